Context: an optimization exercise on an open-source flow, tuned for small area, a short achievable clock period and few clock cycles. The choices shown serve that exercise and are no tape-out recipe.
The RTL was checked by simulation tests, not by an equivalence proof against the original design.
The runs stand in the order in which they began. Some may have run side by side, so a run need not build on the results above it, and the first need not be the original design.
Not every run is shown, and edits may drop behaviour that the tests do not exercise.
No activity file was given, so power comes from the tool's default toggle rates.

<file path="design/flow/run.sh">
#!/bin/bash
# synth_recipe.tcl (not shown) runs the flow's synth.tcl, then flattens the netlist and writes it again
# the make line also repeats each setting of config.mk as NAME=value (left out here)
make -C /OpenROAD-flow-scripts/flow DESIGN_CONFIG=/design/flow/config.mk WORK_HOME=/design/flow/orfs CLKGATE_MAP_FILE= SYNTH_SCRIPT=/design/flow/synth_recipe.tcl finish
</file>
<file path="design/flow/constraint.sdc">
create_clock -name core_clock -period 10.0 [get_ports {clk}]
set_input_delay 2.0000 -clock core_clock [delete_from_list [all_inputs] [get_ports {clk}]]
set_output_delay 2.0000 -clock core_clock [all_outputs]
set_load 0.01 [all_outputs]
</file>
<file path="design/flow/config.mk">
export PLATFORM = sky130hd
export DESIGN_NAME = matmul_top
export DESIGN_NICKNAME = matmul_top
export VERILOG_FILES = /design/flow/design.v
export SDC_FILE = /design/flow/constraint.sdc
export NUM_CORES = 4
export LEC_CHECK = 0
export CAP_MARGIN = 20
export CORE_MARGIN = 2
export CORE_UTILIZATION = 25
export SLEW_MARGIN = 20
</file>
<file path="design/flow/design.v">
`default_nettype none
package matmul_pkg;
    localparam int ELEM_W = 16;
    localparam int FRAC_W = 8;
    localparam int ACC_W  = 40;      
    localparam int IDX_W  = 8;
    typedef logic signed [ELEM_W-1:0] elem_t;    
    typedef logic signed [ACC_W-1:0]  acc_t;     
    typedef logic        [IDX_W-1:0]  res_idx_t;  
    typedef enum logic [2:0] {
        IDLE,
        LOAD,    
        DRAIN,   
        STORE,   
        NEXT     
    } seq_state_t;
    typedef struct packed {
        logic     en;
        res_idx_t row;
        res_idx_t col;
        acc_t     acc;       
    } res_wr_t;
endpackage
`default_nettype wire
`timescale 1ns/1ps
`default_nettype none
import matmul_pkg::*;
module matrix_bram
#(
    parameter  int DEPTH = 8,
    parameter  int BLOCK = 2,
    localparam int AW    = (DEPTH > 1) ? $clog2(DEPTH) : 1
) (
    input  logic              clk,
    input  logic              we,
    input  logic [AW-1:0]     waddr,
    input  logic [BLOCK-1:0][ELEM_W-1:0]  wdata,
    input  logic              rd_en,
    input  logic [AW-1:0]     raddr,
    output logic [BLOCK-1:0][ELEM_W-1:0]  rdata
);
    logic [BLOCK-1:0][ELEM_W-1:0]  mem [DEPTH];      
    always_ff @(posedge clk) begin
        if (we) begin
            mem[waddr] <= wdata;
        end
    end
    always_ff @(posedge clk) begin
        if (rd_en) begin
            rdata <= mem[raddr];         
        end
    end
endmodule
`default_nettype wire
`timescale 1ns/1ps
`default_nettype none
import matmul_pkg::*;
module systolic_pe
(
    input  logic  clk,
    input  logic  rst_n,
    input  logic  clear,
    input  logic  valid_in,
    input  logic signed [ELEM_W-1:0] a_in,
    input  logic signed [ELEM_W-1:0] b_in,
    output logic  valid_out,
    output logic signed [ELEM_W-1:0] a_out,
    output logic signed [ELEM_W-1:0] b_out,
    output logic signed [ACC_W-1:0]  acc
);
    logic signed [2*ELEM_W-1:0] prod;    
    assign prod = a_in * b_in;
    always_ff @(posedge clk) begin
        if (!rst_n) begin
            acc       <= '0;
            valid_out <= 1'b0;
        end else begin
            valid_out <= valid_in;
            if (clear) begin
                acc <= '0;                       
            end else if (valid_in) begin
                acc <= acc + ACC_W'(prod);       
            end
        end
    end
    always_ff @(posedge clk) begin
        a_out <= a_in;   
        b_out <= b_in;   
    end
endmodule
`default_nettype wire
`timescale 1ns/1ps
`default_nettype none
import matmul_pkg::*;
module systolic_array
#(
    parameter int BLOCK = 2
) (
    input  logic                     clk,
    input  logic                     rst_n,
    input  logic                     clear,
    input  logic                     feed_valid,
    input  logic [BLOCK-1:0][ELEM_W-1:0]         a_col,      
    input  logic [BLOCK-1:0][ELEM_W-1:0]         b_row,      
    output logic [BLOCK*BLOCK-1:0][ACC_W-1:0]    acc_all
);
    logic signed [ELEM_W-1:0] a_h [BLOCK][BLOCK+1];     
    logic  v_h [BLOCK][BLOCK+1];     
    logic signed [ELEM_W-1:0] b_v [BLOCK+1][BLOCK];     
    genvar i, j;
    for (i = 0; i < BLOCK; i++) begin : g_skew
        if (i == 0) begin : g_direct
            assign a_h[0][0] = a_col[0];
            assign v_h[0][0] = feed_valid;
            assign b_v[0][0] = b_row[0];
        end else begin : g_delay
            logic signed [ELEM_W-1:0] a_sr [i];
            logic signed [ELEM_W-1:0] b_sr [i];
            logic  v_sr [i];
            always_ff @(posedge clk) begin
                a_sr[0] <= a_col[i];
                b_sr[0] <= b_row[i];
                for (int d = 1; d < i; d++) begin
                    a_sr[d] <= a_sr[d-1];
                    b_sr[d] <= b_sr[d-1];
                end
            end
            always_ff @(posedge clk) begin
                if (!rst_n) begin
                    for (int d = 0; d < i; d++) begin
                        v_sr[d] <= 1'b0;
                    end
                end else begin
                    v_sr[0] <= feed_valid;
                    for (int d = 1; d < i; d++) begin
                        v_sr[d] <= v_sr[d-1];
                    end
                end
            end
            assign a_h[i][0] = a_sr[i-1];    
            assign v_h[i][0] = v_sr[i-1];
            assign b_v[0][i] = b_sr[i-1];    
        end
    end
    for (i = 0; i < BLOCK; i++) begin : g_row
        for (j = 0; j < BLOCK; j++) begin : g_col
            systolic_pe u_pe (
                .clk       (clk),
                .rst_n     (rst_n),
                .clear     (clear),
                .valid_in  (v_h[i][j]),
                .a_in      (a_h[i][j]),
                .b_in      (b_v[i][j]),
                .valid_out (v_h[i][j+1]),
                .a_out     (a_h[i][j+1]),
                .b_out     (b_v[i+1][j]),
                .acc       (acc_all[i*BLOCK+j])
            );
        end
    end
endmodule
`default_nettype wire
`timescale 1ns/1ps
`default_nettype none
import matmul_pkg::*;
module tile_sequencer
#(
    parameter  int BLOCK     = 2,
    parameter  int INNER     = 4,
    parameter  int A_ROWS    = 4,
    parameter  int B_COLS    = 4,
    localparam int TILE_ROWS = A_ROWS / BLOCK,
    localparam int TILE_COLS = B_COLS / BLOCK,
    localparam int A_DEPTH   = TILE_ROWS * INNER,
    localparam int B_DEPTH   = TILE_COLS * INNER,
    localparam int A_AW      = (A_DEPTH > 1) ? $clog2(A_DEPTH) : 1,
    localparam int B_AW      = (B_DEPTH > 1) ? $clog2(B_DEPTH) : 1
) (
    input  logic                    clk,
    input  logic                    rst_n,
    input  logic                    start,
    output logic                    busy,
    output logic                    done,
    output logic                    rd_en,
    output logic [A_AW-1:0]         a_rd_addr,
    output logic [B_AW-1:0]         b_rd_addr,
    output logic                    feed_valid,
    output logic                    clear,
    input  logic [BLOCK*BLOCK-1:0][ACC_W-1:0]   acc_all,
    output matmul_pkg::res_wr_t                 res_wr
);
    localparam int K_W  = $clog2(INNER + 1);
    localparam int D_W  = $clog2(2 * BLOCK + 1);
    localparam int E_W  = $clog2(BLOCK * BLOCK + 1);
    localparam int TR_W = $clog2(TILE_ROWS + 1);
    localparam int TC_W = $clog2(TILE_COLS + 1);
    matmul_pkg::seq_state_t      state;
    logic [K_W-1:0]  k_cnt;
    logic [D_W-1:0]  drain_cnt;
    logic [E_W-1:0]  st_cnt;         
    logic [TR_W-1:0] tile_row;
    logic [TC_W-1:0] tile_col;
    logic last_k, last_drain, last_st, last_tile;
    assign last_k     = (k_cnt == K_W'(INNER - 1));
    assign last_drain = (drain_cnt == D_W'(2 * BLOCK - 1));
    assign last_st    = (st_cnt == E_W'(BLOCK * BLOCK - 1));
    assign last_tile  = (tile_row == TR_W'(TILE_ROWS - 1)) &&
                        (tile_col == TC_W'(TILE_COLS - 1));
    assign rd_en     = (state == LOAD);
    assign a_rd_addr = A_AW'(tile_row * INNER + k_cnt);
    assign b_rd_addr = B_AW'(tile_col * INNER + k_cnt);
    assign clear     = (state == NEXT);      
    assign busy      = (state != IDLE);
    always_ff @(posedge clk) begin
        if (!rst_n) begin
            state     <= IDLE;
            k_cnt     <= '0;
            drain_cnt <= '0;
            st_cnt    <= '0;
            tile_row  <= '0;
            tile_col  <= '0;
        end else begin
            case (state)
                IDLE: begin
                    if (start) begin             
                        state    <= LOAD;
                        k_cnt    <= '0;
                        tile_row <= '0;
                        tile_col <= '0;
                    end
                end
                LOAD: begin
                    k_cnt <= k_cnt + 1'b1;
                    if (last_k) begin
                        state     <= DRAIN;
                        drain_cnt <= '0;
                    end
                end
                DRAIN: begin
                    drain_cnt <= drain_cnt + 1'b1;
                    if (last_drain) begin        
                        state  <= STORE;
                        st_cnt <= '0;
                    end
                end
                STORE: begin
                    st_cnt <= st_cnt + 1'b1;
                    if (last_st) begin
                        state <= NEXT;
                    end
                end
                NEXT: begin
                    k_cnt <= '0;
                    if (last_tile) begin
                        state <= IDLE;
                    end else begin
                        state <= LOAD;
                        if (tile_col == TC_W'(TILE_COLS - 1)) begin
                            tile_col <= '0;
                            tile_row <= tile_row + 1'b1;
                        end else begin
                            tile_col <= tile_col + 1'b1;
                        end
                    end
                end
                default: state <= IDLE;
            endcase
        end
    end
    always_ff @(posedge clk) begin
        if (!rst_n) begin
            feed_valid <= 1'b0;
            done       <= 1'b0;
            res_wr.en  <= 1'b0;
        end else begin
            feed_valid <= rd_en;         
            done       <= (state == STORE) && last_st && last_tile;
            res_wr.en  <= (state == STORE);
        end
        res_wr.row <= IDX_W'(tile_row * BLOCK + st_cnt / BLOCK);
        res_wr.col <= IDX_W'(tile_col * BLOCK + st_cnt % BLOCK);
        res_wr.acc <= acc_all[st_cnt];
    end
endmodule
`default_nettype wire
`timescale 1ns/1ps
`default_nettype none
import matmul_pkg::*;
module result_buffer
#(
    parameter  int A_ROWS = 4,
    parameter  int B_COLS = 4,
    localparam int DEPTH  = A_ROWS * B_COLS,
    localparam int R_AW   = (DEPTH > 1) ? $clog2(DEPTH) : 1
) (
    input  logic            clk,
    input  matmul_pkg::res_wr_t         res_wr,
    input  logic [R_AW-1:0] res_addr,
    output logic signed [ELEM_W-1:0]           res_data
);
    localparam logic signed [ACC_W-1:0] SAT_HI = ACC_W'((1 << (ELEM_W - 1)) - 1);
    localparam logic signed [ACC_W-1:0] SAT_LO = ACC_W'(-(1 << (ELEM_W - 1)));
    logic signed [ELEM_W-1:0]           mem [DEPTH];
    logic signed [ACC_W-1:0]            scaled;
    logic signed [ELEM_W-1:0]           sat_val;
    logic [R_AW-1:0] waddr;
    assign scaled = $signed(res_wr.acc) >>> FRAC_W;      
    assign waddr  = R_AW'(res_wr.row * B_COLS + res_wr.col);
    always_comb begin
        if (scaled > SAT_HI) begin
            sat_val = ELEM_W'(SAT_HI);
        end else if (scaled < SAT_LO) begin
            sat_val = ELEM_W'(SAT_LO);
        end else begin
            sat_val = ELEM_W'(scaled);           
        end
    end
    always_ff @(posedge clk) begin
        if (res_wr.en) begin
            mem[waddr] <= sat_val;
        end
    end
    always_ff @(posedge clk) begin
        res_data <= mem[res_addr];
    end
endmodule
`default_nettype wire
`timescale 1ns/1ps
`default_nettype none
import matmul_pkg::*;
module matmul_top
#(
    parameter  int BLOCK   = 4,
    parameter  int INNER   = 4,
    parameter  int A_ROWS  = 8,      
    parameter  int B_COLS  = 8,      
    localparam int A_DEPTH = (A_ROWS / BLOCK) * INNER,
    localparam int B_DEPTH = (B_COLS / BLOCK) * INNER,
    localparam int A_AW    = (A_DEPTH > 1) ? $clog2(A_DEPTH) : 1,
    localparam int B_AW    = (B_DEPTH > 1) ? $clog2(B_DEPTH) : 1,
    localparam int R_AW    = (A_ROWS * B_COLS > 1) ? $clog2(A_ROWS * B_COLS) : 1
) (
    input  logic              clk,
    input  logic              rst_n,
    input  logic              a_we,
    input  logic [A_AW-1:0]   a_addr,      
    input  logic [BLOCK-1:0][ELEM_W-1:0]  a_data,
    input  logic              b_we,
    input  logic [B_AW-1:0]   b_addr,      
    input  logic [BLOCK-1:0][ELEM_W-1:0]  b_data,
    input  logic              start,
    output logic              busy,
    output logic              done,
    input  logic [R_AW-1:0]   res_addr,
    output logic signed [ELEM_W-1:0]             res_data
);
    logic                    rd_en;
    logic [A_AW-1:0]         a_rd_addr;
    logic [B_AW-1:0]         b_rd_addr;
    logic [BLOCK-1:0][ELEM_W-1:0]        a_rd_data;    
    logic [BLOCK-1:0][ELEM_W-1:0]        b_rd_data;    
    logic                    feed_valid;
    logic                    clear;
    logic [BLOCK*BLOCK-1:0][ACC_W-1:0]   acc_all;
    matmul_pkg::res_wr_t                 res_wr;
    matrix_bram #(.DEPTH(A_DEPTH), .BLOCK(BLOCK)) a_mem (
        .clk   (clk),
        .we    (a_we),
        .waddr (a_addr),
        .wdata (a_data),
        .rd_en (rd_en),
        .raddr (a_rd_addr),
        .rdata (a_rd_data)
    );
    matrix_bram #(.DEPTH(B_DEPTH), .BLOCK(BLOCK)) b_mem (
        .clk   (clk),
        .we    (b_we),
        .waddr (b_addr),
        .wdata (b_data),
        .rd_en (rd_en),
        .raddr (b_rd_addr),
        .rdata (b_rd_data)
    );
    systolic_array #(.BLOCK(BLOCK)) u_array (
        .clk        (clk),
        .rst_n      (rst_n),
        .clear      (clear),
        .feed_valid (feed_valid),
        .a_col      (a_rd_data),
        .b_row      (b_rd_data),
        .acc_all    (acc_all)
    );
    tile_sequencer #(
        .BLOCK  (BLOCK),
        .INNER  (INNER),
        .A_ROWS (A_ROWS),
        .B_COLS (B_COLS)
    ) u_seq (
        .clk        (clk),
        .rst_n      (rst_n),
        .start      (start),
        .busy       (busy),
        .done       (done),
        .rd_en      (rd_en),
        .a_rd_addr  (a_rd_addr),
        .b_rd_addr  (b_rd_addr),
        .feed_valid (feed_valid),
        .clear      (clear),
        .acc_all    (acc_all),
        .res_wr     (res_wr)
    );
    result_buffer #(.A_ROWS(A_ROWS), .B_COLS(B_COLS)) u_res (
        .clk      (clk),
        .res_wr   (res_wr),
        .res_addr (res_addr),
        .res_data (res_data)
    );
endmodule
`default_nettype wire
</file>
==> results of run 1 <==
==> cell usage after synthesis (16+ instances only) <==
cell         n
nand2b_1   112
edfxtp_1  2176
fa_1      5280
o211ai_1    36
mux2_2     129
o21ai_0    293
nand4_1     40
nor3_1     103
dfxtp_1   1299
xor2_1     204
buf_1      113
nand2_1   2474
or2_2       16
nand3_1    128
a31oi_1     59
a21oi_1    525
or3_1       31
mux4_2     752
inv_1     6423
and3_1      65
ha_1      1848
a21o_1     295
o21a_1      89
o21bai_1    82
xnor2_1    421
a211oi_1    79
and2_1    1873
nor2b_1     80
o31ai_1     30
clkbuf_1   779
a21boi_0    18
o21ai_1    109
nor2_1    1063
nand3b_1    20
mux2i_1    373
==> metrics by stage <==
stage	area (um2)	setup slack (ns)
after global routing	351000	1.70
after CTS	351000	1.81
after global placement	338000	1.97
final	351000	2.08
after floorplan	316000	2.91
after detailed placement	338000	1.92
==> cell usage in the layout, fill, tap and decap left out, types with 109 or more instances in the layout <==
master,n
clkdlybuf4s50_1,157
mux2i_1,373
mux2_2,129
o21ai_0,293
a21o_1,295
dfxtp_1,1279
nand3_1,128
clkbuf_16,408
a21oi_1,525
buf_4,268
xnor2_1,421
nor2_1,1044
xor2_1,202
and2_1,1872
ha_1,1848
nand2b_1,112
inv_1,6422
o21ai_1,109
fa_1,5280
edfxtp_1,2176
nand2_1,2472
mux4_2,752
==> worst max path at each step <==
stage | to | slack (ns)
after global placement | u_array.g_row[1].g_col[0].u_pe.acc[39] | 1.97
after floorplan | a_mem.mem[0][0] | 2.91
after detailed placement | u_array.g_row[1].g_col[0].u_pe.acc[39] | 1.92
final | u_array.g_row[0].g_col[1].u_pe.acc[36] | 2.08
after global routing | u_array.g_row[0].g_col[1].u_pe.acc[36] | 1.70
after CTS | u_array.g_row[1].g_col[0].u_pe.acc[39] | 1.81
==> layout make-up <==
cell class / instances / area share
Clock inverter: 234 / 0.00700
Antenna cell: 80 / 0.000570
Timing Repair Buffer: 440 / 0.0110
Clock buffer: 498 / 0.0310
Tap cell: 16800 / 0.0599
Inverter: 6425 / 0.0687
Multi-Input combinational cell: 16900 / 0.562
Sequential cell: 3475 / 0.260
==> metal layers <==
| layer | share of wire | routed length [um] | global-route usage | vias to the layer above |
|---|---|---|---|---|
| met3 | 0.061 | 51400 | 0.0227 | 1350 |
| met2 | 0.49 | 414000 | 0.231 | 5525 |
| met1 | 0.40 | 339000 | 0.165 | 104000 |
| li1 | - | - | - | 86300 |
| met4 | 0.045 | 37700 | 0.0530 | 46 |
| met5 | 0.00055 | 464 | 0 | - |
==> registers in the layout, summed over array words and instances (netlist names), 2 cells and up <==
signal / cells
u_res.mem: 1024
u_array.g_row.g_col.u_pe.acc: 640
a_mem.mem: 512
b_mem.mem: 512
u_array.g_row.g_col.u_pe.a_out: 192
u_array.g_row.g_col.u_pe.b_out: 192
u_array.g_skew.g_delay.a_sr: 96
u_array.g_skew.g_delay.b_sr: 96
a_mem.rdata: 64
b_mem.rdata: 64
u_seq.res_wr: 40
u_res.res_data: 16
u_seq.st_cnt: 5
u_seq.drain_cnt: 4
u_array.g_row.g_col.u_pe.valid_out: 3
u_array.g_skew.g_delay.v_sr: 3
u_seq.k_cnt: 3
u_seq.state: 3
u_seq.tile_col: 2
u_seq.tile_row: 2
==> worst reg2reg max path: stages, from the launching register on <==
cell,delay [ns]
dfxtp_1,0.91
nand2_1,0.30
inv_1,0.15
fa_1,0.53
fa_1,0.54
inv_1,0.05
fa_1,0.50
inv_1,0.06
fa_1,0.51
fa_1,0.50
inv_1,0.05
fa_1,0.49
inv_1,0.05
ha_1,0.36
nand2_1,0.17
or3_1,0.46
nor4_1,0.77
nor2_1,0.19
o221ai_1,0.46
a21o_1,0.30
o41ai_1,0.10
xnor2_1,0.14
mux2i_1,0.14
nor2_1,0.05
==> logic make-up after synthesis <==
group,count (synthesis)
buffers and inverters,7317
adders and majority gates,7128
and+or+nand+nor,6072
DFF,3475
AOI/OAI and AO/OA,1833
muxes,1254
xor gates and xnor gates,625
==> results_dict.tcl, run 1 <==
set metrics [dict create \
    grt_max_degree 133 \
    grt_pass1_vias 220000 \
    clock_latency_ns 1.14 \
    syn_avg_cell_area_um2 11.4 \
    syn2layout_area_growth_pct 11.2 \
    routabilityCongestion 0.913 \
    slowest_stage "dfxtp_1" \
    cts_resized 0 \
    hold_end "u_array.g_skew[2].g_delay.a_sr[1][3]" \
    dp_hpwl_mm 655 \
    clock.fmax_mhz 126 \
    synth_area_um2 316000 \
    yosys.area_share.simple 0.0917 \
    antenna_found_initial 99 \
    synth_cell_type_count 86 \
    synth_adder_area_share 0.408 \
    clk_pin_slew_ns 0.07 \
    setup_viol 0 \
    r2r_end "u_array.g_row[0].g_col[1].u_pe.acc[36]" \
    dp.cells 44100 \
    fin_cells 44900 \
    grt_pass1_wl_mm 1320 \
    dieArea_um2 1270000 \
    slowest_delay_ns 0.91 \
    grt-ovfl-total 0 \
    synth-xor-area-share 0.0173 \
    path_common_cell "fa_1" \
    clockBufferDepth 5 \
    cts_buffers 403 \
    ios 163 \
    die_h_mm 1.13 \
    drive_above_1_share 0.0679 \
    hp-class "reg2reg" \
    r2r_cells 23 \
    whs_ns 0.295 \
    critPathLaunchType "flop" \
    final_nets 34900 \
    maxSlewViolCount 0 \
    finalCritPeriodShare 0.792 \
    rsz0062_at_grt "false" \
    synth_compound_area_frac 0.0370 \
    yosysWarnings 29 \
    synth_flop_cell "edfxtp_1" \
    ys_seq_elements 3475 \
    drtIter0Drc 13500 \
    fin_crit_ns 7.92 \
    postRouteAntennaNets 0 \
    rr_startpoint "u_array.g_skew[1].g_delay.b_sr[0][1]" \
    hold_depth 0 \
    maxCapViolations 0 \
    worst_slew_pin_slew_ns 1.17 \
    clock-sinks 3475 \
    maxSlewHeadroom 0.203 \
    reg2reg_slack_ns 2.08 \
    vias 197000 \
    hold_buffers 0 \
    critPathKind "reg2reg" \
    wl_per_cell_um 18.8 \
    cp.depth 23 \
    grt.total_usage 0.133 \
    drcViolationCount 0 \
    synth_comb_area_leader "adder cells" \
    synth_mux_area_frac 0.0700 \
    crit_chain "nand2_1 > inv_1 > fa_1 > fa_1 > inv_1 > fa_1 > inv_1 > fa_1 > fa_1 > inv_1 > fa_1 > inv_1 > ha_1 > nand2_1 > or3_1 > nor4_1 > nor2_1 > o221ai_1 > a21o_1 > o41ai_1 > xnor2_1 > mux2i_1 > nor2_1" \
    fin_util 0.278 \
    yosysTopAreaCellShare 0.335 \
    cts_root_buf "clkbuf_16" \
    crit_buf_inv 5 \
    synth_edf_count 2176 \
    cts_tree "built" \
    cp-end-kind "flop" \
    crit_path_max_fanout 17 \
    clock_skew_ns 0.144 \
    htree_levels 5 \
    fill_cells 130000 \
    setup_tns_ns 0 \
    async_flop_share 0 \
    required_ns 10.98 \
    initial_utilization 0.250 \
    seq_area_um2 91400 \
    netlist_instances 27700 \
    cts_setup_buffers 0 \
    critical_path.top_delay_family "adder cells" \
    wl_mm 842 \
    outcome "finished clean" \
    arrival_ns 8.91 \
    die_width_mm 1.13 \
    drt-pass1-iter-count 6 \
    synth_seq_area_share 0.289 \
    port_buffers 162 \
    cp-startpoint "u_array.g_skew[1].g_delay.b_sr[0][1]" \
    placementRows 413 \
    hp-start "u_array.g_skew[2].g_delay.a_sr[0][3]" \
    yosysTopAreaCell "fa_1" \
    multi_input_area_um2 197000 \
    hold_violations 0 \
    synth.top_cells.by_area "fa_1 (33%), edfxtp_1 (21%), dfxtp_1 (8.2%), inv_1 (7.6%), ha_1 (7.3%)" \
    coreArea_um2 1260000 \
    viasPerCell 4.39 \
]
Testbench counts, summed over its fixed seeds: cycles 11,656.
Power of run 1 is not shown: default switching activity piles up to over one toggle a cycle in this logic, so the estimate is an artifact.
==> run 2: too many edits to list; what changed since run 1 <==
design/flow/design.v: 419 -> 4193 lines; modules unchanged: 0
  matrix_bram: edited, 26 -> 27 lines
  systolic_pe: edited, 33 -> 13 lines
  dot4_csa: new, 4010 lines, shown in part
  tile_sequencer: edited, 119 -> 20 lines
  result_buffer: edited, 38 -> 33 lines
  matmul_top: edited, 88 -> 61 lines
  removed: systolic_array
  code outside the modules changed too, not shown
==> module matrix_bram as of run 2 <==
module matrix_bram
#(
    parameter  int DEPTH = 8,
    parameter  int BLOCK = 4,
    localparam int AW    = (DEPTH > 1) ? $clog2(DEPTH) : 1
) (
    input  logic              clk,
    input  logic              we,
    input  logic [AW-1:0]     waddr,
    input  logic [BLOCK-1:0][ELEM_W-1:0]  wdata,
    input  logic              snap,        
    output logic [DEPTH-1:0][BLOCK-1:0][ELEM_W-1:0] snap_q
);
    logic [DEPTH-1:0][BLOCK-1:0][ELEM_W-1:0] mem;
    always_ff @(posedge clk) begin
        for (int w = 0; w < DEPTH; w++) begin
            if (we && waddr == AW'(w)) begin
                mem[w] <= wdata;
            end
        end
    end
    always_ff @(posedge clk) begin
        if (snap) begin
            snap_q <= mem;
        end
    end
endmodule
==> module systolic_pe as of run 2 <==
module systolic_pe (
    input  logic [7:0][3:0][ELEM_W-1:0] a_snap,    
    input  logic [7:0][3:0][ELEM_W-1:0] b_snap,    
    input  logic [2:0]                  row,
    input  logic [2:0]                  col,
    output logic [3:0][ELEM_W-1:0]      a_row,
    output logic [3:0][ELEM_W-1:0]      b_col
);
    for (genvar k = 0; k < 4; k++) begin : g_k
        assign a_row[k] = row[2] ? a_snap[4 + k][row[1:0]] : a_snap[k][row[1:0]];
        assign b_col[k] = col[2] ? b_snap[4 + k][col[1:0]] : b_snap[k][col[1:0]];
    end
endmodule
==> module dot4_csa as of run 2, first 84 of 4010 lines <==
module dot4_csa (
    input  logic               clk,
    input  logic signed [15:0] a0, a1, a2, a3,
    input  logic signed [15:0] b0, b1, b2, b3,
    output logic [33:0]        sum_x,
    output logic [33:0]        sum_y
);
    logic one_0_0;
    logic two_0_0;
    logic neg_0_0;
    logic pp_0_0_0;
    logic pp_0_0_1;
    logic pp_0_0_2;
    logic pp_0_0_3;
    logic pp_0_0_4;
    logic pp_0_0_5;
    logic pp_0_0_6;
    logic pp_0_0_7;
    logic pp_0_0_8;
    logic pp_0_0_9;
    logic pp_0_0_10;
    logic pp_0_0_11;
    logic pp_0_0_12;
    logic pp_0_0_13;
    logic pp_0_0_14;
    logic pp_0_0_15;
    logic pp_0_0_16;
    logic one_0_1;
    logic two_0_1;
    logic neg_0_1;
    logic pp_0_1_0;
    logic pp_0_1_1;
    logic pp_0_1_2;
    logic pp_0_1_3;
    logic pp_0_1_4;
    logic pp_0_1_5;
    logic pp_0_1_6;
    logic pp_0_1_7;
    logic pp_0_1_8;
    logic pp_0_1_9;
    logic pp_0_1_10;
    logic pp_0_1_11;
    logic pp_0_1_12;
    logic pp_0_1_13;
    logic pp_0_1_14;
    logic pp_0_1_15;
    logic pp_0_1_16;
    logic one_0_2;
    logic two_0_2;
    logic neg_0_2;
    logic pp_0_2_0;
    logic pp_0_2_1;
    logic pp_0_2_2;
    logic pp_0_2_3;
    logic pp_0_2_4;
    logic pp_0_2_5;
    logic pp_0_2_6;
    logic pp_0_2_7;
    logic pp_0_2_8;
    logic pp_0_2_9;
    logic pp_0_2_10;
    logic pp_0_2_11;
    logic pp_0_2_12;
    logic pp_0_2_13;
    logic pp_0_2_14;
    logic pp_0_2_15;
    logic pp_0_2_16;
    logic one_0_3;
    logic two_0_3;
    logic neg_0_3;
    logic pp_0_3_0;
    logic pp_0_3_1;
    logic pp_0_3_2;
    logic pp_0_3_3;
    logic pp_0_3_4;
    logic pp_0_3_5;
    logic pp_0_3_6;
    logic pp_0_3_7;
    logic pp_0_3_8;
    logic pp_0_3_9;
    logic pp_0_3_10;
    logic pp_0_3_11;
    logic pp_0_3_12;
    logic pp_0_3_13;
==> module tile_sequencer as of run 2 <==
module tile_sequencer (
    input  logic clk,
    input  logic rst_n,
    input  logic start,
    output logic busy,
    output logic done,
    output logic snap            
);
    logic run_q;
    assign snap = start && !run_q;    
    assign busy = run_q;
    assign done = run_q;
    always_ff @(posedge clk) begin
        if (!rst_n) begin
            run_q <= 1'b0;
        end else begin
            run_q <= snap;
        end
    end
endmodule
==> module result_buffer as of run 2 <==
module result_buffer (
    input  logic                        clk,
    input  logic [7:0][3:0][ELEM_W-1:0] a_snap,
    input  logic [7:0][3:0][ELEM_W-1:0] b_snap,
    input  logic [5:0]                  res_addr,
    output logic signed [ELEM_W-1:0]    res_data
);
    logic [3:0][ELEM_W-1:0] a_row, b_col;
    logic [SUM_W-1:0]       sum_x, sum_y;
    logic signed [SUM_W-1:0] sum;
    logic signed [SUM_W-FRAC_W-1:0] scaled;
    logic                   ovf;
    systolic_pe u_sel (
        .a_snap (a_snap),
        .b_snap (b_snap),
        .row    (res_addr[5:3]),
        .col    (res_addr[2:0]),
        .a_row  (a_row),
        .b_col  (b_col)
    );
    dot4_csa u_dot (
        .clk   (clk),
        .a0    (a_row[0]), .a1 (a_row[1]), .a2 (a_row[2]), .a3 (a_row[3]),
        .b0    (b_col[0]), .b1 (b_col[1]), .b2 (b_col[2]), .b3 (b_col[3]),
        .sum_x (sum_x),
        .sum_y (sum_y)
    );
    assign sum    = sum_x + sum_y;
    assign scaled = sum[SUM_W-1:FRAC_W];          
    assign ovf = !((&scaled[SUM_W-FRAC_W-1:ELEM_W-1]) || !(|scaled[SUM_W-FRAC_W-1:ELEM_W-1]));
    assign res_data = !ovf ? scaled[ELEM_W-1:0] :
                      scaled[SUM_W-FRAC_W-1] ? 16'sh8000 : 16'sh7fff;
endmodule
==> module matmul_top as of run 2 <==
module matmul_top
#(
    parameter  int BLOCK   = 4,
    parameter  int INNER   = 4,
    parameter  int A_ROWS  = 8,      
    parameter  int B_COLS  = 8,      
    localparam int A_DEPTH = (A_ROWS / BLOCK) * INNER,
    localparam int B_DEPTH = (B_COLS / BLOCK) * INNER,
    localparam int A_AW    = (A_DEPTH > 1) ? $clog2(A_DEPTH) : 1,
    localparam int B_AW    = (B_DEPTH > 1) ? $clog2(B_DEPTH) : 1,
    localparam int R_AW    = (A_ROWS * B_COLS > 1) ? $clog2(A_ROWS * B_COLS) : 1
) (
    input  logic              clk,
    input  logic              rst_n,
    input  logic              a_we,
    input  logic [A_AW-1:0]   a_addr,      
    input  logic [BLOCK-1:0][ELEM_W-1:0]  a_data,
    input  logic              b_we,
    input  logic [B_AW-1:0]   b_addr,      
    input  logic [BLOCK-1:0][ELEM_W-1:0]  b_data,
    input  logic              start,
    output logic              busy,
    output logic              done,
    input  logic [R_AW-1:0]   res_addr,
    output logic signed [ELEM_W-1:0]             res_data
);
    logic snap;
    logic [A_DEPTH-1:0][BLOCK-1:0][ELEM_W-1:0] a_snap;
    logic [B_DEPTH-1:0][BLOCK-1:0][ELEM_W-1:0] b_snap;
    tile_sequencer u_seq (
        .clk   (clk),
        .rst_n (rst_n),
        .start (start),
        .busy  (busy),
        .done  (done),
        .snap  (snap)
    );
    matrix_bram #(.DEPTH(A_DEPTH), .BLOCK(BLOCK)) a_mem (
        .clk    (clk),
        .we     (a_we),
        .waddr  (a_addr),
        .wdata  (a_data),
        .snap   (snap),
        .snap_q (a_snap)
    );
    matrix_bram #(.DEPTH(B_DEPTH), .BLOCK(BLOCK)) b_mem (
        .clk    (clk),
        .we     (b_we),
        .waddr  (b_addr),
        .wdata  (b_data),
        .snap   (snap),
        .snap_q (b_snap)
    );
    result_buffer u_res (
        .clk      (clk),
        .a_snap   (a_snap),
        .b_snap   (b_snap),
        .res_addr (res_addr),
        .res_data (res_data)
    );
endmodule
--- a/design/flow/config.mk
+++ b/design/flow/config.mk
@@ -6,6 +6,8 @@
 export NUM_CORES = 4
 export LEC_CHECK = 0
+export ABC_CLOCK_PERIOD_IN_PS = 5000
 export CAP_MARGIN = 20
 export CORE_MARGIN = 2
-export CORE_UTILIZATION = 25
+export CORE_UTILIZATION = 40
+export SETUP_SLACK_MARGIN = 4.5
 export SLEW_MARGIN = 20
==> run 2 against run 1 <==
  * First-iteration DRC count is 21% lower
  * Register-to-register slack better by 3.2 ns
  * Final cell count is 74% lower
  * Global-route usage is 13 points higher
  * Synthesized cell count is 73% lower
  * Flip-flop and latch count is 1163 lower
  * Critical path depth is 2 lower
  * Clock-buffer cell count is 205 lower
  * Routed wire length is 56% lower
  * Sequential share of layout area is 26 points higher
  * Setup slack worse by 0.28 ns
  * Via count is 64% lower
  * Critical path type is now reg2out
==> results_dict.tcl, run 2 <==
set metrics [dict create \
    clockBufferDepth 4 \
    setup_viol 0 \
    critical_path.top_delay_family "adder cells" \
    layout_setup_ws_ns 1.79 \
    maxSlewViolCount 0 \
    post-place-ws_ns 1.70 \
    synth_seq_area_share 0.616 \
    seq_area_um2 66800 \
    maxCapViolations 0 \
    rsz0062_at_grt "true" \
    synth_edf_count 2048 \
    worst_slew_pin_slew_ns 1.37 \
    setup_tns_ns 0 \
    cts_tree "built" \
    fin_cells 11700 \
    yosysTopAreaCell "edfxtp_1" \
    viasPerCell 6.11 \
    drt-pass1-iter-count 9 \
    ios 163 \
    htree_levels 4 \
    layout_common_cells "edfxtp_1 (2048), o21ai_0 (685), inv_1 (479)" \
    wl_per_cell_um 32.1 \
    grt_max_degree 180 \
    maxSlewHeadroom 0.0894 \
    outcome "finished clean" \
    slowest_delay_ns 0.52 \
    clock_latency_ns 0.94 \
    grt.total_usage 0.263 \
    critPathKind "reg2out" \
    synth.top_cells.by_area "edfxtp_1 (57%), fa_1 (9.2%), mux4_2 (5.3%), dfxtp_1 (4.9%), o21ai_0 (3.3%)" \
    synth_flop_cell "edfxtp_1" \
    antenna_found_initial 53 \
    synth_cell_type_count 95 \
    arrival_ns 6.21 \
    required_ns 8.00 \
    ys_seq_elements 2312 \
    hold_buffers 0 \
    cp-end-kind "output port" \
    drtIter0Drc 10600 \
    netlist_instances 7581 \
    mostFrequentLayoutCell "edfxtp_1" \
    clock-sinks 2312 \
    grt-ovfl-total 0 \
    fill_cells 22900 \
    clock.fmax_mhz 122 \
    synth_comb_area_leader "compound AO/OA/AOI/OAI gates" \
    coreArea_um2 270000 \
    drcViolationCount 0 \
    critPathLaunchType "flop" \
    clk_pin_slew_ns 0.07 \
    final_nets 8615 \
    hold_violations 0 \
    synth_compound_area_frac 0.125 \
    slowest_stage "fa_1" \
    finalCritPeriodShare 0.821 \
    yosysTopAreaCellShare 0.567 \
    synth_mux_area_frac 0.0774 \
    postRouteAntennaNets 0 \
    dieArea_um2 275000 \
    crit_chain "fa_1 > fa_1 > inv_1 > fa_1 > fa_1 > inv_2 > ha_4 > nand4_1 > buf_4 > a21oi_4 > buf_4 > o32ai_4 > o21ai_2 > a2111o_1 > o211ai_2 > o211ai_2 > o31ai_4 > buf_6 > buf_16 > a21oi_2 > buf_2" \
    dp.cells 10900 \
    die_width_um 525 \
    placementRows 191 \
    routabilityCongestion 1.05 \
    yosys-top-cells-count "edfxtp_1 (2048), o21ai_0 (721), inv_1 (515), fa_1 (499), a21oi_1 (469)" \
    dp_hpwl_mm 251 \
    synth_area_um2 108000 \
    synth.most_common_cell "edfxtp_1" \
    cts_root_buf "clkbuf_16" \
    die_h_um 525 \
    cts_buffers 234 \
    synth-xor-area-share 0.00580 \
    path_common_cell "fa_1" \
    drive_above_1_share 0.223 \
    async_flop_share 0 \
    hp-class "reg2reg" \
    whs_ns 0.376 \
    synth_adder_area_share 0.100 \
    fin_crit_ns 8.21 \
    multi_input_area_um2 40100 \
    grt_pass1_wl_mm 518 \
    vias 71200 \
    yosysWarnings 3 \
    grt_pass1_vias 67400 \
    wl_mm 374 \
    crit_path_max_fanout 7 \
    syn_avg_cell_area_um2 14.3 \
    port_buffers 162 \
    clock_skew_ns 0.106 \
    syn2layout_area_growth_pct 18.5 \
    initial_utilization 0.401 \
    crit_buf_inv 7 \
    yosys.area_share.simple 0.0315 \
]
-- run 2: worst paths after layout --
kind / depth (start not counted) / to / slack, ns / start
worst min-delay path: 0 / a_mem.snap_q[280] / 0.38 / a_mem.mem[280]
worst max-delay path: 21 / res_data[11] / 1.79 / u_res.u_dot.q_neg_1_1
worst min register to register: 0 / a_mem.snap_q[280] / 0.38 / a_mem.mem[280]
worst max register to register: 16 / u_res.u_dot.q_s603 / 5.32 / b_mem.snap_q[307]
-- run 2: cell families (layout without fill, tap and decap cells) --
kind of cell	Yosys count	after routing
flip-flops	2312	2312
AO/OA/AOI/OAI	2199	2200
buffers and inverters	1177	1659
AND/OR/NAND/NOR	768	770
adder cells (fa/ha/maj)	573	573
multiplexers	481	492
XOR/XNOR	71	71
other	0	10
-- run 2: stage by stage --
step	area [um2]	utilization
6_report	129000	0.476
4_1_cts	126000	0.467
3_3_place_gp	114000	0.422
2_1_floorplan	109000	-
5_1_grt	129000	0.476
3_5_place_dp	114000	0.422
-- run 2: worst reg2reg max path, cell delays in order, from the launching register on --
cell and delay, ns:
edfxtp_1 0.36, mux4_2 0.57, buf_6 0.16, buf_6 0.10, mux2_4 0.31, buf_6 0.15, xnor2_4 0.19, nand2_4 0.11
buf_6 0.17, o22ai_4 0.09, a21oi_2 0.06, fa_1 0.57, inv_2 0.07, fa_2 0.56, inv_4 0.06, fa_2 0.58
fa_2 0.43
-- run 2: routing by layer --
metal,GRT usage,wire (um)
met3,0.0701,42300
met2,0.395,163000
met4,0.124,22800
met1,0.357,146000
met5,0,264
-- run 2: what timing repair did --
item,in CTS,in global routing
cloned,38,8
pin swaps,109,148
setup buffers,195,121
gates resized for setup,537,281
endpoints found under the setup margin,194,93
-- run 2: cell type report --
class	instances	share of cell area
diodes	10	0.000195
well taps	3570	0.0347
repair inverters	1	0.0000876
inverters	527	0.0160
flip-flops and latches	2312	0.520
repair buffers	725	0.0612
clock buffers	293	0.0481
multi-input cells	4106	0.312
clock inverters	113	0.00822
Testbench counts for the RTL of run 2, summed over its fixed seeds: cycles 4,296.
Power of run 2 is left out for the same reason.
==> inputs of run 3 (changes only) <==
--- a/design/flow/design.v
+++ b/design/flow/design.v
@@ -1385,267 +1385,4 @@
     logic s681;
     logic s682;
-    logic q_pp_0_0_0;
-    logic q_neg_0_0;
-    logic q_pp_1_0_0;
-    logic q_neg_1_0;
-    logic q_pp_2_0_0;
-    logic q_neg_2_0;
-    logic q_pp_3_0_0;
-    logic q_neg_3_0;
-    logic q_pp_0_0_1;
-    logic q_pp_1_0_1;
-    logic q_pp_2_0_1;
-    logic q_pp_3_0_1;
-    logic q_s487;
-    logic q_s489;
-    logic q_neg_1_1;
-    logic q_pp_2_0_2;
-    logic q_pp_2_1_0;
-    logic q_neg_2_1;
-    logic q_pp_3_0_2;
-    logic q_pp_3_1_0;
-    logic q_neg_3_1;
-    logic q_s491;
-    logic q_pp_1_0_3;
-    logic q_pp_1_1_1;
-    logic q_pp_2_0_3;
-    logic q_pp_2_1_1;
-    logic q_pp_3_0_3;
-    logic q_pp_3_1_1;
-    logic q_s488;
-    logic q_s490;
-    logic q_s493;
-    logic q_s495;
-    logic q_s497;
-    logic q_neg_2_2;
-    logic q_pp_3_0_4;
-    logic q_pp_3_1_2;
-    logic q_pp_3_2_0;
-    logic q_neg_3_2;
-    logic q_s492;
-    logic q_s499;
-    logic q_s501;
-    logic q_s503;
-    logic q_s505;
-    logic q_s258;
-    logic q_s260;
-    logic q_s494;
-    logic q_s496;
-    logic q_s498;
-    logic q_s507;
-    logic q_s509;
-    logic q_s511;
-    logic q_s513;
-    logic q_s262;
-    logic q_s500;
-    logic q_s502;
-    logic q_s504;
-    logic q_s506;
-    logic q_s515;
-    logic q_s517;
-    logic q_s519;
-    logic q_s521;
-    logic q_s270;
-    logic q_s508;
-    logic q_s510;
-    logic q_s512;
-    logic q_s514;
-    logic q_s523;
-    logic q_s525;
-    logic q_s527;
-    logic q_s529;
-    logic q_s278;
-    logic q_s516;
-    logic q_s518;
-    logic q_s520;
-    logic q_s522;
-    logic q_s531;
-    logic q_s533;
-    logic q_s535;
-    logic q_s537;
-    logic q_s288;
-    logic q_s524;
-    logic q_s526;
-    logic q_s528;
-    logic q_s530;
-    logic q_s539;
-    logic q_s541;
-    logic q_s543;
-    logic q_s545;
-    logic q_s300;
-    logic q_s532;
-    logic q_s534;
-    logic q_s536;
-    logic q_s538;
-    logic q_s547;
-    logic q_s549;
-    logic q_s551;
-    logic q_s553;
-    logic q_s312;
-    logic q_s540;
-    logic q_s542;
-    logic q_s544;
-    logic q_s546;
-    logic q_s555;
-    logic q_s557;
-    logic q_s559;
-    logic q_s561;
-    logic q_s324;
-    logic q_s548;
-    logic q_s550;
-    logic q_s552;
-    logic q_s554;
-    logic q_s563;
-    logic q_s565;
-    logic q_s567;
-    logic q_s569;
-    logic q_s336;
-    logic q_s556;
-    logic q_s558;
-    logic q_s560;
-    logic q_s562;
-    logic q_s571;
-    logic q_s573;
-    logic q_s575;
-    logic q_s577;
-    logic q_s348;
-    logic q_s564;
-    logic q_s566;
-    logic q_s568;
-    logic q_s570;
-    logic q_s579;
-    logic q_s581;
-    logic q_s583;
-    logic q_s585;
-    logic q_s360;
-    logic q_s572;
-    logic q_s574;
-    logic q_s576;
-    logic q_s578;
-    logic q_s587;
-    logic q_s589;
-    logic q_s591;
-    logic q_s593;
-    logic q_s372;
-    logic q_s580;
-    logic q_s582;
-    logic q_s584;
-    logic q_s586;
-    logic q_s595;
-    logic q_s597;
-    logic q_s599;
-    logic q_s601;
-    logic q_s384;
-    logic q_s588;
-    logic q_s590;
-    logic q_s592;
-    logic q_s594;
-    logic q_s603;
-    logic q_s605;
-    logic q_s607;
-    logic q_s609;
-    logic q_s396;
-    logic q_s596;
-    logic q_s598;
-    logic q_s600;
-    logic q_s602;
-    logic q_s611;
-    logic q_s613;
-    logic q_s615;
-    logic q_s617;
-    logic q_s408;
-    logic q_s604;
-    logic q_s606;
-    logic q_s608;
-    logic q_s610;
-    logic q_s619;
-    logic q_s621;
-    logic q_s623;
-    logic q_s625;
-    logic q_s420;
-    logic q_s612;
-    logic q_s614;
-    logic q_s616;
-    logic q_s618;
-    logic q_s627;
-    logic q_s629;
-    logic q_s631;
-    logic q_s633;
-    logic q_s432;
-    logic q_s620;
-    logic q_s622;
-    logic q_s624;
-    logic q_s626;
-    logic q_s635;
-    logic q_s637;
-    logic q_s639;
-    logic q_s641;
-    logic q_s444;
-    logic q_s628;
-    logic q_s630;
-    logic q_s632;
-    logic q_s634;
-    logic q_s643;
-    logic q_s645;
-    logic q_s647;
-    logic q_s649;
-    logic q_s456;
-    logic q_s636;
-    logic q_s638;
-    logic q_s640;
-    logic q_s642;
-    logic q_s651;
-    logic q_s653;
-    logic q_s655;
-    logic q_s657;
-    logic q_s468;
-    logic q_s644;
-    logic q_s646;
-    logic q_s648;
-    logic q_s650;
-    logic q_s659;
-    logic q_s661;
-    logic q_s663;
-    logic q_s665;
-    logic q_s478;
-    logic q_s652;
-    logic q_s654;
-    logic q_s656;
-    logic q_s658;
-    logic q_s667;
-    logic q_s669;
-    logic q_s671;
-    logic q_s673;
-    logic q_s484;
-    logic q_s660;
-    logic q_s662;
-    logic q_s664;
-    logic q_s666;
-    logic q_s675;
-    logic q_s677;
-    logic q_s679;
-    logic q_s486;
-    logic q_s668;
-    logic q_s670;
-    logic q_s672;
-    logic q_s674;
-    logic q_s681;
-    logic q_pp_1_7_14;
-    logic q_pp_2_6_16;
-    logic q_pp_2_7_14;
-    logic q_pp_3_6_16;
-    logic q_pp_3_7_14;
-    logic q_s676;
-    logic q_s678;
-    logic q_s680;
-    logic q_pp_0_7_15;
-    logic q_pp_1_7_15;
-    logic q_pp_2_7_15;
-    logic q_pp_3_7_15;
-    logic q_s682;
-    logic q_pp_0_7_16;
-    logic q_pp_1_7_16;
-    logic q_pp_2_7_16;
-    logic q_pp_3_7_16;
     logic s683;
     logic s684;
@@ -1934,4 +1671,130 @@
     logic s967;
     logic s968;
+    logic q_s849;
+    logic q_neg_2_0;
+    logic q_pp_3_0_0;
+    logic q_neg_3_0;
+    logic q_s851;
+    logic q_pp_3_0_1;
+    logic q_s684;
+    logic q_s850;
+    logic q_s853;
+    logic q_s855;
+    logic q_neg_3_1;
+    logic q_s852;
+    logic q_s857;
+    logic q_s859;
+    logic q_s854;
+    logic q_s856;
+    logic q_s861;
+    logic q_s863;
+    logic q_s858;
+    logic q_s860;
+    logic q_s865;
+    logic q_s867;
+    logic q_s862;
+    logic q_s864;
+    logic q_s869;
+    logic q_s871;
+    logic q_s866;
+    logic q_s868;
+    logic q_s873;
+    logic q_s875;
+    logic q_s870;
+    logic q_s872;
+    logic q_s877;
+    logic q_s879;
+    logic q_s874;
+    logic q_s876;
+    logic q_s881;
+    logic q_s883;
+    logic q_s878;
+    logic q_s880;
+    logic q_s885;
+    logic q_s887;
+    logic q_s882;
+    logic q_s884;
+    logic q_s889;
+    logic q_s891;
+    logic q_s886;
+    logic q_s888;
+    logic q_s893;
+    logic q_s895;
+    logic q_s890;
+    logic q_s892;
+    logic q_s897;
+    logic q_s899;
+    logic q_s894;
+    logic q_s896;
+    logic q_s901;
+    logic q_s903;
+    logic q_s898;
+    logic q_s900;
+    logic q_s905;
+    logic q_s907;
+    logic q_s902;
+    logic q_s904;
+    logic q_s909;
+    logic q_s911;
+    logic q_s906;
+    logic q_s908;
+    logic q_s913;
+    logic q_s915;
+    logic q_s910;
+    logic q_s912;
+    logic q_s917;
+    logic q_s919;
+    logic q_s914;
+    logic q_s916;
+    logic q_s921;
+    logic q_s923;
+    logic q_s918;
+    logic q_s920;
+    logic q_s925;
+    logic q_s927;
+    logic q_s922;
+    logic q_s924;
+    logic q_s929;
+    logic q_s931;
+    logic q_s926;
+    logic q_s928;
+    logic q_s933;
+    logic q_s935;
+    logic q_s930;
+    logic q_s932;
+    logic q_s937;
+    logic q_s939;
+    logic q_s934;
+    logic q_s936;
+    logic q_s941;
+    logic q_s943;
+    logic q_s938;
+    logic q_s940;
+    logic q_s945;
+    logic q_s947;
+    logic q_s942;
+    logic q_s944;
+    logic q_s949;
+    logic q_s951;
+    logic q_s946;
+    logic q_s948;
+    logic q_s953;
+    logic q_s955;
+    logic q_s950;
+    logic q_s952;
+    logic q_s957;
+    logic q_s959;
+    logic q_s954;
+    logic q_s956;
+    logic q_s961;
+    logic q_s963;
+    logic q_s958;
+    logic q_s960;
+    logic q_s965;
+    logic q_s967;
+    logic q_s962;
+    logic q_s964;
+    logic q_s966;
+    logic q_s968;
     logic s969;
     logic s970;
@@ -3384,447 +3247,182 @@
     assign s681 = pp_0_6_16 ^ pp_0_7_14 ^ pp_1_6_16;
     assign s682 = (pp_0_6_16 & pp_0_7_14) | (pp_0_6_16 & pp_1_6_16) | (pp_0_7_14 & pp_1_6_16);
-    always_ff @(posedge clk) begin
-        q_pp_0_0_0 <= pp_0_0_0;
-        q_neg_0_0 <= neg_0_0;
-        q_pp_1_0_0 <= pp_1_0_0;
-        q_neg_1_0 <= neg_1_0;
-        q_pp_2_0_0 <= pp_2_0_0;
-        q_neg_2_0 <= neg_2_0;
-        q_pp_3_0_0 <= pp_3_0_0;
-        q_neg_3_0 <= neg_3_0;
-        q_pp_0_0_1 <= pp_0_0_1;
-        q_pp_1_0_1 <= pp_1_0_1;
-        q_pp_2_0_1 <= pp_2_0_1;
-        q_pp_3_0_1 <= pp_3_0_1;
-        q_s487 <= s487;
-        q_s489 <= s489;
-        q_neg_1_1 <= neg_1_1;
-        q_pp_2_0_2 <= pp_2_0_2;
-        q_pp_2_1_0 <= pp_2_1_0;
-        q_neg_2_1 <= neg_2_1;
-        q_pp_3_0_2 <= pp_3_0_2;
-        q_pp_3_1_0 <= pp_3_1_0;
-        q_neg_3_1 <= neg_3_1;
-        q_s491 <= s491;
-        q_pp_1_0_3 <= pp_1_0_3;
-        q_pp_1_1_1 <= pp_1_1_1;
-        q_pp_2_0_3 <= pp_2_0_3;
-        q_pp_2_1_1 <= pp_2_1_1;
-        q_pp_3_0_3 <= pp_3_0_3;
-        q_pp_3_1_1 <= pp_3_1_1;
-        q_s488 <= s488;
-        q_s490 <= s490;
-        q_s493 <= s493;
-        q_s495 <= s495;
-        q_s497 <= s497;
-        q_neg_2_2 <= neg_2_2;
-        q_pp_3_0_4 <= pp_3_0_4;
-        q_pp_3_1_2 <= pp_3_1_2;
-        q_pp_3_2_0 <= pp_3_2_0;
-        q_neg_3_2 <= neg_3_2;
-        q_s492 <= s492;
-        q_s499 <= s499;
-        q_s501 <= s501;
-        q_s503 <= s503;
-        q_s505 <= s505;
-        q_s258 <= s258;
-        q_s260 <= s260;
-        q_s494 <= s494;
-        q_s496 <= s496;
-        q_s498 <= s498;
-        q_s507 <= s507;
-        q_s509 <= s509;
-        q_s511 <= s511;
-        q_s513 <= s513;
-        q_s262 <= s262;
-        q_s500 <= s500;
-        q_s502 <= s502;
-        q_s504 <= s504;
-        q_s506 <= s506;
-        q_s515 <= s515;
-        q_s517 <= s517;
-        q_s519 <= s519;
-        q_s521 <= s521;
-        q_s270 <= s270;
-        q_s508 <= s508;
-        q_s510 <= s510;
-        q_s512 <= s512;
-        q_s514 <= s514;
-        q_s523 <= s523;
-        q_s525 <= s525;
-        q_s527 <= s527;
-        q_s529 <= s529;
-        q_s278 <= s278;
-        q_s516 <= s516;
-        q_s518 <= s518;
-        q_s520 <= s520;
-        q_s522 <= s522;
-        q_s531 <= s531;
-        q_s533 <= s533;
-        q_s535 <= s535;
-        q_s537 <= s537;
-        q_s288 <= s288;
-        q_s524 <= s524;
-        q_s526 <= s526;
-        q_s528 <= s528;
-        q_s530 <= s530;
-        q_s539 <= s539;
-        q_s541 <= s541;
-        q_s543 <= s543;
-        q_s545 <= s545;
-        q_s300 <= s300;
-        q_s532 <= s532;
-        q_s534 <= s534;
-        q_s536 <= s536;
-        q_s538 <= s538;
-        q_s547 <= s547;
-        q_s549 <= s549;
-        q_s551 <= s551;
-        q_s553 <= s553;
-        q_s312 <= s312;
-        q_s540 <= s540;
-        q_s542 <= s542;
-        q_s544 <= s544;
-        q_s546 <= s546;
-        q_s555 <= s555;
-        q_s557 <= s557;
-        q_s559 <= s559;
-        q_s561 <= s561;
-        q_s324 <= s324;
-        q_s548 <= s548;
-        q_s550 <= s550;
-        q_s552 <= s552;
-        q_s554 <= s554;
-        q_s563 <= s563;
-        q_s565 <= s565;
-        q_s567 <= s567;
-        q_s569 <= s569;
-        q_s336 <= s336;
-        q_s556 <= s556;
-        q_s558 <= s558;
-        q_s560 <= s560;
-        q_s562 <= s562;
-        q_s571 <= s571;
-        q_s573 <= s573;
-        q_s575 <= s575;
-        q_s577 <= s577;
-        q_s348 <= s348;
-        q_s564 <= s564;
-        q_s566 <= s566;
-        q_s568 <= s568;
-        q_s570 <= s570;
-        q_s579 <= s579;
-        q_s581 <= s581;
-        q_s583 <= s583;
-        q_s585 <= s585;
-        q_s360 <= s360;
-        q_s572 <= s572;
-        q_s574 <= s574;
-        q_s576 <= s576;
-        q_s578 <= s578;
-        q_s587 <= s587;
-        q_s589 <= s589;
-        q_s591 <= s591;
-        q_s593 <= s593;
-        q_s372 <= s372;
-        q_s580 <= s580;
-        q_s582 <= s582;
-        q_s584 <= s584;
-        q_s586 <= s586;
-        q_s595 <= s595;
-        q_s597 <= s597;
-        q_s599 <= s599;
-        q_s601 <= s601;
-        q_s384 <= s384;
-        q_s588 <= s588;
-        q_s590 <= s590;
-        q_s592 <= s592;
-        q_s594 <= s594;
-        q_s603 <= s603;
-        q_s605 <= s605;
-        q_s607 <= s607;
-        q_s609 <= s609;
-        q_s396 <= s396;
-        q_s596 <= s596;
-        q_s598 <= s598;
-        q_s600 <= s600;
-        q_s602 <= s602;
-        q_s611 <= s611;
-        q_s613 <= s613;
-        q_s615 <= s615;
-        q_s617 <= s617;
-        q_s408 <= s408;
-        q_s604 <= s604;
-        q_s606 <= s606;
-        q_s608 <= s608;
-        q_s610 <= s610;
-        q_s619 <= s619;
-        q_s621 <= s621;
-        q_s623 <= s623;
-        q_s625 <= s625;
-        q_s420 <= s420;
-        q_s612 <= s612;
-        q_s614 <= s614;
-        q_s616 <= s616;
-        q_s618 <= s618;
-        q_s627 <= s627;
-        q_s629 <= s629;
-        q_s631 <= s631;
-        q_s633 <= s633;
-        q_s432 <= s432;
-        q_s620 <= s620;
-        q_s622 <= s622;
-        q_s624 <= s624;
-        q_s626 <= s626;
-        q_s635 <= s635;
-        q_s637 <= s637;
-        q_s639 <= s639;
-        q_s641 <= s641;
-        q_s444 <= s444;
-        q_s628 <= s628;
-        q_s630 <= s630;
-        q_s632 <= s632;
-        q_s634 <= s634;
-        q_s643 <= s643;
-        q_s645 <= s645;
-        q_s647 <= s647;
-        q_s649 <= s649;
-        q_s456 <= s456;
-        q_s636 <= s636;
-        q_s638 <= s638;
-        q_s640 <= s640;
-        q_s642 <= s642;
-        q_s651 <= s651;
-        q_s653 <= s653;
-        q_s655 <= s655;
-        q_s657 <= s657;
-        q_s468 <= s468;
-        q_s644 <= s644;
-        q_s646 <= s646;
-        q_s648 <= s648;
-        q_s650 <= s650;
-        q_s659 <= s659;
-        q_s661 <= s661;
-        q_s663 <= s663;
-        q_s665 <= s665;
-        q_s478 <= s478;
-        q_s652 <= s652;
-        q_s654 <= s654;
-        q_s656 <= s656;
-        q_s658 <= s658;
-        q_s667 <= s667;
-        q_s669 <= s669;
-        q_s671 <= s671;
-        q_s673 <= s673;
-        q_s484 <= s484;
-        q_s660 <= s660;
-        q_s662 <= s662;
-        q_s664 <= s664;
-        q_s666 <= s666;
-        q_s675 <= s675;
-        q_s677 <= s677;
-        q_s679 <= s679;
-        q_s486 <= s486;
-        q_s668 <= s668;
-        q_s670 <= s670;
-        q_s672 <= s672;
-        q_s674 <= s674;
-        q_s681 <= s681;
-        q_pp_1_7_14 <= pp_1_7_14;
-        q_pp_2_6_16 <= pp_2_6_16;
-        q_pp_2_7_14 <= pp_2_7_14;
-        q_pp_3_6_16 <= pp_3_6_16;
-        q_pp_3_7_14 <= pp_3_7_14;
-        q_s676 <= s676;
-        q_s678 <= s678;
-        q_s680 <= s680;
-        q_pp_0_7_15 <= pp_0_7_15;
-        q_pp_1_7_15 <= pp_1_7_15;
-        q_pp_2_7_15 <= pp_2_7_15;
-        q_pp_3_7_15 <= pp_3_7_15;
-        q_s682 <= s682;
-        q_pp_0_7_16 <= pp_0_7_16;
-        q_pp_1_7_16 <= pp_1_7_16;
-        q_pp_2_7_16 <= pp_2_7_16;
-        q_pp_3_7_16 <= pp_3_7_16;
-    end
-    assign s683 = q_pp_0_0_0 ^ q_neg_0_0 ^ q_pp_1_0_0;
-    assign s684 = (q_pp_0_0_0 & q_neg_0_0) | (q_pp_0_0_0 & q_pp_1_0_0) | (q_neg_0_0 & q_pp_1_0_0);
-    assign s685 = q_s487 ^ q_s489 ^ q_neg_1_1;
-    assign s686 = (q_s487 & q_s489) | (q_s487 & q_neg_1_1) | (q_s489 & q_neg_1_1);
-    assign s687 = q_pp_2_0_2 ^ q_pp_2_1_0;
-    assign s688 = q_pp_2_0_2 & q_pp_2_1_0;
-    assign s689 = q_s491 ^ q_pp_1_0_3 ^ q_pp_1_1_1;
-    assign s690 = (q_s491 & q_pp_1_0_3) | (q_s491 & q_pp_1_1_1) | (q_pp_1_0_3 & q_pp_1_1_1);
-    assign s691 = q_pp_2_0_3 ^ q_pp_2_1_1 ^ q_pp_3_0_3;
-    assign s692 = (q_pp_2_0_3 & q_pp_2_1_1) | (q_pp_2_0_3 & q_pp_3_0_3) | (q_pp_2_1_1 & q_pp_3_0_3);
-    assign s693 = q_pp_3_1_1 ^ q_s488;
-    assign s694 = q_pp_3_1_1 & q_s488;
-    assign s695 = q_s493 ^ q_s495 ^ q_s497;
-    assign s696 = (q_s493 & q_s495) | (q_s493 & q_s497) | (q_s495 & q_s497);
-    assign s697 = q_neg_2_2 ^ q_pp_3_0_4 ^ q_pp_3_1_2;
-    assign s698 = (q_neg_2_2 & q_pp_3_0_4) | (q_neg_2_2 & q_pp_3_1_2) | (q_pp_3_0_4 & q_pp_3_1_2);
-    assign s699 = q_pp_3_2_0 ^ q_neg_3_2 ^ q_s492;
-    assign s700 = (q_pp_3_2_0 & q_neg_3_2) | (q_pp_3_2_0 & q_s492) | (q_neg_3_2 & q_s492);
-    assign s701 = q_s499 ^ q_s501 ^ q_s503;
-    assign s702 = (q_s499 & q_s501) | (q_s499 & q_s503) | (q_s501 & q_s503);
-    assign s703 = q_s505 ^ q_s258 ^ q_s260;
-    assign s704 = (q_s505 & q_s258) | (q_s505 & q_s260) | (q_s258 & q_s260);
-    assign s705 = q_s494 ^ q_s496 ^ q_s498;
-    assign s706 = (q_s494 & q_s496) | (q_s494 & q_s498) | (q_s496 & q_s498);
-    assign s707 = q_s507 ^ q_s509 ^ q_s511;
-    assign s708 = (q_s507 & q_s509) | (q_s507 & q_s511) | (q_s509 & q_s511);
-    assign s709 = q_s513 ^ q_s262 ^ q_s500;
-    assign s710 = (q_s513 & q_s262) | (q_s513 & q_s500) | (q_s262 & q_s500);
-    assign s711 = q_s502 ^ q_s504 ^ q_s506;
-    assign s712 = (q_s502 & q_s504) | (q_s502 & q_s506) | (q_s504 & q_s506);
-    assign s713 = q_s515 ^ q_s517 ^ q_s519;
-    assign s714 = (q_s515 & q_s517) | (q_s515 & q_s519) | (q_s517 & q_s519);
-    assign s715 = q_s521 ^ q_s270 ^ q_s508;
-    assign s716 = (q_s521 & q_s270) | (q_s521 & q_s508) | (q_s270 & q_s508);
-    assign s717 = q_s510 ^ q_s512 ^ q_s514;
-    assign s718 = (q_s510 & q_s512) | (q_s510 & q_s514) | (q_s512 & q_s514);
-    assign s719 = q_s523 ^ q_s525 ^ q_s527;
-    assign s720 = (q_s523 & q_s525) | (q_s523 & q_s527) | (q_s525 & q_s527);
-    assign s721 = q_s529 ^ q_s278 ^ q_s516;
-    assign s722 = (q_s529 & q_s278) | (q_s529 & q_s516) | (q_s278 & q_s516);
-    assign s723 = q_s518 ^ q_s520 ^ q_s522;
-    assign s724 = (q_s518 & q_s520) | (q_s518 & q_s522) | (q_s520 & q_s522);
-    assign s725 = q_s531 ^ q_s533 ^ q_s535;
-    assign s726 = (q_s531 & q_s533) | (q_s531 & q_s535) | (q_s533 & q_s535);
-    assign s727 = q_s537 ^ q_s288 ^ q_s524;
-    assign s728 = (q_s537 & q_s288) | (q_s537 & q_s524) | (q_s288 & q_s524);
-    assign s729 = q_s526 ^ q_s528 ^ q_s530;
-    assign s730 = (q_s526 & q_s528) | (q_s526 & q_s530) | (q_s528 & q_s530);
-    assign s731 = q_s539 ^ q_s541 ^ q_s543;
-    assign s732 = (q_s539 & q_s541) | (q_s539 & q_s543) | (q_s541 & q_s543);
-    assign s733 = q_s545 ^ q_s300 ^ q_s532;
-    assign s734 = (q_s545 & q_s300) | (q_s545 & q_s532) | (q_s300 & q_s532);
-    assign s735 = q_s534 ^ q_s536 ^ q_s538;
-    assign s736 = (q_s534 & q_s536) | (q_s534 & q_s538) | (q_s536 & q_s538);
-    assign s737 = q_s547 ^ q_s549 ^ q_s551;
-    assign s738 = (q_s547 & q_s549) | (q_s547 & q_s551) | (q_s549 & q_s551);
-    assign s739 = q_s553 ^ q_s312 ^ q_s540;
-    assign s740 = (q_s553 & q_s312) | (q_s553 & q_s540) | (q_s312 & q_s540);
-    assign s741 = q_s542 ^ q_s544 ^ q_s546;
-    assign s742 = (q_s542 & q_s544) | (q_s542 & q_s546) | (q_s544 & q_s546);
-    assign s743 = q_s555 ^ q_s557 ^ q_s559;
-    assign s744 = (q_s555 & q_s557) | (q_s555 & q_s559) | (q_s557 & q_s559);
-    assign s745 = q_s561 ^ q_s324 ^ q_s548;
-    assign s746 = (q_s561 & q_s324) | (q_s561 & q_s548) | (q_s324 & q_s548);
-    assign s747 = q_s550 ^ q_s552 ^ q_s554;
-    assign s748 = (q_s550 & q_s552) | (q_s550 & q_s554) | (q_s552 & q_s554);
-    assign s749 = q_s563 ^ q_s565 ^ q_s567;
-    assign s750 = (q_s563 & q_s565) | (q_s563 & q_s567) | (q_s565 & q_s567);
-    assign s751 = q_s569 ^ q_s336 ^ q_s556;
-    assign s752 = (q_s569 & q_s336) | (q_s569 & q_s556) | (q_s336 & q_s556);
-    assign s753 = q_s558 ^ q_s560 ^ q_s562;
-    assign s754 = (q_s558 & q_s560) | (q_s558 & q_s562) | (q_s560 & q_s562);
-    assign s755 = q_s571 ^ q_s573 ^ q_s575;
-    assign s756 = (q_s571 & q_s573) | (q_s571 & q_s575) | (q_s573 & q_s575);
-    assign s757 = q_s577 ^ q_s348 ^ q_s564;
-    assign s758 = (q_s577 & q_s348) | (q_s577 & q_s564) | (q_s348 & q_s564);
-    assign s759 = q_s566 ^ q_s568 ^ q_s570;
-    assign s760 = (q_s566 & q_s568) | (q_s566 & q_s570) | (q_s568 & q_s570);
-    assign s761 = q_s579 ^ q_s581 ^ q_s583;
-    assign s762 = (q_s579 & q_s581) | (q_s579 & q_s583) | (q_s581 & q_s583);
-    assign s763 = q_s585 ^ q_s360 ^ q_s572;
-    assign s764 = (q_s585 & q_s360) | (q_s585 & q_s572) | (q_s360 & q_s572);
-    assign s765 = q_s574 ^ q_s576 ^ q_s578;
-    assign s766 = (q_s574 & q_s576) | (q_s574 & q_s578) | (q_s576 & q_s578);
-    assign s767 = q_s587 ^ q_s589 ^ q_s591;
-    assign s768 = (q_s587 & q_s589) | (q_s587 & q_s591) | (q_s589 & q_s591);
-    assign s769 = q_s593 ^ q_s372 ^ q_s580;
-    assign s770 = (q_s593 & q_s372) | (q_s593 & q_s580) | (q_s372 & q_s580);
-    assign s771 = q_s582 ^ q_s584 ^ q_s586;
-    assign s772 = (q_s582 & q_s584) | (q_s582 & q_s586) | (q_s584 & q_s586);
-    assign s773 = q_s595 ^ q_s597 ^ q_s599;
-    assign s774 = (q_s595 & q_s597) | (q_s595 & q_s599) | (q_s597 & q_s599);
-    assign s775 = q_s601 ^ q_s384 ^ q_s588;
-    assign s776 = (q_s601 & q_s384) | (q_s601 & q_s588) | (q_s384 & q_s588);
-    assign s777 = q_s590 ^ q_s592 ^ q_s594;
-    assign s778 = (q_s590 & q_s592) | (q_s590 & q_s594) | (q_s592 & q_s594);
-    assign s779 = q_s603 ^ q_s605 ^ q_s607;
-    assign s780 = (q_s603 & q_s605) | (q_s603 & q_s607) | (q_s605 & q_s607);
-    assign s781 = q_s609 ^ q_s396 ^ q_s596;
-    assign s782 = (q_s609 & q_s396) | (q_s609 & q_s596) | (q_s396 & q_s596);
-    assign s783 = q_s598 ^ q_s600 ^ q_s602;
-    assign s784 = (q_s598 & q_s600) | (q_s598 & q_s602) | (q_s600 & q_s602);
-    assign s785 = q_s611 ^ q_s613 ^ q_s615;
-    assign s786 = (q_s611 & q_s613) | (q_s611 & q_s615) | (q_s613 & q_s615);
-    assign s787 = q_s617 ^ q_s408 ^ q_s604;
-    assign s788 = (q_s617 & q_s408) | (q_s617 & q_s604) | (q_s408 & q_s604);
-    assign s789 = q_s606 ^ q_s608 ^ q_s610;
-    assign s790 = (q_s606 & q_s608) | (q_s606 & q_s610) | (q_s608 & q_s610);
-    assign s791 = q_s619 ^ q_s621 ^ q_s623;
-    assign s792 = (q_s619 & q_s621) | (q_s619 & q_s623) | (q_s621 & q_s623);
-    assign s793 = q_s625 ^ q_s420 ^ q_s612;
-    assign s794 = (q_s625 & q_s420) | (q_s625 & q_s612) | (q_s420 & q_s612);
-    assign s795 = q_s614 ^ q_s616 ^ q_s618;
-    assign s796 = (q_s614 & q_s616) | (q_s614 & q_s618) | (q_s616 & q_s618);
-    assign s797 = q_s627 ^ q_s629 ^ q_s631;
-    assign s798 = (q_s627 & q_s629) | (q_s627 & q_s631) | (q_s629 & q_s631);
-    assign s799 = q_s633 ^ q_s432 ^ q_s620;
-    assign s800 = (q_s633 & q_s432) | (q_s633 & q_s620) | (q_s432 & q_s620);
-    assign s801 = q_s622 ^ q_s624 ^ q_s626;
-    assign s802 = (q_s622 & q_s624) | (q_s622 & q_s626) | (q_s624 & q_s626);
-    assign s803 = q_s635 ^ q_s637 ^ q_s639;
-    assign s804 = (q_s635 & q_s637) | (q_s635 & q_s639) | (q_s637 & q_s639);
-    assign s805 = q_s641 ^ q_s444 ^ q_s628;
-    assign s806 = (q_s641 & q_s444) | (q_s641 & q_s628) | (q_s444 & q_s628);
-    assign s807 = q_s630 ^ q_s632 ^ q_s634;
-    assign s808 = (q_s630 & q_s632) | (q_s630 & q_s634) | (q_s632 & q_s634);
-    assign s809 = q_s643 ^ q_s645 ^ q_s647;
-    assign s810 = (q_s643 & q_s645) | (q_s643 & q_s647) | (q_s645 & q_s647);
-    assign s811 = q_s649 ^ q_s456 ^ q_s636;
-    assign s812 = (q_s649 & q_s456) | (q_s649 & q_s636) | (q_s456 & q_s636);
-    assign s813 = q_s638 ^ q_s640 ^ q_s642;
-    assign s814 = (q_s638 & q_s640) | (q_s638 & q_s642) | (q_s640 & q_s642);
-    assign s815 = q_s651 ^ q_s653 ^ q_s655;
-    assign s816 = (q_s651 & q_s653) | (q_s651 & q_s655) | (q_s653 & q_s655);
-    assign s817 = q_s657 ^ q_s468 ^ q_s644;
-    assign s818 = (q_s657 & q_s468) | (q_s657 & q_s644) | (q_s468 & q_s644);
-    assign s819 = q_s646 ^ q_s648 ^ q_s650;
-    assign s820 = (q_s646 & q_s648) | (q_s646 & q_s650) | (q_s648 & q_s650);
-    assign s821 = q_s659 ^ q_s661 ^ q_s663;
-    assign s822 = (q_s659 & q_s661) | (q_s659 & q_s663) | (q_s661 & q_s663);
-    assign s823 = q_s665 ^ q_s478 ^ q_s652;
-    assign s824 = (q_s665 & q_s478) | (q_s665 & q_s652) | (q_s478 & q_s652);
-    assign s825 = q_s654 ^ q_s656 ^ q_s658;
-    assign s826 = (q_s654 & q_s656) | (q_s654 & q_s658) | (q_s656 & q_s658);
-    assign s827 = q_s667 ^ q_s669 ^ q_s671;
-    assign s828 = (q_s667 & q_s669) | (q_s667 & q_s671) | (q_s669 & q_s671);
-    assign s829 = q_s673 ^ q_s484 ^ q_s660;
-    assign s830 = (q_s673 & q_s484) | (q_s673 & q_s660) | (q_s484 & q_s660);
-    assign s831 = q_s662 ^ q_s664 ^ q_s666;
-    assign s832 = (q_s662 & q_s664) | (q_s662 & q_s666) | (q_s664 & q_s666);
-    assign s833 = q_s675 ^ q_s677 ^ q_s679;
-    assign s834 = (q_s675 & q_s677) | (q_s675 & q_s679) | (q_s677 & q_s679);
-    assign s835 = 1'b1 ^ q_s486 ^ q_s668;
-    assign s836 = (1'b1 & q_s486) | (1'b1 & q_s668) | (q_s486 & q_s668);
-    assign s837 = q_s670 ^ q_s672 ^ q_s674;
-    assign s838 = (q_s670 & q_s672) | (q_s670 & q_s674) | (q_s672 & q_s674);
-    assign s839 = q_s681 ^ q_pp_1_7_14 ^ q_pp_2_6_16;
-    assign s840 = (q_s681 & q_pp_1_7_14) | (q_s681 & q_pp_2_6_16) | (q_pp_1_7_14 & q_pp_2_6_16);
-    assign s841 = q_pp_2_7_14 ^ q_pp_3_6_16 ^ q_pp_3_7_14;
-    assign s842 = (q_pp_2_7_14 & q_pp_3_6_16) | (q_pp_2_7_14 & q_pp_3_7_14) | (q_pp_3_6_16 & q_pp_3_7_14);
-    assign s843 = q_s676 ^ q_s678 ^ q_s680;
-    assign s844 = (q_s676 & q_s678) | (q_s676 & q_s680) | (q_s678 & q_s680);
-    assign s845 = q_pp_0_7_15 ^ q_pp_1_7_15 ^ q_pp_2_7_15;
-    assign s846 = (q_pp_0_7_15 & q_pp_1_7_15) | (q_pp_0_7_15 & q_pp_2_7_15) | (q_pp_1_7_15 & q_pp_2_7_15);
-    assign s847 = q_pp_3_7_15 ^ 1'b1;
-    assign s848 = q_pp_3_7_15 & 1'b1;
-    assign s849 = s683 ^ q_neg_1_0 ^ q_pp_2_0_0;
-    assign s850 = (s683 & q_neg_1_0) | (s683 & q_pp_2_0_0) | (q_neg_1_0 & q_pp_2_0_0);
-    assign s851 = q_pp_0_0_1 ^ q_pp_1_0_1 ^ q_pp_2_0_1;
-    assign s852 = (q_pp_0_0_1 & q_pp_1_0_1) | (q_pp_0_0_1 & q_pp_2_0_1) | (q_pp_1_0_1 & q_pp_2_0_1);
-    assign s853 = s685 ^ s687 ^ q_neg_2_1;
-    assign s854 = (s685 & s687) | (s685 & q_neg_2_1) | (s687 & q_neg_2_1);
-    assign s855 = q_pp_3_0_2 ^ q_pp_3_1_0;
-    assign s856 = q_pp_3_0_2 & q_pp_3_1_0;
+    assign s683 = pp_0_0_0 ^ neg_0_0 ^ pp_1_0_0;
+    assign s684 = (pp_0_0_0 & neg_0_0) | (pp_0_0_0 & pp_1_0_0) | (neg_0_0 & pp_1_0_0);
+    assign s685 = s487 ^ s489 ^ neg_1_1;
+    assign s686 = (s487 & s489) | (s487 & neg_1_1) | (s489 & neg_1_1);
+    assign s687 = pp_2_0_2 ^ pp_2_1_0;
+    assign s688 = pp_2_0_2 & pp_2_1_0;
+    assign s689 = s491 ^ pp_1_0_3 ^ pp_1_1_1;
+    assign s690 = (s491 & pp_1_0_3) | (s491 & pp_1_1_1) | (pp_1_0_3 & pp_1_1_1);
+    assign s691 = pp_2_0_3 ^ pp_2_1_1 ^ pp_3_0_3;
+    assign s692 = (pp_2_0_3 & pp_2_1_1) | (pp_2_0_3 & pp_3_0_3) | (pp_2_1_1 & pp_3_0_3);
+    assign s693 = pp_3_1_1 ^ s488;
+    assign s694 = pp_3_1_1 & s488;
+    assign s695 = s493 ^ s495 ^ s497;
+    assign s696 = (s493 & s495) | (s493 & s497) | (s495 & s497);
+    assign s697 = neg_2_2 ^ pp_3_0_4 ^ pp_3_1_2;
+    assign s698 = (neg_2_2 & pp_3_0_4) | (neg_2_2 & pp_3_1_2) | (pp_3_0_4 & pp_3_1_2);
+    assign s699 = pp_3_2_0 ^ neg_3_2 ^ s492;
+    assign s700 = (pp_3_2_0 & neg_3_2) | (pp_3_2_0 & s492) | (neg_3_2 & s492);
+    assign s701 = s499 ^ s501 ^ s503;
+    assign s702 = (s499 & s501) | (s499 & s503) | (s501 & s503);
+    assign s703 = s505 ^ s258 ^ s260;
+    assign s704 = (s505 & s258) | (s505 & s260) | (s258 & s260);
+    assign s705 = s494 ^ s496 ^ s498;
+    assign s706 = (s494 & s496) | (s494 & s498) | (s496 & s498);
+    assign s707 = s507 ^ s509 ^ s511;
+    assign s708 = (s507 & s509) | (s507 & s511) | (s509 & s511);
+    assign s709 = s513 ^ s262 ^ s500;
+    assign s710 = (s513 & s262) | (s513 & s500) | (s262 & s500);
+    assign s711 = s502 ^ s504 ^ s506;
+    assign s712 = (s502 & s504) | (s502 & s506) | (s504 & s506);
+    assign s713 = s515 ^ s517 ^ s519;
+    assign s714 = (s515 & s517) | (s515 & s519) | (s517 & s519);
+    assign s715 = s521 ^ s270 ^ s508;
+    assign s716 = (s521 & s270) | (s521 & s508) | (s270 & s508);
+    assign s717 = s510 ^ s512 ^ s514;
+    assign s718 = (s510 & s512) | (s510 & s514) | (s512 & s514);
+    assign s719 = s523 ^ s525 ^ s527;
+    assign s720 = (s523 & s525) | (s523 & s527) | (s525 & s527);
+    assign s721 = s529 ^ s278 ^ s516;
+    assign s722 = (s529 & s278) | (s529 & s516) | (s278 & s516);
+    assign s723 = s518 ^ s520 ^ s522;
+    assign s724 = (s518 & s520) | (s518 & s522) | (s520 & s522);
+    assign s725 = s531 ^ s533 ^ s535;
+    assign s726 = (s531 & s533) | (s531 & s535) | (s533 & s535);
+    assign s727 = s537 ^ s288 ^ s524;
+    assign s728 = (s537 & s288) | (s537 & s524) | (s288 & s524);
+    assign s729 = s526 ^ s528 ^ s530;
+    assign s730 = (s526 & s528) | (s526 & s530) | (s528 & s530);
+    assign s731 = s539 ^ s541 ^ s543;
+    assign s732 = (s539 & s541) | (s539 & s543) | (s541 & s543);
+    assign s733 = s545 ^ s300 ^ s532;
+    assign s734 = (s545 & s300) | (s545 & s532) | (s300 & s532);
+    assign s735 = s534 ^ s536 ^ s538;
+    assign s736 = (s534 & s536) | (s534 & s538) | (s536 & s538);
+    assign s737 = s547 ^ s549 ^ s551;
+    assign s738 = (s547 & s549) | (s547 & s551) | (s549 & s551);
+    assign s739 = s553 ^ s312 ^ s540;
+    assign s740 = (s553 & s312) | (s553 & s540) | (s312 & s540);
+    assign s741 = s542 ^ s544 ^ s546;
+    assign s742 = (s542 & s544) | (s542 & s546) | (s544 & s546);
+    assign s743 = s555 ^ s557 ^ s559;
+    assign s744 = (s555 & s557) | (s555 & s559) | (s557 & s559);
+    assign s745 = s561 ^ s324 ^ s548;
+    assign s746 = (s561 & s324) | (s561 & s548) | (s324 & s548);
+    assign s747 = s550 ^ s552 ^ s554;
+    assign s748 = (s550 & s552) | (s550 & s554) | (s552 & s554);
+    assign s749 = s563 ^ s565 ^ s567;
+    assign s750 = (s563 & s565) | (s563 & s567) | (s565 & s567);
+    assign s751 = s569 ^ s336 ^ s556;
+    assign s752 = (s569 & s336) | (s569 & s556) | (s336 & s556);
+    assign s753 = s558 ^ s560 ^ s562;
+    assign s754 = (s558 & s560) | (s558 & s562) | (s560 & s562);
+    assign s755 = s571 ^ s573 ^ s575;
+    assign s756 = (s571 & s573) | (s571 & s575) | (s573 & s575);
+    assign s757 = s577 ^ s348 ^ s564;
+    assign s758 = (s577 & s348) | (s577 & s564) | (s348 & s564);
+    assign s759 = s566 ^ s568 ^ s570;
+    assign s760 = (s566 & s568) | (s566 & s570) | (s568 & s570);
+    assign s761 = s579 ^ s581 ^ s583;
+    assign s762 = (s579 & s581) | (s579 & s583) | (s581 & s583);
+    assign s763 = s585 ^ s360 ^ s572;
+    assign s764 = (s585 & s360) | (s585 & s572) | (s360 & s572);
+    assign s765 = s574 ^ s576 ^ s578;
+    assign s766 = (s574 & s576) | (s574 & s578) | (s576 & s578);
+    assign s767 = s587 ^ s589 ^ s591;
+    assign s768 = (s587 & s589) | (s587 & s591) | (s589 & s591);
+    assign s769 = s593 ^ s372 ^ s580;
+    assign s770 = (s593 & s372) | (s593 & s580) | (s372 & s580);
+    assign s771 = s582 ^ s584 ^ s586;
+    assign s772 = (s582 & s584) | (s582 & s586) | (s584 & s586);
+    assign s773 = s595 ^ s597 ^ s599;
+    assign s774 = (s595 & s597) | (s595 & s599) | (s597 & s599);
+    assign s775 = s601 ^ s384 ^ s588;
+    assign s776 = (s601 & s384) | (s601 & s588) | (s384 & s588);
+    assign s777 = s590 ^ s592 ^ s594;
+    assign s778 = (s590 & s592) | (s590 & s594) | (s592 & s594);
+    assign s779 = s603 ^ s605 ^ s607;
+    assign s780 = (s603 & s605) | (s603 & s607) | (s605 & s607);
+    assign s781 = s609 ^ s396 ^ s596;
+    assign s782 = (s609 & s396) | (s609 & s596) | (s396 & s596);
+    assign s783 = s598 ^ s600 ^ s602;
+    assign s784 = (s598 & s600) | (s598 & s602) | (s600 & s602);
+    assign s785 = s611 ^ s613 ^ s615;
+    assign s786 = (s611 & s613) | (s611 & s615) | (s613 & s615);
+    assign s787 = s617 ^ s408 ^ s604;
+    assign s788 = (s617 & s408) | (s617 & s604) | (s408 & s604);
+    assign s789 = s606 ^ s608 ^ s610;
+    assign s790 = (s606 & s608) | (s606 & s610) | (s608 & s610);
+    assign s791 = s619 ^ s621 ^ s623;
+    assign s792 = (s619 & s621) | (s619 & s623) | (s621 & s623);
+    assign s793 = s625 ^ s420 ^ s612;
+    assign s794 = (s625 & s420) | (s625 & s612) | (s420 & s612);
+    assign s795 = s614 ^ s616 ^ s618;
+    assign s796 = (s614 & s616) | (s614 & s618) | (s616 & s618);
+    assign s797 = s627 ^ s629 ^ s631;
+    assign s798 = (s627 & s629) | (s627 & s631) | (s629 & s631);
+    assign s799 = s633 ^ s432 ^ s620;
+    assign s800 = (s633 & s432) | (s633 & s620) | (s432 & s620);
+    assign s801 = s622 ^ s624 ^ s626;
+    assign s802 = (s622 & s624) | (s622 & s626) | (s624 & s626);
+    assign s803 = s635 ^ s637 ^ s639;
+    assign s804 = (s635 & s637) | (s635 & s639) | (s637 & s639);
+    assign s805 = s641 ^ s444 ^ s628;
+    assign s806 = (s641 & s444) | (s641 & s628) | (s444 & s628);
+    assign s807 = s630 ^ s632 ^ s634;
+    assign s808 = (s630 & s632) | (s630 & s634) | (s632 & s634);
+    assign s809 = s643 ^ s645 ^ s647;
+    assign s810 = (s643 & s645) | (s643 & s647) | (s645 & s647);
+    assign s811 = s649 ^ s456 ^ s636;
+    assign s812 = (s649 & s456) | (s649 & s636) | (s456 & s636);
+    assign s813 = s638 ^ s640 ^ s642;
+    assign s814 = (s638 & s640) | (s638 & s642) | (s640 & s642);
+    assign s815 = s651 ^ s653 ^ s655;
+    assign s816 = (s651 & s653) | (s651 & s655) | (s653 & s655);
+    assign s817 = s657 ^ s468 ^ s644;
+    assign s818 = (s657 & s468) | (s657 & s644) | (s468 & s644);
+    assign s819 = s646 ^ s648 ^ s650;
+    assign s820 = (s646 & s648) | (s646 & s650) | (s648 & s650);
+    assign s821 = s659 ^ s661 ^ s663;
+    assign s822 = (s659 & s661) | (s659 & s663) | (s661 & s663);
+    assign s823 = s665 ^ s478 ^ s652;
+    assign s824 = (s665 & s478) | (s665 & s652) | (s478 & s652);
+    assign s825 = s654 ^ s656 ^ s658;
+    assign s826 = (s654 & s656) | (s654 & s658) | (s656 & s658);
+    assign s827 = s667 ^ s669 ^ s671;
+    assign s828 = (s667 & s669) | (s667 & s671) | (s669 & s671);
+    assign s829 = s673 ^ s484 ^ s660;
+    assign s830 = (s673 & s484) | (s673 & s660) | (s484 & s660);
+    assign s831 = s662 ^ s664 ^ s666;
+    assign s832 = (s662 & s664) | (s662 & s666) | (s664 & s666);
+    assign s833 = s675 ^ s677 ^ s679;
+    assign s834 = (s675 & s677) | (s675 & s679) | (s677 & s679);
+    assign s835 = 1'b1 ^ s486 ^ s668;
+    assign s836 = (1'b1 & s486) | (1'b1 & s668) | (s486 & s668);
+    assign s837 = s670 ^ s672 ^ s674;
+    assign s838 = (s670 & s672) | (s670 & s674) | (s672 & s674);
+    assign s839 = s681 ^ pp_1_7_14 ^ pp_2_6_16;
+    assign s840 = (s681 & pp_1_7_14) | (s681 & pp_2_6_16) | (pp_1_7_14 & pp_2_6_16);
+    assign s841 = pp_2_7_14 ^ pp_3_6_16 ^ pp_3_7_14;
+    assign s842 = (pp_2_7_14 & pp_3_6_16) | (pp_2_7_14 & pp_3_7_14) | (pp_3_6_16 & pp_3_7_14);
+    assign s843 = s676 ^ s678 ^ s680;
+    assign s844 = (s676 & s678) | (s676 & s680) | (s678 & s680);
+    assign s845 = pp_0_7_15 ^ pp_1_7_15 ^ pp_2_7_15;
+    assign s846 = (pp_0_7_15 & pp_1_7_15) | (pp_0_7_15 & pp_2_7_15) | (pp_1_7_15 & pp_2_7_15);
+    assign s847 = pp_3_7_15 ^ 1'b1;
+    assign s848 = pp_3_7_15 & 1'b1;
+    assign s849 = s683 ^ neg_1_0 ^ pp_2_0_0;
+    assign s850 = (s683 & neg_1_0) | (s683 & pp_2_0_0) | (neg_1_0 & pp_2_0_0);
+    assign s851 = pp_0_0_1 ^ pp_1_0_1 ^ pp_2_0_1;
+    assign s852 = (pp_0_0_1 & pp_1_0_1) | (pp_0_0_1 & pp_2_0_1) | (pp_1_0_1 & pp_2_0_1);
+    assign s853 = s685 ^ s687 ^ neg_2_1;
+    assign s854 = (s685 & s687) | (s685 & neg_2_1) | (s687 & neg_2_1);
+    assign s855 = pp_3_0_2 ^ pp_3_1_0;
+    assign s856 = pp_3_0_2 & pp_3_1_0;
     assign s857 = s689 ^ s691 ^ s693;
     assign s858 = (s689 & s691) | (s689 & s693) | (s691 & s693);
-    assign s859 = q_s490 ^ s686 ^ s688;
-    assign s860 = (q_s490 & s686) | (q_s490 & s688) | (s686 & s688);
+    assign s859 = s490 ^ s686 ^ s688;
+    assign s860 = (s490 & s686) | (s490 & s688) | (s686 & s688);
     assign s861 = s695 ^ s697 ^ s699;
     assign s862 = (s695 & s697) | (s695 & s699) | (s697 & s699);
@@ -3927,140 +3525,268 @@
     assign s959 = s834 ^ s836 ^ s838;
     assign s960 = (s834 & s836) | (s834 & s838) | (s836 & s838);
-    assign s961 = s845 ^ s847 ^ q_s682;
-    assign s962 = (s845 & s847) | (s845 & q_s682) | (s847 & q_s682);
+    assign s961 = s845 ^ s847 ^ s682;
+    assign s962 = (s845 & s847) | (s845 & s682) | (s847 & s682);
     assign s963 = s840 ^ s842 ^ s844;
     assign s964 = (s840 & s842) | (s840 & s844) | (s842 & s844);
-    assign s965 = q_pp_0_7_16 ^ q_pp_1_7_16 ^ q_pp_2_7_16;
-    assign s966 = (q_pp_0_7_16 & q_pp_1_7_16) | (q_pp_0_7_16 & q_pp_2_7_16) | (q_pp_1_7_16 & q_pp_2_7_16);
-    assign s967 = q_pp_3_7_16 ^ s846 ^ s848;
-    assign s968 = (q_pp_3_7_16 & s846) | (q_pp_3_7_16 & s848) | (s846 & s848);
-    assign s969 = s849 ^ q_neg_2_0;
-    assign s970 = s849 & q_neg_2_0;
-    assign s971 = s851 ^ q_pp_3_0_1 ^ s684;
-    assign s972 = (s851 & q_pp_3_0_1) | (s851 & s684) | (q_pp_3_0_1 & s684);
-    assign s973 = s853 ^ s855 ^ q_neg_3_1;
-    assign s974 = (s853 & s855) | (s853 & q_neg_3_1) | (s855 & q_neg_3_1);
-    assign s975 = s857 ^ s859 ^ s854;
-    assign s976 = (s857 & s859) | (s857 & s854) | (s859 & s854);
-    assign s977 = s861 ^ s863 ^ s858;
-    assign s978 = (s861 & s863) | (s861 & s858) | (s863 & s858);
-    assign s979 = s865 ^ s867 ^ s862;
-    assign s980 = (s865 & s867) | (s865 & s862) | (s867 & s862);
-    assign s981 = s869 ^ s871 ^ s866;
-    assign s982 = (s869 & s871) | (s869 & s866) | (s871 & s866);
-    assign s983 = s873 ^ s875 ^ s870;
-    assign s984 = (s873 & s875) | (s873 & s870) | (s875 & s870);
-    assign s985 = s877 ^ s879 ^ s874;
-    assign s986 = (s877 & s879) | (s877 & s874) | (s879 & s874);
-    assign s987 = s881 ^ s883 ^ s878;
-    assign s988 = (s881 & s883) | (s881 & s878) | (s883 & s878);
-    assign s989 = s885 ^ s887 ^ s882;
-    assign s990 = (s885 & s887) | (s885 & s882) | (s887 & s882);
-    assign s991 = s889 ^ s891 ^ s886;
-    assign s992 = (s889 & s891) | (s889 & s886) | (s891 & s886);
-    assign s993 = s893 ^ s895 ^ s890;
-    assign s994 = (s893 & s895) | (s893 & s890) | (s895 & s890);
-    assign s995 = s897 ^ s899 ^ s894;
-    assign s996 = (s897 & s899) | (s897 & s894) | (s899 & s894);
-    assign s997 = s901 ^ s903 ^ s898;
-    assign s998 = (s901 & s903) | (s901 & s898) | (s903 & s898);
-    assign s999 = s905 ^ s907 ^ s902;
-    assign s1000 = (s905 & s907) | (s905 & s902) | (s907 & s902);
-    assign s1001 = s909 ^ s911 ^ s906;
-    assign s1002 = (s909 & s911) | (s909 & s906) | (s911 & s906);
-    assign s1003 = s913 ^ s915 ^ s910;
-    assign s1004 = (s913 & s915) | (s913 & s910) | (s915 & s910);
-    assign s1005 = s917 ^ s919 ^ s914;
-    assign s1006 = (s917 & s919) | (s917 & s914) | (s919 & s914);
-    assign s1007 = s921 ^ s923 ^ s918;
-    assign s1008 = (s921 & s923) | (s921 & s918) | (s923 & s918);
-    assign s1009 = s925 ^ s927 ^ s922;
-    assign s1010 = (s925 & s927) | (s925 & s922) | (s927 & s922);
-    assign s1011 = s929 ^ s931 ^ s926;
-    assign s1012 = (s929 & s931) | (s929 & s926) | (s931 & s926);
-    assign s1013 = s933 ^ s935 ^ s930;
-    assign s1014 = (s933 & s935) | (s933 & s930) | (s935 & s930);
-    assign s1015 = s937 ^ s939 ^ s934;
-    assign s1016 = (s937 & s939) | (s937 & s934) | (s939 & s934);
-    assign s1017 = s941 ^ s943 ^ s938;
-    assign s1018 = (s941 & s943) | (s941 & s938) | (s943 & s938);
-    assign s1019 = s945 ^ s947 ^ s942;
-    assign s1020 = (s945 & s947) | (s945 & s942) | (s947 & s942);
-    assign s1021 = s949 ^ s951 ^ s946;
-    assign s1022 = (s949 & s951) | (s949 & s946) | (s951 & s946);
-    assign s1023 = s953 ^ s955 ^ s950;
-    assign s1024 = (s953 & s955) | (s953 & s950) | (s955 & s950);
-    assign s1025 = s957 ^ s959 ^ s954;
-    assign s1026 = (s957 & s959) | (s957 & s954) | (s959 & s954);
-    assign s1027 = s961 ^ s963 ^ s958;
-    assign s1028 = (s961 & s963) | (s961 & s958) | (s963 & s958);
-    assign s1029 = s965 ^ s967 ^ s962;
-    assign s1030 = (s965 & s967) | (s965 & s962) | (s967 & s962);
-    assign s1031 = 1'b1 ^ s966;
-    assign s1032 = 1'b1 & s966;
+    assign s965 = pp_0_7_16 ^ pp_1_7_16 ^ pp_2_7_16;
+    assign s966 = (pp_0_7_16 & pp_1_7_16) | (pp_0_7_16 & pp_2_7_16) | (pp_1_7_16 & pp_2_7_16);
+    assign s967 = pp_3_7_16 ^ s846 ^ s848;
+    assign s968 = (pp_3_7_16 & s846) | (pp_3_7_16 & s848) | (s846 & s848);
+    always_ff @(posedge clk) begin
+        q_s849 <= s849;
+        q_neg_2_0 <= neg_2_0;
+        q_pp_3_0_0 <= pp_3_0_0;
+        q_neg_3_0 <= neg_3_0;
+        q_s851 <= s851;
+        q_pp_3_0_1 <= pp_3_0_1;
+        q_s684 <= s684;
+        q_s850 <= s850;
+        q_s853 <= s853;
+        q_s855 <= s855;
+        q_neg_3_1 <= neg_3_1;
+        q_s852 <= s852;
+        q_s857 <= s857;
+        q_s859 <= s859;
+        q_s854 <= s854;
+        q_s856 <= s856;
+        q_s861 <= s861;
+        q_s863 <= s863;
+        q_s858 <= s858;
+        q_s860 <= s860;
+        q_s865 <= s865;
+        q_s867 <= s867;
+        q_s862 <= s862;
+        q_s864 <= s864;
+        q_s869 <= s869;
+        q_s871 <= s871;
+        q_s866 <= s866;
+        q_s868 <= s868;
+        q_s873 <= s873;
+        q_s875 <= s875;
+        q_s870 <= s870;
+        q_s872 <= s872;
+        q_s877 <= s877;
+        q_s879 <= s879;
+        q_s874 <= s874;
+        q_s876 <= s876;
+        q_s881 <= s881;
+        q_s883 <= s883;
+        q_s878 <= s878;
+        q_s880 <= s880;
+        q_s885 <= s885;
+        q_s887 <= s887;
+        q_s882 <= s882;
+        q_s884 <= s884;
+        q_s889 <= s889;
+        q_s891 <= s891;
+        q_s886 <= s886;
+        q_s888 <= s888;
+        q_s893 <= s893;
+        q_s895 <= s895;
+        q_s890 <= s890;
+        q_s892 <= s892;
+        q_s897 <= s897;
+        q_s899 <= s899;
+        q_s894 <= s894;
+        q_s896 <= s896;
+        q_s901 <= s901;
+        q_s903 <= s903;
+        q_s898 <= s898;
+        q_s900 <= s900;
+        q_s905 <= s905;
+        q_s907 <= s907;
+        q_s902 <= s902;
+        q_s904 <= s904;
+        q_s909 <= s909;
+        q_s911 <= s911;
+        q_s906 <= s906;
+        q_s908 <= s908;
+        q_s913 <= s913;
+        q_s915 <= s915;
+        q_s910 <= s910;
+        q_s912 <= s912;
+        q_s917 <= s917;
+        q_s919 <= s919;
+        q_s914 <= s914;
+        q_s916 <= s916;
+        q_s921 <= s921;
+        q_s923 <= s923;
+        q_s918 <= s918;
+        q_s920 <= s920;
+        q_s925 <= s925;
+        q_s927 <= s927;
+        q_s922 <= s922;
+        q_s924 <= s924;
+        q_s929 <= s929;
+        q_s931 <= s931;
+        q_s926 <= s926;
+        q_s928 <= s928;
+        q_s933 <= s933;
+        q_s935 <= s935;
+        q_s930 <= s930;
+        q_s932 <= s932;
+        q_s937 <= s937;
+        q_s939 <= s939;
+        q_s934 <= s934;
+        q_s936 <= s936;
+        q_s941 <= s941;
+        q_s943 <= s943;
+        q_s938 <= s938;
+        q_s940 <= s940;
+        q_s945 <= s945;
+        q_s947 <= s947;
+        q_s942 <= s942;
+        q_s944 <= s944;
+        q_s949 <= s949;
+        q_s951 <= s951;
+        q_s946 <= s946;
+        q_s948 <= s948;
+        q_s953 <= s953;
+        q_s955 <= s955;
+        q_s950 <= s950;
+        q_s952 <= s952;
+        q_s957 <= s957;
+        q_s959 <= s959;
+        q_s954 <= s954;
+        q_s956 <= s956;
+        q_s961 <= s961;
+        q_s963 <= s963;
+        q_s958 <= s958;
+        q_s960 <= s960;
+        q_s965 <= s965;
+        q_s967 <= s967;
+        q_s962 <= s962;
+        q_s964 <= s964;
+        q_s966 <= s966;
+        q_s968 <= s968;
+    end
+    assign s969 = q_s849 ^ q_neg_2_0;
+    assign s970 = q_s849 & q_neg_2_0;
+    assign s971 = q_s851 ^ q_pp_3_0_1 ^ q_s684;
+    assign s972 = (q_s851 & q_pp_3_0_1) | (q_s851 & q_s684) | (q_pp_3_0_1 & q_s684);
+    assign s973 = q_s853 ^ q_s855 ^ q_neg_3_1;
+    assign s974 = (q_s853 & q_s855) | (q_s853 & q_neg_3_1) | (q_s855 & q_neg_3_1);
+    assign s975 = q_s857 ^ q_s859 ^ q_s854;
+    assign s976 = (q_s857 & q_s859) | (q_s857 & q_s854) | (q_s859 & q_s854);
+    assign s977 = q_s861 ^ q_s863 ^ q_s858;
+    assign s978 = (q_s861 & q_s863) | (q_s861 & q_s858) | (q_s863 & q_s858);
+    assign s979 = q_s865 ^ q_s867 ^ q_s862;
+    assign s980 = (q_s865 & q_s867) | (q_s865 & q_s862) | (q_s867 & q_s862);
+    assign s981 = q_s869 ^ q_s871 ^ q_s866;
+    assign s982 = (q_s869 & q_s871) | (q_s869 & q_s866) | (q_s871 & q_s866);
+    assign s983 = q_s873 ^ q_s875 ^ q_s870;
+    assign s984 = (q_s873 & q_s875) | (q_s873 & q_s870) | (q_s875 & q_s870);
+    assign s985 = q_s877 ^ q_s879 ^ q_s874;
+    assign s986 = (q_s877 & q_s879) | (q_s877 & q_s874) | (q_s879 & q_s874);
+    assign s987 = q_s881 ^ q_s883 ^ q_s878;
+    assign s988 = (q_s881 & q_s883) | (q_s881 & q_s878) | (q_s883 & q_s878);
+    assign s989 = q_s885 ^ q_s887 ^ q_s882;
+    assign s990 = (q_s885 & q_s887) | (q_s885 & q_s882) | (q_s887 & q_s882);
+    assign s991 = q_s889 ^ q_s891 ^ q_s886;
+    assign s992 = (q_s889 & q_s891) | (q_s889 & q_s886) | (q_s891 & q_s886);
+    assign s993 = q_s893 ^ q_s895 ^ q_s890;
+    assign s994 = (q_s893 & q_s895) | (q_s893 & q_s890) | (q_s895 & q_s890);
+    assign s995 = q_s897 ^ q_s899 ^ q_s894;
+    assign s996 = (q_s897 & q_s899) | (q_s897 & q_s894) | (q_s899 & q_s894);
+    assign s997 = q_s901 ^ q_s903 ^ q_s898;
+    assign s998 = (q_s901 & q_s903) | (q_s901 & q_s898) | (q_s903 & q_s898);
+    assign s999 = q_s905 ^ q_s907 ^ q_s902;
+    assign s1000 = (q_s905 & q_s907) | (q_s905 & q_s902) | (q_s907 & q_s902);
+    assign s1001 = q_s909 ^ q_s911 ^ q_s906;
+    assign s1002 = (q_s909 & q_s911) | (q_s909 & q_s906) | (q_s911 & q_s906);
+    assign s1003 = q_s913 ^ q_s915 ^ q_s910;
+    assign s1004 = (q_s913 & q_s915) | (q_s913 & q_s910) | (q_s915 & q_s910);
+    assign s1005 = q_s917 ^ q_s919 ^ q_s914;
+    assign s1006 = (q_s917 & q_s919) | (q_s917 & q_s914) | (q_s919 & q_s914);
+    assign s1007 = q_s921 ^ q_s923 ^ q_s918;
+    assign s1008 = (q_s921 & q_s923) | (q_s921 & q_s918) | (q_s923 & q_s918);
+    assign s1009 = q_s925 ^ q_s927 ^ q_s922;
+    assign s1010 = (q_s925 & q_s927) | (q_s925 & q_s922) | (q_s927 & q_s922);
+    assign s1011 = q_s929 ^ q_s931 ^ q_s926;
+    assign s1012 = (q_s929 & q_s931) | (q_s929 & q_s926) | (q_s931 & q_s926);
+    assign s1013 = q_s933 ^ q_s935 ^ q_s930;
+    assign s1014 = (q_s933 & q_s935) | (q_s933 & q_s930) | (q_s935 & q_s930);
+    assign s1015 = q_s937 ^ q_s939 ^ q_s934;
+    assign s1016 = (q_s937 & q_s939) | (q_s937 & q_s934) | (q_s939 & q_s934);
+    assign s1017 = q_s941 ^ q_s943 ^ q_s938;
+    assign s1018 = (q_s941 & q_s943) | (q_s941 & q_s938) | (q_s943 & q_s938);
+    assign s1019 = q_s945 ^ q_s947 ^ q_s942;
+    assign s1020 = (q_s945 & q_s947) | (q_s945 & q_s942) | (q_s947 & q_s942);
+    assign s1021 = q_s949 ^ q_s951 ^ q_s946;
+    assign s1022 = (q_s949 & q_s951) | (q_s949 & q_s946) | (q_s951 & q_s946);
+    assign s1023 = q_s953 ^ q_s955 ^ q_s950;
+    assign s1024 = (q_s953 & q_s955) | (q_s953 & q_s950) | (q_s955 & q_s950);
+    assign s1025 = q_s957 ^ q_s959 ^ q_s954;
+    assign s1026 = (q_s957 & q_s959) | (q_s957 & q_s954) | (q_s959 & q_s954);
+    assign s1027 = q_s961 ^ q_s963 ^ q_s958;
+    assign s1028 = (q_s961 & q_s963) | (q_s961 & q_s958) | (q_s963 & q_s958);
+    assign s1029 = q_s965 ^ q_s967 ^ q_s962;
+    assign s1030 = (q_s965 & q_s967) | (q_s965 & q_s962) | (q_s967 & q_s962);
+    assign s1031 = 1'b1 ^ q_s966;
+    assign s1032 = 1'b1 & q_s966;
     assign s1033 = s969 ^ q_pp_3_0_0;
     assign s1034 = s969 & q_pp_3_0_0;
-    assign s1035 = s971 ^ s850 ^ s970;
-    assign s1036 = (s971 & s850) | (s971 & s970) | (s850 & s970);
-    assign s1037 = s973 ^ s852 ^ s972;
-    assign s1038 = (s973 & s852) | (s973 & s972) | (s852 & s972);
-    assign s1039 = s975 ^ s856 ^ s974;
-    assign s1040 = (s975 & s856) | (s975 & s974) | (s856 & s974);
-    assign s1041 = s977 ^ s860 ^ s976;
-    assign s1042 = (s977 & s860) | (s977 & s976) | (s860 & s976);
-    assign s1043 = s979 ^ s864 ^ s978;
-    assign s1044 = (s979 & s864) | (s979 & s978) | (s864 & s978);
-    assign s1045 = s981 ^ s868 ^ s980;
-    assign s1046 = (s981 & s868) | (s981 & s980) | (s868 & s980);
-    assign s1047 = s983 ^ s872 ^ s982;
-    assign s1048 = (s983 & s872) | (s983 & s982) | (s872 & s982);
-    assign s1049 = s985 ^ s876 ^ s984;
-    assign s1050 = (s985 & s876) | (s985 & s984) | (s876 & s984);
-    assign s1051 = s987 ^ s880 ^ s986;
-    assign s1052 = (s987 & s880) | (s987 & s986) | (s880 & s986);
-    assign s1053 = s989 ^ s884 ^ s988;
-    assign s1054 = (s989 & s884) | (s989 & s988) | (s884 & s988);
-    assign s1055 = s991 ^ s888 ^ s990;
-    assign s1056 = (s991 & s888) | (s991 & s990) | (s888 & s990);
-    assign s1057 = s993 ^ s892 ^ s992;
-    assign s1058 = (s993 & s892) | (s993 & s992) | (s892 & s992);
-    assign s1059 = s995 ^ s896 ^ s994;
-    assign s1060 = (s995 & s896) | (s995 & s994) | (s896 & s994);
-    assign s1061 = s997 ^ s900 ^ s996;
-    assign s1062 = (s997 & s900) | (s997 & s996) | (s900 & s996);
-    assign s1063 = s999 ^ s904 ^ s998;
-    assign s1064 = (s999 & s904) | (s999 & s998) | (s904 & s998);
-    assign s1065 = s1001 ^ s908 ^ s1000;
-    assign s1066 = (s1001 & s908) | (s1001 & s1000) | (s908 & s1000);
-    assign s1067 = s1003 ^ s912 ^ s1002;
-    assign s1068 = (s1003 & s912) | (s1003 & s1002) | (s912 & s1002);
-    assign s1069 = s1005 ^ s916 ^ s1004;
-    assign s1070 = (s1005 & s916) | (s1005 & s1004) | (s916 & s1004);
-    assign s1071 = s1007 ^ s920 ^ s1006;
-    assign s1072 = (s1007 & s920) | (s1007 & s1006) | (s920 & s1006);
-    assign s1073 = s1009 ^ s924 ^ s1008;
-    assign s1074 = (s1009 & s924) | (s1009 & s1008) | (s924 & s1008);
-    assign s1075 = s1011 ^ s928 ^ s1010;
-    assign s1076 = (s1011 & s928) | (s1011 & s1010) | (s928 & s1010);
-    assign s1077 = s1013 ^ s932 ^ s1012;
-    assign s1078 = (s1013 & s932) | (s1013 & s1012) | (s932 & s1012);
-    assign s1079 = s1015 ^ s936 ^ s1014;
-    assign s1080 = (s1015 & s936) | (s1015 & s1014) | (s936 & s1014);
-    assign s1081 = s1017 ^ s940 ^ s1016;
-    assign s1082 = (s1017 & s940) | (s1017 & s1016) | (s940 & s1016);
-    assign s1083 = s1019 ^ s944 ^ s1018;
-    assign s1084 = (s1019 & s944) | (s1019 & s1018) | (s944 & s1018);
-    assign s1085 = s1021 ^ s948 ^ s1020;
-    assign s1086 = (s1021 & s948) | (s1021 & s1020) | (s948 & s1020);
-    assign s1087 = s1023 ^ s952 ^ s1022;
-    assign s1088 = (s1023 & s952) | (s1023 & s1022) | (s952 & s1022);
-    assign s1089 = s1025 ^ s956 ^ s1024;
-    assign s1090 = (s1025 & s956) | (s1025 & s1024) | (s956 & s1024);
-    assign s1091 = s1027 ^ s960 ^ s1026;
-    assign s1092 = (s1027 & s960) | (s1027 & s1026) | (s960 & s1026);
-    assign s1093 = s1029 ^ s964 ^ s1028;
-    assign s1094 = (s1029 & s964) | (s1029 & s1028) | (s964 & s1028);
-    assign s1095 = s1031 ^ s968 ^ s1030;
-    assign s1096 = (s1031 & s968) | (s1031 & s1030) | (s968 & s1030);
+    assign s1035 = s971 ^ q_s850 ^ s970;
+    assign s1036 = (s971 & q_s850) | (s971 & s970) | (q_s850 & s970);
+    assign s1037 = s973 ^ q_s852 ^ s972;
+    assign s1038 = (s973 & q_s852) | (s973 & s972) | (q_s852 & s972);
+    assign s1039 = s975 ^ q_s856 ^ s974;
+    assign s1040 = (s975 & q_s856) | (s975 & s974) | (q_s856 & s974);
+    assign s1041 = s977 ^ q_s860 ^ s976;
+    assign s1042 = (s977 & q_s860) | (s977 & s976) | (q_s860 & s976);
+    assign s1043 = s979 ^ q_s864 ^ s978;
+    assign s1044 = (s979 & q_s864) | (s979 & s978) | (q_s864 & s978);
+    assign s1045 = s981 ^ q_s868 ^ s980;
+    assign s1046 = (s981 & q_s868) | (s981 & s980) | (q_s868 & s980);
+    assign s1047 = s983 ^ q_s872 ^ s982;
+    assign s1048 = (s983 & q_s872) | (s983 & s982) | (q_s872 & s982);
+    assign s1049 = s985 ^ q_s876 ^ s984;
+    assign s1050 = (s985 & q_s876) | (s985 & s984) | (q_s876 & s984);
+    assign s1051 = s987 ^ q_s880 ^ s986;
+    assign s1052 = (s987 & q_s880) | (s987 & s986) | (q_s880 & s986);
+    assign s1053 = s989 ^ q_s884 ^ s988;
+    assign s1054 = (s989 & q_s884) | (s989 & s988) | (q_s884 & s988);
+    assign s1055 = s991 ^ q_s888 ^ s990;
+    assign s1056 = (s991 & q_s888) | (s991 & s990) | (q_s888 & s990);
+    assign s1057 = s993 ^ q_s892 ^ s992;
+    assign s1058 = (s993 & q_s892) | (s993 & s992) | (q_s892 & s992);
+    assign s1059 = s995 ^ q_s896 ^ s994;
+    assign s1060 = (s995 & q_s896) | (s995 & s994) | (q_s896 & s994);
+    assign s1061 = s997 ^ q_s900 ^ s996;
+    assign s1062 = (s997 & q_s900) | (s997 & s996) | (q_s900 & s996);
+    assign s1063 = s999 ^ q_s904 ^ s998;
+    assign s1064 = (s999 & q_s904) | (s999 & s998) | (q_s904 & s998);
+    assign s1065 = s1001 ^ q_s908 ^ s1000;
+    assign s1066 = (s1001 & q_s908) | (s1001 & s1000) | (q_s908 & s1000);
+    assign s1067 = s1003 ^ q_s912 ^ s1002;
+    assign s1068 = (s1003 & q_s912) | (s1003 & s1002) | (q_s912 & s1002);
+    assign s1069 = s1005 ^ q_s916 ^ s1004;
+    assign s1070 = (s1005 & q_s916) | (s1005 & s1004) | (q_s916 & s1004);
+    assign s1071 = s1007 ^ q_s920 ^ s1006;
+    assign s1072 = (s1007 & q_s920) | (s1007 & s1006) | (q_s920 & s1006);
+    assign s1073 = s1009 ^ q_s924 ^ s1008;
+    assign s1074 = (s1009 & q_s924) | (s1009 & s1008) | (q_s924 & s1008);
+    assign s1075 = s1011 ^ q_s928 ^ s1010;
+    assign s1076 = (s1011 & q_s928) | (s1011 & s1010) | (q_s928 & s1010);
+    assign s1077 = s1013 ^ q_s932 ^ s1012;
+    assign s1078 = (s1013 & q_s932) | (s1013 & s1012) | (q_s932 & s1012);
+    assign s1079 = s1015 ^ q_s936 ^ s1014;
+    assign s1080 = (s1015 & q_s936) | (s1015 & s1014) | (q_s936 & s1014);
+    assign s1081 = s1017 ^ q_s940 ^ s1016;
+    assign s1082 = (s1017 & q_s940) | (s1017 & s1016) | (q_s940 & s1016);
+    assign s1083 = s1019 ^ q_s944 ^ s1018;
+    assign s1084 = (s1019 & q_s944) | (s1019 & s1018) | (q_s944 & s1018);
+    assign s1085 = s1021 ^ q_s948 ^ s1020;
+    assign s1086 = (s1021 & q_s948) | (s1021 & s1020) | (q_s948 & s1020);
+    assign s1087 = s1023 ^ q_s952 ^ s1022;
+    assign s1088 = (s1023 & q_s952) | (s1023 & s1022) | (q_s952 & s1022);
+    assign s1089 = s1025 ^ q_s956 ^ s1024;
+    assign s1090 = (s1025 & q_s956) | (s1025 & s1024) | (q_s956 & s1024);
+    assign s1091 = s1027 ^ q_s960 ^ s1026;
+    assign s1092 = (s1027 & q_s960) | (s1027 & s1026) | (q_s960 & s1026);
+    assign s1093 = s1029 ^ q_s964 ^ s1028;
+    assign s1094 = (s1029 & q_s964) | (s1029 & s1028) | (q_s964 & s1028);
+    assign s1095 = s1031 ^ q_s968 ^ s1030;
+    assign s1096 = (s1031 & q_s968) | (s1031 & s1030) | (q_s968 & s1030);
     assign sum_x = {1'b1, s1032, s1095, s1093, s1091, s1089, s1087, s1085, s1083, s1081, s1079, s1077, s1075, s1073, s1071, s1069, s1067, s1065, s1063, s1061, s1059, s1057, s1055, s1053, s1051, s1049, s1047, s1045, s1043, s1041, s1039, s1037, s1035, s1033};
     assign sum_y = {1'b0, s1096, s1094, s1092, s1090, s1088, s1086, s1084, s1082, s1080, s1078, s1076, s1074, s1072, s1070, s1068, s1066, s1064, s1062, s1060, s1058, s1056, s1054, s1052, s1050, s1048, s1046, s1044, s1042, s1040, s1038, s1036, s1034, q_neg_3_0};
@@ -4102,7 +3828,4 @@
     logic [3:0][ELEM_W-1:0] a_row, b_col;
     logic [SUM_W-1:0]       sum_x, sum_y;
-    logic signed [SUM_W-1:0] sum;
-    logic signed [SUM_W-FRAC_W-1:0] scaled;
-    logic                   ovf;
     systolic_pe u_sel (
         .a_snap (a_snap),
@@ -4120,9 +3843,24 @@
         .sum_y (sum_y)
     );
-    assign sum    = sum_x + sum_y;
-    assign scaled = sum[SUM_W-1:FRAC_W];          
-    assign ovf = !((&scaled[SUM_W-FRAC_W-1:ELEM_W-1]) || !(|scaled[SUM_W-FRAC_W-1:ELEM_W-1]));
-    assign res_data = !ovf ? scaled[ELEM_W-1:0] :
-                      scaled[SUM_W-FRAC_W-1] ? 16'sh8000 : 16'sh7fff;
+    logic [23:0] lo;
+    logic        c23;
+    assign {c23, lo[22:0]} = {1'b0, sum_x[22:0]} + {1'b0, sum_y[22:0]};
+    assign lo[23] = sum_x[23] ^ sum_y[23] ^ c23;
+    logic [10:0] hx, hy, hp, hg, ho;
+    logic        zero_rest, ones_rest, in_rng, sgn0, sgn1, sgn;
+    logic [10:0] h0, h1;
+    assign hx = sum_x[33:23];
+    assign hy = sum_y[33:23];
+    assign hp = hx ^ hy;
+    assign hg = hx & hy;
+    assign ho = hx | hy;
+    assign zero_rest = &(hp[10:1] ~^ ho[9:0]);
+    assign ones_rest = &(hp[10:1] ^ hg[9:0]);
+    assign in_rng = c23 ? ((zero_rest & hp[0]) | (ones_rest & ~hp[0]))
+                        : ((zero_rest & ~hp[0]) | (ones_rest & hp[0]));
+    assign h0  = hx + hy;
+    assign h1  = hx + hy + 11'd1;
+    assign sgn = c23 ? h1[10] : h0[10];
+    assign res_data = in_rng ? lo[23:8] : (sgn ? 16'sh8000 : 16'sh7fff);
 endmodule
 `default_nettype wire
==> run 3 against run 2 <==
  * Still clean
  * Cell area shrank 0.41%
  * Maximum frequency grew 21%
  * Register-to-register slack lost 0.92 ns
  * Via count shrank 1.5%
  * Clock-buffer cell count shrank 55
  * Core utilization grew 1.3 points
  * Sequential share of layout area shrank 1.9 points
  * Non-clock buffer count grew 142
  * Critical path depth shrank 6
  * Critical endpoint is now res_data[4]
  * Highest routed layer unchanged
==> results_dict.tcl, run 3 <==
set metrics [dict create \
    viasPerCell 6.06 \
    synth.most_common_cell "edfxtp_1" \
    maxSlewViolCount 0 \
    arrival_ns 4.80 \
    final_cell_area_um2 128000 \
    hp-class "reg2reg" \
    hold_buffers 0 \
    placed_area_um2 111000 \
    clock-sinks 2175 \
    maxCapViolations 0 \
    setup_viol 0 \
    fill_cells 22100 \
    ios 163 \
    cp-end-kind "output port" \
    yosysTopAreaCellShare 0.584 \
    crit_path_max_fanout 7 \
    port_buffers 162 \
    clock_latency_ns 0.90 \
    power.leakage_uw 0.0439 \
    mostFrequentLayoutCell "edfxtp_1" \
    setup_tns_ns 0 \
    yosys-top-cells-count "edfxtp_1 (2048), a21oi_1 (553), fa_1 (506), inv_1 (428), o21ai_0 (415)" \
    yosysTopAreaCell "edfxtp_1" \
    synth_cell_type_count 78 \
    coreArea_um2 262000 \
    initial_utilization 0.402 \
    antenna_found_initial 19 \
    hold_violations 0 \
    htree_levels 4 \
    synth.top_cells.by_area "edfxtp_1 (58%), fa_1 (9.6%), mux4_2 (5.5%), a21oi_1 (2.6%), dfxtp_1 (2.4%)" \
    final_nets 8594 \
    yosysWarnings 3 \
    dieArea_um2 267000 \
    grt_pass1_vias 66600 \
    clock_skew_ns 0.0915 \
    outcome "finished clean" \
    finalCritPeriodShare 0.680 \
    drive_above_1_share 0.269 \
    worst_slew_pin_slew_ns 1.21 \
    async_flop_share 0 \
    rsz0062_at_grt "true" \
    fin_crit_ns 6.80 \
    ir_worst_vdd_uv 489 \
    clk_pin_slew_ns 0.06 \
    drcViolationCount 0 \
    vias 70100 \
    layout_common_cells "edfxtp_1 (2048), a21oi_1 (505), buf_4 (433)" \
    drt-pass1-iter-count 7 \
    ys_seq_elements 2175 \
    die_width_um 517 \
    netlist_instances 7373 \
    cts_tree "built" \
    wl_mm 376 \
    critPathLaunchType "flop" \
    maxSlewHeadroom 0.193 \
    drtIter0Drc 10500 \
    syn_avg_cell_area_um2 14.3 \
    syn2layout_area_growth_pct 21.6 \
    synth_edf_count 2048 \
    critPathKind "reg2out" \
    die_h_um 517 \
    grt.total_usage 0.276 \
    synth_seq_area_share 0.608 \
    grt_pass1_wl_mm 519 \
    required_ns 8.00 \
    power-per-cell-area_nw_per_um2 341 \
    synth_flop_cell "edfxtp_1" \
    synth_area_um2 105000 \
    dp_hpwl_mm 250 \
    grt_max_degree 177 \
    routabilityCongestion 1.04 \
    placementRows 188 \
    postRouteAntennaNets 0 \
    clock.fmax_mhz 147 \
    grt-ovfl-total 0 \
    cts_buffers 209 \
    cts_root_buf "clkbuf_16" \
    wl_per_cell_um 32.5 \
    clockBufferDepth 3 \
]
[run 3: cell count changes after synthesis, sizes merged, moves of 19 or more]
cell	delta
maj3	+24
nand2	+19
a21oi	+70
nor2	+110
clkbuf	-34
inv	-80
nor3	-33
o21ai	-90
a31oi	-28
o221ai	-27
dfxtp	-137
[run 3: through the flow]
step | util | hold WS (ns) | std cells | worst slack (ns) | power (uW)
6_report | 0.489 | 0.339 | 11600 | 3.20 | 43600
5_1_grt | 0.488 | 0.343 | 11600 | 3.07 | 46100
4_1_cts | 0.482 | 0.324 | 11500 | 3.17 | 42600
3_5_place_dp | 0.425 | 0.405 | 10700 | 1.14 | 32300
2_1_floorplan | - | 0.400 | 7373 | -7.75 | 24500
3_3_place_gp | 0.425 | 0.400 | 10700 | 1.19 | 31700
[run 3: area by class of cell]
cell class / count / area, um2 / area share
Antenna cell: 10 / 25.0 / 0.000195
Clock buffer: 238 / 5370 / 0.0419
Clock inverter: 150 / 1780 / 0.0139
Inverter: 444 / 1740 / 0.0136
Multi-Input combinational cell: 4171 / 41100 / 0.321
Sequential cell: 2175 / 64000 / 0.500
Tap cell: 3515 / 4400 / 0.0344
Timing Repair Buffer: 867 / 9600 / 0.0750
Timing Repair inverter: 1 / 6.26 / 0.0000489
[run 3: power breakdown]
part	switching [uW]	leakage (uW)	internal [uW]
logic	14400	0.0202	9890
registers	247	0.0202	11000
clock network	3430	0.00346	4660
[run 3: final timing paths]
path,from,slack (ns),depth (start not counted),endpoint
worst max-delay path,u_res.u_dot.q_s909,3.20,15,res_data[4]
worst min register to register,a_mem.mem[244],0.34,0,a_mem.snap_q[244]
worst max register to register,b_mem.snap_q[306],4.40,16,u_res.u_dot.q_s905
worst min-delay path,a_mem.mem[244],0.34,0,a_mem.snap_q[244]
[run 3: cells by family (layout without fill, tap and decap cells)]
group,Yosys count,count (layout),synth area share
flops,2175,2175,0.608
buf+inv,1056,1700,0.0417
simple gates,845,850,0.0339
xor+xnor,83,83,0.00690
fa+ha+maj,614,614,0.108
other cells,0,10,0
compound gates,2116,2116,0.122
mux,484,508,0.0792
[run 3: repair_timing]
action                                  in CTS  in global routing
hold endpoints to repair                     0                  0
cloned                                      54                  7
pin swaps                                  241                128
gates resized for setup                    911                219
endpoints found under the setup margin     129                121
setup buffers                              359                 69
[run 3: worst max-delay path: stages, from the launching register on]
cell and delay, ns:
dfxtp_1 0.32, fa_1 0.51, fa_1 0.68, ha_1 0.36, a21oi_1 0.17, o21ai_0 0.11, a211oi_2 0.32, o31ai_4 0.09
buf_12 0.15, o21a_1 0.23, o21a_4 0.25, buf_6 0.14, nor3_4 0.20, buf_6 0.15, a21o_1 0.09, buf_2 0.12
[run 3: per-layer routing]
metal | track usage | share of wire | vias to the layer above
met5 | 0 | 0.00024 | -
met4 | 0.151 | 0.069 | 14
met3 | 0.0671 | 0.10 | 943
met2 | 0.410 | 0.43 | 4201
met1 | 0.374 | 0.39 | 35700
li1 | - | - | 29200
Testbench counts for the RTL of run 3, summed over its fixed seeds: cycles 4,296.
==> inputs of run 4 (changes only) <==
--- a/design/flow/config.mk
+++ b/design/flow/config.mk
@@ -6,8 +6,8 @@
 export NUM_CORES = 4
 export LEC_CHECK = 0
-export ABC_CLOCK_PERIOD_IN_PS = 5000
 export CAP_MARGIN = 20
 export CORE_MARGIN = 2
-export CORE_UTILIZATION = 40
+export CORE_UTILIZATION = 55
+export CTS_CLUSTER_SIZE = 30
 export SETUP_SLACK_MARGIN = 4.5
 export SLEW_MARGIN = 20
==> run 4 against run 3 <==
  * Synthesized cell count unchanged
  * Clock-buffer cell count up 25
  * Still clean
  * Combinational power about the same
  * Hold slack better by 0.022 ns
==> results_dict.tcl, run 4 <==
set metrics [dict create \
    total_power_uw 43100 \
    setup_viol 0 \
    grt_pass1_vias 66400 \
    crit_chain "fa_1 > fa_1 > ha_4 > a211oi_1 > or2_4 > a211o_4 > a31oi_4 > buf_12 > o21a_4 > o21a_4 > nor3_4 > buf_12 > buf_6 > a21o_1 > buf_2" \
    critical_path.top_delay_family "adder cells" \
    synth_cell_type_count 78 \
    die_h_um 442 \
    cts_root_buf "clkbuf_16" \
    clock_latency_ns 0.88 \
    synth_area_um2 105000 \
    syn2layout_area_growth_pct 20.7 \
    worst_slew_pin_slew_ns 1.20 \
    maxCapViolations 0 \
    synth_seq_area_share 0.608 \
    ios 163 \
    finalCritPeriodShare 0.672 \
    final_nets 8646 \
    yosysWarnings 3 \
    htree_levels 4 \
    whs_ns 0.361 \
    grt.total_usage 0.369 \
    vias 71300 \
    arrival_ns 4.72 \
    met2_length_mm 151 \
    yosys-top-cells-count "edfxtp_1 (2048), a21oi_1 (553), fa_1 (506), inv_1 (428), o21ai_0 (415)" \
    power-per-cell-area_nw_per_um2 339 \
    postRouteAntennaNets 0 \
    cts_tree "built" \
    fin_util 0.668 \
    maxSlewViolCount 0 \
    synth_edf_count 2048 \
    synth_flop_cell "edfxtp_1" \
    synth_mux_area_frac 0.0792 \
    grt-ovfl-total 0 \
    grt_pass1_wl_mm 500 \
    synth_adder_area_share 0.108 \
    placementRows 160 \
    clock_skew_ns 0.0762 \
    yosys.area_share.simple 0.0339 \
    drcViolationCount 0 \
    met1_length_mm 138 \
    maxSlewHeadroom 0.202 \
    die_width_um 442 \
    power.leakage_uw 0.0440 \
    clock.fmax_mhz 149 \
    fill_cells 13300 \
    fin_crit_ns 6.72 \
    viasPerCell 6.72 \
    syn_avg_cell_area_um2 14.3 \
    synth_comb_area_leader "compound AO/OA/AOI/OAI gates" \
    mostFrequentLayoutCell "edfxtp_1" \
    critPathKind "reg2out" \
    p_switching_uw 17900 \
    netlist_instances 7373 \
    power_frac_comb 0.567 \
    required_ns 8.00 \
    drt-pass1-iter-count 8 \
    seq_power_share 0.260 \
    internal_power_uw 25200 \
    routabilityCongestion 1.09 \
    swShare 0.415 \
    coreArea_um2 190000 \
    port_buffers 162 \
    antenna_found_initial 19 \
    power_frac_clock 0.173 \
    ir_worst_vdd_uv 493 \
    yosysTopAreaCellShare 0.584 \
    synth_compound_area_frac 0.122 \
    dieArea_um2 195000 \
    synth.top_cells.by_area "edfxtp_1 (58%), fa_1 (9.6%), mux4_2 (5.5%), a21oi_1 (2.6%), dfxtp_1 (2.4%)" \
    clockBufferDepth 3 \
    wl_met3_mm 46.8 \
    drtIter0Drc 11900 \
    slowest_stage "fa_1" \
    clk_pin_slew_ns 0.06 \
    cts_buffers 207 \
    synth-xor-area-share 0.00690 \
    clock-sinks 2175 \
    async_flop_share 0 \
    slowest_delay_ns 0.55 \
    grt_max_degree 154 \
    wl_mm 364 \
    hold_violations 0 \
    rsz0062_at_grt "true" \
    cp-end-kind "output port" \
    yosysTopAreaCell "edfxtp_1" \
    crit_path_max_fanout 8 \
    initial_utilization 0.554 \
    wl_per_cell_um 34.3 \
    dp_hpwl_mm 234 \
    ys_seq_elements 2175 \
    critPathLaunchType "flop" \
    outcome "finished clean" \
    hp-class "reg2reg" \
    layout_common_cells "edfxtp_1 (2048), a21oi_1 (493), buf_4 (481)" \
    top_layer "met5" \
    synth.most_common_cell "edfxtp_1" \
    drive_above_1_share 0.274 \
    setup_tns_ns 0 \
    crit_buf_inv 4 \
]
==> run 4: cell count changes in the layout (fill, tap and decap cells not counted), sizes merged, moves of 2 or more <==
cell / change
buf: +47
bufinv: -22
clkbuf: +27
clkinv: -6
clkinvlp: -5
diode: -2
mux2i: +2
or2: +2
==> run 4: cell type report <==
cell class,count,area [um2],share of cell area
diodes,8,20.0,0.000158
clock buffers,263,5550,0.0436
repair buffers,916,10100,0.0796
clock inverters,113,956,0.00752
repair inverters,4,35.0,0.000276
flip-flops and latches,2175,64000,0.504
inverters,444,1760,0.0138
well taps,2511,3140,0.0247
multi-input cells,4173,41500,0.326
==> run 4: path summary, 6_finish.rpt <==
| kind | from | to | cells after the start | slack (ns) |
|---|---|---|---|---|
| setup reg to reg | b_mem.snap_q[307] | u_res.u_dot.q_s893 | 17 | 4.35 |
| hold reg to reg | b_mem.mem[138] | b_mem.snap_q[138] | 0 | 0.36 |
| setup / recovery | u_res.u_dot.q_s865 | res_data[14] | 15 | 3.28 |
| hold / removal | b_mem.mem[138] | b_mem.snap_q[138] | 0 | 0.36 |
==> run 4: logic make-up after synthesis <==
kind of cell	after synthesis
AO/OA/AOI/OAI	2116
XOR/XNOR	83
adder cells (fa/ha/maj)	614
buffers and inverters	1056
flip-flops	2175
multiplexers	484
AND/OR/NAND/NOR	845
==> run 4: power by group through the flow <==
stage,registers [uW],logic [uW],clock network [uW]
final,11200,24500,7440
after global routing,11300,26300,7920
after CTS,11200,22800,7580
after detailed placement,11400,20400,0
after global placement,11400,19800,0
after floorplan,11500,13000,0
==> run 4: what timing repair did <==
action,4_1_cts,5_1_grt
pin swaps,234,137
hold buffers,0,0
setup endpoints to repair,127,118
cloned,64,9
gates resized for setup,984,214
setup buffers,404,96
==> run 4: routing by layer <==
| layer | global-route usage | vias to the layer above |
|---|---|---|
| li1 | - | 29300 |
| met1 | 0.506 | 35800 |
| met2 | 0.514 | 4960 |
| met3 | 0.118 | 1186 |
| met4 | 0.226 | 8 |
| met5 | 0 | - |
==> run 4: stage by stage <==
| step | instance area [um2] | setup slack (ns) | std cells |
|---|---|---|---|
| after floorplan | 106000 | -7.75 | 7373 |
| after detailed placement | 110000 | 1.46 | 9649 |
| final | 127000 | 3.28 | 10600 |
| after CTS | 125000 | 3.20 | 10500 |
| after global placement | 110000 | 1.46 | 9647 |
| after global routing | 127000 | 3.16 | 10600 |
==> inputs of run 5 (changes only) <==
--- a/design/flow/config.mk
+++ b/design/flow/config.mk
@@ -10,4 +10,4 @@
 export CORE_UTILIZATION = 55
 export CTS_CLUSTER_SIZE = 30
-export SETUP_SLACK_MARGIN = 4.5
+export SETUP_SLACK_MARGIN = 3.6
 export SLEW_MARGIN = 20
==> run 5 against run 4 <==
  * Still clean
  * Core utilization shrank 1.4 points
  * Register-to-register slack about the same
  * Non-clock buffer count shrank 119
  * Global-route usage shrank 1.2 points
  * Setup slack better by 0.0070 ns
  * Routed wire length decreased by 2.2%
  * Clock power about the same
  * Final cell count shrank 1.2%
  * Critical path depth unchanged
  * Synthesized area unchanged
  * Sequential power is essentially flat
  * Die area unchanged
  * Critical endpoint unchanged
  * Largest cell class unchanged
  * Largest power group unchanged
==> results_dict.tcl, run 5 <==
set metrics [dict create \
    power-per-cell-area_nw_per_um2 339 \
    wl_per_cell_um 34.0 \
    synth_flop_cell "edfxtp_1" \
    final_nets 8525 \
    syn_avg_cell_area_um2 14.3 \
    cp-end-kind "output port" \
    die_h_um 442 \
    synth_area_um2 105000 \
    async_flop_share 0 \
    maxSlewHeadroom 0.141 \
    synth_seq_area_share 0.608 \
    reg2reg_slack_ns 4.36 \
    cts_buffers 207 \
    finalCritPeriodShare 0.671 \
    drtIter0Drc 11600 \
    dieArea_um2 195000 \
    vias 70200 \
    internal_power_uw 24700 \
    grt_pass1_vias 64300 \
    mostFrequentLayoutCell "edfxtp_1" \
    dp_hpwl_mm 234 \
    power.leakage_uw 0.0432 \
    maxSlewViolCount 0 \
    wl_mm 356 \
    r2r_end "u_res.u_dot.q_s893" \
    htree_levels 4 \
    hold_violations 0 \
    seq_area_um2 64000 \
    fin_cells 10500 \
    r2r_cells 17 \
    viasPerCell 6.70 \
    fin_crit_ns 6.71 \
    syn2layout_area_growth_pct 18.2 \
    cts_tree "built" \
    hp-start "b_mem.mem[138]" \
    layout_common_cells "edfxtp_1 (2048), a21oi_1 (522), fa_1 (441)" \
    outcome "finished clean" \
    rsz0062_at_grt "true" \
    clock_skew_ns 0.0718 \
    die_width_um 442 \
    p_switching_uw 17500 \
    seq_power_share 0.266 \
    critPathLaunchType "flop" \
    hold_buffers 0 \
    coreArea_um2 190000 \
    port_buffers 162 \
    setup_tns_ns 0 \
    initial_utilization 0.554 \
    clock-sinks 2175 \
    crit_path_max_fanout 8 \
    drcViolationCount 0 \
    drive_above_1_share 0.230 \
    grt.total_usage 0.357 \
    placed_area_um2 110000 \
    rr_startpoint "b_mem.snap_q[307]" \
    cts_root_buf "clkbuf_16" \
    power_frac_comb 0.558 \
    ios 163 \
    grt-ovfl-total 0 \
    clock.fmax_mhz 149 \
    clk_pin_slew_ns 0.06 \
    worst_slew_pin_slew_ns 1.29 \
    synth_edf_count 2048 \
    hp-class "reg2reg" \
    required_ns 8.00 \
    clockBufferDepth 3 \
    ys_seq_elements 2175 \
    multi_input_area_um2 40400 \
    hold_depth 0 \
    routabilityCongestion 1.09 \
    grt_max_degree 154 \
    postRouteAntennaNets 0 \
    fill_cells 13600 \
    netlist_instances 7373 \
    clock_latency_ns 0.88 \
    placementRows 160 \
    arrival_ns 4.71 \
    post-place-ws_ns 1.46 \
    maxCapViolations 0 \
    final_cell_area_um2 125000 \
    yosysTopAreaCellShare 0.584 \
    synth.top_cells.by_area "edfxtp_1 (58%), fa_1 (9.6%), mux4_2 (5.5%), a21oi_1 (2.6%), dfxtp_1 (2.4%)" \
    ir_worst_vdd_uv 505 \
    hold_end "b_mem.snap_q[138]" \
    layout_setup_ws_ns 3.29 \
    power_frac_clock 0.176 \
    yosysWarnings 3 \
    drt-pass1-iter-count 10 \
    critPathKind "reg2out" \
    setup_viol 0 \
    yosys-top-cells-count "edfxtp_1 (2048), a21oi_1 (553), fa_1 (506), inv_1 (428), o21ai_0 (415)" \
    yosysTopAreaCell "edfxtp_1" \
    fin_util 0.655 \
    grt_pass1_wl_mm 484 \
    synth_cell_type_count 78 \
    synth.most_common_cell "edfxtp_1" \
    antenna_found_initial 18 \
    swShare 0.415 \
    dp.cells 9649 \
]
-- run 5: cell counts after synthesis --
No cell type changed its count.
-- run 5: cells by family after synthesis --
logic type,count (synthesis),share of synthesized area
muxes,484,0.0792
DFF,2175,0.608
xor gates and xnor gates,83,0.00690
adders and majority gates,614,0.108
buffers and inverters,1056,0.0417
and+or+nand+nor,845,0.0339
AOI/OAI and AO/OA,2116,0.122
-- run 5: power groups by stage --
stage / Combinational [uW] / Clock [uW] / Sequential (uW)
floorplan: 13000 / 0 / 11500
global placement: 19800 / 0 / 11400
detailed placement: 20400 / 0 / 11400
CTS: 21800 / 7580 / 11200
global route: 25400 / 7920 / 11300
finish: 23500 / 7440 / 11200
-- run 5: worst max path at each step --
stage	startpoint	end	cells after the start
after detailed placement	res_addr[2]	u_res.u_dot.q_s905	17
after CTS	u_res.u_dot.q_pp_3_0_1	res_data[14]	16
after global placement	res_addr[2]	u_res.u_dot.q_s905	17
after floorplan	start	u_seq.run_q	2
after global routing	u_res.u_dot.q_s851	res_data[14]	17
final	u_res.u_dot.q_s909	res_data[14]	15
-- run 5: routing by layer --
| layer | vias up | part of all wire | global-route usage |
|---|---|---|---|
| li1 | 29100 | - | - |
| met1 | 35200 | 0.39 | 0.504 |
| met2 | 4792 | 0.42 | 0.501 |
| met3 | 1140 | 0.12 | 0.0955 |
| met4 | 16 | 0.077 | 0.209 |
| met5 | - | 0.00032 | 0 |
-- run 5: critical path: stages, from the launching register on --
cell      delay (ns)
dfxtp_1         0.33
fa_1            0.54
fa_2            0.65
ha_4            0.24
a21oi_1         0.16
o21ai_0         0.13
a211oi_2        0.29
o31ai_4         0.12
buf_12          0.16
o21a_4          0.23
o21a_4          0.25
nor3_4          0.24
buf_12          0.15
buf_6           0.10
a21o_1          0.11
buf_2           0.13
-- run 5: final cells by class --
class	count	area share
diodes	3	0.0000603
clock inverters	113	0.00768
inverters	444	0.0139
clock buffers	263	0.0445
well taps	2511	0.0252
repair inverters	2	0.000141
multi-input cells	4173	0.325
repair buffers	797	0.0695
flip-flops and latches	2175	0.514
-- run 5: metrics by stage --
stage / hold WS, ns / total power, uW
after floorplan: 0.400 / 24500
after global placement: 0.400 / 31200
after detailed placement: 0.405 / 31800
after CTS: 0.349 / 40600
after global routing: 0.366 / 44600
final: 0.358 / 42200
-- run 5: repair_timing --
action | 4_1_cts | 5_1_grt
resized for setup | 503 | 307
cloned | 42 | 19
pin swaps | 79 | 112
setup buffers | 236 | 155
endpoints found under the setup margin | 109 | 88
==> inputs of run 6 (changes only) <==
--- a/design/flow/config.mk
+++ b/design/flow/config.mk
@@ -8,6 +8,6 @@
 export CAP_MARGIN = 20
 export CORE_MARGIN = 2
-export CORE_UTILIZATION = 55
+export CORE_UTILIZATION = 60
 export CTS_CLUSTER_SIZE = 30
-export SETUP_SLACK_MARGIN = 3.6
+export SETUP_SLACK_MARGIN = 3.1
 export SLEW_MARGIN = 20
==> run 6 against run 5 <==
  * Still clean
  * Power is 2.7% lower
  * Routed wire length is 4.6% lower
  * Hold slack better by 0.0015 ns
  * Synthesized area stayed put
  * Critical endpoint is now u_res.u_dot.q_s901
==> results_dict.tcl, run 6 <==
set metrics [dict create \
    clock-sinks 2175 \
    maxSlewViolCount 0 \
    critPathKind "in2reg" \
    postRouteAntennaNets 0 \
    hold_violations 0 \
    drt-pass1-iter-count 10 \
    synth_mux_area_frac 0.0792 \
    yosysTopAreaCell "edfxtp_1" \
    r2r_cells 15 \
    cp-end-kind "flop" \
    critical_path.top_delay_family "adder cells" \
    clock_latency_ns 0.90 \
    path_common_cell "fa_1" \
    dp_hpwl_mm 230 \
    clock.fmax_mhz 144 \
    total_power_uw 41100 \
    synth.most_common_cell "edfxtp_1" \
    drcViolationCount 0 \
    synth_flop_cell "edfxtp_1" \
    synth_seq_area_share 0.608 \
    mostFrequentLayoutCell "edfxtp_1" \
    setup_tns_ns 0 \
    fin_util 0.684 \
    hp-class "reg2reg" \
    synth_compound_area_frac 0.122 \
    htree_levels 4 \
    syn2layout_area_growth_pct 13.2 \
    cp.depth 16 \
    required_ns 10.72 \
    synth_comb_area_leader "compound AO/OA/AOI/OAI gates" \
    power.leakage_uw 0.0408 \
    slowest_delay_ns 0.57 \
    yosys.area_share.simple 0.0339 \
    die_h_um 423 \
    maxCapViolations 0 \
    synth_area_um2 105000 \
    crit_path_max_fanout 39 \
    drtIter0Drc 11300 \
    clk_pin_slew_ns 0.07 \
    crit_buf_inv 5 \
    synth_adder_area_share 0.108 \
    yosysWarnings 3 \
    port_buffers 162 \
    grt_pass1_wl_mm 475 \
    arrival_ns 7.64 \
    finalCritPeriodShare 0.692 \
    synth-xor-area-share 0.00690 \
    hold_depth 0 \
    post-place-ws_ns 1.32 \
    grt-ovfl-total 0 \
    critPathLaunchType "primary input" \
    final_nets 8190 \
    grt_max_degree 179 \
    grt_pass1_vias 64500 \
    grt.total_usage 0.376 \
    slowest_stage "fa_1" \
    fill_cells 11600 \
    wl_per_cell_um 34.1 \
    placementRows 153 \
    rsz0062_at_grt "true" \
    worst_slew_pin_slew_ns 1.14 \
    cts_buffers 202 \
    synth.top_cells.by_area "edfxtp_1 (58%), fa_1 (9.6%), mux4_2 (5.5%), a21oi_1 (2.6%), dfxtp_1 (2.4%)" \
    reg2reg_slack_ns 4.02 \
    hold_buffers 0 \
    fin_cells 9966 \
    clockBufferDepth 3 \
    synth_cell_type_count 78 \
    maxSlewHeadroom 0.243 \
    viasPerCell 6.83 \
    dp.cells 9465 \
    layout_setup_ws_ns 3.08 \
    ir_worst_vdd_uv 396 \
    fin_crit_ns 6.92 \
    syn_avg_cell_area_um2 14.3 \
    clock_skew_ns 0.0829 \
    wl_mm 340 \
    synth_edf_count 2048 \
    die_width_um 423 \
    setup_viol 0 \
    crit_chain "buf_16 > mux4_2 > mux2_4 > inv_4 > nand2b_4 > o221ai_1 > a21oi_2 > fa_1 > fa_1 > inv_1 > fa_1 > inv_1 > fa_1 > inv_1 > fa_1 > fa_1" \
    coreArea_um2 174000 \
    yosysTopAreaCellShare 0.584 \
    ys_seq_elements 2175 \
    initial_utilization 0.604 \
    dieArea_um2 179000 \
    cts_root_buf "clkbuf_16" \
    antenna_found_initial 21 \
    routabilityCongestion 1.09 \
    layout_common_cells "edfxtp_1 (2048), a21oi_1 (546), fa_1 (495)" \
    vias 68100 \
    yosys-top-cells-count "edfxtp_1 (2048), a21oi_1 (553), fa_1 (506), inv_1 (428), o21ai_0 (415)" \
    multi_input_area_um2 38600 \
    outcome "finished clean" \
    ios 163 \
    seq_area_um2 64000 \
    cts_tree "built" \
    netlist_instances 7373 \
    async_flop_share 0 \
    drive_above_1_share 0.169 \
    power-per-cell-area_nw_per_um2 345 \
]
==> run 6: cell counts after synthesis <==
No cell type changed its count.
==> run 6: power by group <==
part           leakage (uW)  internal [uW]  switching, uW  total [uW]
clock network       0.00332           4520           3420        7950
logic                0.0173           8620          13300       21900
registers            0.0202          11000            247       11200
total                0.0408          24100          16900       41100
==> run 6: path summary, 6_finish.rpt <==
| kind | from | end |
|---|---|---|
| max reg2reg | b_mem.snap_q[83] | u_res.u_dot.q_s901 |
| max | res_addr[2] | u_res.u_dot.q_s901 |
| min | b_mem.mem[6] | b_mem.snap_q[6] |
| min reg2reg | b_mem.mem[6] | b_mem.snap_q[6] |
==> run 6: stage by stage <==
step,hold WS (ns),instance area (um2)
finish,0.359,119000
global route,0.361,119000
CTS,0.354,118000
detailed placement,0.405,110000
global placement,0.400,110000
floorplan,0.400,106000
==> run 6: layout make-up <==
| class | count | area share |
|---|---|---|
| Sequential cell | 2175 | 0.537 |
| Tap cell | 2325 | 0.0244 |
| Clock buffer | 248 | 0.0440 |
| Clock inverter | 126 | 0.0140 |
| Antenna cell | 6 | 0.000126 |
| Multi-Input combinational cell | 4147 | 0.324 |
| Timing Repair Buffer | 493 | 0.0419 |
| Inverter | 444 | 0.0143 |
| Timing Repair inverter | 2 | 0.000115 |
==> run 6: logic make-up (layout without fill, tap and decap cells) <==
kind of cell	after synthesis	count (layout)
DFF	2175	2175
muxes	484	487
buffers and inverters	1056	1313
adders and majority gates	614	614
xor gates and xnor gates	83	83
other	0	6
AOI/OAI and AO/OA	2116	2116
and+or+nand+nor	845	847
==> run 6: what timing repair did <==
item	4_1_cts	5_1_grt
endpoints found under the hold margin	0	0
resized for setup	147	158
gates cloned	9	9
pin swaps	12	24
setup buffers	37	65
endpoints found under the setup margin	89	68
==> run 6: layer usage <==
metal / vias up / share of wire / track usage
li1: 28300 / - / -
met1: 34300 / 0.38 / 0.525
met2: 4621 / 0.44 / 0.551
met3: 890 / 0.13 / 0.110
met4: 24 / 0.058 / 0.170
met5: - / 0.00053 / 0
## Run 7: large edit since run 6, in outline
design/flow/design.v: 3931 -> 4475 lines; modules unchanged: 5
  dot4_csa: edited, 3736 -> 4280 lines, shown in part
==> module dot4_csa, changes in run 7, first 84 of 1923 lines <==
@@ -9,4 +9,5 @@
     logic two_0_0;
     logic neg_0_0;
+    logic [15:0] an_0_0;
     logic pp_0_0_0;
     logic pp_0_0_1;
@@ -29,4 +30,5 @@
     logic two_0_1;
     logic neg_0_1;
+    logic [15:0] an_0_1;
     logic pp_0_1_0;
     logic pp_0_1_1;
@@ -49,4 +51,5 @@
     logic two_0_2;
     logic neg_0_2;
+    logic [15:0] an_0_2;
     logic pp_0_2_0;
     logic pp_0_2_1;
@@ -69,4 +72,5 @@
     logic two_0_3;
     logic neg_0_3;
+    logic [15:0] an_0_3;
     logic pp_0_3_0;
     logic pp_0_3_1;
@@ -89,4 +93,5 @@
     logic two_0_4;
     logic neg_0_4;
+    logic [15:0] an_0_4;
     logic pp_0_4_0;
     logic pp_0_4_1;
@@ -109,4 +114,5 @@
     logic two_0_5;
     logic neg_0_5;
+    logic [15:0] an_0_5;
     logic pp_0_5_0;
     logic pp_0_5_1;
@@ -129,4 +135,5 @@
     logic two_0_6;
     logic neg_0_6;
+    logic [15:0] an_0_6;
     logic pp_0_6_0;
     logic pp_0_6_1;
@@ -149,4 +156,5 @@
     logic two_0_7;
     logic neg_0_7;
+    logic [15:0] an_0_7;
     logic pp_0_7_0;
     logic pp_0_7_1;
@@ -169,4 +177,5 @@
     logic two_1_0;
     logic neg_1_0;
+    logic [15:0] an_1_0;
     logic pp_1_0_0;
     logic pp_1_0_1;
@@ -189,4 +198,5 @@
     logic two_1_1;
     logic neg_1_1;
+    logic [15:0] an_1_1;
     logic pp_1_1_0;
     logic pp_1_1_1;
@@ -209,4 +219,5 @@
     logic two_1_2;
     logic neg_1_2;
+    logic [15:0] an_1_2;
     logic pp_1_2_0;
     logic pp_1_2_1;
@@ -229,4 +240,5 @@
     logic two_1_3;
     logic neg_1_3;
+    logic [15:0] an_1_3;
     logic pp_1_3_0;
     logic pp_1_3_1;
@@ -249,4 +261,5 @@
     logic two_1_4;
     logic neg_1_4;
+    logic [15:0] an_1_4;
     logic pp_1_4_0;
     logic pp_1_4_1;
@@ -269,4 +282,5 @@
     logic two_1_5;
     logic neg_1_5;
+    logic [15:0] an_1_5;
     logic pp_1_5_0;
     logic pp_1_5_1;
--- a/design/flow/config.mk
+++ b/design/flow/config.mk
@@ -8,6 +8,6 @@
 export CAP_MARGIN = 20
 export CORE_MARGIN = 2
-export CORE_UTILIZATION = 60
+export CORE_UTILIZATION = 55
 export CTS_CLUSTER_SIZE = 30
-export SETUP_SLACK_MARGIN = 3.1
+export SETUP_SLACK_MARGIN = 3.6
 export SLEW_MARGIN = 20
==> run 7 against run 6 <==
  * Still clean on timing, DRC and antenna
  * Cell area decreased by 0.75%
  * Hold slack gained 0.028 ns
  * Die area grew 3.5%
  * Synthesized cell count down 18%
==> results_dict.tcl, run 7 <==
set metrics [dict create \
    grt_max_degree 185 \
    vias 54700 \
    antenna_found_initial 17 \
    crit_path_max_fanout 7 \
    grt_pass1_wl_mm 379 \
    clock_skew_ns 0.0412 \
    placed_area_um2 106000 \
    yosys-top-cells-count "edfxtp_1 (2048), fa_1 (522), inv_1 (463), nor2_1 (327), xnor2_1 (325)" \
    clock_latency_ns 0.85 \
    clk_pin_slew_ns 0.06 \
    viasPerCell 5.99 \
    final_cell_area_um2 118000 \
    synth_area_um2 99900 \
    routabilityCongestion 0.944 \
    syn_avg_cell_area_um2 16.6 \
    syn2layout_area_growth_pct 18.3 \
    layout_setup_ws_ns 3.21 \
    postRouteAntennaNets 0 \
    critPathCapture "res_data[1]" \
    post-place-ws_ns 1.39 \
    reg2reg_slack_ns 4.46 \
    synth_flop_cell "edfxtp_1" \
    clock.fmax_mhz 147 \
    cp-end-kind "output port" \
    r2r_cells 17 \
    setup_tns_ns 0 \
    drtIter0Drc 6360 \
    ys_seq_elements 2175 \
    yosysWarnings 3 \
    dieArea_um2 185000 \
    hp-class "reg2reg" \
    yosysTopAreaCell "edfxtp_1" \
    grt_use_met1 0.428 \
    rr_startpoint "b_mem.snap_q[39]" \
    finalCritPeriodShare 0.679 \
    rsz0062_at_grt "true" \
    grtUsageMet2 0.428 \
    cts_root_buf "clkbuf_16" \
    drt-pass1-iter-count 6 \
    yosysTopAreaCellShare 0.615 \
    grt-ovfl-total 0 \
    arrival_ns 4.79 \
    critPathLaunchType "flop" \
    maxSlewViolCount 0 \
    synth.most_common_cell "edfxtp_1" \
    mostFrequentLayoutCell "edfxtp_1" \
    layout_common_cells "edfxtp_1 (2048), fa_1 (454), inv_1 (402)" \
    fin_crit_ns 6.79 \
    r2r_end "u_res.u_dot.q_s893" \
    drcViolationCount 0 \
    die_h_um 430 \
    hp-start "a_mem.mem[202]" \
    drive_above_1_share 0.240 \
    maxCapViolations 0 \
    dp_hpwl_mm 177 \
    cts_buffers 204 \
    clock-sinks 2175 \
    critPathKind "reg2out" \
    worst_slew_pin_slew_ns 1.19 \
    die_width_um 430 \
    hold_buffers 0 \
    maxSlewHeadroom 0.206 \
    wl_mm 265 \
    grt.total_usage 0.287 \
    cp-startpoint "u_res.u_dot.q_s962" \
    final_nets 7334 \
    synth_seq_area_share 0.641 \
    initial_utilization 0.553 \
    wl_per_cell_um 29.0 \
    globalRoute.busiestLayer "met1" \
    placementRows 156 \
    required_ns 8.00 \
    synth.top_cells.by_area "edfxtp_1 (62%), fa_1 (10%), mux4_2 (5.8%), xnor2_1 (2.8%), dfxtp_1 (2.5%)" \
    netlist_instances 6018 \
    coreArea_um2 181000 \
    outcome "finished clean" \
    port_buffers 162 \
    async_flop_share 0 \
    hold_violations 0 \
    grt_util_met3 0.0560 \
    clockBufferDepth 3 \
    ios 163 \
    setup_viol 0 \
    cts_tree "built" \
    grt_pass1_vias 53500 \
    synth_edf_count 2048 \
    htree_levels 4 \
    synth_cell_type_count 87 \
]
-- run 7: cell types whose count changed after synthesis, moves of 92 or more --
cell / previous run / this run
o21ai_0: 415 / 66
clkbuf_1: 368 / 111
mux2_2: 103 / 11
xor2_1: 23 / 158
o21ai_1: 243 / 13
a21oi_1: 553 / 137
a22oi_1: 139 / 37
xnor2_1: 60 / 325
o22ai_1: 300 / 134
-- run 7: repair_timing --
item / CTS / global route
setup buffers: 261 / 78
endpoints found under the setup margin: 100 / 77
cloned: 23 / 4
pin swaps: 105 / 117
gates resized for setup: 347 / 241
-- run 7: worst min path at each step --
stage / to / slack [ns] / cells past startpoint
3_5_place_dp: a_mem.snap_q[111] / 0.40 / 0
2_1_floorplan: a_mem.snap_q[0] / 0.40 / 0
4_1_cts: a_mem.snap_q[202] / 0.38 / 0
6_report: a_mem.snap_q[202] / 0.39 / 0
5_1_grt: a_mem.snap_q[362] / 0.39 / 0
3_3_place_gp: a_mem.snap_q[282] / 0.40 / 0
-- run 7: critical path: stages, from the launching register on --
cell and delay [ns]:
dfxtp_2 0.32, fa_1 0.50, fa_2 0.58, ha_2 0.18, inv_2 0.04, fa_2 0.34, xor2_2 0.17, a2111oi_4 0.29
o2111ai_1 0.15, nor3_1 0.18, nand4_1 0.23, nor3_2 0.18, xor2_1 0.10, buf_6 0.13, buf_12 0.13, buf_4 0.14
mux2i_1 0.13, buf_2 0.15
-- run 7: cell families (layout without fill, tap and decap cells) --
family / count (synthesis) / after routing / share of synthesized area
DFF: 2175 / 2175 / 0.641
buffers and inverters: 833 / 1570 / 0.0366
AOI/OAI and AO/OA: 762 / 762 / 0.0538
and+or+nand+nor: 703 / 705 / 0.0306
adders and majority gates: 596 / 596 / 0.114
xor gates and xnor gates: 487 / 487 / 0.0430
muxes: 462 / 470 / 0.0815
other: 0 / 1 / 0
-- run 7: cell type report --
class	instances	area, um2
Multi-Input combinational cell	3020	35100
Timing Repair Buffer	726	7790
Sequential cell	2175	64000
Antenna cell	1	2.50
Clock buffer	260	5420
Inverter	466	1760
Fill cell	12500	62500
Tap cell	2370	2970
Clock inverter	118	1170
-- run 7: metal layers --
metal,share of wire,wire length (um)
met1,0.43,114000
met2,0.45,119000
met3,0.081,21600
met4,0.041,10800
met5,0.00056,149
-- run 7: stage by stage --
step / hold WS, ns / cells / util
2_1_floorplan: 0.400 / 6018 / -
3_3_place_gp: 0.400 / 8391 / 0.584
3_5_place_dp: 0.405 / 8391 / 0.584
4_1_cts: 0.377 / 9053 / 0.645
5_1_grt: 0.388 / 9136 / 0.654
6_report: 0.387 / 9136 / 0.654
Testbench counts for the RTL of run 7, summed over its fixed seeds: cycles 4,296.
Power of run 7 is not shown: the default activity estimate is doubtful for this run.
==> inputs of run 8 (changes only) <==
--- a/design/flow/config.mk
+++ b/design/flow/config.mk
@@ -12,2 +12,3 @@
 export SETUP_SLACK_MARGIN = 3.6
 export SLEW_MARGIN = 20
+export SYNTH_HIERARCHICAL = 1
==> run 8 against run 7 <==
  * Die area increased by 1.8%
  * Critical path depth is 2 lower
  * Routed wire length is 0.54% higher
  * Core utilization shrank 2.3 points
  * Clock skew grew 0.024 ns
  * Cell area down 2.0%
  * Clock-buffer cell count increased by 2
  * Via count shrank 1.1%
  * First-iteration DRC count down 1.5%
  * Critical path type unchanged
  * Highest routed layer unchanged
==> results_dict.tcl, run 8 <==
set metrics [dict create \
    placed_area_um2 104000 \
    yosysWarnings 9 \
    hp-class "reg2reg" \
    clock_latency_ns 0.87 \
    ios 163 \
    netlist_instances 6246 \
    synth_cell_type_count 73 \
    critPathLaunchType "flop" \
    final_cell_area_um2 116000 \
    vias 54100 \
    yosys.area_share.simple 0.0351 \
    port_buffers 162 \
    hold_violations 0 \
    grt.total_usage 0.285 \
    yosys-top-cells-count "edfxtp_1 (2048), fa_1 (522), inv_1 (460), nor2_1 (282), xor2_1 (278)" \
    synth.top_cells.by_area "edfxtp_1 (60%), fa_1 (10%), mux4_2 (5.7%), dfxtp_1 (2.5%), xor2_1 (2.4%)" \
    layout_common_cells "edfxtp_1 (2048), fa_1 (474), inv_1 (420)" \
    synth_compound_area_frac 0.0567 \
    wl_per_cell_um 29.5 \
    cp-startpoint "u_res.u_dot.q_s885" \
    maxSlewHeadroom 0.179 \
    critPathKind "reg2out" \
    rsz0062_at_grt "true" \
    required_ns 8.00 \
    yosysTopAreaCell "edfxtp_1" \
    grt_max_degree 171 \
    synth-xor-area-share 0.0431 \
    antenna_found_initial 17 \
    coreArea_um2 183000 \
    crit_path_max_fanout 4 \
    synth_adder_area_share 0.112 \
    clockBufferDepth 3 \
    mostFrequentLayoutCell "edfxtp_1" \
    synth_mux_area_frac 0.0733 \
    cts_tree "built" \
    clock.fmax_mhz 146 \
    initial_utilization 0.554 \
    hp-start "a_mem.mem[211]" \
    drive_above_1_share 0.218 \
    setup_viol 0 \
    grt-ovfl-total 0 \
    rr_startpoint "b_mem.snap_q[293]" \
    die_width_um 434 \
    die_h_um 434 \
    r2r_end "u_res.u_dot.q_s917" \
    synth_edf_count 2048 \
    arrival_ns 4.83 \
    async_flop_share 0 \
    r2r_cells 15 \
    finalCritPeriodShare 0.683 \
    dieArea_um2 188000 \
    drt-pass1-iter-count 5 \
    hold_depth 0 \
    critPathCapture "res_data[7]" \
    grt_pass1_wl_mm 379 \
    synth_comb_area_leader "adder cells" \
    synth_flop_cell "edfxtp_1" \
    clock-sinks 2175 \
    cts_root_buf "clkbuf_16" \
    placementRows 157 \
    ys_seq_elements 2175 \
    hold_buffers 0 \
    post-place-ws_ns 1.52 \
    outcome "finished clean" \
    routabilityCongestion 0.976 \
    viasPerCell 5.99 \
    syn2layout_area_growth_pct 13.9 \
    layout_setup_ws_ns 3.17 \
    fill_cells 13300 \
    clock_skew_ns 0.0651 \
    maxSlewViolCount 0 \
    synth.most_common_cell "edfxtp_1" \
    synth_area_um2 102000 \
    htree_levels 4 \
    cts_buffers 210 \
    setup_tns_ns 0 \
    clk_pin_slew_ns 0.07 \
    fin_crit_ns 6.83 \
    maxCapViolations 0 \
    synth_seq_area_share 0.630 \
    worst_slew_pin_slew_ns 1.22 \
    yosysTopAreaCellShare 0.605 \
    wl_mm 267 \
    drcViolationCount 0 \
    final_nets 7117 \
    postRouteAntennaNets 0 \
    drtIter0Drc 6267 \
    reg2reg_slack_ns 4.50 \
    dp_hpwl_mm 177 \
    cp-end-kind "output port" \
    syn_avg_cell_area_um2 16.3 \
    grt_pass1_vias 53200 \
]
## run 8: changes by cell type after synthesis, sizes merged, moves of 75 or more
| cell | change |
|---|---|
| mux2i | -171 |
| clkbuf | +75 |
| mux2 | +118 |
| xnor2 | -104 |
| xor2 | +117 |
| a221oi | +135 |
| buf | +147 |
| o22ai | -100 |
## run 8: logic make-up (layout without fill, tap and decap cells)
kind of cell	Yosys count	in the layout
other	2	4
AND/OR/NAND/NOR	748	752
adder cells (fa/ha/maj)	596	596
multiplexers	409	423
AO/OA/AOI/OAI	763	763
buffers and inverters	1053	1345
XOR/XNOR	500	500
flip-flops	2175	2175
## run 8: how the worst min path moves through the flow
stage	endpoint
global placement	a_mem.snap_q[106]
finish	a_mem.snap_q[211]
CTS	a_mem.snap_q[211]
global route	a_mem.snap_q[211]
detailed placement	a_mem.snap_q[0]
floorplan	a_mem.snap_q[0]
## run 8: metrics by stage
stage	cells	hold WS [ns]	util
after detailed placement	8383	0.405	0.568
after global placement	8383	0.400	0.568
after global routing	9020	0.393	0.632
after floorplan	6246	0.400	-
after CTS	8907	0.379	0.621
final	9022	0.386	0.632
## run 8: per-layer routing
| metal | track usage | up-vias | part of all wire |
|---|---|---|---|
| li1 | - | 23200 | - |
| met1 | 0.415 | 28300 | 0.42 |
| met2 | 0.438 | 2163 | 0.46 |
| met3 | 0.0512 | 458 | 0.080 |
| met4 | 0.0954 | 16 | 0.035 |
| met5 | 0 | - | 0.00039 |
## run 8: layout make-up
| type | count | area, um2 | area share |
|---|---|---|---|
| Sequential cell | 2175 | 64000 | 0.553 |
| Multi-Input combinational cell | 3036 | 35100 | 0.303 |
| Clock buffer | 262 | 5520 | 0.0476 |
| Timing Repair Buffer | 489 | 5150 | 0.0444 |
| Tap cell | 2464 | 3080 | 0.0266 |
| Inverter | 464 | 1750 | 0.0151 |
| Clock inverter | 130 | 1250 | 0.0108 |
| Antenna cell | 2 | 5.00 | 0.0000432 |
## run 8: critical path: stages, from the launching register on
cell and delay [ns]:
dfxtp_2 0.32, fa_1 0.58, fa_1 0.48, ha_4 0.29, a211oi_2 0.20, o21ai_2 0.11, a221oi_4 0.27, buf_12 0.17
a21oi_4 0.08, or3_4 0.37, and4_4 0.26, or2_4 0.32, buf_6 0.14, buf_6 0.10, a21o_1 0.14, buf_2 0.13
## run 8: what timing repair did
item                       in CTS  in global routing
pin swaps                      77                 77
resized for setup             414                208
cloned                         22                  8
setup endpoints to repair      97                 70
setup buffers                 110                105
## run 8: per-module statistics from Yosys, one instance, submodules excluded, excerpt
module | copies in the design | cell area (um2) | flip-flops and latches
dot4_csa | 1 | 30400 | 126
result_buffer | 1 | 1950 | 0
tile_sequencer | 1 | 42.5 | 1
systolic_pe | 1 | 7670 | 0
Power of run 8 is not shown: the default activity estimate is doubtful for this run.
## Run 9: large edit since run 8, in outline
design/flow/design.v: 4475 -> 2692 lines; modules unchanged: 5
  booth_pp: new, 27 lines
  dot4_csa: edited, 4280 -> 2468 lines, shown in part
  code outside the modules changed too, not shown
==> module booth_pp as of run 9 <==
module booth_pp (
    input  logic [15:0]       a,
    input  logic [15:0]       b,
    output logic [7:0][16:0]  pp,
    output logic [7:0]        neg
);
    for (genvar j = 0; j < 8; j++) begin : g_row
        logic b2, b1, b0, one, two;
        logic [15:0] an;
        assign b2  = b[2*j+1];
        assign b1  = b[2*j];
        if (j == 0) begin : g_b0
            assign b0 = 1'b0;
        end else begin : g_bn
            assign b0 = b[2*j-1];
        end
        assign one = b1 ^ b0;
        assign two = (b2 & ~b1 & ~b0) | (~b2 & b1 & b0);
        assign neg[j] = b2 & (one | two);            
        assign an  = a ^ {16{b2}};                   
        assign pp[j][0] = (one & an[0]) | (two & b2);
        for (genvar i = 1; i < 16; i++) begin : g_bit
            assign pp[j][i] = (one & an[i]) | (two & an[i-1]);
        end
        assign pp[j][16] = ~((one | two) & an[15]);  
    end
endmodule
==> module dot4_csa as of run 9, first 106 of 2468 lines <==
module dot4_csa (
    input  logic               clk,
    input  logic signed [15:0] a0, a1, a2, a3,
    input  logic signed [15:0] b0, b1, b2, b3,
    output logic [33:0]        sum_x,
    output logic [33:0]        sum_y
);
    logic [7:0][16:0] pp_0;
    logic [7:0] neg_0;
    logic [7:0][16:0] pp_1;
    logic [7:0] neg_1;
    logic [7:0][16:0] pp_2;
    logic [7:0] neg_2;
    logic [7:0][16:0] pp_3;
    logic [7:0] neg_3;
    logic s1;
    logic s2;
    logic s3;
    logic s4;
    logic s5;
    logic s6;
    logic s7;
    logic s8;
    logic s9;
    logic s10;
    logic s11;
    logic s12;
    logic s13;
    logic s14;
    logic s15;
    logic s16;
    logic s17;
    logic s18;
    logic s19;
    logic s20;
    logic s21;
    logic s22;
    logic s23;
    logic s24;
    logic s25;
    logic s26;
    logic s27;
    logic s28;
    logic s29;
    logic s30;
    logic s31;
    logic s32;
    logic s33;
    logic s34;
    logic s35;
    logic s36;
    logic s37;
    logic s38;
    logic s39;
    logic s40;
    logic s41;
    logic s42;
    logic s43;
    logic s44;
    logic s45;
    logic s46;
    logic s47;
    logic s48;
    logic s49;
    logic s50;
    logic s51;
    logic s52;
    logic s53;
    logic s54;
    logic s55;
    logic s56;
    logic s57;
    logic s58;
    logic s59;
    logic s60;
    logic s61;
    logic s62;
    logic s63;
    logic s64;
    logic s65;
    logic s66;
    logic s67;
    logic s68;
    logic s69;
    logic s70;
    logic s71;
    logic s72;
    logic s73;
    logic s74;
    logic s75;
    logic s76;
    logic s77;
    logic s78;
    logic s79;
    logic s80;
    logic s81;
    logic s82;
    logic s83;
    logic s84;
    logic s85;
    logic s86;
    logic s87;
    logic s88;
    logic s89;
    logic s90;
    logic s91;
==> run 9 against run 8 <==
  * First-iteration DRC count decreased by 2.0%
  * Non-clock buffer count decreased by 31
  * Hold slack improved by 0.0083 ns
  * Core utilization decreased by 0.23 points
  * Clock-buffer cell count decreased by 10
  * Synthesized area increased by 0.15%
  * Via count increased by 0.65%
  * Critical path type unchanged
  * Critical endpoint is now res_data[14]
==> results_dict.tcl, run 9 <==
set metrics [dict create \
    synth_edf_count 2048 \
    antenna_found_initial 13 \
    grt_pass1_vias 53300 \
    die_h_um 434 \
    setup_viol 0 \
    mostFrequentLayoutCell "edfxtp_1" \
    clock_latency_ns 0.87 \
    maxCapViolations 0 \
    hold_buffers 0 \
    drcViolationCount 0 \
    clock_skew_ns 0.0672 \
    synth_cell_type_count 64 \
    synth.top_cells.by_area "edfxtp_1 (60%), fa_1 (10%), mux4_2 (5.7%), xnor2_1 (4.0%), o221ai_1 (3.3%)" \
    crit_path_max_fanout 2 \
    crit_chain "fa_1 > fa_2 > ha_4 > inv_2 > fa_2 > xor2_1 > a311o_1 > a2111oi_2 > o2111a_2 > xnor2_4 > nor3_4 > buf_6 > buf_6 > a21o_1 > buf_6" \
    arrival_ns 4.76 \
    wl_mm 266 \
    clock.fmax_mhz 148 \
    hold_violations 0 \
    initial_utilization 0.555 \
    drt-pass1-iter-count 5 \
    crit_buf_inv 4 \
    async_flop_share 0 \
    synth_flop_cell "edfxtp_1" \
    die_width_um 434 \
    viasPerCell 5.99 \
    worst_slew_pin_slew_ns 1.14 \
    ys_seq_elements 2175 \
    fin_cells 9090 \
    multi_input_area_um2 34400 \
    coreArea_um2 183000 \
    whs_ns 0.395 \
    syn_avg_cell_area_um2 16.1 \
    htree_levels 4 \
    ios 163 \
    clock-sinks 2175 \
    path_common_cell "buf_6" \
    finalCritPeriodShare 0.676 \
    critical_path.top_delay_family "adder cells" \
    critPathLaunchType "flop" \
    synth_seq_area_share 0.629 \
    synth_area_um2 102000 \
    drtIter0Drc 6139 \
    dp.cells 8485 \
    grt.total_usage 0.280 \
    layout_common_cells "edfxtp_1 (2048), inv_1 (541), nand2_1 (500)" \
    cts_tree "built" \
    yosys-top-cells-count "edfxtp_1 (2048), inv_1 (548), nand2_1 (525), fa_1 (522), xnor2_1 (463)" \
    drive_above_1_share 0.200 \
    cts_root_buf "clkbuf_16" \
    required_ns 8.00 \
    routabilityCongestion 0.935 \
    slowest_delay_ns 0.64 \
    port_buffers 162 \
    netlist_instances 6333 \
    clockBufferDepth 3 \
    fill_cells 13300 \
    cp-end-kind "output port" \
    final_nets 7183 \
    cts_buffers 209 \
    yosysTopAreaCell "edfxtp_1" \
    outcome "finished clean" \
    grt_pass1_wl_mm 376 \
    maxSlewHeadroom 0.240 \
    rsz0062_at_grt "true" \
    syn2layout_area_growth_pct 13.4 \
    seq_area_um2 64000 \
    synth.most_common_cell "edfxtp_1" \
    dieArea_um2 189000 \
    hp-class "reg2reg" \
    postRouteAntennaNets 0 \
    dp_hpwl_mm 174 \
    grt-ovfl-total 0 \
    yosysWarnings 9 \
    wl_per_cell_um 29.3 \
    fin_crit_ns 6.76 \
    critPathKind "reg2out" \
    vias 54400 \
    maxSlewViolCount 0 \
    placementRows 157 \
    slowest_stage "fa_2" \
    clk_pin_slew_ns 0.06 \
    grt_max_degree 191 \
    yosysTopAreaCellShare 0.604 \
]
run 9: changes by cell type after synthesis, moves of 40 or more:
cell	delta
a221oi_1	-199
nand2_1	+289
xnor2_1	+241
o221ai_2	+40
xor2_1	-264
nor2_1	-224
inv_1	+88
o221ai_1	+229
buf_4	+41
clkbuf_1	-65
buf_2	+105
buf_6	-52
run 9: Yosys stat by module, one instance, submodules excluded, excerpt:
module,cell area [um2],cells,flops+latches,times used
dot4_csa,15500,1230,126,1
booth_pp,3740,582,0,4
result_buffer,1950,253,0,1
systolic_pe,7670,454,0,1
tile_sequencer,42.5,4,1,1
run 9: final timing paths:
check | startpoint | endpoint | slack (ns) | depth (start not counted)
setup / recovery | u_res.u_dot.q_s955 | res_data[14] | 3.24 | 15
hold / removal | a_mem.mem[230] | a_mem.snap_q[230] | 0.39 | 0
setup reg to reg | a_mem.snap_q[288] | u_res.u_dot.q_s885 | 4.53 | 11
hold reg to reg | a_mem.mem[230] | a_mem.snap_q[230] | 0.39 | 0
run 9: through the flow:
stage | cell area, um2 | utilization | setup slack [ns] | TNS [ns]
CTS | 114000 | 0.621 | 3.04 | 0
detailed placement | 104000 | 0.569 | 1.45 | 0
finish | 115000 | 0.629 | 3.24 | 0
global route | 115000 | 0.629 | 3.08 | 0
floorplan | 102000 | - | -7.71 | -7897.11
global placement | 104000 | 0.569 | 1.52 | 0
run 9: cell type report:
cell class / instances / share of cell area
Timing Repair Buffer: 458 / 0.0409
Tap cell: 2464 / 0.0267
Sequential cell: 2175 / 0.555
Antenna cell: 1 / 0.0000217
Inverter: 548 / 0.0178
Clock inverter: 142 / 0.0145
Clock buffer: 252 / 0.0473
Multi-Input combinational cell: 3050 / 0.298
run 9: logic make-up (layout without fill, tap and decap cells):
group,after synthesis,count (layout),synth area share
flip-flops,2175,2175,0.629
buffers and inverters,1130,1400,0.0526
AND/OR/NAND/NOR,837,840,0.0383
AO/OA/AOI/OAI,720,720,0.0555
adder cells (fa/ha/maj),596,596,0.112
XOR/XNOR,481,481,0.0416
multiplexers,392,411,0.0716
other,2,3,0.0000737
run 9: what timing repair did:
action | 4_1_cts | 5_1_grt
cloned | 17 | 17
setup buffers | 93 | 81
gates resized for setup | 348 | 137
endpoints found under the setup margin | 100 | 65
pin swaps | 27 | 40
run 9: layer usage:
| layer | up-vias | track usage | routed length (um) |
|---|---|---|---|
| li1 | 23300 | - | - |
| met1 | 28400 | 0.417 | 116000 |
| met3 | 457 | 0.0560 | 22300 |
| met5 | - | 0 | 53 |
| met4 | 8 | 0.0872 | 8420 |
| met2 | 2196 | 0.420 | 119000 |
Testbench counts for the RTL of run 9, summed over its fixed seeds: cycles 4,296.
Power of run 9 is not shown: the default activity estimate is doubtful for this run.
--- run 10: outline of the changes from run 9 ---
design/flow/design.v: 2692 -> 2158 lines; modules unchanged: 6
  dot4_csa: edited, 2468 -> 1920 lines, shown in part
  csa_fa: new, 7 lines
  csa_ha: new, 7 lines
==> module dot4_csa as of run 10, first 106 of 1920 lines <==
module dot4_csa (
    input  logic               clk,
    input  logic signed [15:0] a0, a1, a2, a3,
    input  logic signed [15:0] b0, b1, b2, b3,
    output logic [33:0]        sum_x,
    output logic [33:0]        sum_y
);
    logic [7:0][16:0] pp_0;
    logic [7:0] neg_0;
    logic [7:0][16:0] pp_1;
    logic [7:0] neg_1;
    logic [7:0][16:0] pp_2;
    logic [7:0] neg_2;
    logic [7:0][16:0] pp_3;
    logic [7:0] neg_3;
    logic s1;
    logic s2;
    logic s3;
    logic s4;
    logic s5;
    logic s6;
    logic s7;
    logic s8;
    logic s9;
    logic s10;
    logic s11;
    logic s12;
    logic s13;
    logic s14;
    logic s15;
    logic s16;
    logic s17;
    logic s18;
    logic s19;
    logic s20;
    logic s21;
    logic s22;
    logic s23;
    logic s24;
    logic s25;
    logic s26;
    logic s27;
    logic s28;
    logic s29;
    logic s30;
    logic s31;
    logic s32;
    logic s33;
    logic s34;
    logic s35;
    logic s36;
    logic s37;
    logic s38;
    logic s39;
    logic s40;
    logic s41;
    logic s42;
    logic s43;
    logic s44;
    logic s45;
    logic s46;
    logic s47;
    logic s48;
    logic s49;
    logic s50;
    logic s51;
    logic s52;
    logic s53;
    logic s54;
    logic s55;
    logic s56;
    logic s57;
    logic s58;
    logic s59;
    logic s60;
    logic s61;
    logic s62;
    logic s63;
    logic s64;
    logic s65;
    logic s66;
    logic s67;
    logic s68;
    logic s69;
    logic s70;
    logic s71;
    logic s72;
    logic s73;
    logic s74;
    logic s75;
    logic s76;
    logic s77;
    logic s78;
    logic s79;
    logic s80;
    logic s81;
    logic s82;
    logic s83;
    logic s84;
    logic s85;
    logic s86;
    logic s87;
    logic s88;
    logic s89;
    logic s90;
    logic s91;
==> module csa_fa as of run 10 <==
module csa_fa (
    input  logic a, b, c,
    output logic s, co
);
    assign s  = a ^ b ^ c;
    assign co = (a & b) | (a & c) | (b & c);
endmodule
==> module csa_ha as of run 10 <==
module csa_ha (
    input  logic a, b,
    output logic s, co
);
    assign s  = a ^ b;
    assign co = a & b;
endmodule
==> run 10 against run 9 <==
  * Global-route usage is 0.57 points lower
  * Hold slack worse by 0.0045 ns
  * Clock-buffer cell count is 9 higher
  * Largest cell class unchanged
  * Still clean on timing, DRC and antenna
  * Die area is 1.7% lower
==> results_dict.tcl, run 10 <==
set metrics [dict create \
    die_width_um 431 \
    clockBufferDepth 3 \
    grt.total_usage 0.274 \
    netlist_instances 5847 \
    synth_seq_area_share 0.640 \
    maxCapViolations 0 \
    crit_path_max_fanout 7 \
    outcome "finished clean" \
    syn_avg_cell_area_um2 17.1 \
    critical_path.top_delay_family "adder cells" \
    cts_tree "built" \
    synth_area_um2 100000 \
    vias 52300 \
    drcViolationCount 0 \
    clock_latency_ns 0.87 \
    grt_max_degree 168 \
    arrival_ns 4.87 \
    layout_common_cells "edfxtp_1 (2048), nand2_1 (501), fa_1 (501)" \
    syn2layout_area_growth_pct 12.5 \
    synth_cell_type_count 64 \
    path_common_cell "buf_6" \
    clock_skew_ns 0.0569 \
    port_buffers 162 \
    die_h_um 431 \
    clock-sinks 2175 \
    initial_utilization 0.554 \
    htree_levels 4 \
    clk_pin_slew_ns 0.06 \
    placed_area_um2 103000 \
    crit_buf_inv 6 \
    drt-pass1-iter-count 5 \
    ys_seq_elements 2175 \
    cts_root_buf "clkbuf_16" \
    yosysTopAreaCell "edfxtp_1" \
    critPathKind "reg2out" \
    synth.most_common_cell "edfxtp_1" \
    required_ns 8.00 \
    coreArea_um2 181000 \
    drive_above_1_share 0.204 \
    fill_cells 13000 \
    routabilityCongestion 0.937 \
    wl_mm 256 \
    grt_pass1_wl_mm 364 \
    r2r_cells 12 \
    crit_chain "fa_1 > fa_2 > ha_1 > nand2_1 > o21ai_1 > a21bo_2 > a21o_4 > or3_4 > a21oi_4 > buf_6 > buf_6 > nor3_4 > buf_6 > buf_16 > buf_6 > a21o_1 > buf_2" \
    placementRows 156 \
    setup_viol 0 \
    final_cell_area_um2 113000 \
    ios 163 \
    viasPerCell 6.19 \
    final_nets 6660 \
    yosysWarnings 9 \
    grt-ovfl-total 0 \
    slowest_delay_ns 0.67 \
    yosys-top-cells-count "edfxtp_1 (2048), fa_1 (527), nand2_1 (525), xnor2_1 (463), o221ai_1 (380)" \
    grt_pass1_vias 51300 \
    antenna_found_initial 16 \
    synth.top_cells.by_area "edfxtp_1 (61%), fa_1 (11%), mux4_2 (5.8%), xnor2_1 (4.1%), o221ai_1 (3.3%)" \
    reg2reg_slack_ns 4.67 \
    critPathLaunchType "flop" \
    postRouteAntennaNets 0 \
    slowest_stage "fa_2" \
    wl_per_cell_um 30.3 \
    hp-start "b_mem.mem[162]" \
    async_flop_share 0 \
    worst_slew_pin_slew_ns 1.07 \
    mostFrequentLayoutCell "edfxtp_1" \
    yosysTopAreaCellShare 0.614 \
    hold_violations 0 \
    clock.fmax_mhz 145 \
    r2r_end "u_res.u_dot.q_s901" \
    rr_startpoint "b_mem.snap_q[295]" \
    hp-class "reg2reg" \
    hold_buffers 0 \
    hold_depth 0 \
    synth_edf_count 2048 \
    rsz0062_at_grt "true" \
    finalCritPeriodShare 0.687 \
    maxSlewHeadroom 0.284 \
    cts_buffers 209 \
    hold_end "b_mem.snap_q[162]" \
    maxSlewViolCount 0 \
    dp_hpwl_mm 170 \
    synth_flop_cell "edfxtp_1" \
    cp-end-kind "output port" \
    drtIter0Drc 5939 \
    dieArea_um2 185000 \
    fin_crit_ns 6.87 \
]
==> run 10: changes by cell type in the layout (fill, tap and decap cells not counted), moves of 6 or more <==
cell        delta
inv_2          -6
buf_4         -30
ha_1           -6
conb_1         +8
clkinv_2      -11
clkinvlp_4     -8
fa_1           +6
inv_1        -483
clkinv_1       +8
mux2_2         -9
clkbuf_1      +13
o221ai_2       +8
bufinv_16     -16
o221ai_1      -10
==> run 10: logic make-up (layout without fill, tap and decap cells) <==
kind of cell / Yosys count / after routing / share of synthesized area
XOR/XNOR: 481 / 481 / 0.0424
AO/OA/AOI/OAI: 720 / 720 / 0.0565
adder cells (fa/ha/maj): 599 / 599 / 0.114
multiplexers: 392 / 399 / 0.0729
flip-flops: 2175 / 2175 / 0.640
AND/OR/NAND/NOR: 837 / 844 / 0.0390
buffers and inverters: 641 / 849 / 0.0351
other: 2 / 14 / 0.0000750
==> run 10: layout make-up <==
class / instances / area, um2 / share of cell area
Clock buffer: 261 / 5480 / 0.0486
Inverter: 59 / 221 / 0.00197
Multi-Input combinational cell: 3053 / 34600 / 0.307
Tap cell: 2370 / 2970 / 0.0263
Sequential cell: 2175 / 64000 / 0.569
Antenna cell: 4 / 10.0 / 0.0000889
Timing Repair Buffer: 418 / 4290 / 0.0381
Clock inverter: 111 / 1070 / 0.00950
==> run 10: routing by layer <==
layer / track usage / vias up / wire length (um)
met3: 0.0519 / 431 / 21500
met4: 0.0834 / 12 / 8340
met2: 0.416 / 2070 / 116000
met5: 0 / - / 69
met1: 0.408 / 27500 / 110000
li1: - / 22200 / -
==> run 10: Yosys stat by module, one instance, submodules excluded, a selection <==
module / times used / flip-flops and latches / cell area (um2)
systolic_pe: 1 / 0 / 7660
result_buffer: 1 / 0 / 1950
booth_pp: 4 / 0 / 3740
csa_fa: 518 / 0 / 20.0
csa_ha: 30 / 0 / 12.5
dot4_csa: 1 / 126 / 3040
tile_sequencer: 1 / 1 / 42.5
==> run 10: how the worst max path moves through the flow <==
stage | start | to | slack [ns] | cells after the start
2_1_floorplan | start | a_mem.snap_q[0] | -7.71 | 1
3_3_place_gp | res_addr[2] | u_res.u_dot.q_s913 | 1.52 | 12
3_5_place_dp | res_addr[2] | u_res.u_dot.q_s917 | 1.49 | 12
4_1_cts | u_res.u_dot.q_s882 | res_data[14] | 2.96 | 19
5_1_grt | u_res.u_dot.q_s871 | res_data[13] | 2.98 | 19
6_report | u_res.u_dot.q_s913 | res_data[14] | 3.13 | 17
==> run 10: repair_timing <==
item,4_1_cts,5_1_grt
gates resized for setup,270,162
setup buffers,48,87
setup endpoints to repair,100,59
gates cloned,10,16
pin swaps,23,52
endpoints found under the hold margin,0,0
==> run 10: per-stage QoR <==
| step | utilization | setup slack, ns | TNS (ns) | cells | hold WS, ns |
|---|---|---|---|---|---|
| 4_1_cts | 0.613 | 2.96 | 0 | 8344 | 0.391 |
| 3_3_place_gp | 0.568 | 1.52 | 0 | 7914 | 0.400 |
| 5_1_grt | 0.623 | 2.98 | 0 | 8448 | 0.386 |
| 2_1_floorplan | - | -7.71 | -7897.11 | 5855 | 0.400 |
| 6_report | 0.623 | 3.13 | 0 | 8451 | 0.390 |
| 3_5_place_dp | 0.568 | 1.49 | 0 | 7914 | 0.405 |
Testbench counts for the RTL of run 10, summed over its fixed seeds: cycles 4,296.
Power of run 10 is not shown: the default activity estimate is doubtful for this run.
==> inputs of run 11 (changes only) <==
--- a/design/flow/config.mk
+++ b/design/flow/config.mk
@@ -10,5 +10,5 @@
 export CORE_UTILIZATION = 55
 export CTS_CLUSTER_SIZE = 30
-export SETUP_SLACK_MARGIN = 3.6
+export SETUP_SLACK_MARGIN = 4.2
 export SLEW_MARGIN = 20
 export SYNTH_HIERARCHICAL = 1
==> run 11 against run 10 <==
  * Maximum frequency about the same
  * Critical endpoint unchanged
  * Die area is the same
  * Via count grew 3.2%
  * Core utilization increased by 1.9 points
  * Hold slack better by 0.00058 ns
  * Non-clock buffer count grew 175
  * Register-to-register slack better by 0.05 ns
  * Synthesized area is the same
  * Setup slack got worse by 0.0048 ns
  * Flip-flop and latch count is the same
  * Global-route usage grew 1.7 points
==> results_dict.tcl, run 11 <==
set metrics [dict create \
    outcome "finished clean" \
    layout_common_cells "edfxtp_1 (2048), nand2_1 (493), xnor2_1 (427)" \
    ios 163 \
    port_buffers 162 \
    clock-sinks 2175 \
    drt-pass1-iter-count 6 \
    postRouteAntennaNets 0 \
    yosysTopAreaCellShare 0.614 \
    whs_ns 0.391 \
    netlist_instances 5847 \
    die_h_um 431 \
    synth.most_common_cell "edfxtp_1" \
    yosysWarnings 9 \
    seq_area_um2 64000 \
    fin_crit_ns 6.88 \
    synth-xor-area-share 0.0424 \
    placementRows 156 \
    dieArea_um2 185000 \
    synth_edf_count 2048 \
    maxCapViolations 0 \
    htree_levels 4 \
    clock_latency_ns 0.88 \
    multi_input_area_um2 36000 \
    maxSlewHeadroom 0.290 \
    dp.cells 7914 \
    ir_worst_vdd_uv 514 \
    clock.fmax_mhz 145 \
    syn2layout_area_growth_pct 15.9 \
    yosys-top-cells-count "edfxtp_1 (2048), fa_1 (527), nand2_1 (525), xnor2_1 (463), o221ai_1 (380)" \
    placed_area_um2 103000 \
    antenna_found_initial 18 \
    cts_buffers 209 \
    clock_skew_ns 0.0585 \
    cp-end-kind "output port" \
    viasPerCell 6.25 \
    wl_per_cell_um 31.0 \
    dp_hpwl_mm 170 \
    synth.top_cells.by_area "edfxtp_1 (61%), fa_1 (11%), mux4_2 (5.8%), xnor2_1 (4.1%), o221ai_1 (3.3%)" \
    worst_slew_pin_slew_ns 1.06 \
    rsz0062_at_grt "true" \
    drive_above_1_share 0.262 \
    coreArea_um2 181000 \
    maxSlewViolCount 0 \
    arrival_ns 4.88 \
    critPathKind "reg2out" \
    yosysTopAreaCell "edfxtp_1" \
    syn_avg_cell_area_um2 17.1 \
    synth_flop_cell "edfxtp_1" \
    clockBufferDepth 3 \
    power-per-cell-area_nw_per_um2 349 \
    fin_cells 8638 \
    required_ns 8.00 \
    async_flop_share 0 \
    yosys.area_share.simple 0.0390 \
    hold_buffers 0 \
    synth_mux_area_frac 0.0729 \
    critPathLaunchType "flop" \
    drcViolationCount 0 \
    hold_depth 0 \
    setup_viol 0 \
    grt_max_degree 168 \
    initial_utilization 0.554 \
    fill_cells 12600 \
    grt.total_usage 0.291 \
    hold_violations 0 \
    r2r_cells 10 \
    synth_seq_area_share 0.640 \
    routabilityCongestion 0.937 \
    final_nets 6846 \
    clk_pin_slew_ns 0.06 \
    grt-ovfl-total 0 \
    ys_seq_elements 2175 \
    cts_tree "built" \
    synth_comb_area_leader "adder cells" \
    wl_mm 268 \
    grt_pass1_wl_mm 384 \
    reg2reg_slack_ns 4.72 \
    power.leakage_uw 0.0390 \
    synth_adder_area_share 0.114 \
    grt_pass1_vias 53600 \
    final_cell_area_um2 116000 \
    synth_compound_area_frac 0.0565 \
    hp-class "reg2reg" \
    die_width_um 431 \
    mostFrequentLayoutCell "edfxtp_1" \
    synth_cell_type_count 64 \
    crit_path_max_fanout 7 \
    finalCritPeriodShare 0.688 \
    drtIter0Drc 6355 \
    cts_root_buf "clkbuf_16" \
    vias 53900 \
    synth_area_um2 100000 \
]
[run 11: changes by cell type in the layout (fill, tap and decap cells not counted), moves of 12 or more]
cell | before | now
mux2_4 | 55 | 88
xnor2_1 | 443 | 427
o221ai_2 | 96 | 115
buf_4 | 192 | 298
buf_12 | 21 | 45
buf_8 | 3 | 15
mux2_2 | 75 | 53
o221ai_4 | 7 | 27
fa_1 | 501 | 371
buf_6 | 27 | 56
nand2_4 | 10 | 26
fa_2 | 26 | 156
o221ai_1 | 317 | 278
[run 11: final cells by class]
cell class              instances  share of cell area
multi-input cells            3064               0.310
well taps                    2370              0.0256
repair buffers                593              0.0536
clock inverters               111             0.00922
flip-flops and latches       2175               0.552
inverters                      59             0.00191
clock buffers                 261              0.0472
diodes                          5            0.000108
[run 11: critical path, cell delays in order (launching register included)]
cell and delay (ns):
dfxtp_1 0.32, fa_1 0.52, fa_2 0.66, ha_1 0.29, nand2_1 0.10, o21ai_1 0.14
a21bo_2 0.27, a21o_4 0.24, or3_4 0.39, a21oi_4 0.14, buf_6 0.15, buf_6 0.11
nor3_4 0.04, buf_6 0.13, buf_16 0.14, buf_6 0.11, a21o_1 0.14, buf_2 0.14
[run 11: path summary, 6_finish.rpt]
check,start,end
max,u_res.u_dot.q_s913,res_data[14]
min,b_mem.mem[162],b_mem.snap_q[162]
max reg2reg,a_mem.snap_q[48],u_res.u_dot.q_s901
min reg2reg,b_mem.mem[162],b_mem.snap_q[162]
[run 11: logic make-up after synthesis]
group	count (synthesis)
other cells	2
buf+inv	641
xor+xnor	481
compound gates	720
simple gates	837
mux	392
fa+ha+maj	599
flops	2175
[run 11: power breakdown]
| part | switching [uW] | internal [uW] | leakage [uW] |
|---|---|---|---|
| Clock | 3290 | 4220 | 0.00318 |
| Sequential | 224 | 11000 | 0.0202 |
| Combinational | 11700 | 9980 | 0.0155 |
| Total | 15300 | 25200 | 0.0390 |
[run 11: routing by layer]
metal | track usage | wire (um) | vias to the layer above | part of all wire
met5 | 0 | 92 | - | 0.00034
met1 | 0.426 | 112000 | 28200 | 0.42
met3 | 0.0594 | 24700 | 577 | 0.092
li1 | - | - | 22700 | -
met4 | 0.102 | 10400 | 16 | 0.039
met2 | 0.441 | 121000 | 2496 | 0.45
[run 11: through the flow]
step	total power (uW)	setup TNS, ns	utilization	setup slack (ns)
2_1_floorplan	24800	-7897.11	-	-7.71
3_3_place_gp	29800	0	0.568	1.52
3_5_place_dp	30100	0	0.568	1.49
4_1_cts	39400	0	0.635	2.96
5_1_grt	43000	0	0.642	2.99
6_report	40500	0	0.642	3.12
[run 11: Yosys stat by module (local to each module, per instance), a selection]
| module | cell area, um2 | cells inside | times used |
|---|---|---|---|
| tile_sequencer | 42.5 | 4 | 1 |
| dot4_csa | 3040 | 196 | 1 |
| csa_ha | 12.5 | 1 | 30 |
| result_buffer | 1950 | 253 | 1 |
| booth_pp | 3740 | 582 | 4 |
| csa_fa | 20.0 | 1 | 518 |
| systolic_pe | 7660 | 454 | 1 |
[run 11: what timing repair did]
item,4_1_cts,5_1_grt
setup buffers,242,63
setup endpoints to repair,115,90
gates cloned,40,2
pin swaps,141,111
resized for setup,666,149
==> inputs of run 12 (changes only) <==
--- a/design/flow/config.mk
+++ b/design/flow/config.mk
@@ -8,7 +8,7 @@
 export CAP_MARGIN = 20
 export CORE_MARGIN = 2
-export CORE_UTILIZATION = 55
+export CORE_UTILIZATION = 65
 export CTS_CLUSTER_SIZE = 30
-export SETUP_SLACK_MARGIN = 4.2
+export SETUP_SLACK_MARGIN = 3.6
 export SLEW_MARGIN = 20
 export SYNTH_HIERARCHICAL = 1
==> run 12 against run 11 <==
  * Hold slack got worse by 0.032 ns
  * Routed wire length is 5.8% lower
  * Critical path depth fell by 2
  * Clock-buffer cell count fell by 8
  * Largest cell class unchanged
  * Still clean
  * Highest routed layer unchanged
==> results_dict.tcl, run 12 <==
set metrics [dict create \
    outcome "finished clean" \
    async_flop_share 0 \
    htree_levels 4 \
    vias 53000 \
    rsz0062_at_grt "true" \
    hold_violations 0 \
    yosys-top-cells-count "edfxtp_1 (2048), fa_1 (527), nand2_1 (525), xnor2_1 (463), o221ai_1 (380)" \
    synth.most_common_cell "edfxtp_1" \
    synth_cell_type_count 64 \
    synth.top_cells.by_area "edfxtp_1 (61%), fa_1 (11%), mux4_2 (5.8%), xnor2_1 (4.1%), o221ai_1 (3.3%)" \
    worst_slew_pin_slew_ns 1.05 \
    wl_per_cell_um 31.1 \
    mostFrequentLayoutCell "edfxtp_1" \
    initial_utilization 0.652 \
    grt_pass1_vias 51700 \
    clk_pin_slew_ns 0.06 \
    maxCapViolations 0 \
    grt.total_usage 0.322 \
    yosysTopAreaCellShare 0.614 \
    finalCritPeriodShare 0.681 \
    drive_above_1_share 0.207 \
    viasPerCell 6.52 \
    required_ns 8.00 \
    syn2layout_area_growth_pct 12.0 \
    whs_ns 0.359 \
    cts_buffers 202 \
    fin_crit_ns 6.81 \
    drtIter0Drc 6262 \
    ys_seq_elements 2175 \
    cts_tree "built" \
    clock_skew_ns 0.0826 \
    cp-end-kind "output port" \
    dp_hpwl_mm 164 \
    cts_root_buf "clkbuf_16" \
    grt_pass1_wl_mm 360 \
    yosysTopAreaCell "edfxtp_1" \
    placementRows 144 \
    fill_cells 9179 \
    antenna_found_initial 13 \
    synth_seq_area_share 0.640 \
    syn_avg_cell_area_um2 17.1 \
    maxSlewViolCount 0 \
    critPathKind "reg2out" \
    synth_edf_count 2048 \
    clock-sinks 2175 \
    die_width_um 396 \
    coreArea_um2 154000 \
    layout_common_cells "edfxtp_1 (2048), nand2_1 (501), fa_1 (489)" \
    port_buffers 162 \
    drcViolationCount 0 \
    yosysWarnings 9 \
    hp-class "reg2reg" \
    hold_buffers 0 \
    seq_area_um2 64000 \
    clock.fmax_mhz 147 \
    dieArea_um2 157000 \
    netlist_instances 5847 \
    critPathLaunchType "flop" \
    synth_flop_cell "edfxtp_1" \
    postRouteAntennaNets 0 \
    crit_path_max_fanout 7 \
    die_h_um 396 \
    synth_area_um2 100000 \
    drt-pass1-iter-count 6 \
    setup_viol 0 \
    grt_max_degree 181 \
    clockBufferDepth 3 \
    final_nets 6658 \
    wl_mm 252 \
    maxSlewHeadroom 0.297 \
    grt-ovfl-total 0 \
    routabilityCongestion 1.00 \
    multi_input_area_um2 34500 \
    ios 163 \
    arrival_ns 4.81 \
    clock_latency_ns 0.86 \
]
## run 12: stage by stage
step / instance area, um2 / TNS [ns] / util / instances / setup WS, ns
2_1_floorplan: 101000 / -7897.11 / - / 5855 / -7.71
3_3_place_gp: 102000 / 0 / 0.666 / 7581 / 1.78
3_5_place_dp: 102000 / 0 / 0.666 / 7581 / 1.73
4_1_cts: 111000 / 0 / 0.721 / 8026 / 3.19
5_1_grt: 112000 / 0 / 0.731 / 8128 / 3.13
6_report: 112000 / 0 / 0.731 / 8129 / 3.19
## run 12: final cells by class
class	instances	area share
clock buffers	253	0.0474
clock inverters	119	0.0107
well taps	2044	0.0228
repair buffers	428	0.0386
flip-flops and latches	2175	0.571
inverters	59	0.00197
diodes	3	0.0000669
multi-input cells	3048	0.307
## run 12: final timing paths
check / startpoint / endpoint / slack (ns) / cells after the start
max reg2reg: b_mem.snap_q[305] / u_res.u_dot.q_s893 / 4.58 / 11
max: u_res.u_dot.q_s927 / res_data[10] / 3.19 / 15
min reg2reg: b_mem.mem[19] / b_mem.snap_q[19] / 0.36 / 0
min: b_mem.mem[19] / b_mem.snap_q[19] / 0.36 / 0
## run 12: cell families after synthesis
logic type | Yosys count | share of synthesized area
flip-flops | 2175 | 0.640
other | 2 | 0.0000750
adder cells (fa/ha/maj) | 599 | 0.114
AO/OA/AOI/OAI | 720 | 0.0565
AND/OR/NAND/NOR | 837 | 0.0390
buffers and inverters | 641 | 0.0351
XOR/XNOR | 481 | 0.0424
multiplexers | 392 | 0.0729
## run 12: repair_timing
item / 4_1_cts / 5_1_grt
pin swaps: 47 / 33
setup endpoints to repair: 98 / 61
resized for setup: 286 / 122
setup buffers: 59 / 92
cloned: 14 / 7
## run 12: worst max-delay path, cell delays in order, from the launching register on
cell,delay (ns)
dfxtp_2,0.33
fa_1,0.52
fa_2,0.65
ha_4,0.23
a21o_1,0.19
a21oi_2,0.13
a21bo_1,0.24
a21o_4,0.23
or3_4,0.41
a21oi_4,0.25
buf_6,0.14
nor3_4,0.04
buf_6,0.14
buf_16,0.14
a31o_4,0.20
buf_6,0.12
## run 12: modules after synthesis (local to each module, per instance), excerpt
| module | copies in the design | flops+latches |
|---|---|---|
| systolic_pe | 1 | 0 |
| booth_pp | 4 | 0 |
| dot4_csa | 1 | 126 |
| result_buffer | 1 | 0 |
| tile_sequencer | 1 | 1 |
| csa_fa | 518 | 0 |
| csa_ha | 30 | 0 |
## run 12: routing by layer
layer  part of all wire  wire length, um  track usage  up-vias
met5            0.00029               74            0        -
met4              0.032             8160        0.103       10
met3               0.11            26800       0.0646      456
met2               0.46           115000        0.483     2829
met1               0.40           102000        0.483    27500
li1                   -                -            -    22200
Power of run 12 is not shown: the default activity estimate is doubtful for this run.
==> inputs of run 13 (changes only) <==
--- a/design/flow/config.mk
+++ b/design/flow/config.mk
@@ -8,7 +8,7 @@
 export CAP_MARGIN = 20
 export CORE_MARGIN = 2
-export CORE_UTILIZATION = 65
+export CORE_UTILIZATION = 55
 export CTS_CLUSTER_SIZE = 30
-export SETUP_SLACK_MARGIN = 3.6
+export SETUP_SLACK_MARGIN = 3.2
 export SLEW_MARGIN = 20
 export SYNTH_HIERARCHICAL = 1
==> run 13 against run 12 <==
  * Still clean
  * Final cell count up 2.5%
  * Routed wire length down 2.3%
  * Maximum frequency up 0.39%
  * Hold slack better by 0.035 ns
  * Synthesized cell count unchanged
  * Core utilization down 12 points
  * Critical path depth up 1
  * Register-to-register slack worse by 0.09 ns
==> results_dict.tcl, run 13 <==
set metrics [dict create \
    outcome "finished clean" \
    crit_chain "fa_1 > fa_1 > ha_1 > inv_1 > fa_2 > xor2_1 > a311o_1 > a2111oi_2 > o2111a_1 > xnor2_2 > buf_6 > nor3_4 > buf_6 > buf_16 > a21o_1 > clkdlybuf4s15_2" \
    met1_length_mm 108 \
    synth_area_um2 100000 \
    postRouteAntennaNets 0 \
    rr_startpoint "b_mem.snap_q[341]" \
    viasPerCell 6.12 \
    yosys-top-cells-count "edfxtp_1 (2048), fa_1 (527), nand2_1 (525), xnor2_1 (463), o221ai_1 (380)" \
    drtIter0Drc 5471 \
    top_layer "met5" \
    vias 51000 \
    finalCritPeriodShare 0.678 \
    dieArea_um2 185000 \
    hold_buffers 0 \
    synth_compound_area_frac 0.0565 \
    rsz0062_at_grt "true" \
    final_cell_area_um2 110000 \
    maxSlewHeadroom 0.194 \
    ys_seq_elements 2175 \
    synth_edf_count 2048 \
    synth.top_cells.by_area "edfxtp_1 (61%), fa_1 (11%), mux4_2 (5.8%), xnor2_1 (4.1%), o221ai_1 (3.3%)" \
    grt_max_degree 181 \
    drive_above_1_share 0.173 \
    hold_end "b_mem.snap_q[308]" \
    setup_viol 0 \
    hold_depth 0 \
    wl_per_cell_um 29.6 \
    synth_mux_area_frac 0.0729 \
    clock_latency_ns 0.86 \
    clock_skew_ns 0.0438 \
    clk_pin_slew_ns 0.06 \
    required_ns 8.00 \
    cts_tree "built" \
    fin_util 0.610 \
    reg2reg_slack_ns 4.49 \
    critical_path.top_delay_family "adder cells" \
    wl_met3_mm 20.2 \
    coreArea_um2 181000 \
    syn2layout_area_growth_pct 10.1 \
    maxCapViolations 0 \
    worst_slew_pin_slew_ns 1.20 \
    grt_pass1_vias 50700 \
    die_h_um 431 \
    grt_pass1_wl_mm 358 \
    critPathLaunchType "flop" \
    syn_avg_cell_area_um2 17.1 \
    die_width_um 431 \
    arrival_ns 4.78 \
    synth_cell_type_count 64 \
    dp_hpwl_mm 170 \
    slowest_stage "fa_1" \
    crit_buf_inv 5 \
    synth_adder_area_share 0.114 \
    hp-start "b_mem.mem[308]" \
    grt-ovfl-total 0 \
    antenna_found_initial 10 \
    placementRows 156 \
    placed_area_um2 103000 \
    yosysTopAreaCellShare 0.614 \
    synth.most_common_cell "edfxtp_1" \
    netlist_instances 5847 \
    cts_buffers 209 \
    mostFrequentLayoutCell "edfxtp_1" \
    drcViolationCount 0 \
    r2r_end "u_res.u_dot.q_s905" \
    critPathKind "reg2out" \
    met2_length_mm 111 \
    r2r_cells 11 \
    clock-sinks 2175 \
    yosys.area_share.simple 0.0390 \
    synth_comb_area_leader "adder cells" \
    routabilityCongestion 0.972 \
    hold_violations 0 \
    port_buffers 162 \
    initial_utilization 0.554 \
    ios 163 \
    layout_setup_ws_ns 3.22 \
    yosysTopAreaCell "edfxtp_1" \
    clockBufferDepth 3 \
    cp-end-kind "output port" \
    async_flop_share 0 \
    crit_path_max_fanout 7 \
    htree_levels 4 \
    synth-xor-area-share 0.0424 \
    slowest_delay_ns 0.55 \
    synth_seq_area_share 0.640 \
    yosysWarnings 9 \
    hp-class "reg2reg" \
    cts_root_buf "clkbuf_16" \
    wl_mm 247 \
    fin_crit_ns 6.78 \
    maxSlewViolCount 0 \
    post-place-ws_ns 1.63 \
    clock.fmax_mhz 147 \
    drt-pass1-iter-count 6 \
    layout_common_cells "edfxtp_1 (2048), nand2_1 (512), fa_1 (509)" \
    final_nets 6524 \
    grt.total_usage 0.269 \
    synth_flop_cell "edfxtp_1" \
]
[run 13: routing by layer]
| layer | vias to the layer above | GRT usage |
|---|---|---|
| met5 | - | 0 |
| met3 | 414 | 0.0580 |
| li1 | 22000 | - |
| met4 | 6 | 0.0850 |
| met1 | 26600 | 0.401 |
| met2 | 2011 | 0.401 |
[run 13: per-stage QoR]
stage,TNS [ns],hold slack (ns),cells
finish,0,0.394,8329
global route,0,0.403,8329
CTS,0,0.397,8317
detailed placement,0,0.405,7913
global placement,0,0.400,7913
floorplan,-7897.11,0.400,5855
[run 13: how the worst max path moves through the flow]
stage                  startpoint  slack (ns)                  to  depth (start not counted)
2_1_floorplan               start       -7.71     a_mem.snap_q[0]                          1
3_3_place_gp          res_addr[2]        1.67  u_res.u_dot.q_s905                         12
3_5_place_dp          res_addr[2]        1.63  u_res.u_dot.q_s909                         12
4_1_cts        u_res.u_dot.q_s937        3.13         res_data[4]                         15
5_1_grt        u_res.u_dot.q_s941        3.01         res_data[4]                         16
6_report       u_res.u_dot.q_s953        3.22         res_data[4]                         16
[run 13: area by class of cell]
class	instances	area (um2)
antenna	2	5.00
clock buffer	262	5470
clock inverter	126	1160
fill	13000	70500
inverter	59	221
multi-input combinational	3039	33500
sequential	2175	64000
tap	2370	2970
timing repair buffer	296	2880
[run 13: worst reg2reg max path, stage by stage (launching register included)]
cell      delay (ns)
edfxtp_1        0.37
mux4_2          0.45
mux2_2          0.56
and3b_1         0.71
nand2_1         0.15
o221ai_2        0.13
fa_1            0.49
fa_2            0.58
fa_1            0.46
fa_1            0.58
fa_1            0.45
fa_1            0.47
[run 13: cells by family after synthesis]
logic type,Yosys count
simple gates,837
flops,2175
other cells,2
buf+inv,641
mux,392
compound gates,720
fa+ha+maj,599
xor+xnor,481
[run 13: Yosys stat by module (local to each module, per instance), excerpt]
module	cell area [um2]	times used
csa_fa	20.0	518
tile_sequencer	42.5	1
csa_ha	12.5	30
dot4_csa	3040	1
result_buffer	1950	1
booth_pp	3740	4
systolic_pe	7660	1
[run 13: what timing repair did]
item / in CTS / in global routing
endpoints found under the setup margin: 85 / 56
setup buffers: 14 / 9
gates resized for setup: 156 / 63
gates cloned: 2 / 1
pin swaps: 29 / 14
Power of run 13 is not shown: the default activity estimate is doubtful for this run.
==> inputs of run 14 (changes only) <==
--- a/design/flow/design.v
+++ b/design/flow/design.v
@@ -1068,130 +1068,4 @@
     logic s967;
     logic s968;
-    logic q_s849;
-    logic q_neg_2_0;
-    logic q_pp_3_0_0;
-    logic q_neg_3_0;
-    logic q_s851;
-    logic q_pp_3_0_1;
-    logic q_s684;
-    logic q_s850;
-    logic q_s853;
-    logic q_s855;
-    logic q_neg_3_1;
-    logic q_s852;
-    logic q_s857;
-    logic q_s859;
-    logic q_s854;
-    logic q_s856;
-    logic q_s861;
-    logic q_s863;
-    logic q_s858;
-    logic q_s860;
-    logic q_s865;
-    logic q_s867;
-    logic q_s862;
-    logic q_s864;
-    logic q_s869;
-    logic q_s871;
-    logic q_s866;
-    logic q_s868;
-    logic q_s873;
-    logic q_s875;
-    logic q_s870;
-    logic q_s872;
-    logic q_s877;
-    logic q_s879;
-    logic q_s874;
-    logic q_s876;
-    logic q_s881;
-    logic q_s883;
-    logic q_s878;
-    logic q_s880;
-    logic q_s885;
-    logic q_s887;
-    logic q_s882;
-    logic q_s884;
-    logic q_s889;
-    logic q_s891;
-    logic q_s886;
-    logic q_s888;
-    logic q_s893;
-    logic q_s895;
-    logic q_s890;
-    logic q_s892;
-    logic q_s897;
-    logic q_s899;
-    logic q_s894;
-    logic q_s896;
-    logic q_s901;
-    logic q_s903;
-    logic q_s898;
-    logic q_s900;
-    logic q_s905;
-    logic q_s907;
-    logic q_s902;
-    logic q_s904;
-    logic q_s909;
-    logic q_s911;
-    logic q_s906;
-    logic q_s908;
-    logic q_s913;
-    logic q_s915;
-    logic q_s910;
-    logic q_s912;
-    logic q_s917;
-    logic q_s919;
-    logic q_s914;
-    logic q_s916;
-    logic q_s921;
-    logic q_s923;
-    logic q_s918;
-    logic q_s920;
-    logic q_s925;
-    logic q_s927;
-    logic q_s922;
-    logic q_s924;
-    logic q_s929;
-    logic q_s931;
-    logic q_s926;
-    logic q_s928;
-    logic q_s933;
-    logic q_s935;
-    logic q_s930;
-    logic q_s932;
-    logic q_s937;
-    logic q_s939;
-    logic q_s934;
-    logic q_s936;
-    logic q_s941;
-    logic q_s943;
-    logic q_s938;
-    logic q_s940;
-    logic q_s945;
-    logic q_s947;
-    logic q_s942;
-    logic q_s944;
-    logic q_s949;
-    logic q_s951;
-    logic q_s946;
-    logic q_s948;
-    logic q_s953;
-    logic q_s955;
-    logic q_s950;
-    logic q_s952;
-    logic q_s957;
-    logic q_s959;
-    logic q_s954;
-    logic q_s956;
-    logic q_s961;
-    logic q_s963;
-    logic q_s958;
-    logic q_s960;
-    logic q_s965;
-    logic q_s967;
-    logic q_s962;
-    logic q_s964;
-    logic q_s966;
-    logic q_s968;
     logic s969;
     logic s970;
@@ -1258,4 +1132,101 @@
     logic s1031;
     logic s1032;
+    logic q_s969;
+    logic q_pp_3_0_0;
+    logic q_neg_3_0;
+    logic q_s971;
+    logic q_s850;
+    logic q_s970;
+    logic q_s973;
+    logic q_s852;
+    logic q_s972;
+    logic q_s975;
+    logic q_s856;
+    logic q_s974;
+    logic q_s977;
+    logic q_s860;
+    logic q_s976;
+    logic q_s979;
+    logic q_s864;
+    logic q_s978;
+    logic q_s981;
+    logic q_s868;
+    logic q_s980;
+    logic q_s983;
+    logic q_s872;
+    logic q_s982;
+    logic q_s985;
+    logic q_s876;
+    logic q_s984;
+    logic q_s987;
+    logic q_s880;
+    logic q_s986;
+    logic q_s989;
+    logic q_s884;
+    logic q_s988;
+    logic q_s991;
+    logic q_s888;
+    logic q_s990;
+    logic q_s993;
+    logic q_s892;
+    logic q_s992;
+    logic q_s995;
+    logic q_s896;
+    logic q_s994;
+    logic q_s997;
+    logic q_s900;
+    logic q_s996;
+    logic q_s999;
+    logic q_s904;
+    logic q_s998;
+    logic q_s1001;
+    logic q_s908;
+    logic q_s1000;
+    logic q_s1003;
+    logic q_s912;
+    logic q_s1002;
+    logic q_s1005;
+    logic q_s916;
+    logic q_s1004;
+    logic q_s1007;
+    logic q_s920;
+    logic q_s1006;
+    logic q_s1009;
+    logic q_s924;
+    logic q_s1008;
+    logic q_s1011;
+    logic q_s928;
+    logic q_s1010;
+    logic q_s1013;
+    logic q_s932;
+    logic q_s1012;
+    logic q_s1015;
+    logic q_s936;
+    logic q_s1014;
+    logic q_s1017;
+    logic q_s940;
+    logic q_s1016;
+    logic q_s1019;
+    logic q_s944;
+    logic q_s1018;
+    logic q_s1021;
+    logic q_s948;
+    logic q_s1020;
+    logic q_s1023;
+    logic q_s952;
+    logic q_s1022;
+    logic q_s1025;
+    logic q_s956;
+    logic q_s1024;
+    logic q_s1027;
+    logic q_s960;
+    logic q_s1026;
+    logic q_s1029;
+    logic q_s964;
+    logic q_s1028;
+    logic q_s1031;
+    logic q_s968;
+    logic q_s1030;
+    logic q_s1032;
     logic s1033;
     logic s1034;
@@ -1810,197 +1781,168 @@
     csa_fa u_s965 (.a(pp_0[7][16]), .b(pp_1[7][16]), .c(pp_2[7][16]), .s(s965), .co(s966));
     csa_fa u_s967 (.a(pp_3[7][16]), .b(s846), .c(s848), .s(s967), .co(s968));
+    csa_ha u_s969 (.a(s849), .b(neg_2[0]), .s(s969), .co(s970));
+    csa_fa u_s971 (.a(s851), .b(pp_3[0][1]), .c(s684), .s(s971), .co(s972));
+    csa_fa u_s973 (.a(s853), .b(s855), .c(neg_3[1]), .s(s973), .co(s974));
+    csa_fa u_s975 (.a(s857), .b(s859), .c(s854), .s(s975), .co(s976));
+    csa_fa u_s977 (.a(s861), .b(s863), .c(s858), .s(s977), .co(s978));
+    csa_fa u_s979 (.a(s865), .b(s867), .c(s862), .s(s979), .co(s980));
+    csa_fa u_s981 (.a(s869), .b(s871), .c(s866), .s(s981), .co(s982));
+    csa_fa u_s983 (.a(s873), .b(s875), .c(s870), .s(s983), .co(s984));
+    csa_fa u_s985 (.a(s877), .b(s879), .c(s874), .s(s985), .co(s986));
+    csa_fa u_s987 (.a(s881), .b(s883), .c(s878), .s(s987), .co(s988));
+    csa_fa u_s989 (.a(s885), .b(s887), .c(s882), .s(s989), .co(s990));
+    csa_fa u_s991 (.a(s889), .b(s891), .c(s886), .s(s991), .co(s992));
+    csa_fa u_s993 (.a(s893), .b(s895), .c(s890), .s(s993), .co(s994));
+    csa_fa u_s995 (.a(s897), .b(s899), .c(s894), .s(s995), .co(s996));
+    csa_fa u_s997 (.a(s901), .b(s903), .c(s898), .s(s997), .co(s998));
+    csa_fa u_s999 (.a(s905), .b(s907), .c(s902), .s(s999), .co(s1000));
+    csa_fa u_s1001 (.a(s909), .b(s911), .c(s906), .s(s1001), .co(s1002));
+    csa_fa u_s1003 (.a(s913), .b(s915), .c(s910), .s(s1003), .co(s1004));
+    csa_fa u_s1005 (.a(s917), .b(s919), .c(s914), .s(s1005), .co(s1006));
+    csa_fa u_s1007 (.a(s921), .b(s923), .c(s918), .s(s1007), .co(s1008));
+    csa_fa u_s1009 (.a(s925), .b(s927), .c(s922), .s(s1009), .co(s1010));
+    csa_fa u_s1011 (.a(s929), .b(s931), .c(s926), .s(s1011), .co(s1012));
+    csa_fa u_s1013 (.a(s933), .b(s935), .c(s930), .s(s1013), .co(s1014));
+    csa_fa u_s1015 (.a(s937), .b(s939), .c(s934), .s(s1015), .co(s1016));
+    csa_fa u_s1017 (.a(s941), .b(s943), .c(s938), .s(s1017), .co(s1018));
+    csa_fa u_s1019 (.a(s945), .b(s947), .c(s942), .s(s1019), .co(s1020));
+    csa_fa u_s1021 (.a(s949), .b(s951), .c(s946), .s(s1021), .co(s1022));
+    csa_fa u_s1023 (.a(s953), .b(s955), .c(s950), .s(s1023), .co(s1024));
+    csa_fa u_s1025 (.a(s957), .b(s959), .c(s954), .s(s1025), .co(s1026));
+    csa_fa u_s1027 (.a(s961), .b(s963), .c(s958), .s(s1027), .co(s1028));
+    csa_fa u_s1029 (.a(s965), .b(s967), .c(s962), .s(s1029), .co(s1030));
+    csa_ha u_s1031 (.a(1'b1), .b(s966), .s(s1031), .co(s1032));
     always_ff @(posedge clk) begin
-        q_s849 <= s849;
-        q_neg_2_0 <= neg_2[0];
+        q_s969 <= s969;
         q_pp_3_0_0 <= pp_3[0][0];
         q_neg_3_0 <= neg_3[0];
-        q_s851 <= s851;
-        q_pp_3_0_1 <= pp_3[0][1];
-        q_s684 <= s684;
+        q_s971 <= s971;
         q_s850 <= s850;
-        q_s853 <= s853;
-        q_s855 <= s855;
-        q_neg_3_1 <= neg_3[1];
+        q_s970 <= s970;
+        q_s973 <= s973;
         q_s852 <= s852;
-        q_s857 <= s857;
-        q_s859 <= s859;
-        q_s854 <= s854;
+        q_s972 <= s972;
+        q_s975 <= s975;
         q_s856 <= s856;
-        q_s861 <= s861;
-        q_s863 <= s863;
-        q_s858 <= s858;
+        q_s974 <= s974;
+        q_s977 <= s977;
         q_s860 <= s860;
-        q_s865 <= s865;
-        q_s867 <= s867;
-        q_s862 <= s862;
+        q_s976 <= s976;
+        q_s979 <= s979;
         q_s864 <= s864;
-        q_s869 <= s869;
-        q_s871 <= s871;
-        q_s866 <= s866;
+        q_s978 <= s978;
+        q_s981 <= s981;
         q_s868 <= s868;
-        q_s873 <= s873;
-        q_s875 <= s875;
-        q_s870 <= s870;
+        q_s980 <= s980;
+        q_s983 <= s983;
         q_s872 <= s872;
-        q_s877 <= s877;
-        q_s879 <= s879;
-        q_s874 <= s874;
+        q_s982 <= s982;
+        q_s985 <= s985;
         q_s876 <= s876;
-        q_s881 <= s881;
-        q_s883 <= s883;
-        q_s878 <= s878;
+        q_s984 <= s984;
+        q_s987 <= s987;
         q_s880 <= s880;
-        q_s885 <= s885;
-        q_s887 <= s887;
-        q_s882 <= s882;
+        q_s986 <= s986;
+        q_s989 <= s989;
         q_s884 <= s884;
-        q_s889 <= s889;
-        q_s891 <= s891;
-        q_s886 <= s886;
+        q_s988 <= s988;
+        q_s991 <= s991;
         q_s888 <= s888;
-        q_s893 <= s893;
-        q_s895 <= s895;
-        q_s890 <= s890;
+        q_s990 <= s990;
+        q_s993 <= s993;
         q_s892 <= s892;
-        q_s897 <= s897;
-        q_s899 <= s899;
-        q_s894 <= s894;
+        q_s992 <= s992;
+        q_s995 <= s995;
         q_s896 <= s896;
-        q_s901 <= s901;
-        q_s903 <= s903;
-        q_s898 <= s898;
+        q_s994 <= s994;
+        q_s997 <= s997;
         q_s900 <= s900;
-        q_s905 <= s905;
-        q_s907 <= s907;
-        q_s902 <= s902;
+        q_s996 <= s996;
+        q_s999 <= s999;
         q_s904 <= s904;
-        q_s909 <= s909;
-        q_s911 <= s911;
-        q_s906 <= s906;
+        q_s998 <= s998;
+        q_s1001 <= s1001;
         q_s908 <= s908;
-        q_s913 <= s913;
-        q_s915 <= s915;
-        q_s910 <= s910;
+        q_s1000 <= s1000;
+        q_s1003 <= s1003;
         q_s912 <= s912;
-        q_s917 <= s917;
-        q_s919 <= s919;
-        q_s914 <= s914;
+        q_s1002 <= s1002;
+        q_s1005 <= s1005;
         q_s916 <= s916;
-        q_s921 <= s921;
-        q_s923 <= s923;
-        q_s918 <= s918;
+        q_s1004 <= s1004;
+        q_s1007 <= s1007;
         q_s920 <= s920;
-        q_s925 <= s925;
-        q_s927 <= s927;
-        q_s922 <= s922;
+        q_s1006 <= s1006;
+        q_s1009 <= s1009;
         q_s924 <= s924;
-        q_s929 <= s929;
-        q_s931 <= s931;
-        q_s926 <= s926;
+        q_s1008 <= s1008;
+        q_s1011 <= s1011;
         q_s928 <= s928;
-        q_s933 <= s933;
-        q_s935 <= s935;
-        q_s930 <= s930;
+        q_s1010 <= s1010;
+        q_s1013 <= s1013;
         q_s932 <= s932;
-        q_s937 <= s937;
-        q_s939 <= s939;
-        q_s934 <= s934;
+        q_s1012 <= s1012;
+        q_s1015 <= s1015;
         q_s936 <= s936;
-        q_s941 <= s941;
-        q_s943 <= s943;
-        q_s938 <= s938;
+        q_s1014 <= s1014;
+        q_s1017 <= s1017;
         q_s940 <= s940;
-        q_s945 <= s945;
-        q_s947 <= s947;
-        q_s942 <= s942;
+        q_s1016 <= s1016;
+        q_s1019 <= s1019;
         q_s944 <= s944;
-        q_s949 <= s949;
-        q_s951 <= s951;
-        q_s946 <= s946;
+        q_s1018 <= s1018;
+        q_s1021 <= s1021;
         q_s948 <= s948;
-        q_s953 <= s953;
-        q_s955 <= s955;
-        q_s950 <= s950;
+        q_s1020 <= s1020;
+        q_s1023 <= s1023;
         q_s952 <= s952;
-        q_s957 <= s957;
-        q_s959 <= s959;
-        q_s954 <= s954;
+        q_s1022 <= s1022;
+        q_s1025 <= s1025;
         q_s956 <= s956;
-        q_s961 <= s961;
-        q_s963 <= s963;
-        q_s958 <= s958;
+        q_s1024 <= s1024;
+        q_s1027 <= s1027;
         q_s960 <= s960;
-        q_s965 <= s965;
-        q_s967 <= s967;
-        q_s962 <= s962;
+        q_s1026 <= s1026;
+        q_s1029 <= s1029;
         q_s964 <= s964;
-        q_s966 <= s966;
+        q_s1028 <= s1028;
+        q_s1031 <= s1031;
         q_s968 <= s968;
+        q_s1030 <= s1030;
+        q_s1032 <= s1032;
     end
-    csa_ha u_s969 (.a(q_s849), .b(q_neg_2_0), .s(s969), .co(s970));
-    csa_fa u_s971 (.a(q_s851), .b(q_pp_3_0_1), .c(q_s684), .s(s971), .co(s972));
-    csa_fa u_s973 (.a(q_s853), .b(q_s855), .c(q_neg_3_1), .s(s973), .co(s974));
-    csa_fa u_s975 (.a(q_s857), .b(q_s859), .c(q_s854), .s(s975), .co(s976));
-    csa_fa u_s977 (.a(q_s861), .b(q_s863), .c(q_s858), .s(s977), .co(s978));
-    csa_fa u_s979 (.a(q_s865), .b(q_s867), .c(q_s862), .s(s979), .co(s980));
-    csa_fa u_s981 (.a(q_s869), .b(q_s871), .c(q_s866), .s(s981), .co(s982));
-    csa_fa u_s983 (.a(q_s873), .b(q_s875), .c(q_s870), .s(s983), .co(s984));
-    csa_fa u_s985 (.a(q_s877), .b(q_s879), .c(q_s874), .s(s985), .co(s986));
-    csa_fa u_s987 (.a(q_s881), .b(q_s883), .c(q_s878), .s(s987), .co(s988));
-    csa_fa u_s989 (.a(q_s885), .b(q_s887), .c(q_s882), .s(s989), .co(s990));
-    csa_fa u_s991 (.a(q_s889), .b(q_s891), .c(q_s886), .s(s991), .co(s992));
-    csa_fa u_s993 (.a(q_s893), .b(q_s895), .c(q_s890), .s(s993), .co(s994));
-    csa_fa u_s995 (.a(q_s897), .b(q_s899), .c(q_s894), .s(s995), .co(s996));
-    csa_fa u_s997 (.a(q_s901), .b(q_s903), .c(q_s898), .s(s997), .co(s998));
-    csa_fa u_s999 (.a(q_s905), .b(q_s907), .c(q_s902), .s(s999), .co(s1000));
-    csa_fa u_s1001 (.a(q_s909), .b(q_s911), .c(q_s906), .s(s1001), .co(s1002));
-    csa_fa u_s1003 (.a(q_s913), .b(q_s915), .c(q_s910), .s(s1003), .co(s1004));
-    csa_fa u_s1005 (.a(q_s917), .b(q_s919), .c(q_s914), .s(s1005), .co(s1006));
-    csa_fa u_s1007 (.a(q_s921), .b(q_s923), .c(q_s918), .s(s1007), .co(s1008));
-    csa_fa u_s1009 (.a(q_s925), .b(q_s927), .c(q_s922), .s(s1009), .co(s1010));
-    csa_fa u_s1011 (.a(q_s929), .b(q_s931), .c(q_s926), .s(s1011), .co(s1012));
-    csa_fa u_s1013 (.a(q_s933), .b(q_s935), .c(q_s930), .s(s1013), .co(s1014));
-    csa_fa u_s1015 (.a(q_s937), .b(q_s939), .c(q_s934), .s(s1015), .co(s1016));
-    csa_fa u_s1017 (.a(q_s941), .b(q_s943), .c(q_s938), .s(s1017), .co(s1018));
-    csa_fa u_s1019 (.a(q_s945), .b(q_s947), .c(q_s942), .s(s1019), .co(s1020));
-    csa_fa u_s1021 (.a(q_s949), .b(q_s951), .c(q_s946), .s(s1021), .co(s1022));
-    csa_fa u_s1023 (.a(q_s953), .b(q_s955), .c(q_s950), .s(s1023), .co(s1024));
-    csa_fa u_s1025 (.a(q_s957), .b(q_s959), .c(q_s954), .s(s1025), .co(s1026));
-    csa_fa u_s1027 (.a(q_s961), .b(q_s963), .c(q_s958), .s(s1027), .co(s1028));
-    csa_fa u_s1029 (.a(q_s965), .b(q_s967), .c(q_s962), .s(s1029), .co(s1030));
-    csa_ha u_s1031 (.a(1'b1), .b(q_s966), .s(s1031), .co(s1032));
-    csa_ha u_s1033 (.a(s969), .b(q_pp_3_0_0), .s(s1033), .co(s1034));
-    csa_fa u_s1035 (.a(s971), .b(q_s850), .c(s970), .s(s1035), .co(s1036));
-    csa_fa u_s1037 (.a(s973), .b(q_s852), .c(s972), .s(s1037), .co(s1038));
-    csa_fa u_s1039 (.a(s975), .b(q_s856), .c(s974), .s(s1039), .co(s1040));
-    csa_fa u_s1041 (.a(s977), .b(q_s860), .c(s976), .s(s1041), .co(s1042));
-    csa_fa u_s1043 (.a(s979), .b(q_s864), .c(s978), .s(s1043), .co(s1044));
-    csa_fa u_s1045 (.a(s981), .b(q_s868), .c(s980), .s(s1045), .co(s1046));
-    csa_fa u_s1047 (.a(s983), .b(q_s872), .c(s982), .s(s1047), .co(s1048));
-    csa_fa u_s1049 (.a(s985), .b(q_s876), .c(s984), .s(s1049), .co(s1050));
-    csa_fa u_s1051 (.a(s987), .b(q_s880), .c(s986), .s(s1051), .co(s1052));
-    csa_fa u_s1053 (.a(s989), .b(q_s884), .c(s988), .s(s1053), .co(s1054));
-    csa_fa u_s1055 (.a(s991), .b(q_s888), .c(s990), .s(s1055), .co(s1056));
-    csa_fa u_s1057 (.a(s993), .b(q_s892), .c(s992), .s(s1057), .co(s1058));
-    csa_fa u_s1059 (.a(s995), .b(q_s896), .c(s994), .s(s1059), .co(s1060));
-    csa_fa u_s1061 (.a(s997), .b(q_s900), .c(s996), .s(s1061), .co(s1062));
-    csa_fa u_s1063 (.a(s999), .b(q_s904), .c(s998), .s(s1063), .co(s1064));
-    csa_fa u_s1065 (.a(s1001), .b(q_s908), .c(s1000), .s(s1065), .co(s1066));
-    csa_fa u_s1067 (.a(s1003), .b(q_s912), .c(s1002), .s(s1067), .co(s1068));
-    csa_fa u_s1069 (.a(s1005), .b(q_s916), .c(s1004), .s(s1069), .co(s1070));
-    csa_fa u_s1071 (.a(s1007), .b(q_s920), .c(s1006), .s(s1071), .co(s1072));
-    csa_fa u_s1073 (.a(s1009), .b(q_s924), .c(s1008), .s(s1073), .co(s1074));
-    csa_fa u_s1075 (.a(s1011), .b(q_s928), .c(s1010), .s(s1075), .co(s1076));
-    csa_fa u_s1077 (.a(s1013), .b(q_s932), .c(s1012), .s(s1077), .co(s1078));
-    csa_fa u_s1079 (.a(s1015), .b(q_s936), .c(s1014), .s(s1079), .co(s1080));
-    csa_fa u_s1081 (.a(s1017), .b(q_s940), .c(s1016), .s(s1081), .co(s1082));
-    csa_fa u_s1083 (.a(s1019), .b(q_s944), .c(s1018), .s(s1083), .co(s1084));
-    csa_fa u_s1085 (.a(s1021), .b(q_s948), .c(s1020), .s(s1085), .co(s1086));
-    csa_fa u_s1087 (.a(s1023), .b(q_s952), .c(s1022), .s(s1087), .co(s1088));
-    csa_fa u_s1089 (.a(s1025), .b(q_s956), .c(s1024), .s(s1089), .co(s1090));
-    csa_fa u_s1091 (.a(s1027), .b(q_s960), .c(s1026), .s(s1091), .co(s1092));
-    csa_fa u_s1093 (.a(s1029), .b(q_s964), .c(s1028), .s(s1093), .co(s1094));
-    csa_fa u_s1095 (.a(s1031), .b(q_s968), .c(s1030), .s(s1095), .co(s1096));
-    assign sum_x = {1'b1, s1032, s1095, s1093, s1091, s1089, s1087, s1085, s1083, s1081, s1079, s1077, s1075, s1073, s1071, s1069, s1067, s1065, s1063, s1061, s1059, s1057, s1055, s1053, s1051, s1049, s1047, s1045, s1043, s1041, s1039, s1037, s1035, s1033};
+    csa_ha u_s1033 (.a(q_s969), .b(q_pp_3_0_0), .s(s1033), .co(s1034));
+    csa_fa u_s1035 (.a(q_s971), .b(q_s850), .c(q_s970), .s(s1035), .co(s1036));
+    csa_fa u_s1037 (.a(q_s973), .b(q_s852), .c(q_s972), .s(s1037), .co(s1038));
+    csa_fa u_s1039 (.a(q_s975), .b(q_s856), .c(q_s974), .s(s1039), .co(s1040));
+    csa_fa u_s1041 (.a(q_s977), .b(q_s860), .c(q_s976), .s(s1041), .co(s1042));
+    csa_fa u_s1043 (.a(q_s979), .b(q_s864), .c(q_s978), .s(s1043), .co(s1044));
+    csa_fa u_s1045 (.a(q_s981), .b(q_s868), .c(q_s980), .s(s1045), .co(s1046));
+    csa_fa u_s1047 (.a(q_s983), .b(q_s872), .c(q_s982), .s(s1047), .co(s1048));
+    csa_fa u_s1049 (.a(q_s985), .b(q_s876), .c(q_s984), .s(s1049), .co(s1050));
+    csa_fa u_s1051 (.a(q_s987), .b(q_s880), .c(q_s986), .s(s1051), .co(s1052));
+    csa_fa u_s1053 (.a(q_s989), .b(q_s884), .c(q_s988), .s(s1053), .co(s1054));
+    csa_fa u_s1055 (.a(q_s991), .b(q_s888), .c(q_s990), .s(s1055), .co(s1056));
+    csa_fa u_s1057 (.a(q_s993), .b(q_s892), .c(q_s992), .s(s1057), .co(s1058));
+    csa_fa u_s1059 (.a(q_s995), .b(q_s896), .c(q_s994), .s(s1059), .co(s1060));
+    csa_fa u_s1061 (.a(q_s997), .b(q_s900), .c(q_s996), .s(s1061), .co(s1062));
+    csa_fa u_s1063 (.a(q_s999), .b(q_s904), .c(q_s998), .s(s1063), .co(s1064));
+    csa_fa u_s1065 (.a(q_s1001), .b(q_s908), .c(q_s1000), .s(s1065), .co(s1066));
+    csa_fa u_s1067 (.a(q_s1003), .b(q_s912), .c(q_s1002), .s(s1067), .co(s1068));
+    csa_fa u_s1069 (.a(q_s1005), .b(q_s916), .c(q_s1004), .s(s1069), .co(s1070));
+    csa_fa u_s1071 (.a(q_s1007), .b(q_s920), .c(q_s1006), .s(s1071), .co(s1072));
+    csa_fa u_s1073 (.a(q_s1009), .b(q_s924), .c(q_s1008), .s(s1073), .co(s1074));
+    csa_fa u_s1075 (.a(q_s1011), .b(q_s928), .c(q_s1010), .s(s1075), .co(s1076));
+    csa_fa u_s1077 (.a(q_s1013), .b(q_s932), .c(q_s1012), .s(s1077), .co(s1078));
+    csa_fa u_s1079 (.a(q_s1015), .b(q_s936), .c(q_s1014), .s(s1079), .co(s1080));
+    csa_fa u_s1081 (.a(q_s1017), .b(q_s940), .c(q_s1016), .s(s1081), .co(s1082));
+    csa_fa u_s1083 (.a(q_s1019), .b(q_s944), .c(q_s1018), .s(s1083), .co(s1084));
+    csa_fa u_s1085 (.a(q_s1021), .b(q_s948), .c(q_s1020), .s(s1085), .co(s1086));
+    csa_fa u_s1087 (.a(q_s1023), .b(q_s952), .c(q_s1022), .s(s1087), .co(s1088));
+    csa_fa u_s1089 (.a(q_s1025), .b(q_s956), .c(q_s1024), .s(s1089), .co(s1090));
+    csa_fa u_s1091 (.a(q_s1027), .b(q_s960), .c(q_s1026), .s(s1091), .co(s1092));
+    csa_fa u_s1093 (.a(q_s1029), .b(q_s964), .c(q_s1028), .s(s1093), .co(s1094));
+    csa_fa u_s1095 (.a(q_s1031), .b(q_s968), .c(q_s1030), .s(s1095), .co(s1096));
+    assign sum_x = {1'b1, q_s1032, s1095, s1093, s1091, s1089, s1087, s1085, s1083, s1081, s1079, s1077, s1075, s1073, s1071, s1069, s1067, s1065, s1063, s1061, s1059, s1057, s1055, s1053, s1051, s1049, s1047, s1045, s1043, s1041, s1039, s1037, s1035, s1033};
     assign sum_y = {1'b0, s1096, s1094, s1092, s1090, s1088, s1086, s1084, s1082, s1080, s1078, s1076, s1074, s1072, s1070, s1068, s1066, s1064, s1062, s1060, s1058, s1056, s1054, s1052, s1050, s1048, s1046, s1044, s1042, s1040, s1038, s1036, s1034, q_neg_3_0};
 endmodule
--- a/design/flow/config.mk
+++ b/design/flow/config.mk
@@ -8,7 +8,7 @@
 export CAP_MARGIN = 20
 export CORE_MARGIN = 2
-export CORE_UTILIZATION = 55
+export CORE_UTILIZATION = 65
 export CTS_CLUSTER_SIZE = 30
-export SETUP_SLACK_MARGIN = 3.2
+export SETUP_SLACK_MARGIN = 3.6
 export SLEW_MARGIN = 20
 export SYNTH_HIERARCHICAL = 1
==> run 14 against run 13 <==
  * Routed wire length up 6.6%
  * Critical path type is now in2reg
  * First-iteration DRC count up 16%
  * Final cell count down 1.9%
  * Global-route usage up 6.3 points
  * Critical endpoint is now u_res.u_dot.q_s997
==> results_dict.tcl, run 14 <==
set metrics [dict create \
    outcome "finished clean" \
    layout_common_cells "edfxtp_1 (2048), nand2_1 (496), xnor2_1 (441)" \
    maxSlewHeadroom 0.264 \
    clock_latency_ns 0.88 \
    ios 163 \
    clk_pin_slew_ns 0.06 \
    async_flop_share 0 \
    drcViolationCount 0 \
    yosysTopAreaCell "edfxtp_1" \
    drtIter0Drc 6345 \
    clock_skew_ns 0.110 \
    yosys-top-cells-count "edfxtp_1 (2048), fa_1 (527), nand2_1 (525), xnor2_1 (463), o221ai_1 (380)" \
    cp-end-kind "flop" \
    syn2layout_area_growth_pct 13.7 \
    hold_depth 0 \
    yosysTopAreaCellShare 0.618 \
    arrival_ns 7.82 \
    grt_pass1_wl_mm 369 \
    synth_seq_area_share 0.638 \
    coreArea_um2 152000 \
    clockBufferDepth 3 \
    final_nets 6718 \
    hold_end "b_mem.snap_q[36]" \
    dieArea_um2 156000 \
    maxSlewViolCount 0 \
    placementRows 143 \
    grt_max_degree 194 \
    drt-pass1-iter-count 6 \
    cts_tree "built" \
    routabilityCongestion 1.00 \
    ys_seq_elements 2146 \
    reg2reg_slack_ns 4.11 \
    cp-startpoint "res_addr[2]" \
    syn_avg_cell_area_um2 17.1 \
    finalCritPeriodShare 0.713 \
    wl_per_cell_um 32.2 \
    wl_mm 263 \
    rr_startpoint "a_mem.snap_q[313]" \
    cts_root_buf "clkbuf_16" \
    port_buffers 162 \
    crit_path_max_fanout 7 \
    hp-class "reg2reg" \
    viasPerCell 6.57 \
    worst_slew_pin_slew_ns 1.10 \
    initial_utilization 0.654 \
    yosysWarnings 9 \
    layout_setup_ws_ns 2.87 \
    required_ns 10.68 \
    cts_buffers 196 \
    hp-start "b_mem.mem[36]" \
    grt-ovfl-total 0 \
    hold_violations 0 \
    synth_area_um2 99500 \
    clock-sinks 2146 \
    synth_edf_count 2048 \
    grt_pass1_vias 52300 \
    die_width_um 395 \
    critPathKind "in2reg" \
    fin_crit_ns 7.13 \
    synth_cell_type_count 64 \
    rsz0062_at_grt "true" \
    mostFrequentLayoutCell "edfxtp_1" \
    htree_levels 4 \
    synth.most_common_cell "edfxtp_1" \
    grt.total_usage 0.332 \
    postRouteAntennaNets 0 \
    die_h_um 395 \
    dp_hpwl_mm 167 \
    critPathLaunchType "primary input" \
    r2r_end "u_res.u_dot.q_s1003" \
    clock.fmax_mhz 140 \
    maxCapViolations 0 \
    drive_above_1_share 0.237 \
    r2r_cells 11 \
    setup_viol 0 \
    synth.top_cells.by_area "edfxtp_1 (62%), fa_1 (11%), mux4_2 (5.8%), xnor2_1 (4.1%), o221ai_1 (3.3%)" \
    antenna_found_initial 5 \
    synth_flop_cell "edfxtp_1" \
    post-place-ws_ns 1.33 \
    netlist_instances 5818 \
    vias 53700 \
]
-- run 14: worst max-delay path: stages --
cell and delay, ns:
buf_16 0.14, buf_16 0.16, buf_16 0.14, mux4_2 0.54
mux2_4 0.39, buf_12 0.16, and3b_4 0.34, buf_6 0.11
buf_6 0.09, nand2_1 0.06, o221ai_2 0.11, fa_2 0.53
fa_2 0.61, fa_2 0.47, fa_1 0.51, fa_1 0.44
fa_2 0.56, fa_1 0.40
-- run 14: through the flow --
step / setup TNS, ns / utilization / cells / instance area [um2] / hold WS (ns)
floorplan: -7897.11 / - / 5826 / 100000 / 0.400
global placement: 0 / 0.669 / 7549 / 102000 / 0.400
detailed placement: 0 / 0.669 / 7549 / 102000 / 0.405
CTS: 0 / 0.732 / 8063 / 111000 / 0.369
global route: 0 / 0.744 / 8171 / 113000 / 0.364
finish: 0 / 0.744 / 8172 / 113000 / 0.355
-- run 14: modules after synthesis (local to each module, per instance), excerpt --
module,flip-flops and latches,cells inside
systolic_pe,0,454
result_buffer,0,253
dot4_csa,97,167
csa_ha,0,1
tile_sequencer,1,4
csa_fa,0,1
booth_pp,0,582
-- run 14: logic make-up after synthesis --
kind of cell	synth area share
muxes	0.0733
DFF	0.638
adders and majority gates	0.115
AOI/OAI and AO/OA	0.0568
xor gates and xnor gates	0.0426
other	0.0000755
buffers and inverters	0.0353
and+or+nand+nor	0.0392
-- run 14: how the worst max path moves through the flow --
| stage | end | cells past startpoint | slack [ns] |
|---|---|---|---|
| after detailed placement | u_res.u_dot.q_s1003 | 13 | 1.33 |
| final | u_res.u_dot.q_s997 | 18 | 2.87 |
| after global placement | u_res.u_dot.q_s1005 | 13 | 1.38 |
| after global routing | u_res.u_dot.q_s997 | 18 | 2.85 |
| after floorplan | a_mem.snap_q[0] | 1 | -7.71 |
| after CTS | u_res.u_dot.q_s1003 | 17 | 2.99 |
-- run 14: routing by layer --
metal / vias up / share of wire / global-route usage / routed length (um)
met4: 4 / 0.034 / 0.108 / 8970
met1: 27900 / 0.39 / 0.487 / 103000
met5: - / 0.00010 / 0 / 27
met3: 507 / 0.11 / 0.0832 / 29800
met2: 3007 / 0.46 / 0.499 / 121000
li1: 22300 / - / - / -
-- run 14: repair_timing --
item                                   in CTS  in global routing
cloned                                     16                 19
endpoints found under the hold margin       0                  0
pin swaps                                  99                104
gates resized for setup                   374                182
hold buffers                                0                  0
setup endpoints to repair                  84                 70
setup buffers                             133                 88
-- run 14: area by class of cell --
type | count | area (um2)
flip-flops and latches | 2146 | 63500
fillers | 8844 | 38900
multi-input cells | 3062 | 35300
repair buffers | 509 | 5220
clock buffers | 241 | 5090
well taps | 2030 | 2540
clock inverters | 124 | 1320
inverters | 59 | 221
diodes | 1 | 2.50
Testbench counts for the RTL of run 14, summed over its fixed seeds: cycles 4,296.
Power of run 14 is not shown: the default activity estimate is doubtful for this run.
==> inputs of run 15 (changes only) <==
==> design/flow/design.v: back to that of run 10 <==
--- a/design/flow/config.mk
+++ b/design/flow/config.mk
@@ -10,5 +10,5 @@
 export CORE_UTILIZATION = 65
 export CTS_CLUSTER_SIZE = 30
-export SETUP_SLACK_MARGIN = 3.6
+export SETUP_SLACK_MARGIN = 3.0
 export SLEW_MARGIN = 20
 export SYNTH_HIERARCHICAL = 1
==> run 15 against run 14 <==
  * Still clean on timing, DRC and antenna
  * Cell area is 3.0% lower
  * Flip-flop and latch count is 29 higher
  * Hold slack better by 0.0072 ns
  * Synthesized cell count is 0.50% higher
  * Non-clock buffer count is 215 lower
  * Via count shrank 3.3%
  * Routed wire length decreased by 4.7%
  * Maximum frequency rose by 2.3%
  * Setup slack improved by 0.16 ns
  * Critical endpoint is now res_data[7]
  * Largest cell class unchanged
==> results_dict.tcl, run 15 <==
set metrics [dict create \
    rr_startpoint "b_mem.snap_q[357]" \
    clock.fmax_mhz 143 \
    clock_latency_ns 0.86 \
    netlist_instances 5847 \
    rsz0062_at_grt "true" \
    postRouteAntennaNets 0 \
    critPathKind "reg2out" \
    initial_utilization 0.652 \
    layout_setup_ws_ns 3.03 \
    required_ns 8.00 \
    clock-sinks 2175 \
    worst_slew_pin_slew_ns 1.07 \
    drtIter0Drc 6032 \
    maxSlewViolCount 0 \
    critPathLaunchType "flop" \
    async_flop_share 0 \
    cp-end-kind "output port" \
    routabilityCongestion 1.02 \
    die_width_um 396 \
    viasPerCell 6.50 \
    grt_pass1_wl_mm 362 \
    synth.most_common_cell "edfxtp_1" \
    cts_root_buf "clkbuf_16" \
    setup_viol 0 \
    slowest_stage "fa_1" \
    ys_seq_elements 2175 \
    grt_max_degree 167 \
    seq_area_um2 64000 \
    synth.top_cells.by_area "edfxtp_1 (61%), fa_1 (11%), mux4_2 (5.8%), xnor2_1 (4.1%), o221ai_1 (3.3%)" \
    crit_buf_inv 5 \
    yosys-top-cells-count "edfxtp_1 (2048), fa_1 (527), nand2_1 (525), xnor2_1 (463), o221ai_1 (380)" \
    antenna_found_initial 9 \
    clock_skew_ns 0.0834 \
    cts_buffers 202 \
    crit_path_max_fanout 5 \
    reg2reg_slack_ns 4.29 \
    port_buffers 162 \
    clk_pin_slew_ns 0.06 \
    yosysTopAreaCellShare 0.614 \
    layout_common_cells "edfxtp_1 (2048), nand2_1 (514), fa_1 (514)" \
    clockBufferDepth 3 \
    syn2layout_area_growth_pct 9.71 \
    ios 163 \
    fin_crit_ns 6.97 \
    critical_path.top_delay_family "adder cells" \
    coreArea_um2 154000 \
    grt_pass1_vias 51100 \
    vias 51900 \
    finalCritPeriodShare 0.697 \
    hp-start "b_mem.mem[258]" \
    placementRows 144 \
    grt.total_usage 0.324 \
    yosysTopAreaCell "edfxtp_1" \
    drive_above_1_share 0.169 \
    hold_end "b_mem.snap_q[258]" \
    crit_chain "fa_1 > fa_1 > ha_4 > a21o_1 > a21oi_2 > a21bo_4 > a21o_4 > or3_4 > and4_4 > buf_4 > nor3_4 > buf_6 > buf_12 > buf_8 > a21o_1 > buf_2" \
    grt-ovfl-total 0 \
    multi_input_area_um2 33400 \
    slowest_delay_ns 0.60 \
    htree_levels 4 \
    hp-class "reg2reg" \
    synth_area_um2 100000 \
    drt-pass1-iter-count 6 \
    synth_flop_cell "edfxtp_1" \
    cts_tree "built" \
    r2r_end "u_res.u_dot.q_s909" \
    final_nets 6515 \
    dieArea_um2 157000 \
    synth_cell_type_count 64 \
    dp_hpwl_mm 169 \
    mostFrequentLayoutCell "edfxtp_1" \
    fill_cells 9332 \
    synth_seq_area_share 0.640 \
    yosysWarnings 9 \
    maxCapViolations 0 \
    post-place-ws_ns 1.55 \
    arrival_ns 4.97 \
    maxSlewHeadroom 0.285 \
    hold_depth 0 \
    r2r_cells 10 \
    die_h_um 396 \
    syn_avg_cell_area_um2 17.1 \
    hold_violations 0 \
    drcViolationCount 0 \
    setup_tns_ns 0 \
    outcome "finished clean" \
    synth_edf_count 2048 \
    wl_per_cell_um 31.3 \
    wl_mm 251 \
]
run 15: changes by cell type after synthesis:
cell,change
buf_6,-1
buf_4,+1
dfxtp_1,+29
run 15: logic make-up after synthesis:
group                    share of synthesized area
other                                    0.0000750
AND/OR/NAND/NOR                             0.0390
XOR/XNOR                                    0.0424
multiplexers                                0.0729
flip-flops                                   0.640
adder cells (fa/ha/maj)                      0.114
buffers and inverters                       0.0351
AO/OA/AOI/OAI                               0.0565
run 15: worst max-delay path by stage:
stage	start	cells past startpoint	slack [ns]	end
3_5_place_dp	res_addr[2]	13	1.55	u_res.u_dot.q_s917
6_report	u_res.u_dot.q_s922	16	3.03	res_data[7]
4_1_cts	u_res.u_dot.q_s953	16	3.00	res_data[7]
5_1_grt	u_res.u_dot.q_s885	17	2.96	res_data[7]
3_3_place_gp	res_addr[2]	14	1.62	u_res.u_dot.q_s905
2_1_floorplan	start	1	-7.71	a_mem.snap_q[0]
run 15: layout make-up:
class / instances / share of cell area
Tap cell: 2044 / 0.0233
Sequential cell: 2175 / 0.583
Clock buffer: 242 / 0.0479
Inverter: 59 / 0.00202
Multi-Input combinational cell: 3039 / 0.304
Timing Repair Buffer: 294 / 0.0261
Antenna cell: 8 / 0.000182
Clock inverter: 135 / 0.0133
run 15: Yosys stat by module, one instance, submodules excluded, excerpt:
module	cells	cell area, um2	flops+latches
tile_sequencer	4	42.5	1
csa_fa	1	20.0	0
booth_pp	582	3740	0
dot4_csa	196	3040	126
csa_ha	1	12.5	0
systolic_pe	454	7660	0
result_buffer	253	1950	0
run 15: routing by layer:
| layer | part of all wire | global-route usage | vias up |
|---|---|---|---|
| met5 | 0.00010 | 0 | - |
| met4 | 0.038 | 0.120 | 4 |
| met1 | 0.41 | 0.473 | 27100 |
| li1 | - | - | 21900 |
| met2 | 0.46 | 0.489 | 2504 |
| met3 | 0.090 | 0.0675 | 478 |
run 15: through the flow:
step	hold WS [ns]	util	std cells	instance area [um2]
2_1_floorplan	0.400	-	5855	100000
3_3_place_gp	0.400	0.665	7582	102000
3_5_place_dp	0.405	0.665	7582	102000
4_1_cts	0.357	0.714	7982	110000
5_1_grt	0.365	0.715	7994	110000
6_report	0.362	0.715	7996	110000
run 15: timing repair:
action / in CTS / in global routing
hold buffers: 0 / 0
setup buffers: 22 / 5
pin swaps: 32 / 16
hold endpoints to repair: 0 / 0
gates resized for setup: 132 / 72
setup endpoints to repair: 65 / 42
gates cloned: 1 / 1
Testbench counts for the RTL of run 15, summed over its fixed seeds: cycles 4,296.
Power of run 15 is not shown: the default activity estimate is doubtful for this run.
==> inputs of run 16 (changes only) <==
==> design/flow/design.v (replaced) <==
`default_nettype none
package matmul_pkg;
    localparam int ELEM_W = 16;
    localparam int FRAC_W = 8;
    localparam int SUM_W  = 34;      
endpackage
`default_nettype wire
`timescale 1ns/1ps
`default_nettype none
import matmul_pkg::*;
module matrix_bram
#(
    parameter  int DEPTH = 8,
    parameter  int BLOCK = 4,
    localparam int AW    = (DEPTH > 1) ? $clog2(DEPTH) : 1
) (
    input  logic              clk,
    input  logic              we,
    input  logic [AW-1:0]     waddr,
    input  logic [BLOCK-1:0][ELEM_W-1:0]  wdata,
    input  logic              snap,        
    output logic [DEPTH-1:0][BLOCK-1:0][ELEM_W-1:0] snap_q
);
    logic [DEPTH-1:0][BLOCK-1:0][ELEM_W-1:0] mem;
    always_ff @(posedge clk) begin
        for (int w = 0; w < DEPTH; w++) begin
            if (we && waddr == AW'(w)) begin
                mem[w] <= wdata;
            end
        end
    end
    always_ff @(posedge clk) begin
        if (snap) begin
            snap_q <= mem;
        end
    end
endmodule
`default_nettype wire
`timescale 1ns/1ps
`default_nettype none
import matmul_pkg::*;
module systolic_pe (
    input  logic [7:0][3:0][ELEM_W-1:0] a_snap,    
    input  logic [7:0][3:0][ELEM_W-1:0] b_snap,    
    input  logic [2:0]                  row,
    input  logic [2:0]                  col,
    output logic [3:0][ELEM_W-1:0]      a_row,
    output logic [3:0][ELEM_W-1:0]      b_col
);
    for (genvar k = 0; k < 4; k++) begin : g_k
        assign a_row[k] = row[2] ? a_snap[4 + k][row[1:0]] : a_snap[k][row[1:0]];
        assign b_col[k] = col[2] ? b_snap[4 + k][col[1:0]] : b_snap[k][col[1:0]];
    end
endmodule
`default_nettype wire
`default_nettype none
module booth_pp (
    input  logic [15:0]       a,
    input  logic [15:0]       b,
    output logic [7:0][16:0]  pp,
    output logic [7:0]        neg
);
    for (genvar j = 0; j < 8; j++) begin : g_row
        logic b2, b1, b0, one, two;
        logic [15:0] an;
        assign b2  = b[2*j+1];
        assign b1  = b[2*j];
        if (j == 0) begin : g_b0
            assign b0 = 1'b0;
        end else begin : g_bn
            assign b0 = b[2*j-1];
        end
        assign one = b1 ^ b0;
        assign two = (b2 & ~b1 & ~b0) | (~b2 & b1 & b0);
        assign neg[j] = b2 & (one | two);            
        assign an  = a ^ {16{b2}};                   
        assign pp[j][0] = (one & an[0]) | (two & b2);
        for (genvar i = 1; i < 16; i++) begin : g_bit
            assign pp[j][i] = (one & an[i]) | (two & an[i-1]);
        end
        assign pp[j][16] = ~((one | two) & an[15]);  
    end
endmodule
`default_nettype wire
`timescale 1ns/1ps
`default_nettype none
module dot4_csa (
    input  logic               clk,
    input  logic signed [15:0] a0, a1, a2, a3,
    input  logic signed [15:0] b0, b1, b2, b3,
    output logic [33:0]        sum_x,
    output logic [33:0]        sum_y
);
    logic [7:0][16:0] pp_0;
    logic [7:0] neg_0;
    logic [7:0][16:0] pp_1;
    logic [7:0] neg_1;
    logic [7:0][16:0] pp_2;
    logic [7:0] neg_2;
    logic [7:0][16:0] pp_3;
    logic [7:0] neg_3;
    logic s1;
    logic s2;
    logic s3;
    logic s4;
    logic s5;
    logic s6;
    logic s7;
    logic s8;
    logic s9;
    logic s10;
    logic s11;
    logic s12;
    logic s13;
    logic s14;
    logic s15;
    logic s16;
    logic s17;
    logic s18;
    logic s19;
    logic s20;
    logic s21;
    logic s22;
    logic s23;
    logic s24;
    logic s25;
    logic s26;
    logic s27;
    logic s28;
    logic s29;
    logic s30;
    logic s31;
    logic s32;
    logic s33;
    logic s34;
    logic s35;
    logic s36;
    logic s37;
    logic s38;
    logic s39;
    logic s40;
    logic s41;
    logic s42;
    logic s43;
    logic s44;
    logic s45;
    logic s46;
    logic s47;
    logic s48;
    logic s49;
    logic s50;
    logic s51;
    logic s52;
    logic s53;
    logic s54;
    logic s55;
    logic s56;
    logic s57;
    logic s58;
    logic s59;
    logic s60;
    logic s61;
    logic s62;
    logic s63;
    logic s64;
    logic s65;
    logic s66;
    logic s67;
    logic s68;
    logic s69;
    logic s70;
    logic s71;
    logic s72;
    logic s73;
    logic s74;
    logic s75;
    logic s76;
    logic s77;
    logic s78;
    logic s79;
    logic s80;
    logic s81;
    logic s82;
    logic s83;
    logic s84;
    logic s85;
    logic s86;
    logic s87;
    logic s88;
    logic s89;
    logic s90;
    logic s91;
    logic s92;
    logic s93;
    logic s94;
    logic s95;
    logic s96;
    logic s97;
    logic s98;
    logic s99;
    logic s100;
    logic s101;
    logic s102;
    logic s103;
    logic s104;
    logic s105;
    logic s106;
    logic s107;
    logic s108;
    logic s109;
    logic s110;
    logic s111;
    logic s112;
    logic s113;
    logic s114;
    logic s115;
    logic s116;
    logic s117;
    logic s118;
    logic s119;
    logic s120;
    logic s121;
    logic s122;
    logic s123;
    logic s124;
    logic s125;
    logic s126;
    logic s127;
    logic s128;
    logic s129;
    logic s130;
    logic s131;
    logic s132;
    logic s133;
    logic s134;
    logic s135;
    logic s136;
    logic s137;
    logic s138;
    logic s139;
    logic s140;
    logic s141;
    logic s142;
    logic s143;
    logic s144;
    logic s145;
    logic s146;
    logic s147;
    logic s148;
    logic s149;
    logic s150;
    logic s151;
    logic s152;
    logic s153;
    logic s154;
    logic s155;
    logic s156;
    logic s157;
    logic s158;
    logic s159;
    logic s160;
    logic s161;
    logic s162;
    logic s163;
    logic s164;
    logic s165;
    logic s166;
    logic s167;
    logic s168;
    logic s169;
    logic s170;
    logic s171;
    logic s172;
    logic s173;
    logic s174;
    logic s175;
    logic s176;
    logic s177;
    logic s178;
    logic s179;
    logic s180;
    logic s181;
    logic s182;
    logic s183;
    logic s184;
    logic s185;
    logic s186;
    logic s187;
    logic s188;
    logic s189;
    logic s190;
    logic s191;
    logic s192;
    logic s193;
    logic s194;
    logic s195;
    logic s196;
    logic s197;
    logic s198;
    logic s199;
    logic s200;
    logic s201;
    logic s202;
    logic s203;
    logic s204;
    logic s205;
    logic s206;
    logic s207;
    logic s208;
    logic s209;
    logic s210;
    logic s211;
    logic s212;
    logic s213;
    logic s214;
    logic s215;
    logic s216;
    logic s217;
    logic s218;
    logic s219;
    logic s220;
    logic s221;
    logic s222;
    logic s223;
    logic s224;
    logic s225;
    logic s226;
    logic s227;
    logic s228;
    logic s229;
    logic s230;
    logic s231;
    logic s232;
    logic s233;
    logic s234;
    logic s235;
    logic s236;
    logic s237;
    logic s238;
    logic s239;
    logic s240;
    logic s241;
    logic s242;
    logic s243;
    logic s244;
    logic s245;
    logic s246;
    logic s247;
    logic s248;
    logic s249;
    logic s250;
    logic s251;
    logic s252;
    logic s253;
    logic s254;
    logic s255;
    logic s256;
    logic s257;
    logic s258;
    logic s259;
    logic s260;
    logic s261;
    logic s262;
    logic s263;
    logic s264;
    logic s265;
    logic s266;
    logic s267;
    logic s268;
    logic s269;
    logic s270;
    logic s271;
    logic s272;
    logic s273;
    logic s274;
    logic s275;
    logic s276;
    logic s277;
    logic s278;
    logic s279;
    logic s280;
    logic s281;
    logic s282;
    logic s283;
    logic s284;
    logic s285;
    logic s286;
    logic s287;
    logic s288;
    logic s289;
    logic s290;
    logic s291;
    logic s292;
    logic s293;
    logic s294;
    logic s295;
    logic s296;
    logic s297;
    logic s298;
    logic s299;
    logic s300;
    logic s301;
    logic s302;
    logic s303;
    logic s304;
    logic s305;
    logic s306;
    logic s307;
    logic s308;
    logic s309;
    logic s310;
    logic s311;
    logic s312;
    logic s313;
    logic s314;
    logic s315;
    logic s316;
    logic s317;
    logic s318;
    logic s319;
    logic s320;
    logic s321;
    logic s322;
    logic s323;
    logic s324;
    logic s325;
    logic s326;
    logic s327;
    logic s328;
    logic s329;
    logic s330;
    logic s331;
    logic s332;
    logic s333;
    logic s334;
    logic s335;
    logic s336;
    logic s337;
    logic s338;
    logic s339;
    logic s340;
    logic s341;
    logic s342;
    logic s343;
    logic s344;
    logic s345;
    logic s346;
    logic s347;
    logic s348;
    logic s349;
    logic s350;
    logic s351;
    logic s352;
    logic s353;
    logic s354;
    logic s355;
    logic s356;
    logic s357;
    logic s358;
    logic s359;
    logic s360;
    logic s361;
    logic s362;
    logic s363;
    logic s364;
    logic s365;
    logic s366;
    logic s367;
    logic s368;
    logic s369;
    logic s370;
    logic s371;
    logic s372;
    logic s373;
    logic s374;
    logic s375;
    logic s376;
    logic s377;
    logic s378;
    logic s379;
    logic s380;
    logic s381;
    logic s382;
    logic s383;
    logic s384;
    logic s385;
    logic s386;
    logic s387;
    logic s388;
    logic s389;
    logic s390;
    logic s391;
    logic s392;
    logic s393;
    logic s394;
    logic s395;
    logic s396;
    logic s397;
    logic s398;
    logic s399;
    logic s400;
    logic s401;
    logic s402;
    logic s403;
    logic s404;
    logic s405;
    logic s406;
    logic s407;
    logic s408;
    logic s409;
    logic s410;
    logic s411;
    logic s412;
    logic s413;
    logic s414;
    logic s415;
    logic s416;
    logic s417;
    logic s418;
    logic s419;
    logic s420;
    logic s421;
    logic s422;
    logic s423;
    logic s424;
    logic s425;
    logic s426;
    logic s427;
    logic s428;
    logic s429;
    logic s430;
    logic s431;
    logic s432;
    logic s433;
    logic s434;
    logic s435;
    logic s436;
    logic s437;
    logic s438;
    logic s439;
    logic s440;
    logic s441;
    logic s442;
    logic s443;
    logic s444;
    logic s445;
    logic s446;
    logic s447;
    logic s448;
    logic s449;
    logic s450;
    logic s451;
    logic s452;
    logic s453;
    logic s454;
    logic s455;
    logic s456;
    logic s457;
    logic s458;
    logic s459;
    logic s460;
    logic s461;
    logic s462;
    logic s463;
    logic s464;
    logic s465;
    logic s466;
    logic s467;
    logic s468;
    logic s469;
    logic s470;
    logic s471;
    logic s472;
    logic s473;
    logic s474;
    logic s475;
    logic s476;
    logic s477;
    logic s478;
    logic s479;
    logic s480;
    logic s481;
    logic s482;
    logic s483;
    logic s484;
    logic s485;
    logic s486;
    logic s487;
    logic s488;
    logic s489;
    logic s490;
    logic s491;
    logic s492;
    logic s493;
    logic s494;
    logic s495;
    logic s496;
    logic s497;
    logic s498;
    logic s499;
    logic s500;
    logic s501;
    logic s502;
    logic s503;
    logic s504;
    logic s505;
    logic s506;
    logic s507;
    logic s508;
    logic s509;
    logic s510;
    logic s511;
    logic s512;
    logic s513;
    logic s514;
    logic s515;
    logic s516;
    logic s517;
    logic s518;
    logic s519;
    logic s520;
    logic s521;
    logic s522;
    logic s523;
    logic s524;
    logic s525;
    logic s526;
    logic s527;
    logic s528;
    logic s529;
    logic s530;
    logic s531;
    logic s532;
    logic s533;
    logic s534;
    logic s535;
    logic s536;
    logic s537;
    logic s538;
    logic s539;
    logic s540;
    logic s541;
    logic s542;
    logic s543;
    logic s544;
    logic s545;
    logic s546;
    logic s547;
    logic s548;
    logic s549;
    logic s550;
    logic s551;
    logic s552;
    logic s553;
    logic s554;
    logic s555;
    logic s556;
    logic s557;
    logic s558;
    logic s559;
    logic s560;
    logic s561;
    logic s562;
    logic s563;
    logic s564;
    logic s565;
    logic s566;
    logic s567;
    logic s568;
    logic s569;
    logic s570;
    logic s571;
    logic s572;
    logic s573;
    logic s574;
    logic s575;
    logic s576;
    logic s577;
    logic s578;
    logic s579;
    logic s580;
    logic s581;
    logic s582;
    logic s583;
    logic s584;
    logic s585;
    logic s586;
    logic s587;
    logic s588;
    logic s589;
    logic s590;
    logic s591;
    logic s592;
    logic s593;
    logic s594;
    logic s595;
    logic s596;
    logic s597;
    logic s598;
    logic s599;
    logic s600;
    logic s601;
    logic s602;
    logic s603;
    logic s604;
    logic s605;
    logic s606;
    logic s607;
    logic s608;
    logic s609;
    logic s610;
    logic s611;
    logic s612;
    logic s613;
    logic s614;
    logic s615;
    logic s616;
    logic s617;
    logic s618;
    logic s619;
    logic s620;
    logic s621;
    logic s622;
    logic s623;
    logic s624;
    logic s625;
    logic s626;
    logic s627;
    logic s628;
    logic s629;
    logic s630;
    logic s631;
    logic s632;
    logic s633;
    logic s634;
    logic s635;
    logic s636;
    logic s637;
    logic s638;
    logic s639;
    logic s640;
    logic s641;
    logic s642;
    logic s643;
    logic s644;
    logic s645;
    logic s646;
    logic s647;
    logic s648;
    logic s649;
    logic s650;
    logic s651;
    logic s652;
    logic s653;
    logic s654;
    logic s655;
    logic s656;
    logic s657;
    logic s658;
    logic s659;
    logic s660;
    logic s661;
    logic s662;
    logic s663;
    logic s664;
    logic s665;
    logic s666;
    logic s667;
    logic s668;
    logic s669;
    logic s670;
    logic s671;
    logic s672;
    logic s673;
    logic s674;
    logic s675;
    logic s676;
    logic s677;
    logic s678;
    logic s679;
    logic s680;
    logic s681;
    logic s682;
    logic s683;
    logic s684;
    logic s685;
    logic s686;
    logic s687;
    logic s688;
    logic s689;
    logic s690;
    logic s691;
    logic s692;
    logic s693;
    logic s694;
    logic s695;
    logic s696;
    logic s697;
    logic s698;
    logic s699;
    logic s700;
    logic s701;
    logic s702;
    logic s703;
    logic s704;
    logic s705;
    logic s706;
    logic s707;
    logic s708;
    logic s709;
    logic s710;
    logic s711;
    logic s712;
    logic s713;
    logic s714;
    logic s715;
    logic s716;
    logic s717;
    logic s718;
    logic s719;
    logic s720;
    logic s721;
    logic s722;
    logic s723;
    logic s724;
    logic s725;
    logic s726;
    logic s727;
    logic s728;
    logic s729;
    logic s730;
    logic s731;
    logic s732;
    logic s733;
    logic s734;
    logic s735;
    logic s736;
    logic s737;
    logic s738;
    logic s739;
    logic s740;
    logic s741;
    logic s742;
    logic s743;
    logic s744;
    logic s745;
    logic s746;
    logic s747;
    logic s748;
    logic s749;
    logic s750;
    logic s751;
    logic s752;
    logic s753;
    logic s754;
    logic s755;
    logic s756;
    logic s757;
    logic s758;
    logic s759;
    logic s760;
    logic s761;
    logic s762;
    logic s763;
    logic s764;
    logic s765;
    logic s766;
    logic s767;
    logic s768;
    logic s769;
    logic s770;
    logic s771;
    logic s772;
    logic s773;
    logic s774;
    logic s775;
    logic s776;
    logic s777;
    logic s778;
    logic s779;
    logic s780;
    logic s781;
    logic s782;
    logic s783;
    logic s784;
    logic s785;
    logic s786;
    logic s787;
    logic s788;
    logic s789;
    logic s790;
    logic s791;
    logic s792;
    logic s793;
    logic s794;
    logic s795;
    logic s796;
    logic s797;
    logic s798;
    logic s799;
    logic s800;
    logic s801;
    logic s802;
    logic s803;
    logic s804;
    logic s805;
    logic s806;
    logic s807;
    logic s808;
    logic s809;
    logic s810;
    logic s811;
    logic s812;
    logic s813;
    logic s814;
    logic s815;
    logic s816;
    logic s817;
    logic s818;
    logic s819;
    logic s820;
    logic s821;
    logic s822;
    logic s823;
    logic s824;
    logic s825;
    logic s826;
    logic s827;
    logic s828;
    logic s829;
    logic s830;
    logic s831;
    logic s832;
    logic s833;
    logic s834;
    logic s835;
    logic s836;
    logic s837;
    logic s838;
    logic s839;
    logic s840;
    logic s841;
    logic s842;
    logic s843;
    logic s844;
    logic s845;
    logic s846;
    logic s847;
    logic s848;
    logic s849;
    logic s850;
    logic s851;
    logic s852;
    logic s853;
    logic s854;
    logic s855;
    logic s856;
    logic s857;
    logic s858;
    logic s859;
    logic s860;
    logic s861;
    logic s862;
    logic s863;
    logic s864;
    logic s865;
    logic s866;
    logic s867;
    logic s868;
    logic s869;
    logic s870;
    logic s871;
    logic s872;
    logic s873;
    logic s874;
    logic s875;
    logic s876;
    logic s877;
    logic s878;
    logic s879;
    logic s880;
    logic s881;
    logic s882;
    logic s883;
    logic s884;
    logic s885;
    logic s886;
    logic s887;
    logic s888;
    logic s889;
    logic s890;
    logic s891;
    logic s892;
    logic s893;
    logic s894;
    logic s895;
    logic s896;
    logic s897;
    logic s898;
    logic s899;
    logic s900;
    logic s901;
    logic s902;
    logic s903;
    logic s904;
    logic s905;
    logic s906;
    logic s907;
    logic s908;
    logic s909;
    logic s910;
    logic s911;
    logic s912;
    logic s913;
    logic s914;
    logic s915;
    logic s916;
    logic s917;
    logic s918;
    logic s919;
    logic s920;
    logic s921;
    logic s922;
    logic s923;
    logic s924;
    logic s925;
    logic s926;
    logic s927;
    logic s928;
    logic s929;
    logic s930;
    logic s931;
    logic s932;
    logic s933;
    logic s934;
    logic s935;
    logic s936;
    logic s937;
    logic s938;
    logic s939;
    logic s940;
    logic s941;
    logic s942;
    logic s943;
    logic s944;
    logic s945;
    logic s946;
    logic s947;
    logic s948;
    logic s949;
    logic s950;
    logic s951;
    logic s952;
    logic s953;
    logic s954;
    logic s955;
    logic s956;
    logic s957;
    logic s958;
    logic s959;
    logic s960;
    logic s961;
    logic s962;
    logic s963;
    logic s964;
    logic s965;
    logic s966;
    logic q_s847;
    logic q_neg_2_0;
    logic q_pp_3_0_0;
    logic q_neg_3_0;
    logic q_s849;
    logic q_pp_3_0_1;
    logic q_s682;
    logic q_s848;
    logic q_s851;
    logic q_s853;
    logic q_neg_3_1;
    logic q_s850;
    logic q_s855;
    logic q_s857;
    logic q_s852;
    logic q_s854;
    logic q_s859;
    logic q_s861;
    logic q_s856;
    logic q_s858;
    logic q_s863;
    logic q_s865;
    logic q_s860;
    logic q_s862;
    logic q_s867;
    logic q_s869;
    logic q_s864;
    logic q_s866;
    logic q_s871;
    logic q_s873;
    logic q_s868;
    logic q_s870;
    logic q_s875;
    logic q_s877;
    logic q_s872;
    logic q_s874;
    logic q_s879;
    logic q_s881;
    logic q_s876;
    logic q_s878;
    logic q_s883;
    logic q_s885;
    logic q_s880;
    logic q_s882;
    logic q_s887;
    logic q_s889;
    logic q_s884;
    logic q_s886;
    logic q_s891;
    logic q_s893;
    logic q_s888;
    logic q_s890;
    logic q_s895;
    logic q_s897;
    logic q_s892;
    logic q_s894;
    logic q_s899;
    logic q_s901;
    logic q_s896;
    logic q_s898;
    logic q_s903;
    logic q_s905;
    logic q_s900;
    logic q_s902;
    logic q_s907;
    logic q_s909;
    logic q_s904;
    logic q_s906;
    logic q_s911;
    logic q_s913;
    logic q_s908;
    logic q_s910;
    logic q_s915;
    logic q_s917;
    logic q_s912;
    logic q_s914;
    logic q_s919;
    logic q_s921;
    logic q_s916;
    logic q_s918;
    logic q_s923;
    logic q_s925;
    logic q_s920;
    logic q_s922;
    logic q_s927;
    logic q_s929;
    logic q_s924;
    logic q_s926;
    logic q_s931;
    logic q_s933;
    logic q_s928;
    logic q_s930;
    logic q_s935;
    logic q_s937;
    logic q_s932;
    logic q_s934;
    logic q_s939;
    logic q_s941;
    logic q_s936;
    logic q_s938;
    logic q_s943;
    logic q_s945;
    logic q_s940;
    logic q_s942;
    logic q_s947;
    logic q_s949;
    logic q_s944;
    logic q_s946;
    logic q_s951;
    logic q_s953;
    logic q_s948;
    logic q_s950;
    logic q_s955;
    logic q_s957;
    logic q_s952;
    logic q_s954;
    logic q_s959;
    logic q_s961;
    logic q_s956;
    logic q_s958;
    logic q_s963;
    logic q_s965;
    logic q_s960;
    logic q_s962;
    logic q_s964;
    logic q_s966;
    logic s967;
    logic s968;
    logic s969;
    logic s970;
    logic s971;
    logic s972;
    logic s973;
    logic s974;
    logic s975;
    logic s976;
    logic s977;
    logic s978;
    logic s979;
    logic s980;
    logic s981;
    logic s982;
    logic s983;
    logic s984;
    logic s985;
    logic s986;
    logic s987;
    logic s988;
    logic s989;
    logic s990;
    logic s991;
    logic s992;
    logic s993;
    logic s994;
    logic s995;
    logic s996;
    logic s997;
    logic s998;
    logic s999;
    logic s1000;
    logic s1001;
    logic s1002;
    logic s1003;
    logic s1004;
    logic s1005;
    logic s1006;
    logic s1007;
    logic s1008;
    logic s1009;
    logic s1010;
    logic s1011;
    logic s1012;
    logic s1013;
    logic s1014;
    logic s1015;
    logic s1016;
    logic s1017;
    logic s1018;
    logic s1019;
    logic s1020;
    logic s1021;
    logic s1022;
    logic s1023;
    logic s1024;
    logic s1025;
    logic s1026;
    logic s1027;
    logic s1028;
    logic s1029;
    logic s1030;
    logic s1031;
    logic s1032;
    logic s1033;
    logic s1034;
    logic s1035;
    logic s1036;
    logic s1037;
    logic s1038;
    logic s1039;
    logic s1040;
    logic s1041;
    logic s1042;
    logic s1043;
    logic s1044;
    logic s1045;
    logic s1046;
    logic s1047;
    logic s1048;
    logic s1049;
    logic s1050;
    logic s1051;
    logic s1052;
    logic s1053;
    logic s1054;
    logic s1055;
    logic s1056;
    logic s1057;
    logic s1058;
    logic s1059;
    logic s1060;
    logic s1061;
    logic s1062;
    logic s1063;
    logic s1064;
    logic s1065;
    logic s1066;
    logic s1067;
    logic s1068;
    logic s1069;
    logic s1070;
    logic s1071;
    logic s1072;
    logic s1073;
    logic s1074;
    logic s1075;
    logic s1076;
    logic s1077;
    logic s1078;
    logic s1079;
    logic s1080;
    logic s1081;
    logic s1082;
    logic s1083;
    logic s1084;
    logic s1085;
    logic s1086;
    logic s1087;
    logic s1088;
    logic s1089;
    logic s1090;
    logic s1091;
    logic s1092;
    logic s1093;
    logic s1094;
    booth_pp u_pp0 (.a(a0), .b(b0), .pp(pp_0), .neg(neg_0));
    booth_pp u_pp1 (.a(a1), .b(b1), .pp(pp_1), .neg(neg_1));
    booth_pp u_pp2 (.a(a2), .b(b2), .pp(pp_2), .neg(neg_2));
    booth_pp u_pp3 (.a(a3), .b(b3), .pp(pp_3), .neg(neg_3));
    csa_fa u_s1 (.a(pp_0[0][12]), .b(pp_0[1][10]), .c(pp_0[2][8]), .s(s1), .co(s2));
    csa_fa u_s3 (.a(pp_0[3][6]), .b(pp_0[4][4]), .c(pp_0[5][2]), .s(s3), .co(s4));
    csa_fa u_s5 (.a(pp_0[0][13]), .b(pp_0[1][11]), .c(pp_0[2][9]), .s(s5), .co(s6));
    csa_fa u_s7 (.a(pp_0[0][14]), .b(pp_0[1][12]), .c(pp_0[2][10]), .s(s7), .co(s8));
    csa_fa u_s9 (.a(pp_0[3][8]), .b(pp_0[4][6]), .c(pp_0[5][4]), .s(s9), .co(s10));
    csa_fa u_s11 (.a(pp_0[6][2]), .b(pp_0[7][0]), .c(neg_0[7]), .s(s11), .co(s12));
    csa_fa u_s13 (.a(pp_1[0][14]), .b(pp_1[1][12]), .c(pp_1[2][10]), .s(s13), .co(s14));
    csa_ha u_s15 (.a(pp_1[3][8]), .b(pp_1[4][6]), .s(s15), .co(s16));
    csa_fa u_s17 (.a(pp_0[0][15]), .b(pp_0[1][13]), .c(pp_0[2][11]), .s(s17), .co(s18));
    csa_fa u_s19 (.a(pp_0[3][9]), .b(pp_0[4][7]), .c(pp_0[5][5]), .s(s19), .co(s20));
    csa_fa u_s21 (.a(pp_0[6][3]), .b(pp_0[7][1]), .c(pp_1[0][15]), .s(s21), .co(s22));
    csa_fa u_s23 (.a(pp_1[1][13]), .b(pp_1[2][11]), .c(pp_1[3][9]), .s(s23), .co(s24));
    csa_ha u_s25 (.a(pp_1[4][7]), .b(pp_1[5][5]), .s(s25), .co(s26));
    csa_fa u_s27 (.a(pp_0[0][16]), .b(pp_0[1][14]), .c(pp_0[2][12]), .s(s27), .co(s28));
    csa_fa u_s29 (.a(pp_0[3][10]), .b(pp_0[4][8]), .c(pp_0[5][6]), .s(s29), .co(s30));
    csa_fa u_s31 (.a(pp_0[6][4]), .b(pp_0[7][2]), .c(pp_1[0][16]), .s(s31), .co(s32));
    csa_fa u_s33 (.a(pp_1[1][14]), .b(pp_1[2][12]), .c(pp_1[3][10]), .s(s33), .co(s34));
    csa_ha u_s35 (.a(pp_1[4][8]), .b(pp_1[5][6]), .s(s35), .co(s36));
    csa_fa u_s37 (.a(pp_0[1][15]), .b(pp_0[2][13]), .c(pp_0[3][11]), .s(s37), .co(s38));
    csa_fa u_s39 (.a(pp_0[4][9]), .b(pp_0[5][7]), .c(pp_0[6][5]), .s(s39), .co(s40));
    csa_ha u_s41 (.a(pp_0[7][3]), .b(pp_1[1][15]), .s(s41), .co(s42));
    csa_fa u_s43 (.a(pp_0[1][16]), .b(pp_0[2][14]), .c(pp_0[3][12]), .s(s43), .co(s44));
    csa_fa u_s45 (.a(pp_0[4][10]), .b(pp_0[5][8]), .c(pp_0[6][6]), .s(s45), .co(s46));
    csa_ha u_s47 (.a(pp_0[0][6]), .b(pp_0[1][4]), .s(s47), .co(s48));
    csa_fa u_s49 (.a(pp_0[0][8]), .b(pp_0[1][6]), .c(pp_0[2][4]), .s(s49), .co(s50));
    csa_fa u_s51 (.a(pp_0[3][2]), .b(pp_0[4][0]), .c(neg_0[4]), .s(s51), .co(s52));
    csa_ha u_s53 (.a(pp_1[0][8]), .b(pp_1[1][6]), .s(s53), .co(s54));
    csa_fa u_s55 (.a(pp_0[0][9]), .b(pp_0[1][7]), .c(pp_0[2][5]), .s(s55), .co(s56));
    csa_fa u_s57 (.a(pp_0[3][3]), .b(pp_0[4][1]), .c(pp_1[0][9]), .s(s57), .co(s58));
    csa_fa u_s59 (.a(pp_0[0][10]), .b(pp_0[1][8]), .c(pp_0[2][6]), .s(s59), .co(s60));
    csa_fa u_s61 (.a(pp_0[3][4]), .b(pp_0[4][2]), .c(pp_0[5][0]), .s(s61), .co(s62));
    csa_fa u_s63 (.a(neg_0[5]), .b(pp_1[0][10]), .c(pp_1[1][8]), .s(s63), .co(s64));
    csa_fa u_s65 (.a(pp_1[2][6]), .b(pp_1[3][4]), .c(pp_1[4][2]), .s(s65), .co(s66));
    csa_fa u_s67 (.a(pp_1[5][0]), .b(neg_1[5]), .c(pp_2[0][10]), .s(s67), .co(s68));
    csa_ha u_s69 (.a(pp_2[1][8]), .b(pp_2[2][6]), .s(s69), .co(s70));
    csa_fa u_s71 (.a(pp_0[0][11]), .b(pp_0[1][9]), .c(pp_0[2][7]), .s(s71), .co(s72));
    csa_fa u_s73 (.a(pp_0[3][5]), .b(pp_0[4][3]), .c(pp_0[5][1]), .s(s73), .co(s74));
    csa_fa u_s75 (.a(pp_1[0][11]), .b(pp_1[1][9]), .c(pp_1[2][7]), .s(s75), .co(s76));
    csa_fa u_s77 (.a(pp_1[3][5]), .b(pp_1[4][3]), .c(pp_1[5][1]), .s(s77), .co(s78));
    csa_fa u_s79 (.a(pp_2[0][11]), .b(pp_2[1][9]), .c(pp_2[2][7]), .s(s79), .co(s80));
    csa_ha u_s81 (.a(pp_2[3][5]), .b(pp_2[4][3]), .s(s81), .co(s82));
    csa_fa u_s83 (.a(s1), .b(s3), .c(pp_0[6][0]), .s(s83), .co(s84));
    csa_fa u_s85 (.a(neg_0[6]), .b(pp_1[0][12]), .c(pp_1[1][10]), .s(s85), .co(s86));
    csa_fa u_s87 (.a(pp_1[2][8]), .b(pp_1[3][6]), .c(pp_1[4][4]), .s(s87), .co(s88));
    csa_fa u_s89 (.a(pp_1[5][2]), .b(pp_1[6][0]), .c(neg_1[6]), .s(s89), .co(s90));
    csa_fa u_s91 (.a(pp_2[0][12]), .b(pp_2[1][10]), .c(pp_2[2][8]), .s(s91), .co(s92));
    csa_fa u_s93 (.a(pp_2[3][6]), .b(pp_2[4][4]), .c(pp_2[5][2]), .s(s93), .co(s94));
    csa_fa u_s95 (.a(pp_2[6][0]), .b(neg_2[6]), .c(pp_3[0][12]), .s(s95), .co(s96));
    csa_ha u_s97 (.a(pp_3[1][10]), .b(pp_3[2][8]), .s(s97), .co(s98));
    csa_fa u_s99 (.a(s5), .b(pp_0[3][7]), .c(pp_0[4][5]), .s(s99), .co(s100));
    csa_fa u_s101 (.a(pp_0[5][3]), .b(pp_0[6][1]), .c(pp_1[0][13]), .s(s101), .co(s102));
    csa_fa u_s103 (.a(pp_1[1][11]), .b(pp_1[2][9]), .c(pp_1[3][7]), .s(s103), .co(s104));
    csa_fa u_s105 (.a(pp_1[4][5]), .b(pp_1[5][3]), .c(pp_1[6][1]), .s(s105), .co(s106));
    csa_fa u_s107 (.a(pp_2[0][13]), .b(pp_2[1][11]), .c(pp_2[2][9]), .s(s107), .co(s108));
    csa_fa u_s109 (.a(pp_2[3][7]), .b(pp_2[4][5]), .c(pp_2[5][3]), .s(s109), .co(s110));
    csa_fa u_s111 (.a(pp_2[6][1]), .b(pp_3[0][13]), .c(pp_3[1][11]), .s(s111), .co(s112));
    csa_fa u_s113 (.a(pp_3[2][9]), .b(pp_3[3][7]), .c(pp_3[4][5]), .s(s113), .co(s114));
    csa_ha u_s115 (.a(pp_3[5][3]), .b(pp_3[6][1]), .s(s115), .co(s116));
    csa_fa u_s117 (.a(s7), .b(s9), .c(s11), .s(s117), .co(s118));
    csa_fa u_s119 (.a(s13), .b(s15), .c(pp_1[5][4]), .s(s119), .co(s120));
    csa_fa u_s121 (.a(pp_1[6][2]), .b(pp_1[7][0]), .c(neg_1[7]), .s(s121), .co(s122));
    csa_fa u_s123 (.a(pp_2[0][14]), .b(pp_2[1][12]), .c(pp_2[2][10]), .s(s123), .co(s124));
    csa_fa u_s125 (.a(pp_2[3][8]), .b(pp_2[4][6]), .c(pp_2[5][4]), .s(s125), .co(s126));
    csa_fa u_s127 (.a(pp_2[6][2]), .b(pp_2[7][0]), .c(neg_2[7]), .s(s127), .co(s128));
    csa_fa u_s129 (.a(pp_3[0][14]), .b(pp_3[1][12]), .c(pp_3[2][10]), .s(s129), .co(s130));
    csa_fa u_s131 (.a(pp_3[3][8]), .b(pp_3[4][6]), .c(pp_3[5][4]), .s(s131), .co(s132));
    csa_fa u_s133 (.a(pp_3[6][2]), .b(pp_3[7][0]), .c(neg_3[7]), .s(s133), .co(s134));
    csa_fa u_s135 (.a(s17), .b(s19), .c(s21), .s(s135), .co(s136));
    csa_fa u_s137 (.a(s23), .b(s25), .c(pp_1[6][3]), .s(s137), .co(s138));
    csa_fa u_s139 (.a(pp_1[7][1]), .b(pp_2[0][15]), .c(pp_2[1][13]), .s(s139), .co(s140));
    csa_fa u_s141 (.a(pp_2[2][11]), .b(pp_2[3][9]), .c(pp_2[4][7]), .s(s141), .co(s142));
    csa_fa u_s143 (.a(pp_2[5][5]), .b(pp_2[6][3]), .c(pp_2[7][1]), .s(s143), .co(s144));
    csa_fa u_s145 (.a(pp_3[0][15]), .b(pp_3[1][13]), .c(pp_3[2][11]), .s(s145), .co(s146));
    csa_fa u_s147 (.a(pp_3[3][9]), .b(pp_3[4][7]), .c(pp_3[5][5]), .s(s147), .co(s148));
    csa_fa u_s149 (.a(pp_3[6][3]), .b(pp_3[7][1]), .c(s8), .s(s149), .co(s150));
    csa_fa u_s151 (.a(s10), .b(s12), .c(s14), .s(s151), .co(s152));
    csa_fa u_s153 (.a(s27), .b(s29), .c(s31), .s(s153), .co(s154));
    csa_fa u_s155 (.a(s33), .b(s35), .c(pp_1[6][4]), .s(s155), .co(s156));
    csa_fa u_s157 (.a(pp_1[7][2]), .b(pp_2[0][16]), .c(pp_2[1][14]), .s(s157), .co(s158));
    csa_fa u_s159 (.a(pp_2[2][12]), .b(pp_2[3][10]), .c(pp_2[4][8]), .s(s159), .co(s160));
    csa_fa u_s161 (.a(pp_2[5][6]), .b(pp_2[6][4]), .c(pp_2[7][2]), .s(s161), .co(s162));
    csa_fa u_s163 (.a(pp_3[0][16]), .b(pp_3[1][14]), .c(pp_3[2][12]), .s(s163), .co(s164));
    csa_fa u_s165 (.a(pp_3[3][10]), .b(pp_3[4][8]), .c(pp_3[5][6]), .s(s165), .co(s166));
    csa_fa u_s167 (.a(pp_3[6][4]), .b(pp_3[7][2]), .c(s18), .s(s167), .co(s168));
    csa_fa u_s169 (.a(s20), .b(s22), .c(s24), .s(s169), .co(s170));
    csa_fa u_s171 (.a(s37), .b(s39), .c(s41), .s(s171), .co(s172));
    csa_fa u_s173 (.a(pp_1[2][13]), .b(pp_1[3][11]), .c(pp_1[4][9]), .s(s173), .co(s174));
    csa_fa u_s175 (.a(pp_1[5][7]), .b(pp_1[6][5]), .c(pp_1[7][3]), .s(s175), .co(s176));
    csa_fa u_s177 (.a(pp_2[1][15]), .b(pp_2[2][13]), .c(pp_2[3][11]), .s(s177), .co(s178));
    csa_fa u_s179 (.a(pp_2[4][9]), .b(pp_2[5][7]), .c(pp_2[6][5]), .s(s179), .co(s180));
    csa_fa u_s181 (.a(pp_2[7][3]), .b(pp_3[1][15]), .c(pp_3[2][13]), .s(s181), .co(s182));
    csa_fa u_s183 (.a(pp_3[3][11]), .b(pp_3[4][9]), .c(pp_3[5][7]), .s(s183), .co(s184));
    csa_fa u_s185 (.a(pp_3[6][5]), .b(pp_3[7][3]), .c(s28), .s(s185), .co(s186));
    csa_fa u_s187 (.a(s30), .b(s32), .c(s34), .s(s187), .co(s188));
    csa_fa u_s189 (.a(s43), .b(s45), .c(pp_0[7][4]), .s(s189), .co(s190));
    csa_fa u_s191 (.a(pp_1[1][16]), .b(pp_1[2][14]), .c(pp_1[3][12]), .s(s191), .co(s192));
    csa_fa u_s193 (.a(pp_1[4][10]), .b(pp_1[5][8]), .c(pp_1[6][6]), .s(s193), .co(s194));
    csa_fa u_s195 (.a(pp_1[7][4]), .b(pp_2[1][16]), .c(pp_2[2][14]), .s(s195), .co(s196));
    csa_fa u_s197 (.a(pp_2[3][12]), .b(pp_2[4][10]), .c(pp_2[5][8]), .s(s197), .co(s198));
    csa_fa u_s199 (.a(pp_2[6][6]), .b(pp_2[7][4]), .c(pp_3[1][16]), .s(s199), .co(s200));
    csa_fa u_s201 (.a(pp_3[2][14]), .b(pp_3[3][12]), .c(pp_3[4][10]), .s(s201), .co(s202));
    csa_fa u_s203 (.a(pp_3[5][8]), .b(pp_3[6][6]), .c(pp_3[7][4]), .s(s203), .co(s204));
    csa_fa u_s205 (.a(1'b1), .b(s38), .c(s40), .s(s205), .co(s206));
    csa_fa u_s207 (.a(pp_0[2][15]), .b(pp_0[3][13]), .c(pp_0[4][11]), .s(s207), .co(s208));
    csa_fa u_s209 (.a(pp_0[5][9]), .b(pp_0[6][7]), .c(pp_0[7][5]), .s(s209), .co(s210));
    csa_fa u_s211 (.a(pp_1[2][15]), .b(pp_1[3][13]), .c(pp_1[4][11]), .s(s211), .co(s212));
    csa_fa u_s213 (.a(pp_1[5][9]), .b(pp_1[6][7]), .c(pp_1[7][5]), .s(s213), .co(s214));
    csa_fa u_s215 (.a(pp_2[2][15]), .b(pp_2[3][13]), .c(pp_2[4][11]), .s(s215), .co(s216));
    csa_fa u_s217 (.a(pp_2[5][9]), .b(pp_2[6][7]), .c(pp_2[7][5]), .s(s217), .co(s218));
    csa_fa u_s219 (.a(pp_3[2][15]), .b(pp_3[3][13]), .c(pp_3[4][11]), .s(s219), .co(s220));
    csa_fa u_s221 (.a(pp_3[5][9]), .b(pp_3[6][7]), .c(pp_3[7][5]), .s(s221), .co(s222));
    csa_ha u_s223 (.a(1'b1), .b(s44), .s(s223), .co(s224));
    csa_fa u_s225 (.a(pp_0[2][16]), .b(pp_0[3][14]), .c(pp_0[4][12]), .s(s225), .co(s226));
    csa_fa u_s227 (.a(pp_0[5][10]), .b(pp_0[6][8]), .c(pp_0[7][6]), .s(s227), .co(s228));
    csa_fa u_s229 (.a(pp_1[2][16]), .b(pp_1[3][14]), .c(pp_1[4][12]), .s(s229), .co(s230));
    csa_fa u_s231 (.a(pp_1[5][10]), .b(pp_1[6][8]), .c(pp_1[7][6]), .s(s231), .co(s232));
    csa_fa u_s233 (.a(pp_2[2][16]), .b(pp_2[3][14]), .c(pp_2[4][12]), .s(s233), .co(s234));
    csa_fa u_s235 (.a(pp_2[5][10]), .b(pp_2[6][8]), .c(pp_2[7][6]), .s(s235), .co(s236));
    csa_fa u_s237 (.a(pp_3[2][16]), .b(pp_3[3][14]), .c(pp_3[4][12]), .s(s237), .co(s238));
    csa_fa u_s239 (.a(pp_0[3][15]), .b(pp_0[4][13]), .c(pp_0[5][11]), .s(s239), .co(s240));
    csa_fa u_s241 (.a(pp_0[6][9]), .b(pp_0[7][7]), .c(pp_1[3][15]), .s(s241), .co(s242));
    csa_fa u_s243 (.a(pp_1[4][13]), .b(pp_1[5][11]), .c(pp_1[6][9]), .s(s243), .co(s244));
    csa_fa u_s245 (.a(pp_1[7][7]), .b(pp_2[3][15]), .c(pp_2[4][13]), .s(s245), .co(s246));
    csa_ha u_s247 (.a(pp_2[5][11]), .b(pp_2[6][9]), .s(s247), .co(s248));
    csa_fa u_s249 (.a(pp_0[3][16]), .b(pp_0[4][14]), .c(pp_0[5][12]), .s(s249), .co(s250));
    csa_fa u_s251 (.a(pp_0[6][10]), .b(pp_0[7][8]), .c(pp_1[3][16]), .s(s251), .co(s252));
    csa_fa u_s253 (.a(pp_1[4][14]), .b(pp_1[5][12]), .c(pp_1[6][10]), .s(s253), .co(s254));
    csa_fa u_s255 (.a(pp_0[0][4]), .b(pp_0[1][2]), .c(pp_0[2][0]), .s(s255), .co(s256));
    csa_ha u_s257 (.a(neg_0[2]), .b(pp_1[0][4]), .s(s257), .co(s258));
    csa_ha u_s259 (.a(pp_0[0][5]), .b(pp_0[1][3]), .s(s259), .co(s260));
    csa_fa u_s261 (.a(s47), .b(pp_0[2][2]), .c(pp_0[3][0]), .s(s261), .co(s262));
    csa_fa u_s263 (.a(neg_0[3]), .b(pp_1[0][6]), .c(pp_1[1][4]), .s(s263), .co(s264));
    csa_fa u_s265 (.a(pp_1[2][2]), .b(pp_1[3][0]), .c(neg_1[3]), .s(s265), .co(s266));
    csa_ha u_s267 (.a(pp_2[0][6]), .b(pp_2[1][4]), .s(s267), .co(s268));
    csa_fa u_s269 (.a(pp_0[0][7]), .b(pp_0[1][5]), .c(pp_0[2][3]), .s(s269), .co(s270));
    csa_fa u_s271 (.a(pp_0[3][1]), .b(pp_1[0][7]), .c(pp_1[1][5]), .s(s271), .co(s272));
    csa_fa u_s273 (.a(pp_1[2][3]), .b(pp_1[3][1]), .c(pp_2[0][7]), .s(s273), .co(s274));
    csa_fa u_s275 (.a(pp_2[1][5]), .b(pp_2[2][3]), .c(pp_2[3][1]), .s(s275), .co(s276));
    csa_fa u_s277 (.a(s49), .b(s51), .c(s53), .s(s277), .co(s278));
    csa_fa u_s279 (.a(pp_1[2][4]), .b(pp_1[3][2]), .c(pp_1[4][0]), .s(s279), .co(s280));
    csa_fa u_s281 (.a(neg_1[4]), .b(pp_2[0][8]), .c(pp_2[1][6]), .s(s281), .co(s282));
    csa_fa u_s283 (.a(pp_2[2][4]), .b(pp_2[3][2]), .c(pp_2[4][0]), .s(s283), .co(s284));
    csa_fa u_s285 (.a(neg_2[4]), .b(pp_3[0][8]), .c(pp_3[1][6]), .s(s285), .co(s286));
    csa_fa u_s287 (.a(s55), .b(s57), .c(pp_1[1][7]), .s(s287), .co(s288));
    csa_fa u_s289 (.a(pp_1[2][5]), .b(pp_1[3][3]), .c(pp_1[4][1]), .s(s289), .co(s290));
    csa_fa u_s291 (.a(pp_2[0][9]), .b(pp_2[1][7]), .c(pp_2[2][5]), .s(s291), .co(s292));
    csa_fa u_s293 (.a(pp_2[3][3]), .b(pp_2[4][1]), .c(pp_3[0][9]), .s(s293), .co(s294));
    csa_fa u_s295 (.a(pp_3[1][7]), .b(pp_3[2][5]), .c(pp_3[3][3]), .s(s295), .co(s296));
    csa_ha u_s297 (.a(pp_3[4][1]), .b(s50), .s(s297), .co(s298));
    csa_fa u_s299 (.a(s59), .b(s61), .c(s63), .s(s299), .co(s300));
    csa_fa u_s301 (.a(s65), .b(s67), .c(s69), .s(s301), .co(s302));
    csa_fa u_s303 (.a(pp_2[3][4]), .b(pp_2[4][2]), .c(pp_2[5][0]), .s(s303), .co(s304));
    csa_fa u_s305 (.a(neg_2[5]), .b(pp_3[0][10]), .c(pp_3[1][8]), .s(s305), .co(s306));
    csa_fa u_s307 (.a(pp_3[2][6]), .b(pp_3[3][4]), .c(pp_3[4][2]), .s(s307), .co(s308));
    csa_fa u_s309 (.a(pp_3[5][0]), .b(neg_3[5]), .c(s56), .s(s309), .co(s310));
    csa_fa u_s311 (.a(s71), .b(s73), .c(s75), .s(s311), .co(s312));
    csa_fa u_s313 (.a(s77), .b(s79), .c(s81), .s(s313), .co(s314));
    csa_fa u_s315 (.a(pp_2[5][1]), .b(pp_3[0][11]), .c(pp_3[1][9]), .s(s315), .co(s316));
    csa_fa u_s317 (.a(pp_3[2][7]), .b(pp_3[3][5]), .c(pp_3[4][3]), .s(s317), .co(s318));
    csa_fa u_s319 (.a(pp_3[5][1]), .b(s60), .c(s62), .s(s319), .co(s320));
    csa_fa u_s321 (.a(s64), .b(s66), .c(s68), .s(s321), .co(s322));
    csa_fa u_s323 (.a(s83), .b(s85), .c(s87), .s(s323), .co(s324));
    csa_fa u_s325 (.a(s89), .b(s91), .c(s93), .s(s325), .co(s326));
    csa_fa u_s327 (.a(s95), .b(s97), .c(pp_3[3][6]), .s(s327), .co(s328));
    csa_fa u_s329 (.a(pp_3[4][4]), .b(pp_3[5][2]), .c(pp_3[6][0]), .s(s329), .co(s330));
    csa_fa u_s331 (.a(neg_3[6]), .b(s72), .c(s74), .s(s331), .co(s332));
    csa_fa u_s333 (.a(s76), .b(s78), .c(s80), .s(s333), .co(s334));
    csa_fa u_s335 (.a(s99), .b(s101), .c(s103), .s(s335), .co(s336));
    csa_fa u_s337 (.a(s105), .b(s107), .c(s109), .s(s337), .co(s338));
    csa_fa u_s339 (.a(s111), .b(s113), .c(s115), .s(s339), .co(s340));
    csa_fa u_s341 (.a(s2), .b(s4), .c(s84), .s(s341), .co(s342));
    csa_fa u_s343 (.a(s86), .b(s88), .c(s90), .s(s343), .co(s344));
    csa_fa u_s345 (.a(s92), .b(s94), .c(s96), .s(s345), .co(s346));
    csa_fa u_s347 (.a(s117), .b(s119), .c(s121), .s(s347), .co(s348));
    csa_fa u_s349 (.a(s123), .b(s125), .c(s127), .s(s349), .co(s350));
    csa_fa u_s351 (.a(s129), .b(s131), .c(s133), .s(s351), .co(s352));
    csa_fa u_s353 (.a(s6), .b(s100), .c(s102), .s(s353), .co(s354));
    csa_fa u_s355 (.a(s104), .b(s106), .c(s108), .s(s355), .co(s356));
    csa_fa u_s357 (.a(s110), .b(s112), .c(s114), .s(s357), .co(s358));
    csa_fa u_s359 (.a(s135), .b(s137), .c(s139), .s(s359), .co(s360));
    csa_fa u_s361 (.a(s141), .b(s143), .c(s145), .s(s361), .co(s362));
    csa_fa u_s363 (.a(s147), .b(s149), .c(s151), .s(s363), .co(s364));
    csa_fa u_s365 (.a(s16), .b(s118), .c(s120), .s(s365), .co(s366));
    csa_fa u_s367 (.a(s122), .b(s124), .c(s126), .s(s367), .co(s368));
    csa_fa u_s369 (.a(s128), .b(s130), .c(s132), .s(s369), .co(s370));
    csa_fa u_s371 (.a(s153), .b(s155), .c(s157), .s(s371), .co(s372));
    csa_fa u_s373 (.a(s159), .b(s161), .c(s163), .s(s373), .co(s374));
    csa_fa u_s375 (.a(s165), .b(s167), .c(s169), .s(s375), .co(s376));
    csa_fa u_s377 (.a(s26), .b(s136), .c(s138), .s(s377), .co(s378));
    csa_fa u_s379 (.a(s140), .b(s142), .c(s144), .s(s379), .co(s380));
    csa_fa u_s381 (.a(s146), .b(s148), .c(s150), .s(s381), .co(s382));
    csa_fa u_s383 (.a(s171), .b(s173), .c(s175), .s(s383), .co(s384));
    csa_fa u_s385 (.a(s177), .b(s179), .c(s181), .s(s385), .co(s386));
    csa_fa u_s387 (.a(s183), .b(s185), .c(s187), .s(s387), .co(s388));
    csa_fa u_s389 (.a(s36), .b(s154), .c(s156), .s(s389), .co(s390));
    csa_fa u_s391 (.a(s158), .b(s160), .c(s162), .s(s391), .co(s392));
    csa_fa u_s393 (.a(s164), .b(s166), .c(s168), .s(s393), .co(s394));
    csa_fa u_s395 (.a(s189), .b(s191), .c(s193), .s(s395), .co(s396));
    csa_fa u_s397 (.a(s195), .b(s197), .c(s199), .s(s397), .co(s398));
    csa_fa u_s399 (.a(s201), .b(s203), .c(s205), .s(s399), .co(s400));
    csa_fa u_s401 (.a(s42), .b(s172), .c(s174), .s(s401), .co(s402));
    csa_fa u_s403 (.a(s176), .b(s178), .c(s180), .s(s403), .co(s404));
    csa_fa u_s405 (.a(s182), .b(s184), .c(s186), .s(s405), .co(s406));
    csa_fa u_s407 (.a(s207), .b(s209), .c(s211), .s(s407), .co(s408));
    csa_fa u_s409 (.a(s213), .b(s215), .c(s217), .s(s409), .co(s410));
    csa_fa u_s411 (.a(s219), .b(s221), .c(s223), .s(s411), .co(s412));
    csa_fa u_s413 (.a(s46), .b(s190), .c(s192), .s(s413), .co(s414));
    csa_fa u_s415 (.a(s194), .b(s196), .c(s198), .s(s415), .co(s416));
    csa_fa u_s417 (.a(s200), .b(s202), .c(s204), .s(s417), .co(s418));
    csa_fa u_s419 (.a(s225), .b(s227), .c(s229), .s(s419), .co(s420));
    csa_fa u_s421 (.a(s231), .b(s233), .c(s235), .s(s421), .co(s422));
    csa_fa u_s423 (.a(s237), .b(pp_3[5][10]), .c(pp_3[6][8]), .s(s423), .co(s424));
    csa_fa u_s425 (.a(pp_3[7][6]), .b(s208), .c(s210), .s(s425), .co(s426));
    csa_fa u_s427 (.a(s212), .b(s214), .c(s216), .s(s427), .co(s428));
    csa_fa u_s429 (.a(s218), .b(s220), .c(s222), .s(s429), .co(s430));
    csa_fa u_s431 (.a(s239), .b(s241), .c(s243), .s(s431), .co(s432));
    csa_fa u_s433 (.a(s245), .b(s247), .c(pp_2[7][7]), .s(s433), .co(s434));
    csa_fa u_s435 (.a(pp_3[3][15]), .b(pp_3[4][13]), .c(pp_3[5][11]), .s(s435), .co(s436));
    csa_fa u_s437 (.a(pp_3[6][9]), .b(pp_3[7][7]), .c(1'b1), .s(s437), .co(s438));
    csa_fa u_s439 (.a(s226), .b(s228), .c(s230), .s(s439), .co(s440));
    csa_fa u_s441 (.a(s232), .b(s234), .c(s236), .s(s441), .co(s442));
    csa_fa u_s443 (.a(s249), .b(s251), .c(s253), .s(s443), .co(s444));
    csa_fa u_s445 (.a(pp_1[7][8]), .b(pp_2[3][16]), .c(pp_2[4][14]), .s(s445), .co(s446));
    csa_fa u_s447 (.a(pp_2[5][12]), .b(pp_2[6][10]), .c(pp_2[7][8]), .s(s447), .co(s448));
    csa_fa u_s449 (.a(pp_3[3][16]), .b(pp_3[4][14]), .c(pp_3[5][12]), .s(s449), .co(s450));
    csa_fa u_s451 (.a(pp_3[6][10]), .b(pp_3[7][8]), .c(s240), .s(s451), .co(s452));
    csa_fa u_s453 (.a(s242), .b(s244), .c(s246), .s(s453), .co(s454));
    csa_fa u_s455 (.a(pp_0[4][15]), .b(pp_0[5][13]), .c(pp_0[6][11]), .s(s455), .co(s456));
    csa_fa u_s457 (.a(pp_0[7][9]), .b(pp_1[4][15]), .c(pp_1[5][13]), .s(s457), .co(s458));
    csa_fa u_s459 (.a(pp_1[6][11]), .b(pp_1[7][9]), .c(pp_2[4][15]), .s(s459), .co(s460));
    csa_fa u_s461 (.a(pp_2[5][13]), .b(pp_2[6][11]), .c(pp_2[7][9]), .s(s461), .co(s462));
    csa_fa u_s463 (.a(pp_3[4][15]), .b(pp_3[5][13]), .c(pp_3[6][11]), .s(s463), .co(s464));
    csa_fa u_s465 (.a(pp_3[7][9]), .b(s250), .c(s252), .s(s465), .co(s466));
    csa_fa u_s467 (.a(pp_0[4][16]), .b(pp_0[5][14]), .c(pp_0[6][12]), .s(s467), .co(s468));
    csa_fa u_s469 (.a(pp_0[7][10]), .b(pp_1[4][16]), .c(pp_1[5][14]), .s(s469), .co(s470));
    csa_fa u_s471 (.a(pp_1[6][12]), .b(pp_1[7][10]), .c(pp_2[4][16]), .s(s471), .co(s472));
    csa_fa u_s473 (.a(pp_2[5][14]), .b(pp_2[6][12]), .c(pp_2[7][10]), .s(s473), .co(s474));
    csa_fa u_s475 (.a(pp_3[4][16]), .b(pp_3[5][14]), .c(pp_3[6][12]), .s(s475), .co(s476));
    csa_fa u_s477 (.a(pp_0[5][15]), .b(pp_0[6][13]), .c(pp_0[7][11]), .s(s477), .co(s478));
    csa_fa u_s479 (.a(pp_1[5][15]), .b(pp_1[6][13]), .c(pp_1[7][11]), .s(s479), .co(s480));
    csa_ha u_s481 (.a(pp_2[5][15]), .b(pp_2[6][13]), .s(s481), .co(s482));
    csa_fa u_s483 (.a(pp_0[5][16]), .b(pp_0[6][14]), .c(pp_0[7][12]), .s(s483), .co(s484));
    csa_fa u_s485 (.a(pp_0[0][2]), .b(pp_0[1][0]), .c(neg_0[1]), .s(s485), .co(s486));
    csa_ha u_s487 (.a(pp_1[0][2]), .b(pp_1[1][0]), .s(s487), .co(s488));
    csa_ha u_s489 (.a(pp_0[0][3]), .b(pp_0[1][1]), .s(s489), .co(s490));
    csa_fa u_s491 (.a(s255), .b(s257), .c(pp_1[1][2]), .s(s491), .co(s492));
    csa_fa u_s493 (.a(pp_1[2][0]), .b(neg_1[2]), .c(pp_2[0][4]), .s(s493), .co(s494));
    csa_ha u_s495 (.a(pp_2[1][2]), .b(pp_2[2][0]), .s(s495), .co(s496));
    csa_fa u_s497 (.a(s259), .b(pp_0[2][1]), .c(pp_1[0][5]), .s(s497), .co(s498));
    csa_fa u_s499 (.a(pp_1[1][3]), .b(pp_1[2][1]), .c(pp_2[0][5]), .s(s499), .co(s500));
    csa_fa u_s501 (.a(pp_2[1][3]), .b(pp_2[2][1]), .c(pp_3[0][5]), .s(s501), .co(s502));
    csa_ha u_s503 (.a(pp_3[1][3]), .b(pp_3[2][1]), .s(s503), .co(s504));
    csa_fa u_s505 (.a(s261), .b(s263), .c(s265), .s(s505), .co(s506));
    csa_fa u_s507 (.a(s267), .b(pp_2[2][2]), .c(pp_2[3][0]), .s(s507), .co(s508));
    csa_fa u_s509 (.a(neg_2[3]), .b(pp_3[0][6]), .c(pp_3[1][4]), .s(s509), .co(s510));
    csa_fa u_s511 (.a(pp_3[2][2]), .b(pp_3[3][0]), .c(neg_3[3]), .s(s511), .co(s512));
    csa_fa u_s513 (.a(s269), .b(s271), .c(s273), .s(s513), .co(s514));
    csa_fa u_s515 (.a(s275), .b(pp_3[0][7]), .c(pp_3[1][5]), .s(s515), .co(s516));
    csa_fa u_s517 (.a(pp_3[2][3]), .b(pp_3[3][1]), .c(s48), .s(s517), .co(s518));
    csa_fa u_s519 (.a(s262), .b(s264), .c(s266), .s(s519), .co(s520));
    csa_fa u_s521 (.a(s277), .b(s279), .c(s281), .s(s521), .co(s522));
    csa_fa u_s523 (.a(s283), .b(s285), .c(pp_3[2][4]), .s(s523), .co(s524));
    csa_fa u_s525 (.a(pp_3[3][2]), .b(pp_3[4][0]), .c(neg_3[4]), .s(s525), .co(s526));
    csa_fa u_s527 (.a(s270), .b(s272), .c(s274), .s(s527), .co(s528));
    csa_fa u_s529 (.a(s287), .b(s289), .c(s291), .s(s529), .co(s530));
    csa_fa u_s531 (.a(s293), .b(s295), .c(s297), .s(s531), .co(s532));
    csa_fa u_s533 (.a(s52), .b(s54), .c(s278), .s(s533), .co(s534));
    csa_fa u_s535 (.a(s280), .b(s282), .c(s284), .s(s535), .co(s536));
    csa_fa u_s537 (.a(s299), .b(s301), .c(s303), .s(s537), .co(s538));
    csa_fa u_s539 (.a(s305), .b(s307), .c(s309), .s(s539), .co(s540));
    csa_fa u_s541 (.a(s58), .b(s288), .c(s290), .s(s541), .co(s542));
    csa_fa u_s543 (.a(s292), .b(s294), .c(s296), .s(s543), .co(s544));
    csa_fa u_s545 (.a(s311), .b(s313), .c(s315), .s(s545), .co(s546));
    csa_fa u_s547 (.a(s317), .b(s319), .c(s321), .s(s547), .co(s548));
    csa_fa u_s549 (.a(s70), .b(s300), .c(s302), .s(s549), .co(s550));
    csa_fa u_s551 (.a(s304), .b(s306), .c(s308), .s(s551), .co(s552));
    csa_fa u_s553 (.a(s323), .b(s325), .c(s327), .s(s553), .co(s554));
    csa_fa u_s555 (.a(s329), .b(s331), .c(s333), .s(s555), .co(s556));
    csa_fa u_s557 (.a(s82), .b(s312), .c(s314), .s(s557), .co(s558));
    csa_fa u_s559 (.a(s316), .b(s318), .c(s320), .s(s559), .co(s560));
    csa_fa u_s561 (.a(s335), .b(s337), .c(s339), .s(s561), .co(s562));
    csa_fa u_s563 (.a(s341), .b(s343), .c(s345), .s(s563), .co(s564));
    csa_fa u_s565 (.a(s98), .b(s324), .c(s326), .s(s565), .co(s566));
    csa_fa u_s567 (.a(s328), .b(s330), .c(s332), .s(s567), .co(s568));
    csa_fa u_s569 (.a(s347), .b(s349), .c(s351), .s(s569), .co(s570));
    csa_fa u_s571 (.a(s353), .b(s355), .c(s357), .s(s571), .co(s572));
    csa_fa u_s573 (.a(s116), .b(s336), .c(s338), .s(s573), .co(s574));
    csa_fa u_s575 (.a(s340), .b(s342), .c(s344), .s(s575), .co(s576));
    csa_fa u_s577 (.a(s359), .b(s361), .c(s363), .s(s577), .co(s578));
    csa_fa u_s579 (.a(s365), .b(s367), .c(s369), .s(s579), .co(s580));
    csa_fa u_s581 (.a(s134), .b(s348), .c(s350), .s(s581), .co(s582));
    csa_fa u_s583 (.a(s352), .b(s354), .c(s356), .s(s583), .co(s584));
    csa_fa u_s585 (.a(s371), .b(s373), .c(s375), .s(s585), .co(s586));
    csa_fa u_s587 (.a(s377), .b(s379), .c(s381), .s(s587), .co(s588));
    csa_fa u_s589 (.a(s152), .b(s360), .c(s362), .s(s589), .co(s590));
    csa_fa u_s591 (.a(s364), .b(s366), .c(s368), .s(s591), .co(s592));
    csa_fa u_s593 (.a(s383), .b(s385), .c(s387), .s(s593), .co(s594));
    csa_fa u_s595 (.a(s389), .b(s391), .c(s393), .s(s595), .co(s596));
    csa_fa u_s597 (.a(s170), .b(s372), .c(s374), .s(s597), .co(s598));
    csa_fa u_s599 (.a(s376), .b(s378), .c(s380), .s(s599), .co(s600));
    csa_fa u_s601 (.a(s395), .b(s397), .c(s399), .s(s601), .co(s602));
    csa_fa u_s603 (.a(s401), .b(s403), .c(s405), .s(s603), .co(s604));
    csa_fa u_s605 (.a(s188), .b(s384), .c(s386), .s(s605), .co(s606));
    csa_fa u_s607 (.a(s388), .b(s390), .c(s392), .s(s607), .co(s608));
    csa_fa u_s609 (.a(s407), .b(s409), .c(s411), .s(s609), .co(s610));
    csa_fa u_s611 (.a(s413), .b(s415), .c(s417), .s(s611), .co(s612));
    csa_fa u_s613 (.a(s206), .b(s396), .c(s398), .s(s613), .co(s614));
    csa_fa u_s615 (.a(s400), .b(s402), .c(s404), .s(s615), .co(s616));
    csa_fa u_s617 (.a(s419), .b(s421), .c(s423), .s(s617), .co(s618));
    csa_fa u_s619 (.a(s425), .b(s427), .c(s429), .s(s619), .co(s620));
    csa_fa u_s621 (.a(s224), .b(s408), .c(s410), .s(s621), .co(s622));
    csa_fa u_s623 (.a(s412), .b(s414), .c(s416), .s(s623), .co(s624));
    csa_fa u_s625 (.a(s431), .b(s433), .c(s435), .s(s625), .co(s626));
    csa_fa u_s627 (.a(s437), .b(s439), .c(s441), .s(s627), .co(s628));
    csa_fa u_s629 (.a(s238), .b(s420), .c(s422), .s(s629), .co(s630));
    csa_fa u_s631 (.a(s424), .b(s426), .c(s428), .s(s631), .co(s632));
    csa_fa u_s633 (.a(s443), .b(s445), .c(s447), .s(s633), .co(s634));
    csa_fa u_s635 (.a(s449), .b(s451), .c(s453), .s(s635), .co(s636));
    csa_fa u_s637 (.a(s248), .b(s432), .c(s434), .s(s637), .co(s638));
    csa_fa u_s639 (.a(s436), .b(s438), .c(s440), .s(s639), .co(s640));
    csa_fa u_s641 (.a(s455), .b(s457), .c(s459), .s(s641), .co(s642));
    csa_fa u_s643 (.a(s461), .b(s463), .c(s465), .s(s643), .co(s644));
    csa_fa u_s645 (.a(s254), .b(s444), .c(s446), .s(s645), .co(s646));
    csa_fa u_s647 (.a(s448), .b(s450), .c(s452), .s(s647), .co(s648));
    csa_fa u_s649 (.a(s467), .b(s469), .c(s471), .s(s649), .co(s650));
    csa_fa u_s651 (.a(s473), .b(s475), .c(pp_3[7][10]), .s(s651), .co(s652));
    csa_fa u_s653 (.a(1'b1), .b(s456), .c(s458), .s(s653), .co(s654));
    csa_fa u_s655 (.a(s460), .b(s462), .c(s464), .s(s655), .co(s656));
    csa_fa u_s657 (.a(s477), .b(s479), .c(s481), .s(s657), .co(s658));
    csa_fa u_s659 (.a(pp_2[7][11]), .b(pp_3[5][15]), .c(pp_3[6][13]), .s(s659), .co(s660));
    csa_fa u_s661 (.a(pp_3[7][11]), .b(1'b1), .c(s468), .s(s661), .co(s662));
    csa_fa u_s663 (.a(s470), .b(s472), .c(s474), .s(s663), .co(s664));
    csa_fa u_s665 (.a(s483), .b(pp_1[5][16]), .c(pp_1[6][14]), .s(s665), .co(s666));
    csa_fa u_s667 (.a(pp_1[7][12]), .b(pp_2[5][16]), .c(pp_2[6][14]), .s(s667), .co(s668));
    csa_fa u_s669 (.a(pp_2[7][12]), .b(pp_3[5][16]), .c(pp_3[6][14]), .s(s669), .co(s670));
    csa_fa u_s671 (.a(pp_3[7][12]), .b(s478), .c(s480), .s(s671), .co(s672));
    csa_fa u_s673 (.a(pp_0[6][15]), .b(pp_0[7][13]), .c(pp_1[6][15]), .s(s673), .co(s674));
    csa_fa u_s675 (.a(pp_1[7][13]), .b(pp_2[6][15]), .c(pp_2[7][13]), .s(s675), .co(s676));
    csa_ha u_s677 (.a(pp_3[6][15]), .b(pp_3[7][13]), .s(s677), .co(s678));
    csa_fa u_s679 (.a(pp_0[6][16]), .b(pp_0[7][14]), .c(pp_1[6][16]), .s(s679), .co(s680));
    csa_fa u_s681 (.a(pp_0[0][0]), .b(neg_0[0]), .c(pp_1[0][0]), .s(s681), .co(s682));
    csa_fa u_s683 (.a(s485), .b(s487), .c(neg_1[1]), .s(s683), .co(s684));
    csa_ha u_s685 (.a(pp_2[0][2]), .b(pp_2[1][0]), .s(s685), .co(s686));
    csa_fa u_s687 (.a(s489), .b(pp_1[0][3]), .c(pp_1[1][1]), .s(s687), .co(s688));
    csa_fa u_s689 (.a(pp_2[0][3]), .b(pp_2[1][1]), .c(pp_3[0][3]), .s(s689), .co(s690));
    csa_ha u_s691 (.a(pp_3[1][1]), .b(s486), .s(s691), .co(s692));
    csa_fa u_s693 (.a(s491), .b(s493), .c(s495), .s(s693), .co(s694));
    csa_fa u_s695 (.a(neg_2[2]), .b(pp_3[0][4]), .c(pp_3[1][2]), .s(s695), .co(s696));
    csa_fa u_s697 (.a(pp_3[2][0]), .b(neg_3[2]), .c(s490), .s(s697), .co(s698));
    csa_fa u_s699 (.a(s497), .b(s499), .c(s501), .s(s699), .co(s700));
    csa_fa u_s701 (.a(s503), .b(s256), .c(s258), .s(s701), .co(s702));
    csa_fa u_s703 (.a(s492), .b(s494), .c(s496), .s(s703), .co(s704));
    csa_fa u_s705 (.a(s505), .b(s507), .c(s509), .s(s705), .co(s706));
    csa_fa u_s707 (.a(s511), .b(s260), .c(s498), .s(s707), .co(s708));
    csa_fa u_s709 (.a(s500), .b(s502), .c(s504), .s(s709), .co(s710));
    csa_fa u_s711 (.a(s513), .b(s515), .c(s517), .s(s711), .co(s712));
    csa_fa u_s713 (.a(s519), .b(s268), .c(s506), .s(s713), .co(s714));
    csa_fa u_s715 (.a(s508), .b(s510), .c(s512), .s(s715), .co(s716));
    csa_fa u_s717 (.a(s521), .b(s523), .c(s525), .s(s717), .co(s718));
    csa_fa u_s719 (.a(s527), .b(s276), .c(s514), .s(s719), .co(s720));
    csa_fa u_s721 (.a(s516), .b(s518), .c(s520), .s(s721), .co(s722));
    csa_fa u_s723 (.a(s529), .b(s531), .c(s533), .s(s723), .co(s724));
    csa_fa u_s725 (.a(s535), .b(s286), .c(s522), .s(s725), .co(s726));
    csa_fa u_s727 (.a(s524), .b(s526), .c(s528), .s(s727), .co(s728));
    csa_fa u_s729 (.a(s537), .b(s539), .c(s541), .s(s729), .co(s730));
    csa_fa u_s731 (.a(s543), .b(s298), .c(s530), .s(s731), .co(s732));
    csa_fa u_s733 (.a(s532), .b(s534), .c(s536), .s(s733), .co(s734));
    csa_fa u_s735 (.a(s545), .b(s547), .c(s549), .s(s735), .co(s736));
    csa_fa u_s737 (.a(s551), .b(s310), .c(s538), .s(s737), .co(s738));
    csa_fa u_s739 (.a(s540), .b(s542), .c(s544), .s(s739), .co(s740));
    csa_fa u_s741 (.a(s553), .b(s555), .c(s557), .s(s741), .co(s742));
    csa_fa u_s743 (.a(s559), .b(s322), .c(s546), .s(s743), .co(s744));
    csa_fa u_s745 (.a(s548), .b(s550), .c(s552), .s(s745), .co(s746));
    csa_fa u_s747 (.a(s561), .b(s563), .c(s565), .s(s747), .co(s748));
    csa_fa u_s749 (.a(s567), .b(s334), .c(s554), .s(s749), .co(s750));
    csa_fa u_s751 (.a(s556), .b(s558), .c(s560), .s(s751), .co(s752));
    csa_fa u_s753 (.a(s569), .b(s571), .c(s573), .s(s753), .co(s754));
    csa_fa u_s755 (.a(s575), .b(s346), .c(s562), .s(s755), .co(s756));
    csa_fa u_s757 (.a(s564), .b(s566), .c(s568), .s(s757), .co(s758));
    csa_fa u_s759 (.a(s577), .b(s579), .c(s581), .s(s759), .co(s760));
    csa_fa u_s761 (.a(s583), .b(s358), .c(s570), .s(s761), .co(s762));
    csa_fa u_s763 (.a(s572), .b(s574), .c(s576), .s(s763), .co(s764));
    csa_fa u_s765 (.a(s585), .b(s587), .c(s589), .s(s765), .co(s766));
    csa_fa u_s767 (.a(s591), .b(s370), .c(s578), .s(s767), .co(s768));
    csa_fa u_s769 (.a(s580), .b(s582), .c(s584), .s(s769), .co(s770));
    csa_fa u_s771 (.a(s593), .b(s595), .c(s597), .s(s771), .co(s772));
    csa_fa u_s773 (.a(s599), .b(s382), .c(s586), .s(s773), .co(s774));
    csa_fa u_s775 (.a(s588), .b(s590), .c(s592), .s(s775), .co(s776));
    csa_fa u_s777 (.a(s601), .b(s603), .c(s605), .s(s777), .co(s778));
    csa_fa u_s779 (.a(s607), .b(s394), .c(s594), .s(s779), .co(s780));
    csa_fa u_s781 (.a(s596), .b(s598), .c(s600), .s(s781), .co(s782));
    csa_fa u_s783 (.a(s609), .b(s611), .c(s613), .s(s783), .co(s784));
    csa_fa u_s785 (.a(s615), .b(s406), .c(s602), .s(s785), .co(s786));
    csa_fa u_s787 (.a(s604), .b(s606), .c(s608), .s(s787), .co(s788));
    csa_fa u_s789 (.a(s617), .b(s619), .c(s621), .s(s789), .co(s790));
    csa_fa u_s791 (.a(s623), .b(s418), .c(s610), .s(s791), .co(s792));
    csa_fa u_s793 (.a(s612), .b(s614), .c(s616), .s(s793), .co(s794));
    csa_fa u_s795 (.a(s625), .b(s627), .c(s629), .s(s795), .co(s796));
    csa_fa u_s797 (.a(s631), .b(s430), .c(s618), .s(s797), .co(s798));
    csa_fa u_s799 (.a(s620), .b(s622), .c(s624), .s(s799), .co(s800));
    csa_fa u_s801 (.a(s633), .b(s635), .c(s637), .s(s801), .co(s802));
    csa_fa u_s803 (.a(s639), .b(s442), .c(s626), .s(s803), .co(s804));
    csa_fa u_s805 (.a(s628), .b(s630), .c(s632), .s(s805), .co(s806));
    csa_fa u_s807 (.a(s641), .b(s643), .c(s645), .s(s807), .co(s808));
    csa_fa u_s809 (.a(s647), .b(s454), .c(s634), .s(s809), .co(s810));
    csa_fa u_s811 (.a(s636), .b(s638), .c(s640), .s(s811), .co(s812));
    csa_fa u_s813 (.a(s649), .b(s651), .c(s653), .s(s813), .co(s814));
    csa_fa u_s815 (.a(s655), .b(s466), .c(s642), .s(s815), .co(s816));
    csa_fa u_s817 (.a(s644), .b(s646), .c(s648), .s(s817), .co(s818));
    csa_fa u_s819 (.a(s657), .b(s659), .c(s661), .s(s819), .co(s820));
    csa_fa u_s821 (.a(s663), .b(s476), .c(s650), .s(s821), .co(s822));
    csa_fa u_s823 (.a(s652), .b(s654), .c(s656), .s(s823), .co(s824));
    csa_fa u_s825 (.a(s665), .b(s667), .c(s669), .s(s825), .co(s826));
    csa_fa u_s827 (.a(s671), .b(s482), .c(s658), .s(s827), .co(s828));
    csa_fa u_s829 (.a(s660), .b(s662), .c(s664), .s(s829), .co(s830));
    csa_fa u_s831 (.a(s673), .b(s675), .c(s677), .s(s831), .co(s832));
    csa_fa u_s833 (.a(1'b1), .b(s484), .c(s666), .s(s833), .co(s834));
    csa_fa u_s835 (.a(s668), .b(s670), .c(s672), .s(s835), .co(s836));
    csa_fa u_s837 (.a(s679), .b(pp_1[7][14]), .c(pp_2[6][16]), .s(s837), .co(s838));
    csa_fa u_s839 (.a(pp_2[7][14]), .b(pp_3[6][16]), .c(pp_3[7][14]), .s(s839), .co(s840));
    csa_fa u_s841 (.a(s674), .b(s676), .c(s678), .s(s841), .co(s842));
    csa_fa u_s843 (.a(pp_0[7][15]), .b(pp_1[7][15]), .c(pp_2[7][15]), .s(s843), .co(s844));
    csa_ha u_s845 (.a(pp_3[7][15]), .b(1'b1), .s(s845), .co(s846));
    csa_fa u_s847 (.a(s681), .b(neg_1[0]), .c(pp_2[0][0]), .s(s847), .co(s848));
    csa_fa u_s849 (.a(pp_0[0][1]), .b(pp_1[0][1]), .c(pp_2[0][1]), .s(s849), .co(s850));
    csa_fa u_s851 (.a(s683), .b(s685), .c(neg_2[1]), .s(s851), .co(s852));
    csa_ha u_s853 (.a(pp_3[0][2]), .b(pp_3[1][0]), .s(s853), .co(s854));
    csa_fa u_s855 (.a(s687), .b(s689), .c(s691), .s(s855), .co(s856));
    csa_fa u_s857 (.a(s488), .b(s684), .c(s686), .s(s857), .co(s858));
    csa_fa u_s859 (.a(s693), .b(s695), .c(s697), .s(s859), .co(s860));
    csa_fa u_s861 (.a(s688), .b(s690), .c(s692), .s(s861), .co(s862));
    csa_fa u_s863 (.a(s699), .b(s701), .c(s703), .s(s863), .co(s864));
    csa_fa u_s865 (.a(s694), .b(s696), .c(s698), .s(s865), .co(s866));
    csa_fa u_s867 (.a(s705), .b(s707), .c(s709), .s(s867), .co(s868));
    csa_fa u_s869 (.a(s700), .b(s702), .c(s704), .s(s869), .co(s870));
    csa_fa u_s871 (.a(s711), .b(s713), .c(s715), .s(s871), .co(s872));
    csa_fa u_s873 (.a(s706), .b(s708), .c(s710), .s(s873), .co(s874));
    csa_fa u_s875 (.a(s717), .b(s719), .c(s721), .s(s875), .co(s876));
    csa_fa u_s877 (.a(s712), .b(s714), .c(s716), .s(s877), .co(s878));
    csa_fa u_s879 (.a(s723), .b(s725), .c(s727), .s(s879), .co(s880));
    csa_fa u_s881 (.a(s718), .b(s720), .c(s722), .s(s881), .co(s882));
    csa_fa u_s883 (.a(s729), .b(s731), .c(s733), .s(s883), .co(s884));
    csa_fa u_s885 (.a(s724), .b(s726), .c(s728), .s(s885), .co(s886));
    csa_fa u_s887 (.a(s735), .b(s737), .c(s739), .s(s887), .co(s888));
    csa_fa u_s889 (.a(s730), .b(s732), .c(s734), .s(s889), .co(s890));
    csa_fa u_s891 (.a(s741), .b(s743), .c(s745), .s(s891), .co(s892));
    csa_fa u_s893 (.a(s736), .b(s738), .c(s740), .s(s893), .co(s894));
    csa_fa u_s895 (.a(s747), .b(s749), .c(s751), .s(s895), .co(s896));
    csa_fa u_s897 (.a(s742), .b(s744), .c(s746), .s(s897), .co(s898));
    csa_fa u_s899 (.a(s753), .b(s755), .c(s757), .s(s899), .co(s900));
    csa_fa u_s901 (.a(s748), .b(s750), .c(s752), .s(s901), .co(s902));
    csa_fa u_s903 (.a(s759), .b(s761), .c(s763), .s(s903), .co(s904));
    csa_fa u_s905 (.a(s754), .b(s756), .c(s758), .s(s905), .co(s906));
    csa_fa u_s907 (.a(s765), .b(s767), .c(s769), .s(s907), .co(s908));
    csa_fa u_s909 (.a(s760), .b(s762), .c(s764), .s(s909), .co(s910));
    csa_fa u_s911 (.a(s771), .b(s773), .c(s775), .s(s911), .co(s912));
    csa_fa u_s913 (.a(s766), .b(s768), .c(s770), .s(s913), .co(s914));
    csa_fa u_s915 (.a(s777), .b(s779), .c(s781), .s(s915), .co(s916));
    csa_fa u_s917 (.a(s772), .b(s774), .c(s776), .s(s917), .co(s918));
    csa_fa u_s919 (.a(s783), .b(s785), .c(s787), .s(s919), .co(s920));
    csa_fa u_s921 (.a(s778), .b(s780), .c(s782), .s(s921), .co(s922));
    csa_fa u_s923 (.a(s789), .b(s791), .c(s793), .s(s923), .co(s924));
    csa_fa u_s925 (.a(s784), .b(s786), .c(s788), .s(s925), .co(s926));
    csa_fa u_s927 (.a(s795), .b(s797), .c(s799), .s(s927), .co(s928));
    csa_fa u_s929 (.a(s790), .b(s792), .c(s794), .s(s929), .co(s930));
    csa_fa u_s931 (.a(s801), .b(s803), .c(s805), .s(s931), .co(s932));
    csa_fa u_s933 (.a(s796), .b(s798), .c(s800), .s(s933), .co(s934));
    csa_fa u_s935 (.a(s807), .b(s809), .c(s811), .s(s935), .co(s936));
    csa_fa u_s937 (.a(s802), .b(s804), .c(s806), .s(s937), .co(s938));
    csa_fa u_s939 (.a(s813), .b(s815), .c(s817), .s(s939), .co(s940));
    csa_fa u_s941 (.a(s808), .b(s810), .c(s812), .s(s941), .co(s942));
    csa_fa u_s943 (.a(s819), .b(s821), .c(s823), .s(s943), .co(s944));
    csa_fa u_s945 (.a(s814), .b(s816), .c(s818), .s(s945), .co(s946));
    csa_fa u_s947 (.a(s825), .b(s827), .c(s829), .s(s947), .co(s948));
    csa_fa u_s949 (.a(s820), .b(s822), .c(s824), .s(s949), .co(s950));
    csa_fa u_s951 (.a(s831), .b(s833), .c(s835), .s(s951), .co(s952));
    csa_fa u_s953 (.a(s826), .b(s828), .c(s830), .s(s953), .co(s954));
    csa_fa u_s955 (.a(s837), .b(s839), .c(s841), .s(s955), .co(s956));
    csa_fa u_s957 (.a(s832), .b(s834), .c(s836), .s(s957), .co(s958));
    csa_fa u_s959 (.a(s843), .b(s845), .c(s680), .s(s959), .co(s960));
    csa_fa u_s961 (.a(s838), .b(s840), .c(s842), .s(s961), .co(s962));
    csa_fa u_s963 (.a(pp_0[7][16]), .b(pp_1[7][16]), .c(pp_2[7][16]), .s(s963), .co(s964));
    csa_fa u_s965 (.a(pp_3[7][16]), .b(s844), .c(s846), .s(s965), .co(s966));
    always_ff @(posedge clk) begin
        q_s847 <= s847;
        q_neg_2_0 <= neg_2[0];
        q_pp_3_0_0 <= pp_3[0][0];
        q_neg_3_0 <= neg_3[0];
        q_s849 <= s849;
        q_pp_3_0_1 <= pp_3[0][1];
        q_s682 <= s682;
        q_s848 <= s848;
        q_s851 <= s851;
        q_s853 <= s853;
        q_neg_3_1 <= neg_3[1];
        q_s850 <= s850;
        q_s855 <= s855;
        q_s857 <= s857;
        q_s852 <= s852;
        q_s854 <= s854;
        q_s859 <= s859;
        q_s861 <= s861;
        q_s856 <= s856;
        q_s858 <= s858;
        q_s863 <= s863;
        q_s865 <= s865;
        q_s860 <= s860;
        q_s862 <= s862;
        q_s867 <= s867;
        q_s869 <= s869;
        q_s864 <= s864;
        q_s866 <= s866;
        q_s871 <= s871;
        q_s873 <= s873;
        q_s868 <= s868;
        q_s870 <= s870;
        q_s875 <= s875;
        q_s877 <= s877;
        q_s872 <= s872;
        q_s874 <= s874;
        q_s879 <= s879;
        q_s881 <= s881;
        q_s876 <= s876;
        q_s878 <= s878;
        q_s883 <= s883;
        q_s885 <= s885;
        q_s880 <= s880;
        q_s882 <= s882;
        q_s887 <= s887;
        q_s889 <= s889;
        q_s884 <= s884;
        q_s886 <= s886;
        q_s891 <= s891;
        q_s893 <= s893;
        q_s888 <= s888;
        q_s890 <= s890;
        q_s895 <= s895;
        q_s897 <= s897;
        q_s892 <= s892;
        q_s894 <= s894;
        q_s899 <= s899;
        q_s901 <= s901;
        q_s896 <= s896;
        q_s898 <= s898;
        q_s903 <= s903;
        q_s905 <= s905;
        q_s900 <= s900;
        q_s902 <= s902;
        q_s907 <= s907;
        q_s909 <= s909;
        q_s904 <= s904;
        q_s906 <= s906;
        q_s911 <= s911;
        q_s913 <= s913;
        q_s908 <= s908;
        q_s910 <= s910;
        q_s915 <= s915;
        q_s917 <= s917;
        q_s912 <= s912;
        q_s914 <= s914;
        q_s919 <= s919;
        q_s921 <= s921;
        q_s916 <= s916;
        q_s918 <= s918;
        q_s923 <= s923;
        q_s925 <= s925;
        q_s920 <= s920;
        q_s922 <= s922;
        q_s927 <= s927;
        q_s929 <= s929;
        q_s924 <= s924;
        q_s926 <= s926;
        q_s931 <= s931;
        q_s933 <= s933;
        q_s928 <= s928;
        q_s930 <= s930;
        q_s935 <= s935;
        q_s937 <= s937;
        q_s932 <= s932;
        q_s934 <= s934;
        q_s939 <= s939;
        q_s941 <= s941;
        q_s936 <= s936;
        q_s938 <= s938;
        q_s943 <= s943;
        q_s945 <= s945;
        q_s940 <= s940;
        q_s942 <= s942;
        q_s947 <= s947;
        q_s949 <= s949;
        q_s944 <= s944;
        q_s946 <= s946;
        q_s951 <= s951;
        q_s953 <= s953;
        q_s948 <= s948;
        q_s950 <= s950;
        q_s955 <= s955;
        q_s957 <= s957;
        q_s952 <= s952;
        q_s954 <= s954;
        q_s959 <= s959;
        q_s961 <= s961;
        q_s956 <= s956;
        q_s958 <= s958;
        q_s963 <= s963;
        q_s965 <= s965;
        q_s960 <= s960;
        q_s962 <= s962;
        q_s964 <= s964;
        q_s966 <= s966;
    end
    csa_ha u_s967 (.a(q_s847), .b(q_neg_2_0), .s(s967), .co(s968));
    csa_fa u_s969 (.a(q_s849), .b(q_pp_3_0_1), .c(q_s682), .s(s969), .co(s970));
    csa_fa u_s971 (.a(q_s851), .b(q_s853), .c(q_neg_3_1), .s(s971), .co(s972));
    csa_fa u_s973 (.a(q_s855), .b(q_s857), .c(q_s852), .s(s973), .co(s974));
    csa_fa u_s975 (.a(q_s859), .b(q_s861), .c(q_s856), .s(s975), .co(s976));
    csa_fa u_s977 (.a(q_s863), .b(q_s865), .c(q_s860), .s(s977), .co(s978));
    csa_fa u_s979 (.a(q_s867), .b(q_s869), .c(q_s864), .s(s979), .co(s980));
    csa_fa u_s981 (.a(q_s871), .b(q_s873), .c(q_s868), .s(s981), .co(s982));
    csa_fa u_s983 (.a(q_s875), .b(q_s877), .c(q_s872), .s(s983), .co(s984));
    csa_fa u_s985 (.a(q_s879), .b(q_s881), .c(q_s876), .s(s985), .co(s986));
    csa_fa u_s987 (.a(q_s883), .b(q_s885), .c(q_s880), .s(s987), .co(s988));
    csa_fa u_s989 (.a(q_s887), .b(q_s889), .c(q_s884), .s(s989), .co(s990));
    csa_fa u_s991 (.a(q_s891), .b(q_s893), .c(q_s888), .s(s991), .co(s992));
    csa_fa u_s993 (.a(q_s895), .b(q_s897), .c(q_s892), .s(s993), .co(s994));
    csa_fa u_s995 (.a(q_s899), .b(q_s901), .c(q_s896), .s(s995), .co(s996));
    csa_fa u_s997 (.a(q_s903), .b(q_s905), .c(q_s900), .s(s997), .co(s998));
    csa_fa u_s999 (.a(q_s907), .b(q_s909), .c(q_s904), .s(s999), .co(s1000));
    csa_fa u_s1001 (.a(q_s911), .b(q_s913), .c(q_s908), .s(s1001), .co(s1002));
    csa_fa u_s1003 (.a(q_s915), .b(q_s917), .c(q_s912), .s(s1003), .co(s1004));
    csa_fa u_s1005 (.a(q_s919), .b(q_s921), .c(q_s916), .s(s1005), .co(s1006));
    csa_fa u_s1007 (.a(q_s923), .b(q_s925), .c(q_s920), .s(s1007), .co(s1008));
    csa_fa u_s1009 (.a(q_s927), .b(q_s929), .c(q_s924), .s(s1009), .co(s1010));
    csa_fa u_s1011 (.a(q_s931), .b(q_s933), .c(q_s928), .s(s1011), .co(s1012));
    csa_fa u_s1013 (.a(q_s935), .b(q_s937), .c(q_s932), .s(s1013), .co(s1014));
    csa_fa u_s1015 (.a(q_s939), .b(q_s941), .c(q_s936), .s(s1015), .co(s1016));
    csa_fa u_s1017 (.a(q_s943), .b(q_s945), .c(q_s940), .s(s1017), .co(s1018));
    csa_fa u_s1019 (.a(q_s947), .b(q_s949), .c(q_s944), .s(s1019), .co(s1020));
    csa_fa u_s1021 (.a(q_s951), .b(q_s953), .c(q_s948), .s(s1021), .co(s1022));
    csa_fa u_s1023 (.a(q_s955), .b(q_s957), .c(q_s952), .s(s1023), .co(s1024));
    csa_fa u_s1025 (.a(q_s959), .b(q_s961), .c(q_s956), .s(s1025), .co(s1026));
    csa_fa u_s1027 (.a(q_s963), .b(q_s965), .c(q_s960), .s(s1027), .co(s1028));
    csa_ha u_s1029 (.a(1'b1), .b(q_s964), .s(s1029), .co(s1030));
    csa_ha u_s1031 (.a(s967), .b(q_pp_3_0_0), .s(s1031), .co(s1032));
    csa_fa u_s1033 (.a(s969), .b(q_s848), .c(s968), .s(s1033), .co(s1034));
    csa_fa u_s1035 (.a(s971), .b(q_s850), .c(s970), .s(s1035), .co(s1036));
    csa_fa u_s1037 (.a(s973), .b(q_s854), .c(s972), .s(s1037), .co(s1038));
    csa_fa u_s1039 (.a(s975), .b(q_s858), .c(s974), .s(s1039), .co(s1040));
    csa_fa u_s1041 (.a(s977), .b(q_s862), .c(s976), .s(s1041), .co(s1042));
    csa_fa u_s1043 (.a(s979), .b(q_s866), .c(s978), .s(s1043), .co(s1044));
    csa_fa u_s1045 (.a(s981), .b(q_s870), .c(s980), .s(s1045), .co(s1046));
    csa_fa u_s1047 (.a(s983), .b(q_s874), .c(s982), .s(s1047), .co(s1048));
    csa_fa u_s1049 (.a(s985), .b(q_s878), .c(s984), .s(s1049), .co(s1050));
    csa_fa u_s1051 (.a(s987), .b(q_s882), .c(s986), .s(s1051), .co(s1052));
    csa_fa u_s1053 (.a(s989), .b(q_s886), .c(s988), .s(s1053), .co(s1054));
    csa_fa u_s1055 (.a(s991), .b(q_s890), .c(s990), .s(s1055), .co(s1056));
    csa_fa u_s1057 (.a(s993), .b(q_s894), .c(s992), .s(s1057), .co(s1058));
    csa_fa u_s1059 (.a(s995), .b(q_s898), .c(s994), .s(s1059), .co(s1060));
    csa_fa u_s1061 (.a(s997), .b(q_s902), .c(s996), .s(s1061), .co(s1062));
    csa_fa u_s1063 (.a(s999), .b(q_s906), .c(s998), .s(s1063), .co(s1064));
    csa_fa u_s1065 (.a(s1001), .b(q_s910), .c(s1000), .s(s1065), .co(s1066));
    csa_fa u_s1067 (.a(s1003), .b(q_s914), .c(s1002), .s(s1067), .co(s1068));
    csa_fa u_s1069 (.a(s1005), .b(q_s918), .c(s1004), .s(s1069), .co(s1070));
    csa_fa u_s1071 (.a(s1007), .b(q_s922), .c(s1006), .s(s1071), .co(s1072));
    csa_fa u_s1073 (.a(s1009), .b(q_s926), .c(s1008), .s(s1073), .co(s1074));
    csa_fa u_s1075 (.a(s1011), .b(q_s930), .c(s1010), .s(s1075), .co(s1076));
    csa_fa u_s1077 (.a(s1013), .b(q_s934), .c(s1012), .s(s1077), .co(s1078));
    csa_fa u_s1079 (.a(s1015), .b(q_s938), .c(s1014), .s(s1079), .co(s1080));
    csa_fa u_s1081 (.a(s1017), .b(q_s942), .c(s1016), .s(s1081), .co(s1082));
    csa_fa u_s1083 (.a(s1019), .b(q_s946), .c(s1018), .s(s1083), .co(s1084));
    csa_fa u_s1085 (.a(s1021), .b(q_s950), .c(s1020), .s(s1085), .co(s1086));
    csa_fa u_s1087 (.a(s1023), .b(q_s954), .c(s1022), .s(s1087), .co(s1088));
    csa_fa u_s1089 (.a(s1025), .b(q_s958), .c(s1024), .s(s1089), .co(s1090));
    csa_fa u_s1091 (.a(s1027), .b(q_s962), .c(s1026), .s(s1091), .co(s1092));
    csa_fa u_s1093 (.a(s1029), .b(q_s966), .c(s1028), .s(s1093), .co(s1094));
    assign sum_x = {1'b1, s1030, s1093, s1091, s1089, s1087, s1085, s1083, s1081, s1079, s1077, s1075, s1073, s1071, s1069, s1067, s1065, s1063, s1061, s1059, s1057, s1055, s1053, s1051, s1049, s1047, s1045, s1043, s1041, s1039, s1037, s1035, s1033, s1031};
    assign sum_y = {1'b0, s1094, s1092, s1090, s1088, s1086, s1084, s1082, s1080, s1078, s1076, s1074, s1072, s1070, s1068, s1066, s1064, s1062, s1060, s1058, s1056, s1054, s1052, s1050, s1048, s1046, s1044, s1042, s1040, s1038, s1036, s1034, s1032, q_neg_3_0};
endmodule
module csa_fa (
    input  logic a, b, c,
    output logic s, co
);
    assign s  = a ^ b ^ c;
    assign co = (a & b) | (a & c) | (b & c);
endmodule
module csa_ha (
    input  logic a, b,
    output logic s, co
);
    assign s  = a ^ b;
    assign co = a & b;
endmodule
`default_nettype wire
`timescale 1ns/1ps
`default_nettype none
module tile_sequencer (
    input  logic clk,
    input  logic rst_n,
    input  logic start,
    output logic busy,
    output logic done,
    output logic snap            
);
    logic run_q;
    assign snap = start && !run_q;    
    assign busy = run_q;
    assign done = run_q;
    always_ff @(posedge clk) begin
        if (!rst_n) begin
            run_q <= 1'b0;
        end else begin
            run_q <= snap;
        end
    end
endmodule
`default_nettype wire
`timescale 1ns/1ps
`default_nettype none
import matmul_pkg::*;
module result_buffer (
    input  logic                        clk,
    input  logic [7:0][3:0][ELEM_W-1:0] a_snap,
    input  logic [7:0][3:0][ELEM_W-1:0] b_snap,
    input  logic [5:0]                  res_addr,
    output logic signed [ELEM_W-1:0]    res_data
);
    logic [3:0][ELEM_W-1:0] a_row, b_col;
    logic [SUM_W-1:0]       sum_x, sum_y;
    systolic_pe u_sel (
        .a_snap (a_snap),
        .b_snap (b_snap),
        .row    (res_addr[5:3]),
        .col    (res_addr[2:0]),
        .a_row  (a_row),
        .b_col  (b_col)
    );
    dot4_csa u_dot (
        .clk   (clk),
        .a0    (a_row[0]), .a1 (a_row[1]), .a2 (a_row[2]), .a3 (a_row[3]),
        .b0    (b_col[0]), .b1 (b_col[1]), .b2 (b_col[2]), .b3 (b_col[3]),
        .sum_x (sum_x),
        .sum_y (sum_y)
    );
    logic [23:0] lo;
    logic        c24;
    assign {c24, lo} = {1'b0, sum_x[23:0]} + {1'b0, sum_y[23:0]};
    logic [9:0] hx, hy, hp, ho;
    logic       zero_rest, in_rng, sgn;
    logic [9:0] h0, h1;
    assign hx = sum_x[33:24];
    assign hy = sum_y[33:24];
    assign hp = hx ^ hy;
    assign ho = hx | hy;
    assign zero_rest = &(hp[9:1] ~^ ho[8:0]);
    assign in_rng = zero_rest & (hp[0] == c24);
    assign h0  = hx + hy;
    assign h1  = hx + hy + 10'd1;
    assign sgn = c24 ? h1[9] : h0[9];
    assign res_data = in_rng ? {~lo[23], lo[22:8]} : (sgn ? 16'sh8000 : 16'sh7fff);
endmodule
`default_nettype wire
`timescale 1ns/1ps
`default_nettype none
import matmul_pkg::*;
module matmul_top
#(
    parameter  int BLOCK   = 4,
    parameter  int INNER   = 4,
    parameter  int A_ROWS  = 8,      
    parameter  int B_COLS  = 8,      
    localparam int A_DEPTH = (A_ROWS / BLOCK) * INNER,
    localparam int B_DEPTH = (B_COLS / BLOCK) * INNER,
    localparam int A_AW    = (A_DEPTH > 1) ? $clog2(A_DEPTH) : 1,
    localparam int B_AW    = (B_DEPTH > 1) ? $clog2(B_DEPTH) : 1,
    localparam int R_AW    = (A_ROWS * B_COLS > 1) ? $clog2(A_ROWS * B_COLS) : 1
) (
    input  logic              clk,
    input  logic              rst_n,
    input  logic              a_we,
    input  logic [A_AW-1:0]   a_addr,      
    input  logic [BLOCK-1:0][ELEM_W-1:0]  a_data,
    input  logic              b_we,
    input  logic [B_AW-1:0]   b_addr,      
    input  logic [BLOCK-1:0][ELEM_W-1:0]  b_data,
    input  logic              start,
    output logic              busy,
    output logic              done,
    input  logic [R_AW-1:0]   res_addr,
    output logic signed [ELEM_W-1:0]             res_data
);
    logic snap;
    logic [A_DEPTH-1:0][BLOCK-1:0][ELEM_W-1:0] a_snap;
    logic [B_DEPTH-1:0][BLOCK-1:0][ELEM_W-1:0] b_snap;
    tile_sequencer u_seq (
        .clk   (clk),
        .rst_n (rst_n),
        .start (start),
        .busy  (busy),
        .done  (done),
        .snap  (snap)
    );
    matrix_bram #(.DEPTH(A_DEPTH), .BLOCK(BLOCK)) a_mem (
        .clk    (clk),
        .we     (a_we),
        .waddr  (a_addr),
        .wdata  (a_data),
        .snap   (snap),
        .snap_q (a_snap)
    );
    matrix_bram #(.DEPTH(B_DEPTH), .BLOCK(BLOCK)) b_mem (
        .clk    (clk),
        .we     (b_we),
        .waddr  (b_addr),
        .wdata  (b_data),
        .snap   (snap),
        .snap_q (b_snap)
    );
    result_buffer u_res (
        .clk      (clk),
        .a_snap   (a_snap),
        .b_snap   (b_snap),
        .res_addr (res_addr),
        .res_data (res_data)
    );
endmodule
`default_nettype wire
--- a/design/flow/config.mk
+++ b/design/flow/config.mk
@@ -10,5 +10,5 @@
 export CORE_UTILIZATION = 65
 export CTS_CLUSTER_SIZE = 30
-export SETUP_SLACK_MARGIN = 3.0
+export SETUP_SLACK_MARGIN = 3.2
 export SLEW_MARGIN = 20
 export SYNTH_HIERARCHICAL = 1
==> run 16 against run 15 <==
  * Synthesized area shrank 0.17%
  * Via count about the same
  * Setup slack improved by 0.18 ns
  * Synthesized cell count is 0.58% lower
  * Non-clock buffer count rose by 9
  * Cell area up 0.10%
  * Clock-buffer cell count down 9
  * Core utilization up 0.66 points
==> results_dict.tcl, run 16 <==
set metrics [dict create \
    outcome "finished clean" \
    drtIter0Drc 6229 \
    vias 51900 \
    synth_flop_cell "edfxtp_1" \
    synth_edf_count 2048 \
    synth_seq_area_share 0.641 \
    yosysTopAreaCell "edfxtp_1" \
    synth_area_um2 99900 \
    mostFrequentLayoutCell "edfxtp_1" \
    synth_comb_area_leader "adder cells" \
    async_flop_share 0 \
    final_nets 6479 \
    clk_pin_slew_ns 0.07 \
    synth_mux_area_frac 0.0728 \
    grt.total_usage 0.324 \
    maxCapViolations 0 \
    viasPerCell 6.54 \
    cts_buffers 201 \
    critPathKind "in2reg" \
    layout_common_cells "edfxtp_1 (2048), fa_1 (510), nand2_1 (503)" \
    setup_tns_ns 0 \
    critPathLaunchType "primary input" \
    synth_compound_area_frac 0.0581 \
    crit_chain "buf_16 > buf_6 > mux4_2 > mux2_2 > nor2_1 > nand2_1 > o221ai_1 > fa_1 > fa_1 > fa_1 > fa_1 > fa_1" \
    yosys-top-cells-count "edfxtp_1 (2048), nand2_1 (520), fa_1 (519), xnor2_1 (457), o221ai_1 (380)" \
    antenna_found_initial 7 \
    fin_cells 7942 \
    hold_violations 0 \
    fill_cells 9146 \
    syn_avg_cell_area_um2 17.2 \
    synth-xor-area-share 0.0428 \
    drcViolationCount 0 \
    postRouteAntennaNets 0 \
    wl_mm 250 \
    drt-pass1-iter-count 6 \
    die_width_um 396 \
    clock_skew_ns 0.0713 \
    crit_path_max_fanout 29 \
    rr_startpoint "b_mem.snap_q[361]" \
    placed_area_um2 102000 \
    fin_crit_ns 6.79 \
    hold_buffers 0 \
    slowest_delay_ns 0.59 \
    slowest_stage "o221ai_1" \
    grt_pass1_vias 51700 \
    path_common_cell "fa_1" \
    wl_per_cell_um 31.5 \
    synth.most_common_cell "edfxtp_1" \
    r2r_end "u_res.u_dot.q_s903" \
    yosysWarnings 9 \
    hold_end "b_mem.snap_q[456]" \
    dp_hpwl_mm 166 \
    cp-startpoint "res_addr[2]" \
    initial_utilization 0.656 \
    drive_above_1_share 0.179 \
    rsz0062_at_grt "true" \
    clock-sinks 2175 \
    synth_cell_type_count 63 \
    reg2reg_slack_ns 4.40 \
    yosys.area_share.simple 0.0379 \
    synth_adder_area_share 0.113 \
    finalCritPeriodShare 0.679 \
    coreArea_um2 152000 \
    clockBufferDepth 3 \
    required_ns 10.68 \
    clock_latency_ns 0.86 \
    placementRows 143 \
    die_h_um 396 \
    multi_input_area_um2 33500 \
    final_cell_area_um2 110000 \
    hp-start "b_mem.mem[456]" \
    hold_depth 0 \
    yosysTopAreaCellShare 0.615 \
    arrival_ns 7.47 \
    synth.top_cells.by_area "edfxtp_1 (62%), fa_1 (10%), mux4_2 (5.8%), xnor2_1 (4.0%), o221ai_1 (3.3%)" \
    maxSlewViolCount 0 \
    critical_path.top_delay_family "adder cells" \
    grt_pass1_wl_mm 362 \
    worst_slew_pin_slew_ns 1.21 \
    grt_max_degree 181 \
    r2r_cells 11 \
    cp-end-kind "flop" \
    seq_area_um2 64000 \
    hp-class "reg2reg" \
    ys_seq_elements 2175 \
    dp.cells 7539 \
    ios 163 \
    syn2layout_area_growth_pct 10.0 \
    setup_viol 0 \
    cts_tree "built" \
    dieArea_um2 157000 \
    grt-ovfl-total 0 \
    routabilityCongestion 0.991 \
    crit_buf_inv 2 \
    netlist_instances 5813 \
    htree_levels 4 \
    cts_root_buf "clkbuf_16" \
    clock.fmax_mhz 147 \
    maxSlewHeadroom 0.187 \
    port_buffers 162 \
]
## run 16: changes by cell type in the layout (fill, tap and decap cells not counted), sizes merged, moves of 5 or more
cell and change:
a21o -5, buf +18, clkbuf -16, clkinv -8, diode -5, fa -8, inv -8, nand2 -5
nor3 -5, o21a +5, o22ai +15, xnor2 -6, xor2 +10
## run 16: metal layers
| metal | up-vias | GRT usage | routed length, um |
|---|---|---|---|
| met4 | 6 | 0.112 | 10100 |
| li1 | 21800 | - | - |
| met3 | 521 | 0.0698 | 23900 |
| met5 | - | 0 | 36 |
| met2 | 2598 | 0.498 | 116000 |
| met1 | 27000 | 0.469 | 100000 |
## run 16: worst max-delay path by stage
stage / endpoint / cells past startpoint
2_1_floorplan: a_mem.snap_q[0] / 1
3_3_place_gp: u_res.u_dot.q_s911 / 12
3_5_place_dp: u_res.u_dot.q_s911 / 12
4_1_cts: res_data[1] / 15
5_1_grt: res_data[15] / 16
6_report: u_res.u_dot.q_s891 / 12
## run 16: logic make-up after synthesis
| logic type | after synthesis |
|---|---|
| buf+inv | 629 |
| mux | 390 |
| compound gates | 731 |
| flops | 2175 |
| fa+ha+maj | 589 |
| xor+xnor | 485 |
| other cells | 2 |
| simple gates | 812 |
## run 16: layout make-up
cell class	instances	share of cell area
sequential	2175	0.583
multi-input combinational	3018	0.304
clock buffer	233	0.0475
timing repair buffer	303	0.0274
tap	2030	0.0231
clock inverter	134	0.0134
inverter	46	0.00157
antenna	3	0.0000683
## run 16: repair_timing
| action | CTS | global route |
|---|---|---|
| setup endpoints to repair | 81 | 60 |
| pin swaps | 26 | 13 |
| resized for setup | 158 | 82 |
| setup buffers | 18 | 9 |
| gates cloned | 2 | 2 |
## run 16: modules after synthesis (local to each module, per instance), a selection
module / cell area [um2] / cells inside / times used
systolic_pe: 7660 / 454 / 1
booth_pp: 3740 / 582 / 4
dot4_csa: 3040 / 196 / 1
result_buffer: 1780 / 220 / 1
tile_sequencer: 42.5 / 4 / 1
csa_fa: 20.0 / 1 / 518
csa_ha: 12.5 / 1 / 29
## run 16: stage by stage
step	hold slack, ns	utilization	setup WS, ns
2_1_floorplan	0.400	-	-7.71
4_1_cts	0.372	0.718	3.12
3_5_place_dp	0.405	0.670	1.66
3_3_place_gp	0.400	0.670	1.71
6_report	0.368	0.722	3.21
5_1_grt	0.370	0.722	3.05
Testbench counts for the RTL of run 16, summed over its fixed seeds: cycles 4,296.
Power of run 16 is not shown: the default activity estimate is doubtful for this run.
==> inputs of run 17 (changes only) <==
--- a/design/flow/config.mk
+++ b/design/flow/config.mk
@@ -10,5 +10,5 @@
 export CORE_UTILIZATION = 65
 export CTS_CLUSTER_SIZE = 30
-export SETUP_SLACK_MARGIN = 3.2
+export SETUP_SLACK_MARGIN = 3.45
 export SLEW_MARGIN = 20
 export SYNTH_HIERARCHICAL = 1
==> run 17 against run 16 <==
  * Still clean on timing, DRC and antenna
  * Cell area up 0.86%
  * Synthesized area unchanged
  * Clock skew up 0.018 ns
  * Global-route usage down 0.25 points
  * Core utilization is 0.62 points higher
  * Critical path type is now reg2out
==> results_dict.tcl, run 17 <==
set metrics [dict create \
    outcome "finished clean" \
    drive_above_1_share 0.195 \
    synth.most_common_cell "edfxtp_1" \
    synth_area_um2 99900 \
    ys_seq_elements 2175 \
    ios 163 \
    coreArea_um2 152000 \
    clk_pin_slew_ns 0.07 \
    viasPerCell 6.52 \
    htree_levels 4 \
    synth_flop_cell "edfxtp_1" \
    synth_seq_area_share 0.641 \
    layout_common_cells "edfxtp_1 (2048), fa_1 (500), nand2_1 (493)" \
    routabilityCongestion 1.01 \
    grt.total_usage 0.322 \
    postRouteAntennaNets 0 \
    drt-pass1-iter-count 6 \
    clock-sinks 2175 \
    die_h_um 396 \
    yosysTopAreaCellShare 0.615 \
    mostFrequentLayoutCell "edfxtp_1" \
    cts_root_buf "clkbuf_16" \
    maxCapViolations 0 \
    drtIter0Drc 5969 \
    clock.fmax_mhz 148 \
    wl_per_cell_um 31.4 \
    synth.top_cells.by_area "edfxtp_1 (62%), fa_1 (10%), mux4_2 (5.8%), xnor2_1 (4.0%), o221ai_1 (3.3%)" \
    hold_end "b_mem.snap_q[66]" \
    arrival_ns 4.76 \
    async_flop_share 0 \
    dp_hpwl_mm 166 \
    hp-class "reg2reg" \
    die_width_um 396 \
    hp-start "b_mem.mem[66]" \
    whs_ns 0.352 \
    critPathLaunchType "flop" \
    reg2reg_slack_ns 4.54 \
    hold_depth 0 \
    vias 52300 \
    yosysTopAreaCell "edfxtp_1" \
    cp-end-kind "output port" \
    maxSlewViolCount 0 \
    port_buffers 162 \
    finalCritPeriodShare 0.676 \
    cp-startpoint "u_res.u_dot.q_s896" \
    synth_edf_count 2048 \
    wl_mm 252 \
    r2r_cells 11 \
    critPathKind "reg2out" \
    crit_path_max_fanout 4 \
    syn_avg_cell_area_um2 17.2 \
    antenna_found_initial 7 \
    clock_latency_ns 0.86 \
    grt_pass1_vias 52200 \
    netlist_instances 5813 \
    cts_buffers 199 \
    yosysWarnings 9 \
    cts_tree "built" \
    r2r_end "u_res.u_dot.q_s891" \
    initial_utilization 0.656 \
    drcViolationCount 0 \
    grt-ovfl-total 0 \
    placementRows 143 \
    fin_cells 8011 \
    rsz0062_at_grt "true" \
    setup_viol 0 \
    yosys-top-cells-count "edfxtp_1 (2048), nand2_1 (520), fa_1 (519), xnor2_1 (457), o221ai_1 (380)" \
    clockBufferDepth 3 \
    grt_max_degree 161 \
    syn2layout_area_growth_pct 11.0 \
    hold_violations 0 \
    final_nets 6544 \
    fin_crit_ns 6.76 \
    dieArea_um2 157000 \
    maxSlewHeadroom 0.260 \
    grt_pass1_wl_mm 360 \
    required_ns 8.00 \
    synth_cell_type_count 63 \
    clock_skew_ns 0.0891 \
    worst_slew_pin_slew_ns 1.11 \
    dp.cells 7541 \
    rr_startpoint "b_mem.snap_q[289]" \
]
run 17: worst max-delay path by stage:
stage / to / slack (ns) / cells after the start
2_1_floorplan: a_mem.snap_q[0] / -7.71 / 1
3_3_place_gp: u_res.u_dot.q_s899 / 1.42 / 12
3_5_place_dp: u_res.u_dot.q_s911 / 1.73 / 12
4_1_cts: res_data[14] / 3.17 / 13
5_1_grt: res_data[4] / 3.10 / 16
6_report: res_data[1] / 3.24 / 14
run 17: per-stage QoR:
stage                      TNS, ns   util  cell area (um2)  worst slack (ns)
final                            0  0.728           111000              3.24
after global routing             0  0.728           111000              3.10
after CTS                        0  0.723           110000              3.17
after detailed placement         0  0.671           102000              1.73
after global placement           0  0.670           102000              1.42
after floorplan           -7897.11      -           100000             -7.71
run 17: cell families (layout without fill, tap and decap cells):
kind of cell	Yosys count	in the layout	share of synthesized area
AO/OA/AOI/OAI	731	731	0.0581
multiplexers	390	396	0.0728
buffers and inverters	629	777	0.0348
flip-flops	2175	2175	0.641
AND/OR/NAND/NOR	812	813	0.0379
other	2	15	0.0000751
adder cells (fa/ha/maj)	589	589	0.113
XOR/XNOR	485	485	0.0428
run 17: layer usage:
metal | wire length, um | vias up | track usage
li1 | - | 22000 | -
met1 | 98700 | 27100 | 0.455
met2 | 115000 | 2636 | 0.487
met3 | 26100 | 553 | 0.0827
met4 | 11500 | 10 | 0.129
met5 | 133 | - | 0
run 17: final cells by class:
cell class / count / area (um2)
multi-input cells: 3024 / 33900
diodes: 5 / 12.5
fillers: 8954 / 41400
flip-flops and latches: 2175 / 64000
repair buffers: 364 / 3670
clock inverters: 130 / 1450
clock buffers: 237 / 5120
inverters: 46 / 173
well taps: 2030 / 2540
run 17: worst max-delay path: stages (launching register included):
cell	delay, ns
dfxtp_1	0.31
fa_1	0.60
fa_1	0.48
ha_4	0.32
nand2_4	0.07
nor3_4	0.30
o211ai_4	0.19
a31oi_4	0.33
o211ai_4	0.17
and2_4	0.20
buf_12	0.15
mux2_4	0.33
buf_8	0.15
o22ai_4	0.15
buf_2	0.15
run 17: per-module statistics from Yosys (local to each module, per instance), a selection:
module / flops+latches / cell area (um2)
booth_pp: 0 / 3740
dot4_csa: 126 / 3040
tile_sequencer: 1 / 42.5
csa_fa: 0 / 20.0
result_buffer: 0 / 1780
csa_ha: 0 / 12.5
systolic_pe: 0 / 7660
run 17: repair_timing:
item,4_1_cts,5_1_grt
setup buffers,46,37
resized for setup,259,76
pin swaps,35,25
hold buffers,0,0
endpoints found under the hold margin,0,0
cloned,7,8
endpoints found under the setup margin,87,64
Power of run 17 is not shown: the default activity estimate is doubtful for this run.
==> inputs of run 18 (changes only) <==
--- a/design/flow/config.mk
+++ b/design/flow/config.mk
@@ -8,7 +8,7 @@
 export CAP_MARGIN = 20
 export CORE_MARGIN = 2
-export CORE_UTILIZATION = 65
+export CORE_UTILIZATION = 55
 export CTS_CLUSTER_SIZE = 30
-export SETUP_SLACK_MARGIN = 3.45
+export SETUP_SLACK_MARGIN = 3.2
 export SLEW_MARGIN = 20
 export SYNTH_HIERARCHICAL = 1
==> run 18 against run 17 <==
  * Cell area down 0.31%
  * Maximum frequency shrank 0.36%
  * Routed wire length is 2.3% lower
  * Critical path depth shrank 1
  * Setup slack got worse by 0.025 ns
  * Clock skew is 0.0053 ns higher
  * Highest routed layer unchanged
  * Hold slack got worse by 0.018 ns
==> results_dict.tcl, run 18 <==
set metrics [dict create \
    arrival_ns 4.79 \
    routabilityCongestion 0.958 \
    async_flop_share 0 \
    seq_area_um2 64000 \
    grt_max_degree 175 \
    wl_per_cell_um 29.6 \
    rr_startpoint "b_mem.snap_q[295]" \
    cp-startpoint "u_res.u_dot.q_s908" \
    critPathKind "reg2out" \
    synth_flop_cell "edfxtp_1" \
    yosysTopAreaCell "edfxtp_1" \
    final_nets 6503 \
    rsz0062_at_grt "true" \
    clock.fmax_mhz 147 \
    drive_above_1_share 0.178 \
    synth.top_cells.by_area "edfxtp_1 (62%), fa_1 (10%), mux4_2 (5.8%), xnor2_1 (4.0%), o221ai_1 (3.3%)" \
    crit_path_max_fanout 7 \
    yosys-top-cells-count "edfxtp_1 (2048), nand2_1 (520), fa_1 (519), xnor2_1 (457), o221ai_1 (380)" \
    drt-pass1-iter-count 6 \
    die_width_um 430 \
    post-place-ws_ns 1.63 \
    dp.cells 7883 \
    slowest_delay_ns 0.61 \
    cp-end-kind "output port" \
    hp-class "reg2reg" \
    clock_latency_ns 0.87 \
    htree_levels 4 \
    cts_buffers 206 \
    vias 51000 \
    crit_chain "fa_2 > fa_2 > ha_4 > a21o_1 > a21o_1 > a21oi_2 > a31oi_4 > o211ai_4 > and2_4 > mux2_4 > buf_4 > o22ai_2 > buf_2" \
    placementRows 156 \
    critPathLaunchType "flop" \
    synth.most_common_cell "edfxtp_1" \
    layout_setup_ws_ns 3.21 \
    yosysTopAreaCellShare 0.615 \
    crit_buf_inv 2 \
    antenna_found_initial 17 \
    clock_skew_ns 0.0944 \
    die_h_um 430 \
    synth_cell_type_count 63 \
    fill_cells 13100 \
    clock-sinks 2175 \
    cts_tree "built" \
    maxSlewViolCount 0 \
    netlist_instances 5813 \
    hp-start "b_mem.mem[276]" \
    maxCapViolations 0 \
    viasPerCell 6.14 \
    wl_mm 246 \
    slowest_stage "fa_2" \
    hold_violations 0 \
    setup_viol 0 \
    grt.total_usage 0.267 \
    dieArea_um2 185000 \
    critical_path.top_delay_family "adder cells" \
    cts_root_buf "clkbuf_16" \
    synth_area_um2 99900 \
    coreArea_um2 181000 \
    hold_buffers 0 \
    multi_input_area_um2 33400 \
    yosysWarnings 9 \
    fin_util 0.612 \
    clockBufferDepth 3 \
    syn2layout_area_growth_pct 10.6 \
    clk_pin_slew_ns 0.06 \
    port_buffers 162 \
    synth_edf_count 2048 \
    ys_seq_elements 2175 \
    finalCritPeriodShare 0.679 \
    mostFrequentLayoutCell "edfxtp_1" \
    reg2reg_slack_ns 4.50 \
    maxSlewHeadroom 0.255 \
    grt_pass1_vias 50200 \
    dp_hpwl_mm 168 \
    fin_crit_ns 6.79 \
    grt_pass1_wl_mm 354 \
    fin_cells 8314 \
    required_ns 8.00 \
    ios 163 \
    postRouteAntennaNets 0 \
    syn_avg_cell_area_um2 17.2 \
    drcViolationCount 0 \
    setup_tns_ns 0 \
    outcome "finished clean" \
    synth_seq_area_share 0.641 \
    layout_common_cells "edfxtp_1 (2048), fa_1 (507), nand2_1 (502)" \
    worst_slew_pin_slew_ns 1.11 \
    initial_utilization 0.553 \
    drtIter0Drc 5385 \
    grt-ovfl-total 0 \
]
## run 18: cell count changes in the layout (fill, tap and decap cells not counted), sizes merged, moves of 3 or more
cell	before	now
clkbuf	241	247
buf	216	178
bufinv	18	21
clkinv	93	103
inv	54	50
bufbuf	4	1
mux2	140	135
clkinvlp	11	6
## run 18: cell families after synthesis
family                     Yosys count  share of synthesized area
adders and majority gates          589                      0.113
buffers and inverters              629                     0.0348
muxes                              390                     0.0728
other                                2                  0.0000751
AOI/OAI and AO/OA                  731                     0.0581
DFF                               2175                      0.641
xor gates and xnor gates           485                     0.0428
and+or+nand+nor                    812                     0.0379
## run 18: final timing paths
check | end | cells past startpoint
max | res_data[2] | 13
min | b_mem.snap_q[276] | 0
max reg2reg | u_res.u_dot.q_s899 | 11
min reg2reg | b_mem.snap_q[276] | 0
## run 18: Yosys stat by module, one instance, submodules excluded, excerpt
| module | times used | cell area, um2 | flops+latches | cells inside |
|---|---|---|---|---|
| dot4_csa | 1 | 3040 | 126 | 196 |
| tile_sequencer | 1 | 42.5 | 1 | 4 |
| booth_pp | 4 | 3740 | 0 | 582 |
| csa_fa | 518 | 20.0 | 0 | 1 |
| systolic_pe | 1 | 7660 | 0 | 454 |
| csa_ha | 29 | 12.5 | 0 | 1 |
| result_buffer | 1 | 1780 | 0 | 220 |
## run 18: stage by stage
| stage | hold WS (ns) | cell area, um2 |
|---|---|---|
| 3_5_place_dp | 0.405 | 103000 |
| 3_3_place_gp | 0.400 | 103000 |
| 2_1_floorplan | 0.400 | 100000 |
| 4_1_cts | 0.331 | 110000 |
| 6_report | 0.334 | 111000 |
| 5_1_grt | 0.340 | 111000 |
## run 18: routing by layer
layer | global-route usage | routed length (um) | up-vias
met5 | 0 | 116 | -
met4 | 0.0749 | 6560 | 18
met3 | 0.0585 | 19500 | 361
met2 | 0.403 | 112000 | 1943
met1 | 0.396 | 107000 | 26800
li1 | - | - | 21900
## run 18: area by class of cell
| type | instances | area share |
|---|---|---|
| timing repair buffer | 322 | 0.0289 |
| inverter | 46 | 0.00156 |
| sequential | 2175 | 0.579 |
| clock buffer | 245 | 0.0480 |
| antenna | 4 | 0.0000905 |
| multi-input combinational | 3018 | 0.302 |
| clock inverter | 134 | 0.0132 |
| tap | 2370 | 0.0268 |
## run 18: what timing repair did
| action | 4_1_cts | 5_1_grt |
|---|---|---|
| pin swaps | 21 | 28 |
| gates cloned | 2 | 2 |
| resized for setup | 154 | 74 |
| setup buffers | 21 | 23 |
| setup endpoints to repair | 79 | 56 |
| endpoints found under the hold margin | 0 | 0 |
Power of run 18 is not shown: the default activity estimate is doubtful for this run.
==> inputs of run 19 (changes only) <==
--- a/design/flow/config.mk
+++ b/design/flow/config.mk
@@ -8,7 +8,7 @@
 export CAP_MARGIN = 20
 export CORE_MARGIN = 2
-export CORE_UTILIZATION = 55
+export CORE_UTILIZATION = 65
 export CTS_CLUSTER_SIZE = 30
-export SETUP_SLACK_MARGIN = 3.2
+export SETUP_SLACK_MARGIN = 3.75
 export SLEW_MARGIN = 20
 export SYNTH_HIERARCHICAL = 1
==> run 19 against run 18 <==
  * Still clean
  * Sequential share of layout area fell by 1.9 points
  * Non-clock buffer count rose by 239
  * Hold slack improved by 0.018 ns
  * First-iteration DRC count rose by 29%
  * Register-to-register slack improved by 0.16 ns
  * Final cell count fell by 0.95%
  * Core utilization rose by 14 points
  * Cell area rose by 3.4%
  * Synthesized area did not move
  * Critical path type unchanged
==> results_dict.tcl, run 19 <==
set metrics [dict create \
    htree_levels 4 \
    ys_seq_elements 2175 \
    grt-ovfl-total 0 \
    fin_util 0.751 \
    power.leakage_uw 0.0385 \
    synth_area_um2 99900 \
    crit_path_max_fanout 6 \
    dp_hpwl_mm 166 \
    clock_latency_ns 0.87 \
    outcome "finished clean" \
    layout_setup_ws_ns 3.24 \
    worst_slew_pin_slew_ns 1.06 \
    hp-start "b_mem.mem[66]" \
    cts_root_buf "clkbuf_16" \
    r2r_end "u_res.u_dot.q_s891" \
    clock-sinks 2175 \
    synth_cell_type_count 63 \
    r2r_cells 11 \
    async_flop_share 0 \
    drcViolationCount 0 \
    critPathKind "reg2out" \
    synth.top_cells.by_area "edfxtp_1 (62%), fa_1 (10%), mux4_2 (5.8%), xnor2_1 (4.0%), o221ai_1 (3.3%)" \
    clock_skew_ns 0.102 \
    port_buffers 162 \
    coreArea_um2 152000 \
    dieArea_um2 157000 \
    rr_startpoint "b_mem.snap_q[1]" \
    critPathLaunchType "flop" \
    fin_crit_ns 6.76 \
    drt-pass1-iter-count 7 \
    hold_depth 0 \
    grt.total_usage 0.343 \
    finalCritPeriodShare 0.676 \
    whs_ns 0.352 \
    required_ns 8.00 \
    wl_per_cell_um 33.3 \
    fill_cells 8577 \
    mostFrequentLayoutCell "edfxtp_1" \
    rsz0062_at_grt "true" \
    yosysWarnings 9 \
    ir_worst_vdd_uv 451 \
    clockBufferDepth 3 \
    grt_pass1_vias 53500 \
    drive_above_1_share 0.241 \
    netlist_instances 5813 \
    postRouteAntennaNets 0 \
    wl_mm 275 \
    placementRows 143 \
    ios 163 \
    setup_viol 0 \
    hold_end "b_mem.snap_q[66]" \
    synth.most_common_cell "edfxtp_1" \
    clk_pin_slew_ns 0.07 \
    maxSlewViolCount 0 \
    routabilityCongestion 1.01 \
    grt_pass1_wl_mm 380 \
    dp.cells 7541 \
    yosys-top-cells-count "edfxtp_1 (2048), nand2_1 (520), fa_1 (519), xnor2_1 (457), o221ai_1 (380)" \
    cp-end-kind "output port" \
    vias 54500 \
    post-place-ws_ns 1.73 \
    cts_tree "built" \
    clock.fmax_mhz 148 \
    synth_flop_cell "edfxtp_1" \
    final_nets 6768 \
    hold_violations 0 \
    yosysTopAreaCell "edfxtp_1" \
    cts_buffers 199 \
    maxCapViolations 0 \
    die_h_um 396 \
    yosysTopAreaCellShare 0.615 \
    arrival_ns 4.76 \
    synth_seq_area_share 0.641 \
    fin_cells 8235 \
    initial_utilization 0.656 \
    syn2layout_area_growth_pct 14.4 \
    power-per-cell-area_nw_per_um2 349 \
    antenna_found_initial 7 \
    reg2reg_slack_ns 4.66 \
    die_width_um 396 \
    syn_avg_cell_area_um2 17.2 \
    maxSlewHeadroom 0.291 \
    grt_max_degree 161 \
    viasPerCell 6.62 \
    drtIter0Drc 6958 \
    hp-class "reg2reg" \
    layout_common_cells "edfxtp_1 (2048), nand2_1 (491), fa_1 (463)" \
    synth_edf_count 2048 \
]
==> run 19: cell counts after synthesis <==
No cell type changed its count.
==> run 19: metrics by stage <==
stage | power [uW] | instance area [um2] | TNS, ns
after detailed placement | 30000 | 102000 | 0
after CTS | 38900 | 112000 | 0
after global routing | 42400 | 114000 | 0
after floorplan | 24900 | 100000 | -7897.11
final | 39900 | 114000 | 0
after global placement | 29400 | 102000 | 0
==> run 19: how the worst max path moves through the flow <==
stage / from / slack [ns] / to
finish: u_res.u_dot.q_s963 / 3.24 / res_data[4]
CTS: u_res.u_dot.q_s880 / 3.17 / res_data[14]
global placement: res_addr[2] / 1.42 / u_res.u_dot.q_s899
floorplan: start / -7.71 / a_mem.snap_q[0]
global route: u_res.u_dot.q_s939 / 3.11 / res_data[4]
detailed placement: res_addr[2] / 1.73 / u_res.u_dot.q_s911
==> run 19: area by class of cell <==
| type | instances | area [um2] | area share |
|---|---|---|---|
| diodes | 5 | 12.5 | 0.000109 |
| clock inverters | 130 | 1450 | 0.0127 |
| well taps | 2030 | 2540 | 0.0222 |
| repair buffers | 561 | 5740 | 0.0502 |
| multi-input cells | 3051 | 35200 | 0.308 |
| clock buffers | 237 | 5120 | 0.0448 |
| flip-flops and latches | 2175 | 64000 | 0.560 |
| inverters | 46 | 173 | 0.00151 |
==> run 19: critical path, stage by stage (launching register included) <==
cell	delay, ns
dfxtp_1	0.32
fa_1	0.50
fa_1	0.58
inv_1	0.05
ha_1	0.39
a2111oi_2	0.41
a31oi_1	0.19
xor2_2	0.36
o21ai_4	0.11
buf_6	0.13
buf_12	0.14
mux2_4	0.30
buf_8	0.15
o22ai_2	0.15
buf_2	0.16
==> run 19: per-layer routing <==
metal  up-vias  part of all wire  track usage
li1      22500                 -            -
met1     28100              0.38        0.481
met2      3219              0.45        0.518
met3       634              0.12       0.0935
met4        10             0.052        0.136
met5         -           0.00046            0
==> run 19: modules after synthesis, one instance, submodules excluded, a selection <==
module	cells inside	copies in the design
dot4_csa	196	1
booth_pp	582	4
systolic_pe	454	1
result_buffer	220	1
tile_sequencer	4	1
csa_ha	1	29
csa_fa	1	518
==> run 19: logic make-up after synthesis <==
| group | synth area share |
|---|---|
| other | 0.0000751 |
| multiplexers | 0.0728 |
| buffers and inverters | 0.0348 |
| AO/OA/AOI/OAI | 0.0581 |
| AND/OR/NAND/NOR | 0.0379 |
| XOR/XNOR | 0.0428 |
| adder cells (fa/ha/maj) | 0.113 |
| flip-flops | 0.641 |
==> run 19: timing repair <==
action / CTS / global route
pin swaps: 75 / 77
setup endpoints to repair: 102 / 68
hold endpoints to repair: 0 / 0
hold buffers: 0 / 0
gates resized for setup: 422 / 175
gates cloned: 33 / 16
setup buffers: 166 / 106
==> run 19: where the power goes <==
group / leakage [uW] / switching, uW / internal [uW]
clock: 0.00316 / 3420 / 4180
sequential: 0.0202 / 236 / 11000
combinational: 0.0151 / 11600 / 9490
==> inputs of run 20 (changes only) <==
--- a/design/flow/config.mk
+++ b/design/flow/config.mk
@@ -8,7 +8,7 @@
 export CAP_MARGIN = 20
 export CORE_MARGIN = 2
-export CORE_UTILIZATION = 65
+export CORE_UTILIZATION = 60
 export CTS_CLUSTER_SIZE = 30
-export SETUP_SLACK_MARGIN = 3.75
+export SETUP_SLACK_MARGIN = 3.6
 export SLEW_MARGIN = 20
 export SYNTH_HIERARCHICAL = 1
==> run 20 against run 19 <==
  * Hold slack improved by 0.049 ns
  * Synthesized cell count did not move
  * Clock skew fell by 0.059 ns
  * Global-route usage fell by 4.2 points
  * Register-to-register slack got worse by 0.10 ns
  * First-iteration DRC count fell by 18%
  * Via count fell by 3.9%
  * Sequential share of layout area rose by 0.99 points
  * Clock-buffer cell count rose by 21
  * Critical path depth fell by 1
  * Final cell count rose by 0.44%
==> results_dict.tcl, run 20 <==
set metrics [dict create \
    synth.top_cells.by_area "edfxtp_1 (62%), fa_1 (10%), mux4_2 (5.8%), xnor2_1 (4.0%), o221ai_1 (3.3%)" \
    post-place-ws_ns 1.47 \
    hold_buffers 0 \
    dieArea_um2 170000 \
    drive_above_1_share 0.210 \
    syn_avg_cell_area_um2 17.2 \
    yosysTopAreaCellShare 0.615 \
    drt-pass1-iter-count 8 \
    synth-xor-area-share 0.0428 \
    netlist_instances 5813 \
    synth_area_um2 99900 \
    hold_end "a_mem.snap_q[337]" \
    yosysTopAreaCell "edfxtp_1" \
    finalCritPeriodShare 0.681 \
    syn2layout_area_growth_pct 12.4 \
    synth.most_common_cell "edfxtp_1" \
    clock_skew_ns 0.0431 \
    clk_pin_slew_ns 0.07 \
    synth_seq_area_share 0.641 \
    slowest_stage "fa_2" \
    postRouteAntennaNets 0 \
    synth_mux_area_frac 0.0728 \
    die_h_um 412 \
    cp-end-kind "output port" \
    yosysWarnings 9 \
    synth_flop_cell "edfxtp_1" \
    antenna_found_initial 8 \
    synth_cell_type_count 63 \
    maxSlewViolCount 0 \
    clock.fmax_mhz 147 \
    rsz0062_at_grt "true" \
    synth_comb_area_leader "adder cells" \
    critPathLaunchType "flop" \
    placementRows 149 \
    layout_common_cells "edfxtp_1 (2048), nand2_1 (498), fa_1 (491)" \
    clock-sinks 2175 \
    cts_buffers 204 \
    reg2reg_slack_ns 4.56 \
    maxSlewHeadroom 0.278 \
    routabilityCongestion 0.980 \
    port_buffers 162 \
    clockBufferDepth 3 \
    r2r_cells 12 \
    ios 163 \
    mostFrequentLayoutCell "edfxtp_1" \
    maxCapViolations 0 \
    crit_chain "fa_1 > fa_2 > ha_4 > a21o_1 > a21o_1 > a21oi_2 > a31oi_4 > o211ai_4 > and2_4 > mux2_4 > buf_4 > o22ai_4 > buf_6" \
    die_width_um 412 \
    required_ns 8.00 \
    critPathKind "reg2out" \
    drcViolationCount 0 \
    synth_compound_area_frac 0.0581 \
    htree_levels 4 \
    hp-start "a_mem.mem[337]" \
    slowest_delay_ns 0.58 \
    grt_pass1_wl_mm 363 \
    final_nets 6650 \
    initial_utilization 0.605 \
    grt_max_degree 145 \
    r2r_end "u_res.u_dot.q_s903" \
    worst_slew_pin_slew_ns 1.08 \
    synth_edf_count 2048 \
    rr_startpoint "b_mem.snap_q[103]" \
    layout_setup_ws_ns 3.19 \
    crit_path_max_fanout 5 \
    drtIter0Drc 5687 \
    fin_crit_ns 6.81 \
    arrival_ns 4.81 \
    viasPerCell 6.33 \
    hold_depth 0 \
    grt.total_usage 0.301 \
    cts_tree "built" \
    grt_pass1_vias 51900 \
    hold_violations 0 \
    ys_seq_elements 2175 \
    synth_adder_area_share 0.113 \
    critical_path.top_delay_family "adder cells" \
    cts_root_buf "clkbuf_16" \
    coreArea_um2 165000 \
    yosys.area_share.simple 0.0379 \
    dp_hpwl_mm 169 \
    hp-class "reg2reg" \
    setup_viol 0 \
    vias 52400 \
    yosys-top-cells-count "edfxtp_1 (2048), nand2_1 (520), fa_1 (519), xnor2_1 (457), o221ai_1 (380)" \
    clock_latency_ns 0.88 \
    async_flop_share 0 \
    cp-startpoint "u_res.u_dot.q_s913" \
    crit_buf_inv 2 \
    outcome "finished clean" \
    path_common_cell "a21o_1" \
    grt-ovfl-total 0 \
    wl_mm 255 \
    wl_per_cell_um 30.8 \
]
[run 20: timing repair]
action                     CTS  global route
pin swaps                   46            36
gates resized for setup    285           118
setup buffers               68            80
cloned                      12            17
setup endpoints to repair   93            58
[run 20: logic make-up (layout without fill, tap and decap cells)]
logic type	Yosys count	in the layout
DFF	2175	2175
adders and majority gates	589	589
xor gates and xnor gates	485	485
and+or+nand+nor	812	817
other	2	11
muxes	390	402
buffers and inverters	629	872
AOI/OAI and AO/OA	731	731
[run 20: worst max-delay path by stage]
stage / cells past startpoint / to
detailed placement: 12 / u_res.u_dot.q_s911
floorplan: 1 / a_mem.snap_q[0]
finish: 13 / res_data[14]
global placement: 12 / u_res.u_dot.q_s911
global route: 14 / res_data[15]
CTS: 14 / res_data[0]
[run 20: layout make-up]
type                       instances  area [um2]
tap                             2189        2740
antenna                            1        2.50
multi-input combinational       3034       34400
fill                           10900       52900
clock buffer                     258        5330
timing repair buffer             455        4490
clock inverter                   113        1150
inverter                          46         173
sequential                      2175       64000
[run 20: per-stage QoR]
| stage | instance area, um2 | utilization | instances | setup TNS, ns | hold slack (ns) |
|---|---|---|---|---|---|
| 3_5_place_dp | 103000 | 0.621 | 7721 | 0 | 0.405 |
| 2_1_floorplan | 100000 | - | 5821 | -7897.11 | 0.400 |
| 3_3_place_gp | 103000 | 0.621 | 7721 | 0 | 0.400 |
| 5_1_grt | 112000 | 0.680 | 8270 | 0 | 0.408 |
| 4_1_cts | 111000 | 0.671 | 8172 | 0 | 0.395 |
| 6_report | 112000 | 0.680 | 8271 | 0 | 0.401 |
[run 20: modules after synthesis (local to each module, per instance), excerpt]
module	flip-flops and latches	cell area (um2)	cells	times used
booth_pp	0	3740	582	4
dot4_csa	126	3040	196	1
result_buffer	0	1780	220	1
tile_sequencer	1	42.5	4	1
csa_ha	0	12.5	1	29
systolic_pe	0	7660	454	1
csa_fa	0	20.0	1	518
[run 20: layer usage]
metal / GRT usage / wire length [um] / up-vias / part of all wire
li1: - / - / 22200 / -
met5: 0 / 12 / - / 0.000047
met2: 0.458 / 117000 / 2391 / 0.46
met4: 0.0890 / 7590 / 2 / 0.030
met1: 0.443 / 107000 / 27400 / 0.42
met3: 0.0647 / 23700 / 382 / 0.093
[run 20: worst reg2reg max path, stage by stage, from the launching register on]
cell and delay [ns]:
edfxtp_1 0.37, mux4_2 0.48, mux2_2 0.36, buf_4 0.30, and3b_4 0.44, nand2_2 0.08, o221ai_4 0.12, fa_2 0.50
fa_1 0.54, fa_1 0.54, fa_1 0.54, fa_1 0.59, fa_1 0.44
Power of run 20 is not shown: the default activity estimate is doubtful for this run.
==> inputs of run 21 (changes only) <==
--- a/design/flow/config.mk
+++ b/design/flow/config.mk
@@ -8,7 +8,7 @@
 export CAP_MARGIN = 20
 export CORE_MARGIN = 2
-export CORE_UTILIZATION = 60
+export CORE_UTILIZATION = 70
 export CTS_CLUSTER_SIZE = 30
-export SETUP_SLACK_MARGIN = 3.6
+export SETUP_SLACK_MARGIN = 3.45
 export SLEW_MARGIN = 20
 export SYNTH_HIERARCHICAL = 1
==> run 21 against run 20 <==
  * Still clean
  * Final cell count is 4.0% lower
  * Core utilization is 11 points higher
  * Via count is 6.6% higher
  * Routed wire length is 13% higher
  * Sequential share of layout area is 0.38 points higher
  * Hold slack worse by 0.022 ns
  * Non-clock buffer count is 20 lower
  * Setup slack worse by 0.14 ns
  * Register-to-register slack hardly changed
  * Largest cell class unchanged
==> results_dict.tcl, run 21 <==
set metrics [dict create \
    placementRows 138 \
    outcome "finished clean" \
    fin_crit_ns 6.95 \
    grt_max_degree 189 \
    crit_buf_inv 7 \
    ios 163 \
    synth_cell_type_count 63 \
    post-place-ws_ns 1.54 \
    crit_path_max_fanout 7 \
    drive_above_1_share 0.206 \
    slowest_delay_ns 0.58 \
    maxSlewHeadroom 0.183 \
    clock_skew_ns 0.104 \
    async_flop_share 0 \
    port_buffers 162 \
    grt_pass1_vias 55000 \
    dieArea_um2 146000 \
    netlist_instances 5813 \
    wl_mm 287 \
    initial_utilization 0.706 \
    setup_viol 0 \
    synth_flop_cell "edfxtp_1" \
    synth.top_cells.by_area "edfxtp_1 (62%), fa_1 (10%), mux4_2 (5.8%), xnor2_1 (4.0%), o221ai_1 (3.3%)" \
    hp-class "reg2reg" \
    viasPerCell 7.03 \
    required_ns 8.00 \
    synth_edf_count 2048 \
    maxSlewViolCount 0 \
    critPathLaunchType "flop" \
    seq_area_um2 64000 \
    routabilityCongestion 1.01 \
    htree_levels 4 \
    yosys-top-cells-count "edfxtp_1 (2048), nand2_1 (520), fa_1 (519), xnor2_1 (457), o221ai_1 (380)" \
    hold_violations 0 \
    ys_seq_elements 2175 \
    syn2layout_area_growth_pct 11.6 \
    synth.most_common_cell "edfxtp_1" \
    path_common_cell "buf_6" \
    coreArea_um2 142000 \
    syn_avg_cell_area_um2 17.2 \
    grt_pass1_wl_mm 400 \
    cts_root_buf "clkbuf_16" \
    yosysTopAreaCell "edfxtp_1" \
    yosysTopAreaCellShare 0.615 \
    antenna_found_initial 10 \
    grt.total_usage 0.391 \
    grt-ovfl-total 0 \
    dp_hpwl_mm 166 \
    clock-sinks 2175 \
    fill_cells 7167 \
    cts_buffers 197 \
    layout_common_cells "edfxtp_1 (2048), fa_1 (501), nand2_1 (496)" \
    clock.fmax_mhz 144 \
    final_nets 6619 \
    mostFrequentLayoutCell "edfxtp_1" \
    yosysWarnings 9 \
    slowest_stage "fa_1" \
    crit_chain "fa_1 > fa_1 > ha_4 > buf_6 > nand2_4 > nor3_4 > o211ai_4 > a31oi_4 > o211ai_2 > buf_6 > buf_6 > and3b_2 > o21ai_4 > buf_12 > buf_16 > buf_8 > o22ai_2 > buf_2" \
    wl_per_cell_um 36.1 \
    postRouteAntennaNets 0 \
    clockBufferDepth 3 \
    hold_buffers 0 \
    drt-pass1-iter-count 7 \
    drtIter0Drc 7997 \
    critPathKind "reg2out" \
    worst_slew_pin_slew_ns 1.23 \
    clk_pin_slew_ns 0.07 \
    finalCritPeriodShare 0.695 \
    arrival_ns 4.95 \
    cts_tree "built" \
    drcViolationCount 0 \
    maxCapViolations 0 \
    critical_path.top_delay_family "adder cells" \
    multi_input_area_um2 34100 \
    synth_area_um2 99900 \
    die_width_um 382 \
    cp-end-kind "output port" \
    die_h_um 382 \
    synth_seq_area_share 0.641 \
    clock_latency_ns 0.88 \
    rsz0062_at_grt "true" \
    vias 55900 \
    layout_setup_ws_ns 3.05 \
]
[run 21: metal layers]
metal | up-vias | routed length [um] | GRT usage
met5 | - | 138 | 0
met4 | 20 | 15100 | 0.160
met3 | 799 | 33700 | 0.0888
met2 | 4132 | 136000 | 0.611
met1 | 28800 | 102000 | 0.542
li1 | 22100 | - | -
[run 21: cell families after synthesis]
logic type | synth area share
other | 0.0000751
and+or+nand+nor | 0.0379
muxes | 0.0728
xor gates and xnor gates | 0.0428
AOI/OAI and AO/OA | 0.0581
adders and majority gates | 0.113
buffers and inverters | 0.0348
DFF | 0.641
[run 21: final timing paths]
check,start,to,slack [ns],cells after the start
max,u_res.u_dot.q_s879,res_data[5],3.05,18
min,a_mem.mem[257],a_mem.snap_q[257],0.38,0
max reg2reg,b_mem.snap_q[107],u_res.u_dot.q_s895,4.56,10
min reg2reg,a_mem.mem[257],a_mem.snap_q[257],0.38,0
[run 21: stage by stage]
| step | utilization | cell area (um2) | setup TNS [ns] | hold slack, ns | std cells |
|---|---|---|---|---|---|
| finish | 0.788 | 112000 | 0 | 0.379 | 7943 |
| global route | 0.788 | 112000 | 0 | 0.383 | 7942 |
| CTS | 0.775 | 110000 | 0 | 0.372 | 7815 |
| detailed placement | 0.720 | 102000 | 0 | 0.405 | 7410 |
| global placement | 0.720 | 102000 | 0 | 0.400 | 7410 |
| floorplan | - | 100000 | -7897.11 | 0.400 | 5821 |
[run 21: what timing repair did]
action	CTS	global route
endpoints found under the hold margin	0	0
cloned	9	11
pin swaps	27	43
resized for setup	235	149
setup endpoints to repair	93	59
setup buffers	31	115
[run 21: area by class of cell]
class,instances,share of cell area
Sequential cell,2175,0.574
Multi-Input combinational cell,3030,0.305
Clock buffer,234,0.0458
Timing Repair Buffer,435,0.0390
Tap cell,1890,0.0212
Clock inverter,131,0.0130
Inverter,46,0.00155
Antenna cell,2,0.0000449
[run 21: worst register-to-register path: cells and delay by family (launching register included)]
kind	cells	cell delay (ns)
AO/OA/AOI/OAI	1	0.26
XOR/XNOR	1	0.42
flip-flops	1	0.43
adder cells (fa/ha/maj)	5	2.65
multiplexers	2	1.15
buffers and inverters	1	0.37
[run 21: Yosys stat by module, one instance, submodules excluded, a selection]
module / cells / cell area [um2] / flops+latches
systolic_pe: 454 / 7660 / 0
booth_pp: 582 / 3740 / 0
dot4_csa: 196 / 3040 / 126
result_buffer: 220 / 1780 / 0
tile_sequencer: 4 / 42.5 / 1
csa_fa: 1 / 20.0 / 0
csa_ha: 1 / 12.5 / 0
Power of run 21 is not shown: the default activity estimate is doubtful for this run.

## what the ideal ports hide
The results above use ideal ports. As a check the final layouts listed here were re-extracted and re-timed, cells and wires unchanged.
Step 1: set_driving_cell puts a clkbuf_16 on clk and a buf_2 on each other input, an assumption about the parent block.
Step 2 also shifts input and output timing later by t, the mid clock arrival at the registers, as if the neighbouring blocks saw the same clock.
a / b / c = no drivers / after step 1 / after step 2; a / b = the first two.
run	t, ns	setup slack, ns	latest minus earliest clock arrival (ns)
run 1	1.237	2.076 / 2.076 / 2.076	0.195 / 0.195
run 2	0.990	1.794 / 1.691 / 2.680	0.119 / 0.119
run 3	0.947	3.196 / 3.103 / 2.163	0.092 / 0.092
run 4	0.927	3.281 / 3.053 / 2.126	0.077 / 0.077
run 5	0.929	3.288 / 3.097 / 2.168	0.073 / 0.073
run 6	0.959	3.077 / 2.836 / 1.877	0.084 / 0.084
run 7	0.924	3.210 / 3.027 / 2.103	0.042 / 0.042
run 8	0.922	3.171 / 3.087 / 2.225	0.065 / 0.065
run 9	0.923	3.244 / 3.158 / 2.371	0.068 / 0.067
run 10	0.931	3.126 / 3.038 / 2.435	0.057 / 0.057
run 11	0.941	3.122 / 3.029 / 2.374	0.059 / 0.058
run 12	0.911	3.190 / 3.102 / 2.419	0.091 / 0.091
run 13	0.926	3.216 / 3.132 / 2.221	0.044 / 0.044
run 14	0.917	2.866 / 2.796 / 1.879	0.110 / 0.110
run 15	0.901	3.028 / 2.949 / 2.116	0.084 / 0.084
run 16	0.918	3.205 / 3.121 / 2.249	0.072 / 0.072
run 17	0.904	3.236 / 3.148 / 2.395	0.091 / 0.091
run 18	0.913	3.211 / 3.125 / 2.285	0.098 / 0.097
run 19	0.902	3.245 / 3.157 / 2.434	0.107 / 0.107
run 20	0.938	3.187 / 3.104 / 2.387	0.043 / 0.044
run 21	0.926	3.048 / 2.954 / 2.312	0.105 / 0.104
After both steps every run listed still meets setup and hold. For run 6, which loses most, drivers alone change the setup slack by -0.241 ns; drivers and shift together by -1.200 ns.
